Source: an optimization exercise on an open RTL-to-GDS flow (aim: small area and a short achievable clock period). Production flows keep margins and buffers that such runs may drop. RTL that was checked went through simulation tests only; none was proved equivalent to the original. Order is by start time. A run may have started before the one above it ended, and the first run may already hold edits. Some runs may be left out. An edit can pass the tests and still lose a function that they never use. The RTL of runs 2 to 7, 13, 16, 21, 29, 31 to 33, 35, 36, 42, 43, 48 and 49 was laid out without a check of its function. Power and IR drop assume default switching activity.

==> design.v <==
package fpcvt_pkg;
    localparam int FLAG_W        = 3;
    localparam int FLAG_INVALID  = 2;
    localparam int FLAG_OVERFLOW = 1;
    localparam int FLAG_INEXACT  = 0;
    localparam int FP64_BIAS = 1023;
    localparam logic [63:0] INT64_MAX_C = 64'h7fff_ffff_ffff_ffff;
    localparam logic [63:0] INT64_MIN_C = 64'h8000_0000_0000_0000;
    typedef struct packed {
        logic        sign;
        logic [10:0] exp;
        logic [51:0] mant;
    } fp64_fields_t;
    typedef union packed {
        fp64_fields_t       as_fp;
        logic signed [63:0] as_int;
    } fp64_word_u;
endpackage
`timescale 1ns/10ps
module fp64_to_int64 #(
    parameter int TAG_W = 4
) (
    input  logic                  clk,
    input  logic                  rst,
    input  logic                  in_valid,
    output logic                  in_ready,
    input  fpcvt_pkg::fp64_word_u in_data,
    input  logic [TAG_W-1:0]      in_tag,
    output logic                  res_valid,
    input  logic                  res_ready,
    output logic [63:0]           res_data,
    output logic [fpcvt_pkg::FLAG_W-1:0] res_flags,
    output logic [TAG_W-1:0]      res_tag
);
    logic               sign;
    logic [10:0]        exp_b;
    logic [51:0]        mant;
    logic               is_nan;
    logic               is_inf;
    logic               is_zero;
    logic signed [12:0] exp_unb;
    logic               below_one;
    logic [115:0]       shifted;
    logic [63:0]        int_mag;
    logic [51:0]        frac_bits;
    logic               too_big;
    logic [63:0]        nxt_data;
    logic [fpcvt_pkg::FLAG_W-1:0]  nxt_flags;
    logic               accept;
    assign sign  = in_data.as_fp.sign;
    assign exp_b = in_data.as_fp.exp;
    assign mant  = in_data.as_fp.mant;
    assign is_nan  = (exp_b == 11'h7ff) && (mant != '0);
    assign is_inf  = (exp_b == 11'h7ff) && (mant == '0);
    assign is_zero = (exp_b == '0) && (mant == '0);
    assign exp_unb   = 13'(exp_b) - 13'(fpcvt_pkg::FP64_BIAS);
    assign below_one = exp_unb < 13'sd0;
    assign shifted   = {63'd0, 1'b1, mant} << exp_unb[5:0];
    assign int_mag   = shifted[115:52];
    assign frac_bits = shifted[51:0];
    assign too_big = !below_one && ((exp_unb > 13'sd63)
                   || (int_mag[63] && !(sign && (int_mag[62:0] == '0))));
    always_comb begin
        nxt_data  = '0;
        nxt_flags = '0;
        if (is_nan) begin
            nxt_flags[fpcvt_pkg::FLAG_INVALID] = 1'b1;
        end else if (is_inf || too_big) begin
            nxt_data                 = sign ? fpcvt_pkg::INT64_MIN_C : fpcvt_pkg::INT64_MAX_C;
            nxt_flags[fpcvt_pkg::FLAG_OVERFLOW] = 1'b1;
        end else if (below_one) begin
            nxt_flags[fpcvt_pkg::FLAG_INEXACT] = !is_zero;
        end else begin
            nxt_data                = sign ? -int_mag : int_mag;
            nxt_flags[fpcvt_pkg::FLAG_INEXACT] = |frac_bits;
        end
    end
    assign in_ready = !res_valid || res_ready;
    assign accept   = in_valid && in_ready;
    always_ff @(posedge clk) begin
        if (rst) begin
            res_valid <= 1'b0;
        end else if (accept) begin
            res_valid <= 1'b1;
        end else if (res_ready) begin
            res_valid <= 1'b0;
        end
    end
    always_ff @(posedge clk) begin
        if (accept) begin
            res_data  <= nxt_data;
            res_flags <= nxt_flags;
            res_tag   <= in_tag;
        end
    end
endmodule
`timescale 1ns/10ps
module int64_to_fp64 #(
    parameter int TAG_W = 4
) (
    input  logic                  clk,
    input  logic                  rst,
    input  logic                  in_valid,
    output logic                  in_ready,
    input  fpcvt_pkg::fp64_word_u in_data,
    input  logic [TAG_W-1:0]      in_tag,
    output logic                  res_valid,
    input  logic                  res_ready,
    output logic [63:0]           res_data,
    output logic [fpcvt_pkg::FLAG_W-1:0] res_flags,
    output logic [TAG_W-1:0]      res_tag
);
    logic              neg;
    logic [63:0]       mag;
    logic [5:0]        lead;
    logic [63:0]       norm;
    fpcvt_pkg::fp64_word_u        nxt_word;
    logic [fpcvt_pkg::FLAG_W-1:0] nxt_flags;
    logic              accept;
    assign neg = in_data.as_int[63];
    assign mag = neg ? 64'(-in_data.as_int) : 64'(in_data.as_int);
    always_comb begin
        lead = '0;
        for (int i = 0; i < 64; i++) begin
            if (mag[i]) begin
                lead = 6'(i);
            end
        end
    end
    assign norm = mag << (6'd63 - lead);
    always_comb begin
        nxt_word  = '0;
        nxt_flags = '0;
        if (mag != '0) begin
            nxt_word.as_fp.sign = neg;
            nxt_word.as_fp.exp  = 11'(fpcvt_pkg::FP64_BIAS) + 11'(lead);
            nxt_word.as_fp.mant = norm[62:11];
            nxt_flags[fpcvt_pkg::FLAG_INEXACT] = |norm[10:0];
        end
    end
    assign in_ready = !res_valid || res_ready;
    assign accept   = in_valid && in_ready;
    always_ff @(posedge clk) begin
        if (rst) begin
            res_valid <= 1'b0;
        end else if (accept) begin
            res_valid <= 1'b1;
        end else if (res_ready) begin
            res_valid <= 1'b0;
        end
    end
    always_ff @(posedge clk) begin
        if (accept) begin
            res_data  <= nxt_word;
            res_flags <= nxt_flags;
            res_tag   <= in_tag;
        end
    end
endmodule
`timescale 1ns/10ps
module result_arbiter #(
    parameter int TAG_W = 4
) (
    input  logic                         clk,
    input  logic                         rst,
    input  logic                         req0_valid,
    output logic                         req0_ready,
    input  logic [63:0]                  req0_data,
    input  logic [fpcvt_pkg::FLAG_W-1:0] req0_flags,
    input  logic [TAG_W-1:0]             req0_tag,
    input  logic                         req1_valid,
    output logic                         req1_ready,
    input  logic [63:0]                  req1_data,
    input  logic [fpcvt_pkg::FLAG_W-1:0] req1_flags,
    input  logic [TAG_W-1:0]             req1_tag,
    output logic                         res_valid,
    input  logic                         res_ready,
    output logic [63:0]                  res_data,
    output logic [fpcvt_pkg::FLAG_W-1:0] res_flags,
    output logic [TAG_W-1:0]             res_tag,
    output logic                         res_src
);
    logic prio;
    logic grant1;
    logic xfer;
    assign grant1 = req1_valid && (!req0_valid || prio);
    assign res_valid = req0_valid || req1_valid;
    assign res_src   = grant1;
    assign res_data  = grant1 ? req1_data  : req0_data;
    assign res_flags = grant1 ? req1_flags : req0_flags;
    assign res_tag   = grant1 ? req1_tag   : req0_tag;
    assign req0_ready = res_ready && !grant1;
    assign req1_ready = res_ready && grant1;
    assign xfer = res_valid && res_ready;
    always_ff @(posedge clk) begin
        if (rst) begin
            prio <= 1'b0;
        end else if (xfer) begin
            prio <= !grant1;
        end
    end
endmodule
`timescale 1ns/10ps
module fpcvt_top #(
    parameter int TAG_W = 4
) (
    input  logic                         clk,
    input  logic                         rst,
    input  logic                         f2i_valid,
    output logic                         f2i_ready,
    input  logic [63:0]                  f2i_data,
    input  logic [TAG_W-1:0]             f2i_tag,
    input  logic                         i2f_valid,
    output logic                         i2f_ready,
    input  logic [63:0]                  i2f_data,
    input  logic [TAG_W-1:0]             i2f_tag,
    output logic                         res_valid,
    input  logic                         res_ready,
    output logic [63:0]                  res_data,
    output logic [fpcvt_pkg::FLAG_W-1:0] res_flags,
    output logic [TAG_W-1:0]             res_tag,
    output logic                         res_src
);
    logic                         f2i_res_valid, f2i_res_ready;
    logic [63:0]                  f2i_res_data;
    logic [fpcvt_pkg::FLAG_W-1:0] f2i_res_flags;
    logic [TAG_W-1:0]             f2i_res_tag;
    logic                         i2f_res_valid, i2f_res_ready;
    logic [63:0]                  i2f_res_data;
    logic [fpcvt_pkg::FLAG_W-1:0] i2f_res_flags;
    logic [TAG_W-1:0]             i2f_res_tag;
    fp64_to_int64 #(.TAG_W(TAG_W)) u_f2i (
        .clk      (clk),
        .rst      (rst),
        .in_valid (f2i_valid),
        .in_ready (f2i_ready),
        .in_data  (f2i_data),
        .in_tag   (f2i_tag),
        .res_valid (f2i_res_valid),
        .res_ready (f2i_res_ready),
        .res_data  (f2i_res_data),
        .res_flags (f2i_res_flags),
        .res_tag   (f2i_res_tag)
    );
    int64_to_fp64 #(.TAG_W(TAG_W)) u_i2f (
        .clk      (clk),
        .rst      (rst),
        .in_valid (i2f_valid),
        .in_ready (i2f_ready),
        .in_data  (i2f_data),
        .in_tag   (i2f_tag),
        .res_valid (i2f_res_valid),
        .res_ready (i2f_res_ready),
        .res_data  (i2f_res_data),
        .res_flags (i2f_res_flags),
        .res_tag   (i2f_res_tag)
    );
    result_arbiter #(.TAG_W(TAG_W)) u_arb (
        .clk       (clk),
        .rst       (rst),
        .req0_valid (f2i_res_valid),
        .req0_ready (f2i_res_ready),
        .req0_data  (f2i_res_data),
        .req0_flags (f2i_res_flags),
        .req0_tag   (f2i_res_tag),
        .req1_valid (i2f_res_valid),
        .req1_ready (i2f_res_ready),
        .req1_data  (i2f_res_data),
        .req1_flags (i2f_res_flags),
        .req1_tag   (i2f_res_tag),
        .res_valid (res_valid),
        .res_ready (res_ready),
        .res_data  (res_data),
        .res_flags (res_flags),
        .res_tag   (res_tag),
        .res_src   (res_src)
    );
endmodule
==> run.sh <==
#!/bin/bash
# synth_recipe.tcl (not shown) runs the flow's synth.tcl, then flattens the netlist and writes it again
# the make line also repeats each setting of config.mk as NAME=value (left out here)
make -C /OpenROAD-flow-scripts/flow DESIGN_CONFIG=/design/flow/config.mk WORK_HOME=/design/flow/orfs CLKGATE_MAP_FILE= SYNTH_SCRIPT=/design/flow/synth_recipe.tcl finish
==> config.mk <==
export PLATFORM = sky130hd
export DESIGN_NAME = fpcvt_top
export DESIGN_NICKNAME = fpcvt_top
export VERILOG_FILES = /design/flow/design.v
export SDC_FILE = /design/flow/constraint.sdc
export NUM_CORES = 4
export LEC_CHECK = 0
export CAP_MARGIN = 20
export CORE_MARGIN = 2
export CORE_UTILIZATION = 40
export SETUP_SLACK_MARGIN = 0.4
export SLEW_MARGIN = 20
==> constraint.sdc <==
create_clock -name core_clock -period 7.0 [get_ports {clk}]
set_input_delay 1.4000 -clock core_clock [delete_from_list [all_inputs] [get_ports {clk}]]
set_output_delay 1.4000 -clock core_clock [all_outputs]
set_load 0.01 [all_outputs]
==> results_dict.tcl, run 1 <==
set metrics [dict create \
    ys.flop_type "edfxtp_1" \
    grt_use_met3_pct 7.361 \
    maxCapViolCount 0 \
    cts_buffers 17 \
    max_stage_delay_ps 480 \
    clockBufferDepth 2 \
    slowest_stage "a222oi_1" \
    rows 83 \
    grt.total_usage_pct 34.46 \
    vias 23510 \
    fin_crit_ps 6543 \
    hold_depth 1 \
    place_congestion 0.9929 \
    r2r_slack_ps 3840 \
    critical_path_class "in2reg" \
    worstReg2RegEnd "u_f2i.res_flags[0]" \
    fin_cells 3629 \
    wl_per_cell_um 26.66 \
    dr.pass1.iters 9 \
    clk_latency_ps 440 \
    postRouteWirelength_um 96750 \
    area_growth_pct 31.09 \
    r2r_cells 7 \
    hold_end "u_arb.prio" \
    layout-drive-gt1-share_pct 28.48 \
    cts_sinks 143 \
    yosysUniqueCellTypes 117 \
    ys_warn_count 3 \
    start_util_pct 40.69 \
    grt-ovfl-total 0 \
    cts_tree "built" \
    synth_largest_area_cell "edfxtp_1" \
    use_met1_pct 54.62 \
    crit_path_end_kind "flip-flop" \
    critPathBufInv 6 \
    min_path_type "reg2reg" \
    chipWidth_um 233.1 \
    grt_pass1_vias 21550 \
    grt_antenna_before_repair 2 \
    p_per_area_mw_per_mm2 175.0 \
    synth.ff_latch_count 143 \
    postLayoutCoreUtil_pct 53.34 \
    finalPower_uw 4818 \
    postLayoutSetupSlackWorst_ps 457.1 \
    num-fill-cells 4832 \
    ys_async_sr_fraction_pct 0 \
    die_area_mm2 0.05436 \
    crit_arrival_ps 6640 \
    slew_violations 0 \
    startpoint_type "input port" \
    cpLargestDelayFamily "compound AO/OA/AOI/OAI gates" \
    slew_headroom_pct 29.32 \
    critPathMaxFanout 22 \
    fmax_mhz 152.8 \
    rsz0062_at_grt "false" \
    cp.required_ps 7100 \
    synth-edff-count 140 \
    post-place-ws_ps -190.5 \
    vias_per_cell 6.478 \
    hold_viol 0 \
    path_cells "clkdlybuf4s50_1 -> buf_4 -> buf_4 -> nor4_1 -> nand2_1 -> o32a_1 -> a222oi_1 -> o31ai_1 -> buf_4 -> a211oi_1 -> o31a_1 -> o2bb2ai_4 -> buf_12 -> buf_6 -> a311oi_1 -> a32o_2 -> nor2_1 -> a21oi_1 -> o221ai_1" \
    core_area_mm2 0.05161 \
    grt_max_degree 103 \
    drc 0 \
    grt.busiest_layer "met1" \
    h-tree-depth 4 \
    clkTransAtPathRegs_ps 60 \
    chipHeight_um 233.1 \
    setup-violations-final 0 \
    finalCritPeriodShare_pct 93.47 \
    skew_ps 10.93 \
    drt_first_iter_violations 2574 \
    worst_slew_pin_slew_ps 1060 \
    avgSynthCellArea_um2 8.552 \
    grt_first_pass_wirelength_um 141400 \
    hold_start "u_arb.prio" \
    path_common_cell "buf_4" \
    dp_hpwl_um 78500 \
    syn-cell-area_mm2 0.02100 \
    p_leak_uw 0.01038 \
    grt_use_met2_pct 47.39 \
    vdd_ir_drop_max_uv 171.1 \
    netlist_instances 2456 \
    synth.area.top_cells "edfxtp_1 (20%), mux2i_1 (10%), mux2_2 (7.3%)" \
    portBuffers 215 \
    status "finished clean" \
    antenna-diode-count 0 \
    dp_cells 3566 \
    cts_root_buf "clkbuf_16" \
    io_pins 216 \
    layout.nets 3084 \
    timing.rr.start "u_arb.prio" \
    antenna_left 0 \
    yosysSeqAreaShare_pct 20.30 \
    yosysTopAreaCellShare_pct 20.02 \
]
-- routing by layer --
layer  routed length (um)  vias to the layer above
met5                    7                        -
met4                 1407                        2
met3                 9635                       96
met2                38980                     1190
met1                46730                    11620
li1                     -                    10600
-- worst max-delay path by stage --
stage	from	to	slack, ps	depth (start not counted)
finish	i2f_data[6]	u_i2f.res_data[34]	460	19
CTS	i2f_data[0]	u_i2f.res_data[50]	400	20
global placement	i2f_data[0]	u_i2f.res_data[49]	-200	24
floorplan	f2i_data[52]	u_f2i.res_data[62]	430	26
global route	i2f_data[0]	u_i2f.res_data[48]	370	23
detailed placement	i2f_data[0]	u_i2f.res_data[50]	-190	19
-- per-stage QoR --
step | TNS [ps] | hold slack, ps | area [um^2]
6_report | 0 | 480.0 | 27530
4_1_cts | 0 | 480.4 | 27060
3_3_place_gp | -536.1 | 457.4 | 26440
5_1_grt | 0 | 492.8 | 27530
3_5_place_dp | -940.5 | 468.7 | 26440
2_1_floorplan | 0 | 435.6 | 21030
-- worst reg2reg max path, stage by stage, from the launching register on --
cell	delay [ps]
dfxtp_1	320
nand2b_1	190
nand2_4	80
buf_4	740
nand2_1	170
nand2_1	130
and2_4	560
buf_4	570
-- layout by cell type, fill, tap and decap left out, types with 16 or more instances in the layout --
| cell | netlist | final |
|---|---|---|
| buf_4 | 14 | 453 |
| nand2_1 | 261 | 258 |
| clkdlybuf4s50_1 | 0 | 210 |
| mux2i_1 | 215 | 209 |
| nor2_1 | 151 | 147 |
| edfxtp_1 | 140 | 140 |
| mux2_2 | 136 | 136 |
| o21ai_0 | 129 | 122 |
| a21oi_1 | 91 | 90 |
| nand3_1 | 68 | 66 |
| nor3_1 | 63 | 61 |
| o211ai_1 | 60 | 60 |
| mux4_2 | 58 | 58 |
| xnor2_1 | 48 | 46 |
| xor2_1 | 49 | 45 |
| nor4_1 | 40 | 37 |
| or3_1 | 34 | 34 |
| nand4_1 | 34 | 34 |
| inv_1 | 30 | 30 |
| o22ai_1 | 30 | 30 |
| a31oi_1 | 27 | 27 |
| and2_1 | 28 | 26 |
| o311ai_0 | 28 | 25 |
| o31ai_1 | 27 | 24 |
| and3_1 | 24 | 24 |
| a22oi_1 | 25 | 23 |
| a211oi_1 | 23 | 22 |
| nand2b_1 | 21 | 21 |
| o221ai_1 | 21 | 21 |
| clkbuf_16 | 0 | 18 |
| or2_2 | 16 | 16 |
| o21a_1 | 16 | 16 |
-- flip-flops by register name, summed over array words and instances, names as in the netlist, 3 cells and up --
| register | count |
|---|---|
| u_f2i.res_flags | 3 |
| u_f2i.res_tag | 4 |
| u_i2f.res_tag | 4 |
| u_f2i.res_data | 64 |
| u_i2f.res_data | 64 |
-- final cells by class --
cell class	instances	area (um^2)	share of cell area (%)
Tap cell	680	850.8	3.090
Multi-Input combinational cell	2057	15850	57.55
Timing Repair Buffer	685	5887	21.38
Inverter	32	125.1	0.4544
Clock buffer	18	429.2	1.559
Clock inverter	14	130.1	0.4726
Sequential cell	143	4264	15.49
-- where the power goes --
group | switching (uW) | leakage, uW | total (uW) | internal (uW)
Combinational | 1610 | 0.00872 | 2830 | 1220
Sequential | 33.7 | 0.00138 | 1090 | 1060
Clock | 402 | 0.000278 | 898 | 495
Total | 2050 | 0.0104 | 4820 | 2770
-- kinds of logic (layout without fill, tap and decap cells) --
family / after synthesis / after routing / synth area share, %
and+or+nand+nor: 849 / 849 / 20.98
AOI/OAI and AO/OA: 687 / 687 / 23.84
muxes: 412 / 412 / 24.00
buffers and inverters: 256 / 749 / 6.035
DFF: 143 / 143 / 20.30
xor gates and xnor gates: 102 / 102 / 4.432
adders and majority gates: 7 / 7 / 0.4170
-- cell usage after synthesis (11+ instances only) --
library cell / number
o21ai_0: 129
or3_1: 34
mux2_2: 136
o221ai_1: 21
a22oi_1: 25
nand3_1: 68
nor3_1: 63
nor4_1: 40
or4_1: 20
a32oi_1: 12
xnor2_1: 48
mux2i_1: 215
inv_1: 30
buf_6: 20
or2_2: 16
o22ai_1: 30
o41ai_1: 11
a211oi_1: 23
o21a_1: 16
o2111ai_1: 12
o311ai_0: 28
buf_1: 12
nand2b_1: 21
xor2_1: 49
a21o_1: 15
nand2_1: 261
a21oi_1: 91
a31oi_1: 27
and4_1: 15
buf_2: 68
buf_4: 14
and2_1: 28
clkbuf_1: 107
o31ai_1: 27
nand4_1: 34
and3_1: 24
nor2b_1: 15
nor2_1: 151
mux4_2: 58
o211ai_1: 60
edfxtp_1: 140
-- what timing repair did --
action,CTS,global route
setup endpoints to repair,9,90
pin swaps,4,24
gates cloned,0,1
gates resized for setup,11,59
setup buffers,3,27
hold buffers,0,0
==> inputs of run 2 (changes only) <==
==> design.v (replaced) <==
package fpcvt_pkg;
    localparam int FLAG_W        = 3;
    localparam int FLAG_INVALID  = 2;
    localparam int FLAG_OVERFLOW = 1;
    localparam int FLAG_INEXACT  = 0;
    localparam int FP64_BIAS = 1023;
endpackage
`timescale 1ns/10ps
module fp64_to_int64 #(
    parameter int TAG_W = 4
) (
    input  logic                          clk,
    input  logic                          load,
    input  logic [63:0]                   in_data,
    input  logic [TAG_W-1:0]              in_tag,
    output logic [63:0]                   q_word,
    output logic                          q_cin,
    output logic [fpcvt_pkg::FLAG_W-1:0]  q_flags,
    output logic [TAG_W-1:0]              q_tag
);
    logic        s;
    logic [10:0] e;
    logic [51:0] m;
    logic        m_nz;
    logic        is_nan, too_big, below_one, at_one;
    logic [5:0]  amt;
    logic [5:0]  k;
    logic [64:0] sh [0:6];
    logic [51:0] fmask;
    logic        inexact_n;
    logic [63:0] nxt_word;
    logic [fpcvt_pkg::FLAG_W-1:0] nxt_flags;
    assign s = in_data[63];
    assign e = in_data[62:52];
    assign m = in_data[51:0];
    assign m_nz = |m;
    assign is_nan    = (e == 11'h7ff) && m_nz;
    assign too_big   = e[10] && ((e[9:6] != 4'd0) || (e[5:0] == 6'd63)
                     || ((e[5:0] == 6'd62) && !(s && !m_nz)));
    assign below_one = !e[10] && (e[9:0] != 10'h3ff);
    assign at_one    = !e[10] && (e[9:0] == 10'h3ff);
    assign amt   = ~e[5:0];
    assign sh[0] = {1'b1, m, 12'd0} ^ {65{s}};
    for (genvar j = 0; j < 6; j++) begin : g_sh
        localparam int D = 1 << (5 - j);
        assign sh[j+1] = amt[5-j] ? {{D{s}}, sh[j][64:D]} : sh[j];
    end
    assign k = e[5:0] + 6'd1;
    always_comb begin
        for (int i = 0; i < 52; i++) begin
            fmask[i] = (7'(k) + 7'(i)) < 7'd52;
        end
    end
    assign inexact_n = |(m & fmask);
    always_comb begin
        nxt_word  = {64{s}};
        nxt_flags = '0;
        if (is_nan) begin
            nxt_flags[fpcvt_pkg::FLAG_INVALID] = 1'b1;
        end else if (too_big) begin
            nxt_word = 64'h7fff_ffff_ffff_ffff;
            nxt_flags[fpcvt_pkg::FLAG_OVERFLOW] = 1'b1;
        end else if (below_one) begin
            nxt_flags[fpcvt_pkg::FLAG_INEXACT] = (e != 11'd0) || m_nz;
        end else if (at_one) begin
            nxt_word  = {{63{s}}, !s};
            nxt_flags[fpcvt_pkg::FLAG_INEXACT] = m_nz;
        end else begin
            nxt_word  = sh[6][63:0];
            nxt_flags[fpcvt_pkg::FLAG_INEXACT] = inexact_n;
        end
    end
    always_ff @(posedge clk) begin
        if (load) begin
            q_word  <= nxt_word;
            q_cin   <= s;
            q_flags <= nxt_flags;
            q_tag   <= in_tag;
        end
    end
endmodule
`timescale 1ns/10ps
module int64_to_fp64 #(
    parameter int TAG_W = 4
) (
    input  logic                 clk,
    input  logic                 load,
    input  logic [63:0]          in_data,
    input  logic [TAG_W-1:0]     in_tag,
    output logic [63:0]          q_word,
    output logic                 q_cin,
    output logic                 q_inexact,
    output logic [TAG_W-1:0]     q_tag
);
    logic        s;
    logic [63:0] x;
    logic [63:0] d;
    logic [5:0]  lzd;
    logic [63:0] xs [0:6];
    logic [63:0] z;
    logic        low_nz;
    logic        is_zero;
    logic        pow2neg;
    logic [10:0] exp_v;
    logic [63:0] nxt_word;
    assign x = in_data;
    assign s = x[63];
    assign d[0] = 1'b1;
    assign d[63:1] = x[63:1] ^ x[62:0];
    lzc64 u_lzc (.v(d), .cnt(lzd));
    assign xs[0] = x;
    for (genvar j = 0; j < 6; j++) begin : g_sh
        localparam int D = 1 << (5 - j);
        assign xs[j+1] = lzd[5-j] ? {xs[j][63-D:0], {D{1'b0}}} : xs[j];
    end
    assign z = xs[6] ^ {64{s}};
    assign low_nz  = |xs[6][9:0];
    assign is_zero = (x == 64'd0);
    assign pow2neg = s && !(|(~x[63:1] & x[62:0]));
    assign exp_v   = 11'd1085 - 11'(lzd) + 11'(pow2neg);
    always_comb begin
        nxt_word = {s, exp_v, z[61:10]};
        if (is_zero) nxt_word = '0;
    end
    always_ff @(posedge clk) begin
        if (load) begin
            q_word    <= nxt_word;
            q_cin     <= s && !low_nz;
            q_inexact <= low_nz;
            q_tag     <= in_tag;
        end
    end
endmodule
module lzc64 (
    input  logic [63:0] v,
    output logic [5:0]  cnt
);
    logic [31:0] v1;  logic [0:0] c1 [0:31];
    logic [15:0] v2;  logic [1:0] c2 [0:15];
    logic [7:0]  v3;  logic [2:0] c3 [0:7];
    logic [3:0]  v4;  logic [3:0] c4 [0:3];
    logic [1:0]  v5;  logic [4:0] c5 [0:1];
    always_comb begin
        for (int i = 0; i < 32; i++) begin
            v1[i] = v[2*i+1] | v[2*i];
            c1[i] = !v[2*i+1];
        end
        for (int i = 0; i < 16; i++) begin
            v2[i] = v1[2*i+1] | v1[2*i];
            c2[i] = v1[2*i+1] ? {1'b0, c1[2*i+1]} : {1'b1, c1[2*i]};
        end
        for (int i = 0; i < 8; i++) begin
            v3[i] = v2[2*i+1] | v2[2*i];
            c3[i] = v2[2*i+1] ? {1'b0, c2[2*i+1]} : {1'b1, c2[2*i]};
        end
        for (int i = 0; i < 4; i++) begin
            v4[i] = v3[2*i+1] | v3[2*i];
            c4[i] = v3[2*i+1] ? {1'b0, c3[2*i+1]} : {1'b1, c3[2*i]};
        end
        for (int i = 0; i < 2; i++) begin
            v5[i] = v4[2*i+1] | v4[2*i];
            c5[i] = v4[2*i+1] ? {1'b0, c4[2*i+1]} : {1'b1, c4[2*i]};
        end
        cnt = v5[1] ? {1'b0, c5[1]} : {1'b1, c5[0]};
    end
endmodule
`timescale 1ns/10ps
module result_arbiter #(
    parameter int TAG_W = 4
) (
    input  logic                         clk,
    input  logic                         rst,
    input  logic                         f2i_valid,
    output logic                         f2i_ready,
    input  logic                         i2f_valid,
    output logic                         i2f_ready,
    output logic                         load0,
    output logic                         load1,
    input  logic [63:0]                  word0,
    input  logic                         cin0,
    input  logic [fpcvt_pkg::FLAG_W-1:0] flags0,
    input  logic [TAG_W-1:0]             tag0,
    input  logic [63:0]                  word1,
    input  logic                         cin1,
    input  logic                         inexact1,
    input  logic [TAG_W-1:0]             tag1,
    output logic                         res_valid,
    input  logic                         res_ready,
    output logic [63:0]                  res_data,
    output logic [fpcvt_pkg::FLAG_W-1:0] res_flags,
    output logic [TAG_W-1:0]             res_tag,
    output logic                         res_src
);
    logic held0, held1, prio, grant1;
    logic n_held0, n_held1, n_prio;
    logic take0, take1, xfer;
    logic [63:0] w;
    logic        cin;
    logic [63:0] ones;    
    logic [63:0] carry;
    assign res_valid = held0 | held1;
    assign res_src   = grant1;
    assign take0     = res_ready & !grant1;
    assign take1     = res_ready & grant1;
    assign f2i_ready = !held0 | take0;
    assign i2f_ready = !held1 | take1;
    assign load0     = f2i_valid & f2i_ready;
    assign load1     = i2f_valid & i2f_ready;
    assign xfer      = res_valid & res_ready;
    always_comb begin
        n_held0 = load0 | (held0 & !take0);
        n_held1 = load1 | (held1 & !take1);
        n_prio  = xfer ? !grant1 : prio;
        if (rst) begin
            n_held0 = 1'b0;
            n_held1 = 1'b0;
            n_prio  = 1'b0;
        end
    end
    always_ff @(posedge clk) begin
        held0  <= n_held0;
        held1  <= n_held1;
        prio   <= n_prio;
        grant1 <= n_held1 & (!n_held0 | n_prio);
    end
    assign w   = grant1 ? word1 : word0;
    assign cin = grant1 ? cin1  : cin0;
    always_comb begin
        logic [63:0] p;
        p = w;
        for (int l = 0; l < 6; l++) begin
            for (int i = 0; i < 64; i++) begin
                if ((i >> l) & 1)
                    p[i] = p[i] & p[((i >> l) << l) - 1];
            end
        end
        ones = {p[62:0], 1'b1};
    end
    always_comb begin
        carry = {64{cin}} & ones;
        carry[63:52] = carry[63:52] & {12{!grant1}};
    end
    assign res_data  = w ^ carry;
    assign res_flags = grant1 ? {2'b00, inexact1} : flags0;
    assign res_tag   = grant1 ? tag1 : tag0;
endmodule
`timescale 1ns/10ps
module fpcvt_top #(
    parameter int TAG_W = 4
) (
    input  logic                         clk,
    input  logic                         rst,
    input  logic                         f2i_valid,
    output logic                         f2i_ready,
    input  logic [63:0]                  f2i_data,
    input  logic [TAG_W-1:0]             f2i_tag,
    input  logic                         i2f_valid,
    output logic                         i2f_ready,
    input  logic [63:0]                  i2f_data,
    input  logic [TAG_W-1:0]             i2f_tag,
    output logic                         res_valid,
    input  logic                         res_ready,
    output logic [63:0]                  res_data,
    output logic [fpcvt_pkg::FLAG_W-1:0] res_flags,
    output logic [TAG_W-1:0]             res_tag,
    output logic                         res_src
);
    logic                         load0, load1;
    logic [63:0]                  word0, word1;
    logic                         cin0, cin1;
    logic [fpcvt_pkg::FLAG_W-1:0] flags0;
    logic                         inexact1;
    logic [TAG_W-1:0]             tag0, tag1;
    fp64_to_int64 #(.TAG_W(TAG_W)) u_f2i (
        .clk     (clk),
        .load    (load0),
        .in_data (f2i_data),
        .in_tag  (f2i_tag),
        .q_word  (word0),
        .q_cin   (cin0),
        .q_flags (flags0),
        .q_tag   (tag0)
    );
    int64_to_fp64 #(.TAG_W(TAG_W)) u_i2f (
        .clk       (clk),
        .load      (load1),
        .in_data   (i2f_data),
        .in_tag    (i2f_tag),
        .q_word    (word1),
        .q_cin     (cin1),
        .q_inexact (inexact1),
        .q_tag     (tag1)
    );
    result_arbiter #(.TAG_W(TAG_W)) u_arb (
        .clk       (clk),
        .rst       (rst),
        .f2i_valid (f2i_valid),
        .f2i_ready (f2i_ready),
        .i2f_valid (i2f_valid),
        .i2f_ready (i2f_ready),
        .load0     (load0),
        .load1     (load1),
        .word0     (word0),
        .cin0      (cin0),
        .flags0    (flags0),
        .tag0      (tag0),
        .word1     (word1),
        .cin1      (cin1),
        .inexact1  (inexact1),
        .tag1      (tag1),
        .res_valid (res_valid),
        .res_ready (res_ready),
        .res_data  (res_data),
        .res_flags (res_flags),
        .res_tag   (res_tag),
        .res_src   (res_src)
    );
endmodule
--- a/config.mk
+++ b/config.mk
@@ -5,8 +5,9 @@
 export SDC_FILE = /design/flow/constraint.sdc
 export NUM_CORES = 4
 export LEC_CHECK = 0
+export ABC_CLOCK_PERIOD_IN_PS = 3800
 export CAP_MARGIN = 20
 export CORE_MARGIN = 2
 export CORE_UTILIZATION = 40
-export SETUP_SLACK_MARGIN = 0.4
+export SETUP_SLACK_MARGIN = 3.2
 export SLEW_MARGIN = 20
==> run 2 against run 1 <==
Synthesized area is 4.6% higher. Worst hold slack gained 64 ps. Non-clock buffer count decreased by 58. Highest routed layer is now met4. Largest power group unchanged. Critical endpoint is now res_data[63]. Fmax is 25% higher. Clock-buffer cell count is the same. Utilization grew 7.0 points. Via count increased by 14%. Global-route usage grew 4.1 points. Setup slack gained 1300 ps.
==> results_dict.tcl, run 2 <==
set metrics [dict create \
    status "finished clean" \
    max_stage_delay_ps 570 \
    netlist_instances 2843 \
    layout-drive-gt1-share_pct 35.95 \
    skew_ps 12.78 \
    antenna_left 0 \
    core_area_mm2 0.05403 \
    clkTransAtPathRegs_ps 70 \
    ys.flop_type "edfxtp_1" \
    grt_use_met2_pct 61.44 \
    vdd_ir_drop_max_uv 173.1 \
    clockBufferDepth 2 \
    path_common_cell "buf_6" \
    start_util_pct 40.68 \
    final_cell_mix "mux2i_1 (276), buf_4 (273), nand2_1 (253)" \
    path_cells "buf_12 -> nand3b_4 -> a22o_4 -> or3_4 -> or4_4 -> nor4b_4 -> buf_6 -> and3_4 -> nand4_4 -> or2_1 -> xor2_1 -> o21ai_2 -> buf_6" \
    fmax_mhz 190.4 \
    grt-ovfl-total 0 \
    portBuffers 215 \
    rows 85 \
    vias 26760 \
    dr.pass1.iters 9 \
    rsz0062_at_grt "true" \
    synth_top_cells_by_count "mux2i_1 (343), nor2_1 (287), nand2_1 (271)" \
    cts_buffers 17 \
    grt_pass1_vias 25160 \
    postRouteWirelength_um 117100 \
    slowest_stage "or4_4" \
    ys_warn_count 11 \
    cts_hold_buf 0 \
    startpoint_type "flip-flop" \
    synth-edff-count 142 \
    syn-cell-area_mm2 0.02198 \
    p_leak_uw 0.01244 \
    yosysUniqueCellTypes 105 \
    fin_setup_tns_ps 0 \
    clk_latency_ps 440 \
    grt_first_pass_wirelength_um 164800 \
    yosysTopAreaCellShare_pct 19.40 \
    ys_async_sr_fraction_pct 0 \
    grt.total_usage_pct 38.57 \
    p_per_area_mw_per_mm2 140.4 \
    maxCapViolCount 0 \
    h-tree-depth 4 \
    cts_root_buf "clkbuf_16" \
    io_pins 216 \
    dp_cells 3569 \
    drt_first_iter_violations 3436 \
    fin_crit_ps 5252 \
    dp_hpwl_um 77910 \
    grt_max_degree 83 \
    fin_cells 3947 \
    crit_arrival_ps 3850 \
    finalPower_uw 4575 \
    finalCritPeriodShare_pct 75.04 \
    hold_viol 0 \
    chipHeight_um 238.4 \
    cts_tree "built" \
    worst_slew_pin_slew_ps 1022 \
    synth.area.top_cells "edfxtp_1 (19%), mux2i_1 (16%), nor2_1 (4.9%)" \
    yosysMostFrequentCell "mux2i_1" \
    design_area_mm2 0.03260 \
    wl_per_cell_um 29.67 \
    slew_headroom_pct 31.86 \
    crit_path_end_kind "primary output" \
    grt.busiest_layer "met2" \
    place_congestion 1.077 \
    avgSynthCellArea_um2 7.730 \
    grt_antenna_before_repair 0 \
    die_area_mm2 0.05683 \
    vias_per_cell 6.781 \
    place_area_mm2 0.02560 \
    layout.nets 3423 \
    slew_violations 0 \
    setup-violations-final 0 \
    num-fill-cells 4647 \
    critPathMaxFanout 8 \
    critical_path_class "reg2out" \
    min_path_type "reg2reg" \
    use_met1_pct 48.20 \
    grt_use_met3_pct 7.138 \
    chipWidth_um 238.4 \
    cts_sinks 146 \
    synth_largest_area_cell "edfxtp_1" \
    mostFrequentLayoutCell "mux2i_1" \
    area_growth_pct 48.34 \
    critPathBufInv 3 \
    yosysSeqAreaShare_pct 19.77 \
    drc 0 \
    reg_top3 "u_f2i.q_word (64), u_i2f.q_word (64)" \
    cp.required_ps 5600 \
    synth.ff_latch_count 146 \
    cpLargestDelayFamily "simple AND/OR/NAND/NOR gates" \
]
## run 2: cell type report
class / instances / area [um^2] / area share, %
sequential: 146 / 4348 / 13.34
multi-input combinational: 2346 / 19870 / 60.96
clock buffer: 18 / 429.2 / 1.316
tap: 696 / 870.8 / 2.671
antenna: 2 / 5.005 / 0.01535
clock inverter: 14 / 172.7 / 0.5297
inverter: 98 / 496.7 / 1.524
timing repair buffer: 627 / 6404 / 19.64
## run 2: metrics by stage
stage	hold WS, ps	setup slack [ps]	utilization, %
3_5_place_dp	526.8	991.0	47.39
4_1_cts	535.9	1766	57.04
6_report	543.7	1748	60.34
2_1_floorplan	471.7	2549	-
3_3_place_gp	490.1	948.5	47.39
5_1_grt	596.0	1584	60.33
## run 2: final timing paths
kind                                   start                to  slack, ps  depth (start not counted)
worst min register to register    u_arb.prio        u_arb.prio        540                          2
worst max register to register  u_arb.grant1  u_i2f.q_word[62]       4490                          6
worst max-delay path            u_arb.grant1      res_data[63]       1750                         13
worst min-delay path              u_arb.prio        u_arb.prio        540                          2
## run 2: cell families (layout without fill, tap and decap cells)
family / count (synthesis) / count (layout) / share of synthesized area (%)
flip-flops: 146 / 146 / 19.77
AO/OA/AOI/OAI: 761 / 762 / 23.00
adder cells (fa/ha/maj): 47 / 47 / 2.665
AND/OR/NAND/NOR: 917 / 923 / 20.27
buffers and inverters: 358 / 757 / 6.656
other: 0 / 2 / 0
XOR/XNOR: 203 / 203 / 8.221
multiplexers: 411 / 411 / 19.41
## run 2: where the power goes
part,internal (uW),switching [uW],total [uW]
registers,1060,72.3,1130
logic,1070,1430,2500
clock network,537,407,945
total,2670,1910,4580
## run 2: timing repair
item / in CTS / in global routing
gates resized for setup: 872 / 352
pin swaps: 136 / 124
setup endpoints to repair: 202 / 189
setup buffers: 220 / 89
cloned: 28 / 7
## run 2: worst register-to-register path: stages, from the launching register on
cell and delay, ps:
dfxtp_4 440, bufbuf_16 300, buf_12 230, nand2_1 70, and2_1 170, inv_1 70, and2_4 790
## run 2: metal layers
layer | vias up | share of wire, %
li1 | 11400 | -
met1 | 12920 | 38
met2 | 1845 | 44
met3 | 592 | 9.2
met4 | 0 | 8.1
met5 | - | 0
==> inputs of run 3 (changes only) <==
--- a/config.mk
+++ b/config.mk
@@ -5,9 +5,8 @@
 export SDC_FILE = /design/flow/constraint.sdc
 export NUM_CORES = 4
 export LEC_CHECK = 0
-export ABC_CLOCK_PERIOD_IN_PS = 3800
 export CAP_MARGIN = 20
 export CORE_MARGIN = 2
 export CORE_UTILIZATION = 40
-export SETUP_SLACK_MARGIN = 3.2
+export SETUP_SLACK_MARGIN = 0.4
 export SLEW_MARGIN = 20
==> run 3 against run 2 <==
Register-to-register slack gained 130 ps. Power decreased by 12%. Wire length shrank 13%. First-iteration DRC count fell by 17%. Sequential share of layout area grew 3.8 points. Critical path depth down 1. Design area decreased by 22%. Clock power grew 8%. Critical endpoint unchanged. Fmax fell by 18%.
==> results_dict.tcl, run 3 <==
set metrics [dict create \
    yosysTopAreaCellShare_pct 19.40 \
    postRouteWirelength_um 101900 \
    yosysMostFrequentCell "mux2i_1" \
    fmax_mhz 156.2 \
    place_congestion 1.025 \
    worst_slew_pin_slew_ps 1087 \
    hold_viol 0 \
    reg_top3 "u_f2i.q_word (64), u_i2f.q_word (64)" \
    min_path_type "reg2reg" \
    ys_async_sr_fraction_pct 0 \
    num-fill-cells 5402 \
    synth.ff_latch_count 146 \
    timing.rr.start "u_arb.grant1" \
    finalPower_uw 4022 \
    regArea_mm2 0.004348 \
    die_area_mm2 0.05683 \
    dr.pass1.iters 7 \
    skew_ps 15.75 \
    core_area_mm2 0.05403 \
    rows 85 \
    start_util_pct 40.68 \
    io_pins 216 \
    slew_violations 0 \
    area_growth_pct 15.50 \
    h-tree-depth 4 \
    vias 23800 \
    crit_path_end_kind "primary output" \
    drt_first_iter_violations 2836 \
    synth.area.top_cells "edfxtp_1 (19%), mux2i_1 (16%), nor2_1 (4.9%)" \
    finalCritPeriodShare_pct 91.43 \
    cp.required_ps 5600 \
    slew_headroom_pct 27.51 \
    ys.flop_type "edfxtp_1" \
    grt_antenna_before_repair 1 \
    grt-ovfl-total 0 \
    grt.total_usage_pct 35.02 \
    cts_sinks 146 \
    startpoint_type "flip-flop" \
    setup-violations-final 0 \
    final_cell_mix "mux2i_1 (343), nor2_1 (286), nand2_1 (271)" \
    synth_largest_area_cell "edfxtp_1" \
    syn-cell-area_mm2 0.02198 \
    grt_max_degree 83 \
    vias_per_cell 6.562 \
    synth-edff-count 142 \
    grt_first_pass_wirelength_um 148500 \
    antenna_left 0 \
    crit_start "u_arb.grant1" \
    clockBufferDepth 2 \
    mostFrequentLayoutCell "mux2i_1" \
    cts_root_buf "clkbuf_16" \
    synth_top_cells_by_count "mux2i_1 (343), nor2_1 (287), nand2_1 (271)" \
    fin_crit_ps 6400 \
    status "finished clean" \
    fin_setup_tns_ps 0 \
    critical_path_class "reg2out" \
    cts_tree "built" \
    dp_hpwl_um 79020 \
    grt_pass1_vias 22520 \
    multi_input_area_mm2 0.01624 \
    chipWidth_um 238.4 \
    drc 0 \
    chipHeight_um 238.4 \
    cts_buffers 17 \
    p_per_area_mw_per_mm2 158.4 \
    crit_arrival_ps 5000 \
    yosysSeqAreaShare_pct 19.77 \
    clkTransAtPathRegs_ps 60 \
    netlist_instances 2843 \
    yosysUniqueCellTypes 105 \
    layout.nets 3104 \
    layout-drive-gt1-share_pct 9.215 \
    clk_latency_ps 470 \
    maxCapViolCount 0 \
    p_leak_uw 0.009395 \
    ys_warn_count 11 \
    avgSynthCellArea_um2 7.730 \
    portBuffers 215 \
    vdd_ir_drop_max_uv 172.7 \
    hold_start "u_arb.prio" \
    rsz0062_at_grt "false" \
    wl_per_cell_um 28.10 \
    critPathMaxFanout 38 \
]
-- run 3: cell counts after synthesis --
Identical to the previous run, type by type.
-- run 3: worst paths after layout --
| kind | end | cells past startpoint | slack [ps] |
|---|---|---|---|
| min reg2reg | u_arb.prio | 2 | 540 |
| max reg2reg | u_i2f.q_word[59] | 5 | 4620 |
| max | res_data[63] | 12 | 600 |
| min | u_arb.prio | 2 | 540 |
-- run 3: cells by family after synthesis --
logic type | Yosys count | synth area share (%)
AND/OR/NAND/NOR | 917 | 20.27
multiplexers | 411 | 19.41
adder cells (fa/ha/maj) | 47 | 2.665
flip-flops | 146 | 19.77
buffers and inverters | 358 | 6.656
AO/OA/AOI/OAI | 761 | 23.00
XOR/XNOR | 203 | 8.221
-- run 3: what timing repair did --
item | in CTS | in global routing
pin swaps | 0 | 0
resized for setup | 0 | 3
endpoints found under the setup margin | 2 | 4
hold buffers | 0 | 0
setup buffers | 1 | 0
-- run 3: power breakdown --
| part | total, uW | internal (uW) | leakage, uW | switching [uW] |
|---|---|---|---|---|
| sequential | 1140 | 1060 | 0.00135 | 73.3 |
| clock | 1020 | 629 | 0.000300 | 389 |
| combinational | 1870 | 739 | 0.00775 | 1130 |
-- run 3: per-layer routing --
metal / track usage (%) / part of all wire [%] / vias to the layer above
li1: - / - / 10740
met1: 43.55 / 39 / 11510
met2: 58.81 / 47 / 1259
met3: 5.807 / 8.1 / 292
met4: 16.99 / 5.5 / 0
met5: 0 / 0 / -
-- run 3: through the flow --
stage          cells  hold WS (ps)  worst slack [ps]  utilization (%)  area (um^2)
2_1_floorplan   2843         471.7              1363                -        21980
4_1_cts         3626         531.4             495.7            46.96        25370
3_5_place_dp    3593         520.9             734.1            45.74        24710
6_report        3627         536.8             599.8            46.98        25380
5_1_grt         3627         553.9             414.8            46.98        25380
3_3_place_gp    3593         492.0             861.6            45.73        24710
-- run 3: critical path, cell delays in order (launching register included) --
cell and delay [ps]:
dfxtp_4 600, buf_4 470, nand3_1 190, a221oi_1 440
nand3_1 160, or2_2 370, nor4b_4 460, and3_1 490
nand4_4 150, or2_1 240, xor2_1 140, o21ai_1 200
clkdlybuf4s50_1 580
-- run 3: layout make-up --
cell class / count / area share, %
Multi-Input combinational cell: 2339 / 63.98
Sequential cell: 146 / 17.13
Timing Repair Buffer: 315 / 11.48
Tap cell: 696 / 3.431
Clock buffer: 18 / 1.691
Inverter: 98 / 1.449
Clock inverter: 14 / 0.8330
Antenna cell: 1 / 0.009859
==> inputs of run 4 (changes only) <==
--- a/design.v
+++ b/design.v
@@ -14,7 +14,7 @@
     input  logic [63:0]                   in_data,
     input  logic [TAG_W-1:0]              in_tag,
     output logic [63:0]                   q_word,
-    output logic                          q_cin,
+    output logic                          q_sign,
     output logic [fpcvt_pkg::FLAG_W-1:0]  q_flags,
     output logic [TAG_W-1:0]              q_tag
 );
@@ -40,10 +40,10 @@
     assign below_one = !e[10] && (e[9:0] != 10'h3ff);
     assign at_one    = !e[10] && (e[9:0] == 10'h3ff);
     assign amt   = ~e[5:0];
-    assign sh[0] = {1'b1, m, 12'd0} ^ {65{s}};
+    assign sh[0] = {1'b1, m, 12'd0};
     for (genvar j = 0; j < 6; j++) begin : g_sh
         localparam int D = 1 << (5 - j);
-        assign sh[j+1] = amt[5-j] ? {{D{s}}, sh[j][64:D]} : sh[j];
+        assign sh[j+1] = amt[5-j] ? {{D{1'b0}}, sh[j][64:D]} : sh[j];
     end
     assign k = e[5:0] + 6'd1;
     always_comb begin
@@ -53,17 +53,17 @@
     end
     assign inexact_n = |(m & fmask);
     always_comb begin
-        nxt_word  = {64{s}};
+        nxt_word  = '0;
         nxt_flags = '0;
         if (is_nan) begin
             nxt_flags[fpcvt_pkg::FLAG_INVALID] = 1'b1;
         end else if (too_big) begin
-            nxt_word = 64'h7fff_ffff_ffff_ffff;
+            nxt_word = s ? 64'h8000_0000_0000_0000 : 64'h7fff_ffff_ffff_ffff;
             nxt_flags[fpcvt_pkg::FLAG_OVERFLOW] = 1'b1;
         end else if (below_one) begin
             nxt_flags[fpcvt_pkg::FLAG_INEXACT] = (e != 11'd0) || m_nz;
         end else if (at_one) begin
-            nxt_word  = {{63{s}}, !s};
+            nxt_word  = 64'd1;
             nxt_flags[fpcvt_pkg::FLAG_INEXACT] = m_nz;
         end else begin
             nxt_word  = sh[6][63:0];
@@ -73,7 +73,7 @@
     always_ff @(posedge clk) begin
         if (load) begin
             q_word  <= nxt_word;
-            q_cin   <= s;
+            q_sign   <= s;
             q_flags <= nxt_flags;
             q_tag   <= in_tag;
         end
@@ -88,8 +88,7 @@
     input  logic [63:0]          in_data,
     input  logic [TAG_W-1:0]     in_tag,
     output logic [63:0]          q_word,
-    output logic                 q_cin,
-    output logic                 q_inexact,
+    output logic                 q_sticky,
     output logic [TAG_W-1:0]     q_tag
 );
     logic        s;
@@ -97,7 +96,6 @@
     logic [63:0] d;
     logic [5:0]  lzd;
     logic [63:0] xs [0:6];
-    logic [63:0] z;
     logic        low_nz;
     logic        is_zero;
     logic        pow2neg;
@@ -113,20 +111,18 @@
         localparam int D = 1 << (5 - j);
         assign xs[j+1] = lzd[5-j] ? {xs[j][63-D:0], {D{1'b0}}} : xs[j];
     end
-    assign z = xs[6] ^ {64{s}};
     assign low_nz  = |xs[6][9:0];
     assign is_zero = (x == 64'd0);
     assign pow2neg = s && !(|(~x[63:1] & x[62:0]));
     assign exp_v   = 11'd1085 - 11'(lzd) + 11'(pow2neg);
     always_comb begin
-        nxt_word = {s, exp_v, z[61:10]};
+        nxt_word = {s, exp_v, xs[6][61:10]};
         if (is_zero) nxt_word = '0;
     end
     always_ff @(posedge clk) begin
         if (load) begin
             q_word    <= nxt_word;
-            q_cin     <= s && !low_nz;
-            q_inexact <= low_nz;
+            q_sticky  <= low_nz;
             q_tag     <= in_tag;
         end
     end
@@ -177,12 +173,11 @@
     output logic                         load0,
     output logic                         load1,
     input  logic [63:0]                  word0,
-    input  logic                         cin0,
+    input  logic                         sign0,
     input  logic [fpcvt_pkg::FLAG_W-1:0] flags0,
     input  logic [TAG_W-1:0]             tag0,
     input  logic [63:0]                  word1,
-    input  logic                         cin1,
-    input  logic                         inexact1,
+    input  logic                         sticky1,
     input  logic [TAG_W-1:0]             tag1,
     output logic                         res_valid,
     input  logic                         res_ready,
@@ -195,9 +190,9 @@
     logic n_held0, n_held1, n_prio;
     logic take0, take1, xfer;
     logic [63:0] w;
-    logic        cin;
-    logic [63:0] ones;    
-    logic [63:0] carry;
+    logic        neg;
+    logic [63:0] below;    
+    logic [63:0] flip;
     assign res_valid = held0 | held1;
     assign res_src   = grant1;
     assign take0     = res_ready & !grant1;
@@ -224,24 +219,24 @@
         grant1 <= n_held1 & (!n_held0 | n_prio);
     end
     assign w   = grant1 ? word1 : word0;
-    assign cin = grant1 ? cin1  : cin0;
+    assign neg = grant1 ? word1[63] : sign0;
     always_comb begin
         logic [63:0] p;
-        p = w;
+        p = {w[62:0], grant1 & sticky1};
         for (int l = 0; l < 6; l++) begin
             for (int i = 0; i < 64; i++) begin
                 if ((i >> l) & 1)
-                    p[i] = p[i] & p[((i >> l) << l) - 1];
+                    p[i] = p[i] | p[((i >> l) << l) - 1];
             end
         end
-        ones = {p[62:0], 1'b1};
+        below = p;
     end
     always_comb begin
-        carry = {64{cin}} & ones;
-        carry[63:52] = carry[63:52] & {12{!grant1}};
+        flip = {64{neg}} & below;
+        flip[63:52] = flip[63:52] & {12{!grant1}};
     end
-    assign res_data  = w ^ carry;
-    assign res_flags = grant1 ? {2'b00, inexact1} : flags0;
+    assign res_data  = w ^ flip;
+    assign res_flags = grant1 ? {2'b00, sticky1} : flags0;
     assign res_tag   = grant1 ? tag1 : tag0;
 endmodule
 `timescale 1ns/10ps
@@ -267,9 +262,8 @@
 );
     logic                         load0, load1;
     logic [63:0]                  word0, word1;
-    logic                         cin0, cin1;
+    logic                         sign0, sticky1;
     logic [fpcvt_pkg::FLAG_W-1:0] flags0;
-    logic                         inexact1;
     logic [TAG_W-1:0]             tag0, tag1;
     fp64_to_int64 #(.TAG_W(TAG_W)) u_f2i (
         .clk     (clk),
@@ -277,7 +271,7 @@
         .in_data (f2i_data),
         .in_tag  (f2i_tag),
         .q_word  (word0),
-        .q_cin   (cin0),
+        .q_sign  (sign0),
         .q_flags (flags0),
         .q_tag   (tag0)
     );
@@ -287,8 +281,7 @@
         .in_data   (i2f_data),
         .in_tag    (i2f_tag),
         .q_word    (word1),
-        .q_cin     (cin1),
-        .q_inexact (inexact1),
+        .q_sticky  (sticky1),
         .q_tag     (tag1)
     );
     result_arbiter #(.TAG_W(TAG_W)) u_arb (
@@ -301,12 +294,11 @@
         .load0     (load0),
         .load1     (load1),
         .word0     (word0),
-        .cin0      (cin0),
+        .sign0     (sign0),
         .flags0    (flags0),
         .tag0      (tag0),
         .word1     (word1),
-        .cin1      (cin1),
-        .inexact1  (inexact1),
+        .sticky1   (sticky1),
         .tag1      (tag1),
         .res_valid (res_valid),
         .res_ready (res_ready),
--- a/config.mk
+++ b/config.mk
@@ -5,6 +5,7 @@
 export SDC_FILE = /design/flow/constraint.sdc
 export NUM_CORES = 4
 export LEC_CHECK = 0
+export ABC_AREA = 1
 export CAP_MARGIN = 20
 export CORE_MARGIN = 2
 export CORE_UTILIZATION = 40
==> run 4 against run 3 <==
Highest routed layer unchanged. Sequential power about the same. Worst hold slack worse by 53 ps. Still clean on timing, DRC and antenna. Via count down 1.3%. Largest cell class unchanged. Critical endpoint is now res_data[47]. Clock skew down 8.2 ps. Final cell count up 10%. Flip-flop and latch count down 1. Clock-buffer cell count down 1. Utilization down 0.19 points.
==> results_dict.tcl, run 4 <==
set metrics [dict create \
    slew_headroom_pct 31.82 \
    grt.total_usage_pct 33.92 \
    startpoint_type "flip-flop" \
    layout.nets 3556 \
    cts_sinks 145 \
    drt_first_iter_violations 2879 \
    post_cts_buffers 0 \
    avgSynthCellArea_um2 5.916 \
    synth-edff-count 141 \
    cts_hold_buf 0 \
    antenna_left 0 \
    dp_hpwl_um 69330 \
    critPathMaxFanout 43 \
    ys_async_sr_fraction_pct 0 \
    chipHeight_um 224.8 \
    synth_largest_area_cell "edfxtp_1" \
    syn-cell-area_mm2 0.01951 \
    place_congestion 1.024 \
    final_cell_mix "nand2_1 (1092), nand3_1 (431), o21ai_0 (275)" \
    rsz0062_at_grt "false" \
    io_pins 216 \
    grt_pass1_vias 21720 \
    post-place-ws_ps 1247 \
    status "finished clean" \
    p_leak_uw 0.01010 \
    worst_slew_pin_slew_ps 1023 \
    critical_path_class "reg2out" \
    drc 0 \
    portBuffers 215 \
    finalCritPeriodShare_pct 83.68 \
    worstReg2RegEnd "u_i2f.q_word[11]" \
    netlist_instances 3297 \
    crit_end "res_data[47]" \
    grt_first_pass_wirelength_um 130900 \
    ys.flop_type "edfxtp_1" \
    yosysUniqueCellTypes 61 \
    postLayoutSetupSlackWorst_ps 1142 \
    clockBufferDepth 2 \
    cts_buffers 17 \
    die_area_mm2 0.05055 \
    chipWidth_um 224.8 \
    yosysMostFrequentCell "nand2_1" \
    vdd_ir_drop_max_uv 154.5 \
    cts_tree "built" \
    dp_cells 3965 \
    fin_crit_ps 5858 \
    hold_viol 0 \
    finalPower_uw 3680 \
    grt_max_degree 72 \
    r2r_slack_ps 4190 \
    slew_violations 0 \
    crit_path_end_kind "primary output" \
    place_area_mm2 0.02179 \
    dr.pass1.iters 6 \
    vias_per_cell 5.873 \
    num-fill-cells 5143 \
    clk_latency_ps 450 \
    fmax_mhz 170.7 \
    cts_resized 0 \
    area_growth_pct 15.01 \
    ys_warn_count 11 \
    rows 80 \
    crit_start "u_arb.grant1" \
    timing.rr.start "u_arb.grant1" \
    vias 23490 \
    yosysTopAreaCellShare_pct 21.71 \
    min_path_type "reg2reg" \
    mostFrequentLayoutCell "nand2_1" \
    synth.ff_latch_count 145 \
    fin_cells 3999 \
    setup-violations-final 0 \
    grt-ovfl-total 0 \
    p_per_area_mw_per_mm2 164.0 \
    r2r_cells 4 \
    maxCapViolCount 0 \
    postRouteWirelength_um 87170 \
    cp.required_ps 5600 \
    wl_per_cell_um 21.80 \
    cts_root_buf "clkbuf_16" \
    core_area_mm2 0.04795 \
    yosysSeqAreaShare_pct 22.12 \
    reg_top3 "u_f2i.q_word (64), u_i2f.q_word (64)" \
    crit_arrival_ps 4460 \
    start_util_pct 40.68 \
    fin_setup_tns_ps 0 \
    grt_antenna_before_repair 2 \
    h-tree-depth 4 \
    synth_top_cells_by_count "nand2_1 (1095), nand3_1 (431), o21ai_0 (275)" \
    skew_ps 7.518 \
    design_area_mm2 0.02243 \
    layout-drive-gt1-share_pct 5.321 \
    synth.area.top_cells "edfxtp_1 (22%), nand2_1 (21%), nand3_1 (11%)" \
    clkTransAtPathRegs_ps 60 \
]
[run 4: metal layers]
metal / up-vias / GRT usage [%] / part of all wire [%]
li1: 11230 / - / -
met1: 10940 / 44.19 / 41
met2: 1126 / 56.79 / 47
met3: 190 / 4.376 / 7.3
met4: 0 / 13.61 / 4.4
met5: - / 0 / 0
[run 4: power by group]
part           switching, uW  internal [uW]  leakage, uW
clock                    429            515     0.000298
sequential              52.0           1060      0.00141
combinational           1030            597      0.00839
total                   1510           2170       0.0101
[run 4: cell families after synthesis]
group / count (synthesis) / synth area share (%)
adder cells (fa/ha/maj): 45 / 2.886
XOR/XNOR: 71 / 3.188
multiplexers: 42 / 2.277
AND/OR/NAND/NOR: 1945 / 42.82
buffers and inverters: 451 / 9.634
flip-flops: 145 / 22.12
AO/OA/AOI/OAI: 598 / 17.08
[run 4: through the flow]
step	utilization [%]	hold WS, ps
final	46.79	484.1
after global routing	46.79	515.4
after CTS	46.74	485.8
after detailed placement	45.45	470.6
after global placement	45.45	466.5
after floorplan	-	446.0
[run 4: worst max-delay path, cell delays in order, from the launching register on]
cell and delay (ps):
dfxtp_4 680, inv_2 470, or2_1 360, o21ai_1 170, inv_2 40, nor2_1 190
nand3_1 140, nor2_2 180, nand2_1 140, nor2_4 240, nand2_4 180, nor2_4 230
inv_2 70, nand2_1 80, xor2_1 200, clkdlybuf4s50_1 580
[run 4: final cells by class]
| cell class | instances | area, um^2 | share of cell area, % |
|---|---|---|---|
| flip-flops and latches | 145 | 4318 | 19.25 |
| repair buffers | 253 | 2430 | 10.83 |
| diodes | 1 | 2.502 | 0.01115 |
| multi-input cells | 2701 | 13350 | 59.52 |
| inverters | 252 | 945.9 | 4.216 |
| well taps | 615 | 769.5 | 3.430 |
| clock buffers | 17 | 425.4 | 1.896 |
| clock inverters | 15 | 191.4 | 0.8533 |
[run 4: worst min-delay path by stage]
stage | slack, ps | endpoint | cells past startpoint | from
detailed placement | 470 | u_arb.prio | 2 | u_arb.prio
floorplan | 450 | u_arb.prio | 2 | u_arb.prio
global placement | 470 | u_arb.prio | 2 | u_arb.prio
finish | 480 | u_arb.prio | 2 | u_arb.prio
global route | 520 | u_arb.prio | 2 | u_arb.prio
CTS | 490 | u_arb.prio | 2 | u_arb.prio
==> inputs of run 5 (changes only) <==
--- a/config.mk
+++ b/config.mk
@@ -9,5 +9,5 @@
 export CAP_MARGIN = 20
 export CORE_MARGIN = 2
 export CORE_UTILIZATION = 40
-export SETUP_SLACK_MARGIN = 0.4
+export SETUP_SLACK_MARGIN = 2.5
 export SLEW_MARGIN = 20
==> run 5 against run 4 <==
Synthesized cell count stayed put. Critical path depth is 2 higher. Via count is 3.9% higher. Die area stayed put. Setup slack better by 1300 ps. Wire length is 5.5% higher. Still clean. Design area is 7.9% higher. Critical path type unchanged.
==> results_dict.tcl, run 5 <==
set metrics [dict create \
    vias_per_cell 5.954 \
    ys_warn_count 11 \
    drt_first_iter_violations 3048 \
    p_sw_share_pct 41.49 \
    dp_hpwl_um 68410 \
    worst_slew_pin_slew_ps 1076 \
    mostFrequentLayoutCell "nand2_1" \
    p_leak_uw 0.01107 \
    synth_comb_area_leader "simple AND/OR/NAND/NOR gates" \
    grt-ovfl-total 0 \
    ys.flop_type "edfxtp_1" \
    min_path_type "reg2reg" \
    yosysUniqueCellTypes 61 \
    cts_sinks 145 \
    path_cells "buf_12 -> buf_16 -> buf_8 -> o21a_1 -> nor2_4 -> nand3_4 -> nor2_4 -> nand2_2 -> nor2_4 -> buf_12 -> nand2_8 -> nor2_4 -> buf_6 -> buf_4 -> a21oi_2 -> xnor2_1 -> buf_2" \
    synthXorXnorAreaFrac_pct 3.188 \
    status "finished clean" \
    synth-edff-count 141 \
    netlist_instances 3297 \
    crit_path_end_kind "primary output" \
    h-tree-depth 4 \
    postRouteWirelength_um 91920 \
    fmax_mhz 219.4 \
    die_area_mm2 0.05055 \
    p_seq_share_pct 29.7 \
    regArea_mm2 0.004318 \
    yosysMostFrequentCell "nand2_1" \
    cp.required_ps 5600 \
    chipHeight_um 224.8 \
    hold_depth 2 \
    post-place-ws_ps 1441 \
    rsz0062_at_grt "true" \
    portBuffers 215 \
    num-fill-cells 4987 \
    reg_top3 "u_f2i.q_word (64), u_i2f.q_word (64)" \
    ys_async_sr_fraction_pct 0 \
    synth_top_cells_by_count "nand2_1 (1095), nand3_1 (431), o21ai_0 (275)" \
    maxCapViolCount 0 \
    path_common_cell "nor2_4" \
    grt.total_usage_pct 34.68 \
    max_stage_delay_ps 410 \
    final_cell_mix "nand2_1 (1060), nand3_1 (425), o21ai_0 (263)" \
    use_met1_pct 44.76 \
    critPathMaxFanout 8 \
    r2r_cells 6 \
    synth.ff_latch_count 145 \
    cpLargestDelayFamily "buffers and inverters" \
    grt_pass1_vias 22650 \
    synth_compound_area_share_pct 17.08 \
    synthAdderAreaFrac_pct 2.886 \
    chipWidth_um 224.8 \
    area_growth_pct 24.06 \
    cts_root_buf "clkbuf_16" \
    vias 24400 \
    slew_violations 0 \
    setup-violations-final 0 \
    layout-drive-gt1-share_pct 12.12 \
    critPathBufInv 7 \
    clockBufferDepth 2 \
    finalCritPeriodShare_pct 65.13 \
    vdd_ir_drop_max_uv 140.0 \
    antenna_left 0 \
    synth.area.top_cells "edfxtp_1 (22%), nand2_1 (21%), nand3_1 (11%)" \
    wl_per_cell_um 22.43 \
    multi_input_area_mm2 0.01410 \
    p_per_area_mw_per_mm2 155.0 \
    io_pins 216 \
    muxShareOfSynthArea_pct 2.277 \
    p_sw_uw 1556 \
    comb_power_share_pct 46.1 \
    finalPower_uw 3751 \
    place_congestion 0.9937 \
    grt.busiest_layer "met2" \
    design_area_mm2 0.02420 \
    dr.pass1.iters 6 \
    fin_setup_tns_ps 0 \
    crit_cells 17 \
    fin_crit_ps 4559 \
    rows 80 \
    power.share.clock_pct 24.1 \
    grt_use_met2_pct 59.00 \
    slowest_stage "dfxtp_4" \
    cts_tree "built" \
    crit_arrival_ps 3160 \
    grt_max_degree 74 \
    skew_ps 14.73 \
    synthSimpleGateAreaFrac_pct 42.82 \
    synth_largest_area_cell "edfxtp_1" \
    grt_use_met3_pct 4.141 \
    yosysSeqAreaShare_pct 22.12 \
    grt_antenna_before_repair 2 \
    layout.nets 3655 \
    avgSynthCellArea_um2 5.916 \
    p_int_uw 2195 \
    clkTransAtPathRegs_ps 70 \
    drc 0 \
    postLayoutCoreUtil_pct 50.47 \
    start_util_pct 40.68 \
    cts_buffers 17 \
    syn-cell-area_mm2 0.01951 \
    postLayoutSetupSlackWorst_ps 2441 \
    hold_viol 0 \
    place_area_mm2 0.02176 \
    startpoint_type "flip-flop" \
    slew_headroom_pct 28.08 \
    critical_path_class "reg2out" \
    grt_first_pass_wirelength_um 133900 \
    clk_latency_ps 440 \
    core_area_mm2 0.04795 \
    yosysTopAreaCellShare_pct 21.71 \
]
==> run 5: cell count changes in the layout (fill, tap and decap cells not counted), moves of 14 or more <==
cell             change
nand2_1             -32
nor2_4              +16
buf_4               +56
nor2_1              -14
clkdlybuf4s50_1     -69
dlymetal6s2s_1      +16
nand2_2             +21
buf_2               +26
dlygate4sd2_1       +17
==> run 5: kinds of logic (layout without fill, tap and decap cells) <==
group	after synthesis	count (layout)
AO/OA/AOI/OAI	598	599
XOR/XNOR	71	71
adder cells (fa/ha/maj)	45	45
buffers and inverters	451	631
flip-flops	145	145
multiplexers	42	42
other	0	1
AND/OR/NAND/NOR	1945	1949
==> run 5: stage by stage <==
step	hold WS (ps)	std cells
after global routing	537.7	4097
after detailed placement	476.9	3961
after floorplan	446.0	3297
after global placement	465.6	3961
final	489.3	4098
after CTS	492.4	4052
==> run 5: worst paths after layout <==
path,start,endpoint,slack (ps)
setup / recovery,u_arb.grant1,res_data[48],2440
hold / removal,u_arb.prio,u_arb.prio,490
setup reg to reg,u_arb.grant1,u_f2i.q_word[5],4300
hold reg to reg,u_arb.prio,u_arb.prio,490
==> run 5: timing repair <==
| item | in CTS | in global routing |
|---|---|---|
| hold endpoints to repair | 0 | 0 |
| gates resized for setup | 254 | 163 |
| setup endpoints to repair | 172 | 155 |
| pin swaps | 32 | 41 |
| cloned | 8 | 8 |
| hold buffers | 0 | 0 |
| setup buffers | 51 | 37 |
==> run 5: tightest hold or removal path, cell delays in order (launching register included) <==
cell	delay, ps
dfxtp_1	310
a21oi_1	70
nor2_1	80
==> run 5: power groups by stage <==
stage	registers (uW)	logic [uW]	clock network, uW
after floorplan	1090	980	0
final	1110	1730	906
after CTS	1110	1640	908
after global placement	1130	1580	0
after global routing	1120	1880	944
after detailed placement	1130	1590	0
==> run 5: layout make-up <==
class / instances / share of cell area (%)
diodes: 1 / 0.01034
inverters: 252 / 4.348
clock inverters: 15 / 0.6204
flip-flops and latches: 145 / 17.84
well taps: 615 / 3.180
clock buffers: 17 / 1.758
repair inverters: 3 / 0.1241
multi-input cells: 2706 / 58.25
repair buffers: 344 / 13.86
==> run 5: per-layer routing <==
layer | share of wire (%) | routed length, um
met5 | 0 | 0
met4 | 4.3 | 3988
met1 | 41 | 37440
met3 | 7.6 | 6969
met2 | 47 | 43530
==> inputs of run 6 (changes only) <==
--- a/config.mk
+++ b/config.mk
@@ -9,5 +9,5 @@
 export CAP_MARGIN = 20
 export CORE_MARGIN = 2
 export CORE_UTILIZATION = 40
-export SETUP_SLACK_MARGIN = 2.5
+export SETUP_SLACK_MARGIN = 3.4
 export SLEW_MARGIN = 20
==> run 6 against run 5 <==
Critical endpoint is now res_data[45]. Worst hold slack gained 30 ps. Wire length grew 30%. Largest cell class unchanged. Synthesized cell count is the same. Clock-buffer cell count is the same. Design area grew 34%. First-iteration DRC count grew 49%. Final cell count grew 7.9%. Utilization grew 17 points. Flip-flop and latch count is the same. Clock skew shrank 4.4 ps.
==> results_dict.tcl, run 6 <==
set metrics [dict create \
    clkTransAtPathRegs_ps 60 \
    fmax_mhz 211.8 \
    area_growth_pct 66.56 \
    grt_first_pass_wirelength_um 150400 \
    grt_antenna_before_repair 5 \
    dp_hpwl_um 69910 \
    slew_violations 0 \
    synth_top_cells_by_count "nand2_1 (1095), nand3_1 (431), o21ai_0 (275)" \
    grt-ovfl-total 0 \
    grt_pass1_vias 24870 \
    ys_warn_count 11 \
    yosysUniqueCellTypes 61 \
    core_area_mm2 0.04795 \
    cts_buffers 17 \
    yosysTopAreaCellShare_pct 21.71 \
    p_leak_uw 0.01413 \
    place_congestion 1.010 \
    cts_hold_buf 0 \
    rows 80 \
    timing.rr.start "u_arb.grant1" \
    setup-violations-final 0 \
    synth_largest_area_cell "edfxtp_1" \
    postRouteWirelength_um 119200 \
    maxCapViolCount 0 \
    crit_start "u_arb.grant1" \
    top_layer "met5" \
    worst_slew_pin_slew_ps 1393 \
    cp.required_ps 5600 \
    avgSynthCellArea_um2 5.916 \
    final_cell_mix "nand2_1 (857), buf_4 (274), nand3_1 (214)" \
    clk_latency_ps 450 \
    dr.pass1.iters 10 \
    worstReg2RegEnd "u_i2f.q_word[12]" \
    r2r_slack_ps 4540 \
    p_per_area_mw_per_mm2 138.2 \
    netlist_instances 3297 \
    hold_start "u_arb.prio" \
    synth.area.top_cells "edfxtp_1 (22%), nand2_1 (21%), nand3_1 (11%)" \
    skew_ps 10.34 \
    p_seq_share_pct 24.9 \
    rsz0062_at_grt "true" \
    met3WireLength_um 14600 \
    ys_async_sr_fraction_pct 0 \
    vias 28760 \
    comb_power_share_pct 53.2 \
    layout-drive-gt1-share_pct 42.50 \
    antenna_left 0 \
    die_area_mm2 0.05055 \
    wl_met2_um 51210 \
    cts_tree "built" \
    yosysMostFrequentCell "nand2_1" \
    status "finished clean" \
    p_sw_share_pct 43.25 \
    clockBufferDepth 2 \
    mostFrequentLayoutCell "nand2_1" \
    min_path_type "reg2reg" \
    finalCritPeriodShare_pct 67.46 \
    io_pins 216 \
    grt.total_usage_pct 39.23 \
    chipHeight_um 224.8 \
    syn-cell-area_mm2 0.01951 \
    critical_path_class "reg2out" \
    drt_first_iter_violations 4549 \
    p_sw_uw 1942 \
    hold_viol 0 \
    crit_path_end_kind "primary output" \
    h-tree-depth 4 \
    grt_max_degree 69 \
    p_int_uw 2548 \
    cts_sinks 145 \
    yosysSeqAreaShare_pct 22.12 \
    drc 0 \
    critPathMaxFanout 8 \
    crit_arrival_ps 3320 \
    wl_met1_um 42610 \
    hold_depth 2 \
    vias_per_cell 6.501 \
    r2r_cells 7 \
    reg_top3 "u_f2i.q_word (64), u_i2f.q_word (64)" \
    startpoint_type "flip-flop" \
    finalPower_uw 4490 \
    synth-edff-count 141 \
    fin_crit_ps 4722 \
    design_area_mm2 0.03249 \
    fin_setup_tns_ps 0 \
    layout.nets 3978 \
    cts_resized 1010 \
    ys.flop_type "edfxtp_1" \
    wl_per_cell_um 26.96 \
    portBuffers 215 \
    vdd_ir_drop_max_uv 144.5 \
    hold_end "u_arb.prio" \
    start_util_pct 40.68 \
    cts_root_buf "clkbuf_16" \
    place_area_mm2 0.02268 \
    synth.ff_latch_count 145 \
    post_cts_buffers 202 \
    chipWidth_um 224.8 \
    power.share.clock_pct 22.0 \
    slew_headroom_pct 6.141 \
]
[run 6: cell types whose count changed in the layout (fill, tap and decap cells not counted), moves of 71 or more]
cell	change
buf_6	+71
nand3_1	-211
nand2_1	-203
nand2_2	+154
inv_1	-86
nand3_2	+156
clkdlybuf4s50_1	-88
buf_4	+181
[run 6: cell type report]
class	instances	area [um^2]
multi-input combinational	2724	18700
tap	615	769.5
timing repair inverter	10	101.3
antenna	3	7.507
timing repair buffer	642	6701
inverter	252	1272
clock buffer	17	425.4
sequential	145	4318
clock inverter	15	195.2
fill	3807	15460
[run 6: power groups by stage]
stage | clock network, uW | logic [uW] | registers (uW)
2_1_floorplan | 0 | 1060 | 1090
3_3_place_gp | 0 | 1660 | 1130
3_5_place_dp | 0 | 1670 | 1130
4_1_cts | 983 | 1920 | 1110
5_1_grt | 1020 | 2500 | 1120
6_report | 986 | 2390 | 1120
[run 6: logic make-up after synthesis]
| family | count (synthesis) | share of synthesized area (%) |
|---|---|---|
| muxes | 42 | 2.277 |
| DFF | 145 | 22.12 |
| and+or+nand+nor | 1945 | 42.82 |
| buffers and inverters | 451 | 9.634 |
| adders and majority gates | 45 | 2.886 |
| xor gates and xnor gates | 71 | 3.188 |
| AOI/OAI and AO/OA | 598 | 17.08 |
[run 6: how the worst max path moves through the flow]
| stage | end | slack [ps] | cells after the start |
|---|---|---|---|
| global route | res_data[26] | 2170 | 15 |
| floorplan | u_i2f.q_word[62] | 3190 | 20 |
| global placement | u_i2f.q_word[26] | 1200 | 18 |
| detailed placement | u_i2f.q_word[4] | 1290 | 19 |
| finish | res_data[45] | 2280 | 14 |
| CTS | res_data[52] | 2470 | 16 |
[run 6: per-stage QoR]
stage	utilization (%)	hold WS [ps]	std cells	setup slack, ps
global route	67.75	558.0	4420	2172
floorplan	-	446.0	3297	3191
CTS	57.35	514.5	4243	2466
finish	67.76	519.0	4423	2278
detailed placement	47.30	499.4	3962	1290
global placement	47.29	461.1	3962	1198
[run 6: worst max-delay path, stage by stage (launching register included)]
cell and delay, ps:
dfxtp_4 420, buf_16 160, buf_4 120, buf_6 190, mux2i_2 280, nand4_1 180
nor2_1 260, nand2_4 110, nor2_4 140, buf_12 130, nand2_8 80, bufbuf_16 290
o21ai_2 150, xor2_2 180, buf_2 160
[run 6: metal layers]
| layer | global-route usage [%] | vias to the layer above |
|---|---|---|
| li1 | - | 12160 |
| met1 | 49.83 | 13320 |
| met2 | 64.93 | 2388 |
| met3 | 5.539 | 884 |
| met4 | 19.97 | 6 |
| met5 | 0 | - |
==> inputs of run 7 (changes only) <==
--- a/config.mk
+++ b/config.mk
@@ -9,5 +9,5 @@
 export CAP_MARGIN = 20
 export CORE_MARGIN = 2
 export CORE_UTILIZATION = 40
-export SETUP_SLACK_MARGIN = 3.4
+export SETUP_SLACK_MARGIN = 3.0
 export SLEW_MARGIN = 20
==> run 7 against run 6 <==
Sequential power barely moved. Clock skew down 0.55 ps. Non-clock buffer count down 178. Global-route usage shrank 2.8 points. Critical path depth did not move. Synthesized area stayed put. Clock power is 5.6% lower. Power fell by 13%. First-iteration DRC count down 31%. Highest routed layer unchanged.
==> results_dict.tcl, run 7 <==
set metrics [dict create \
    timing.rr.start "u_arb.grant1" \
    mostFrequentLayoutCell "nand2_1" \
    synth_top_cells_by_count "nand2_1 (1095), nand3_1 (431), o21ai_0 (275)" \
    vdd_ir_drop_max_uv 188.5 \
    io_pins 216 \
    ys_async_sr_fraction_pct 0 \
    dp_hpwl_um 69460 \
    cts_hold_buf 0 \
    hold_slack_ps 492.2 \
    p_seq_share_pct 28.5 \
    cts_tree "built" \
    wl_per_cell_um 22.97 \
    grt_pass1_vias 23430 \
    portBuffers 215 \
    layout.nets 3783 \
    yosysSeqAreaShare_pct 22.12 \
    p_int_uw 2228 \
    dp_cells 3967 \
    yosysMostFrequentCell "nand2_1" \
    cts_root_buf "clkbuf_16" \
    reg_top3 "u_f2i.q_word (64), u_i2f.q_word (64)" \
    die_area_mm2 0.05055 \
    maxCapViolCount 0 \
    p_per_area_mw_per_mm2 147.8 \
    ys_warn_count 11 \
    p_leak_uw 0.01212 \
    vias_per_cell 6.005 \
    slew_violations 0 \
    final_cell_mix "nand2_1 (1031), nand3_1 (394), o21ai_0 (259)" \
    start_util_pct 40.68 \
    synth_largest_area_cell "edfxtp_1" \
    area_growth_pct 35.94 \
    netlist_instances 3297 \
    antenna-diode-count 0 \
    core_area_mm2 0.04795 \
    critPathBufInv 5 \
    path_common_cell "nand4_1" \
    clkTransAtPathRegs_ps 70 \
    ys.flop_type "edfxtp_1" \
    critPathMaxFanout 8 \
    chipHeight_um 224.8 \
    antenna_left 0 \
    synth.area.top_cells "edfxtp_1 (22%), nand2_1 (21%), nand3_1 (11%)" \
    clockBufferDepth 2 \
    path_cells "buf_12 -> buf_16 -> buf_4 -> mux2i_4 -> nand4_1 -> nor2_1 -> nand2_2 -> nor2_4 -> buf_6 -> nand4_1 -> nor2_2 -> a21oi_2 -> xnor2_1 -> buf_2" \
    yosysTopAreaCellShare_pct 21.71 \
    comb_power_share_pct 47.7 \
    grt-ovfl-total 0 \
    slew_headroom_pct 30.46 \
    startpoint_type "flip-flop" \
    min_path_type "reg2reg" \
    cpLargestDelayFamily "simple AND/OR/NAND/NOR gates" \
    layout-drive-gt1-share_pct 21.75 \
    finalCritPeriodShare_pct 66.71 \
    p_sw_share_pct 43.17 \
    r2r_cells 6 \
    fin_setup_tns_ps 0 \
    fin_crit_ps 4670 \
    fmax_mhz 214.2 \
    slowest_stage "dfxtp_4" \
    crit_arrival_ps 3270 \
    hold_end "u_arb.prio" \
    r2r_slack_ps 4160 \
    rsz0062_at_grt "true" \
    chipWidth_um 224.8 \
    power.share.clock_pct 23.7 \
    hold_depth 2 \
    h-tree-depth 4 \
    p_sw_uw 1692 \
    setup-violations-final 0 \
    syn-cell-area_mm2 0.01951 \
    grt_max_degree 72 \
    skew_ps 9.783 \
    clk_latency_ps 450 \
    crit_start "u_arb.grant1" \
    avgSynthCellArea_um2 5.916 \
    max_stage_delay_ps 510 \
    cp.required_ps 5600 \
    drc 0 \
    grt.total_usage_pct 36.42 \
    synth-edff-count 141 \
    cts_sinks 145 \
    worst_slew_pin_slew_ps 1041 \
    cts_buffers 17 \
    crit_path_end_kind "primary output" \
    yosysUniqueCellTypes 61 \
    place_congestion 1.026 \
    drt_first_iter_violations 3121 \
    rows 80 \
    vias 25370 \
    grt_antenna_before_repair 1 \
    postRouteWirelength_um 97030 \
    dr.pass1.iters 7 \
    grt_first_pass_wirelength_um 140000 \
    fin_cells 4225 \
    synth.ff_latch_count 145 \
    critical_path_class "reg2out" \
    hold_viol 0 \
    status "finished clean" \
    hold_start "u_arb.prio" \
    worstReg2RegEnd "u_f2i.q_word[0]" \
]
-- run 7: cell counts after synthesis --
No cell type changed its count.
-- run 7: area by class of cell --
cell class	instances	area, um^2
clock buffers	17	425.4
clock inverters	15	181.4
fillers	4707	21430
inverters	252	1069
multi-input cells	2714	15290
flip-flops and latches	145	4318
well taps	615	769.5
repair buffers	464	4432
repair inverters	3	33.78
-- run 7: cells by family after synthesis --
group	after synthesis	synth area share, %
buf+inv	451	9.634
simple gates	1945	42.82
compound gates	598	17.08
flops	145	22.12
fa+ha+maj	45	2.886
xor+xnor	71	3.188
mux	42	2.277
-- run 7: worst register-to-register path: cells and delay by family (launching register included) --
family	cells	cell delay, ps
buf+inv	4	1220
simple gates	1	640
flops	1	430
compound gates	1	130
-- run 7: per-layer routing --
metal	wire [um]	GRT usage (%)	vias to the layer above
met5	13	0	-
met4	5217	14.93	2
met3	8215	4.167	308
met2	44980	61.03	1454
met1	38600	47.62	11870
li1	-	-	11740
-- run 7: how the worst max path moves through the flow --
stage	end	depth (start not counted)
4_1_cts	res_data[57]	12
3_3_place_gp	u_i2f.q_word[62]	17
5_1_grt	res_data[63]	18
2_1_floorplan	u_f2i.q_flags[0]	20
6_report	res_data[26]	14
3_5_place_dp	u_i2f.q_word[62]	17
-- run 7: power groups by stage --
stage          Combinational (uW)  Clock, uW  Sequential, uW
3_3_place_gp                 1590          0            1130
2_1_floorplan                 985          0            1090
5_1_grt                      2010        967            1120
3_5_place_dp                 1600          0            1130
4_1_cts                      1720        939            1110
6_report                     1870        931            1120
-- run 7: timing repair --
item                                   CTS  global route
gates cloned                            22            10
pin swaps                               85           105
endpoints found under the hold margin    0             0
gates resized for setup                627           323
setup endpoints to repair              197           183
setup buffers                          107            87
-- run 7: per-stage QoR --
step | power, uW | utilization, % | cell area (um^2) | worst slack, ps
after floorplan | 2076 | - | 19560 | 3002
after global placement | 2723 | 45.56 | 21840 | 1149
after detailed placement | 2730 | 45.56 | 21840 | 1129
after CTS | 3769 | 51.53 | 24700 | 2419
after global routing | 4100 | 55.31 | 26520 | 2227
final | 3920 | 55.31 | 26520 | 2330
==> inputs of run 8 (changes only) <==
--- a/design.v
+++ b/design.v
@@ -22,9 +22,8 @@
     logic [10:0] e;
     logic [51:0] m;
     logic        m_nz;
-    logic        is_nan, too_big, below_one, at_one;
+    logic        is_nan, in_rng, shifted, sat, exact_min, below_one, at_one;
     logic [5:0]  amt;
-    logic [5:0]  k;
     logic [64:0] sh [0:6];
     logic [51:0] fmask;
     logic        inexact_n;
@@ -35,8 +34,10 @@
     assign m = in_data[51:0];
     assign m_nz = |m;
     assign is_nan    = (e == 11'h7ff) && m_nz;
-    assign too_big   = e[10] && ((e[9:6] != 4'd0) || (e[5:0] == 6'd63)
-                     || ((e[5:0] == 6'd62) && !(s && !m_nz)));
+    assign in_rng    = e[10] && (e[9:6] == 4'd0);
+    assign shifted   = in_rng && (e[5:1] != 5'h1f);
+    assign sat       = e[10] && !shifted && !is_nan;
+    assign exact_min = (e == 11'd1086) && s && !m_nz;
     assign below_one = !e[10] && (e[9:0] != 10'h3ff);
     assign at_one    = !e[10] && (e[9:0] == 10'h3ff);
     assign amt   = ~e[5:0];
@@ -45,35 +46,30 @@
         localparam int D = 1 << (5 - j);
         assign sh[j+1] = amt[5-j] ? {{D{1'b0}}, sh[j][64:D]} : sh[j];
     end
-    assign k = e[5:0] + 6'd1;
     always_comb begin
         for (int i = 0; i < 52; i++) begin
-            fmask[i] = (7'(k) + 7'(i)) < 7'd52;
+            fmask[i] = e[5:0] < 6'(51 - i);
         end
     end
     assign inexact_n = |(m & fmask);
     always_comb begin
-        nxt_word  = '0;
+        nxt_word = '0;
+        if (shifted) nxt_word = sh[6][63:0];
+        if (at_one)  nxt_word[0] = 1'b1;
+        if (sat)     nxt_word = s ? 64'h8000_0000_0000_0000 : 64'h7fff_ffff_ffff_ffff;
+    end
+    always_comb begin
         nxt_flags = '0;
-        if (is_nan) begin
-            nxt_flags[fpcvt_pkg::FLAG_INVALID] = 1'b1;
-        end else if (too_big) begin
-            nxt_word = s ? 64'h8000_0000_0000_0000 : 64'h7fff_ffff_ffff_ffff;
-            nxt_flags[fpcvt_pkg::FLAG_OVERFLOW] = 1'b1;
-        end else if (below_one) begin
-            nxt_flags[fpcvt_pkg::FLAG_INEXACT] = (e != 11'd0) || m_nz;
-        end else if (at_one) begin
-            nxt_word  = 64'd1;
-            nxt_flags[fpcvt_pkg::FLAG_INEXACT] = m_nz;
-        end else begin
-            nxt_word  = sh[6][63:0];
-            nxt_flags[fpcvt_pkg::FLAG_INEXACT] = inexact_n;
-        end
+        nxt_flags[fpcvt_pkg::FLAG_INVALID]  = is_nan;
+        nxt_flags[fpcvt_pkg::FLAG_OVERFLOW] = sat && !exact_min;
+        nxt_flags[fpcvt_pkg::FLAG_INEXACT]  = (below_one && ((e != 11'd0) || m_nz))
+                                            || (at_one && m_nz)
+                                            || (shifted && inexact_n);
     end
     always_ff @(posedge clk) begin
         if (load) begin
             q_word  <= nxt_word;
-            q_sign   <= s;
+            q_sign  <= s;
             q_flags <= nxt_flags;
             q_tag   <= in_tag;
         end
@@ -98,7 +94,7 @@
     logic [63:0] xs [0:6];
     logic        low_nz;
     logic        is_zero;
-    logic        pow2neg;
+    logic        pow2neg, pow2neg_v;
     logic [10:0] exp_v;
     logic [63:0] nxt_word;
     assign x = in_data;
@@ -113,7 +109,8 @@
     end
     assign low_nz  = |xs[6][9:0];
     assign is_zero = (x == 64'd0);
-    assign pow2neg = s && !(|(~x[63:1] & x[62:0]));
+    onehot0_63 u_oh (.v(d[63:1]), .ok(pow2neg_v));
+    assign pow2neg = s && pow2neg_v;
     assign exp_v   = 11'd1085 - 11'(lzd) + 11'(pow2neg);
     always_comb begin
         nxt_word = {s, exp_v, xs[6][61:10]};
@@ -160,6 +157,42 @@
         cnt = v5[1] ? {1'b0, c5[1]} : {1'b1, c5[0]};
     end
 endmodule
+module onehot0_63 (
+    input  logic [62:0] v,
+    output logic        ok
+);
+    logic [63:0] a0, m0;
+    logic [31:0] a1, m1;
+    logic [15:0] a2, m2;
+    logic [7:0]  a3, m3;
+    logic [3:0]  a4, m4;
+    logic [1:0]  a5, m5;
+    always_comb begin
+        a0 = {1'b0, v};
+        m0 = '0;
+        for (int i = 0; i < 32; i++) begin
+            a1[i] = a0[2*i+1] | a0[2*i];
+            m1[i] = a0[2*i+1] & a0[2*i];
+        end
+        for (int i = 0; i < 16; i++) begin
+            a2[i] = a1[2*i+1] | a1[2*i];
+            m2[i] = m1[2*i+1] | m1[2*i] | (a1[2*i+1] & a1[2*i]);
+        end
+        for (int i = 0; i < 8; i++) begin
+            a3[i] = a2[2*i+1] | a2[2*i];
+            m3[i] = m2[2*i+1] | m2[2*i] | (a2[2*i+1] & a2[2*i]);
+        end
+        for (int i = 0; i < 4; i++) begin
+            a4[i] = a3[2*i+1] | a3[2*i];
+            m4[i] = m3[2*i+1] | m3[2*i] | (a3[2*i+1] & a3[2*i]);
+        end
+        for (int i = 0; i < 2; i++) begin
+            a5[i] = a4[2*i+1] | a4[2*i];
+            m5[i] = m4[2*i+1] | m4[2*i] | (a4[2*i+1] & a4[2*i]);
+        end
+        ok = !(m5[1] | m5[0] | (a5[1] & a5[0]));
+    end
+endmodule
 `timescale 1ns/10ps
 module result_arbiter #(
     parameter int TAG_W = 4
@@ -189,10 +222,8 @@
     logic held0, held1, prio, grant1;
     logic n_held0, n_held1, n_prio;
     logic take0, take1, xfer;
-    logic [63:0] w;
-    logic        neg;
-    logic [63:0] below;    
-    logic [63:0] flip;
+    logic [63:0] below0, below1;
+    logic [63:0] r0, r1;
     assign res_valid = held0 | held1;
     assign res_src   = grant1;
     assign take0     = res_ready & !grant1;
@@ -218,24 +249,24 @@
         prio   <= n_prio;
         grant1 <= n_held1 & (!n_held0 | n_prio);
     end
-    assign w   = grant1 ? word1 : word0;
-    assign neg = grant1 ? word1[63] : sign0;
-    always_comb begin
+    function automatic [63:0] below_of;
+        input [63:0] v;
+        input        st;
         logic [63:0] p;
-        p = {w[62:0], grant1 & sticky1};
+        p = {v[62:0], st};
         for (int l = 0; l < 6; l++) begin
             for (int i = 0; i < 64; i++) begin
                 if ((i >> l) & 1)
                     p[i] = p[i] | p[((i >> l) << l) - 1];
             end
         end
-        below = p;
-    end
-    always_comb begin
-        flip = {64{neg}} & below;
-        flip[63:52] = flip[63:52] & {12{!grant1}};
-    end
-    assign res_data  = w ^ flip;
+        below_of = p;
+    endfunction
+    assign below0 = below_of(word0, 1'b0);
+    assign below1 = below_of({12'd0, word1[51:0]}, sticky1);
+    assign r0 = word0 ^ ({64{sign0}} & below0);
+    assign r1 = {word1[63:52], word1[51:0] ^ ({52{word1[63]}} & below1[51:0])};
+    assign res_data  = grant1 ? r1 : r0;
     assign res_flags = grant1 ? {2'b00, sticky1} : flags0;
     assign res_tag   = grant1 ? tag1 : tag0;
 endmodule
--- a/config.mk
+++ b/config.mk
@@ -9,5 +9,5 @@
 export CAP_MARGIN = 20
 export CORE_MARGIN = 2
 export CORE_UTILIZATION = 40
-export SETUP_SLACK_MARGIN = 3.0
+export SETUP_SLACK_MARGIN = 2.5
 export SLEW_MARGIN = 20
==> run 8 against run 7 <==
Clock skew down 1.0 ps. Via count down 6.1%. Still clean. Clock-buffer cell count unchanged. Largest power group unchanged. Design area down 12%. Power down 9.5%. Largest cell class unchanged. Non-clock buffer count down 137.
==> results_dict.tcl, run 8 <==
set metrics [dict create \
    p_sw_share_pct 40.74 \
    critPathMaxFanout 7 \
    cts_sinks 145 \
    crit_arrival_ps 3080 \
    fin_crit_ps 4479 \
    synth_largest_area_cell "edfxtp_1" \
    synth-edff-count 141 \
    p_sw_uw 1445 \
    io_pins 216 \
    critical_path_class "reg2out" \
    status "finished clean" \
    chipHeight_um 221.3 \
    path_cells "nor3_4 -> nand4_1 -> nor2_4 -> nand3_4 -> inv_4 -> nand2_4 -> nor2_4 -> buf_4 -> inv_2 -> nor2_4 -> buf_4 -> nand3_1 -> a21oi_1 -> o22ai_4 -> buf_6" \
    worst_slew_pin_slew_ps 916.3 \
    cts_hold_buf 0 \
    die_area_mm2 0.04897 \
    dp_hpwl_um 69200 \
    power.share.clock_pct 26.7 \
    drc 0 \
    p_per_area_mw_per_mm2 152.0 \
    p_seq_share_pct 32.0 \
    layout.nets 3550 \
    wl_per_cell_um 21.97 \
    reg_top3 "u_f2i.q_word (64), u_i2f.q_word (64)" \
    clk_latency_ps 450 \
    grt-ovfl-total 0 \
    vias 23820 \
    vdd_ir_drop_max_uv 194.3 \
    critPathBufInv 5 \
    grt.total_usage_pct 34.01 \
    r2r_cells 5 \
    cts_buffers 17 \
    max_stage_delay_ps 450 \
    clockBufferDepth 2 \
    cpLargestDelayFamily "simple AND/OR/NAND/NOR gates" \
    antenna-diode-count 0 \
    fin_cells 3994 \
    yosysUniqueCellTypes 60 \
    timing.rr.start "u_arb.grant1" \
    final_cell_mix "nand2_1 (906), nand3_1 (435), inv_1 (287)" \
    yosysSeqAreaShare_pct 22.84 \
    p_leak_uw 0.01060 \
    area_growth_pct 23.60 \
    comb_power_share_pct 41.4 \
    cts_tree "built" \
    portBuffers 215 \
    hold_end "u_arb.prio" \
    ys.flop_type "edfxtp_1" \
    synth.ff_latch_count 145 \
    ys_warn_count 12 \
    synth_top_cells_by_count "nand2_1 (931), nand3_1 (446), inv_1 (309)" \
    grt_max_degree 65 \
    rows 79 \
    h-tree-depth 4 \
    hold_depth 2 \
    yosysTopAreaCellShare_pct 22.42 \
    hold_viol 0 \
    mostFrequentLayoutCell "nand2_1" \
    rsz0062_at_grt "true" \
    slowest_stage "edfxtp_1" \
    num-fill-cells 4880 \
    crit_path_end_kind "primary output" \
    start_util_pct 40.57 \
    cp.required_ps 5600 \
    drt_first_iter_violations 2747 \
    avgSynthCellArea_um2 5.899 \
    worstReg2RegEnd "u_f2i.q_word[56]" \
    ys_async_sr_fraction_pct 0 \
    grt_pass1_vias 21160 \
    path_common_cell "nor2_4" \
    multi_input_area_mm2 0.01328 \
    skew_ps 8.754 \
    finalCritPeriodShare_pct 63.98 \
    dr.pass1.iters 6 \
    hold_start "u_arb.prio" \
    fmax_mhz 223.3 \
    maxCapViolCount 0 \
    dp_cells 3889 \
    place_congestion 1.010 \
    slew_headroom_pct 38.77 \
    setup-violations-final 0 \
    fin_setup_tns_ps 0 \
    regArea_mm2 0.004318 \
    syn-cell-area_mm2 0.01889 \
    synth.area.top_cells "edfxtp_1 (22%), nand2_1 (19%), nand3_1 (12%)" \
    chipWidth_um 221.3 \
    clkTransAtPathRegs_ps 70 \
    layout-drive-gt1-share_pct 10.75 \
    yosysMostFrequentCell "nand2_1" \
    core_area_mm2 0.04656 \
    cts_root_buf "clkbuf_16" \
    grt_antenna_before_repair 0 \
    p_int_uw 2102 \
    postRouteWirelength_um 87760 \
    min_path_type "reg2reg" \
    vias_per_cell 5.963 \
    startpoint_type "flip-flop" \
    slew_violations 0 \
    r2r_slack_ps 3700 \
    netlist_instances 3202 \
    grt_first_pass_wirelength_um 128600 \
    antenna_left 0 \
]
[run 8: changes by cell type in the layout (fill, tap and decap cells not counted), sizes merged, moves of 32 or more]
cell / before / now
nand2: 1118 / 937
nor2: 275 / 318
clkdlybuf4s50: 78 / 146
o221ai: 6 / 45
buf: 300 / 124
clkbuf: 57 / 25
inv: 257 / 326
[run 8: cell families after synthesis]
| kind of cell | count (synthesis) | synth area share (%) |
|---|---|---|
| muxes | 41 | 2.173 |
| xor gates and xnor gates | 21 | 0.9738 |
| DFF | 145 | 22.84 |
| AOI/OAI and AO/OA | 628 | 19.65 |
| and+or+nand+nor | 1826 | 41.33 |
| buffers and inverters | 506 | 10.72 |
| adders and majority gates | 35 | 2.305 |
[run 8: what timing repair did]
action | in CTS | in global routing
setup buffers | 36 | 27
endpoints found under the setup margin | 112 | 127
gates resized for setup | 213 | 160
cloned | 4 | 5
pin swaps | 28 | 40
[run 8: worst max-delay path by stage]
stage / from / endpoint / slack, ps / cells after the start
4_1_cts: u_i2f.q_sticky / res_data[50] / 2430 / 16
3_3_place_gp: i2f_data[12] / u_i2f.q_word[39] / 1490 / 18
5_1_grt: u_i2f.q_word[15] / res_data[44] / 2350 / 17
2_1_floorplan: i2f_data[46] / u_i2f.q_word[54] / 2770 / 18
6_report: u_f2i.q_word[0] / res_data[50] / 2520 / 15
3_5_place_dp: i2f_data[13] / u_i2f.q_word[39] / 1500 / 18
[run 8: cell type report]
cell class,count,area share (%)
Sequential cell,145,18.50
Multi-Input combinational cell,2555,56.89
Clock inverter,14,0.7343
Tap cell,607,3.253
Timing Repair inverter,3,0.06432
Inverter,326,5.386
Timing Repair Buffer,327,13.36
Clock buffer,17,1.822
[run 8: power by group through the flow]
stage | Combinational, uW | Clock, uW | Sequential, uW
after floorplan | 833 | 0 | 1110
after global placement | 1370 | 0 | 1150
after detailed placement | 1380 | 0 | 1150
after CTS | 1400 | 959 | 1130
after global routing | 1600 | 996 | 1140
final | 1470 | 946 | 1130
[run 8: stage by stage]
stage	hold WS, ps	power (uW)	cell area, um^2	util [%]	setup slack (ps)
floorplan	446.0	1946	18890	-	2766
global placement	469.8	2518	21370	45.90	1489
detailed placement	476.3	2528	21370	45.91	1502
CTS	492.2	3490	22640	48.62	2429
global route	522.4	3736	23340	50.14	2352
finish	500.1	3547	23340	50.14	2521
[run 8: routing by layer]
layer	vias to the layer above	GRT usage, %	share of wire [%]
li1	11280	-	-
met4	0	11.34	3.6
met3	151	5.750	8.9
met1	11130	49.79	46
met2	1260	50.28	42
met5	-	0	0
[run 8: worst min-delay path, stage by stage (launching register included)]
cell and delay, ps:
dfxtp_1 310, a21oi_1 70, nor2_1 80
==> inputs of run 9 (changes only) <==
==> flow/run.sh (new file) <==
#!/bin/bash
# The standard layout, with the port buffers made as buf_4 cells instead of
# the buffer_ports default (a slow delay cell on this platform).
set -euo pipefail
export BUFFER_PORTS_ARGS="-buffer_cell sky130_fd_sc_hd__buf_4"
bash standard.sh > flow_standard.log 2>&1
==> standard.sh (new file) <==
#!/bin/bash
# synth_recipe.tcl (not shown) runs the flow's synth.tcl, then flattens the netlist and writes it again
# the make line also repeats each setting of config.mk as NAME=value (left out here)
make -C /OpenROAD-flow-scripts/flow DESIGN_CONFIG=/design/flow/config.mk WORK_HOME=/design/flow/orfs CLKGATE_MAP_FILE= SYNTH_SCRIPT=/design/flow/synth_recipe.tcl "${@:-finish}"
--- a/config.mk
+++ b/config.mk
@@ -9,5 +9,5 @@
 export CAP_MARGIN = 20
 export CORE_MARGIN = 2
 export CORE_UTILIZATION = 40
-export SETUP_SLACK_MARGIN = 2.5
+export SETUP_SLACK_MARGIN = 3.2
 export SLEW_MARGIN = 20
removed: run.sh
==> run 9 against run 8 <==
Still clean. Clock-buffer cell count up 1. Sequential share of layout area is 1.6 points lower. Power is 5.7% higher. Via count rose by 4.2%. Setup slack worse by 14 ps. Global-route usage is 1.9 points higher. Utilization grew 4.8 points. First-iteration DRC count is 1.0% higher. Non-clock buffer count is 111 higher. Sequential power about the same. Die area is the same. Synthesized cell count unchanged. Critical path type unchanged.
==> results_dict.tcl, run 9 <==
set metrics [dict create \
    status "finished clean" \
    dr.pass1.iters 8 \
    cts_tree "built" \
    p_per_area_mw_per_mm2 146.5 \
    final_cell_mix "nand2_1 (851), nand3_1 (393), buf_4 (350)" \
    setup-violations-final 0 \
    grt_pass1_vias 22400 \
    grt_first_pass_wirelength_um 136000 \
    vdd_ir_drop_max_uv 148.5 \
    cp.required_ps 5600 \
    yosysUniqueCellTypes 60 \
    worstReg2RegEnd "u_i2f.q_word[0]" \
    maxCapViolCount 0 \
    dp_hpwl_um 67720 \
    grt.total_usage_pct 35.89 \
    postRouteWirelength_um 93270 \
    slew_violations 0 \
    grt_max_degree 73 \
    yosysTopAreaCellShare_pct 22.42 \
    grt_use_met2_pct 51.38 \
    drc 0 \
    wl_met1_um 41480 \
    reg_top3 "u_f2i.q_word (64), u_i2f.q_word (64)" \
    io_pins 216 \
    yosysMostFrequentCell "nand2_1" \
    slew_headroom_pct 36.39 \
    cts_root_buf "clkbuf_16" \
    min_path_type "reg2reg" \
    wl_met2_um 37990 \
    use_met1_pct 51.70 \
    grt.busiest_layer "met1" \
    clockBufferDepth 2 \
    wl_per_cell_um 22.67 \
    place_congestion 1.034 \
    start_util_pct 40.57 \
    vias_per_cell 6.034 \
    vias 24830 \
    skew_ps 11.22 \
    hold_viol 0 \
    yosysSeqAreaShare_pct 22.84 \
    synth_largest_area_cell "edfxtp_1" \
    die_area_mm2 0.04897 \
    fin_crit_ps 4493 \
    met3WireLength_um 9571 \
    mostFrequentLayoutCell "nand2_1" \
    crit_end "res_data[6]" \
    layout.nets 3670 \
    area_growth_pct 35.45 \
    netlist_instances 3202 \
    startpoint_type "flip-flop" \
    fmax_mhz 222.6 \
    top_layer "met4" \
    synth_top_cells_by_count "nand2_1 (931), nand3_1 (446), inv_1 (309)" \
    clk_latency_ps 470 \
    antenna_left 0 \
    synth.ff_latch_count 145 \
    synth.area.top_cells "edfxtp_1 (22%), nand2_1 (19%), nand3_1 (12%)" \
    drt_first_iter_violations 2775 \
    rsz0062_at_grt "true" \
    core_area_mm2 0.04656 \
    synth-edff-count 141 \
    place_area_mm2 0.02087 \
    h-tree-depth 4 \
    antenna-diode-count 0 \
    worst_slew_pin_slew_ps 954.1 \
    grt-ovfl-total 0 \
    r2r_cells 5 \
    cts_sinks 145 \
    avgSynthCellArea_um2 5.899 \
    ys_warn_count 12 \
    portBuffers 215 \
    critPathMaxFanout 2 \
    rows 79 \
    ys.flop_type "edfxtp_1" \
    finalCritPeriodShare_pct 64.19 \
    r2r_slack_ps 3910 \
    syn-cell-area_mm2 0.01889 \
    p_leak_uw 0.01141 \
    clkTransAtPathRegs_ps 70 \
    grt_antenna_before_repair 0 \
    crit_start "u_f2i.q_word[0]" \
    crit_path_end_kind "primary output" \
    grt_use_met3_pct 7.688 \
    design_area_mm2 0.02558 \
    timing.rr.start "u_arb.grant1" \
    chipWidth_um 221.3 \
    chipHeight_um 221.3 \
    cts_buffers 17 \
    critical_path_class "reg2out" \
    fin_setup_tns_ps 0 \
    ys_async_sr_fraction_pct 0 \
    crit_arrival_ps 3090 \
    layout-drive-gt1-share_pct 25.88 \
]
## run 9: changes by cell type in the layout (fill, tap and decap cells not counted), moves of 21 or more
cell	change
buf_6	+42
nand2_2	+43
nand3_2	+36
inv_2	+24
a21oi_1	-21
buf_4	+259
o21ai_0	-51
o21ai_1	+24
nand3_1	-42
clkdlybuf4s50_1	-146
inv_1	-46
nand2_1	-55
dlymetal6s2s_1	-22
## run 9: how the worst min path moves through the flow
stage / cells after the start / end / startpoint
after floorplan: 2 / u_arb.prio / u_arb.prio
after global placement: 2 / u_arb.prio / u_arb.prio
after detailed placement: 2 / u_arb.prio / u_arb.prio
after CTS: 2 / u_arb.prio / u_arb.prio
after global routing: 2 / u_arb.prio / u_arb.prio
final: 2 / u_arb.prio / u_arb.prio
## run 9: timing repair
item | in CTS | in global routing
endpoints found under the setup margin | 187 | 192
setup buffers | 110 | 74
hold buffers | 0 | 0
gates resized for setup | 342 | 272
cloned | 19 | 9
pin swaps | 80 | 79
## run 9: area by class of cell
cell class / count / area (um^2)
timing repair buffer: 438 / 3979
clock buffer: 18 / 429.2
fill: 4700 / 20970
timing repair inverter: 4 / 27.53
multi-input combinational: 2563 / 14540
tap: 607 / 759.5
sequential: 145 / 4315
inverter: 326 / 1346
clock inverter: 14 / 186.4
## run 9: report_power, final
group | switching [uW] | total, uW | internal [uW]
registers | 72.1 | 1130 | 1060
logic | 1050 | 1640 | 590
clock network | 434 | 978 | 545
total | 1550 | 3750 | 2200
## run 9: per-stage QoR
stage,util [%],cells,power [uW],worst slack (ps),hold WS [ps]
after floorplan,-,3202,1960,3212,446.0
after global placement,44.83,3871,2480,1384,469.9
after global routing,54.95,4115,3935,2427,582.2
final,54.95,4115,3748,2507,511.4
after CTS,51.17,4032,3617,2499,505.3
after detailed placement,44.83,3871,2488,1334,489.4
## run 9: worst max-delay path, stage by stage, from the launching register on
cell,delay (ps)
edfxtp_1,560
nor3_4,190
nand4_1,190
buf_4,200
buf_6,100
buf_6,100
buf_6,100
buf_6,100
buf_6,100
buf_6,110
buf_6,100
buf_6,100
buf_6,100
buf_6,110
nand2_4,60
xnor2_2,120
o2bb2ai_2,130
buf_4,140
## run 9: cell families (layout without fill, tap and decap cells)
| kind of cell | count (synthesis) | count (layout) | share of synthesized area [%] |
|---|---|---|---|
| flops | 145 | 145 | 22.84 |
| fa+ha+maj | 35 | 35 | 2.305 |
| buf+inv | 506 | 800 | 10.72 |
| compound gates | 628 | 631 | 19.65 |
| mux | 41 | 41 | 2.173 |
| simple gates | 1826 | 1835 | 41.33 |
| xor+xnor | 21 | 21 | 0.9738 |
==> inputs of run 10 (changes only) <==
--- a/flow/run.sh
+++ b/flow/run.sh
@@ -3,4 +3,5 @@
 # the buffer_ports default (a slow delay cell on this platform).
 set -euo pipefail
 export BUFFER_PORTS_ARGS="-buffer_cell sky130_fd_sc_hd__buf_4"
+export RECOVER_POWER=100
 bash standard.sh > flow_standard.log 2>&1
--- a/config.mk
+++ b/config.mk
@@ -9,5 +9,5 @@
 export CAP_MARGIN = 20
 export CORE_MARGIN = 2
 export CORE_UTILIZATION = 40
-export SETUP_SLACK_MARGIN = 3.2
+export SETUP_SLACK_MARGIN = 2.5
 export SLEW_MARGIN = 20
==> run 10 against run 9 <==
The layout now fails its checks (max-capacitance violations, max-slew violations). Flip-flop and latch count unchanged. Largest power group unchanged. Non-clock buffer count decreased by 141. First-iteration DRC count increased by 1.9%. Via count decreased by 4.7%. Clock skew increased by 6.2 ps. Critical path type unchanged.
==> results_dict.tcl, run 10 <==
set metrics [dict create \
    status "complete, but fails checks" \
    violations "max-capacitance violations, max-slew violations" \
    portBuffers 215 \
    min_path_type "reg2reg" \
    synth_largest_area_cell "edfxtp_1" \
    regArea_mm2 0.004314 \
    grt_first_pass_wirelength_um 128500 \
    startpoint_type "flip-flop" \
    synth.area.top_cells "edfxtp_1 (22%), nand2_1 (19%), nand3_1 (12%)" \
    yosysSeqAreaShare_pct 22.84 \
    drc 0 \
    fin_setup_tns_ps 0 \
    cts_buffers 17 \
    worstReg2RegEnd "u_i2f.q_word[55]" \
    yosysMostFrequentCell "nand2_1" \
    grt_pass1_vias 20870 \
    rows 79 \
    crit_path_end_kind "primary output" \
    critical_path_class "reg2out" \
    p_leak_uw 0.01010 \
    mostFrequentLayoutCell "nand2_1" \
    ys.flop_type "edfxtp_1" \
    cts_tree "built" \
    multi_input_area_mm2 0.01290 \
    clkTransAtPathRegs_ps 80 \
    cp.required_ps 5600 \
    fin_crit_ps 5537 \
    setup-violations-final 0 \
    num-fill-cells 5083 \
    rsz0062_at_grt "true" \
    area_growth_pct 16.16 \
    vdd_ir_drop_max_uv 160.9 \
    dr.pass1.iters 7 \
    io_pins 216 \
    skew_ps 17.38 \
    dp_cells 3872 \
    clockBufferDepth 2 \
    grt_max_degree 80 \
    fmax_mhz 180.6 \
    p_per_area_mw_per_mm2 158.5 \
    avgSynthCellArea_um2 5.899 \
    hold_viol 0 \
    r2r_cells 4 \
    dp_hpwl_um 68370 \
    timing.rr.start "u_arb.grant1" \
    place_congestion 0.9905 \
    antenna-diode-count 0 \
    cts_hold_buf 0 \
    slew_violations 253 \
    fin_cells 3964 \
    postRouteWirelength_um 86770 \
    hold_depth 2 \
    finalCritPeriodShare_pct 79.10 \
    cts_root_buf "clkbuf_16" \
    ys_warn_count 12 \
    syn-cell-area_mm2 0.01889 \
    crit_arrival_ps 4140 \
    chipHeight_um 221.3 \
    grt.total_usage_pct 33.89 \
    vias_per_cell 5.971 \
    chipWidth_um 221.3 \
    yosysTopAreaCellShare_pct 22.42 \
    r2r_slack_ps 2000 \
    grt_antenna_before_repair 0 \
    worst_slew_pin_slew_ps 3839 \
    netlist_instances 3202 \
    hold_start "u_arb.prio" \
    maxCapViolCount 6 \
    ys_async_sr_fraction_pct 0 \
    drt_first_iter_violations 2829 \
    layout-drive-gt1-share_pct 11.11 \
    cts_sinks 145 \
    wl_per_cell_um 21.89 \
    grt-ovfl-total 0 \
    reg_top3 "u_f2i.q_word (64), u_i2f.q_word (64)" \
    vias 23670 \
    layout.nets 3519 \
    start_util_pct 40.57 \
    die_area_mm2 0.04897 \
    yosysUniqueCellTypes 60 \
    clk_latency_ps 460 \
    slew_headroom_pct -155.9 \
    synth-edff-count 141 \
    hold_end "u_arb.prio" \
    synth.ff_latch_count 145 \
    h-tree-depth 4 \
    core_area_mm2 0.04656 \
    critPathMaxFanout 6 \
    antenna_left 0 \
    final_cell_mix "nand2_1 (921), nand3_1 (439), inv_1 (304)" \
    synth_top_cells_by_count "nand2_1 (931), nand3_1 (446), inv_1 (309)" \
]
[run 10: cell counts after synthesis]
Identical to the previous run, type by type.
[run 10: what timing repair did]
action / CTS / global route
gates resized for setup: 71 / 68
gates cloned: 3 / 3
setup buffers: 33 / 21
endpoints found under the setup margin: 105 / 99
pin swaps: 22 / 29
[run 10: worst max-delay path, cell delays in order, from the launching register on]
cell and delay, ps:
edfxtp_1 490, nor2_1 230, nand2_1 100, nor2_1 260
nand3_4 100, nor2_1 330, nand3_4 130, clkinvlp_2 150
nand2_4 60, nor2_1 420, inv_4 90, nor2_4 180
nand3b_1 140, nand3_2 110, nand2_2 60, o21ai_0 600
buf_6 190
[run 10: stage by stage]
stage               worst slack, ps  hold WS, ps  utilization [%]  instance area (um^2)  power (uW)
CTS                            2465        488.8            46.98                 21870        3479
detailed placement             1445        472.7            44.50                 20720        2480
floorplan                      2766        446.0                -                 18890        1946
global route                   1285        505.0            47.13                 21940        3668
finish                         1463        487.4            47.13                 21940        3477
global placement               1442        466.5            44.48                 20710        2470
[run 10: layout make-up]
type,count,area share [%]
tap,607,3.462
multi-input combinational,2557,58.80
clock inverter,14,0.8497
sequential,145,19.66
timing repair buffer,297,9.632
inverter,326,5.634
clock buffer,18,1.956
[run 10: per-layer routing]
layer / wire length (um) / share of wire, % / track usage (%)
met5: 0 / 0 / 0
met4: 2928 / 3.4 / 11.21
met3: 7983 / 9.2 / 5.378
met2: 36410 / 42 / 49.54
met1: 39450 / 45 / 50.31
[run 10: how the worst max path moves through the flow]
stage          slack (ps)                to      startpoint
2_1_floorplan        2770  u_i2f.q_word[54]    i2f_data[46]
5_1_grt              1280   u_f2i.q_word[3]    f2i_data[56]
3_3_place_gp         1440  u_i2f.q_word[37]    i2f_data[42]
6_report             1460      res_data[44]  u_i2f.q_sticky
4_1_cts              2460      res_data[45]  u_i2f.q_sticky
3_5_place_dp         1450  u_i2f.q_word[10]    i2f_data[42]
[run 10: power breakdown]
group	switching [uW]	internal [uW]
registers	66.5	1070
clock network	423	545
logic	937	440
total	1430	2050
[run 10: cell families (layout without fill, tap and decap cells)]
| family | after synthesis | after routing | share of synthesized area (%) |
|---|---|---|---|
| XOR/XNOR | 21 | 21 | 0.9738 |
| AND/OR/NAND/NOR | 1826 | 1832 | 41.33 |
| buffers and inverters | 506 | 655 | 10.72 |
| multiplexers | 41 | 41 | 2.173 |
| adder cells (fa/ha/maj) | 35 | 35 | 2.305 |
| AO/OA/AOI/OAI | 628 | 628 | 19.65 |
| flip-flops | 145 | 145 | 22.84 |
==> inputs of run 11 (changes only) <==
--- a/flow/run.sh
+++ b/flow/run.sh
@@ -3,5 +3,4 @@
 # the buffer_ports default (a slow delay cell on this platform).
 set -euo pipefail
 export BUFFER_PORTS_ARGS="-buffer_cell sky130_fd_sc_hd__buf_4"
-export RECOVER_POWER=100
 bash standard.sh > flow_standard.log 2>&1
==> run 11 against run 10 <==
Flip-flop and latch count did not move. Register-to-register slack better by 2200 ps. Setup slack improved by 1100 ps. Global-route usage is the same. Clock-buffer cell count did not move. Critical path depth unchanged. Power is 1.2% higher. Design area up 1.8%. Critical path type unchanged. Non-clock buffer count did not move. Highest routed layer unchanged. Largest cell class unchanged. Fmax is 24% higher. The run now finishes clean. Synthesized area stayed put.
==> results_dict.tcl, run 11 <==
set metrics [dict create \
    r2r_cells 4 \
    clkTransAtPathRegs_ps 70 \
    chipWidth_um 221.3 \
    hold_depth 2 \
    dr.pass1.iters 8 \
    fin_crit_ps 4476 \
    grt.total_usage_pct 33.89 \
    crit_start "u_i2f.q_word[0]" \
    cp.required_ps 5600 \
    synth.area.top_cells "edfxtp_1 (22%), nand2_1 (19%), nand3_1 (12%)" \
    yosysMostFrequentCell "nand2_1" \
    fin_setup_tns_ps 0 \
    layout-drive-gt1-share_pct 13.64 \
    grt_max_degree 80 \
    grt_first_pass_wirelength_um 128500 \
    dp_cells 3872 \
    cts_root_buf "clkbuf_16" \
    ys_async_sr_fraction_pct 0 \
    synth_top_cells_by_count "nand2_1 (931), nand3_1 (446), inv_1 (309)" \
    worstReg2RegEnd "u_i2f.q_word[55]" \
    synth-edff-count 141 \
    worst_slew_pin_slew_ps 944.9 \
    hold_end "u_arb.prio" \
    io_pins 216 \
    timing.rr.start "u_arb.grant1" \
    core_area_mm2 0.04656 \
    skew_ps 15.01 \
    yosysTopAreaCellShare_pct 22.42 \
    die_area_mm2 0.04897 \
    crit_path_end_kind "primary output" \
    setup-violations-final 0 \
    postRouteWirelength_um 86830 \
    cts_tree "built" \
    finalCritPeriodShare_pct 63.94 \
    grt_pass1_vias 20870 \
    clockBufferDepth 2 \
    grt_antenna_before_repair 0 \
    place_congestion 0.9905 \
    slew_violations 0 \
    hold_start "u_arb.prio" \
    h-tree-depth 4 \
    dp_hpwl_um 68370 \
    postLayoutCoreUtil_pct 47.96 \
    mostFrequentLayoutCell "nand2_1" \
    synth.ff_latch_count 145 \
    reg_top3 "u_f2i.q_word (64), u_i2f.q_word (64)" \
    p_per_area_mw_per_mm2 157.6 \
    grt-ovfl-total 0 \
    ys.flop_type "edfxtp_1" \
    postLayoutSetupSlackWorst_ps 2524 \
    layout.nets 3519 \
    r2r_slack_ps 4240 \
    vias 23610 \
    fin_cells 3965 \
    cts_sinks 145 \
    cts_buffers 17 \
    vdd_ir_drop_max_uv 161.3 \
    multi_input_area_mm2 0.01306 \
    yosysUniqueCellTypes 60 \
    fmax_mhz 223.4 \
    final_cell_mix "nand2_1 (919), nand3_1 (438), inv_1 (303)" \
    synth_largest_area_cell "edfxtp_1" \
    slew_headroom_pct 37.01 \
    drt_first_iter_violations 2805 \
    p_leak_uw 0.01036 \
    portBuffers 215 \
    antenna_left 0 \
    start_util_pct 40.57 \
    crit_arrival_ps 3080 \
    drc 0 \
    netlist_instances 3202 \
    syn-cell-area_mm2 0.01889 \
    critical_path_class "reg2out" \
    regArea_mm2 0.004315 \
    avgSynthCellArea_um2 5.899 \
    critPathMaxFanout 6 \
    num-fill-cells 5008 \
    place_area_mm2 0.02072 \
    rows 79 \
    post-place-ws_ps 1445 \
    status "finished clean" \
    clk_latency_ps 460 \
    rsz0062_at_grt "true" \
    ys_warn_count 12 \
    startpoint_type "flip-flop" \
    area_growth_pct 18.22 \
    yosysSeqAreaShare_pct 22.84 \
    wl_per_cell_um 21.90 \
    design_area_mm2 0.02233 \
    chipHeight_um 221.3 \
    min_path_type "reg2reg" \
    maxCapViolCount 0 \
    vias_per_cell 5.955 \
    hold_viol 0 \
]
run 11: cell counts after synthesis:
Identical to the previous run, type by type.
run 11: timing repair:
item	4_1_cts	5_1_grt
resized for setup	71	68
hold buffers	0	0
endpoints found under the hold margin	0	0
gates cloned	3	3
setup buffers	33	21
setup endpoints to repair	105	99
pin swaps	22	29
run 11: cells by family (layout without fill, tap and decap cells):
| family | Yosys count | in the layout | synth area share, % |
|---|---|---|---|
| AND/OR/NAND/NOR | 1826 | 1832 | 41.33 |
| AO/OA/AOI/OAI | 628 | 628 | 19.65 |
| buffers and inverters | 506 | 655 | 10.72 |
| flip-flops | 145 | 145 | 22.84 |
| multiplexers | 41 | 41 | 2.173 |
| adder cells (fa/ha/maj) | 35 | 35 | 2.305 |
| XOR/XNOR | 21 | 21 | 0.9738 |
| other | 0 | 1 | 0 |
run 11: stage by stage:
step / hold slack [ps] / total power [uW]
after floorplan: 446.0 / 1946
after global placement: 466.5 / 2470
after detailed placement: 472.7 / 2480
after CTS: 488.8 / 3479
after global routing: 505.0 / 3707
final: 486.7 / 3518
run 11: worst max path at each step:
stage	end	cells after the start	slack [ps]
6_report	res_data[44]	16	2520
5_1_grt	res_data[44]	16	2400
4_1_cts	res_data[45]	16	2460
3_5_place_dp	u_i2f.q_word[10]	17	1450
3_3_place_gp	u_i2f.q_word[37]	18	1440
2_1_floorplan	u_i2f.q_word[54]	18	2770
run 11: cell type report:
type / count / share of cell area, %
multi-input combinational: 2557 / 58.49
sequential: 145 / 19.33
clock buffer: 18 / 1.922
antenna: 1 / 0.01121
clock inverter: 14 / 0.8349
tap: 607 / 3.401
inverter: 326 / 5.547
timing repair buffer: 297 / 10.47
run 11: layer usage:
| layer | GRT usage (%) | share of wire (%) | vias to the layer above |
|---|---|---|---|
| met5 | 0 | 0 | - |
| met1 | 50.31 | 46 | 11060 |
| met3 | 5.378 | 9.0 | 141 |
| met2 | 49.54 | 42 | 1209 |
| li1 | - | - | 11210 |
| met4 | 11.21 | 3.5 | 0 |
run 11: worst max-delay path: stages, from the launching register on:
cell	delay (ps)
edfxtp_1	530
nor2_4	180
nand2_2	90
nor2_4	130
nand3_4	90
nor2_4	150
nand3_4	110
inv_4	80
nand2_4	60
nor2_4	200
inv_4	70
nor2_4	170
nand3b_1	150
nand3_2	120
nand2_2	80
o21ai_4	250
buf_6	130
run 11: where the power goes:
part           switching [uW]  total, uW  internal (uW)
Combinational             945       1420            475
Clock                     424        969            545
Sequential               68.5       1130           1060
Total                    1440       3520           2080
==> inputs of run 12 (changes only) <==
==> flow/run.sh (replaced) <==
#!/bin/bash
# The standard layout, with the port buffers made as buf_2 cells instead of
# the buffer_ports default (a slow delay cell on this platform).
set -euo pipefail
export BUFFER_PORTS_ARGS="-buffer_cell sky130_fd_sc_hd__buf_2"
bash standard.sh > flow_standard.log 2>&1
--- a/config.mk
+++ b/config.mk
@@ -8,6 +8,6 @@
 export ABC_AREA = 1
 export CAP_MARGIN = 20
 export CORE_MARGIN = 2
-export CORE_UTILIZATION = 40
-export SETUP_SLACK_MARGIN = 2.5
+export CORE_UTILIZATION = 65
+export SETUP_SLACK_MARGIN = 2.8
 export SLEW_MARGIN = 20
==> run 12 against run 11 <==
The flow now stops in global routing. Synthesized cell count unchanged. Synthesized area unchanged.
==> results_dict.tcl, run 12 <==
set metrics [dict create \
    yosysSeqAreaShare_pct 22.84 \
    status "aborted with a tool error" \
    chipWidth_um 174.5 \
    synth.ff_latch_count 145 \
    cts_root_buf "clkbuf_16" \
    ys_warn_count 12 \
    h-tree-depth 4 \
    cts_sinks 145 \
    cts_buffers 17 \
    io_pins 216 \
    netlist_instances 3202 \
    portBuffers 215 \
    place_area_mm2 0.01988 \
    stop_error "[ERROR GRT-0232] Routing congestion too high. Check the congestion heatmap in the GUI." \
    yosysTopAreaCellShare_pct 22.42 \
    clockBufferDepth 2 \
    synth-edff-count 141 \
    grt_max_degree 81 \
    avgSynthCellArea_um2 5.899 \
    chipHeight_um 174.5 \
    grt-ovfl-total 5 \
    yosysUniqueCellTypes 60 \
    rows 62 \
    grt.total_usage_pct 77.74 \
    synth_largest_area_cell "edfxtp_1" \
    place_congestion 1.145 \
    ys.flop_type "edfxtp_1" \
    dp_hpwl_um 58350 \
    start_util_pct 65.98 \
    yosysMostFrequentCell "nand2_1" \
    stop_stage "global routing" \
    synth.area.top_cells "edfxtp_1 (22%), nand2_1 (19%), nand3_1 (12%)" \
    synth_top_cells_by_count "nand2_1 (931), nand3_1 (446), inv_1 (309)" \
    cts_hold_buf 0 \
    syn-cell-area_mm2 0.01889 \
    ys_async_sr_fraction_pct 0 \
]
## run 12: kinds of logic after synthesis
logic type      share of synthesized area, %
simple gates                           41.33
flops                                  22.84
fa+ha+maj                              2.305
compound gates                         19.65
xor+xnor                              0.9738
mux                                    2.173
buf+inv                                10.72
## run 12: worst max path at each step
stage,end,depth (start not counted),slack (ps)
4_1_cts,res_data[44],15,2550
2_1_floorplan,u_i2f.q_word[54],18,2870
3_5_place_dp,u_i2f.q_word[39],19,1460
3_3_place_gp,u_i2f.q_word[45],18,1660
## run 12: what timing repair did
action	CTS
setup endpoints to repair	168
gates resized for setup	148
pin swaps	31
gates cloned	8
setup buffers	52
## run 12: through the flow
stage | hold WS [ps] | cells | worst slack [ps] | power (uW)
after CTS | 495.3 | 3736 | 2555 | 3389
after detailed placement | 479.5 | 3644 | 1464 | 2379
after global placement | 465.5 | 3642 | 1656 | 2339
after floorplan | 446.0 | 3202 | 2869 | 1946
## run 12: metal layers
layer / GRT overflow / GRT usage, %
met1: 0 / 80.56
met2: 4 / 88.94
met3: 0 / 68.70
met4: 1 / 66.98
met5: 0 / 52.08
## run 12: power by group through the flow
| stage | clock (uW) | sequential (uW) | combinational, uW |
|---|---|---|---|
| CTS | 965 | 1130 | 1300 |
| detailed placement | 0 | 1140 | 1240 |
| global placement | 0 | 1140 | 1200 |
| floorplan | 0 | 1110 | 833 |
==> inputs of run 13 (changes only) <==
--- a/design.v
+++ b/design.v
@@ -16,7 +16,8 @@
     output logic [63:0]                   q_word,
     output logic                          q_sign,
     output logic [fpcvt_pkg::FLAG_W-1:0]  q_flags,
-    output logic [TAG_W-1:0]              q_tag
+    output logic [TAG_W-1:0]              q_tag,
+    output logic [6:0]                    q_blk
 );
     logic        s;
     logic [10:0] e;
@@ -29,6 +30,7 @@
     logic        inexact_n;
     logic [63:0] nxt_word;
     logic [fpcvt_pkg::FLAG_W-1:0] nxt_flags;
+    logic [6:0]  nxt_blk;
     assign s = in_data[63];
     assign e = in_data[62:52];
     assign m = in_data[51:0];
@@ -66,12 +68,18 @@
                                             || (at_one && m_nz)
                                             || (shifted && inexact_n);
     end
+    always_comb begin
+        for (int b = 0; b < 7; b++) begin
+            nxt_blk[b] = |nxt_word[8*b +: 8];
+        end
+    end
     always_ff @(posedge clk) begin
         if (load) begin
             q_word  <= nxt_word;
             q_sign  <= s;
             q_flags <= nxt_flags;
             q_tag   <= in_tag;
+            q_blk   <= nxt_blk;
         end
     end
 endmodule
@@ -85,7 +93,8 @@
     input  logic [TAG_W-1:0]     in_tag,
     output logic [63:0]          q_word,
     output logic                 q_sticky,
-    output logic [TAG_W-1:0]     q_tag
+    output logic [TAG_W-1:0]     q_tag,
+    output logic [5:0]           q_blk
 );
     logic        s;
     logic [63:0] x;
@@ -97,6 +106,7 @@
     logic        pow2neg, pow2neg_v;
     logic [10:0] exp_v;
     logic [63:0] nxt_word;
+    logic [5:0]  nxt_blk;
     assign x = in_data;
     assign s = x[63];
     assign d[0] = 1'b1;
@@ -116,11 +126,18 @@
         nxt_word = {s, exp_v, xs[6][61:10]};
         if (is_zero) nxt_word = '0;
     end
+    always_comb begin
+        for (int b = 0; b < 6; b++) begin
+            nxt_blk[b] = |xs[6][10 + 8*b +: 8];
+        end
+        nxt_blk[0] = nxt_blk[0] | low_nz;
+    end
     always_ff @(posedge clk) begin
         if (load) begin
             q_word    <= nxt_word;
             q_sticky  <= low_nz;
             q_tag     <= in_tag;
+            q_blk     <= nxt_blk;
         end
     end
 endmodule
@@ -209,9 +226,11 @@
     input  logic                         sign0,
     input  logic [fpcvt_pkg::FLAG_W-1:0] flags0,
     input  logic [TAG_W-1:0]             tag0,
+    input  logic [6:0]                   blk0,
     input  logic [63:0]                  word1,
     input  logic                         sticky1,
     input  logic [TAG_W-1:0]             tag1,
+    input  logic [5:0]                   blk1,
     output logic                         res_valid,
     input  logic                         res_ready,
     output logic [63:0]                  res_data,
@@ -251,19 +270,18 @@
     end
     function automatic [63:0] below_of;
         input [63:0] v;
+        input [6:0]  blk;
         input        st;
-        logic [63:0] p;
-        p = {v[62:0], st};
-        for (int l = 0; l < 6; l++) begin
-            for (int i = 0; i < 64; i++) begin
-                if ((i >> l) & 1)
-                    p[i] = p[i] | p[((i >> l) << l) - 1];
-            end
+        logic [7:0]  pb;
+        pb[0] = st;
+        for (int b = 1; b < 8; b++) pb[b] = |(blk & 7'((1 << b) - 1));
+        for (int i = 0; i < 64; i++) begin
+            below_of[i] = pb[i / 8];
+            for (int j = (i / 8) * 8; j < i; j++) below_of[i] = below_of[i] | v[j];
         end
-        below_of = p;
     endfunction
-    assign below0 = below_of(word0, 1'b0);
-    assign below1 = below_of({12'd0, word1[51:0]}, sticky1);
+    assign below0 = below_of(word0, blk0, 1'b0);
+    assign below1 = below_of({12'd0, word1[51:0]}, {1'b0, blk1}, sticky1);
     assign r0 = word0 ^ ({64{sign0}} & below0);
     assign r1 = {word1[63:52], word1[51:0] ^ ({52{word1[63]}} & below1[51:0])};
     assign res_data  = grant1 ? r1 : r0;
@@ -296,6 +314,8 @@
     logic                         sign0, sticky1;
     logic [fpcvt_pkg::FLAG_W-1:0] flags0;
     logic [TAG_W-1:0]             tag0, tag1;
+    logic [6:0]                   blk0;
+    logic [5:0]                   blk1;
     fp64_to_int64 #(.TAG_W(TAG_W)) u_f2i (
         .clk     (clk),
         .load    (load0),
@@ -304,7 +324,8 @@
         .q_word  (word0),
         .q_sign  (sign0),
         .q_flags (flags0),
-        .q_tag   (tag0)
+        .q_tag   (tag0),
+        .q_blk   (blk0)
     );
     int64_to_fp64 #(.TAG_W(TAG_W)) u_i2f (
         .clk       (clk),
@@ -313,7 +334,8 @@
         .in_tag    (i2f_tag),
         .q_word    (word1),
         .q_sticky  (sticky1),
-        .q_tag     (tag1)
+        .q_tag     (tag1),
+        .q_blk     (blk1)
     );
     result_arbiter #(.TAG_W(TAG_W)) u_arb (
         .clk       (clk),
@@ -328,9 +350,11 @@
         .sign0     (sign0),
         .flags0    (flags0),
         .tag0      (tag0),
+        .blk0      (blk0),
         .word1     (word1),
         .sticky1   (sticky1),
         .tag1      (tag1),
+        .blk1      (blk1),
         .res_valid (res_valid),
         .res_ready (res_ready),
         .res_data  (res_data),
==> flow/run.sh (replaced) <==
#!/bin/bash
# The standard layout, with the port buffers made as buf_4 cells instead of
# the buffer_ports default (a slow delay cell on this platform).
set -euo pipefail
export BUFFER_PORTS_ARGS="-buffer_cell sky130_fd_sc_hd__buf_4"
bash standard.sh > flow_standard.log 2>&1
--- a/config.mk
+++ b/config.mk
@@ -8,6 +8,6 @@
 export ABC_AREA = 1
 export CAP_MARGIN = 20
 export CORE_MARGIN = 2
-export CORE_UTILIZATION = 65
+export CORE_UTILIZATION = 40
 export SETUP_SLACK_MARGIN = 2.8
 export SLEW_MARGIN = 20
==> run 13 against run 12 <==
The run now finishes clean. Synthesized area increased by 0.53%. Synthesized cell count increased by 1.1%.
==> results_dict.tcl, run 13 <==
set metrics [dict create \
    status "finished clean" \
    slew_violations 0 \
    io_pins 216 \
    portBuffers 215 \
    ys.flop_type "edfxtp_1" \
    clockBufferDepth 2 \
    post-place-ws_ps 1429 \
    grt_max_degree 76 \
    p_per_area_mw_per_mm2 159.9 \
    synth_largest_area_cell "edfxtp_1" \
    design_area_mm2 0.02353 \
    rows 79 \
    drt_first_iter_violations 2927 \
    wl_per_cell_um 21.78 \
    vias 23780 \
    cts_root_buf "clkbuf_16" \
    synth_top_cells_by_count "nand2_1 (1016), nand3_1 (422), nor2_1 (323)" \
    postLayoutCoreUtil_pct 50.44 \
    clk_latency_ps 470 \
    slew_headroom_pct 32.93 \
    hold_viol 0 \
    grt_pass1_vias 21130 \
    crit_path_end_kind "primary output" \
    grt_first_pass_wirelength_um 128200 \
    mostFrequentLayoutCell "nand2_1" \
    clkTransAtPathRegs_ps 80 \
    critical_path_class "reg2out" \
    h-tree-depth 4 \
    startpoint_type "flip-flop" \
    place_area_mm2 0.02079 \
    reg_top3 "u_f2i.q_word (64), u_i2f.q_word (64), u_f2i.q_blk (7)" \
    start_util_pct 40.70 \
    final_cell_mix "nand2_1 (989), nand3_1 (415), buf_4 (304)" \
    chipHeight_um 221.9 \
    rsz0062_at_grt "true" \
    grt-ovfl-total 0 \
    finalPower_uw 3763 \
    wl_met2_um 36980 \
    critPathMaxFanout 4 \
    yosysTopAreaCellShare_pct 24.35 \
    vdd_ir_drop_max_uv 150.8 \
    synth.area.top_cells "edfxtp_1 (24%), nand2_1 (20%), nand3_1 (11%)" \
    ys_async_sr_fraction_pct 0 \
    cts_sinks 158 \
    yosysSeqAreaShare_pct 24.78 \
    worst_slew_pin_slew_ps 1006 \
    layout-drive-gt1-share_pct 17.45 \
    die_area_mm2 0.04923 \
    place_congestion 1.050 \
    syn-cell-area_mm2 0.01899 \
    netlist_instances 3237 \
    maxCapViolCount 0 \
    synth-edff-count 154 \
    postRouteWirelength_um 88390 \
    p_leak_uw 0.01102 \
    yosysUniqueCellTypes 62 \
    drc 0 \
    dr.pass1.iters 20 \
    postLayoutSetupSlackWorst_ps 2575 \
    cts_tree "built" \
    avgSynthCellArea_um2 5.866 \
    core_area_mm2 0.04665 \
    chipWidth_um 221.9 \
    skew_ps 17.00 \
    top_layer "met4" \
    fin_crit_ps 4425 \
    fmax_mhz 226.0 \
    antenna_left 0 \
    ys_warn_count 12 \
    grt.total_usage_pct 33.82 \
    met3WireLength_um 8351 \
    layout.nets 3612 \
    cp.required_ps 5600 \
    synth.ff_latch_count 158 \
    min_path_type "reg2reg" \
    yosysMostFrequentCell "nand2_1" \
    grt_antenna_before_repair 0 \
    dp_hpwl_um 66630 \
    wl_met1_um 40960 \
    fin_setup_tns_ps 0 \
    vias_per_cell 5.861 \
    setup-violations-final 0 \
    area_growth_pct 23.94 \
    finalCritPeriodShare_pct 63.22 \
    crit_arrival_ps 3030 \
    cts_buffers 17 \
]
-- run 13: what timing repair did --
action,in CTS,in global routing
endpoints found under the setup margin,188,165
pin swaps,16,47
hold buffers,0,0
cloned,8,12
resized for setup,146,165
setup buffers,31,63
-- run 13: critical path, cell delays in order (launching register included) --
cell and delay [ps]:
edfxtp_1 440, nor2_4 190, nand2_4 100, inv_4 90, nand2_8 70, nor2_4 130, nand2_2 100, nor2_4 110
buf_4 120, buf_6 80, buf_4 90, buf_4 90, buf_4 90, buf_6 80, buf_6 90, buf_6 80
buf_6 80, buf_6 80, o21ai_2 50, a31oi_2 230, buf_4 160
-- run 13: cell type report --
type | instances | area (um^2)
fill | 4945 | 23120
timing repair inverter | 2 | 12.51
tap | 607 | 759.5
sequential | 158 | 4706
clock buffer | 17 | 425.4
antenna | 1 | 2.502
inverter | 335 | 1316
clock inverter | 15 | 210.2
multi-input combinational | 2582 | 13160
timing repair buffer | 341 | 2944
-- run 13: cell families (layout without fill, tap and decap cells) --
group	Yosys count	after routing	share of synthesized area, %
adders and majority gates	34	34	2.240
and+or+nand+nor	1897	1906	42.24
AOI/OAI and AO/OA	599	599	17.91
other	0	1	0
xor gates and xnor gates	22	22	1.015
buffers and inverters	506	710	10.69
muxes	21	21	1.120
DFF	158	158	24.78
-- run 13: path summary, 6_finish.rpt --
check                           cells after the start  slack (ps)                to            from
worst max-delay path                               20        2570      res_data[58]  u_f2i.q_blk[0]
worst min-delay path                                2         510        u_arb.prio      u_arb.prio
worst max register to register                      5        4290  u_f2i.q_word[62]    u_arb.grant1
worst min register to register                      2         510        u_arb.prio      u_arb.prio
-- run 13: layer usage --
metal | vias up | track usage (%)
li1 | 11280 | -
met1 | 11160 | 50.92
met2 | 1215 | 49.61
met3 | 132 | 5.765
met4 | 0 | 8.435
met5 | - | 0
-- run 13: power breakdown --
group / total, uW / switching [uW] / internal [uW] / leakage, uW
Clock: 985 / 463 / 522 / 0.000309
Sequential: 1210 / 57.2 / 1150 / 0.00152
Combinational: 1570 / 1030 / 540 / 0.00919
Total: 3760 / 1550 / 2210 / 0.0110
-- run 13: per-stage QoR --
step | hold WS, ps | cells
global placement | 463.0 | 3911
finish | 510.5 | 4058
floorplan | 446.0 | 3237
CTS | 511.2 | 3982
global route | 550.1 | 4057
detailed placement | 490.0 | 3911
==> inputs of run 14 (changes only) <==
==> design.v: back to that of run 8 <==
==> flow/run.sh (replaced) <==
#!/bin/bash
# The standard layout, with the port buffers made as buf_2 cells instead of
# the buffer_ports default (a slow delay cell on this platform).
set -euo pipefail
export BUFFER_PORTS_ARGS="-buffer_cell sky130_fd_sc_hd__buf_2"
bash standard.sh > flow_standard.log 2>&1
--- a/config.mk
+++ b/config.mk
@@ -8,6 +8,7 @@
 export ABC_AREA = 1
 export CAP_MARGIN = 20
 export CORE_MARGIN = 2
-export CORE_UTILIZATION = 40
+export CORE_UTILIZATION = 50
 export SETUP_SLACK_MARGIN = 2.8
 export SLEW_MARGIN = 20
+export TNS_END_PERCENT = 20
==> run 14 against run 13 <==
Final cell count shrank 3.6%. Clock skew down 1.0 ps. Power decreased by 7.9%. Critical path type unchanged. Setup slack got worse by 170 ps. Non-clock buffer count fell by 11. Sequential power shrank 5%. Critical endpoint is now res_data[51]. Wire length barely moved. Sequential share of layout area shrank 0.61 points. Utilization rose by 9.1 points.
==> results_dict.tcl, run 14 <==
set metrics [dict create \
    clkTransAtPathRegs_ps 70 \
    synthAdderAreaFrac_pct 2.305 \
    ys.flop_type "edfxtp_1" \
    die_area_mm2 0.03935 \
    layout.nets 3558 \
    startpoint_type "flip-flop" \
    muxShareOfSynthArea_pct 2.173 \
    critPathMaxFanout 4 \
    fmax_mhz 217.8 \
    yosysTopAreaCellShare_pct 22.42 \
    reg_top3 "u_f2i.q_word (64), u_i2f.q_word (64)" \
    clockBufferDepth 2 \
    place_congestion 1.029 \
    wl_per_cell_um 22.62 \
    grt_pass1_vias 21970 \
    cts_root_buf "clkbuf_16" \
    status "finished clean" \
    cp.required_ps 5600 \
    dp_hpwl_um 64450 \
    cts_sinks 145 \
    postLayoutCoreUtil_pct 59.53 \
    slew_headroom_pct 32.40 \
    dr.pass1.iters 8 \
    cts_buffers 17 \
    yosysMostFrequentCell "nand2_1" \
    synth_largest_area_cell "edfxtp_1" \
    clk_latency_ps 450 \
    cpLargestDelayFamily "simple AND/OR/NAND/NOR gates" \
    chipWidth_um 198.4 \
    rsz0062_at_grt "true" \
    hold_viol 0 \
    rows 71 \
    synth.area.top_cells "edfxtp_1 (22%), nand2_1 (19%), nand3_1 (12%)" \
    final_cell_mix "nand2_1 (906), nand3_1 (439), inv_1 (300)" \
    path_common_cell "nor2_4" \
    slew_violations 0 \
    grt_max_degree 81 \
    synthXorXnorAreaFrac_pct 0.9738 \
    layout-drive-gt1-share_pct 15.93 \
    vdd_ir_drop_max_uv 194.5 \
    area_growth_pct 17.87 \
    core_area_mm2 0.03740 \
    slowest_stage "edfxtp_1" \
    chipHeight_um 198.4 \
    drc 0 \
    h-tree-depth 4 \
    vias_per_cell 6.394 \
    fin_setup_tns_ps 0 \
    crit_cells 16 \
    synth.ff_latch_count 145 \
    mostFrequentLayoutCell "nand2_1" \
    max_stage_delay_ps 520 \
    ys_async_sr_fraction_pct 0 \
    vias 25000 \
    critPathBufInv 3 \
    setup-violations-final 0 \
    synthSimpleGateAreaFrac_pct 41.33 \
    ys_warn_count 12 \
    start_util_pct 50.50 \
    grt-ovfl-total 0 \
    critical_path_class "reg2out" \
    synth_compound_area_share_pct 19.65 \
    maxCapViolCount 0 \
    postRouteWirelength_um 88460 \
    grt_first_pass_wirelength_um 128500 \
    yosysUniqueCellTypes 60 \
    fin_crit_ps 4592 \
    cts_tree "built" \
    synth_comb_area_leader "simple AND/OR/NAND/NOR gates" \
    crit_arrival_ps 3190 \
    hold_depth 2 \
    min_path_type "reg2reg" \
    netlist_instances 3202 \
    io_pins 216 \
    grt_antenna_before_repair 3 \
    p_leak_uw 0.01041 \
    skew_ps 16.00 \
    crit_path_end_kind "primary output" \
    finalCritPeriodShare_pct 65.60 \
    portBuffers 215 \
    synth-edff-count 141 \
    avgSynthCellArea_um2 5.899 \
    antenna_left 0 \
    synth_top_cells_by_count "nand2_1 (931), nand3_1 (446), inv_1 (309)" \
    r2r_cells 4 \
    grt.total_usage_pct 42.98 \
    path_cells "nor2_2 -> nand2_2 -> nor2_4 -> nand3_2 -> nor2_4 -> nand2_4 -> nor3_4 -> nand2_4 -> nor2_4 -> buf_6 -> buf_6 -> nand4_1 -> nand3_1 -> nand2_1 -> o21ai_2 -> buf_2" \
    syn-cell-area_mm2 0.01889 \
    yosysSeqAreaShare_pct 22.84 \
    worst_slew_pin_slew_ps 1012 \
    p_per_area_mw_per_mm2 155.7 \
    drt_first_iter_violations 3698 \
]
run 14: cell types whose count changed after synthesis, sizes merged, moves of 8 or more:
cell / previous run / this run
a21oi: 116 / 125
nand3: 423 / 450
nand2: 1023 / 936
nor3: 16 / 38
inv: 333 / 323
o22ai: 52 / 41
mux2i: 19 / 41
o21ai: 315 / 307
o221ai: 3 / 45
edfxtp: 154 / 141
o2111ai: 5 / 13
and2: 13 / 5
nor2: 334 / 317
or2: 20 / 7
run 14: area by class of cell:
cell class / instances / area, um^2
Multi-Input combinational cell: 2561 / 13320
Fill cell: 3595 / 15140
Inverter: 326 / 1260
Antenna cell: 3 / 7.507
Sequential cell: 145 / 4315
Timing Repair Buffer: 330 / 2138
Clock inverter: 14 / 142.6
Tap cell: 511 / 639.4
Timing Repair inverter: 2 / 10.01
Clock buffer: 18 / 429.2
run 14: worst paths after layout:
kind                            slack, ps         endpoint        startpoint
worst min register to register        500       u_arb.prio        u_arb.prio
worst max-delay path                 2410     res_data[51]  u_i2f.q_word[15]
worst min-delay path                  500       u_arb.prio        u_arb.prio
worst max register to register       4100  u_i2f.q_word[9]      u_arb.grant1
run 14: layer usage:
metal | track usage, % | up-vias | part of all wire, %
met1 | 58.23 | 11390 | 39
met5 | 0 | - | 0
met2 | 62.43 | 1946 | 40
met3 | 11.07 | 381 | 14
met4 | 22.86 | 0 | 6.3
li1 | - | 11290 | -
run 14: logic make-up after synthesis:
family          count (synthesis)
simple gates                 1826
xor+xnor                       21
buf+inv                       506
mux                            41
flops                         145
fa+ha+maj                      35
compound gates                628
run 14: worst min-delay path: stages, from the launching register on:
cell	delay, ps
dfxtp_1	320
a21oi_1	70
nor2_1	70
run 14: repair_timing:
item | CTS | global route
gates cloned | 8 | 6
setup buffers | 49 | 38
pin swaps | 29 | 27
resized for setup | 120 | 105
endpoints found under the setup margin | 118 | 191
hold buffers | 0 | 0
run 14: stage by stage:
| step | cells | area (um^2) | power [uW] | hold WS, ps | setup slack (ps) |
|---|---|---|---|---|---|
| floorplan | 3202 | 18890 | 1947 | 446.0 | 2138 |
| global placement | 3774 | 20040 | 2390 | 460.3 | 1654 |
| detailed placement | 3774 | 20040 | 2410 | 479.8 | 1513 |
| CTS | 3863 | 21490 | 3343 | 494.9 | 2523 |
| global route | 3907 | 22260 | 3612 | 515.5 | 2351 |
| finish | 3910 | 22260 | 3466 | 503.1 | 2408 |
run 14: report_power, final:
group          switching [uW]  internal [uW]
Combinational             978            439
Sequential               91.3           1060
Clock                     397            499
==> inputs of run 15 (changes only) <==
==> flow/run.sh (replaced) <==
#!/bin/bash
# The standard layout, with the port buffers made as buf_4 cells instead of
# the buffer_ports default (a slow delay cell on this platform), and setup
# repair limited to sizing, pin swaps and cloning (no buffer chains).
set -euo pipefail
export BUFFER_PORTS_ARGS="-buffer_cell sky130_fd_sc_hd__buf_4"
export SETUP_MOVE_SEQUENCE="unbuffer,sizeup,swap,clone"
bash standard.sh > flow_standard.log 2>&1
--- a/config.mk
+++ b/config.mk
@@ -8,7 +8,6 @@
 export ABC_AREA = 1
 export CAP_MARGIN = 20
 export CORE_MARGIN = 2
-export CORE_UTILIZATION = 50
-export SETUP_SLACK_MARGIN = 2.8
+export CORE_UTILIZATION = 40
+export SETUP_SLACK_MARGIN = 3.0
 export SLEW_MARGIN = 20
-export TNS_END_PERCENT = 20
==> run 15 against run 14 <==
Still clean on timing, DRC and antenna. Clock skew down 4.2 ps. Sequential power about the same. Sequential share of layout area down 1.9 points. First-iteration DRC count down 18%. Global-route usage down 8.0 points. Clock power down 4.0%. Wire length up 3.6%. Final cell count up 1.2%. Setup slack worse by 210 ps. Non-clock buffer count down 69. Fmax down 4.3%.
==> results_dict.tcl, run 15 <==
set metrics [dict create \
    slew_violations 0 \
    grt_first_pass_wirelength_um 132300 \
    yosysUniqueCellTypes 60 \
    p_leak_uw 0.01081 \
    mostFrequentLayoutCell "nand2_1" \
    drt_first_iter_violations 3014 \
    num-fill-cells 4723 \
    synthXorXnorAreaFrac_pct 0.9738 \
    setup-violations-final 0 \
    finalCritPeriodShare_pct 68.54 \
    avgSynthCellArea_um2 5.899 \
    grt-ovfl-total 0 \
    yosysTopAreaCellShare_pct 22.42 \
    layout-drive-gt1-share_pct 25.05 \
    grt_use_met2_pct 50.91 \
    crit_path_end_kind "primary output" \
    drc 0 \
    synth_top_cells_by_count "nand2_1 (931), nand3_1 (446), inv_1 (309)" \
    critical_path_class "reg2out" \
    clkTransAtPathRegs_ps 70 \
    dp_hpwl_um 67930 \
    start_util_pct 40.57 \
    status "finished clean" \
    synth_largest_area_cell "edfxtp_1" \
    cp.required_ps 5600 \
    p_per_area_mw_per_mm2 146.1 \
    slew_headroom_pct 37.93 \
    die_area_mm2 0.04897 \
    hold_viol 0 \
    startpoint_type "flip-flop" \
    min_path_type "reg2reg" \
    yosysSeqAreaShare_pct 22.84 \
    cts_tree "built" \
    vias 24120 \
    rsz0062_at_grt "true" \
    grt_pass1_vias 21420 \
    crit_arrival_ps 3400 \
    ys_warn_count 12 \
    area_growth_pct 30.54 \
    antenna-diode-count 0 \
    fin_setup_tns_ps 0 \
    fin_crit_ps 4798 \
    h-tree-depth 4 \
    grt.total_usage_pct 35.00 \
    vdd_ir_drop_max_uv 195.3 \
    fmax_mhz 208.4 \
    synthAdderAreaFrac_pct 2.305 \
    cts_root_buf "clkbuf_16" \
    cts_sinks 145 \
    clockBufferDepth 2 \
    fin_cells 3956 \
    synth_compound_area_share_pct 19.65 \
    regArea_mm2 0.004315 \
    chipHeight_um 221.3 \
    io_pins 216 \
    syn-cell-area_mm2 0.01889 \
    postRouteWirelength_um 91650 \
    chipWidth_um 221.3 \
    vias_per_cell 6.097 \
    synth-edff-count 141 \
    synth.area.top_cells "edfxtp_1 (22%), nand2_1 (19%), nand3_1 (12%)" \
    skew_ps 11.85 \
    dp_cells 3880 \
    ys_async_sr_fraction_pct 0 \
    synth_comb_area_leader "simple AND/OR/NAND/NOR gates" \
    dr.pass1.iters 6 \
    cts_buffers 17 \
    clk_latency_ps 460 \
    grt.busiest_layer "met1" \
    muxShareOfSynthArea_pct 2.173 \
    core_area_mm2 0.04656 \
    netlist_instances 3202 \
    grt_max_degree 80 \
    rows 79 \
    place_congestion 0.9698 \
    layout.nets 3512 \
    maxCapViolCount 0 \
    multi_input_area_mm2 0.01541 \
    cts_hold_buf 0 \
    yosysMostFrequentCell "nand2_1" \
    final_cell_mix "nand2_1 (838), nand3_1 (266), nor2_1 (258)" \
    worst_slew_pin_slew_ps 931.0 \
    wl_per_cell_um 23.17 \
    grt_use_met3_pct 5.763 \
    critPathMaxFanout 7 \
    portBuffers 215 \
    synthSimpleGateAreaFrac_pct 41.33 \
    ys.flop_type "edfxtp_1" \
    synth.ff_latch_count 145 \
    reg_top3 "u_f2i.q_word (64), u_i2f.q_word (64)" \
    use_met1_pct 51.79 \
    grt_antenna_before_repair 0 \
    antenna_left 0 \
]
==> run 15: routing by layer <==
layer	share of wire (%)	vias to the layer above	wire length (um)
met5	0	-	0
met4	3.7	0	3364
met3	9.8	187	9019
met2	42	1272	38340
met1	45	11410	40920
li1	-	11250	-
==> run 15: repair_timing <==
item | in CTS | in global routing
resized for setup | 352 | 352
pin swaps | 112 | 172
setup buffers | 0 | 0
endpoints found under the setup margin | 118 | 175
cloned | 27 | 17
==> run 15: worst paths after layout <==
path	cells after the start	to	slack [ps]	start
worst min-delay path	2	u_arb.prio	500	u_arb.prio
worst max-delay path	17	res_data[44]	2200	u_i2f.q_word[0]
worst min register to register	2	u_arb.prio	500	u_arb.prio
worst max register to register	4	u_i2f.q_word[59]	4450	u_arb.grant1
==> run 15: stage by stage <==
stage	utilization [%]	area (um^2)	power (uW)	hold WS, ps	worst slack [ps]
floorplan	-	18910	1948	446.0	3014
global placement	44.65	20790	2473	461.2	1543
detailed placement	44.65	20790	2482	479.7	1444
CTS	49.23	22920	3455	494.4	2207
global route	52.96	24660	3788	532.3	2049
finish	52.96	24660	3603	498.6	2202
==> run 15: where the power goes <==
group,internal [uW],switching (uW),total (uW),leakage (uW)
combinational,549,1060,1610,0.00914
clock,487,374,861,0.000266
sequential,1060,67.2,1130,0.00141
==> run 15: worst max-delay path, stage by stage (launching register included) <==
cell,delay [ps]
edfxtp_1,520
nor2_4,200
nand2_4,80
nor2_4,130
nand3_4,100
nor2_4,190
nand3_4,150
inv_4,110
nand2_4,70
nor2_4,130
buf_6,160
clkinvlp_4,150
nor2_4,210
nand3b_1,150
nand3_1,110
nand2_2,70
o21ai_4,240
buf_6,130
==> run 15: final cells by class <==
type | instances | share of cell area (%)
Timing Repair inverter | 6 | 0.1472
Multi-Input combinational cell | 2580 | 62.50
Tap cell | 607 | 3.080
Clock inverter | 12 | 0.4415
Inverter | 326 | 5.445
Timing Repair Buffer | 261 | 9.129
Sequential cell | 145 | 17.50
Clock buffer | 19 | 1.756
==> run 15: kinds of logic (layout without fill, tap and decap cells) <==
group | count (synthesis) | count (layout)
buffers and inverters | 506 | 624
DFF | 145 | 145
xor gates and xnor gates | 21 | 21
AOI/OAI and AO/OA | 628 | 635
and+or+nand+nor | 1826 | 1848
muxes | 41 | 41
adders and majority gates | 35 | 35
==> inputs of run 16 (changes only) <==
--- a/design.v
+++ b/design.v
@@ -222,8 +222,10 @@
     logic held0, held1, prio, grant1;
     logic n_held0, n_held1, n_prio;
     logic take0, take1, xfer;
-    logic [63:0] below0, below1;
-    logic [63:0] r0, r1;
+    logic [63:0] w;
+    logic        neg;
+    logic [63:0] below;    
+    logic [63:0] flip;
     assign res_valid = held0 | held1;
     assign res_src   = grant1;
     assign take0     = res_ready & !grant1;
@@ -249,24 +251,24 @@
         prio   <= n_prio;
         grant1 <= n_held1 & (!n_held0 | n_prio);
     end
-    function automatic [63:0] below_of;
-        input [63:0] v;
-        input        st;
+    assign w   = grant1 ? word1 : word0;
+    assign neg = grant1 ? word1[63] : sign0;
+    always_comb begin
         logic [63:0] p;
-        p = {v[62:0], st};
+        p = {w[62:0], grant1 & sticky1};
         for (int l = 0; l < 6; l++) begin
             for (int i = 0; i < 64; i++) begin
                 if ((i >> l) & 1)
                     p[i] = p[i] | p[((i >> l) << l) - 1];
             end
         end
-        below_of = p;
-    endfunction
-    assign below0 = below_of(word0, 1'b0);
-    assign below1 = below_of({12'd0, word1[51:0]}, sticky1);
-    assign r0 = word0 ^ ({64{sign0}} & below0);
-    assign r1 = {word1[63:52], word1[51:0] ^ ({52{word1[63]}} & below1[51:0])};
-    assign res_data  = grant1 ? r1 : r0;
+        below = p;
+    end
+    always_comb begin
+        flip = {64{neg}} & below;
+        flip[63:52] = flip[63:52] & {12{!grant1}};
+    end
+    assign res_data  = w ^ flip;
     assign res_flags = grant1 ? {2'b00, sticky1} : flags0;
     assign res_tag   = grant1 ? tag1 : tag0;
 endmodule
==> run 16 against run 15 <==
Clock skew down 4.4 ps. Clock power up 11%. Non-clock buffer count up 7. Wire length up 1.9%. Sequential power about the same. Sequential share of layout area up 1.4 points. Final cell count down 7.8%. Highest routed layer is now met5. Global-route usage up 2.5 points. Synthesized cell count down 9.4%. Critical path depth down 3. Utilization down 1.4 points. Via count down 6.2%. Still clean on timing, DRC and antenna.
==> results_dict.tcl, run 16 <==
set metrics [dict create \
    place_congestion 1.083 \
    cts_buffers 17 \
    start_util_pct 40.51 \
    grt_first_pass_wirelength_um 130400 \
    clk_latency_ps 470 \
    wl_per_cell_um 25.61 \
    antenna_left 0 \
    die_area_mm2 0.04650 \
    grt_max_degree 78 \
    synth.ff_latch_count 145 \
    min_path_type "reg2reg" \
    syn-cell-area_mm2 0.01792 \
    dr.pass1.iters 8 \
    rsz0062_at_grt "true" \
    io_pins 216 \
    vias 22620 \
    vdd_ir_drop_max_uv 158.7 \
    crit_arrival_ps 3760 \
    cts_tree "built" \
    fin_crit_ps 5157 \
    maxCapViolCount 0 \
    synth-edff-count 141 \
    h-tree-depth 4 \
    hold_depth 2 \
    portBuffers 215 \
    critPathMaxFanout 24 \
    drc 0 \
    netlist_instances 2901 \
    reg_top3 "u_f2i.q_word (64), u_i2f.q_word (64)" \
    postRouteWirelength_um 93390 \
    p_per_area_mw_per_mm2 165.7 \
    r2r_cells 3 \
    grt.busiest_layer "met1" \
    cts_root_buf "clkbuf_16" \
    cts_sinks 145 \
    crit_path_end_kind "primary output" \
    core_area_mm2 0.04422 \
    yosysSeqAreaShare_pct 24.08 \
    dp_cells 3575 \
    hold_viol 0 \
    synth.area.top_cells "edfxtp_1 (24%), nand2_1 (19%), nand3_1 (11%)" \
    avgSynthCellArea_um2 6.176 \
    cts_hold_buf 0 \
    layout.nets 3216 \
    synth_largest_area_cell "edfxtp_1" \
    skew_ps 7.398 \
    dp_hpwl_um 69300 \
    post_cts_buffers 0 \
    slew_violations 0 \
    mostFrequentLayoutCell "nand2_1" \
    regArea_mm2 0.004318 \
    startpoint_type "flip-flop" \
    fin_cells 3647 \
    clockBufferDepth 2 \
    multi_input_area_mm2 0.01341 \
    ys_async_sr_fraction_pct 0 \
    max_stage_delay_ps 670 \
    grt_use_met3_pct 10.50 \
    fmax_mhz 193.9 \
    status "finished clean" \
    chipWidth_um 215.6 \
    critical_path_class "reg2out" \
    synth_top_cells_by_count "nand2_1 (904), nand3_1 (396), o21ai_0 (242)" \
    grt_use_met2_pct 52.50 \
    path_cells "bufbuf_16 -> mux2i_1 -> nand2_1 -> nor2_4 -> inv_2 -> nor4_4 -> nand2_8 -> inv_8 -> nand2_1 -> inv_2 -> nand2_1 -> nand2_1 -> xor2_1 -> buf_4" \
    setup-violations-final 0 \
    p_leak_uw 0.01021 \
    finalCritPeriodShare_pct 73.67 \
    vias_per_cell 6.201 \
    use_met1_pct 55.88 \
    slew_headroom_pct 19.14 \
    yosysMostFrequentCell "nand2_1" \
    yosysUniqueCellTypes 63 \
    grt.total_usage_pct 37.49 \
    ys_warn_count 12 \
    fin_setup_tns_ps 0 \
    chipHeight_um 215.6 \
    yosysTopAreaCellShare_pct 23.63 \
    path_common_cell "nand2_1" \
    final_cell_mix "nand2_1 (827), nand3_1 (316), buf_4 (225)" \
    cp.required_ps 5600 \
    drt_first_iter_violations 3297 \
    slowest_stage "dfxtp_4" \
    area_growth_pct 27.19 \
    worst_slew_pin_slew_ps 1208 \
    rows 77 \
    clkTransAtPathRegs_ps 70 \
    grt-ovfl-total 0 \
    num-fill-cells 4479 \
    ys.flop_type "edfxtp_1" \
    grt_antenna_before_repair 2 \
    layout-drive-gt1-share_pct 21.68 \
    grt_pass1_vias 19980 \
]
run 16: cell count changes after synthesis, sizes merged, moves of 13 or more:
cell,change
xnor2,+15
inv,-73
xor2,+19
a21oi,-64
clkbuf,-13
nor2,-76
mux2i,+22
o21ai,-54
nand2,-24
or2,+17
nand3,-49
run 16: metrics by stage:
step / setup WS [ps] / hold slack (ps) / utilization, % / cell area [um^2] / power (uW)
2_1_floorplan: 3026 / 446.0 / - / 17920 / 1965
3_3_place_gp: 1607 / 460.2 / 44.74 / 19790 / 2545
3_5_place_dp: 1739 / 476.3 / 44.74 / 19790 / 2541
4_1_cts: 1949 / 495.5 / 48.09 / 21270 / 3590
5_1_grt: 1741 / 552.2 / 51.53 / 22790 / 3931
6_report: 1843 / 488.7 / 51.53 / 22790 / 3776
run 16: timing repair:
action                     CTS  global route
resized for setup          156           288
setup endpoints to repair  183           182
gates cloned                21            18
pin swaps                   25           131
run 16: cells by family (layout without fill, tap and decap cells):
kind of cell	count (synthesis)	count (layout)	share of synthesized area (%)
AND/OR/NAND/NOR	1688	1694	40.83
AO/OA/AOI/OAI	495	500	16.73
buffers and inverters	421	563	9.700
flip-flops	145	145	24.08
multiplexers	63	63	3.604
XOR/XNOR	55	55	2.689
adder cells (fa/ha/maj)	34	34	2.374
other	0	1	0
run 16: layer usage:
| layer | routed length, um | share of wire (%) | up-vias |
|---|---|---|---|
| li1 | - | - | 10210 |
| met1 | 40160 | 43 | 10640 |
| met2 | 37660 | 40 | 1552 |
| met3 | 12570 | 13 | 207 |
| met4 | 2973 | 3.2 | 4 |
| met5 | 25 | 0.027 | - |
run 16: worst paths after layout:
check                                   from               end  slack [ps]
worst max-delay path            u_arb.grant1      res_data[43]        1840
worst min-delay path              u_arb.prio        u_arb.prio         490
worst max register to register  u_arb.grant1  u_i2f.q_word[33]        4820
worst min register to register    u_arb.prio        u_arb.prio         490
run 16: final cells by class:
type / instances / area share [%]
sequential: 145 / 18.95
timing repair inverter: 8 / 0.2141
timing repair buffer: 268 / 11.38
clock buffer: 17 / 1.867
multi-input combinational: 2346 / 58.84
inverter: 255 / 4.601
antenna: 1 / 0.01098
tap: 592 / 3.250
clock inverter: 15 / 0.8950
run 16: where the power goes:
group | internal (uW) | switching (uW) | leakage, uW
combinational | 598 | 1110 | 0.00850
sequential | 1060 | 47.2 | 0.00141
clock | 490 | 470 | 0.000302
total | 2150 | 1630 | 0.0102
run 16: critical path: cells and delay by family (launching register included):
family,cells,cell delay (ps)
and+or+nand+nor,7,1130
buffers and inverters,5,880
muxes,1,380
DFF,1,670
xor gates and xnor gates,1,170
==> inputs of run 17 (changes only) <==
--- a/design.v
+++ b/design.v
@@ -222,10 +222,8 @@
     logic held0, held1, prio, grant1;
     logic n_held0, n_held1, n_prio;
     logic take0, take1, xfer;
-    logic [63:0] w;
-    logic        neg;
-    logic [63:0] below;    
-    logic [63:0] flip;
+    logic [63:0] below0, below1;
+    logic [63:0] r0, r1;
     assign res_valid = held0 | held1;
     assign res_src   = grant1;
     assign take0     = res_ready & !grant1;
@@ -251,24 +249,24 @@
         prio   <= n_prio;
         grant1 <= n_held1 & (!n_held0 | n_prio);
     end
-    assign w   = grant1 ? word1 : word0;
-    assign neg = grant1 ? word1[63] : sign0;
-    always_comb begin
+    function automatic [63:0] below_of;
+        input [63:0] v;
+        input        st;
         logic [63:0] p;
-        p = {w[62:0], grant1 & sticky1};
+        p = {v[62:0], st};
         for (int l = 0; l < 6; l++) begin
             for (int i = 0; i < 64; i++) begin
                 if ((i >> l) & 1)
                     p[i] = p[i] | p[((i >> l) << l) - 1];
             end
         end
-        below = p;
-    end
-    always_comb begin
-        flip = {64{neg}} & below;
-        flip[63:52] = flip[63:52] & {12{!grant1}};
-    end
-    assign res_data  = w ^ flip;
+        below_of = p;
+    endfunction
+    assign below0 = below_of(word0, 1'b0);
+    assign below1 = below_of({12'd0, word1[51:0]}, sticky1);
+    assign r0 = word0 ^ ({64{sign0}} & below0);
+    assign r1 = {word1[63:52], word1[51:0] ^ ({52{word1[63]}} & below1[51:0])};
+    assign res_data  = grant1 ? r1 : r0;
     assign res_flags = grant1 ? {2'b00, sticky1} : flags0;
     assign res_tag   = grant1 ? tag1 : tag0;
 endmodule
==> flow/run.sh (replaced) <==
#!/bin/bash
# The standard layout, with the port buffers made as buf_4 cells instead of
# the buffer_ports default (a slow delay cell on this platform).
set -euo pipefail
export BUFFER_PORTS_ARGS="-buffer_cell sky130_fd_sc_hd__buf_4"
bash standard.sh > flow_standard.log 2>&1
--- a/config.mk
+++ b/config.mk
@@ -5,9 +5,8 @@
 export SDC_FILE = /design/flow/constraint.sdc
 export NUM_CORES = 4
 export LEC_CHECK = 0
-export ABC_AREA = 1
 export CAP_MARGIN = 20
 export CORE_MARGIN = 2
 export CORE_UTILIZATION = 40
-export SETUP_SLACK_MARGIN = 3.0
+export SETUP_SLACK_MARGIN = 2.8
 export SLEW_MARGIN = 20
==> run 17 against run 16 <==
Largest power group unchanged. Power up 0.14%. Critical path depth shrank 4. Still clean. Sequential share of layout area down 1.3 points. Sequential power rose by 5%. Clock power decreased by 0.6%. Clock-buffer cell count did not move. Highest routed layer unchanged. Synthesized cell count is 23% lower. Wire length shrank 11%. Fmax shrank 2.0%. Register-to-register slack got worse by 980 ps. Combinational power shrank 3%. Flip-flop and latch count did not move.
==> results_dict.tcl, run 17 <==
set metrics [dict create \
    status "finished clean" \
    slowest_stage "or4_4" \
    critical_path_class "reg2out" \
    critPathMaxFanout 4 \
    synth.ff_latch_count 145 \
    postRouteWirelength_um 82720 \
    antenna_left 0 \
    grt_pass1_vias 18210 \
    dr.pass1.iters 8 \
    vias 19690 \
    drc 0 \
    critPathBufInv 2 \
    grt_first_pass_wirelength_um 118500 \
    rsz0062_at_grt "true" \
    cts_tree "built" \
    chipHeight_um 213.6 \
    muxShareOfSynthArea_pct 15.03 \
    yosysMostFrequentCell "o21ai_0" \
    vias_per_cell 6.432 \
    synth_top_cells_by_count "o21ai_0 (196), nand2_1 (195), mux2i_1 (183), nor2_1 (183), a21oi_1 (160)" \
    crit_path_end_kind "primary output" \
    reg_top3 "u_f2i.q_word (64), u_i2f.q_word (64)" \
    ys_warn_count 12 \
    cts_sinks 145 \
    path_common_cell "or4_4" \
    wl_per_cell_um 27.02 \
    synthXorXnorAreaFrac_pct 7.673 \
    startpoint_type "flip-flop" \
    layout.nets 2639 \
    hold_viol 0 \
    fin_crit_ps 5264 \
    final_cell_mix "buf_4 (329), nand2_1 (178), nor2_1 (176)" \
    synthSimpleGateAreaFrac_pct 18.46 \
    clockBufferDepth 2 \
    avgSynthCellArea_um2 7.893 \
    setup-violations-final 0 \
    num-fill-cells 3905 \
    core_area_mm2 0.04327 \
    vdd_ir_drop_max_uv 148.6 \
    io_pins 216 \
    grt_antenna_before_repair 2 \
    clkTransAtPathRegs_ps 60 \
    yosysSeqAreaShare_pct 24.54 \
    synth-edff-count 141 \
    mostFrequentLayoutCell "buf_4" \
    drt_first_iter_violations 2155 \
    ys.flop_type "edfxtp_1" \
    synth_largest_area_cell "edfxtp_1" \
    cpLargestDelayFamily "simple AND/OR/NAND/NOR gates" \
    area_growth_pct 39.57 \
    synth.area.top_cells "edfxtp_1 (24%), mux2i_1 (10%), o21ai_0 (5.6%)" \
    yosysUniqueCellTypes 83 \
    cp.required_ps 5600 \
    portBuffers 215 \
    synth_compound_area_share_pct 25.59 \
    ys_async_sr_fraction_pct 0 \
    start_util_pct 40.63 \
    netlist_instances 2227 \
    grt_max_degree 95 \
    grt-ovfl-total 0 \
    fin_setup_tns_ps 0 \
    postLayoutCoreUtil_pct 56.70 \
    dp_hpwl_um 60820 \
    p_leak_uw 0.008931 \
    clk_latency_ps 450 \
    min_path_type "reg2reg" \
    path_cells "or4_4 -> or4_4 -> or4_4 -> nand4b_4 -> buf_6 -> or2_4 -> o31ai_4 -> xor2_1 -> o21ai_2 -> buf_6" \
    worst_slew_pin_slew_ps 1060 \
    p_per_area_mw_per_mm2 154.1 \
    chipWidth_um 213.6 \
    slew_violations 0 \
    antenna-diode-count 0 \
    skew_ps 7.804 \
    maxCapViolCount 0 \
    max_stage_delay_ps 560 \
    syn-cell-area_mm2 0.01758 \
    grt.total_usage_pct 34.99 \
    die_area_mm2 0.04564 \
    fmax_mhz 190.0 \
    cts_buffers 17 \
    yosysTopAreaCellShare_pct 24.09 \
    h-tree-depth 4 \
    cts_root_buf "clkbuf_16" \
    crit_arrival_ps 3860 \
    place_congestion 1.029 \
    finalCritPeriodShare_pct 75.20 \
    layout-drive-gt1-share_pct 36.70 \
    slew_headroom_pct 29.32 \
    rows 76 \
    finalPower_uw 3782 \
    synthAdderAreaFrac_pct 2.648 \
    synth_comb_area_leader "compound AO/OA/AOI/OAI gates" \
    cts_hold_buf 0 \
]
-- run 17: cell type report --
type	instances	area, um^2	area share [%]
flip-flops and latches	145	4318	17.60
inverters	90	416.7	1.698
clock inverters	15	200.2	0.8160
clock buffers	17	425.4	1.734
well taps	585	732.0	2.983
multi-input cells	1819	15030	61.27
repair buffers	391	3411	13.90
-- run 17: final timing paths --
path              startpoint          endpoint  slack (ps)  cells past startpoint
max reg2reg     u_arb.grant1  u_i2f.q_word[21]        3840                      6
min               u_arb.prio        u_arb.prio         530                      2
min reg2reg       u_arb.prio        u_arb.prio         530                      2
max          u_f2i.q_word[3]      res_data[57]        1740                     10
-- run 17: metrics by stage --
step,instance area (um^2),cells,setup slack [ps],hold slack (ps)
final,24530,3062,1736,533.6
after global routing,24530,3062,1670,568.6
after CTS,22660,2985,1683,524.9
after detailed placement,20200,2877,1119,509.6
after global placement,20200,2877,1201,490.3
after floorplan,18490,2227,2475,471.7
-- run 17: power by group --
part	internal [uW]	switching (uW)	total [uW]
clock network	543	412	954
logic	687	972	1660
registers	1060	108	1170
total	2290	1490	3780
-- run 17: what timing repair did --
| action | 4_1_cts | 5_1_grt |
|---|---|---|
| pin swaps | 90 | 89 |
| setup endpoints to repair | 120 | 180 |
| cloned | 8 | 2 |
| gates resized for setup | 242 | 253 |
| setup buffers | 68 | 75 |
-- run 17: worst min-delay path, stage by stage (launching register included) --
cell and delay (ps):
dfxtp_1 330, a21oi_1 120, nor2_1 40
-- run 17: cell families after synthesis --
logic type                 after synthesis
and+or+nand+nor                        668
muxes                                  249
buffers and inverters                  268
adders and majority gates               38
xor gates and xnor gates               154
AOI/OAI and AO/OA                      705
DFF                                    145
-- run 17: per-layer routing --
layer	vias up	GRT usage (%)	part of all wire, %
met4	6	13.63	4.2
li1	8872	-	-
met5	-	0	0.23
met3	225	7.235	9.0
met1	9537	49.89	44
met2	1054	51.61	43
==> inputs of run 18 (changes only) <==
==> flow/run.sh (replaced) <==
#!/bin/bash
# The standard layout, with the port buffers made as buf_2 cells instead of
# the buffer_ports default (a slow delay cell on this platform).
set -euo pipefail
export BUFFER_PORTS_ARGS="-buffer_cell sky130_fd_sc_hd__buf_2"
bash standard.sh > flow_standard.log 2>&1
--- a/config.mk
+++ b/config.mk
@@ -5,8 +5,9 @@
 export SDC_FILE = /design/flow/constraint.sdc
 export NUM_CORES = 4
 export LEC_CHECK = 0
+export ABC_AREA = 1
 export CAP_MARGIN = 20
 export CORE_MARGIN = 2
 export CORE_UTILIZATION = 40
-export SETUP_SLACK_MARGIN = 2.8
+export SETUP_SLACK_MARGIN = 2.5
 export SLEW_MARGIN = 20
==> run 18 against run 17 <==
Setup slack improved by 780 ps. Flip-flop and latch count did not move. Clock power fell by 2%. First-iteration DRC count rose by 28%. Critical path type unchanged. Critical endpoint is now res_data[44]. Largest power group unchanged. Highest routed layer is now met4.
==> results_dict.tcl, run 18 <==
set metrics [dict create \
    status "finished clean" \
    clk_latency_ps 470 \
    yosysTopAreaCellShare_pct 22.42 \
    setup-violations-final 0 \
    timing.rr.start "u_arb.grant1" \
    cpLargestDelayFamily "simple AND/OR/NAND/NOR gates" \
    critical_path_class "reg2out" \
    worstReg2RegEnd "u_f2i.q_sign" \
    crit_cells 15 \
    wl_per_cell_um 21.79 \
    synth.area.top_cells "edfxtp_1 (22%), nand2_1 (19%), nand3_1 (12%)" \
    max_stage_delay_ps 450 \
    chipWidth_um 221.3 \
    grt_pass1_vias 21120 \
    path_cells "nor3_2 -> nand4_1 -> nor2_4 -> nand3_4 -> inv_4 -> nand2_4 -> nor2_4 -> buf_6 -> nand2_2 -> or2_1 -> nand3_1 -> nand2_1 -> or2_1 -> o21ai_2 -> buf_2" \
    area_growth_pct 14.67 \
    slew_headroom_pct 33.28 \
    avgSynthCellArea_um2 5.899 \
    yosysMostFrequentCell "nand2_1" \
    r2r_cells 6 \
    hold_viol 0 \
    chipHeight_um 221.3 \
    reg_top3 "u_f2i.q_word (64), u_i2f.q_word (64)" \
    cp.required_ps 5600 \
    slowest_stage "edfxtp_1" \
    synth-edff-count 141 \
    p_sw_share_pct 41.74 \
    grt-ovfl-total 0 \
    multi_input_area_mm2 0.01296 \
    grt_first_pass_wirelength_um 128400 \
    antenna_left 0 \
    p_seq_share_pct 32.8 \
    drc 0 \
    postLayoutCoreUtil_pct 46.52 \
    final_cell_mix "nand2_1 (922), nand3_1 (440), inv_1 (304)" \
    layout-drive-gt1-share_pct 13.45 \
    synth.ff_latch_count 145 \
    grt.total_usage_pct 33.97 \
    skew_ps 15.89 \
    place_congestion 1.018 \
    vias_per_cell 5.927 \
    yosysUniqueCellTypes 60 \
    h-tree-depth 4 \
    place_area_mm2 0.02027 \
    core_area_mm2 0.04656 \
    netlist_instances 3202 \
    rsz0062_at_grt "true" \
    synth_largest_area_cell "edfxtp_1" \
    ys_warn_count 12 \
    ys.flop_type "edfxtp_1" \
    ys_async_sr_fraction_pct 0 \
    power.share.clock_pct 27.2 \
    cts_root_buf "clkbuf_16" \
    r2r_slack_ps 4080 \
    vias 23520 \
    finalCritPeriodShare_pct 64.06 \
    p_sw_uw 1434 \
    num-fill-cells 5058 \
    yosysSeqAreaShare_pct 22.84 \
    dr.pass1.iters 6 \
    clockBufferDepth 2 \
    layout.nets 3522 \
    critPathMaxFanout 5 \
    maxCapViolCount 0 \
    syn-cell-area_mm2 0.01889 \
    startpoint_type "flip-flop" \
    die_area_mm2 0.04897 \
    cts_hold_buf 0 \
    fmax_mhz 223.0 \
    crit_arrival_ps 3080 \
    start_util_pct 40.57 \
    portBuffers 215 \
    fin_setup_tns_ps 0 \
    design_area_mm2 0.02166 \
    critPathBufInv 3 \
    min_path_type "reg2reg" \
    rows 79 \
    postRouteWirelength_um 86460 \
    mostFrequentLayoutCell "nand2_1" \
    slew_violations 0 \
    dp_hpwl_um 69280 \
    regArea_mm2 0.004315 \
    crit_start "u_f2i.q_word[1]" \
    drt_first_iter_violations 2768 \
    grt_antenna_before_repair 0 \
    clkTransAtPathRegs_ps 70 \
    cts_sinks 145 \
    cts_buffers 17 \
    vdd_ir_drop_max_uv 163.8 \
    io_pins 216 \
    crit_path_end_kind "primary output" \
    p_int_uw 2002 \
    comb_power_share_pct 40.0 \
    synth_top_cells_by_count "nand2_1 (931), nand3_1 (446), inv_1 (309)" \
    fin_crit_ps 4484 \
    crit_end "res_data[44]" \
    worst_slew_pin_slew_ps 997.1 \
    grt_max_degree 81 \
    p_leak_uw 0.01018 \
    p_per_area_mw_per_mm2 158.6 \
    cts_tree "built" \
]
## run 18: cell types whose count changed in the layout (fill, tap and decap cells not counted), moves of 89 or more
cell     delta
inv_1     +254
nor2_1    +114
o21ai_0   +131
buf_2     +214
nand2_1   +744
nand3_1   +386
buf_4     -249
mux2i_1    -89
## run 18: repair_timing
item | 4_1_cts | 5_1_grt
gates resized for setup | 60 | 61
cloned | 1 | 1
endpoints found under the setup margin | 101 | 100
pin swaps | 15 | 22
setup buffers | 30 | 17
## run 18: layout make-up
class | count | area share, %
Antenna cell | 1 | 0.01155
Clock buffer | 19 | 2.045
Clock inverter | 13 | 0.6817
Inverter | 326 | 5.696
Multi-Input combinational cell | 2553 | 59.82
Sequential cell | 145 | 19.92
Tap cell | 607 | 3.506
Timing Repair Buffer | 304 | 8.313
## run 18: worst register-to-register path, stage by stage (launching register included)
cell and delay [ps]:
dfxtp_2 310, buf_4 360, inv_2 120, buf_4 560, a21oi_1 290, nor2_4 120
buf_4 680
## run 18: kinds of logic (layout without fill, tap and decap cells)
group           Yosys count  after routing  synth area share (%)
other cells               0              1                     0
buf+inv                 506            662                 10.72
compound gates          628            629                 19.65
xor+xnor                 21             21                0.9738
fa+ha+maj                35             35                 2.305
simple gates           1826           1827                 41.33
mux                      41             41                 2.173
flops                   145            145                 22.84
## run 18: worst min path at each step
stage,slack (ps),from,cells past startpoint,endpoint
CTS,490,u_arb.prio,2,u_arb.prio
detailed placement,480,u_arb.prio,2,u_arb.prio
global placement,460,u_arb.prio,2,u_arb.prio
finish,500,u_arb.prio,2,u_arb.prio
floorplan,450,u_arb.prio,2,u_arb.prio
global route,550,u_arb.prio,2,u_arb.prio
## run 18: power by group through the flow
stage	logic [uW]	registers, uW	clock network [uW]
finish	1370	1130	936
CTS	1320	1120	955
detailed placement	1290	1140	0
floorplan	833	1110	0
global route	1500	1130	990
global placement	1280	1140	0
## run 18: per-layer routing
layer / wire [um] / track usage (%) / vias up / share of wire (%)
met2: 36820 / 50.53 / 1122 / 43
met5: 0 / 0 / - / 0
met4: 2678 / 10.69 / 0 / 3.1
met3: 7603 / 5.630 / 123 / 8.8
met1: 39360 / 49.78 / 11080 / 46
li1: - / - / 11200 / -
## run 18: stage by stage
stage,instances,setup WS (ps),hold slack [ps],power [uW]
floorplan,3202,2766,446.0,1946
global placement,3885,1740,459.1,2423
detailed placement,3885,1709,477.0,2430
CTS,3948,2501,492.4,3397
global route,3967,2334,550.0,3623
finish,3968,2516,496.0,3436
==> inputs of run 19 (changes only) <==
--- a/config.mk
+++ b/config.mk
@@ -9,5 +9,6 @@
 export CAP_MARGIN = 20
 export CORE_MARGIN = 2
 export CORE_UTILIZATION = 40
+export CTS_BUF_LIST = sky130_fd_sc_hd__clkbuf_8
 export SETUP_SLACK_MARGIN = 2.5
 export SLEW_MARGIN = 20
==> run 19 against run 18 <==
Still clean. Design area grew 0.20%. Wire length grew 0.55%. Die area is the same. Power shrank 6.4%. Critical path type unchanged. Largest cell class unchanged. Worst hold slack gained 5.8 ps. Fmax shrank 1.1%.
==> results_dict.tcl, run 19 <==
set metrics [dict create \
    synth-edff-count 141 \
    slew_violations 0 \
    crit_arrival_ps 3130 \
    setup-violations-final 0 \
    grt.total_usage_pct 34.09 \
    p_sw_uw 1416 \
    slew_headroom_pct 31.92 \
    critical_path_class "reg2out" \
    hold_depth 2 \
    postRouteWirelength_um 86940 \
    hold_slack_ps 501.8 \
    antenna-diode-count 0 \
    maxCapViolCount 0 \
    mostFrequentLayoutCell "nand2_1" \
    grt-ovfl-total 0 \
    cts_buffers 17 \
    synth.ff_latch_count 145 \
    fin_setup_tns_ps 0 \
    p_int_uw 1799 \
    avgSynthCellArea_um2 5.899 \
    synth.area.top_cells "edfxtp_1 (22%), nand2_1 (19%), nand3_1 (12%)" \
    rows 79 \
    grt_max_degree 81 \
    vdd_ir_drop_max_uv 122.5 \
    chipHeight_um 221.3 \
    r2r_cells 6 \
    layout.nets 3532 \
    yosysUniqueCellTypes 60 \
    clk_latency_ps 530 \
    p_leak_uw 0.01017 \
    p_seq_share_pct 35.0 \
    reg_top3 "u_f2i.q_word (64), u_i2f.q_word (64)" \
    netlist_instances 3202 \
    vias 23580 \
    start_util_pct 40.57 \
    syn-cell-area_mm2 0.01889 \
    wl_per_cell_um 21.86 \
    antenna_left 0 \
    fin_crit_ps 4533 \
    grt_pass1_vias 21230 \
    cp.required_ps 5600 \
    rsz0062_at_grt "true" \
    p_sw_share_pct 44.04 \
    power.share.clock_pct 21.7 \
    status "finished clean" \
    layout-drive-gt1-share_pct 14.36 \
    comb_power_share_pct 43.2 \
    postLayoutCoreUtil_pct 46.62 \
    critPathMaxFanout 4 \
    ys_async_sr_fraction_pct 0 \
    final_cell_mix "nand2_1 (919), nand3_1 (434), inv_1 (306)" \
    dp_hpwl_um 69280 \
    dr.pass1.iters 8 \
    synth_top_cells_by_count "nand2_1 (931), nand3_1 (446), inv_1 (309)" \
    vias_per_cell 5.929 \
    p_per_area_mw_per_mm2 148.1 \
    worst_slew_pin_slew_ps 1017 \
    yosysMostFrequentCell "nand2_1" \
    finalCritPeriodShare_pct 64.76 \
    yosysTopAreaCellShare_pct 22.42 \
    core_area_mm2 0.04656 \
    h-tree-depth 4 \
    ys.flop_type "edfxtp_1" \
    crit_path_end_kind "primary output" \
    cts_tree "built" \
    yosysSeqAreaShare_pct 22.84 \
    startpoint_type "flip-flop" \
    chipWidth_um 221.3 \
    fmax_mhz 220.6 \
    cts_root_buf "clkbuf_8" \
    skew_ps 21.72 \
    die_area_mm2 0.04897 \
    portBuffers 215 \
    drt_first_iter_violations 2773 \
    synth_largest_area_cell "edfxtp_1" \
    hold_viol 0 \
    clkTransAtPathRegs_ps 90 \
    ys_warn_count 12 \
    grt_antenna_before_repair 0 \
    drc 0 \
    grt_first_pass_wirelength_um 129000 \
    min_path_type "reg2reg" \
    cts_sinks 145 \
    io_pins 216 \
    clockBufferDepth 2 \
    area_growth_pct 14.90 \
    place_congestion 1.018 \
]
## run 19: cell type report
type | instances | area [um^2]
Timing Repair Buffer | 314 | 1927
Sequential cell | 145 | 4315
Clock buffer | 18 | 247.7
Inverter | 326 | 1239
Clock inverter | 14 | 151.4
Multi-Input combinational cell | 2553 | 13060
Tap cell | 607 | 759.5
Fill cell | 5065 | 24850
## run 19: power groups by stage
stage / registers, uW / logic, uW / clock network [uW]
floorplan: 1110 / 833 / 0
global placement: 1140 / 1280 / 0
detailed placement: 1140 / 1290 / 0
finish: 1130 / 1390 / 699
global route: 1130 / 1520 / 751
CTS: 1120 / 1320 / 714
## run 19: worst paths after layout
path / from / end / slack [ps]
worst max-delay path: u_f2i.q_word[1] / res_data[44] / 2470
worst min-delay path: u_arb.prio / u_arb.prio / 500
worst max register to register: u_arb.grant1 / u_f2i.q_sign / 4060
worst min register to register: u_arb.prio / u_arb.prio / 500
## run 19: worst max-delay path, stage by stage (launching register included)
cell	delay (ps)
edfxtp_1	460
nor3_2	220
nand4_1	200
nor2_4	200
nand3_4	110
inv_4	80
nand2_4	70
nor2_4	140
buf_6	150
nand2_1	80
or2_1	230
nand3_1	70
nand2_1	50
or2_1	250
o21ai_2	110
buf_2	180
## run 19: kinds of logic after synthesis
group           Yosys count  share of synthesized area (%)
buf+inv                 506                          10.72
flops                   145                          22.84
simple gates           1826                          41.33
fa+ha+maj                35                          2.305
xor+xnor                 21                         0.9738
compound gates          628                          19.65
mux                      41                          2.173
## run 19: layer usage
| metal | GRT usage, % | share of wire, % | vias up |
|---|---|---|---|
| met2 | 50.71 | 42 | 1153 |
| met3 | 5.763 | 8.8 | 120 |
| li1 | - | - | 11230 |
| met1 | 49.81 | 46 | 11080 |
| met5 | 0 | 0 | - |
| met4 | 10.98 | 3.5 | 0 |
## run 19: what timing repair did
action / 4_1_cts / 5_1_grt
setup buffers: 35 / 21
resized for setup: 74 / 81
cloned: 1 / 2
setup endpoints to repair: 104 / 101
pin swaps: 18 / 33
hold buffers: 0 / 0
## run 19: through the flow
stage | power (uW) | area, um^2 | std cells | setup slack [ps]
final | 3215 | 21700 | 3977 | 2467
after global routing | 3401 | 21700 | 3977 | 2299
after CTS | 3161 | 21200 | 3953 | 2413
after detailed placement | 2430 | 20270 | 3885 | 1709
after global placement | 2423 | 20270 | 3885 | 1740
after floorplan | 1946 | 18890 | 3202 | 2766
==> inputs of run 20 (changes only) <==
==> flow/run.sh (replaced) <==
#!/bin/bash
# The standard layout, with the port buffers made as buf_1 cells instead of
# the buffer_ports default (a slow delay cell on this platform).
set -euo pipefail
export BUFFER_PORTS_ARGS="-buffer_cell sky130_fd_sc_hd__buf_1"
bash standard.sh > flow_standard.log 2>&1
--- a/config.mk
+++ b/config.mk
@@ -9,6 +9,5 @@
 export CAP_MARGIN = 20
 export CORE_MARGIN = 2
 export CORE_UTILIZATION = 40
-export CTS_BUF_LIST = sky130_fd_sc_hd__clkbuf_8
 export SETUP_SLACK_MARGIN = 2.5
 export SLEW_MARGIN = 20
==> run 20 against run 19 <==
Combinational power decreased by 4%. Clock-buffer cell count decreased by 1. Sequential share of layout area increased by 0.074 points. Register-to-register slack got worse by 40 ps. Largest power group unchanged. Still clean on timing, DRC and antenna. Wire length increased by 0.26%. Die area unchanged.
==> results_dict.tcl, run 20 <==
set metrics [dict create \
    status "finished clean" \
    chipWidth_um 221.3 \
    hold_start "u_arb.prio" \
    critPathBufInv 3 \
    cp.required_ps 5600 \
    layout.nets 3527 \
    place_area_mm2 0.01996 \
    mostFrequentLayoutCell "nand2_1" \
    grt-ovfl-total 0 \
    drt_first_iter_violations 2571 \
    critPathMaxFanout 4 \
    setup-violations-final 0 \
    startpoint_type "flip-flop" \
    postRouteWirelength_um 87160 \
    vias_per_cell 5.964 \
    start_util_pct 40.57 \
    design_area_mm2 0.02162 \
    crit_arrival_ps 3060 \
    reg_top3 "u_f2i.q_word (64), u_i2f.q_word (64)" \
    syn-cell-area_mm2 0.01889 \
    cts_sinks 145 \
    crit_path_end_kind "primary output" \
    hold_depth 2 \
    r2r_cells 6 \
    synth.ff_latch_count 145 \
    place_congestion 0.9984 \
    vdd_ir_drop_max_uv 187.6 \
    maxCapViolCount 0 \
    ys.flop_type "edfxtp_1" \
    yosysUniqueCellTypes 60 \
    h-tree-depth 4 \
    cpLargestDelayFamily "simple AND/OR/NAND/NOR gates" \
    max_stage_delay_ps 450 \
    synth_largest_area_cell "edfxtp_1" \
    drc 0 \
    core_area_mm2 0.04656 \
    rows 79 \
    yosysSeqAreaShare_pct 22.84 \
    grt_pass1_vias 20870 \
    layout-drive-gt1-share_pct 8.262 \
    chipHeight_um 221.3 \
    io_pins 216 \
    area_growth_pct 14.48 \
    regArea_mm2 0.004315 \
    r2r_slack_ps 4020 \
    synth_top_cells_by_count "nand2_1 (931), nand3_1 (446), inv_1 (309)" \
    ys_async_sr_fraction_pct 0 \
    hold_viol 0 \
    cts_tree "built" \
    wl_per_cell_um 21.94 \
    die_area_mm2 0.04897 \
    yosysMostFrequentCell "nand2_1" \
    finalCritPeriodShare_pct 63.68 \
    crit_start "u_f2i.q_word[2]" \
    min_path_type "reg2reg" \
    dr.pass1.iters 6 \
    final_cell_mix "nand2_1 (920), nand3_1 (437), inv_1 (304)" \
    num-fill-cells 5061 \
    fmax_mhz 224.3 \
    skew_ps 23.87 \
    p_leak_uw 0.009694 \
    synth.area.top_cells "edfxtp_1 (22%), nand2_1 (19%), nand3_1 (12%)" \
    p_per_area_mw_per_mm2 159.9 \
    fin_crit_ps 4457 \
    critical_path_class "reg2out" \
    cts_buffers 17 \
    clockBufferDepth 2 \
    grt_antenna_before_repair 0 \
    vias 23690 \
    crit_end "res_data[44]" \
    netlist_instances 3202 \
    yosysTopAreaCellShare_pct 22.42 \
    ys_warn_count 12 \
    cts_root_buf "clkbuf_16" \
    avgSynthCellArea_um2 5.899 \
    slew_headroom_pct 25.22 \
    slew_violations 0 \
    fin_setup_tns_ps 0 \
    portBuffers 215 \
    clkTransAtPathRegs_ps 70 \
    antenna_left 0 \
    multi_input_area_mm2 0.01302 \
    timing.rr.start "u_arb.grant1" \
    clk_latency_ps 470 \
    slowest_stage "edfxtp_1" \
    crit_cells 15 \
    grt.total_usage_pct 34.15 \
    grt_max_degree 81 \
    worst_slew_pin_slew_ps 1122 \
    path_cells "nor3_4 -> nand4_1 -> nor2_4 -> nand3_4 -> inv_4 -> nand2_4 -> nor2_4 -> buf_6 -> nand2_2 -> or2_1 -> nand3_1 -> nand2_1 -> or2_1 -> o21ai_2 -> buf_2" \
    dp_hpwl_um 69450 \
    rsz0062_at_grt "true" \
    synth-edff-count 141 \
    worstReg2RegEnd "u_f2i.q_word[51]" \
    grt_first_pass_wirelength_um 128900 \
]
-- run 20: changes by cell type in the layout (fill, tap and decap cells not counted), moves of 5 or more --
cell       change
buf_2        -205
buf_1        +192
clkbuf_8      -18
clkbuf_16     +16
clkbuf_2      +16
buf_4         -13
a21oi_2        -5
inv_6          -5
o21ai_2        -5
o22ai_2        +5
-- run 20: report_power, final --
| group | total [uW] | internal, uW | leakage (uW) | switching, uW |
|---|---|---|---|---|
| registers | 1130 | 1060 | 0.00141 | 69.4 |
| logic | 1340 | 396 | 0.00797 | 947 |
| clock network | 984 | 550 | 0.000314 | 433 |
| total | 3460 | 2010 | 0.00969 | 1450 |
-- run 20: per-stage QoR --
stage	hold WS, ps	cells	power (uW)	setup WS, ps	utilization [%]
2_1_floorplan	446.0	3202	1946	2766	-
3_3_place_gp	464.5	3877	2396	1470	42.85
3_5_place_dp	481.0	3878	2404	1403	42.87
4_1_cts	497.7	3946	3412	2468	45.27
5_1_grt	555.3	3972	3648	2344	46.44
6_report	507.5	3973	3457	2543	46.45
-- run 20: what timing repair did --
item                       4_1_cts  5_1_grt
pin swaps                       17       34
hold buffers                     0        0
cloned                           2        1
setup endpoints to repair      102      103
gates resized for setup         59      109
setup buffers                   34       25
-- run 20: logic make-up after synthesis --
kind of cell | after synthesis | share of synthesized area, %
DFF | 145 | 22.84
AOI/OAI and AO/OA | 628 | 19.65
and+or+nand+nor | 1826 | 41.33
xor gates and xnor gates | 21 | 0.9738
adders and majority gates | 35 | 2.305
muxes | 41 | 2.173
buffers and inverters | 506 | 10.72
-- run 20: tightest hold or removal path: stages (launching register included) --
cell and delay (ps):
dfxtp_1 310, a21oi_1 70, nor2_1 80
-- run 20: cell type report --
cell class                 instances  share of cell area [%]
sequential                       145                   19.96
inverter                         326                   5.723
antenna                            1                 0.01157
clock inverter                    15                  0.9953
multi-input combinational       2554                   60.23
clock buffer                      17                   1.967
tap                              607                   3.512
timing repair buffer             308                   7.603
-- run 20: worst min path at each step --
stage | endpoint | slack (ps)
finish | u_arb.prio | 510
global route | u_arb.prio | 560
CTS | u_arb.prio | 500
detailed placement | u_arb.prio | 480
global placement | u_arb.prio | 460
floorplan | u_arb.prio | 450
-- run 20: per-layer routing --
| layer | vias to the layer above | share of wire, % | GRT usage [%] |
|---|---|---|---|
| met3 | 128 | 8.5 | 5.776 |
| met4 | 0 | 2.9 | 9.288 |
| met5 | - | 0 | 0 |
| li1 | 11230 | - | - |
| met1 | 11220 | 46 | 50.67 |
| met2 | 1118 | 42 | 50.61 |
==> inputs of run 21 (changes only) <==
--- a/design.v
+++ b/design.v
@@ -222,8 +222,10 @@
     logic held0, held1, prio, grant1;
     logic n_held0, n_held1, n_prio;
     logic take0, take1, xfer;
-    logic [63:0] below0, below1;
-    logic [63:0] r0, r1;
+    logic [63:0] w;
+    logic        neg;
+    logic [63:0] below;    
+    logic [63:0] flip;
     assign res_valid = held0 | held1;
     assign res_src   = grant1;
     assign take0     = res_ready & !grant1;
@@ -249,24 +251,24 @@
         prio   <= n_prio;
         grant1 <= n_held1 & (!n_held0 | n_prio);
     end
-    function automatic [63:0] below_of;
-        input [63:0] v;
-        input        st;
+    assign w   = grant1 ? word1 : word0;
+    assign neg = grant1 ? word1[63] : sign0;
+    always_comb begin
         logic [63:0] p;
-        p = {v[62:0], st};
+        p = {w[62:0], grant1 & sticky1};
         for (int l = 0; l < 6; l++) begin
             for (int i = 0; i < 64; i++) begin
                 if ((i >> l) & 1)
                     p[i] = p[i] | p[((i >> l) << l) - 1];
             end
         end
-        below_of = p;
-    endfunction
-    assign below0 = below_of(word0, 1'b0);
-    assign below1 = below_of({12'd0, word1[51:0]}, sticky1);
-    assign r0 = word0 ^ ({64{sign0}} & below0);
-    assign r1 = {word1[63:52], word1[51:0] ^ ({52{word1[63]}} & below1[51:0])};
-    assign res_data  = grant1 ? r1 : r0;
+        below = p;
+    end
+    always_comb begin
+        flip = {64{neg}} & below;
+        flip[63:52] = flip[63:52] & {12{!grant1}};
+    end
+    assign res_data  = w ^ flip;
     assign res_flags = grant1 ? {2'b00, sticky1} : flags0;
     assign res_tag   = grant1 ? tag1 : tag0;
 endmodule
==> run 21 against run 20 <==
Worst hold slack lost 9.0 ps. Global-route usage grew 3.3 points. Design area decreased by 0.75%. Via count decreased by 5.2%. Final cell count shrank 6.7%. Setup slack worse by 270 ps. Power increased by 4.9%. Critical path type unchanged.
==> results_dict.tcl, run 21 <==
set metrics [dict create \
    antenna_left 0 \
    fmax_mhz 211.7 \
    wl_per_cell_um 24.30 \
    crit_start "u_arb.grant1" \
    path_cells "buf_12 -> buf_6 -> buf_12 -> nand2_2 -> nand2_2 -> nor2_4 -> nand2_2 -> nor2_4 -> inv_2 -> nor4_4 -> nand2_8 -> nor2_4 -> nand2_2 -> nand2_2 -> o211ai_1 -> nand2_1 -> buf_2" \
    synth_top_cells_by_count "nand2_1 (904), nand3_1 (396), o21ai_0 (242)" \
    slowest_stage "dfxtp_4" \
    rows 77 \
    core_area_mm2 0.04422 \
    finalCritPeriodShare_pct 67.47 \
    p_leak_uw 0.009609 \
    r2r_slack_ps 4450 \
    comb_power_share_pct 42.8 \
    syn-cell-area_mm2 0.01792 \
    wl_met2_um 36200 \
    yosysMostFrequentCell "nand2_1" \
    clk_latency_ps 470 \
    netlist_instances 2901 \
    vias_per_cell 6.064 \
    grt.total_usage_pct 37.45 \
    chipHeight_um 215.6 \
    startpoint_type "flip-flop" \
    vias 22470 \
    fin_crit_ps 4723 \
    met3WireLength_um 10950 \
    cts_hold_buf 0 \
    worst_slew_pin_slew_ps 1078 \
    grt_use_met2_pct 51.59 \
    ys.flop_type "edfxtp_1" \
    synth_largest_area_cell "edfxtp_1" \
    grt_pass1_vias 20100 \
    cpLargestDelayFamily "simple AND/OR/NAND/NOR gates" \
    ys_async_sr_fraction_pct 0 \
    crit_cells 17 \
    yosysUniqueCellTypes 63 \
    chipWidth_um 215.6 \
    power.share.clock_pct 26.8 \
    hold_depth 2 \
    hold_viol 0 \
    clkTransAtPathRegs_ps 70 \
    use_met1_pct 55.32 \
    postRouteWirelength_um 90010 \
    cts_tree "built" \
    grt.busiest_layer "met1" \
    skew_ps 12.44 \
    rsz0062_at_grt "true" \
    r2r_cells 8 \
    reg_top3 "u_f2i.q_word (64), u_i2f.q_word (64)" \
    critPathMaxFanout 8 \
    critical_path_class "reg2out" \
    layout-drive-gt1-share_pct 12.50 \
    ys_warn_count 12 \
    maxCapViolCount 0 \
    worstReg2RegEnd "u_f2i.q_word[35]" \
    slew_headroom_pct 27.37 \
    p_sw_uw 1530 \
    p_per_area_mw_per_mm2 169.0 \
    crit_path_end_kind "primary output" \
    io_pins 216 \
    die_area_mm2 0.04650 \
    yosysSeqAreaShare_pct 24.08 \
    status "finished clean" \
    vdd_ir_drop_max_uv 296.5 \
    grt_antenna_before_repair 5 \
    final_cell_mix "nand2_1 (872), nand3_1 (390), inv_1 (233)" \
    crit_end "res_data[54]" \
    postLayoutCoreUtil_pct 48.53 \
    area_growth_pct 19.79 \
    grt-ovfl-total 0 \
    drt_first_iter_violations 3164 \
    mostFrequentLayoutCell "nand2_1" \
    cp.required_ps 5600 \
    path_common_cell "nand2_2" \
    grt_use_met3_pct 10.89 \
    critPathBufInv 5 \
    clockBufferDepth 2 \
    top_layer "met5" \
    synth-edff-count 141 \
    yosysTopAreaCellShare_pct 23.63 \
    slew_violations 0 \
    synth.ff_latch_count 145 \
    dr.pass1.iters 7 \
    p_int_uw 2098 \
    synth.area.top_cells "edfxtp_1 (24%), nand2_1 (19%), nand3_1 (11%)" \
    place_congestion 1.072 \
    drc 0 \
    cts_sinks 145 \
    dp_hpwl_um 69810 \
    h-tree-depth 4 \
    setup-violations-final 0 \
    min_path_type "reg2reg" \
    p_seq_share_pct 30.4 \
    p_sw_share_pct 42.18 \
    timing.rr.start "u_arb.grant1" \
    grt_max_degree 78 \
    layout.nets 3274 \
    crit_arrival_ps 3320 \
    avgSynthCellArea_um2 6.176 \
    fin_setup_tns_ps 0 \
    max_stage_delay_ps 370 \
    cts_root_buf "clkbuf_16" \
    wl_met1_um 39850 \
    cts_buffers 17 \
    start_util_pct 40.51 \
    grt_first_pass_wirelength_um 130000 \
    portBuffers 215 \
]
[run 21: cell count changes after synthesis, moves of 12 or more]
cell,delta
a21oi_1,-63
clkbuf_1,-13
inv_1,-70
mux2i_1,+18
nand2_1,-27
nand3_1,-50
nor2_1,-79
nor3_1,-12
o21ai_0,-54
or2_2,+12
xnor2_1,+15
xor2_1,+19
[run 21: timing repair]
| item | in CTS | in global routing |
|---|---|---|
| setup buffers | 49 | 27 |
| setup endpoints to repair | 122 | 142 |
| hold endpoints to repair | 0 | 0 |
| pin swaps | 29 | 29 |
| resized for setup | 159 | 127 |
| gates cloned | 7 | 1 |
[run 21: area by class of cell]
type / count / area [um^2]
antenna: 1 / 2.502
clock buffer: 17 / 425.4
clock inverter: 15 / 191.4
fill: 4712 / 22760
inverter: 255 / 1018
multi-input combinational: 2338 / 12610
sequential: 145 / 4318
tap: 592 / 740.7
timing repair buffer: 340 / 2137
timing repair inverter: 2 / 17.52
[run 21: cell families (layout without fill, tap and decap cells)]
logic type	count (synthesis)	in the layout	share of synthesized area (%)
muxes	63	63	3.604
and+or+nand+nor	1688	1689	40.83
xor gates and xnor gates	55	55	2.689
other	0	1	0
adders and majority gates	34	34	2.374
AOI/OAI and AO/OA	495	497	16.73
DFF	145	145	24.08
buffers and inverters	421	629	9.700
[run 21: power groups by stage]
stage          registers [uW]  logic, uW  clock network [uW]
6_report                 1100       1550                 972
3_3_place_gp             1120       1330                   0
5_1_grt                  1110       1670                1010
3_5_place_dp             1110       1330                   0
4_1_cts                  1100       1450                 985
2_1_floorplan            1090        874                   0
[run 21: how the worst min path moves through the flow]
stage | start | end | slack, ps
final | u_arb.prio | u_arb.prio | 500
after global routing | u_arb.prio | u_arb.prio | 550
after CTS | u_arb.prio | u_arb.prio | 500
after detailed placement | u_arb.prio | u_arb.prio | 490
after global placement | u_arb.prio | u_arb.prio | 470
after floorplan | u_arb.prio | u_arb.prio | 450
[run 21: worst register-to-register path, delay by kind of cell (launching register included)]
kind	cells	cell delay, ps
AOI/OAI and AO/OA	1	140
buffers and inverters	6	1370
DFF	1	370
and+or+nand+nor	1	190
[run 21: stage by stage]
step | setup slack, ps | instance area (um^2) | total power, uW | hold slack (ps) | instances
2_1_floorplan | 2859 | 17920 | 1964 | 446.0 | 2901
3_3_place_gp | 1259 | 19070 | 2444 | 467.7 | 3588
3_5_place_dp | 1381 | 19070 | 2441 | 485.8 | 3588
4_1_cts | 2251 | 20830 | 3535 | 503.6 | 3676
5_1_grt | 2106 | 21460 | 3790 | 547.9 | 3705
6_report | 2277 | 21460 | 3628 | 498.5 | 3705
==> inputs of run 22 (changes only) <==
--- a/design.v
+++ b/design.v
@@ -25,7 +25,7 @@
     logic        is_nan, in_rng, shifted, sat, exact_min, below_one, at_one;
     logic [5:0]  amt;
     logic [64:0] sh [0:6];
-    logic [51:0] fmask;
+    logic [6:0]  st;
     logic        inexact_n;
     logic [63:0] nxt_word;
     logic [fpcvt_pkg::FLAG_W-1:0] nxt_flags;
@@ -42,16 +42,13 @@
     assign at_one    = !e[10] && (e[9:0] == 10'h3ff);
     assign amt   = ~e[5:0];
     assign sh[0] = {1'b1, m, 12'd0};
+    assign st[0] = 1'b0;
     for (genvar j = 0; j < 6; j++) begin : g_sh
         localparam int D = 1 << (5 - j);
         assign sh[j+1] = amt[5-j] ? {{D{1'b0}}, sh[j][64:D]} : sh[j];
+        assign st[j+1] = st[j] | (amt[5-j] & (|sh[j][D-1:0]));
     end
-    always_comb begin
-        for (int i = 0; i < 52; i++) begin
-            fmask[i] = e[5:0] < 6'(51 - i);
-        end
-    end
-    assign inexact_n = |(m & fmask);
+    assign inexact_n = st[6];
     always_comb begin
         nxt_word = '0;
         if (shifted) nxt_word = sh[6][63:0];
@@ -94,7 +91,7 @@
     logic [63:0] xs [0:6];
     logic        low_nz;
     logic        is_zero;
-    logic        pow2neg, pow2neg_v;
+    logic        pow2neg;
     logic [10:0] exp_v;
     logic [63:0] nxt_word;
     assign x = in_data;
@@ -109,13 +106,9 @@
     end
     assign low_nz  = |xs[6][9:0];
     assign is_zero = (x == 64'd0);
-    onehot0_63 u_oh (.v(d[63:1]), .ok(pow2neg_v));
-    assign pow2neg = s && pow2neg_v;
+    assign pow2neg = s && !(|(~x[63:1] & x[62:0]));
     assign exp_v   = 11'd1085 - 11'(lzd) + 11'(pow2neg);
-    always_comb begin
-        nxt_word = {s, exp_v, xs[6][61:10]};
-        if (is_zero) nxt_word = '0;
-    end
+    assign nxt_word = {s, exp_v & {11{!is_zero}}, xs[6][61:10]};
     always_ff @(posedge clk) begin
         if (load) begin
             q_word    <= nxt_word;
@@ -157,42 +150,6 @@
         cnt = v5[1] ? {1'b0, c5[1]} : {1'b1, c5[0]};
     end
 endmodule
-module onehot0_63 (
-    input  logic [62:0] v,
-    output logic        ok
-);
-    logic [63:0] a0, m0;
-    logic [31:0] a1, m1;
-    logic [15:0] a2, m2;
-    logic [7:0]  a3, m3;
-    logic [3:0]  a4, m4;
-    logic [1:0]  a5, m5;
-    always_comb begin
-        a0 = {1'b0, v};
-        m0 = '0;
-        for (int i = 0; i < 32; i++) begin
-            a1[i] = a0[2*i+1] | a0[2*i];
-            m1[i] = a0[2*i+1] & a0[2*i];
-        end
-        for (int i = 0; i < 16; i++) begin
-            a2[i] = a1[2*i+1] | a1[2*i];
-            m2[i] = m1[2*i+1] | m1[2*i] | (a1[2*i+1] & a1[2*i]);
-        end
-        for (int i = 0; i < 8; i++) begin
-            a3[i] = a2[2*i+1] | a2[2*i];
-            m3[i] = m2[2*i+1] | m2[2*i] | (a2[2*i+1] & a2[2*i]);
-        end
-        for (int i = 0; i < 4; i++) begin
-            a4[i] = a3[2*i+1] | a3[2*i];
-            m4[i] = m3[2*i+1] | m3[2*i] | (a3[2*i+1] & a3[2*i]);
-        end
-        for (int i = 0; i < 2; i++) begin
-            a5[i] = a4[2*i+1] | a4[2*i];
-            m5[i] = m4[2*i+1] | m4[2*i] | (a4[2*i+1] & a4[2*i]);
-        end
-        ok = !(m5[1] | m5[0] | (a5[1] & a5[0]));
-    end
-endmodule
 `timescale 1ns/10ps
 module result_arbiter #(
     parameter int TAG_W = 4
@@ -222,10 +179,8 @@
     logic held0, held1, prio, grant1;
     logic n_held0, n_held1, n_prio;
     logic take0, take1, xfer;
-    logic [63:0] w;
-    logic        neg;
-    logic [63:0] below;    
-    logic [63:0] flip;
+    logic [63:0] below0, below1;
+    logic [63:0] r0, r1;
     assign res_valid = held0 | held1;
     assign res_src   = grant1;
     assign take0     = res_ready & !grant1;
@@ -251,24 +206,24 @@
         prio   <= n_prio;
         grant1 <= n_held1 & (!n_held0 | n_prio);
     end
-    assign w   = grant1 ? word1 : word0;
-    assign neg = grant1 ? word1[63] : sign0;
-    always_comb begin
+    function automatic [63:0] below_of;
+        input [63:0] v;
+        input        st;
         logic [63:0] p;
-        p = {w[62:0], grant1 & sticky1};
+        p = {v[62:0], st};
         for (int l = 0; l < 6; l++) begin
             for (int i = 0; i < 64; i++) begin
                 if ((i >> l) & 1)
                     p[i] = p[i] | p[((i >> l) << l) - 1];
             end
         end
-        below = p;
-    end
-    always_comb begin
-        flip = {64{neg}} & below;
-        flip[63:52] = flip[63:52] & {12{!grant1}};
-    end
-    assign res_data  = w ^ flip;
+        below_of = p;
+    endfunction
+    assign below0 = below_of(word0, 1'b0);
+    assign below1 = below_of({12'd0, word1[51:0]}, sticky1);
+    assign r0 = word0 ^ ({64{sign0}} & below0);
+    assign r1 = {word1[63:52], word1[51:0] ^ ({52{word1[63]}} & below1[51:0])};
+    assign res_data  = grant1 ? r1 : r0;
     assign res_flags = grant1 ? {2'b00, sticky1} : flags0;
     assign res_tag   = grant1 ? tag1 : tag0;
 endmodule
==> run 22 against run 21 <==
Critical path depth down 1. Still clean on timing, DRC and antenna. Via count down 6.4%. Setup slack better by 290 ps. Global-route usage down 5.5 points. Worst hold slack worse by 7.8 ps. Sequential power about the same. Synthesized cell count up 0.24%. First-iteration DRC count down 26%. Design area down 8.0%.
==> results_dict.tcl, run 22 <==
set metrics [dict create \
    status "finished clean" \
    cts_buffers 17 \
    ys.flop_type "edfxtp_1" \
    cp.required_ps 5600 \
    rows 76 \
    drc 0 \
    timing.rr.start "u_arb.grant1" \
    portBuffers 215 \
    dp_cells 3570 \
    setup-violations-final 0 \
    synth.area.top_cells "edfxtp_1 (24%), nand2_1 (18%), nand3_1 (14%)" \
    num-fill-cells 4743 \
    fin_setup_tns_ps 0 \
    crit_path_end_kind "primary output" \
    worst_slew_pin_slew_ps 950.9 \
    layout-drive-gt1-share_pct 6.815 \
    hold_depth 2 \
    hold_end "u_arb.prio" \
    ys_warn_count 11 \
    layout.nets 3215 \
    cts_sinks 145 \
    r2r_slack_ps 4490 \
    synth_top_cells_by_count "nand2_1 (831), nand3_1 (493), o21ai_0 (309)" \
    clkTransAtPathRegs_ps 70 \
    clockBufferDepth 2 \
    synth-edff-count 141 \
    mostFrequentLayoutCell "nand2_1" \
    postLayoutCoreUtil_pct 45.96 \
    vias_per_cell 5.781 \
    synth_largest_area_cell "edfxtp_1" \
    io_pins 216 \
    h-tree-depth 4 \
    cts_hold_buf 0 \
    syn-cell-area_mm2 0.01742 \
    hold_slack_ps 490.7 \
    die_area_mm2 0.04523 \
    fmax_mhz 225.5 \
    ys_async_sr_fraction_pct 0 \
    worstReg2RegEnd "u_i2f.q_word[52]" \
    crit_start "u_f2i.q_word[31]" \
    min_path_type "reg2reg" \
    postLayoutSetupSlackWorst_ps 2566 \
    place_congestion 1.047 \
    grt-ovfl-total 0 \
    hold_start "u_arb.prio" \
    critical_path_class "reg2out" \
    reg_top3 "u_f2i.q_word (64), u_i2f.q_word (64)" \
    p_per_area_mw_per_mm2 162.0 \
    skew_ps 7.655 \
    grt_max_degree 73 \
    vdd_ir_drop_max_uv 146.8 \
    fin_crit_ps 4434 \
    slew_violations 0 \
    slew_headroom_pct 36.61 \
    chipWidth_um 212.7 \
    crit_arrival_ps 3030 \
    synth.ff_latch_count 145 \
    netlist_instances 2908 \
    fin_cells 3637 \
    yosysMostFrequentCell "nand2_1" \
    r2r_cells 4 \
    grt.total_usage_pct 31.96 \
    critPathMaxFanout 3 \
    dp_hpwl_um 58820 \
    final_cell_mix "nand2_1 (817), nand3_1 (490), o21ai_0 (297)" \
    yosysTopAreaCellShare_pct 24.31 \
    clk_latency_ps 440 \
    start_util_pct 40.52 \
    crit_end "res_data[63]" \
    dr.pass1.iters 6 \
    postRouteWirelength_um 74000 \
    yosysSeqAreaShare_pct 24.77 \
    drt_first_iter_violations 2353 \
    hold_viol 0 \
    yosysUniqueCellTypes 57 \
    finalCritPeriodShare_pct 63.34 \
    grt_antenna_before_repair 1 \
    post-place-ws_ps 1787 \
    antenna_left 0 \
    core_area_mm2 0.04298 \
    p_leak_uw 0.008814 \
    cts_tree "built" \
    vias 21030 \
    grt_pass1_vias 18850 \
    rsz0062_at_grt "true" \
    maxCapViolCount 0 \
    wl_per_cell_um 20.35 \
    area_growth_pct 13.43 \
    grt_first_pass_wirelength_um 109800 \
    startpoint_type "flip-flop" \
    chipHeight_um 212.7 \
    antenna-diode-count 0 \
    cts_root_buf "clkbuf_16" \
    avgSynthCellArea_um2 5.989 \
]
==> run 22: cell count changes in the layout (fill, tap and decap cells not counted), moves of 14 or more <==
| cell | change |
|---|---|
| o211ai_1 | -29 |
| xor2_1 | -14 |
| buf_1 | +39 |
| nor2_1 | -34 |
| inv_1 | +54 |
| nand2_2 | -14 |
| o21ai_0 | +75 |
| buf_4 | -35 |
| buf_2 | -38 |
| nand3_1 | +100 |
| a21oi_1 | +48 |
| nand2_1 | -55 |
==> run 22: timing repair <==
item,in CTS,in global routing
gates resized for setup,35,86
cloned,0,3
setup endpoints to repair,124,152
setup buffers,11,21
pin swaps,6,23
==> run 22: final cells by class <==
| cell class | count | area, um^2 | share of cell area (%) |
|---|---|---|---|
| Multi-Input combinational cell | 2286 | 11540 | 58.41 |
| Sequential cell | 145 | 4315 | 21.84 |
| Timing Repair Buffer | 279 | 1394 | 7.056 |
| Inverter | 308 | 1176 | 5.954 |
| Tap cell | 585 | 732.0 | 3.705 |
| Clock buffer | 17 | 425.4 | 2.153 |
| Clock inverter | 15 | 161.4 | 0.8170 |
| Timing Repair inverter | 2 | 12.51 | 0.06334 |
==> run 22: power breakdown <==
part | switching [uW] | leakage (uW) | internal [uW]
registers | 58.0 | 0.00141 | 1060
logic | 821 | 0.00711 | 343
clock network | 412 | 0.000288 | 507
==> run 22: layer usage <==
metal | global-route usage, % | share of wire, % | up-vias | wire length [um]
met5 | 0 | 0.061 | - | 45
met4 | 10.71 | 3.2 | 4 | 2363
met3 | 6.692 | 8.2 | 131 | 6055
met2 | 45.68 | 41 | 903 | 30300
met1 | 47.33 | 48 | 9804 | 35230
li1 | - | - | 10180 | -
==> run 22: worst max-delay path, stage by stage, from the launching register on <==
cell and delay [ps]:
edfxtp_1 440, inv_1 110, nand2_1 80, nor2_2 150, nand2_2 100, nor3_4 240
nand2_2 110, nor3_4 200, nand2_2 90, nor2_4 170, buf_4 170, buf_4 120
nand4_1 130, nand3_1 120, nand3_1 80, o21ai_0 110, buf_1 190
==> run 22: logic make-up (layout without fill, tap and decap cells) <==
kind of cell / Yosys count / in the layout / share of synthesized area, %
AND/OR/NAND/NOR: 1626 / 1627 / 40.40
flip-flops: 145 / 145 / 24.77
AO/OA/AOI/OAI: 567 / 567 / 18.43
XOR/XNOR: 23 / 23 / 1.157
buffers and inverters: 478 / 621 / 10.77
multiplexers: 34 / 34 / 1.961
adder cells (fa/ha/maj): 35 / 35 / 2.514
==> run 22: metrics by stage <==
step	cell area, um^2	total power (uW)
after floorplan	17420	1841
after global placement	18510	2233
after detailed placement	18510	2239
after CTS	19290	3179
after global routing	19760	3383
final	19760	3201
==> inputs of run 23 (changes only) <==
--- a/config.mk
+++ b/config.mk
@@ -9,5 +9,6 @@
 export CAP_MARGIN = 20
 export CORE_MARGIN = 2
 export CORE_UTILIZATION = 40
+export PLACE_DENSITY = 0.75
 export SETUP_SLACK_MARGIN = 2.5
 export SLEW_MARGIN = 20
==> run 23 against run 22 <==
Largest power group unchanged. Critical endpoint is now res_data[48]. Largest cell class unchanged. Still clean on timing, DRC and antenna. Highest routed layer is now met4. Critical path depth shrank 2. Final cell count shrank 0.25%. Synthesized area is the same.
==> results_dict.tcl, run 23 <==
set metrics [dict create \
    status "finished clean" \
    ys_warn_count 11 \
    synth_top_cells_by_count "nand2_1 (831), nand3_1 (493), o21ai_0 (309)" \
    dp_cells 3564 \
    finalPower_uw 3134 \
    hold_viol 0 \
    dr.pass1.iters 8 \
    slew_headroom_pct 32.04 \
    chipHeight_um 212.7 \
    cp.required_ps 5600 \
    start_util_pct 40.52 \
    min_path_type "reg2reg" \
    cts_tree "built" \
    vias_per_cell 5.758 \
    rows 76 \
    crit_path_end_kind "primary output" \
    critPathMaxFanout 8 \
    grt_pass1_vias 17730 \
    grt_first_pass_wirelength_um 98610 \
    num-fill-cells 4648 \
    cts_sinks 145 \
    synth-edff-count 141 \
    finalCritPeriodShare_pct 64.65 \
    ys_async_sr_fraction_pct 0 \
    wl_per_cell_um 18.21 \
    synth_largest_area_cell "edfxtp_1" \
    ys.flop_type "edfxtp_1" \
    cts_root_buf "clkbuf_16" \
    portBuffers 215 \
    chipWidth_um 212.7 \
    cts_buffers 17 \
    p_leak_uw 0.008743 \
    layout.nets 3206 \
    area_growth_pct 12.79 \
    synth.area.top_cells "edfxtp_1 (24%), nand2_1 (18%), nand3_1 (14%)" \
    grt_max_degree 72 \
    antenna_left 0 \
    fin_cells 3628 \
    critical_path_class "reg2out" \
    slew_violations 0 \
    netlist_instances 2908 \
    place_congestion 1.062 \
    grt_antenna_before_repair 0 \
    vdd_ir_drop_max_uv 117.5 \
    clkTransAtPathRegs_ps 70 \
    p_per_area_mw_per_mm2 159.6 \
    reg_top3 "u_f2i.q_word (64), u_i2f.q_word (64)" \
    fin_crit_ps 4525 \
    layout-drive-gt1-share_pct 6.310 \
    synth.ff_latch_count 145 \
    core_area_mm2 0.04298 \
    rsz0062_at_grt "true" \
    postRouteWirelength_um 66080 \
    mostFrequentLayoutCell "nand2_1" \
    fmax_mhz 221.0 \
    avgSynthCellArea_um2 5.989 \
    crit_arrival_ps 3130 \
    grt-ovfl-total 0 \
    setup-violations-final 0 \
    fin_setup_tns_ps 0 \
    drc 0 \
    r2r_cells 4 \
    h-tree-depth 4 \
    drt_first_iter_violations 2798 \
    hold_depth 2 \
    die_area_mm2 0.04523 \
    dp_hpwl_um 50320 \
    io_pins 216 \
    yosysUniqueCellTypes 57 \
    grt.total_usage_pct 27.86 \
    cts_hold_buf 0 \
    clockBufferDepth 2 \
    yosysSeqAreaShare_pct 24.77 \
    skew_ps 6.786 \
    final_cell_mix "nand2_1 (820), nand3_1 (488), o21ai_0 (296)" \
    syn-cell-area_mm2 0.01742 \
    antenna-diode-count 0 \
    startpoint_type "flip-flop" \
    yosysMostFrequentCell "nand2_1" \
    clk_latency_ps 440 \
    vias 20890 \
    yosysTopAreaCellShare_pct 24.31 \
    worst_slew_pin_slew_ps 1019 \
    maxCapViolCount 0 \
]
==> run 23: cell counts after synthesis <==
Identical to the previous run, type by type.
==> run 23: metal layers <==
layer / wire [um] / GRT usage, %
met5: 0 / 0
met4: 1406 / 6.390
met3: 6356 / 3.618
met2: 28380 / 41.94
met1: 29930 / 42.03
==> run 23: where the power goes <==
| group | leakage, uW | total, uW | internal [uW] | switching, uW |
|---|---|---|---|---|
| sequential | 0.00141 | 1120 | 1060 | 58.4 |
| combinational | 0.00705 | 1130 | 339 | 790 |
| clock | 0.000277 | 889 | 472 | 416 |
| total | 0.00874 | 3130 | 1870 | 1260 |
==> run 23: area by class of cell <==
type	instances	area (um^2)	share of cell area (%)
Clock buffer	18	429.2	2.185
Timing Repair Buffer	269	1301	6.624
Multi-Input combinational cell	2289	11560	58.84
Sequential cell	145	4315	21.97
Inverter	308	1169	5.949
Tap cell	585	732.0	3.726
Clock inverter	14	138.9	0.7070
==> run 23: worst max-delay path, stage by stage, from the launching register on <==
cell	delay [ps]
edfxtp_1	420
inv_1	100
nand2_1	90
nor2_2	180
nand2_2	100
nor3_4	240
nand2_2	110
nor3_4	230
nand2_2	100
nor2_4	160
nand2_4	130
o211ai_1	260
nand3_1	190
nand2_1	200
buf_1	160
==> run 23: repair_timing <==
item                       CTS  global route
gates cloned                 3             2
setup endpoints to repair   83           166
hold endpoints to repair     0             0
gates resized for setup     26            80
setup buffers               10            17
pin swaps                    6            27
==> run 23: kinds of logic after synthesis <==
kind of cell	Yosys count	synth area share (%)
multiplexers	34	1.961
flip-flops	145	24.77
adder cells (fa/ha/maj)	35	2.514
AO/OA/AOI/OAI	567	18.43
XOR/XNOR	23	1.157
buffers and inverters	478	10.77
AND/OR/NAND/NOR	1626	40.40
==> run 23: path summary, 6_finish.rpt <==
| path | slack (ps) | to | start |
|---|---|---|---|
| setup reg to reg | 4380 | u_f2i.q_word[59] | u_arb.grant1 |
| hold reg to reg | 490 | u_arb.prio | u_arb.prio |
| setup / recovery | 2470 | res_data[48] | u_f2i.q_word[31] |
| hold / removal | 490 | u_arb.prio | u_arb.prio |
==> run 23: metrics by stage <==
step	hold slack, ps	util (%)	setup WS [ps]	instance area (um^2)
2_1_floorplan	446.0	-	3005	17420
3_3_place_gp	465.8	42.96	1908	18460
3_5_place_dp	473.6	42.96	1921	18460
4_1_cts	489.6	44.71	2487	19220
5_1_grt	524.0	45.71	2357	19650
6_report	488.5	45.71	2475	19650
==> inputs of run 24 (changes only) <==
--- a/config.mk
+++ b/config.mk
@@ -9,6 +9,5 @@
 export CAP_MARGIN = 20
 export CORE_MARGIN = 2
 export CORE_UTILIZATION = 40
-export PLACE_DENSITY = 0.75
-export SETUP_SLACK_MARGIN = 2.5
+export SETUP_SLACK_MARGIN = 2.2
 export SLEW_MARGIN = 20
==> run 24 against run 23 <==
Design area fell by 1.8%. Clock-buffer cell count fell by 1. Via count fell by 0.25%. Power rose by 1.5%. Sequential power barely moved. Utilization fell by 0.81 points.
==> results_dict.tcl, run 24 <==
set metrics [dict create \
    status "finished clean" \
    post-place-ws_ps 1787 \
    ys_async_sr_fraction_pct 0 \
    startpoint_type "flip-flop" \
    grt_antenna_before_repair 1 \
    critical_path_class "reg2out" \
    cp.required_ps 5600 \
    min_path_type "reg2reg" \
    num-fill-cells 4765 \
    synth-edff-count 141 \
    maxCapViolCount 0 \
    setup-violations-final 0 \
    crit_path_end_kind "primary output" \
    r2r_cells 4 \
    io_pins 216 \
    cpLargestDelayFamily "simple AND/OR/NAND/NOR gates" \
    core_area_mm2 0.04298 \
    cts_root_buf "clkbuf_16" \
    final_cell_mix "nand2_1 (830), nand3_1 (492), o21ai_0 (301)" \
    crit_cells 16 \
    fmax_mhz 216.2 \
    synth.ff_latch_count 145 \
    drt_first_iter_violations 2219 \
    postLayoutSetupSlackWorst_ps 2374 \
    slowest_stage "edfxtp_1" \
    synth_largest_area_cell "edfxtp_1" \
    die_area_mm2 0.04523 \
    slew_headroom_pct 34.93 \
    p_int_uw 1899 \
    postRouteWirelength_um 73290 \
    worst_slew_pin_slew_ps 976.1 \
    grt-ovfl-total 0 \
    vias_per_cell 5.767 \
    place_area_mm2 0.01851 \
    comb_power_share_pct 36.0 \
    cts_buffers 17 \
    fin_crit_ps 4626 \
    chipWidth_um 212.7 \
    p_leak_uw 0.008633 \
    antenna-diode-count 0 \
    cts_sinks 145 \
    layout.nets 3191 \
    worstReg2RegEnd "u_i2f.q_word[52]" \
    portBuffers 215 \
    hold_viol 0 \
    start_util_pct 40.52 \
    avgSynthCellArea_um2 5.989 \
    dr.pass1.iters 6 \
    yosysMostFrequentCell "nand2_1" \
    layout-drive-gt1-share_pct 4.855 \
    timing.rr.start "u_arb.grant1" \
    grt.total_usage_pct 31.86 \
    place_congestion 1.047 \
    crit_arrival_ps 3230 \
    wl_per_cell_um 20.28 \
    grt_first_pass_wirelength_um 109500 \
    yosysTopAreaCellShare_pct 24.31 \
    synth_top_cells_by_count "nand2_1 (831), nand3_1 (493), o21ai_0 (309)" \
    clkTransAtPathRegs_ps 70 \
    vias 20840 \
    max_stage_delay_ps 440 \
    yosysSeqAreaShare_pct 24.77 \
    hold_slack_ps 494.0 \
    rows 76 \
    p_seq_share_pct 35.1 \
    crit_start "u_i2f.q_word[7]" \
    slew_violations 0 \
    syn-cell-area_mm2 0.01742 \
    rsz0062_at_grt "false" \
    power.share.clock_pct 28.9 \
    h-tree-depth 4 \
    critPathMaxFanout 7 \
    finalCritPeriodShare_pct 66.09 \
    critPathBufInv 3 \
    netlist_instances 2908 \
    area_growth_pct 10.80 \
    dp_hpwl_um 58820 \
    cts_tree "built" \
    p_sw_share_pct 40.31 \
    r2r_slack_ps 4490 \
    clk_latency_ps 440 \
    antenna_left 0 \
    crit_end "res_data[38]" \
    clockBufferDepth 2 \
    ys.flop_type "edfxtp_1" \
    mostFrequentLayoutCell "nand2_1" \
    p_sw_uw 1282 \
    ys_warn_count 11 \
    reg_top3 "u_f2i.q_word (64), u_i2f.q_word (64)" \
    synth.area.top_cells "edfxtp_1 (24%), nand2_1 (18%), nand3_1 (14%)" \
    yosysUniqueCellTypes 57 \
    finalPower_uw 3181 \
    skew_ps 7.186 \
    chipHeight_um 212.7 \
    p_per_area_mw_per_mm2 164.8 \
    fin_setup_tns_ps 0 \
    grt_pass1_vias 18760 \
    grt_max_degree 73 \
    design_area_mm2 0.01930 \
    path_cells "or2_2 -> nor2_1 -> nand2_1 -> nor2_1 -> nand4_2 -> inv_2 -> nand3_1 -> nor2_4 -> buf_4 -> nand2_1 -> nor2_1 -> nor2_1 -> nand2_1 -> nand3_1 -> nand2_1 -> buf_1" \
    drc 0 \
    vdd_ir_drop_max_uv 146.2 \
]
-- run 24: cell count changes in the layout (fill, tap and decap cells not counted), sizes merged --
| cell | previous run | this run |
|---|---|---|
| buf | 260 | 253 |
| inv | 313 | 314 |
| bufinv | 0 | 1 |
| nor2 | 202 | 199 |
| clkinvlp | 3 | 2 |
| o21ai | 327 | 326 |
| clkbuf | 27 | 22 |
-- run 24: cell type report --
type | count | area (um^2) | area share, %
flip-flops and latches | 145 | 4315 | 22.36
clock inverters | 15 | 161.4 | 0.8364
clock buffers | 17 | 425.4 | 2.204
inverters | 308 | 1160 | 6.010
repair buffers | 258 | 1142 | 5.920
multi-input cells | 2285 | 11360 | 58.87
well taps | 585 | 732.0 | 3.793
-- run 24: per-stage QoR --
| step | util, % | instances |
|---|---|---|
| final | 44.90 | 3613 |
| after global routing | 44.90 | 3613 |
| after CTS | 44.63 | 3607 |
| after detailed placement | 43.06 | 3570 |
| after global placement | 43.06 | 3570 |
| after floorplan | - | 2908 |
-- run 24: repair_timing --
action	4_1_cts	5_1_grt
setup endpoints to repair	29	120
gates resized for setup	15	24
hold buffers	0	0
pin swaps	1	3
setup buffers	5	6
-- run 24: layer usage --
| layer | part of all wire [%] | GRT usage [%] |
|---|---|---|
| met3 | 8.7 | 6.677 |
| met2 | 41 | 45.46 |
| met1 | 47 | 47.23 |
| met4 | 3.1 | 10.68 |
| met5 | 0.018 | 0 |
-- run 24: tightest hold or removal path: stages, from the launching register on --
cell and delay (ps):
dfxtp_1 310, a21oi_1 70, nor2_1 80
-- run 24: power by group through the flow --
| stage | clock [uW] | combinational, uW | sequential (uW) |
|---|---|---|---|
| after floorplan | 0 | 730 | 1110 |
| after global placement | 0 | 1100 | 1130 |
| after detailed placement | 0 | 1100 | 1130 |
| after CTS | 940 | 1120 | 1120 |
| after global routing | 970 | 1270 | 1120 |
| final | 918 | 1150 | 1120 |
-- run 24: worst min path at each step --
stage                     from    endpoint  depth (start not counted)
floorplan           u_arb.prio  u_arb.prio                          2
global placement    u_arb.prio  u_arb.prio                          2
detailed placement  u_arb.prio  u_arb.prio                          2
CTS                 u_arb.prio  u_arb.prio                          2
global route        u_arb.prio  u_arb.prio                          2
finish              u_arb.prio  u_arb.prio                          2
-- run 24: kinds of logic (layout without fill, tap and decap cells) --
family	after synthesis	after routing	share of synthesized area, %
compound gates	567	567	18.43
xor+xnor	23	23	1.157
fa+ha+maj	35	35	2.514
buf+inv	478	598	10.77
flops	145	145	24.77
mux	34	34	1.961
simple gates	1626	1626	40.40
==> inputs of run 25 (changes only) <==
--- a/config.mk
+++ b/config.mk
@@ -9,5 +9,6 @@
 export CAP_MARGIN = 20
 export CORE_MARGIN = 2
 export CORE_UTILIZATION = 40
-export SETUP_SLACK_MARGIN = 2.2
+export SETUP_SLACK_MARGIN = 2.5
 export SLEW_MARGIN = 20
+export SYNTH_HIERARCHICAL = 1
==> run 25 against run 24 <==
Global-route usage fell by 1.4 points. Die area rose by 13%. First-iteration DRC count increased by 38%. Synthesized cell count grew 18%. Clock skew rose by 6.0 ps. Combinational power grew 13%. Wire length increased by 8.3%. Power rose by 5.6%. Sequential power about the same. Clock power down 0.8%. Critical path type is now in2reg.
==> results_dict.tcl, run 25 <==
set metrics [dict create \
    layout-drive-gt1-share_pct 5.797 \
    slew_violations 0 \
    clk_latency_ps 440 \
    antenna_left 0 \
    max_stage_delay_ps 350 \
    design_area_mm2 0.02138 \
    wl_per_cell_um 18.98 \
    grt_max_degree 81 \
    worst_slew_pin_slew_ps 1148 \
    final_cell_mix "nand2_1 (1106), nand3_1 (922), inv_1 (270)" \
    clockBufferDepth 2 \
    ys_warn_count 17 \
    grt_antenna_before_repair 0 \
    maxCapViolCount 0 \
    finalCritPeriodShare_pct 63.31 \
    grt.busiest_layer "met1" \
    vias_per_cell 5.688 \
    antenna-diode-count 0 \
    portBuffers 215 \
    cts_root_buf "clkbuf_16" \
    area_growth_pct 8.212 \
    hold_viol 0 \
    vdd_ir_drop_max_uv 174.5 \
    cts_sinks 145 \
    post-place-ws_ps 1574 \
    core_area_mm2 0.04885 \
    rows 81 \
    io_pins 216 \
    cpLargestDelayFamily "simple AND/OR/NAND/NOR gates" \
    path_cells "buf_1 -> inv_1 -> ha_1 -> nor2_2 -> nand3_2 -> nor2_8 -> nand2_4 -> nor2_8 -> nand3_1 -> nand2_1 -> inv_1 -> buf_12 -> inv_2 -> ha_1 -> inv_1 -> ha_1 -> nand3_1 -> xor2_1 -> a21oi_1" \
    cts_tree "built" \
    cts_buffers 17 \
    slowest_stage "ha_1" \
    startpoint_type "input port" \
    cp.required_ps 7110 \
    dr.pass1.iters 9 \
    chipHeight_um 226.3 \
    cts_hold_buf 0 \
    grt-ovfl-total 0 \
    skew_ps 13.19 \
    syn-cell-area_mm2 0.01976 \
    grt_use_met3_pct 4.043 \
    rsz0062_at_grt "true" \
    slew_headroom_pct 22.83 \
    critPathMaxFanout 54 \
    reg_top3 "u_f2i.q_word (64), u_i2f.q_word (64)" \
    grt_use_met2_pct 44.28 \
    place_area_mm2 0.02067 \
    setup-violations-final 0 \
    crit_arrival_ps 4550 \
    place_congestion 0.9972 \
    r2r_slack_ps 4000 \
    mostFrequentLayoutCell "nand2_1" \
    netlist_instances 3445 \
    grt_pass1_vias 20600 \
    chipWidth_um 226.3 \
    finalPower_uw 3360 \
    h-tree-depth 4 \
    status "finished clean" \
    postLayoutSetupSlackWorst_ps 2568 \
    p_per_area_mw_per_mm2 157.1 \
    dp_hpwl_um 62030 \
    drc 0 \
    vias 23790 \
    drt_first_iter_violations 3063 \
    grt_first_pass_wirelength_um 120400 \
    postRouteWirelength_um 79400 \
    critical_path_class "in2reg" \
    min_path_type "reg2reg" \
    start_util_pct 40.45 \
    fmax_mhz 225.6 \
    grt.total_usage_pct 30.51 \
    fin_crit_ps 4432 \
    p_leak_uw 0.01028 \
    critPathBufInv 6 \
    clkTransAtPathRegs_ps 70 \
    fin_setup_tns_ps 0 \
    crit_path_end_kind "flip-flop" \
    avgSynthCellArea_um2 5.736 \
    use_met1_pct 46.39 \
    die_area_mm2 0.05120 \
    layout.nets 3683 \
]
-- run 25: routing by layer --
metal	wire length [um]	vias up
met5	0	-
met3	7538	133
met1	36430	10740
met2	33030	1282
li1	-	11640
met4	2398	0
-- run 25: repair_timing --
item | in CTS | in global routing
setup endpoints to repair | 62 | 62
cloned | 1 | 0
setup buffers | 0 | 4
pin swaps | 1 | 1
resized for setup | 17 | 24
endpoints found under the hold margin | 0 | 0
-- run 25: worst paths after layout --
path                     start                to  depth (start not counted)
setup / recovery  i2f_data[36]  u_i2f.q_word[56]                         19
hold / removal      u_arb.prio        u_arb.prio                          2
setup reg to reg  u_arb.grant1  u_f2i.q_word[12]                          4
hold reg to reg     u_arb.prio        u_arb.prio                          2
-- run 25: metrics by stage --
| step | util [%] | cells | hold slack, ps |
|---|---|---|---|
| floorplan | - | 3445 | 443.1 |
| global placement | 42.31 | 4146 | 471.5 |
| detailed placement | 42.31 | 4146 | 477.7 |
| CTS | 43.58 | 4179 | 497.0 |
| global route | 43.78 | 4183 | 534.4 |
| finish | 43.78 | 4183 | 500.3 |
-- run 25: layout make-up --
class	instances	area [um^2]
Fill cell	5544	27470
Multi-Input combinational cell	2801	13410
Sequential cell	145	4315
Timing Repair Buffer	249	1141
Inverter	292	1110
Tap cell	664	830.8
Clock buffer	17	425.4
Clock inverter	15	152.6
-- run 25: power breakdown --
| group | leakage [uW] | switching (uW) | internal [uW] |
|---|---|---|---|
| Clock | 0.000284 | 383 | 528 |
| Sequential | 0.00141 | 82.1 | 1070 |
| Combinational | 0.00859 | 924 | 378 |
| Total | 0.0103 | 1390 | 1970 |
-- run 25: worst min-delay path: cells and delay by family (launching register included) --
kind | cells | cell delay [ps]
AO/OA/AOI/OAI | 1 | 70
flip-flops | 1 | 310
AND/OR/NAND/NOR | 1 | 90
==> inputs of run 26 (changes only) <==
--- a/config.mk
+++ b/config.mk
@@ -9,6 +9,5 @@
 export CAP_MARGIN = 20
 export CORE_MARGIN = 2
 export CORE_UTILIZATION = 40
-export SETUP_SLACK_MARGIN = 2.5
+export SETUP_SLACK_MARGIN = 3.0
 export SLEW_MARGIN = 20
-export SYNTH_HIERARCHICAL = 1
==> run 26 against run 25 <==
Combinational power about the same. Final cell count decreased by 11%. Sequential power barely moved. Fmax rose by 2.9%. Via count down 8.6%.
==> results_dict.tcl, run 26 <==
set metrics [dict create \
    fmax_mhz 232.2 \
    start_util_pct 40.52 \
    clkTransAtPathRegs_ps 70 \
    die_area_mm2 0.04523 \
    setup-violations-final 0 \
    grt-ovfl-total 0 \
    cts_root_buf "clkbuf_16" \
    drc 0 \
    post-place-ws_ps 1787 \
    portBuffers 215 \
    reg_top3 "u_f2i.q_word (64), u_i2f.q_word (64)" \
    chipHeight_um 212.7 \
    vias 21750 \
    critical_path_class "reg2out" \
    min_path_type "reg2reg" \
    yosysMostFrequentCell "nand2_1" \
    synth_largest_area_cell "edfxtp_1" \
    grt_pass1_vias 19280 \
    rows 76 \
    startpoint_type "flip-flop" \
    hold_slack_ps 504.9 \
    ys_async_sr_fraction_pct 0 \
    status "finished clean" \
    fin_crit_ps 4307 \
    grt_antenna_before_repair 0 \
    postLayoutSetupSlackWorst_ps 2693 \
    critPathBufInv 4 \
    dp_cells 3570 \
    max_stage_delay_ps 430 \
    postRouteWirelength_um 77130 \
    wl_per_cell_um 20.72 \
    grt_max_degree 73 \
    final_cell_mix "nand2_1 (787), nand3_1 (471), inv_1 (269)" \
    finalCritPeriodShare_pct 61.53 \
    clockBufferDepth 2 \
    layout.nets 3301 \
    p_leak_uw 0.009718 \
    worst_slew_pin_slew_ps 969.4 \
    path_common_cell "nor2_4" \
    slew_violations 0 \
    cp.required_ps 5600 \
    vias_per_cell 5.841 \
    skew_ps 8.954 \
    yosysTopAreaCellShare_pct 24.31 \
    antenna_left 0 \
    core_area_mm2 0.04298 \
    hold_viol 0 \
    critPathMaxFanout 8 \
    layout-drive-gt1-share_pct 15.81 \
    antenna-diode-count 0 \
    area_growth_pct 23.12 \
    vdd_ir_drop_max_uv 135.0 \
    syn-cell-area_mm2 0.01742 \
    synth_top_cells_by_count "nand2_1 (831), nand3_1 (493), o21ai_0 (309)" \
    io_pins 216 \
    grt_first_pass_wirelength_um 113000 \
    crit_arrival_ps 2910 \
    fin_cells 3723 \
    drt_first_iter_violations 2453 \
    ys.flop_type "edfxtp_1" \
    clk_latency_ps 450 \
    synth.area.top_cells "edfxtp_1 (24%), nand2_1 (18%), nand3_1 (14%)" \
    cts_sinks 145 \
    h-tree-depth 4 \
    maxCapViolCount 0 \
    slew_headroom_pct 35.38 \
    fin_setup_tns_ps 0 \
    slowest_stage "edfxtp_1" \
    mostFrequentLayoutCell "nand2_1" \
    cts_tree "built" \
    netlist_instances 2908 \
    p_per_area_mw_per_mm2 154.7 \
    path_cells "nor3_4 -> nand4_1 -> nor2_4 -> nand3_4 -> nor2_4 -> buf_8 -> buf_12 -> nand2_8 -> nand2_4 -> buf_6 -> a21oi_1 -> o21ai_1 -> o21ai_2 -> buf_2" \
    grt.total_usage_pct 32.82 \
    dp_hpwl_um 58820 \
    dr.pass1.iters 6 \
    rsz0062_at_grt "true" \
    cts_hold_buf 0 \
    chipWidth_um 212.7 \
    cts_buffers 17 \
    yosysSeqAreaShare_pct 24.77 \
    yosysUniqueCellTypes 57 \
    synth-edff-count 141 \
    synth.ff_latch_count 145 \
    crit_path_end_kind "primary output" \
    place_congestion 1.047 \
    ys_warn_count 11 \
    avgSynthCellArea_um2 5.989 \
    cpLargestDelayFamily "simple AND/OR/NAND/NOR gates" \
]
run 26: cell families after synthesis:
family / Yosys count / synth area share (%)
AO/OA/AOI/OAI: 567 / 18.43
flip-flops: 145 / 24.77
buffers and inverters: 478 / 10.77
adder cells (fa/ha/maj): 35 / 2.514
multiplexers: 34 / 1.961
AND/OR/NAND/NOR: 1626 / 40.40
XOR/XNOR: 23 / 1.157
run 26: repair_timing:
item,4_1_cts,5_1_grt
setup buffers,55,59
setup endpoints to repair,183,185
cloned,4,3
pin swaps,55,77
gates resized for setup,240,213
run 26: metal layers:
metal | global-route usage (%) | share of wire (%) | up-vias
li1 | - | - | 10380
met2 | 47.41 | 42 | 994
met1 | 48.24 | 46 | 10240
met5 | 0 | 0 | -
met4 | 10.42 | 3.0 | 0
met3 | 7.148 | 9.0 | 135
run 26: worst reg2reg max path, delay by kind of cell (launching register included):
| family | cells | cell delay (ps) |
|---|---|---|
| simple gates | 1 | 140 |
| buf+inv | 2 | 1320 |
| flops | 1 | 340 |
| compound gates | 1 | 270 |
run 26: final cells by class:
class,count,area [um^2]
clock buffer,17,425.4
clock inverter,15,161.4
fill,4551,21540
inverter,308,1182
multi-input combinational,2286,12110
sequential,145,4315
tap,585,732.0
timing repair buffer,366,2506
timing repair inverter,1,7.507
run 26: power breakdown:
part | switching (uW) | internal, uW | total, uW
sequential | 60.9 | 1060 | 1120
combinational | 865 | 410 | 1280
clock | 414 | 507 | 921
total | 1340 | 1980 | 3320
run 26: final timing paths:
path	start	end	slack (ps)	depth (start not counted)
max	u_f2i.q_word[1]	res_data[47]	2690	14
min	u_arb.prio	u_arb.prio	500	2
max reg2reg	u_arb.grant1	u_i2f.q_word[52]	4430	4
min reg2reg	u_arb.prio	u_arb.prio	500	2
run 26: metrics by stage:
step           power [uW]  utilization, %  instance area, um^2
3_3_place_gp         2233           43.06                18510
2_1_floorplan        1841               -                17420
6_report             3317           49.89                21440
3_5_place_dp         2239           43.06                18510
4_1_cts              3237           47.18                20280
5_1_grt              3495           49.89                21440
==> inputs of run 27 (changes only) <==
==> flow/run.sh (replaced) <==
#!/bin/bash
# The standard layout, with the port buffers made as buf_1 cells instead of
# the buffer_ports default (a slow delay cell on this platform), and gate
# sizing free to change a cell's footprint.
set -euo pipefail
export BUFFER_PORTS_ARGS="-buffer_cell sky130_fd_sc_hd__buf_1"
bash standard.sh MATCH_CELL_FOOTPRINT=0 finish > flow_standard.log 2>&1
--- a/config.mk
+++ b/config.mk
@@ -9,5 +9,5 @@
 export CAP_MARGIN = 20
 export CORE_MARGIN = 2
 export CORE_UTILIZATION = 40
-export SETUP_SLACK_MARGIN = 3.0
+export SETUP_SLACK_MARGIN = 2.7
 export SLEW_MARGIN = 20
==> run 27 against run 26 <==
Final cell count shrank 1.6%. Clock-buffer cell count unchanged. Critical path depth rose by 3. Clock skew grew 1.8 ps. Critical endpoint is now res_data[36]. Setup slack improved by 32 ps. First-iteration DRC count rose by 0.24%. Synthesized area did not move. Utilization down 2.8 points. Wire length is 2.8% lower. Via count decreased by 2.1%. Largest power group unchanged. Power decreased by 2.1%. Highest routed layer unchanged. Still clean on timing, DRC and antenna.
==> results_dict.tcl, run 27 <==
set metrics [dict create \
    dr.pass1.iters 8 \
    area_growth_pct 16.26 \
    rsz0062_at_grt "true" \
    synth-edff-count 141 \
    design_area_mm2 0.02025 \
    reg_top3 "u_f2i.q_word (64), u_i2f.q_word (64)" \
    avgSynthCellArea_um2 5.989 \
    p_per_area_mw_per_mm2 160.3 \
    cts_hold_buf 0 \
    ys_async_sr_fraction_pct 0 \
    io_pins 216 \
    yosysSeqAreaShare_pct 24.77 \
    cts_buffers 17 \
    cts_root_buf "clkbuf_16" \
    postRouteWirelength_um 74940 \
    critical_path_class "reg2out" \
    cp.required_ps 5600 \
    min_path_type "reg2reg" \
    skew_ps 10.79 \
    antenna-diode-count 0 \
    rows 76 \
    h-tree-depth 4 \
    fmax_mhz 233.9 \
    chipWidth_um 212.7 \
    setup-violations-final 0 \
    maxCapViolCount 0 \
    vdd_ir_drop_max_uv 154.2 \
    drt_first_iter_violations 2459 \
    max_stage_delay_ps 450 \
    grt.total_usage_pct 32.25 \
    dp_hpwl_um 58820 \
    worst_slew_pin_slew_ps 918.0 \
    num-fill-cells 4684 \
    cpLargestDelayFamily "simple AND/OR/NAND/NOR gates" \
    clockBufferDepth 2 \
    crit_arrival_ps 2880 \
    cts_tree "built" \
    ys_warn_count 11 \
    regArea_mm2 0.004315 \
    core_area_mm2 0.04298 \
    clkTransAtPathRegs_ps 70 \
    timing.rr.start "u_arb.grant1" \
    ys.flop_type "edfxtp_1" \
    layout-drive-gt1-share_pct 9.873 \
    synth.ff_latch_count 145 \
    mostFrequentLayoutCell "nand2_1" \
    chipHeight_um 212.7 \
    syn-cell-area_mm2 0.01742 \
    place_area_mm2 0.01851 \
    slowest_stage "edfxtp_1" \
    vias_per_cell 5.811 \
    portBuffers 215 \
    critPathBufInv 5 \
    start_util_pct 40.52 \
    slew_headroom_pct 37.22 \
    grt_antenna_before_repair 0 \
    status "finished clean" \
    synth_largest_area_cell "edfxtp_1" \
    p_leak_uw 0.009095 \
    drc 0 \
    grt_max_degree 73 \
    grt-ovfl-total 0 \
    fin_setup_tns_ps 0 \
    grt_first_pass_wirelength_um 110900 \
    wl_per_cell_um 20.45 \
    synth.area.top_cells "edfxtp_1 (24%), nand2_1 (18%), nand3_1 (14%)" \
    finalCritPeriodShare_pct 61.08 \
    place_congestion 1.047 \
    critPathMaxFanout 7 \
    slew_violations 0 \
    hold_start "u_arb.prio" \
    clk_latency_ps 440 \
    die_area_mm2 0.04523 \
    startpoint_type "flip-flop" \
    antenna_left 0 \
    hold_viol 0 \
    final_cell_mix "nand2_1 (801), nand3_1 (485), inv_1 (285)" \
    netlist_instances 2908 \
    layout.nets 3242 \
    crit_start "u_i2f.q_word[8]" \
    yosysUniqueCellTypes 57 \
    cts_sinks 145 \
    fin_crit_ps 4275 \
    multi_input_area_mm2 0.01173 \
    yosysTopAreaCellShare_pct 24.31 \
    synth_top_cells_by_count "nand2_1 (831), nand3_1 (493), o21ai_0 (309)" \
    yosysMostFrequentCell "nand2_1" \
    vias 21290 \
    grt_pass1_vias 19030 \
    path_cells "or2_4 -> nor2_4 -> nand2_2 -> nor2_4 -> nand4_4 -> inv_2 -> nand3_2 -> nor2_4 -> buf_12 -> buf_6 -> nand2_4 -> nand2_4 -> nand2_4 -> buf_4 -> nor2_2 -> o21ai_2 -> buf_2" \
    crit_path_end_kind "primary output" \
]
[run 27: metrics by stage]
step	std cells	setup WS (ps)	hold WS (ps)	total power (uW)	util, %
after floorplan	2908	3005	446.0	1841	-
after global placement	3570	1900	462.2	2233	43.06
after detailed placement	3570	1787	476.5	2239	43.06
after CTS	3633	2654	492.5	3198	45.70
after global routing	3664	2586	549.3	3426	47.11
final	3664	2725	489.3	3246	47.11
[run 27: power breakdown]
part / total (uW) / leakage (uW) / internal (uW) / switching [uW]
registers: 1120 / 0.00141 / 1060 / 59.1
logic: 1210 / 0.00739 / 367 / 842
clock network: 919 / 0.000288 / 507 / 412
total: 3250 / 0.00909 / 1930 / 1310
[run 27: layer usage]
| layer | global-route usage, % | up-vias | part of all wire (%) | wire [um] |
|---|---|---|---|---|
| met5 | 0 | - | 0 | 0 |
| met1 | 47.77 | 9942 | 47 | 34990 |
| met2 | 46.16 | 983 | 41 | 30860 |
| met3 | 6.560 | 133 | 8.9 | 6682 |
| li1 | - | 10240 | - | - |
| met4 | 10.95 | 0 | 3.2 | 2419 |
[run 27: final cells by class]
class	instances	share of cell area (%)
Tap cell	585	3.615
Multi-Input combinational cell	2286	57.91
Inverter	308	5.821
Sequential cell	145	21.31
Clock inverter	15	0.7971
Timing Repair inverter	2	0.06179
Timing Repair Buffer	306	8.385
Clock buffer	17	2.101
[run 27: path summary, 6_finish.rpt]
kind,end,slack [ps],cells after the start
setup / recovery,res_data[36],2720,17
hold / removal,u_arb.prio,490,2
setup reg to reg,u_f2i.q_word[63],4450,5
hold reg to reg,u_arb.prio,490,2
[run 27: tightest hold or removal path, cell delays in order, from the launching register on]
cell,delay [ps]
dfxtp_1,310
a21oi_1,70
nor2_1,80
[run 27: cells by family (layout without fill, tap and decap cells)]
kind of cell,count (synthesis),count (layout),share of synthesized area [%]
and+or+nand+nor,1626,1627,40.40
buffers and inverters,478,648,10.77
DFF,145,145,24.77
AOI/OAI and AO/OA,567,567,18.43
adders and majority gates,35,35,2.514
xor gates and xnor gates,23,23,1.157
muxes,34,34,1.961
[run 27: what timing repair did]
item,in CTS,in global routing
cloned,0,3
hold endpoints to repair,0,0
gates resized for setup,113,134
endpoints found under the setup margin,168,174
pin swaps,25,42
setup buffers,31,28
==> inputs of run 28 (changes only) <==
==> flow/run.sh (replaced) <==
#!/bin/bash
# The standard layout, with the port buffers made as buf_1 cells instead of
# the buffer_ports default (a slow delay cell on this platform).
set -euo pipefail
export BUFFER_PORTS_ARGS="-buffer_cell sky130_fd_sc_hd__buf_1"
bash standard.sh > flow_standard.log 2>&1
==> run 28 against run 27 <==
Clock-buffer cell count unchanged. Sequential power about the same. Via count is 0.40% lower. Largest power group unchanged.
==> results_dict.tcl, run 28 <==
set metrics [dict create \
    fin_cells 3664 \
    synth.ff_latch_count 145 \
    start_util_pct 40.52 \
    ys_async_sr_fraction_pct 0 \
    mostFrequentLayoutCell "nand2_1" \
    chipHeight_um 212.7 \
    synthSimpleGateAreaFrac_pct 40.40 \
    synth_largest_area_cell "edfxtp_1" \
    status "finished clean" \
    p_seq_share_pct 34.6 \
    hold_viol 0 \
    rows 76 \
    p_int_uw 1931 \
    grt_first_pass_wirelength_um 110900 \
    fin_crit_ps 4252 \
    cts_buffers 17 \
    synth_comb_area_leader "simple AND/OR/NAND/NOR gates" \
    yosysMostFrequentCell "nand2_1" \
    fin_setup_tns_ps 0 \
    grt_pass1_vias 19030 \
    wl_met2_um 30950 \
    fmax_mhz 235.2 \
    synthAdderAreaFrac_pct 2.514 \
    startpoint_type "flip-flop" \
    core_area_mm2 0.04298 \
    cts_root_buf "clkbuf_16" \
    maxCapViolCount 0 \
    finalCritPeriodShare_pct 60.74 \
    drc 0 \
    grt-ovfl-total 0 \
    postRouteWirelength_um 75040 \
    antenna-diode-count 0 \
    cp.required_ps 5600 \
    synthXorXnorAreaFrac_pct 1.157 \
    synth_compound_area_share_pct 18.43 \
    grt.total_usage_pct 32.25 \
    clockBufferDepth 2 \
    avgSynthCellArea_um2 5.989 \
    finalPower_uw 3236 \
    synth_top_cells_by_count "nand2_1 (831), nand3_1 (493), o21ai_0 (309)" \
    reg_top3 "u_f2i.q_word (64), u_i2f.q_word (64)" \
    met3WireLength_um 6850 \
    top_layer "met4" \
    portBuffers 215 \
    layout-drive-gt1-share_pct 9.484 \
    p_per_area_mw_per_mm2 160.2 \
    synth-edff-count 141 \
    layout.nets 3242 \
    postLayoutCoreUtil_pct 47.00 \
    post-place-ws_ps 1787 \
    rsz0062_at_grt "true" \
    cts_hold_buf 0 \
    vdd_ir_drop_max_uv 131.8 \
    setup-violations-final 0 \
    p_sw_uw 1304 \
    ys.flop_type "edfxtp_1" \
    place_congestion 1.047 \
    dp_hpwl_um 58820 \
    critPathMaxFanout 7 \
    antenna_left 0 \
    h-tree-depth 4 \
    grt_antenna_before_repair 0 \
    min_path_type "reg2reg" \
    postLayoutSetupSlackWorst_ps 2748 \
    yosysSeqAreaShare_pct 24.77 \
    vias_per_cell 5.788 \
    netlist_instances 2908 \
    yosysUniqueCellTypes 57 \
    p_leak_uw 0.009081 \
    grt_max_degree 73 \
    wl_met1_um 34950 \
    slew_headroom_pct 37.45 \
    p_sw_share_pct 40.31 \
    die_area_mm2 0.04523 \
    clkTransAtPathRegs_ps 70 \
    synth.area.top_cells "edfxtp_1 (24%), nand2_1 (18%), nand3_1 (14%)" \
    syn-cell-area_mm2 0.01742 \
    skew_ps 11.70 \
    slew_violations 0 \
    io_pins 216 \
    comb_power_share_pct 37.1 \
    muxShareOfSynthArea_pct 1.961 \
    final_cell_mix "nand2_1 (806), nand3_1 (488), inv_1 (285)" \
    dr.pass1.iters 6 \
    area_growth_pct 16.00 \
    chipWidth_um 212.7 \
    drt_first_iter_violations 2545 \
    vias 21210 \
    crit_path_end_kind "primary output" \
    cts_sinks 145 \
    critical_path_class "reg2out" \
    ys_warn_count 11 \
    dp_cells 3570 \
    worst_slew_pin_slew_ps 938.2 \
    yosysTopAreaCellShare_pct 24.31 \
    power.share.clock_pct 28.3 \
    crit_arrival_ps 2850 \
    clk_latency_ps 440 \
    wl_per_cell_um 20.48 \
    cts_tree "built" \
]
==> run 28: cell counts after synthesis <==
No cell type changed its count.
==> run 28: per-layer routing <==
layer	track usage, %	vias to the layer above
li1	-	10240
met1	47.76	9832
met2	46.16	1017
met3	6.560	120
met4	10.95	0
met5	0	-
==> run 28: worst paths after layout <==
check	startpoint	end	slack, ps	cells after the start
setup / recovery	u_i2f.q_word[8]	res_data[36]	2750	17
setup reg to reg	u_arb.grant1	u_i2f.q_word[52]	4490	4
hold / removal	u_arb.prio	u_arb.prio	490	2
hold reg to reg	u_arb.prio	u_arb.prio	490	2
==> run 28: power groups by stage <==
| stage | logic (uW) | clock network, uW | registers (uW) |
|---|---|---|---|
| detailed placement | 1100 | 0 | 1130 |
| global route | 1330 | 970 | 1120 |
| global placement | 1100 | 0 | 1130 |
| floorplan | 730 | 0 | 1110 |
| finish | 1200 | 917 | 1120 |
| CTS | 1140 | 940 | 1120 |
==> run 28: logic make-up after synthesis <==
kind of cell             count (synthesis)
XOR/XNOR                                23
AO/OA/AOI/OAI                          567
buffers and inverters                  478
flip-flops                             145
adder cells (fa/ha/maj)                 35
multiplexers                            34
AND/OR/NAND/NOR                       1626
==> run 28: what timing repair did <==
| item | CTS | global route |
|---|---|---|
| pin swaps | 25 | 42 |
| cloned | 0 | 4 |
| setup endpoints to repair | 168 | 171 |
| setup buffers | 31 | 27 |
| gates resized for setup | 102 | 110 |
==> run 28: cell type report <==
cell class | instances | area, um^2
fillers | 4673 | 22780
multi-input cells | 2286 | 11670
flip-flops and latches | 145 | 4315
repair buffers | 307 | 1717
inverters | 308 | 1174
well taps | 585 | 732.0
clock buffers | 17 | 425.4
clock inverters | 15 | 161.4
repair inverters | 1 | 7.507
==> run 28: per-stage QoR <==
stage               hold WS [ps]  cell area, um^2
finish                     489.7            20200
global route               549.3            20200
CTS                        492.5            19630
detailed placement         476.5            18510
global placement           462.2            18510
floorplan                  446.0            17420
==> run 28: critical path: stages, from the launching register on <==
cell and delay (ps):
edfxtp_1 450, or2_4 280, nor2_4 120, nand2_2 80, nor2_4 130, nand4_4 120, inv_2 100, nand3_2 90
nor2_4 120, buf_12 140, buf_6 100, nand2_4 40, nand2_2 70, nand2_2 70, nand2_2 60, nand2_1 60
o21ai_2 210, buf_2 170
==> inputs of run 29 (changes only) <==
--- a/design.v
+++ b/design.v
@@ -44,9 +44,9 @@
     assign sh[0] = {1'b1, m, 12'd0};
     assign st[0] = 1'b0;
     for (genvar j = 0; j < 6; j++) begin : g_sh
-        localparam int D = 1 << (5 - j);
-        assign sh[j+1] = amt[5-j] ? {{D{1'b0}}, sh[j][64:D]} : sh[j];
-        assign st[j+1] = st[j] | (amt[5-j] & (|sh[j][D-1:0]));
+        localparam int D = 1 << j;
+        assign sh[j+1] = amt[j] ? {{D{1'b0}}, sh[j][64:D]} : sh[j];
+        assign st[j+1] = st[j] | (amt[j] & (|sh[j][D-1:0]));
     end
     assign inexact_n = st[6];
     always_comb begin
==> run 29 against run 28 <==
Fmax decreased by 3.2%. Clock skew decreased by 4.7 ps. Flip-flop and latch count unchanged. Clock power decreased by 2.9%. Die area increased by 2.6%. Sequential power about the same. Synthesized area increased by 2.7%. Worst hold slack improved by 23 ps. Design area increased by 1.8%. Power increased by 1.3%. Largest power group unchanged.
==> results_dict.tcl, run 29 <==
set metrics [dict create \
    slew_violations 0 \
    io_pins 216 \
    p_per_area_mw_per_mm2 159.3 \
    timing.rr.start "u_arb.grant1" \
    antenna_left 0 \
    wl_per_cell_um 20.13 \
    yosysSeqAreaShare_pct 24.13 \
    clockBufferDepth 2 \
    slowest_stage "edfxtp_1" \
    grt_first_pass_wirelength_um 114600 \
    p_sw_uw 1351 \
    ys.flop_type "edfxtp_1" \
    syn-cell-area_mm2 0.01788 \
    synth.ff_latch_count 145 \
    crit_path_end_kind "primary output" \
    grt.total_usage_pct 31.75 \
    postLayoutSetupSlackWorst_ps 2606 \
    hold_viol 0 \
    yosysUniqueCellTypes 55 \
    drt_first_iter_violations 3078 \
    hold_end "u_arb.prio" \
    critPathBufInv 4 \
    min_path_type "reg2reg" \
    p_int_uw 1927 \
    ys_async_sr_fraction_pct 0 \
    portBuffers 215 \
    dp_hpwl_um 58230 \
    yosysMostFrequentCell "nand2_1" \
    r2r_slack_ps 4290 \
    chipWidth_um 215.4 \
    fin_crit_ps 4394 \
    hold_start "u_arb.prio" \
    netlist_instances 3061 \
    critical_path_class "reg2out" \
    cts_sinks 145 \
    grt_pass1_vias 19420 \
    start_util_pct 40.52 \
    chipHeight_um 215.4 \
    vias_per_cell 5.835 \
    finalCritPeriodShare_pct 62.77 \
    final_cell_mix "nand2_1 (972), nand3_1 (586), inv_1 (266)" \
    maxCapViolCount 0 \
    path_cells "nor2_2 -> nand2_2 -> nor2_4 -> nand3_2 -> nor2_4 -> nand3b_1 -> inv_2 -> nand2_2 -> nor2_4 -> buf_6 -> buf_16 -> nand4_1 -> nand3_1 -> nand2_1 -> o21ai_2 -> buf_2" \
    ys_warn_count 11 \
    area_growth_pct 15.05 \
    cts_root_buf "clkbuf_16" \
    p_seq_share_pct 34.4 \
    layout.nets 3381 \
    core_area_mm2 0.04412 \
    comb_power_share_pct 38.5 \
    cp.required_ps 5600 \
    die_area_mm2 0.04641 \
    antenna-diode-count 0 \
    grt_max_degree 91 \
    crit_arrival_ps 2990 \
    place_area_mm2 0.01882 \
    design_area_mm2 0.02057 \
    fin_setup_tns_ps 0 \
    rsz0062_at_grt "true" \
    reg_top3 "u_f2i.q_word (64), u_i2f.q_word (64)" \
    synth-edff-count 141 \
    p_sw_share_pct 41.22 \
    cpLargestDelayFamily "simple AND/OR/NAND/NOR gates" \
    synth_top_cells_by_count "nand2_1 (1001), nand3_1 (597), inv_1 (274)" \
    status "finished clean" \
    mostFrequentLayoutCell "nand2_1" \
    setup-violations-final 0 \
    worstReg2RegEnd "u_f2i.q_word[41]" \
    h-tree-depth 4 \
    cts_buffers 17 \
    critPathMaxFanout 6 \
    clkTransAtPathRegs_ps 70 \
    r2r_cells 4 \
    vdd_ir_drop_max_uv 181.6 \
    skew_ps 6.975 \
    place_congestion 0.9877 \
    rows 77 \
    slew_headroom_pct 31.64 \
    layout-drive-gt1-share_pct 10.17 \
    post-place-ws_ps 1414 \
    clk_latency_ps 440 \
    grt_antenna_before_repair 0 \
    power.share.clock_pct 27.1 \
    vias 22220 \
    synth_largest_area_cell "edfxtp_1" \
    path_common_cell "nor2_4" \
    yosysTopAreaCellShare_pct 23.68 \
    p_leak_uw 0.009512 \
    fmax_mhz 227.6 \
    worst_slew_pin_slew_ps 1023 \
    startpoint_type "flip-flop" \
    hold_depth 2 \
    avgSynthCellArea_um2 5.842 \
    postRouteWirelength_um 76650 \
    synth.area.top_cells "edfxtp_1 (24%), nand2_1 (21%), nand3_1 (17%)" \
    max_stage_delay_ps 490 \
    grt-ovfl-total 0 \
    cts_tree "built" \
    dr.pass1.iters 8 \
    drc 0 \
]
[run 29: final cells by class]
class	instances	area (um^2)
inverter	295	1122
fill	4808	23550
clock buffer	17	425.4
timing repair inverter	2	12.51
clock inverter	13	130.1
multi-input combinational	2449	12180
timing repair buffer	295	1642
tap	592	740.7
sequential	145	4315
[run 29: kinds of logic (layout without fill, tap and decap cells)]
logic type | after synthesis | count (layout) | share of synthesized area, %
AOI/OAI and AO/OA | 468 | 470 | 14.76
xor gates and xnor gates | 22 | 22 | 1.078
adders and majority gates | 35 | 35 | 2.449
buffers and inverters | 472 | 622 | 10.83
DFF | 145 | 145 | 24.13
muxes | 2 | 2 | 0.1190
and+or+nand+nor | 1917 | 1920 | 46.63
[run 29: power by group through the flow]
stage | clock network, uW | registers [uW] | logic (uW)
after global placement | 0 | 1140 | 1150
after global routing | 936 | 1130 | 1390
after detailed placement | 0 | 1140 | 1160
final | 890 | 1130 | 1260
after floorplan | 0 | 1110 | 774
after CTS | 903 | 1120 | 1200
[run 29: through the flow]
stage	util, %	total power, uW	std cells	hold slack, ps
finish	46.62	3277	3808	513.0
global route	46.62	3458	3808	552.0
CTS	45.35	3221	3780	503.0
detailed placement	42.65	2299	3716	488.3
global placement	42.65	2291	3716	462.8
floorplan	-	1884	3061	446.0
[run 29: worst max path at each step]
| stage | from | to | slack [ps] | cells after the start |
|---|---|---|---|---|
| floorplan | i2f_data[54] | u_i2f.q_word[56] | 3060 | 19 |
| global placement | i2f_data[52] | u_i2f.q_word[38] | 1330 | 18 |
| detailed placement | i2f_data[52] | u_i2f.q_word[32] | 1410 | 18 |
| CTS | u_i2f.q_sticky | res_data[40] | 2600 | 17 |
| global route | u_i2f.q_word[0] | res_data[41] | 2520 | 17 |
| finish | u_i2f.q_sticky | res_data[46] | 2610 | 16 |
[run 29: metal layers]
layer | global-route usage [%] | share of wire [%] | vias to the layer above
met5 | 0 | 0 | -
met4 | 9.379 | 2.7 | 0
met3 | 3.848 | 9.0 | 107
met2 | 47.55 | 43 | 1168
met1 | 47.50 | 46 | 10340
li1 | - | - | 10610
[run 29: repair_timing]
| action | 4_1_cts | 5_1_grt |
|---|---|---|
| pin swaps | 26 | 41 |
| setup endpoints to repair | 110 | 112 |
| hold endpoints to repair | 0 | 0 |
| resized for setup | 122 | 116 |
| setup buffers | 28 | 23 |
| hold buffers | 0 | 0 |
| cloned | 6 | 5 |
==> inputs of run 30 (changes only) <==
--- a/design.v
+++ b/design.v
@@ -44,9 +44,9 @@
     assign sh[0] = {1'b1, m, 12'd0};
     assign st[0] = 1'b0;
     for (genvar j = 0; j < 6; j++) begin : g_sh
-        localparam int D = 1 << j;
-        assign sh[j+1] = amt[j] ? {{D{1'b0}}, sh[j][64:D]} : sh[j];
-        assign st[j+1] = st[j] | (amt[j] & (|sh[j][D-1:0]));
+        localparam int D = 1 << (5 - j);
+        assign sh[j+1] = amt[5-j] ? {{D{1'b0}}, sh[j][64:D]} : sh[j];
+        assign st[j+1] = st[j] | (amt[5-j] & (|sh[j][D-1:0]));
     end
     assign inexact_n = st[6];
     always_comb begin
--- a/config.mk
+++ b/config.mk
@@ -9,5 +9,5 @@
 export CAP_MARGIN = 20
 export CORE_MARGIN = 2
 export CORE_UTILIZATION = 40
-export SETUP_SLACK_MARGIN = 2.7
+export SETUP_SLACK_MARGIN = 2.8
 export SLEW_MARGIN = 20
==> run 30 against run 29 <==
Sequential share of layout area about the same. Via count decreased by 3.7%. Synthesized cell count is 5.0% lower. Critical path type unchanged. Non-clock buffer count increased by 23. Largest cell class unchanged. Design area rose by 0.10%. Power is 0.57% lower. Still clean. Register-to-register slack improved by 190 ps. Clock skew hardly changed. Wire length decreased by 1.1%. Clock-buffer cell count did not move. Largest power group unchanged. Utilization rose by 1.3 points.
==> results_dict.tcl, run 30 <==
set metrics [dict create \
    status "finished clean" \
    chipHeight_um 212.7 \
    portBuffers 215 \
    vias_per_cell 5.820 \
    rows 76 \
    cp.required_ps 5600 \
    slew_headroom_pct 37.38 \
    power.share.clock_pct 28.1 \
    fmax_mhz 231.2 \
    drc 0 \
    syn-cell-area_mm2 0.01742 \
    postLayoutCoreUtil_pct 47.91 \
    path_cells "or2_4 -> nor2_4 -> nand2_2 -> nor2_4 -> nand4_4 -> inv_2 -> nand3_2 -> nor2_4 -> buf_4 -> inv_4 -> nand2_2 -> o21ai_0 -> o22ai_1 -> buf_2" \
    grt.total_usage_pct 32.39 \
    reg_top3 "u_f2i.q_word (64), u_i2f.q_word (64)" \
    r2r_slack_ps 4480 \
    cts_sinks 145 \
    antenna_left 0 \
    die_area_mm2 0.04523 \
    clk_latency_ps 440 \
    p_leak_uw 0.009263 \
    synth_comb_area_leader "simple AND/OR/NAND/NOR gates" \
    grt_first_pass_wirelength_um 111400 \
    grt_antenna_before_repair 0 \
    skew_ps 6.681 \
    rsz0062_at_grt "true" \
    worstReg2RegEnd "u_f2i.q_word[63]" \
    hold_end "u_arb.prio" \
    comb_power_share_pct 37.5 \
    yosysUniqueCellTypes 57 \
    slew_violations 0 \
    dp_hpwl_um 58820 \
    p_per_area_mw_per_mm2 158.2 \
    clockBufferDepth 2 \
    cts_buffers 17 \
    layout-drive-gt1-share_pct 11.94 \
    synth_largest_area_cell "edfxtp_1" \
    clkTransAtPathRegs_ps 70 \
    start_util_pct 40.52 \
    fin_crit_ps 4326 \
    chipWidth_um 212.7 \
    yosysSeqAreaShare_pct 24.77 \
    vias 21390 \
    place_congestion 1.047 \
    crit_arrival_ps 2930 \
    hold_slack_ps 488.1 \
    hold_depth 2 \
    vdd_ir_drop_max_uv 154.9 \
    critical_path_class "reg2out" \
    core_area_mm2 0.04298 \
    p_sw_uw 1316 \
    synthSimpleGateAreaFrac_pct 40.40 \
    synth-edff-count 141 \
    cts_tree "built" \
    min_path_type "reg2reg" \
    timing.rr.start "u_arb.grant1" \
    postLayoutSetupSlackWorst_ps 2674 \
    slowest_stage "edfxtp_1" \
    synthXorXnorAreaFrac_pct 1.157 \
    antenna-diode-count 0 \
    ys_warn_count 11 \
    startpoint_type "flip-flop" \
    mostFrequentLayoutCell "nand2_1" \
    post-place-ws_ps 1787 \
    layout.nets 3253 \
    area_growth_pct 18.24 \
    drt_first_iter_violations 2366 \
    grt_pass1_vias 19160 \
    wl_per_cell_um 20.63 \
    r2r_cells 5 \
    yosysMostFrequentCell "nand2_1" \
    synth.ff_latch_count 145 \
    ys_async_sr_fraction_pct 0 \
    grt_max_degree 73 \
    p_int_uw 1943 \
    hold_start "u_arb.prio" \
    worst_slew_pin_slew_ps 939.3 \
    maxCapViolCount 0 \
    fin_setup_tns_ps 0 \
    hold_viol 0 \
    avgSynthCellArea_um2 5.989 \
    postRouteWirelength_um 75820 \
    path_common_cell "nor2_4" \
    crit_path_end_kind "primary output" \
    finalPower_uw 3259 \
    p_seq_share_pct 34.3 \
    synth_compound_area_share_pct 18.43 \
    muxShareOfSynthArea_pct 1.961 \
    ys.flop_type "edfxtp_1" \
    io_pins 216 \
    netlist_instances 2908 \
    dr.pass1.iters 8 \
    cts_root_buf "clkbuf_16" \
    synth.area.top_cells "edfxtp_1 (24%), nand2_1 (18%), nand3_1 (14%)" \
    p_sw_share_pct 40.37 \
    critPathMaxFanout 6 \
    h-tree-depth 4 \
    yosysTopAreaCellShare_pct 24.31 \
    synth_top_cells_by_count "nand2_1 (831), nand3_1 (493), o21ai_0 (309)" \
    finalCritPeriodShare_pct 61.80 \
    synthAdderAreaFrac_pct 2.514 \
    setup-violations-final 0 \
    max_stage_delay_ps 450 \
    final_cell_mix "nand2_1 (797), nand3_1 (478), inv_1 (279)" \
    grt-ovfl-total 0 \
]
## run 30: layout make-up
type,instances,area (um^2)
Clock buffer,17,425.4
Clock inverter,15,161.4
Fill cell,4666,22390
Inverter,308,1176
Multi-Input combinational cell,2286,11880
Sequential cell,145,4315
Tap cell,585,732.0
Timing Repair Buffer,318,1894
Timing Repair inverter,1,7.507
## run 30: through the flow
stage               std cells  instance area (um^2)
global route             3675                 20590
CTS                      3638                 19780
global placement         3570                 18510
detailed placement       3570                 18510
floorplan                2908                 17420
finish                   3675                 20590
## run 30: power by group through the flow
| stage | clock [uW] | sequential [uW] | combinational [uW] |
|---|---|---|---|
| after CTS | 940 | 1120 | 1150 |
| after global routing | 969 | 1130 | 1350 |
| after detailed placement | 0 | 1130 | 1100 |
| final | 916 | 1120 | 1220 |
| after global placement | 0 | 1130 | 1100 |
| after floorplan | 0 | 1110 | 730 |
## run 30: kinds of logic after synthesis
family,after synthesis
AOI/OAI and AO/OA,567
xor gates and xnor gates,23
adders and majority gates,35
buffers and inverters,478
DFF,145
muxes,34
and+or+nand+nor,1626
## run 30: how the worst max path moves through the flow
stage	from	endpoint	slack, ps	cells after the start
2_1_floorplan	i2f_data[54]	u_i2f.q_word[56]	3010	19
3_3_place_gp	f2i_data[55]	u_f2i.q_word[11]	1900	13
3_5_place_dp	f2i_data[55]	u_f2i.q_word[19]	1790	13
4_1_cts	u_f2i.q_word[0]	res_data[38]	2640	13
5_1_grt	u_f2i.q_word[31]	res_data[59]	2550	18
6_report	u_i2f.q_word[8]	res_data[31]	2670	14
## run 30: timing repair
action	4_1_cts	5_1_grt
setup buffers	35	33
setup endpoints to repair	173	182
cloned	1	4
gates resized for setup	150	160
hold buffers	0	0
pin swaps	35	52
## run 30: metal layers
metal  GRT usage (%)  share of wire (%)
met4           11.12                3.3
met1           47.53                 47
met5               0                  0
met3           6.986                8.6
met2           46.53                 41
## run 30: critical path: cells and delay by family, from the launching register on
family	cells	cell delay, ps
and+or+nand+nor	8	1150
buffers and inverters	4	510
DFF	1	450
AOI/OAI and AO/OA	2	380
==> inputs of run 31 (changes only) <==
--- a/design.v
+++ b/design.v
@@ -179,7 +179,6 @@
     logic held0, held1, prio, grant1;
     logic n_held0, n_held1, n_prio;
     logic take0, take1, xfer;
-    logic [63:0] below0, below1;
     logic [63:0] r0, r1;
     assign res_valid = held0 | held1;
     assign res_src   = grant1;
@@ -206,26 +205,32 @@
         prio   <= n_prio;
         grant1 <= n_held1 & (!n_held0 | n_prio);
     end
-    function automatic [63:0] below_of;
-        input [63:0] v;
-        input        st;
-        logic [63:0] p;
-        p = {v[62:0], st};
-        for (int l = 0; l < 6; l++) begin
-            for (int i = 0; i < 64; i++) begin
+    cond_neg #(.W(64)) u_neg0 (.v(word0), .st(1'b0), .neg(sign0), .r(r0));
+    cond_neg #(.W(52)) u_neg1 (.v(word1[51:0]), .st(sticky1), .neg(word1[63]), .r(r1[51:0]));
+    assign r1[63:52] = word1[63:52];
+    assign res_data  = grant1 ? r1 : r0;
+    assign res_flags = grant1 ? {2'b00, sticky1} : flags0;
+    assign res_tag   = grant1 ? tag1 : tag0;
+endmodule
+module cond_neg #(
+    parameter int W = 64
+) (
+    input  logic [W-1:0] v,
+    input  logic         st,
+    input  logic         neg,
+    output logic [W-1:0] r
+);
+    logic [W-1:0] p;
+    always_comb begin
+        p = {v[W-2:0], st};
+        for (int l = 0; (1 << l) < W; l++) begin
+            for (int i = 0; i < W; i++) begin
                 if ((i >> l) & 1)
                     p[i] = p[i] | p[((i >> l) << l) - 1];
             end
         end
-        below_of = p;
-    endfunction
-    assign below0 = below_of(word0, 1'b0);
-    assign below1 = below_of({12'd0, word1[51:0]}, sticky1);
-    assign r0 = word0 ^ ({64{sign0}} & below0);
-    assign r1 = {word1[63:52], word1[51:0] ^ ({52{word1[63]}} & below1[51:0])};
-    assign res_data  = grant1 ? r1 : r0;
-    assign res_flags = grant1 ? {2'b00, sticky1} : flags0;
-    assign res_tag   = grant1 ? tag1 : tag0;
+    end
+    assign r = v ^ ({W{neg}} & p);
 endmodule
 `timescale 1ns/10ps
 module fpcvt_top #(
--- a/config.mk
+++ b/config.mk
@@ -9,5 +9,5 @@
 export CAP_MARGIN = 20
 export CORE_MARGIN = 2
 export CORE_UTILIZATION = 40
-export SETUP_SLACK_MARGIN = 2.8
+export SETUP_SLACK_MARGIN = 2.7
 export SLEW_MARGIN = 20
==> run 31 against run 30 <==
Setup slack lost 95 ps. Via count barely moved. Combinational power about the same. Sequential power is essentially flat. Worst hold slack better by 64 ps. Utilization is 0.54 points lower. Global-route usage down 0.98 points. Still clean on timing, DRC and antenna. Clock-buffer cell count is the same. Clock power up 3.3%.
==> results_dict.tcl, run 31 <==
set metrics [dict create \
    chipWidth_um 213.9 \
    core_area_mm2 0.04327 \
    ys_warn_count 13 \
    use_met1_pct 46.86 \
    layout.nets 3234 \
    ys.flop_type "edfxtp_1" \
    finalPower_uw 3288 \
    grt-ovfl-total 0 \
    dp_hpwl_um 58200 \
    clockBufferDepth 2 \
    ys_async_sr_fraction_pct 0 \
    setup-violations-final 0 \
    yosysTopAreaCellShare_pct 24.02 \
    fin_setup_tns_ps 0 \
    yosysSeqAreaShare_pct 24.47 \
    path_cells "inv_2 -> buf_4 -> buf_6 -> buf_4 -> buf_4 -> buf_4 -> buf_4 -> buf_4 -> buf_4 -> buf_4 -> buf_4 -> buf_4 -> buf_6 -> buf_6 -> a21oi_2 -> o21ai_1 -> o21ai_1 -> buf_2" \
    grt.total_usage_pct 31.41 \
    cts_tree "built" \
    p_int_uw 1974 \
    reg_top3 "u_f2i.q_word (64), u_i2f.q_word (64)" \
    p_sw_share_pct 39.97 \
    finalCritPeriodShare_pct 63.16 \
    start_util_pct 40.75 \
    grt_use_met3_pct 3.508 \
    cts_hold_buf 0 \
    slew_headroom_pct 38.04 \
    slew_violations 0 \
    dr.pass1.iters 6 \
    portBuffers 215 \
    clkTransAtPathRegs_ps 70 \
    drc 0 \
    rsz0062_at_grt "true" \
    comb_power_share_pct 36.7 \
    skew_ps 10.18 \
    vias_per_cell 5.853 \
    critical_path_class "reg2out" \
    drt_first_iter_violations 2679 \
    synth_largest_area_cell "edfxtp_1" \
    die_area_mm2 0.04577 \
    grt_antenna_before_repair 0 \
    crit_arrival_ps 3020 \
    area_growth_pct 16.25 \
    startpoint_type "flip-flop" \
    vdd_ir_drop_max_uv 160.7 \
    crit_path_end_kind "primary output" \
    power.share.clock_pct 28.8 \
    mostFrequentLayoutCell "nand2_1" \
    synth_top_cells_by_count "nand2_1 (858), nand3_1 (509), o21ai_0 (297)" \
    cts_root_buf "clkbuf_16" \
    grt_max_degree 73 \
    io_pins 216 \
    fmax_mhz 226.2 \
    postRouteWirelength_um 75700 \
    grt_pass1_vias 18710 \
    place_congestion 1.013 \
    synth-edff-count 141 \
    yosysMostFrequentCell "nand2_1" \
    netlist_instances 2904 \
    antenna_left 0 \
    max_stage_delay_ps 480 \
    hold_viol 0 \
    critPathMaxFanout 2 \
    synth.ff_latch_count 145 \
    p_per_area_mw_per_mm2 160.4 \
    p_seq_share_pct 34.6 \
    grt.busiest_layer "met2" \
    synth.area.top_cells "edfxtp_1 (24%), nand2_1 (18%), nand3_1 (14%)" \
    worst_slew_pin_slew_ps 929.4 \
    vias 21400 \
    cts_buffers 17 \
    clk_latency_ps 440 \
    p_leak_uw 0.009066 \
    avgSynthCellArea_um2 6.071 \
    rows 76 \
    cts_sinks 145 \
    p_sw_uw 1314 \
    grt_use_met2_pct 46.92 \
    slowest_stage "edfxtp_1" \
    maxCapViolCount 0 \
    grt_first_pass_wirelength_um 112000 \
    final_cell_mix "nand2_1 (841), nand3_1 (490), o21ai_0 (277)" \
    h-tree-depth 4 \
    layout-drive-gt1-share_pct 11.07 \
    min_path_type "reg2reg" \
    cp.required_ps 5600 \
    yosysUniqueCellTypes 60 \
    antenna-diode-count 0 \
    chipHeight_um 213.9 \
    syn-cell-area_mm2 0.01763 \
    path_common_cell "buf_4" \
    fin_crit_ps 4421 \
    wl_per_cell_um 20.71 \
    status "finished clean" \
]
## run 31: changes by cell type after synthesis, sizes merged, moves of 3 or more
cell    delta
inv       -32
nand2     +29
nor2      -22
nand3     +20
buf       +17
o21ai     -15
clkbuf     -9
o211ai     +9
nor3       +6
nand4      -5
a31oi      -4
o21bai     -4
mux2       +3
## run 31: logic make-up (layout without fill, tap and decap cells)
logic type	count (synthesis)	after routing	share of synthesized area [%]
buffers and inverters	455	619	10.72
adder cells (fa/ha/maj)	35	35	2.484
XOR/XNOR	22	22	1.093
AO/OA/AOI/OAI	553	554	17.99
multiplexers	38	38	2.186
AND/OR/NAND/NOR	1656	1658	41.05
flip-flops	145	145	24.47
## run 31: cell type report
| class | instances | area [um^2] |
|---|---|---|
| fillers | 4659 | 22770 |
| multi-input cells | 2307 | 11970 |
| flip-flops and latches | 145 | 4315 |
| repair buffers | 309 | 1792 |
| inverters | 277 | 1060 |
| well taps | 585 | 732.0 |
| clock buffers | 17 | 425.4 |
| clock inverters | 15 | 193.9 |
| repair inverters | 1 | 6.256 |
## run 31: what timing repair did
action / in CTS / in global routing
setup buffers: 38 / 24
pin swaps: 18 / 36
endpoints found under the hold margin: 0 / 0
gates resized for setup: 91 / 137
setup endpoints to repair: 109 / 178
cloned: 3 / 5
## run 31: critical path: cells and delay by family (launching register included)
kind | cells | cell delay, ps
flip-flops | 1 | 480
buffers and inverters | 15 | 1790
AO/OA/AOI/OAI | 3 | 300
## run 31: per-layer routing
layer	up-vias	routed length (um)	share of wire [%]
li1	10250	-	-
met1	9908	34270	45
met3	114	6640	8.8
met2	1124	32320	43
met5	-	0	0
met4	0	2468	3.3
## run 31: stage by stage
step	hold slack, ps	worst slack [ps]	cell area [um^2]	instances	util (%)
3_5_place_dp	511.2	1465	18580	3554	42.95
3_3_place_gp	456.4	1390	18560	3553	42.89
5_1_grt	549.4	2520	20490	3656	47.37
4_1_cts	526.9	2592	19810	3627	45.78
2_1_floorplan	446.0	3035	17630	2904	-
6_report	552.0	2579	20490	3656	47.37
## run 31: power by group through the flow
stage	clock (uW)	sequential [uW]	combinational [uW]
after floorplan	0	1110	730
after global placement	0	1150	1090
after detailed placement	0	1150	1100
after CTS	961	1130	1140
after global routing	996	1140	1320
final	946	1140	1210
## run 31: worst paths after layout
path	cells after the start	to	from	slack [ps]
setup / recovery	18	res_data[15]	u_f2i.q_word[15]	2580
hold / removal	2	u_arb.prio	u_arb.prio	550
hold reg to reg	2	u_arb.prio	u_arb.prio	550
setup reg to reg	4	u_i2f.q_word[20]	u_arb.grant1	4320
==> inputs of run 32 (changes only) <==
--- a/design.v
+++ b/design.v
@@ -106,8 +106,13 @@
     end
     assign low_nz  = |xs[6][9:0];
     assign is_zero = (x == 64'd0);
-    assign pow2neg = s && !(|(~x[63:1] & x[62:0]));
-    assign exp_v   = 11'd1085 - 11'(lzd) + 11'(pow2neg);
+    assign pow2neg = s && !(|(d[63:1] & ~x[63:1]));
+    always_comb begin
+        exp_v = '0;
+        for (int i = 0; i < 64; i++) begin
+            if (lzd == 6'(i)) exp_v = pow2neg ? 11'(1086 - i) : 11'(1085 - i);
+        end
+    end
     assign nxt_word = {s, exp_v & {11{!is_zero}}, xs[6][61:10]};
     always_ff @(posedge clk) begin
         if (load) begin
@@ -179,6 +184,7 @@
     logic held0, held1, prio, grant1;
     logic n_held0, n_held1, n_prio;
     logic take0, take1, xfer;
+    logic [63:0] below0, below1;
     logic [63:0] r0, r1;
     assign res_valid = held0 | held1;
     assign res_src   = grant1;
@@ -205,32 +211,26 @@
         prio   <= n_prio;
         grant1 <= n_held1 & (!n_held0 | n_prio);
     end
-    cond_neg #(.W(64)) u_neg0 (.v(word0), .st(1'b0), .neg(sign0), .r(r0));
-    cond_neg #(.W(52)) u_neg1 (.v(word1[51:0]), .st(sticky1), .neg(word1[63]), .r(r1[51:0]));
-    assign r1[63:52] = word1[63:52];
-    assign res_data  = grant1 ? r1 : r0;
-    assign res_flags = grant1 ? {2'b00, sticky1} : flags0;
-    assign res_tag   = grant1 ? tag1 : tag0;
-endmodule
-module cond_neg #(
-    parameter int W = 64
-) (
-    input  logic [W-1:0] v,
-    input  logic         st,
-    input  logic         neg,
-    output logic [W-1:0] r
-);
-    logic [W-1:0] p;
-    always_comb begin
-        p = {v[W-2:0], st};
-        for (int l = 0; (1 << l) < W; l++) begin
-            for (int i = 0; i < W; i++) begin
+    function automatic [63:0] below_of;
+        input [63:0] v;
+        input        st;
+        logic [63:0] p;
+        p = {v[62:0], st};
+        for (int l = 0; l < 6; l++) begin
+            for (int i = 0; i < 64; i++) begin
                 if ((i >> l) & 1)
                     p[i] = p[i] | p[((i >> l) << l) - 1];
             end
         end
-    end
-    assign r = v ^ ({W{neg}} & p);
+        below_of = p;
+    endfunction
+    assign below0 = below_of(word0, 1'b0);
+    assign below1 = below_of({12'd0, word1[51:0]}, sticky1);
+    assign r0 = word0 ^ ({64{sign0}} & below0);
+    assign r1 = {word1[63:52], word1[51:0] ^ ({52{word1[63]}} & below1[51:0])};
+    assign res_data  = grant1 ? r1 : r0;
+    assign res_flags = grant1 ? {2'b00, sticky1} : flags0;
+    assign res_tag   = grant1 ? tag1 : tag0;
 endmodule
 `timescale 1ns/10ps
 module fpcvt_top #(
--- a/config.mk
+++ b/config.mk
@@ -9,5 +9,5 @@
 export CAP_MARGIN = 20
 export CORE_MARGIN = 2
 export CORE_UTILIZATION = 40
-export SETUP_SLACK_MARGIN = 2.7
+export SETUP_SLACK_MARGIN = 3.0
 export SLEW_MARGIN = 20
==> run 32 against run 31 <==
Still clean on timing, DRC and antenna. Design area rose by 29%. Die area rose by 0.91%. First-iteration DRC count rose by 5.7%. Clock power fell by 4.9%. Flip-flop and latch count fell by 3. Clock skew rose by 6.3 ps. Fmax fell by 21%. Power rose by 12%. Setup slack got worse by 1200 ps. Worst hold slack got worse by 62 ps. Sequential power barely moved. Critical path type unchanged. Critical endpoint is now res_data[42].
==> results_dict.tcl, run 32 <==
set metrics [dict create \
    ys.flop_type "edfxtp_1" \
    crit_path_end_kind "primary output" \
    clkTransAtPathRegs_ps 70 \
    h-tree-depth 4 \
    place_congestion 1.043 \
    critical_path_class "reg2out" \
    hold_viol 0 \
    die_area_mm2 0.04619 \
    portBuffers 215 \
    grt.total_usage_pct 36.80 \
    yosysSeqAreaShare_pct 23.74 \
    rsz0062_at_grt "true" \
    cts_tree "built" \
    path_common_cell "buf_6" \
    cts_root_buf "clkbuf_16" \
    rows 77 \
    hold_slack_ps 489.5 \
    avgSynthCellArea_um2 6.265 \
    core_area_mm2 0.04403 \
    layout-drive-gt1-share_pct 33.85 \
    grt-ovfl-total 0 \
    final_cell_mix "nand2_1 (644), buf_4 (243), o21ai_0 (242)" \
    cts_buffers 17 \
    finalCritPeriodShare_pct 80.01 \
    maxCapViolCount 0 \
    yosysMostFrequentCell "nand2_1" \
    finalPower_uw 3668 \
    dr.pass1.iters 6 \
    synth-edff-count 138 \
    p_leak_uw 0.01118 \
    antenna_left 0 \
    synth.ff_latch_count 142 \
    wl_per_cell_um 23.58 \
    chipWidth_um 214.9 \
    yosysUniqueCellTypes 61 \
    largest_reg_flops 64 \
    num-fill-cells 4107 \
    grt_first_pass_wirelength_um 130400 \
    slew_headroom_pct 20.94 \
    postRouteWirelength_um 91270 \
    cts_sinks 142 \
    place_area_mm2 0.01956 \
    layout.nets 3440 \
    startpoint_type "flip-flop" \
    syn-cell-area_mm2 0.01779 \
    slowest_stage "nor4_1" \
    slew_violations 0 \
    dp_hpwl_um 64720 \
    area_growth_pct 48.34 \
    clockBufferDepth 2 \
    grt_antenna_before_repair 2 \
    synth.area.top_cells "edfxtp_1 (23%), nand2_1 (15%), o21ai_0 (13%)" \
    largest_register "u_f2i.q_word" \
    critPathMaxFanout 5 \
    io_pins 216 \
    synth_top_cells_by_count "nand2_1 (710), o21ai_0 (448), inv_1 (307)" \
    yosysTopAreaCellShare_pct 23.29 \
    synth_largest_area_cell "edfxtp_1" \
    vdd_ir_drop_max_uv 176.8 \
    netlist_instances 2840 \
    vias 23540 \
    clk_latency_ps 440 \
    ys_warn_count 11 \
    fin_setup_tns_ps 0 \
    cpLargestDelayFamily "simple AND/OR/NAND/NOR gates" \
    setup-violations-final 0 \
    worst_slew_pin_slew_ps 1175 \
    drc 0 \
    ys_async_sr_fraction_pct 0 \
    chipHeight_um 214.9 \
    critPathBufInv 10 \
    fmax_mhz 178.6 \
    drt_first_iter_violations 2832 \
    max_stage_delay_ps 590 \
    skew_ps 16.47 \
    vias_per_cell 6.081 \
    p_per_area_mw_per_mm2 139.0 \
    min_path_type "reg2reg" \
    fin_cells 3871 \
    start_util_pct 40.41 \
    cts_hold_buf 0 \
    antenna-diode-count 0 \
    cp.required_ps 5600 \
    design_area_mm2 0.02639 \
    status "finished clean" \
    grt_pass1_vias 21220 \
    fin_crit_ps 5601 \
    crit_arrival_ps 4200 \
    dp_cells 3522 \
    grt_max_degree 79 \
    reg_top3 "u_f2i.q_word (64), u_i2f.q_word (61)" \
    mostFrequentLayoutCell "nand2_1" \
]
==> run 32: cell count changes in the layout (fill, tap and decap cells not counted), moves of 38 or more <==
cell,before,now
nand3_1,490,70
nand2_1,841,644
buf_6,14,86
buf_1,172,107
o21ai_2,16,125
buf_4,67,243
o21ai_1,17,76
mux2i_1,34,103
buf_2,26,64
nor2_1,142,181
==> run 32: repair_timing <==
action / in CTS / in global routing
setup buffers: 205 / 89
pin swaps: 139 / 158
setup endpoints to repair: 184 / 168
cloned: 18 / 4
gates resized for setup: 790 / 340
==> run 32: power by group <==
| part | leakage, uW | internal, uW | switching [uW] |
|---|---|---|---|
| Sequential | 0.00137 | 1040 | 79.4 |
| Clock | 0.000278 | 502 | 398 |
| Combinational | 0.00953 | 598 | 1050 |
| Total | 0.0112 | 2140 | 1530 |
==> run 32: cell families after synthesis <==
group	synth area share, %
DFF	23.74
xor gates and xnor gates	1.181
buffers and inverters	10.48
muxes	7.151
adders and majority gates	2.321
AOI/OAI and AO/OA	25.13
and+or+nand+nor	30.00
==> run 32: final timing paths <==
check,start,to,slack [ps],depth (start not counted)
worst min-delay path,u_arb.prio,u_arb.prio,490,2
worst max-delay path,u_f2i.q_word[17],res_data[42],1400,26
worst max register to register,u_arb.grant1,u_f2i.q_word[15],4270,6
worst min register to register,u_arb.prio,u_arb.prio,490,2
==> run 32: through the flow <==
step	util [%]	setup WS [ps]
after global routing	59.95	1191
final	59.95	1399
after global placement	44.31	596.3
after detailed placement	44.43	759.1
after floorplan	-	2196
after CTS	55.44	1259
==> run 32: final cells by class <==
class / count / area [um^2] / area share (%)
clock buffer: 18 / 429.2 / 1.626
clock inverter: 14 / 148.9 / 0.5641
inverter: 333 / 1481 / 5.613
multi-input combinational: 2206 / 14710 / 55.71
sequential: 142 / 4225 / 16.01
tap: 592 / 740.7 / 2.806
timing repair buffer: 557 / 4591 / 17.39
timing repair inverter: 9 / 72.57 / 0.2749
==> run 32: worst register-to-register path, stage by stage (launching register included) <==
cell and delay, ps:
dfxtp_2 330, buf_12 200, inv_4 370, a21oi_1 190, nor2_4 600, buf_16 260, buf_4 410
==> run 32: metal layers <==
layer  share of wire (%)  global-route usage, %  vias up
li1                    -                      -    10760
met1                  43                  53.27    11150
met2                  42                  54.05     1391
met3                  11                  7.587      245
met4                 4.0                  12.59        0
met5                   0                      0        -
==> inputs of run 33 (changes only) <==
--- a/config.mk
+++ b/config.mk
@@ -9,5 +9,5 @@
 export CAP_MARGIN = 20
 export CORE_MARGIN = 2
 export CORE_UTILIZATION = 40
-export SETUP_SLACK_MARGIN = 3.0
+export SETUP_SLACK_MARGIN = 2.7
 export SLEW_MARGIN = 20
==> run 33 against run 32 <==
Critical path depth grew 4. Fmax decreased by 0.26%. Clock power shrank 2%. Power fell by 4.6%. Setup slack worse by 15 ps. Critical endpoint is now res_data[51]. Combinational power shrank 9%. Flip-flop and latch count is the same. Synthesized cell count stayed put. Synthesized area is the same. Still clean. Sequential power hardly changed. Highest routed layer unchanged. Clock-buffer cell count fell by 1.
==> results_dict.tcl, run 33 <==
set metrics [dict create \
    status "finished clean" \
    mostFrequentLayoutCell "nand2_1" \
    ys.flop_type "edfxtp_1" \
    cts_hold_buf 0 \
    maxCapViolCount 0 \
    slowest_stage "edfxtp_1" \
    grt-ovfl-total 0 \
    p_sw_share_pct 41.09 \
    grt_max_degree 79 \
    yosysUniqueCellTypes 61 \
    fin_cells 3787 \
    synth.ff_latch_count 142 \
    ys_warn_count 11 \
    io_pins 216 \
    synth-edff-count 138 \
    startpoint_type "flip-flop" \
    power.share.clock_pct 25.2 \
    yosysSeqAreaShare_pct 23.74 \
    slew_violations 0 \
    drc 0 \
    min_path_type "reg2reg" \
    antenna_left 0 \
    vdd_ir_drop_max_uv 188.2 \
    h-tree-depth 4 \
    hold_viol 0 \
    cts_buffers 17 \
    skew_ps 10.48 \
    final_cell_mix "nand2_1 (663), o21ai_0 (333), inv_1 (230)" \
    p_int_uw 2063 \
    timing.rr.start "u_arb.grant1" \
    rsz0062_at_grt "true" \
    cts_sinks 142 \
    p_seq_share_pct 32.0 \
    avgSynthCellArea_um2 6.265 \
    chipWidth_um 214.9 \
    grt_first_pass_wirelength_um 123100 \
    critPathMaxFanout 5 \
    grt_pass1_vias 19850 \
    grt_antenna_before_repair 1 \
    slew_headroom_pct 30.98 \
    multi_input_area_mm2 0.01362 \
    fmax_mhz 178.1 \
    synth_top_cells_by_count "nand2_1 (710), o21ai_0 (448), inv_1 (307)" \
    clk_latency_ps 430 \
    yosysMostFrequentCell "nand2_1" \
    chipHeight_um 214.9 \
    start_util_pct 40.41 \
    fin_setup_tns_ps 0 \
    postLayoutCoreUtil_pct 54.89 \
    grt.total_usage_pct 34.83 \
    reg_top3 "u_f2i.q_word (64), u_i2f.q_word (61)" \
    rows 77 \
    crit_arrival_ps 4220 \
    crit_end "res_data[51]" \
    crit_path_end_kind "primary output" \
    antenna-diode-count 0 \
    dr.pass1.iters 7 \
    clockBufferDepth 2 \
    max_stage_delay_ps 480 \
    layout.nets 3356 \
    portBuffers 215 \
    finalCritPeriodShare_pct 80.22 \
    dp_hpwl_um 64050 \
    place_congestion 1.059 \
    largest_register "u_f2i.q_word" \
    setup-violations-final 0 \
    p_sw_uw 1439 \
    r2r_slack_ps 4480 \
    crit_start "u_f2i.q_word[0]" \
    postRouteWirelength_um 85620 \
    die_area_mm2 0.04619 \
    wl_per_cell_um 22.61 \
    cts_root_buf "clkbuf_16" \
    area_growth_pct 35.82 \
    layout-drive-gt1-share_pct 26.07 \
    netlist_instances 2840 \
    synth_largest_area_cell "edfxtp_1" \
    p_leak_uw 0.01042 \
    vias_per_cell 5.992 \
    synth.area.top_cells "edfxtp_1 (23%), nand2_1 (15%), o21ai_0 (13%)" \
    fin_crit_ps 5615 \
    regArea_mm2 0.004225 \
    syn-cell-area_mm2 0.01779 \
    num-fill-cells 4357 \
    worst_slew_pin_slew_ps 1026 \
    hold_slack_ps 506.0 \
    largest_reg_flops 64 \
    ys_async_sr_fraction_pct 0 \
    vias 22690 \
    yosysTopAreaCellShare_pct 23.29 \
    critical_path_class "reg2out" \
    cp.required_ps 5600 \
    r2r_cells 5 \
    cts_tree "built" \
    worstReg2RegEnd "u_f2i.q_word[17]" \
    clkTransAtPathRegs_ps 70 \
    drt_first_iter_violations 2951 \
    p_per_area_mw_per_mm2 144.9 \
    core_area_mm2 0.04403 \
    comb_power_share_pct 42.8 \
    dp_cells 3528 \
]
-- run 33: power by group through the flow --
stage | Combinational, uW | Clock [uW] | Sequential [uW]
2_1_floorplan | 792 | 0 | 1100
3_3_place_gp | 1190 | 0 | 1130
3_5_place_dp | 1200 | 0 | 1130
4_1_cts | 1360 | 887 | 1110
5_1_grt | 1610 | 926 | 1130
6_report | 1500 | 882 | 1120
-- run 33: cell families after synthesis --
| kind of cell | count (synthesis) | synth area share, % |
|---|---|---|
| DFF | 142 | 23.74 |
| xor gates and xnor gates | 24 | 1.181 |
| muxes | 127 | 7.151 |
| adders and majority gates | 33 | 2.321 |
| and+or+nand+nor | 1242 | 30.00 |
| buffers and inverters | 495 | 10.48 |
| AOI/OAI and AO/OA | 777 | 25.13 |
-- run 33: layer usage --
layer / global-route usage [%] / vias to the layer above / routed length [um]
li1: - / 10550 / -
met1: 51.55 / 10740 / 37830
met2: 51.09 / 1236 / 35870
met3: 7.332 / 172 / 9147
met4: 8.796 / 0 / 2772
met5: 0 / - / 0
-- run 33: worst min path at each step --
stage	start	end	cells past startpoint
global route	u_arb.prio	u_arb.prio	2
global placement	u_arb.prio	u_arb.prio	2
finish	u_arb.prio	u_arb.prio	2
CTS	u_arb.prio	u_arb.prio	2
floorplan	u_arb.prio	u_arb.prio	2
detailed placement	u_arb.prio	u_arb.prio	2
-- run 33: metrics by stage --
step                      total power, uW  cell area, um^2  worst slack [ps]
after detailed placement             2329            19490             776.0
after global placement               2322            19460             716.3
after CTS                            3356            22510              1220
final                                3501            24170              1385
after floorplan                      1890            18230              2196
after global routing                 3662            24170              1093
-- run 33: layout make-up --
class                      instances  area share [%]
sequential                       142           17.48
multi-input combinational       2205           56.36
inverter                         333           5.850
timing repair buffer             480           14.81
clock inverter                    15          0.5592
timing repair inverter             3          0.1139
clock buffer                      17           1.760
tap                              592           3.065
-- run 33: worst max-delay path: cells and delay by family (launching register included) --
kind            cells  cell delay (ps)
flops               1              480
buf+inv             7              720
simple gates       17             1910
compound gates      6              670
-- run 33: what timing repair did --
| item | CTS | global route |
|---|---|---|
| pin swaps | 107 | 109 |
| cloned | 8 | 4 |
| setup buffers | 146 | 69 |
| gates resized for setup | 425 | 305 |
| setup endpoints to repair | 158 | 164 |
==> inputs of run 34 (changes only) <==
--- a/design.v
+++ b/design.v
@@ -92,7 +92,7 @@
     logic        low_nz;
     logic        is_zero;
     logic        pow2neg;
-    logic [10:0] exp_v;
+    logic [10:0] exp_v, exp_n, exp_p;
     logic [63:0] nxt_word;
     assign x = in_data;
     assign s = x[63];
@@ -107,12 +107,9 @@
     assign low_nz  = |xs[6][9:0];
     assign is_zero = (x == 64'd0);
     assign pow2neg = s && !(|(d[63:1] & ~x[63:1]));
-    always_comb begin
-        exp_v = '0;
-        for (int i = 0; i < 64; i++) begin
-            if (lzd == 6'(i)) exp_v = pow2neg ? 11'(1086 - i) : 11'(1085 - i);
-        end
-    end
+    assign exp_n = (lzd[5] ? (lzd[4] ? (lzd[3] ? (lzd[2] ? (lzd[1] ? (lzd[0] ? 11'd1022 : 11'd1023) : (lzd[0] ? 11'd1024 : 11'd1025)) : (lzd[1] ? (lzd[0] ? 11'd1026 : 11'd1027) : (lzd[0] ? 11'd1028 : 11'd1029))) : (lzd[2] ? (lzd[1] ? (lzd[0] ? 11'd1030 : 11'd1031) : (lzd[0] ? 11'd1032 : 11'd1033)) : (lzd[1] ? (lzd[0] ? 11'd1034 : 11'd1035) : (lzd[0] ? 11'd1036 : 11'd1037)))) : (lzd[3] ? (lzd[2] ? (lzd[1] ? (lzd[0] ? 11'd1038 : 11'd1039) : (lzd[0] ? 11'd1040 : 11'd1041)) : (lzd[1] ? (lzd[0] ? 11'd1042 : 11'd1043) : (lzd[0] ? 11'd1044 : 11'd1045))) : (lzd[2] ? (lzd[1] ? (lzd[0] ? 11'd1046 : 11'd1047) : (lzd[0] ? 11'd1048 : 11'd1049)) : (lzd[1] ? (lzd[0] ? 11'd1050 : 11'd1051) : (lzd[0] ? 11'd1052 : 11'd1053))))) : (lzd[4] ? (lzd[3] ? (lzd[2] ? (lzd[1] ? (lzd[0] ? 11'd1054 : 11'd1055) : (lzd[0] ? 11'd1056 : 11'd1057)) : (lzd[1] ? (lzd[0] ? 11'd1058 : 11'd1059) : (lzd[0] ? 11'd1060 : 11'd1061))) : (lzd[2] ? (lzd[1] ? (lzd[0] ? 11'd1062 : 11'd1063) : (lzd[0] ? 11'd1064 : 11'd1065)) : (lzd[1] ? (lzd[0] ? 11'd1066 : 11'd1067) : (lzd[0] ? 11'd1068 : 11'd1069)))) : (lzd[3] ? (lzd[2] ? (lzd[1] ? (lzd[0] ? 11'd1070 : 11'd1071) : (lzd[0] ? 11'd1072 : 11'd1073)) : (lzd[1] ? (lzd[0] ? 11'd1074 : 11'd1075) : (lzd[0] ? 11'd1076 : 11'd1077))) : (lzd[2] ? (lzd[1] ? (lzd[0] ? 11'd1078 : 11'd1079) : (lzd[0] ? 11'd1080 : 11'd1081)) : (lzd[1] ? (lzd[0] ? 11'd1082 : 11'd1083) : (lzd[0] ? 11'd1084 : 11'd1085))))));
+    assign exp_p = (lzd[5] ? (lzd[4] ? (lzd[3] ? (lzd[2] ? (lzd[1] ? (lzd[0] ? 11'd1023 : 11'd1024) : (lzd[0] ? 11'd1025 : 11'd1026)) : (lzd[1] ? (lzd[0] ? 11'd1027 : 11'd1028) : (lzd[0] ? 11'd1029 : 11'd1030))) : (lzd[2] ? (lzd[1] ? (lzd[0] ? 11'd1031 : 11'd1032) : (lzd[0] ? 11'd1033 : 11'd1034)) : (lzd[1] ? (lzd[0] ? 11'd1035 : 11'd1036) : (lzd[0] ? 11'd1037 : 11'd1038)))) : (lzd[3] ? (lzd[2] ? (lzd[1] ? (lzd[0] ? 11'd1039 : 11'd1040) : (lzd[0] ? 11'd1041 : 11'd1042)) : (lzd[1] ? (lzd[0] ? 11'd1043 : 11'd1044) : (lzd[0] ? 11'd1045 : 11'd1046))) : (lzd[2] ? (lzd[1] ? (lzd[0] ? 11'd1047 : 11'd1048) : (lzd[0] ? 11'd1049 : 11'd1050)) : (lzd[1] ? (lzd[0] ? 11'd1051 : 11'd1052) : (lzd[0] ? 11'd1053 : 11'd1054))))) : (lzd[4] ? (lzd[3] ? (lzd[2] ? (lzd[1] ? (lzd[0] ? 11'd1055 : 11'd1056) : (lzd[0] ? 11'd1057 : 11'd1058)) : (lzd[1] ? (lzd[0] ? 11'd1059 : 11'd1060) : (lzd[0] ? 11'd1061 : 11'd1062))) : (lzd[2] ? (lzd[1] ? (lzd[0] ? 11'd1063 : 11'd1064) : (lzd[0] ? 11'd1065 : 11'd1066)) : (lzd[1] ? (lzd[0] ? 11'd1067 : 11'd1068) : (lzd[0] ? 11'd1069 : 11'd1070)))) : (lzd[3] ? (lzd[2] ? (lzd[1] ? (lzd[0] ? 11'd1071 : 11'd1072) : (lzd[0] ? 11'd1073 : 11'd1074)) : (lzd[1] ? (lzd[0] ? 11'd1075 : 11'd1076) : (lzd[0] ? 11'd1077 : 11'd1078))) : (lzd[2] ? (lzd[1] ? (lzd[0] ? 11'd1079 : 11'd1080) : (lzd[0] ? 11'd1081 : 11'd1082)) : (lzd[1] ? (lzd[0] ? 11'd1083 : 11'd1084) : (lzd[0] ? 11'd1085 : 11'd1086))))));
+    assign exp_v = pow2neg ? exp_p : exp_n;
     assign nxt_word = {s, exp_v & {11{!is_zero}}, xs[6][61:10]};
     always_ff @(posedge clk) begin
         if (load) begin
--- a/config.mk
+++ b/config.mk
@@ -9,5 +9,5 @@
 export CAP_MARGIN = 20
 export CORE_MARGIN = 2
 export CORE_UTILIZATION = 40
-export SETUP_SLACK_MARGIN = 2.7
+export SETUP_SLACK_MARGIN = 3.0
 export SLEW_MARGIN = 20
==> run 34 against run 33 <==
Critical path type unchanged. First-iteration DRC count barely moved. Synthesized area decreased by 0.57%. Clock-buffer cell count grew 1. Setup slack improved by 1400 ps.
==> results_dict.tcl, run 34 <==
set metrics [dict create \
    grt_max_degree 73 \
    start_util_pct 40.27 \
    p_sw_uw 1356 \
    synthAdderAreaFrac_pct 2.617 \
    ys_warn_count 11 \
    p_seq_share_pct 33.4 \
    critPathMaxFanout 6 \
    yosysTopAreaCellShare_pct 23.42 \
    vdd_ir_drop_max_uv 175.4 \
    setup-violations-final 0 \
    vias_per_cell 5.917 \
    p_sw_share_pct 41.07 \
    clockBufferDepth 2 \
    timing.rr.start "u_arb.grant1" \
    fin_crit_ps 4202 \
    postRouteWirelength_um 76350 \
    muxShareOfSynthArea_pct 1.308 \
    comb_power_share_pct 39.2 \
    hold_depth 2 \
    fmax_mhz 238.0 \
    crit_path_end_kind "primary output" \
    layout-drive-gt1-share_pct 15.78 \
    antenna_left 0 \
    layout.nets 3327 \
    status "finished clean" \
    netlist_instances 2938 \
    cts_tree "built" \
    wl_per_cell_um 20.34 \
    p_int_uw 1946 \
    clkTransAtPathRegs_ps 70 \
    largest_reg_flops 64 \
    synth_comb_area_leader "simple AND/OR/NAND/NOR gates" \
    yosysUniqueCellTypes 57 \
    ys.flop_type "edfxtp_1" \
    dr.pass1.iters 6 \
    grt.total_usage_pct 31.98 \
    synthXorXnorAreaFrac_pct 1.238 \
    chipWidth_um 214.3 \
    maxCapViolCount 0 \
    chipHeight_um 214.3 \
    power.share.clock_pct 27.4 \
    grt-ovfl-total 0 \
    synth-edff-count 138 \
    critical_path_class "reg2out" \
    final_cell_mix "nand2_1 (903), nand3_1 (442), o21ai_0 (268)" \
    worst_slew_pin_slew_ps 1075 \
    p_per_area_mw_per_mm2 155.3 \
    synth_largest_area_cell "edfxtp_1" \
    hold_viol 0 \
    drt_first_iter_violations 2950 \
    largest_register "u_f2i.q_word" \
    grt_antenna_before_repair 0 \
    portBuffers 215 \
    slew_violations 0 \
    hold_slack_ps 517.3 \
    area_growth_pct 20.20 \
    place_congestion 1.009 \
    rows 77 \
    syn-cell-area_mm2 0.01769 \
    yosysMostFrequentCell "nand2_1" \
    synth_compound_area_share_pct 18.41 \
    post-place-ws_ps 1659 \
    cts_hold_buf 0 \
    drc 0 \
    io_pins 216 \
    clk_latency_ps 430 \
    rsz0062_at_grt "true" \
    cts_sinks 142 \
    p_leak_uw 0.009473 \
    core_area_mm2 0.04393 \
    reg_top3 "u_f2i.q_word (64), u_i2f.q_word (61)" \
    ys_async_sr_fraction_pct 0 \
    mostFrequentLayoutCell "nand2_1" \
    postLayoutSetupSlackWorst_ps 2798 \
    grt_pass1_vias 19810 \
    h-tree-depth 4 \
    antenna-diode-count 0 \
    avgSynthCellArea_um2 6.022 \
    fin_setup_tns_ps 0 \
    finalCritPeriodShare_pct 60.02 \
    hold_end "u_arb.prio" \
    hold_start "u_arb.prio" \
    cts_root_buf "clkbuf_16" \
    worstReg2RegEnd "u_i2f.q_word[39]" \
    synth.ff_latch_count 142 \
    r2r_cells 4 \
    crit_arrival_ps 2800 \
    grt_first_pass_wirelength_um 115400 \
    min_path_type "reg2reg" \
    cp.required_ps 5600 \
    synthSimpleGateAreaFrac_pct 42.65 \
    r2r_slack_ps 4500 \
    synth.area.top_cells "edfxtp_1 (23%), nand2_1 (20%), nand3_1 (13%)" \
    cts_buffers 17 \
    dp_hpwl_um 56590 \
    startpoint_type "flip-flop" \
    num-fill-cells 4679 \
    skew_ps 12.82 \
    die_area_mm2 0.04593 \
    slew_headroom_pct 28.34 \
    yosysSeqAreaShare_pct 23.88 \
    synth_top_cells_by_count "nand2_1 (931), nand3_1 (452), o21ai_0 (313)" \
    vias 22210 \
]
run 34: through the flow:
stage,area [um^2],util [%],power [uW],instances
floorplan,17700,-,1842,2938
global placement,18650,42.45,2240,3598
detailed placement,18650,42.45,2252,3598
CTS,20530,46.72,3233,3719
global route,21270,48.41,3482,3754
finish,21270,48.41,3302,3754
run 34: cell type report:
| class | count | area, um^2 | share of cell area (%) |
|---|---|---|---|
| multi-input cells | 2386 | 12620 | 59.36 |
| flip-flops and latches | 142 | 4225 | 19.87 |
| repair buffers | 346 | 2092 | 9.837 |
| inverters | 253 | 991.0 | 4.660 |
| well taps | 592 | 740.7 | 3.483 |
| clock buffers | 18 | 429.2 | 2.018 |
| clock inverters | 14 | 147.6 | 0.6942 |
| repair inverters | 3 | 17.52 | 0.08237 |
run 34: what timing repair did:
item / CTS / global route
setup buffers: 76 / 29
resized for setup: 184 / 163
setup endpoints to repair: 176 / 172
cloned: 13 / 6
pin swaps: 38 / 60
run 34: layer usage:
metal / global-route usage [%] / share of wire (%)
met5: 0 / 0
met4: 10.32 / 3.5
met3: 5.404 / 10
met2: 47.46 / 42
met1: 46.92 / 44
run 34: cells by family after synthesis:
kind of cell / Yosys count
buf+inv: 424
xor+xnor: 25
flops: 142
fa+ha+maj: 37
compound gates: 580
mux: 23
simple gates: 1707
run 34: power by group through the flow:
| stage | registers, uW | logic (uW) | clock network, uW |
|---|---|---|---|
| global route | 1110 | 1420 | 952 |
| floorplan | 1090 | 750 | 0 |
| global placement | 1120 | 1120 | 0 |
| finish | 1100 | 1290 | 906 |
| CTS | 1100 | 1220 | 916 |
| detailed placement | 1120 | 1130 | 0 |
run 34: critical path, stage by stage, from the launching register on:
cell and delay (ps):
edfxtp_1 420, nor3_2 220, nand4_1 190, nor2_4 170
nand3_4 130, nor2_4 210, buf_12 150, nand2_8 60
o21ai_1 180, o21ai_0 120, o21ai_2 310, clkbuf_2 200
run 34: worst max path at each step:
stage | from | to | slack [ps] | cells past startpoint
detailed placement | i2f_data[60] | u_i2f.q_word[24] | 1660 | 16
CTS | u_f2i.q_word[16] | res_data[45] | 2810 | 15
global placement | i2f_data[60] | u_i2f.q_word[23] | 1780 | 16
floorplan | i2f_data[62] | u_i2f.q_word[56] | 3140 | 19
global route | u_i2f.q_word[0] | res_data[42] | 2710 | 13
finish | u_f2i.q_word[0] | res_data[42] | 2800 | 11
==> inputs of run 35 (changes only) <==
--- a/design.v
+++ b/design.v
@@ -181,7 +181,6 @@
     logic held0, held1, prio, grant1;
     logic n_held0, n_held1, n_prio;
     logic take0, take1, xfer;
-    logic [63:0] below0, below1;
     logic [63:0] r0, r1;
     assign res_valid = held0 | held1;
     assign res_src   = grant1;
@@ -208,26 +207,32 @@
         prio   <= n_prio;
         grant1 <= n_held1 & (!n_held0 | n_prio);
     end
-    function automatic [63:0] below_of;
-        input [63:0] v;
-        input        st;
-        logic [63:0] p;
-        p = {v[62:0], st};
-        for (int l = 0; l < 6; l++) begin
-            for (int i = 0; i < 64; i++) begin
+    cond_neg #(.W(64)) u_neg0 (.v(word0), .st(1'b0), .neg(sign0), .r(r0));
+    cond_neg #(.W(52)) u_neg1 (.v(word1[51:0]), .st(sticky1), .neg(word1[63]), .r(r1[51:0]));
+    assign r1[63:52] = word1[63:52];
+    assign res_data  = grant1 ? r1 : r0;
+    assign res_flags = grant1 ? {2'b00, sticky1} : flags0;
+    assign res_tag   = grant1 ? tag1 : tag0;
+endmodule
+module cond_neg #(
+    parameter int W = 64
+) (
+    input  logic [W-1:0] v,
+    input  logic         st,
+    input  logic         neg,
+    output logic [W-1:0] r
+);
+    logic [W-1:0] p;
+    always_comb begin
+        p = {v[W-2:0], st};
+        for (int l = 0; (1 << l) < W; l++) begin
+            for (int i = 0; i < W; i++) begin
                 if ((i >> l) & 1)
                     p[i] = p[i] | p[((i >> l) << l) - 1];
             end
         end
-        below_of = p;
-    endfunction
-    assign below0 = below_of(word0, 1'b0);
-    assign below1 = below_of({12'd0, word1[51:0]}, sticky1);
-    assign r0 = word0 ^ ({64{sign0}} & below0);
-    assign r1 = {word1[63:52], word1[51:0] ^ ({52{word1[63]}} & below1[51:0])};
-    assign res_data  = grant1 ? r1 : r0;
-    assign res_flags = grant1 ? {2'b00, sticky1} : flags0;
-    assign res_tag   = grant1 ? tag1 : tag0;
+    end
+    assign r = v ^ ({W{neg}} & p);
 endmodule
 `timescale 1ns/10ps
 module fpcvt_top #(
--- a/config.mk
+++ b/config.mk
@@ -11,3 +11,4 @@
 export CORE_UTILIZATION = 40
 export SETUP_SLACK_MARGIN = 3.0
 export SLEW_MARGIN = 20
+export SYNTH_HIERARCHICAL = 1
==> run 35 against run 34 <==
Global-route usage is 1.9 points lower. Non-clock buffer count down 58. Sequential power hardly changed. Die area is 14% higher. Largest cell class unchanged. Critical path type is now in2reg.
==> results_dict.tcl, run 35 <==
set metrics [dict create \
    status "finished clean" \
    startpoint_type "input port" \
    dp_hpwl_um 62920 \
    ys_warn_count 19 \
    portBuffers 215 \
    antenna_left 0 \
    vias 24520 \
    mostFrequentLayoutCell "nand2_1" \
    hold_depth 2 \
    min_path_type "reg2reg" \
    grt.total_usage_pct 30.13 \
    hold_viol 0 \
    grt_first_pass_wirelength_um 124600 \
    core_area_mm2 0.05017 \
    fin_cells 4427 \
    path_common_cell "nor2_1" \
    fmax_mhz 253.0 \
    slew_headroom_pct 32.42 \
    start_util_pct 40.47 \
    grt-ovfl-total 0 \
    chipHeight_um 229.3 \
    fin_setup_tns_ps 0 \
    reg_top3 "u_f2i.q_word (64), u_i2f.q_word (61)" \
    r2r_cells 6 \
    area_growth_pct 12.42 \
    postLayoutCoreUtil_pct 45.50 \
    rows 82 \
    io_pins 216 \
    cts_root_buf "clkbuf_16" \
    chipWidth_um 229.3 \
    clk_latency_ps 470 \
    critical_path_class "in2reg" \
    p_per_area_mw_per_mm2 152.6 \
    postRouteWirelength_um 81790 \
    p_leak_uw 0.01121 \
    layout.nets 3920 \
    worst_slew_pin_slew_ps 1011 \
    slew_violations 0 \
    cp.required_ps 7210 \
    cpLargestDelayFamily "simple AND/OR/NAND/NOR gates" \
    vias_per_cell 5.539 \
    antenna-diode-count 0 \
    r2r_slack_ps 4000 \
    place_congestion 1.017 \
    largest_reg_flops 64 \
    dr.pass1.iters 7 \
    clkTransAtPathRegs_ps 80 \
    drc 0 \
    grt_antenna_before_repair 0 \
    critPathBufInv 4 \
    critPathMaxFanout 7 \
    wl_per_cell_um 18.47 \
    largest_register "u_f2i.q_word" \
    max_stage_delay_ps 450 \
    layout-drive-gt1-share_pct 8.948 \
    fin_crit_ps 3952 \
    vdd_ir_drop_max_uv 218.0 \
    rsz0062_at_grt "true" \
    crit_path_end_kind "flip-flop" \
    cts_buffers 17 \
    skew_ps 15.56 \
    syn-cell-area_mm2 0.02031 \
    cts_sinks 142 \
    cts_tree "built" \
    setup-violations-final 0 \
    netlist_instances 3631 \
    clockBufferDepth 2 \
    cts_hold_buf 0 \
    dp_cells 4340 \
    grt_pass1_vias 21450 \
    h-tree-depth 4 \
    final_cell_mix "nand2_1 (1463), nand3_1 (698), nor2_1 (252)" \
    drt_first_iter_violations 3078 \
    avgSynthCellArea_um2 5.592 \
    grt_max_degree 81 \
    maxCapViolCount 0 \
    slowest_stage "buf_1" \
    path_cells "buf_1 -> inv_2 -> ha_1 -> inv_1 -> nand2_1 -> nor2_1 -> nor2_1 -> nor2_1 -> nand2_1 -> o21ai_1 -> nor2_4 -> nor2_4 -> ha_1 -> inv_1 -> nor2_1 -> nor2_1" \
    crit_arrival_ps 4170 \
    crit_cells 16 \
    die_area_mm2 0.05258 \
    finalCritPeriodShare_pct 56.46 \
]
run 35: timing repair:
action | CTS | global route
gates cloned | 8 | 8
setup buffers | 18 | 21
endpoints found under the setup margin | 111 | 107
gates resized for setup | 36 | 91
pin swaps | 8 | 20
run 35: area by class of cell:
class | count | area (um^2)
well taps | 672 | 840.8
clock inverters | 15 | 230.2
inverters | 273 | 1059
fillers | 5570 | 27340
flip-flops and latches | 142 | 4225
multi-input cells | 3020 | 14420
repair buffers | 288 | 1624
clock buffers | 17 | 425.4
run 35: tightest hold or removal path, delay by kind of cell, from the launching register on:
kind / cells / cell delay, ps
flip-flops: 1 / 340
AO/OA/AOI/OAI: 2 / 140
run 35: final timing paths:
kind	start	to
setup / recovery	i2f_data[6]	u_i2f.q_word[54]
hold / removal	u_arb.held0	u_arb.held0
setup reg to reg	u_arb.grant1	u_i2f.q_tag[3]
hold reg to reg	u_arb.held0	u_arb.held0
run 35: metrics by stage:
stage	setup WS, ps	power [uW]	hold WS, ps	area, um^2
floorplan	3008	1984	503.1	20310
global placement	1862	2400	513.0	21210
detailed placement	1850	2403	509.4	21210
CTS	3006	3449	518.6	22300
global route	2928	3691	557.7	22830
finish	3048	3483	521.6	22830
run 35: routing by layer:
layer | vias to the layer above | wire, um | GRT usage (%)
li1 | 12130 | - | -
met1 | 11220 | 38110 | 44.35
met2 | 1055 | 33720 | 44.17
met3 | 120 | 7785 | 6.487
met4 | 0 | 2162 | 7.752
met5 | - | 0 | 0
run 35: report_power, final:
group	switching [uW]	internal (uW)
clock network	419	609
registers	72.1	1040
logic	939	403
total	1430	2050
==> inputs of run 36 (changes only) <==
--- a/config.mk
+++ b/config.mk
@@ -9,6 +9,5 @@
 export CAP_MARGIN = 20
 export CORE_MARGIN = 2
 export CORE_UTILIZATION = 40
-export SETUP_SLACK_MARGIN = 3.0
+export SETUP_SLACK_MARGIN = 2.7
 export SLEW_MARGIN = 20
-export SYNTH_HIERARCHICAL = 1
==> run 36 against run 35 <==
Critical path type is now reg2out. Die area is 13% lower. Global-route usage is 0.96 points higher. Via count is 12% lower. Non-clock buffer count is 5 lower. Sequential share of layout area is 2.3 points higher. Final cell count is 17% lower.
==> results_dict.tcl, run 36 <==
set metrics [dict create \
    status "finished clean" \
    largest_reg_flops 64 \
    finalCritPeriodShare_pct 62.53 \
    grt-ovfl-total 0 \
    r2r_cells 4 \
    synth-edff-count 138 \
    place_congestion 1.091 \
    rows 76 \
    synth_top_cells_by_count "nand2_1 (905), nand3_1 (501), o21ai_0 (305)" \
    fin_setup_tns_ps 0 \
    grt_antenna_before_repair 0 \
    io_pins 216 \
    chipWidth_um 214.1 \
    synth.area.top_cells "edfxtp_1 (23%), nand2_1 (19%), nand3_1 (14%)" \
    timing.rr.start "u_arb.grant1" \
    vdd_ir_drop_max_uv 164.7 \
    mostFrequentLayoutCell "nand2_1" \
    chipHeight_um 214.1 \
    vias 21600 \
    layout.nets 3247 \
    grt.total_usage_pct 31.09 \
    cp.required_ps 5600 \
    critPathMaxFanout 6 \
    clkTransAtPathRegs_ps 70 \
    cts_root_buf "clkbuf_16" \
    syn-cell-area_mm2 0.01765 \
    p_leak_uw 0.008943 \
    finalPower_uw 3197 \
    maxCapViolCount 0 \
    cts_tree "built" \
    fmax_mhz 228.5 \
    portBuffers 215 \
    cts_sinks 142 \
    critical_path_class "reg2out" \
    skew_ps 14.66 \
    grt_pass1_vias 19230 \
    grt_first_pass_wirelength_um 112200 \
    hold_end "u_arb.prio" \
    reg_top3 "u_f2i.q_word (64), u_i2f.q_word (61)" \
    drc 0 \
    dr.pass1.iters 6 \
    ys.flop_type "edfxtp_1" \
    h-tree-depth 4 \
    hold_depth 2 \
    clk_latency_ps 440 \
    startpoint_type "flip-flop" \
    ys_async_sr_fraction_pct 0 \
    yosysUniqueCellTypes 57 \
    setup-violations-final 0 \
    yosysTopAreaCellShare_pct 23.47 \
    slew_violations 0 \
    worstReg2RegEnd "u_i2f.q_word[2]" \
    slew_headroom_pct 35.70 \
    largest_register "u_f2i.q_word" \
    clockBufferDepth 2 \
    core_area_mm2 0.04336 \
    crit_path_end_kind "primary output" \
    drt_first_iter_violations 2551 \
    final_cell_mix "nand2_1 (888), nand3_1 (495), o21ai_0 (272)" \
    ys_warn_count 13 \
    wl_per_cell_um 20.58 \
    postRouteWirelength_um 75480 \
    worst_slew_pin_slew_ps 964.5 \
    start_util_pct 40.71 \
    hold_start "u_arb.prio" \
    synth.ff_latch_count 142 \
    netlist_instances 2937 \
    cts_buffers 17 \
    die_area_mm2 0.04583 \
    crit_arrival_ps 2980 \
    fin_crit_ps 4377 \
    avgSynthCellArea_um2 6.011 \
    postLayoutCoreUtil_pct 46.76 \
    area_growth_pct 14.84 \
    p_per_area_mw_per_mm2 157.7 \
    yosysSeqAreaShare_pct 23.93 \
    vias_per_cell 5.890 \
    antenna-diode-count 0 \
    r2r_slack_ps 4480 \
    yosysMostFrequentCell "nand2_1" \
    layout-drive-gt1-share_pct 9.994 \
    dp_hpwl_um 57630 \
    grt_max_degree 76 \
    synth_largest_area_cell "edfxtp_1" \
    rsz0062_at_grt "true" \
    min_path_type "reg2reg" \
    antenna_left 0 \
    hold_viol 0 \
]
run 36: repair_timing:
action / 4_1_cts / 5_1_grt
setup endpoints to repair: 114 / 152
hold buffers: 0 / 0
resized for setup: 99 / 126
gates cloned: 0 / 11
pin swaps: 21 / 39
setup buffers: 16 / 17
run 36: cells by family (layout without fill, tap and decap cells):
| family | count (synthesis) | after routing | synth area share, % |
|---|---|---|---|
| xor gates and xnor gates | 26 | 26 | 1.290 |
| and+or+nand+nor | 1686 | 1689 | 41.66 |
| DFF | 142 | 142 | 23.93 |
| AOI/OAI and AO/OA | 568 | 569 | 18.14 |
| muxes | 33 | 33 | 1.885 |
| buffers and inverters | 445 | 586 | 10.48 |
| adders and majority gates | 37 | 37 | 2.622 |
run 36: stage by stage:
stage                     std cells  worst slack [ps]  hold WS (ps)  instance area (um^2)
after floorplan                2937              3166         446.0                 17660
after global placement         3591              1412         463.0                 18620
after detailed placement       3591              1363         477.3                 18630
after CTS                      3639              2563         493.8                 19610
after global routing           3667              2483         526.4                 20270
final                          3667              2623         492.8                 20270
run 36: worst max path at each step:
stage | startpoint | end | slack, ps | cells after the start
final | u_i2f.q_sticky | res_data[38] | 2620 | 16
after detailed placement | i2f_data[38] | u_i2f.q_word[56] | 1360 | 20
after floorplan | i2f_data[30] | u_i2f.q_word[54] | 3170 | 21
after CTS | u_i2f.q_word[0] | res_data[38] | 2560 | 16
after global routing | u_i2f.q_sticky | res_data[38] | 2480 | 16
after global placement | i2f_data[38] | u_i2f.q_word[57] | 1410 | 21
run 36: layout make-up:
type | instances | area (um^2)
fill | 4720 | 23090
timing repair buffer | 283 | 1598
inverter | 270 | 1052
multi-input combinational | 2354 | 12090
clock inverter | 15 | 145.1
clock buffer | 17 | 425.4
sequential | 142 | 4225
timing repair inverter | 1 | 5.005
tap | 585 | 732.0
run 36: power by group:
group          total [uW]  internal, uW  switching [uW]
combinational        1210           363             842
sequential           1110          1040            66.7
clock                 885           472             413
total                3200          1880            1320
run 36: routing by layer:
layer  vias to the layer above  part of all wire [%]  global-route usage (%)
met5                         -                     0                       0
met4                         0                   3.8                   11.16
met3                       168                   9.6                   4.000
met2                      1177                    43                   47.22
met1                      9932                    44                   45.08
li1                      10320                     -                       -
run 36: worst max-delay path: stages (launching register included):
cell and delay, ps:
edfxtp_1 430, nor2_2 190, nand2_2 100, nor2_4 140, nand3_4 110, nor2_4 150
nand3_2 100, nor2_4 150, nand3_2 120, nor2_4 200, buf_4 180, nand2_1 50
nand2_1 90, a21oi_1 90, o21ai_2 140, o21ai_0 140, buf_1 160
==> inputs of run 37 (changes only) <==
--- a/design.v
+++ b/design.v
@@ -181,6 +181,7 @@
     logic held0, held1, prio, grant1;
     logic n_held0, n_held1, n_prio;
     logic take0, take1, xfer;
+    logic [63:0] below0, below1;
     logic [63:0] r0, r1;
     assign res_valid = held0 | held1;
     assign res_src   = grant1;
@@ -207,32 +208,26 @@
         prio   <= n_prio;
         grant1 <= n_held1 & (!n_held0 | n_prio);
     end
-    cond_neg #(.W(64)) u_neg0 (.v(word0), .st(1'b0), .neg(sign0), .r(r0));
-    cond_neg #(.W(52)) u_neg1 (.v(word1[51:0]), .st(sticky1), .neg(word1[63]), .r(r1[51:0]));
-    assign r1[63:52] = word1[63:52];
-    assign res_data  = grant1 ? r1 : r0;
-    assign res_flags = grant1 ? {2'b00, sticky1} : flags0;
-    assign res_tag   = grant1 ? tag1 : tag0;
-endmodule
-module cond_neg #(
-    parameter int W = 64
-) (
-    input  logic [W-1:0] v,
-    input  logic         st,
-    input  logic         neg,
-    output logic [W-1:0] r
-);
-    logic [W-1:0] p;
-    always_comb begin
-        p = {v[W-2:0], st};
-        for (int l = 0; (1 << l) < W; l++) begin
-            for (int i = 0; i < W; i++) begin
+    function automatic [63:0] below_of;
+        input [63:0] v;
+        input        st;
+        logic [63:0] p;
+        p = {v[62:0], st};
+        for (int l = 0; l < 6; l++) begin
+            for (int i = 0; i < 64; i++) begin
                 if ((i >> l) & 1)
                     p[i] = p[i] | p[((i >> l) << l) - 1];
             end
         end
-    end
-    assign r = v ^ ({W{neg}} & p);
+        below_of = p;
+    endfunction
+    assign below0 = below_of(word0, 1'b0);
+    assign below1 = below_of({12'd0, word1[51:0]}, sticky1);
+    assign r0 = word0 ^ ({64{sign0}} & below0);
+    assign r1 = {word1[63:52], word1[51:0] ^ ({52{word1[63]}} & below1[51:0])};
+    assign res_data  = grant1 ? r1 : r0;
+    assign res_flags = grant1 ? {2'b00, sticky1} : flags0;
+    assign res_tag   = grant1 ? tag1 : tag0;
 endmodule
 `timescale 1ns/10ps
 module fpcvt_top #(
==> run 37 against run 36 <==
Still clean. Synthesized cell count barely moved. Via count rose by 0.16%. Die area rose by 0.21%. Combinational power barely moved. Sequential power barely moved. Sequential share of layout area barely moved. Fmax rose by 3.6%. First-iteration DRC count rose by 9.5%. Critical path type unchanged. Highest routed layer unchanged.
==> results_dict.tcl, run 37 <==
set metrics [dict create \
    status "finished clean" \
    avgSynthCellArea_um2 6.022 \
    grt_max_degree 77 \
    maxCapViolCount 0 \
    hold_depth 2 \
    rsz0062_at_grt "true" \
    hold_slack_ps 496.2 \
    cts_hold_buf 0 \
    crit_path_end_kind "primary output" \
    yosysTopAreaCellShare_pct 23.42 \
    cts_sinks 142 \
    dp_hpwl_um 56590 \
    p_leak_uw 0.008928 \
    rows 77 \
    r2r_cells 4 \
    setup-violations-final 0 \
    synth_largest_area_cell "edfxtp_1" \
    min_path_type "reg2reg" \
    syn-cell-area_mm2 0.01769 \
    path_cells "nor2_2 -> nand2_2 -> nor2_4 -> nand3_2 -> nor2_4 -> nand3_4 -> nor2_4 -> buf_4 -> buf_4 -> nand2_1 -> nand3_1 -> nand2_1 -> o22ai_2 -> buf_1" \
    postLayoutSetupSlackWorst_ps 2776 \
    slowest_stage "edfxtp_1" \
    mostFrequentLayoutCell "nand2_1" \
    vias 21630 \
    dr.pass1.iters 9 \
    critPathMaxFanout 7 \
    vdd_ir_drop_max_uv 172.4 \
    postLayoutCoreUtil_pct 46.24 \
    drc 0 \
    finalCritPeriodShare_pct 60.34 \
    yosysUniqueCellTypes 57 \
    crit_arrival_ps 2820 \
    skew_ps 16.17 \
    grt_pass1_vias 19340 \
    startpoint_type "flip-flop" \
    cpLargestDelayFamily "simple AND/OR/NAND/NOR gates" \
    place_congestion 1.009 \
    grt-ovfl-total 0 \
    final_cell_mix "nand2_1 (921), nand3_1 (448), o21ai_0 (284)" \
    largest_register "u_f2i.q_word" \
    yosysMostFrequentCell "nand2_1" \
    clockBufferDepth 2 \
    hold_start "u_arb.prio" \
    area_growth_pct 14.83 \
    grt.total_usage_pct 31.02 \
    cts_root_buf "clkbuf_16" \
    clk_latency_ps 440 \
    chipHeight_um 214.3 \
    wl_per_cell_um 20.05 \
    layout-drive-gt1-share_pct 10.71 \
    portBuffers 215 \
    start_util_pct 40.27 \
    fmax_mhz 236.7 \
    ys.flop_type "edfxtp_1" \
    r2r_slack_ps 4530 \
    grt_first_pass_wirelength_um 112200 \
    synth.ff_latch_count 142 \
    regArea_mm2 0.004225 \
    antenna_left 0 \
    largest_reg_flops 64 \
    cts_tree "built" \
    slew_headroom_pct 27.95 \
    reg_top3 "u_f2i.q_word (64), u_i2f.q_word (61)" \
    fin_crit_ps 4224 \
    post-place-ws_ps 1659 \
    finalPower_uw 3241 \
    cp.required_ps 5600 \
    ys_async_sr_fraction_pct 0 \
    netlist_instances 2938 \
    h-tree-depth 4 \
    synth.area.top_cells "edfxtp_1 (23%), nand2_1 (20%), nand3_1 (13%)" \
    ys_warn_count 11 \
    clkTransAtPathRegs_ps 60 \
    path_common_cell "nor2_4" \
    max_stage_delay_ps 410 \
    timing.rr.start "u_arb.grant1" \
    yosysSeqAreaShare_pct 23.88 \
    grt_antenna_before_repair 0 \
    chipWidth_um 214.3 \
    num-fill-cells 4756 \
    critPathBufInv 3 \
    multi_input_area_mm2 0.01226 \
    critical_path_class "reg2out" \
    postRouteWirelength_um 74050 \
    worst_slew_pin_slew_ps 1081 \
    cts_buffers 17 \
    layout.nets 3266 \
    core_area_mm2 0.04393 \
    antenna-diode-count 0 \
    worstReg2RegEnd "u_i2f.q_word[39]" \
    hold_viol 0 \
    synth-edff-count 138 \
    fin_setup_tns_ps 0 \
    drt_first_iter_violations 2793 \
    die_area_mm2 0.04593 \
    io_pins 216 \
    synth_top_cells_by_count "nand2_1 (931), nand3_1 (452), o21ai_0 (313)" \
    slew_violations 0 \
    p_per_area_mw_per_mm2 159.5 \
    hold_end "u_arb.prio" \
    vias_per_cell 5.858 \
]
-- run 37: logic make-up (layout without fill, tap and decap cells) --
logic type	Yosys count	after routing	synth area share, %
DFF	142	142	23.88
xor gates and xnor gates	25	25	1.238
AOI/OAI and AO/OA	580	581	18.41
buffers and inverters	424	578	9.901
adders and majority gates	37	37	2.617
and+or+nand+nor	1707	1715	42.65
muxes	23	23	1.308
-- run 37: worst min-delay path, stage by stage, from the launching register on --
cell	delay (ps)
dfxtp_1	310
a21oi_1	70
nor2_1	80
-- run 37: repair_timing --
action | 4_1_cts | 5_1_grt
resized for setup | 62 | 122
setup buffers | 27 | 25
setup endpoints to repair | 157 | 159
gates cloned | 5 | 6
pin swaps | 16 | 33
-- run 37: area by class of cell --
class / instances / area share, %
inverters: 253 / 4.909
clock buffers: 18 / 2.112
flip-flops and latches: 142 / 20.80
clock inverters: 14 / 0.7267
repair inverters: 2 / 0.06159
repair buffers: 291 / 7.403
well taps: 592 / 3.646
multi-input cells: 2381 / 60.34
-- run 37: routing by layer --
metal,up-vias,GRT usage (%),wire length (um)
met5,-,0,0
met4,0,8.704,1994
met3,122,4.894,7108
met2,1143,46.29,31370
met1,10030,46.01,33580
li1,10340,-,-
-- run 37: power breakdown --
group | switching, uW | internal [uW]
registers | 61.5 | 1040
logic | 864 | 371
clock network | 400 | 503
-- run 37: worst max path at each step --
stage,startpoint,to,slack [ps],cells after the start
floorplan,i2f_data[62],u_i2f.q_word[56],3140,19
global placement,i2f_data[60],u_i2f.q_word[23],1780,16
detailed placement,i2f_data[60],u_i2f.q_word[24],1660,16
CTS,u_f2i.q_word[19],res_data[48],2650,13
global route,u_i2f.q_word[16],res_data[46],2580,16
finish,u_i2f.q_word[0],res_data[47],2780,14
-- run 37: per-stage QoR --
step	std cells	instance area, um^2
after global routing	3693	20320
final	3693	20320
after detailed placement	3598	18650
after CTS	3662	19720
after global placement	3598	18650
after floorplan	2938	17700
==> inputs of run 38 (changes only) <==
--- a/config.mk
+++ b/config.mk
@@ -9,5 +9,5 @@
 export CAP_MARGIN = 20
 export CORE_MARGIN = 2
 export CORE_UTILIZATION = 40
-export SETUP_SLACK_MARGIN = 2.7
+export SETUP_SLACK_MARGIN = 2.85
 export SLEW_MARGIN = 20
==> run 38 against run 37 <==
Highest routed layer unchanged. Synthesized area is the same. Register-to-register slack worse by 50 ps. Still clean on timing, DRC and antenna. Largest cell class unchanged. Largest power group unchanged. Critical path depth shrank 1. Synthesized cell count is the same.
==> results_dict.tcl, run 38 <==
set metrics [dict create \
    p_leak_uw 0.009218 \
    p_sw_share_pct 41.01 \
    design_area_mm2 0.02084 \
    place_area_mm2 0.01865 \
    antenna_left 0 \
    setup-violations-final 0 \
    grt_first_pass_wirelength_um 112900 \
    r2r_cells 4 \
    rows 77 \
    cts_hold_buf 0 \
    area_growth_pct 17.80 \
    die_area_mm2 0.04593 \
    finalCritPeriodShare_pct 59.84 \
    postRouteWirelength_um 75090 \
    cts_root_buf "clkbuf_16" \
    rsz0062_at_grt "true" \
    critPathMaxFanout 9 \
    ys_warn_count 11 \
    grt_max_degree 77 \
    worstReg2RegEnd "u_i2f.q_word[39]" \
    chipWidth_um 214.3 \
    clockBufferDepth 2 \
    min_path_type "reg2reg" \
    synth.ff_latch_count 142 \
    p_seq_share_pct 33.6 \
    slew_violations 0 \
    postLayoutSetupSlackWorst_ps 2811 \
    layout.nets 3294 \
    clk_latency_ps 440 \
    ys_async_sr_fraction_pct 0 \
    start_util_pct 40.27 \
    dr.pass1.iters 6 \
    io_pins 216 \
    yosysMostFrequentCell "nand2_1" \
    grt_pass1_vias 19480 \
    dp_cells 3598 \
    clkTransAtPathRegs_ps 70 \
    worst_slew_pin_slew_ps 1064 \
    p_per_area_mw_per_mm2 157.7 \
    ys.flop_type "edfxtp_1" \
    timing.rr.start "u_arb.grant1" \
    fmax_mhz 238.7 \
    comb_power_share_pct 38.9 \
    vdd_ir_drop_max_uv 175.6 \
    grt-ovfl-total 0 \
    vias_per_cell 5.889 \
    wl_per_cell_um 20.18 \
    hold_end "u_arb.prio" \
    crit_start "u_f2i.q_word[2]" \
    fin_cells 3721 \
    synth.area.top_cells "edfxtp_1 (23%), nand2_1 (20%), nand3_1 (13%)" \
    slew_headroom_pct 29.05 \
    synth_largest_area_cell "edfxtp_1" \
    synth-edff-count 138 \
    crit_arrival_ps 2790 \
    largest_reg_flops 64 \
    h-tree-depth 4 \
    cts_sinks 142 \
    drt_first_iter_violations 3037 \
    skew_ps 17.80 \
    dp_hpwl_um 56590 \
    antenna-diode-count 0 \
    fin_setup_tns_ps 0 \
    mostFrequentLayoutCell "nand2_1" \
    vias 21910 \
    yosysTopAreaCellShare_pct 23.42 \
    critical_path_class "reg2out" \
    portBuffers 215 \
    crit_path_end_kind "primary output" \
    layout-drive-gt1-share_pct 13.74 \
    netlist_instances 2938 \
    hold_start "u_arb.prio" \
    syn-cell-area_mm2 0.01769 \
    largest_register "u_f2i.q_word" \
    cts_tree "built" \
    status "finished clean" \
    chipHeight_um 214.3 \
    hold_viol 0 \
    grt.total_usage_pct 31.21 \
    post-place-ws_ps 1659 \
    crit_end "res_data[41]" \
    grt_antenna_before_repair 0 \
    p_int_uw 1938 \
    final_cell_mix "nand2_1 (910), nand3_1 (446), o21ai_0 (271)" \
    reg_top3 "u_f2i.q_word (64), u_i2f.q_word (61)" \
    synth_top_cells_by_count "nand2_1 (931), nand3_1 (452), o21ai_0 (313)" \
    startpoint_type "flip-flop" \
    place_congestion 1.009 \
    yosysSeqAreaShare_pct 23.88 \
    fin_crit_ps 4189 \
    avgSynthCellArea_um2 6.022 \
    yosysUniqueCellTypes 57 \
    hold_depth 2 \
    cp.required_ps 5600 \
    cts_buffers 17 \
    drc 0 \
    finalPower_uw 3286 \
    maxCapViolCount 0 \
    power.share.clock_pct 27.6 \
    core_area_mm2 0.04393 \
    r2r_slack_ps 4480 \
    p_sw_uw 1348 \
]
-- run 38: cell count changes in the layout (fill, tap and decap cells not counted), moves of 4 or more --
cell / change
buf_1: -32
buf_2: +20
buf_4: +20
o21ai_0: -13
nand2_1: -11
clkbuf_2: +10
nand2_2: +8
nor2_1: -8
o21ai_2: +8
a21oi_1: -6
a21oi_2: +6
nor2_2: +6
o21ai_1: +5
buf_6: +4
-- run 38: cell type report --
type / instances / area [um^2]
clock buffers: 18 / 429.2
multi-input cells: 2382 / 12460
clock inverters: 14 / 147.6
repair inverters: 3 / 21.27
repair buffers: 317 / 1817
flip-flops and latches: 142 / 4225
fillers: 4694 / 23090
inverters: 253 / 997.2
well taps: 592 / 740.7
-- run 38: worst max-delay path, cell delays in order (launching register included) --
cell and delay (ps):
edfxtp_1 430, nor3_2 210, nand4_1 190, nor2_4 170, nand3_4 130, nor2_4 210, buf_12 140, buf_6 130
nand3_1 70, nand2_1 110, a21oi_1 90, o21ai_1 170, nand2_2 140, buf_6 150
-- run 38: what timing repair did --
item | 4_1_cts | 5_1_grt
endpoints found under the setup margin | 171 | 166
endpoints found under the hold margin | 0 | 0
gates cloned | 6 | 8
gates resized for setup | 124 | 170
setup buffers | 47 | 30
pin swaps | 29 | 57
-- run 38: power groups by stage --
stage / Clock [uW] / Combinational, uW / Sequential, uW
global route: 951 / 1400 / 1110
CTS: 916 / 1190 / 1100
detailed placement: 0 / 1130 / 1120
floorplan: 0 / 750 / 1090
global placement: 0 / 1120 / 1120
finish: 905 / 1280 / 1100
-- run 38: per-layer routing --
| layer | routed length [um] | track usage, % |
|---|---|---|
| met5 | 0 | 0 |
| met4 | 2191 | 9.005 |
| met3 | 7432 | 4.539 |
| met2 | 31660 | 46.60 |
| met1 | 33800 | 46.41 |
-- run 38: cells by family (layout without fill, tap and decap cells) --
| kind of cell | after synthesis | after routing | share of synthesized area, % |
|---|---|---|---|
| AOI/OAI and AO/OA | 580 | 582 | 18.41 |
| muxes | 23 | 23 | 1.308 |
| adders and majority gates | 37 | 37 | 2.617 |
| xor gates and xnor gates | 25 | 25 | 1.238 |
| buffers and inverters | 424 | 605 | 9.901 |
| DFF | 142 | 142 | 23.88 |
| and+or+nand+nor | 1707 | 1715 | 42.65 |
-- run 38: stage by stage --
stage	hold WS, ps	util (%)
2_1_floorplan	446.0	-
5_1_grt	516.2	47.44
3_5_place_dp	473.6	42.45
3_3_place_gp	457.8	42.45
6_report	510.3	47.44
4_1_cts	488.3	45.63
==> inputs of run 39 (changes only) <==
--- a/config.mk
+++ b/config.mk
@@ -8,6 +8,6 @@
 export ABC_AREA = 1
 export CAP_MARGIN = 20
 export CORE_MARGIN = 2
-export CORE_UTILIZATION = 40
-export SETUP_SLACK_MARGIN = 2.85
+export CORE_UTILIZATION = 34
+export SETUP_SLACK_MARGIN = 2.7
 export SLEW_MARGIN = 20
==> run 39 against run 38 <==
Still clean on timing, DRC and antenna. Via count fell by 2.6%. Wire length is 0.92% lower. Fmax fell by 2.6%. Clock power down 2.9%. Final cell count is 1.4% higher. Highest routed layer unchanged.
==> results_dict.tcl, run 39 <==
set metrics [dict create \
    p_leak_uw 0.008858 \
    fin_crit_ps 4301 \
    hold_end "u_arb.prio" \
    muxShareOfSynthArea_pct 1.308 \
    cts_sinks 142 \
    num-fill-cells 5652 \
    synthXorXnorAreaFrac_pct 1.238 \
    p_sw_share_pct 41.10 \
    hold_viol 0 \
    fin_setup_tns_ps 0 \
    portBuffers 215 \
    crit_arrival_ps 2900 \
    crit_cells 14 \
    ys.flop_type "edfxtp_1" \
    crit_path_end_kind "primary output" \
    r2r_cells 4 \
    wl_per_cell_um 19.72 \
    max_stage_delay_ps 430 \
    grt.total_usage_pct 26.29 \
    synth-edff-count 138 \
    post-place-ws_ps 1623 \
    cp.required_ps 5600 \
    slowest_stage "edfxtp_1" \
    path_common_cell "nor2_4" \
    finalPower_uw 3217 \
    comb_power_share_pct 38.5 \
    skew_ps 9.309 \
    path_cells "nor2_2 -> nand2_2 -> nor2_4 -> nand3_4 -> nor2_4 -> nand3_4 -> nor2_4 -> buf_4 -> buf_4 -> nand4_1 -> nand3_1 -> nand2_1 -> o22ai_4 -> buf_2" \
    critical_path_class "reg2out" \
    p_per_area_mw_per_mm2 158.2 \
    chipWidth_um 232.1 \
    synth.area.top_cells "edfxtp_1 (23%), nand2_1 (20%), nand3_1 (13%)" \
    min_path_type "reg2reg" \
    hold_depth 2 \
    fin_cells 3772 \
    postRouteWirelength_um 74400 \
    synthAdderAreaFrac_pct 2.617 \
    yosysUniqueCellTypes 57 \
    dp_hpwl_um 56500 \
    grt_first_pass_wirelength_um 109100 \
    p_seq_share_pct 34.2 \
    grt-ovfl-total 0 \
    cts_buffers 17 \
    worst_slew_pin_slew_ps 941.6 \
    timing.rr.start "u_arb.grant1" \
    clkTransAtPathRegs_ps 70 \
    die_area_mm2 0.05388 \
    vias 21350 \
    grt_antenna_before_repair 2 \
    synth.ff_latch_count 142 \
    p_int_uw 1895 \
    fmax_mhz 232.5 \
    startpoint_type "flip-flop" \
    start_util_pct 34.42 \
    yosysTopAreaCellShare_pct 23.42 \
    area_growth_pct 14.96 \
    r2r_slack_ps 4540 \
    regArea_mm2 0.004225 \
    critPathBufInv 3 \
    drt_first_iter_violations 2770 \
    layout.nets 3257 \
    dr.pass1.iters 8 \
    synthSimpleGateAreaFrac_pct 42.65 \
    antenna_left 0 \
    cts_tree "built" \
    grt_pass1_vias 18000 \
    reg_top3 "u_f2i.q_word (64), u_i2f.q_word (61)" \
    rows 83 \
    synth_comb_area_leader "simple AND/OR/NAND/NOR gates" \
    postLayoutSetupSlackWorst_ps 2699 \
    postLayoutCoreUtil_pct 39.56 \
    final_cell_mix "nand2_1 (916), nand3_1 (446), o21ai_0 (280)" \
    critPathMaxFanout 6 \
    slew_headroom_pct 37.23 \
    setup-violations-final 0 \
    synth_top_cells_by_count "nand2_1 (931), nand3_1 (452), o21ai_0 (313)" \
    maxCapViolCount 0 \
    cts_root_buf "clkbuf_16" \
    dp_cells 3691 \
    core_area_mm2 0.05141 \
    largest_reg_flops 64 \
    avgSynthCellArea_um2 6.022 \
    synth_largest_area_cell "edfxtp_1" \
    slew_violations 0 \
    ys_warn_count 11 \
    layout-drive-gt1-share_pct 10.64 \
    hold_start "u_arb.prio" \
    hold_slack_ps 496.5 \
    power.share.clock_pct 27.3 \
    place_area_mm2 0.01881 \
    drc 0 \
    clk_latency_ps 440 \
    antenna-diode-count 0 \
    multi_input_area_mm2 0.01223 \
    finalCritPeriodShare_pct 61.44 \
    mostFrequentLayoutCell "nand2_1" \
    worstReg2RegEnd "u_i2f.q_word[26]" \
    cpLargestDelayFamily "simple AND/OR/NAND/NOR gates" \
    io_pins 216 \
    grt_max_degree 73 \
    yosysSeqAreaShare_pct 23.88 \
    chipHeight_um 232.1 \
    synth_compound_area_share_pct 18.41 \
    rsz0062_at_grt "true" \
    design_area_mm2 0.02034 \
    place_congestion 1.023 \
    syn-cell-area_mm2 0.01769 \
    ys_async_sr_fraction_pct 0 \
    p_sw_uw 1322 \
    status "finished clean" \
    cts_hold_buf 0 \
    vdd_ir_drop_max_uv 160.4 \
    clockBufferDepth 2 \
    yosysMostFrequentCell "nand2_1" \
    largest_register "u_f2i.q_word" \
    h-tree-depth 4 \
    netlist_instances 2938 \
    vias_per_cell 5.661 \
]
==> run 39: changes by cell type in the layout (fill, tap and decap cells not counted), moves of 8 or more <==
cell,delta
nor2_4,-9
o21ai_0,+9
buf_4,-29
nor2_1,+9
buf_1,+32
a21oi_2,-8
clkbuf_2,-13
buf_2,-14
==> run 39: how the worst max path moves through the flow <==
stage	slack, ps	startpoint	to
after detailed placement	1620	i2f_data[52]	u_i2f.q_word[56]
after CTS	2640	u_i2f.q_word[0]	res_data[51]
after global routing	2550	u_f2i.q_word[19]	res_data[52]
after global placement	1670	i2f_data[52]	u_i2f.q_word[56]
after floorplan	3140	i2f_data[62]	u_i2f.q_word[56]
final	2700	u_i2f.q_word[0]	res_data[51]
==> run 39: layout make-up <==
type	instances	area share, %
clock inverter	15	0.6583
inverter	253	4.835
timing repair buffer	285	7.247
multi-input combinational	2377	60.12
tap	680	4.183
timing repair inverter	3	0.08613
clock buffer	17	2.092
sequential	142	20.78
==> run 39: logic make-up (layout without fill, tap and decap cells) <==
family | Yosys count | in the layout
multiplexers | 23 | 23
AND/OR/NAND/NOR | 1707 | 1711
adder cells (fa/ha/maj) | 37 | 37
buffers and inverters | 424 | 573
flip-flops | 142 | 142
AO/OA/AOI/OAI | 580 | 581
XOR/XNOR | 25 | 25
==> run 39: per-layer routing <==
layer | share of wire [%] | GRT usage, %
met1 | 45 | 39.61
met2 | 43 | 39.05
met3 | 9.8 | 3.217
met4 | 2.7 | 7.071
met5 | 0 | 0
==> run 39: power by group through the flow <==
stage | Combinational (uW) | Clock (uW) | Sequential, uW
final | 1240 | 879 | 1100
after global routing | 1360 | 920 | 1110
after CTS | 1180 | 886 | 1100
after detailed placement | 1150 | 0 | 1120
after global placement | 1150 | 0 | 1110
after floorplan | 750 | 0 | 1090
==> run 39: worst register-to-register path, delay by kind of cell, from the launching register on <==
kind / cells / cell delay [ps]
AO/OA/AOI/OAI: 1 / 260
buffers and inverters: 2 / 1320
flip-flops: 1 / 330
AND/OR/NAND/NOR: 1 / 130
==> run 39: what timing repair did <==
| action | in CTS | in global routing |
|---|---|---|
| pin swaps | 21 | 26 |
| gates resized for setup | 82 | 107 |
| setup buffers | 21 | 20 |
| cloned | 2 | 6 |
| endpoints found under the setup margin | 151 | 162 |
==> inputs of run 40 (changes only) <==
--- a/config.mk
+++ b/config.mk
@@ -8,6 +8,6 @@
 export ABC_AREA = 1
 export CAP_MARGIN = 20
 export CORE_MARGIN = 2
-export CORE_UTILIZATION = 34
+export CORE_UTILIZATION = 50
 export SETUP_SLACK_MARGIN = 2.7
 export SLEW_MARGIN = 20
==> run 40 against run 39 <==
Via count is 2.6% higher. Critical path depth fell by 2. Clock power up 6.8%. Sequential share of layout area up 0.40 points. Still clean. Largest cell class unchanged. Die area is 32% lower. Register-to-register slack worse by 460 ps. Utilization increased by 18 points. Critical endpoint is now res_data[44]. Combinational power barely moved. Final cell count fell by 6.1%. First-iteration DRC count rose by 18%. Fmax down 2.1%.
==> results_dict.tcl, run 40 <==
set metrics [dict create \
    grt_max_degree 73 \
    largest_register "u_f2i.q_word" \
    vdd_ir_drop_max_uv 162.9 \
    wl_met2_um 29730 \
    die_area_mm2 0.03690 \
    core_area_mm2 0.03471 \
    postRouteWirelength_um 73900 \
    cts_hold_buf 0 \
    fin_crit_ps 4392 \
    final_cell_mix "nand2_1 (918), nand3_1 (449), o21ai_0 (290)" \
    syn-cell-area_mm2 0.01769 \
    rsz0062_at_grt "true" \
    synth.area.top_cells "edfxtp_1 (23%), nand2_1 (20%), nand3_1 (13%)" \
    fin_setup_tns_ps 0 \
    grt-ovfl-total 0 \
    num-fill-cells 3605 \
    dp_hpwl_um 55860 \
    area_growth_pct 12.80 \
    synth.ff_latch_count 142 \
    slew_headroom_pct 28.54 \
    hold_viol 0 \
    grt_pass1_vias 18940 \
    drt_first_iter_violations 3270 \
    fmax_mhz 227.7 \
    top_layer "met5" \
    grt.total_usage_pct 38.77 \
    synth_top_cells_by_count "nand2_1 (931), nand3_1 (452), o21ai_0 (313)" \
    yosysMostFrequentCell "nand2_1" \
    regArea_mm2 0.004225 \
    drc 0 \
    antenna_left 0 \
    slew_violations 0 \
    p_leak_uw 0.008844 \
    cp.required_ps 5600 \
    crit_arrival_ps 2990 \
    synth-edff-count 138 \
    portBuffers 215 \
    rows 68 \
    mostFrequentLayoutCell "nand2_1" \
    place_congestion 1.051 \
    synth_largest_area_cell "edfxtp_1" \
    multi_input_area_mm2 0.01221 \
    startpoint_type "flip-flop" \
    antenna-diode-count 0 \
    cts_tree "built" \
    postLayoutSetupSlackWorst_ps 2608 \
    cts_sinks 142 \
    met3WireLength_um 9195 \
    skew_ps 8.014 \
    r2r_cells 6 \
    post-place-ws_ps 1585 \
    start_util_pct 50.97 \
    avgSynthCellArea_um2 6.022 \
    timing.rr.start "u_arb.grant1" \
    grt_first_pass_wirelength_um 109700 \
    clk_latency_ps 430 \
    netlist_instances 2938 \
    dp_cells 3460 \
    fin_cells 3542 \
    worstReg2RegEnd "u_f2i.q_flags[0]" \
    hold_depth 2 \
    critical_path_class "reg2out" \
    finalCritPeriodShare_pct 62.74 \
    postLayoutCoreUtil_pct 57.49 \
    chipHeight_um 192.1 \
    layout-drive-gt1-share_pct 9.848 \
    vias_per_cell 6.184 \
    crit_path_end_kind "primary output" \
    largest_reg_flops 64 \
    yosysTopAreaCellShare_pct 23.42 \
    setup-violations-final 0 \
    wl_met1_um 31460 \
    vias 21900 \
    hold_end "u_arb.prio" \
    ys.flop_type "edfxtp_1" \
    status "finished clean" \
    clkTransAtPathRegs_ps 70 \
    cts_buffers 17 \
    hold_start "u_arb.prio" \
    ys_async_sr_fraction_pct 0 \
    reg_top3 "u_f2i.q_word (64), u_i2f.q_word (61)" \
    crit_start "u_f2i.q_word[0]" \
    maxCapViolCount 0 \
    critPathMaxFanout 6 \
    cts_root_buf "clkbuf_16" \
    grt_antenna_before_repair 1 \
    ys_warn_count 11 \
    layout.nets 3252 \
    dr.pass1.iters 6 \
    yosysSeqAreaShare_pct 23.88 \
    wl_per_cell_um 20.86 \
    h-tree-depth 4 \
    p_per_area_mw_per_mm2 163.6 \
    r2r_slack_ps 4080 \
    min_path_type "reg2reg" \
    chipWidth_um 192.1 \
    io_pins 216 \
    clockBufferDepth 2 \
    worst_slew_pin_slew_ps 1072 \
    yosysUniqueCellTypes 57 \
]
==> run 40: cell counts after synthesis <==
Identical to the previous run, type by type.
==> run 40: layout make-up <==
| type | instances | share of cell area, % |
|---|---|---|
| Tap cell | 455 | 2.853 |
| Timing Repair inverter | 3 | 0.08777 |
| Clock inverter | 15 | 1.016 |
| Multi-Input combinational cell | 2383 | 61.19 |
| Clock buffer | 17 | 2.132 |
| Sequential cell | 142 | 21.17 |
| Timing Repair Buffer | 274 | 6.614 |
| Inverter | 253 | 4.934 |
==> run 40: stage by stage <==
stage / total power [uW] / hold slack (ps) / area, um^2
floorplan: 1842 / 446.0 / 17700
global placement: 2230 / 464.4 / 18470
detailed placement: 2242 / 473.8 / 18470
CTS: 3187 / 490.4 / 19430
global route: 3424 / 552.2 / 19960
finish: 3264 / 488.7 / 19960
==> run 40: timing repair <==
item / CTS / global route
endpoints found under the setup margin: 156 / 159
pin swaps: 11 / 25
cloned: 7 / 7
gates resized for setup: 47 / 113
setup buffers: 14 / 21
==> run 40: critical path: stages, from the launching register on <==
cell	delay, ps
edfxtp_1	480
nor3_2	260
nand4_1	210
nor2_4	210
nand3_4	140
nor2_4	260
nand2_2	120
nand2_2	110
o21ai_4	90
o21ai_1	160
nand2_1	100
o21ai_2	220
buf_2	170
==> run 40: cell families (layout without fill, tap and decap cells) <==
family / count (synthesis) / after routing / synth area share, %
buf+inv: 424 / 562 / 9.901
mux: 23 / 23 / 1.308
simple gates: 1707 / 1716 / 42.65
flops: 142 / 142 / 23.88
compound gates: 580 / 582 / 18.41
xor+xnor: 25 / 25 / 1.238
fa+ha+maj: 37 / 37 / 2.617
==> run 40: how the worst max path moves through the flow <==
stage                  endpoint  cells past startpoint
2_1_floorplan  u_i2f.q_word[56]                     19
3_3_place_gp   u_i2f.q_word[21]                     16
3_5_place_dp    u_i2f.q_word[1]                     16
4_1_cts            res_data[44]                     13
5_1_grt            res_data[52]                     12
6_report           res_data[44]                     12
==> run 40: power by group <==
group / internal [uW] / switching, uW / leakage (uW)
sequential: 1040 / 65.9 / 0.00138
clock: 518 / 421 / 0.000299
combinational: 354 / 864 / 0.00716
==> run 40: per-layer routing <==
| metal | vias to the layer above | GRT usage, % |
|---|---|---|
| met5 | - | 0 |
| met4 | 2 | 17.44 |
| met3 | 200 | 7.692 |
| met2 | 1497 | 54.80 |
| met1 | 9914 | 56.50 |
| li1 | 10290 | - |
==> inputs of run 41 (changes only) <==
--- a/config.mk
+++ b/config.mk
@@ -8,6 +8,6 @@
 export ABC_AREA = 1
 export CAP_MARGIN = 20
 export CORE_MARGIN = 2
-export CORE_UTILIZATION = 50
+export CORE_UTILIZATION = 55
 export SETUP_SLACK_MARGIN = 2.7
 export SLEW_MARGIN = 20
==> run 41 against run 40 <==
Still clean. Final cell count fell by 1.4%. Via count rose by 3.3%. Setup slack improved by 100 ps. Non-clock buffer count fell by 2. Flip-flop and latch count did not move. Highest routed layer unchanged.
==> results_dict.tcl, run 41 <==
set metrics [dict create \
    status "finished clean" \
    fmax_mhz 233.3 \
    slew_violations 0 \
    design_area_mm2 0.01997 \
    grt_pass1_vias 19240 \
    setup-violations-final 0 \
    netlist_instances 2938 \
    cp.required_ps 7280 \
    synth_compound_area_share_pct 18.41 \
    cts_buffers 17 \
    hold_viol 0 \
    ys.flop_type "edfxtp_1" \
    finalCritPeriodShare_pct 61.24 \
    path_common_cell "nand3_1" \
    vdd_ir_drop_max_uv 150.2 \
    synthSimpleGateAreaFrac_pct 42.65 \
    slowest_stage "nor2_2" \
    final_cell_mix "nand2_1 (916), nand3_1 (447), o21ai_0 (293)" \
    worst_slew_pin_slew_ps 1074 \
    p_leak_uw 0.008812 \
    wl_per_cell_um 21.21 \
    fin_setup_tns_ps 0 \
    yosysUniqueCellTypes 57 \
    largest_reg_flops 64 \
    grt.total_usage_pct 41.69 \
    synth.area.top_cells "edfxtp_1 (23%), nand2_1 (20%), nand3_1 (13%)" \
    synthAdderAreaFrac_pct 2.617 \
    crit_path_end_kind "flip-flop" \
    core_area_mm2 0.03164 \
    vias 22630 \
    critical_path_class "in2reg" \
    drc 0 \
    path_cells "buf_1 -> inv_2 -> ha_1 -> inv_1 -> nand3_1 -> inv_1 -> nand2_2 -> nor2_4 -> nand2_4 -> nor2_2 -> nand2_1 -> nand3_1 -> nand3_1 -> nand3_1 -> nand3_1 -> nand2_1" \
    p_per_area_mw_per_mm2 160.5 \
    dp_hpwl_um 54320 \
    rows 65 \
    startpoint_type "input port" \
    avgSynthCellArea_um2 6.022 \
    die_area_mm2 0.03362 \
    cts_tree "built" \
    largest_register "u_f2i.q_word" \
    fin_crit_ps 4287 \
    critPathMaxFanout 22 \
    layout-drive-gt1-share_pct 9.942 \
    crit_arrival_ps 4560 \
    rsz0062_at_grt "true" \
    postLayoutCoreUtil_pct 63.11 \
    postLayoutSetupSlackWorst_ps 2713 \
    synth_comb_area_leader "simple AND/OR/NAND/NOR gates" \
    cts_sinks 142 \
    yosysSeqAreaShare_pct 23.88 \
    place_congestion 1.109 \
    grt_antenna_before_repair 3 \
    ys_warn_count 11 \
    synth.ff_latch_count 142 \
    maxCapViolCount 0 \
    cpLargestDelayFamily "simple AND/OR/NAND/NOR gates" \
    yosysMostFrequentCell "nand2_1" \
    max_stage_delay_ps 790 \
    clockBufferDepth 2 \
    grt_first_pass_wirelength_um 109100 \
    clk_latency_ps 430 \
    postRouteWirelength_um 74050 \
    antenna_left 0 \
    syn-cell-area_mm2 0.01769 \
    grt_max_degree 73 \
    post-place-ws_ps 1497 \
    io_pins 216 \
    hold_slack_ps 504.9 \
    dr.pass1.iters 7 \
    start_util_pct 55.92 \
    muxShareOfSynthArea_pct 1.308 \
    synth_top_cells_by_count "nand2_1 (931), nand3_1 (452), o21ai_0 (313)" \
    reg_top3 "u_f2i.q_word (64), u_i2f.q_word (61)" \
    yosysTopAreaCellShare_pct 23.42 \
    synth-edff-count 138 \
    portBuffers 215 \
    area_growth_pct 12.86 \
    chipWidth_um 183.4 \
    critPathBufInv 4 \
    grt-ovfl-total 0 \
    synth_largest_area_cell "edfxtp_1" \
    slew_headroom_pct 28.39 \
    cts_root_buf "clkbuf_16" \
    h-tree-depth 4 \
    skew_ps 15.85 \
    place_area_mm2 0.01838 \
    layout.nets 3253 \
    clkTransAtPathRegs_ps 70 \
    chipHeight_um 183.4 \
    drt_first_iter_violations 3949 \
    synthXorXnorAreaFrac_pct 1.238 \
    ys_async_sr_fraction_pct 0 \
    min_path_type "reg2reg" \
    mostFrequentLayoutCell "nand2_1" \
    vias_per_cell 6.480 \
]
-- run 41: final timing paths --
| path | to | start | slack [ps] | depth (start not counted) |
|---|---|---|---|---|
| hold reg to reg | u_arb.prio | u_arb.prio | 500 | 2 |
| setup / recovery | u_i2f.q_word[36] | i2f_data[56] | 2710 | 16 |
| hold / removal | u_arb.prio | u_arb.prio | 500 | 2 |
| setup reg to reg | u_f2i.q_word[32] | u_arb.grant1 | 4480 | 5 |
-- run 41: timing repair --
action | CTS | global route
setup buffers | 11 | 24
pin swaps | 11 | 27
cloned | 7 | 12
setup endpoints to repair | 161 | 169
hold buffers | 0 | 0
gates resized for setup | 48 | 117
-- run 41: worst register-to-register path, cell delays in order, from the launching register on --
cell and delay, ps:
dfxtp_2 320, clkbuf_8 290, inv_2 460, a21oi_1 210
nor2_4 120, buf_4 690
-- run 41: routing by layer --
layer | GRT usage [%] | routed length [um] | part of all wire [%] | vias up
met5 | 0 | 17 | 0.023 | -
met2 | 58.44 | 29580 | 40 | 1895
met3 | 10.29 | 10750 | 15 | 345
li1 | - | - | - | 10320
met4 | 19.46 | 4180 | 5.6 | 2
met1 | 59.83 | 29530 | 40 | 10060
-- run 41: cell families after synthesis --
family | count (synthesis)
fa+ha+maj | 37
xor+xnor | 25
flops | 142
buf+inv | 424
mux | 23
compound gates | 580
simple gates | 1707
-- run 41: where the power goes --
| group | total, uW | internal (uW) | switching [uW] |
|---|---|---|---|
| registers | 1110 | 1040 | 67.6 |
| clock network | 850 | 467 | 383 |
| logic | 1240 | 364 | 881 |
| total | 3200 | 1870 | 1330 |
-- run 41: area by class of cell --
cell class / count / area, um^2
multi-input cells: 2386 / 12290
fillers: 3018 / 11670
flip-flops and latches: 142 / 4225
repair buffers: 272 / 1365
inverters: 253 / 1010
well taps: 402 / 503.0
clock buffers: 18 / 429.2
clock inverters: 14 / 126.4
repair inverters: 3 / 17.52
diodes: 2 / 5.005
-- run 41: stage by stage --
step | std cells | power [uW]
floorplan | 2938 | 1842
global placement | 3404 | 2210
detailed placement | 3404 | 2229
CTS | 3454 | 3087
global route | 3490 | 3348
finish | 3492 | 3204
==> inputs of run 42 (changes only) <==
--- a/design.v
+++ b/design.v
@@ -44,9 +44,9 @@
     assign sh[0] = {1'b1, m, 12'd0};
     assign st[0] = 1'b0;
     for (genvar j = 0; j < 6; j++) begin : g_sh
-        localparam int D = 1 << (5 - j);
-        assign sh[j+1] = amt[5-j] ? {{D{1'b0}}, sh[j][64:D]} : sh[j];
-        assign st[j+1] = st[j] | (amt[5-j] & (|sh[j][D-1:0]));
+        localparam int D = 1 << j;
+        assign sh[j+1] = amt[j] ? {{D{1'b0}}, sh[j][64:D]} : sh[j];
+        assign st[j+1] = st[j] | (amt[j] & (|sh[j][D-1:0]));
     end
     assign inexact_n = st[6];
     always_comb begin
--- a/config.mk
+++ b/config.mk
@@ -8,6 +8,6 @@
 export ABC_AREA = 1
 export CAP_MARGIN = 20
 export CORE_MARGIN = 2
-export CORE_UTILIZATION = 55
+export CORE_UTILIZATION = 46
 export SETUP_SLACK_MARGIN = 2.7
 export SLEW_MARGIN = 20
==> run 42 against run 41 <==
Sequential power about the same. Still clean. Via count is 0.69% higher. Clock-buffer cell count fell by 1. Utilization decreased by 8.5 points. Register-to-register slack worse by 290 ps. Synthesized cell count up 2.6%. Sequential share of layout area decreased by 0.62 points. Synthesized area fell by 0.39%. Non-clock buffer count rose by 50.
==> results_dict.tcl, run 42 <==
set metrics [dict create \
    status "finished clean" \
    hold_start "u_arb.prio" \
    min_path_type "reg2reg" \
    critical_path_class "reg2out" \
    io_pins 216 \
    fin_cells 3708 \
    grt.total_usage_pct 38.81 \
    grt_pass1_vias 19780 \
    drt_first_iter_violations 3246 \
    num-fill-cells 3904 \
    dp_cells 3596 \
    chipWidth_um 199.7 \
    critPathMaxFanout 4 \
    yosysSeqAreaShare_pct 23.97 \
    avgSynthCellArea_um2 5.845 \
    chipHeight_um 199.7 \
    slowest_stage "edfxtp_1" \
    ys.flop_type "edfxtp_1" \
    synth-edff-count 138 \
    cts_tree "built" \
    h-tree-depth 4 \
    grt-ovfl-total 0 \
    r2r_cells 5 \
    largest_register "u_f2i.q_word" \
    core_area_mm2 0.03767 \
    r2r_slack_ps 4190 \
    fmax_mhz 228.3 \
    syn-cell-area_mm2 0.01762 \
    largest_reg_flops 64 \
    cts_sinks 142 \
    slew_violations 0 \
    reg_top3 "u_f2i.q_word (64), u_i2f.q_word (61)" \
    yosysUniqueCellTypes 52 \
    skew_ps 8.011 \
    regArea_mm2 0.004225 \
    slew_headroom_pct 29.31 \
    maxCapViolCount 0 \
    synth_top_cells_by_count "nand2_1 (962), nand3_1 (707), inv_1 (227)" \
    grt_first_pass_wirelength_um 116500 \
    synth_largest_area_cell "edfxtp_1" \
    crit_path_end_kind "primary output" \
    netlist_instances 3015 \
    wl_per_cell_um 21.80 \
    postLayoutSetupSlackWorst_ps 2619 \
    start_util_pct 46.79 \
    dp_hpwl_um 60910 \
    fin_crit_ps 4381 \
    layout-drive-gt1-share_pct 11.51 \
    max_stage_delay_ps 500 \
    postRouteWirelength_um 80820 \
    path_common_cell "nand2_2" \
    cp.required_ps 5600 \
    yosysMostFrequentCell "nand2_1" \
    yosysTopAreaCellShare_pct 23.51 \
    rows 71 \
    layout.nets 3362 \
    synth.ff_latch_count 142 \
    cpLargestDelayFamily "simple AND/OR/NAND/NOR gates" \
    antenna_left 0 \
    mostFrequentLayoutCell "nand2_1" \
    crit_cells 15 \
    clkTransAtPathRegs_ps 60 \
    timing.rr.start "u_arb.grant1" \
    hold_depth 2 \
    multi_input_area_mm2 0.01219 \
    cts_buffers 17 \
    path_cells "inv_2 -> nand3_2 -> nor3_4 -> nand2_2 -> nor2_2 -> nand2_1 -> nor2_2 -> nand2_2 -> nor2_4 -> buf_4 -> nand4_1 -> a21o_1 -> nand3_2 -> nand2_2 -> clkbuf_2" \
    worst_slew_pin_slew_ps 1051 \
    vdd_ir_drop_max_uv 176.7 \
    fin_setup_tns_ps 0 \
    hold_end "u_arb.prio" \
    p_per_area_mw_per_mm2 163.6 \
    vias_per_cell 6.145 \
    grt_max_degree 77 \
    post-place-ws_ps 1617 \
    dr.pass1.iters 8 \
    postLayoutCoreUtil_pct 54.60 \
    rsz0062_at_grt "true" \
    worstReg2RegEnd "u_f2i.q_word[8]" \
    p_leak_uw 0.009554 \
    grt_antenna_before_repair 3 \
    crit_arrival_ps 2980 \
    ys_warn_count 11 \
    final_cell_mix "nand2_1 (932), nand3_1 (696), inv_1 (216)" \
    finalCritPeriodShare_pct 62.58 \
    setup-violations-final 0 \
    cts_root_buf "clkbuf_16" \
    area_growth_pct 16.70 \
    place_congestion 1.014 \
    portBuffers 215 \
    ys_async_sr_fraction_pct 0 \
    vias 22780 \
    clockBufferDepth 2 \
    synth.area.top_cells "edfxtp_1 (24%), nand2_1 (20%), nand3_1 (20%)" \
    critPathBufInv 3 \
    startpoint_type "flip-flop" \
    hold_viol 0 \
    drc 0 \
    finalPower_uw 3365 \
    die_area_mm2 0.03989 \
    clk_latency_ps 430 \
]
[run 42: layout make-up]
class	instances	share of cell area, %
antenna	1	0.01217
clock buffer	17	2.069
clock inverter	14	0.9308
inverter	250	4.672
multi-input combinational	2451	59.27
sequential	142	20.55
tap	511	3.109
timing repair buffer	322	9.393
[run 42: worst max-delay path by stage]
| stage | from | end |
|---|---|---|
| final | u_f2i.q_word[33] | res_data[57] |
| after global routing | u_f2i.q_word[31] | res_data[57] |
| after CTS | u_i2f.q_word[0] | res_data[24] |
| after detailed placement | i2f_data[46] | u_i2f.q_word[56] |
| after global placement | i2f_data[46] | u_i2f.q_word[56] |
| after floorplan | i2f_data[62] | u_i2f.q_word[56] |
[run 42: through the flow]
step	cell area, um^2	hold slack (ps)
after floorplan	17630	446.0
after global placement	18540	460.7
after detailed placement	18540	486.3
after CTS	19830	501.5
after global routing	20560	529.4
final	20570	493.3
[run 42: repair_timing]
| item | 4_1_cts | 5_1_grt |
|---|---|---|
| setup endpoints to repair | 107 | 127 |
| hold buffers | 0 | 0 |
| gates cloned | 2 | 4 |
| hold endpoints to repair | 0 | 0 |
| setup buffers | 35 | 39 |
| pin swaps | 22 | 40 |
| gates resized for setup | 114 | 153 |
[run 42: kinds of logic (layout without fill, tap and decap cells)]
family,count (synthesis),count (layout),share of synthesized area (%)
adders and majority gates,37,37,2.627
muxes,1,1,0.06389
AOI/OAI and AO/OA,432,433,13.84
xor gates and xnor gates,20,20,0.9940
other,0,1,0
DFF,142,142,23.97
and+or+nand+nor,1960,1960,48.68
buffers and inverters,423,603,9.826
[run 42: per-layer routing]
metal  GRT usage (%)  up-vias  wire length, um
li1                -    10630                -
met1           54.12    10540            33950
met2           56.69     1420            33770
met3           9.980      195             9558
met4           16.41        0             3543
met5               0        -                0
[run 42: tightest hold or removal path: cells and delay by family, from the launching register on]
family	cells	cell delay, ps
AOI/OAI and AO/OA	1	70
DFF	1	310
and+or+nand+nor	1	80
[run 42: power by group]
part	leakage [uW]	internal (uW)	switching, uW
logic	0.00788	382	907
registers	0.00138	1040	68.3
clock network	0.000298	573	397
==> inputs of run 43 (changes only) <==
--- a/design.v
+++ b/design.v
@@ -28,6 +28,7 @@
     logic [6:0]  st;
     logic        inexact_n;
     logic [63:0] nxt_word;
+    logic [63:0] dsh;
     logic [fpcvt_pkg::FLAG_W-1:0] nxt_flags;
     assign s = in_data[63];
     assign e = in_data[62:52];
@@ -44,16 +45,27 @@
     assign sh[0] = {1'b1, m, 12'd0};
     assign st[0] = 1'b0;
     for (genvar j = 0; j < 6; j++) begin : g_sh
-        localparam int D = 1 << j;
-        assign sh[j+1] = amt[j] ? {{D{1'b0}}, sh[j][64:D]} : sh[j];
-        assign st[j+1] = st[j] | (amt[j] & (|sh[j][D-1:0]));
+        localparam int D = 1 << (5 - j);
+        assign sh[j+1] = amt[5-j] ? {{D{1'b0}}, sh[j][64:D]} : sh[j];
+        assign st[j+1] = st[j] | (amt[5-j] & (|sh[j][D-1:0]));
     end
     assign inexact_n = st[6];
     always_comb begin
-        nxt_word = '0;
-        if (shifted) nxt_word = sh[6][63:0];
-        if (at_one)  nxt_word[0] = 1'b1;
-        if (sat)     nxt_word = s ? 64'h8000_0000_0000_0000 : 64'h7fff_ffff_ffff_ffff;
+        logic [63:0] p;
+        p = {sh[6][62:0], 1'b0};
+        for (int l = 0; l < 6; l++) begin
+            for (int i = 0; i < 64; i++) begin
+                if ((i >> l) & 1)
+                    p[i] = p[i] | p[((i >> l) << l) - 1];
+            end
+        end
+        dsh = sh[6][63:0] ^ ({64{s}} & ~p);
+    end
+    always_comb begin
+        nxt_word = {64{s}};
+        if (shifted) nxt_word = dsh;
+        if (at_one)  nxt_word = {63'd0, !s};
+        if (sat)     nxt_word = 64'h7fff_ffff_ffff_ffff;
     end
     always_comb begin
         nxt_flags = '0;
@@ -181,7 +193,7 @@
     logic held0, held1, prio, grant1;
     logic n_held0, n_held1, n_prio;
     logic take0, take1, xfer;
-    logic [63:0] below0, below1;
+    logic [63:0] below1;
     logic [63:0] r0, r1;
     assign res_valid = held0 | held1;
     assign res_src   = grant1;
@@ -221,9 +233,8 @@
         end
         below_of = p;
     endfunction
-    assign below0 = below_of(word0, 1'b0);
     assign below1 = below_of({12'd0, word1[51:0]}, sticky1);
-    assign r0 = word0 ^ ({64{sign0}} & below0);
+    assign r0 = word0 ^ {64{sign0}};
     assign r1 = {word1[63:52], word1[51:0] ^ ({52{word1[63]}} & below1[51:0])};
     assign res_data  = grant1 ? r1 : r0;
     assign res_flags = grant1 ? {2'b00, sticky1} : flags0;
==> run 43 against run 42 <==
Via count grew 9.5%. Design area rose by 9.3%. Critical path depth stayed put. Synthesized area up 12%. Global-route usage is 0.87 points lower. Highest routed layer is now met5. Still clean on timing, DRC and antenna. Die area grew 11%. Wire length rose by 7.9%. Critical path type unchanged. Worst hold slack better by 2.5 ps. Synthesized cell count up 12%. Non-clock buffer count shrank 18.
==> results_dict.tcl, run 43 <==
set metrics [dict create \
    status "finished clean" \
    grt_first_pass_wirelength_um 129700 \
    crit_path_end_kind "primary output" \
    vdd_ir_drop_max_uv 164.7 \
    slew_headroom_pct 31.59 \
    cts_hold_buf 0 \
    synth_top_cells_by_count "nand2_1 (1031), nand3_1 (779), inv_1 (256)" \
    crit_arrival_ps 3130 \
    hold_slack_ps 495.9 \
    postRouteWirelength_um 87180 \
    grt.busiest_layer "met2" \
    core_area_mm2 0.04204 \
    largest_register "u_f2i.q_word" \
    start_util_pct 46.75 \
    p_leak_uw 0.009963 \
    clkTransAtPathRegs_ps 70 \
    cts_root_buf "clkbuf_16" \
    num-fill-cells 4364 \
    cpLargestDelayFamily "simple AND/OR/NAND/NOR gates" \
    clockBufferDepth 2 \
    regArea_mm2 0.004228 \
    slew_violations 0 \
    syn-cell-area_mm2 0.01965 \
    dr.pass1.iters 7 \
    fin_setup_tns_ps 0 \
    cts_buffers 17 \
    hold_viol 0 \
    ys.flop_type "edfxtp_1" \
    largest_reg_flops 64 \
    mostFrequentLayoutCell "nand2_1" \
    finalPower_uw 3536 \
    synth_largest_area_cell "edfxtp_1" \
    slowest_stage "edfxtp_1" \
    fin_crit_ps 4528 \
    maxCapViolCount 0 \
    clk_latency_ps 450 \
    critical_path_class "reg2out" \
    vias 24960 \
    yosysUniqueCellTypes 53 \
    synth-edff-count 138 \
    die_area_mm2 0.04439 \
    max_stage_delay_ps 450 \
    grt_pass1_vias 22880 \
    skew_ps 16.06 \
    path_common_cell "nor2_4" \
    critPathBufInv 2 \
    reg_top3 "u_f2i.q_word (64), u_i2f.q_word (61)" \
    startpoint_type "flip-flop" \
    dp_hpwl_um 65110 \
    grt_use_met2_pct 64.85 \
    fmax_mhz 220.8 \
    postLayoutCoreUtil_pct 53.45 \
    grt_antenna_before_repair 3 \
    final_cell_mix "nand2_1 (1011), nand3_1 (769), inv_1 (242)" \
    r2r_slack_ps 4290 \
    grt_max_degree 97 \
    synth.area.top_cells "edfxtp_1 (21%), nand3_1 (20%), nand2_1 (20%)" \
    yosysMostFrequentCell "nand2_1" \
    worst_slew_pin_slew_ps 1026 \
    multi_input_area_mm2 0.01403 \
    setup-violations-final 0 \
    area_growth_pct 14.34 \
    wl_per_cell_um 21.58 \
    rows 75 \
    antenna_left 0 \
    ys_async_sr_fraction_pct 0 \
    drt_first_iter_violations 3165 \
    io_pins 216 \
    netlist_instances 3365 \
    chipWidth_um 210.7 \
    post-place-ws_ps 1621 \
    place_congestion 1.045 \
    synth.ff_latch_count 142 \
    vias_per_cell 6.179 \
    grt_use_met3_pct 7.092 \
    grt-ovfl-total 0 \
    postLayoutSetupSlackWorst_ps 2472 \
    finalCritPeriodShare_pct 64.69 \
    layout.nets 3666 \
    cts_tree "built" \
    yosysTopAreaCellShare_pct 21.08 \
    h-tree-depth 4 \
    avgSynthCellArea_um2 5.841 \
    yosysSeqAreaShare_pct 21.49 \
    chipHeight_um 210.7 \
    cts_sinks 142 \
    path_cells "or2_4 -> nor2_4 -> nand2_2 -> nor2_2 -> nand3b_1 -> nor2_4 -> nand2_2 -> nor2_4 -> buf_6 -> nand2_4 -> o21ai_2 -> xnor2_1 -> nand2_1 -> o21ai_1 -> buf_2" \
    grt.total_usage_pct 37.94 \
    ys_warn_count 11 \
    cp.required_ps 5600 \
    p_per_area_mw_per_mm2 157.3 \
    critPathMaxFanout 7 \
    rsz0062_at_grt "true" \
    min_path_type "reg2reg" \
    portBuffers 215 \
    antenna-diode-count 0 \
    drc 0 \
    use_met1_pct 45.13 \
    layout-drive-gt1-share_pct 9.171 \
]
-- run 43: report_power, final --
group          internal (uW)  leakage, uW  switching [uW]
combinational            452      0.00835            1040
sequential              1040      0.00132            66.2
clock                    487     0.000298             459
total                   1970      0.00996            1560
-- run 43: cell families after synthesis --
logic type	synth area share [%]
AOI/OAI and AO/OA	13.32
xor gates and xnor gates	4.590
and+or+nand+nor	48.15
DFF	21.49
adders and majority gates	2.419
buffers and inverters	10.03
-- run 43: layer usage --
| layer | up-vias | routed length (um) | share of wire [%] |
|---|---|---|---|
| li1 | 11740 | - | - |
| met1 | 11570 | 32650 | 37 |
| met2 | 1362 | 41500 | 48 |
| met3 | 285 | 7792 | 8.9 |
| met4 | 2 | 5224 | 6.0 |
| met5 | - | 9 | 0.010 |
-- run 43: layout make-up --
cell class	count	area share [%]
multi-input combinational	2752	62.43
sequential	142	18.81
timing repair buffer	304	8.090
inverter	268	4.900
tap	539	3.001
clock buffer	17	1.893
clock inverter	15	0.7962
timing repair inverter	2	0.07238
-- run 43: worst paths after layout --
| kind | from | to | cells after the start |
|---|---|---|---|
| setup / recovery | u_i2f.q_word[7] | res_data[48] | 15 |
| hold / removal | u_arb.prio | u_arb.prio | 2 |
| hold reg to reg | u_arb.prio | u_arb.prio | 2 |
| setup reg to reg | u_arb.grant1 | u_i2f.q_word[26] | 3 |
-- run 43: worst register-to-register path, cell delays in order (launching register included) --
cell and delay (ps):
dfxtp_4 660, a21oi_1 240, nor2_4 800, buf_4 630
-- run 43: what timing repair did --
action                     CTS  global route
pin swaps                   27            47
hold endpoints to repair     0             0
setup buffers               23            31
gates cloned                 1             9
setup endpoints to repair  145           150
gates resized for setup    115           153
-- run 43: metrics by stage --
step	std cells	instance area [um^2]
final	4039	22470
after detailed placement	3943	20440
after global routing	4039	22470
after global placement	3943	20440
after CTS	3999	21580
after floorplan	3365	19660
==> inputs of run 44 (changes only) <==
--- a/design.v
+++ b/design.v
@@ -28,7 +28,6 @@
     logic [6:0]  st;
     logic        inexact_n;
     logic [63:0] nxt_word;
-    logic [63:0] dsh;
     logic [fpcvt_pkg::FLAG_W-1:0] nxt_flags;
     assign s = in_data[63];
     assign e = in_data[62:52];
@@ -51,21 +50,10 @@
     end
     assign inexact_n = st[6];
     always_comb begin
-        logic [63:0] p;
-        p = {sh[6][62:0], 1'b0};
-        for (int l = 0; l < 6; l++) begin
-            for (int i = 0; i < 64; i++) begin
-                if ((i >> l) & 1)
-                    p[i] = p[i] | p[((i >> l) << l) - 1];
-            end
-        end
-        dsh = sh[6][63:0] ^ ({64{s}} & ~p);
-    end
-    always_comb begin
-        nxt_word = {64{s}};
-        if (shifted) nxt_word = dsh;
-        if (at_one)  nxt_word = {63'd0, !s};
-        if (sat)     nxt_word = 64'h7fff_ffff_ffff_ffff;
+        nxt_word = '0;
+        if (shifted) nxt_word = sh[6][63:0];
+        if (at_one)  nxt_word[0] = 1'b1;
+        if (sat)     nxt_word = s ? 64'h8000_0000_0000_0000 : 64'h7fff_ffff_ffff_ffff;
     end
     always_comb begin
         nxt_flags = '0;
@@ -193,7 +181,7 @@
     logic held0, held1, prio, grant1;
     logic n_held0, n_held1, n_prio;
     logic take0, take1, xfer;
-    logic [63:0] below1;
+    logic [63:0] below0, below1;
     logic [63:0] r0, r1;
     assign res_valid = held0 | held1;
     assign res_src   = grant1;
@@ -233,8 +221,9 @@
         end
         below_of = p;
     endfunction
+    assign below0 = below_of(word0, 1'b0);
     assign below1 = below_of({12'd0, word1[51:0]}, sticky1);
-    assign r0 = word0 ^ {64{sign0}};
+    assign r0 = word0 ^ ({64{sign0}} & below0);
     assign r1 = {word1[63:52], word1[51:0] ^ ({52{word1[63]}} & below1[51:0])};
     assign res_data  = grant1 ? r1 : r0;
     assign res_flags = grant1 ? {2'b00, sticky1} : flags0;
--- a/config.mk
+++ b/config.mk
@@ -9,5 +9,6 @@
 export CAP_MARGIN = 20
 export CORE_MARGIN = 2
 export CORE_UTILIZATION = 46
+export GPL_ROUTABILITY_DRIVEN = 0
 export SETUP_SLACK_MARGIN = 2.7
 export SLEW_MARGIN = 20
==> run 44 against run 43 <==
Clock skew shrank 3.3 ps. Still clean on timing, DRC and antenna. Design area shrank 10%. First-iteration DRC count shrank 11%. Critical path depth shrank 3. Worst hold slack lost 2.0 ps. Sequential share of layout area grew 2.2 points. Power shrank 8.9%. Flip-flop and latch count is the same. Global-route usage shrank 3.3 points. Setup slack gained 180 ps.
==> results_dict.tcl, run 44 <==
set metrics [dict create \
    chipHeight_um 200.1 \
    crit_arrival_ps 2950 \
    worst_slew_pin_slew_ps 1022 \
    grt_antenna_before_repair 2 \
    critPathMaxFanout 5 \
    synth.ff_latch_count 142 \
    yosysSeqAreaShare_pct 23.88 \
    crit_start "u_f2i.q_word[8]" \
    cts_buffers 17 \
    antenna-diode-count 0 \
    postLayoutSetupSlackWorst_ps 2653 \
    startpoint_type "flip-flop" \
    hold_viol 0 \
    power.share.clock_pct 27.8 \
    antenna_left 0 \
    syn-cell-area_mm2 0.01769 \
    grt_pass1_vias 18740 \
    p_int_uw 1910 \
    path_cells "inv_1 -> nand4_1 -> nor3_1 -> nand3_4 -> nor2_4 -> nand2_4 -> nand2_4 -> o21ai_4 -> o21ai_2 -> nand2_1 -> o21ai_2 -> buf_2" \
    rows 71 \
    dp_hpwl_um 55130 \
    largest_register "u_f2i.q_word" \
    cts_hold_buf 0 \
    cts_tree "built" \
    grt_first_pass_wirelength_um 109600 \
    die_area_mm2 0.04005 \
    final_cell_mix "nand2_1 (914), nand3_1 (448), o21ai_0 (288)" \
    yosysMostFrequentCell "nand2_1" \
    r2r_cells 4 \
    maxCapViolCount 0 \
    synth.area.top_cells "edfxtp_1 (23%), nand2_1 (20%), nand3_1 (13%)" \
    reg_top3 "u_f2i.q_word (64), u_i2f.q_word (61)" \
    drt_first_iter_violations 2809 \
    timing.rr.start "u_arb.grant1" \
    dr.pass1.iters 8 \
    drc 0 \
    crit_path_end_kind "primary output" \
    yosysUniqueCellTypes 57 \
    grt-ovfl-total 0 \
    rsz0062_at_grt "true" \
    critical_path_class "reg2out" \
    fmax_mhz 230.1 \
    num-fill-cells 3956 \
    fin_crit_ps 4347 \
    max_stage_delay_ps 460 \
    chipWidth_um 200.1 \
    yosysTopAreaCellShare_pct 23.42 \
    cts_sinks 142 \
    crit_end "res_data[44]" \
    finalCritPeriodShare_pct 62.09 \
    largest_reg_flops 64 \
    skew_ps 12.74 \
    avgSynthCellArea_um2 6.022 \
    slew_violations 0 \
    mostFrequentLayoutCell "nand2_1" \
    p_leak_uw 0.008864 \
    ys_warn_count 11 \
    area_growth_pct 13.71 \
    setup-violations-final 0 \
    p_sw_uw 1309 \
    core_area_mm2 0.03776 \
    grt_max_degree 73 \
    post-place-ws_ps 1470 \
    p_seq_share_pct 34.6 \
    synth-edff-count 138 \
    fin_setup_tns_ps 0 \
    wl_per_cell_um 20.14 \
    worstReg2RegEnd "u_f2i.q_word[3]" \
    cp.required_ps 5600 \
    status "finished clean" \
    ys.flop_type "edfxtp_1" \
    netlist_instances 2938 \
    grt.total_usage_pct 34.68 \
    synth_largest_area_cell "edfxtp_1" \
    comb_power_share_pct 37.6 \
    synth_top_cells_by_count "nand2_1 (931), nand3_1 (452), o21ai_0 (313)" \
    postRouteWirelength_um 72490 \
    postLayoutCoreUtil_pct 53.28 \
    slew_headroom_pct 31.85 \
    min_path_type "reg2reg" \
    vias_per_cell 5.996 \
    clk_latency_ps 440 \
    slowest_stage "edfxtp_1" \
    clockBufferDepth 2 \
    vdd_ir_drop_max_uv 243.5 \
    io_pins 216 \
    p_per_area_mw_per_mm2 160.0 \
    start_util_pct 46.86 \
    layout.nets 3254 \
    p_sw_share_pct 40.66 \
    layout-drive-gt1-share_pct 10.36 \
    portBuffers 215 \
    ys_async_sr_fraction_pct 0 \
    vias 21590 \
    cts_root_buf "clkbuf_16" \
    clkTransAtPathRegs_ps 70 \
    r2r_slack_ps 4470 \
    h-tree-depth 4 \
]
-- run 44: worst max-delay path: cells and delay by family, from the launching register on --
kind / cells / cell delay (ps)
buf+inv: 2 / 310
compound gates: 3 / 560
flops: 1 / 460
simple gates: 7 / 1180
-- run 44: how the worst min path moves through the flow --
stage / start / to / slack, ps / cells after the start
4_1_cts: u_arb.prio / u_arb.prio / 500 / 2
2_1_floorplan: u_arb.prio / u_arb.prio / 450 / 2
3_5_place_dp: u_arb.prio / u_arb.prio / 490 / 2
3_3_place_gp: u_arb.prio / u_arb.prio / 460 / 2
6_report: u_arb.prio / u_arb.prio / 490 / 2
5_1_grt: u_arb.prio / u_arb.prio / 550 / 2
-- run 44: metrics by stage --
step,power (uW),hold WS (ps),cells,cell area [um^2]
floorplan,1842,446.0,2938,17700
global placement,2232,463.1,3511,18500
detailed placement,2243,485.8,3511,18500
CTS,3152,500.9,3568,19510
global route,3389,551.0,3600,20120
finish,3220,493.9,3600,20120
-- run 44: repair_timing --
action	CTS	global route
setup endpoints to repair	164	164
gates resized for setup	68	108
setup buffers	16	25
pin swaps	17	31
cloned	9	7
-- run 44: layer usage --
metal	part of all wire [%]	global-route usage (%)	vias to the layer above
li1	-	-	10310
met1	44	52.40	9811
met2	41	49.16	1286
met3	11	6.004	174
met4	3.6	11.99	2
met5	0.022	0	-
-- run 44: area by class of cell --
class,instances,area (um^2),share of cell area [%]
clock buffers,19,442.9,2.202
inverters,253,1007,5.007
clock inverters,13,130.1,0.6468
well taps,511,639.4,3.178
multi-input cells,2384,12300,61.14
repair buffers,274,1350,6.711
repair inverters,4,22.52,0.1120
flip-flops and latches,142,4225,21.00
-- run 44: kinds of logic after synthesis --
kind of cell	synth area share, %
and+or+nand+nor	42.65
AOI/OAI and AO/OA	18.41
buffers and inverters	9.901
DFF	23.88
adders and majority gates	2.617
xor gates and xnor gates	1.238
muxes	1.308
-- run 44: power by group through the flow --
stage | sequential [uW] | clock [uW] | combinational (uW)
6_report | 1110 | 894 | 1210
5_1_grt | 1120 | 938 | 1330
4_1_cts | 1110 | 901 | 1140
3_5_place_dp | 1130 | 0 | 1120
3_3_place_gp | 1120 | 0 | 1110
2_1_floorplan | 1090 | 0 | 750
==> inputs of run 45 (changes only) <==
--- a/config.mk
+++ b/config.mk
@@ -9,6 +9,6 @@
 export CAP_MARGIN = 20
 export CORE_MARGIN = 2
 export CORE_UTILIZATION = 46
-export GPL_ROUTABILITY_DRIVEN = 0
 export SETUP_SLACK_MARGIN = 2.7
 export SLEW_MARGIN = 20
+export TNS_END_PERCENT = 30
==> run 45 against run 44 <==
Die area unchanged. Via count increased by 1.2%. Wire length grew 3.3%. Clock power rose by 4.3%. First-iteration DRC count rose by 4.3%. Synthesized cell count did not move. Final cell count fell by 0.11%. Worst hold slack worse by 13 ps. Combinational power is essentially flat. Critical endpoint is now res_data[50].
==> results_dict.tcl, run 45 <==
set metrics [dict create \
    p_sw_share_pct 41.25 \
    max_stage_delay_ps 410 \
    chipHeight_um 200.1 \
    crit_path_end_kind "primary output" \
    place_area_mm2 0.01854 \
    rsz0062_at_grt "true" \
    grt.total_usage_pct 35.88 \
    dp_hpwl_um 57300 \
    core_area_mm2 0.03776 \
    design_area_mm2 0.01999 \
    largest_register "u_f2i.q_word" \
    slew_headroom_pct 30.19 \
    yosysUniqueCellTypes 57 \
    p_seq_share_pct 34.0 \
    r2r_slack_ps 4530 \
    skew_ps 9.911 \
    crit_start "u_f2i.q_word[39]" \
    wl_met1_um 33570 \
    p_int_uw 1911 \
    grt_max_degree 73 \
    postLayoutCoreUtil_pct 52.95 \
    ys_async_sr_fraction_pct 0 \
    grt_antenna_before_repair 0 \
    path_common_cell "nand2_1" \
    critical_path_class "reg2out" \
    cts_tree "built" \
    fin_crit_ps 4304 \
    hold_viol 0 \
    synth_top_cells_by_count "nand2_1 (931), nand3_1 (452), o21ai_0 (313)" \
    io_pins 216 \
    top_layer "met4" \
    critPathMaxFanout 8 \
    synth-edff-count 138 \
    finalCritPeriodShare_pct 61.48 \
    num-fill-cells 3956 \
    crit_end "res_data[50]" \
    die_area_mm2 0.04005 \
    hold_depth 2 \
    r2r_cells 4 \
    place_congestion 1.047 \
    slowest_stage "edfxtp_1" \
    fmax_mhz 232.4 \
    yosysTopAreaCellShare_pct 23.42 \
    regArea_mm2 0.004225 \
    cts_root_buf "clkbuf_16" \
    min_path_type "reg2reg" \
    timing.rr.start "u_arb.grant1" \
    mostFrequentLayoutCell "nand2_1" \
    slew_violations 0 \
    comb_power_share_pct 37.3 \
    p_leak_uw 0.008817 \
    layout-drive-gt1-share_pct 9.660 \
    setup-violations-final 0 \
    clkTransAtPathRegs_ps 70 \
    cts_buffers 17 \
    grt_pass1_vias 19020 \
    grt-ovfl-total 0 \
    yosysMostFrequentCell "nand2_1" \
    status "finished clean" \
    rows 71 \
    final_cell_mix "nand2_1 (919), nand3_1 (448), o21ai_0 (291)" \
    synth.area.top_cells "edfxtp_1 (23%), nand2_1 (20%), nand3_1 (13%)" \
    clockBufferDepth 2 \
    vias_per_cell 6.075 \
    avgSynthCellArea_um2 6.022 \
    area_growth_pct 13.00 \
    cp.required_ps 5600 \
    p_sw_uw 1342 \
    path_cells "nor2_1 -> nand2_1 -> nor2_4 -> nand3b_1 -> nor4_4 -> buf_6 -> nand3_1 -> nand2_1 -> a21oi_1 -> o21ai_0 -> o21ai_1 -> buf_1" \
    crit_arrival_ps 2900 \
    multi_input_area_mm2 0.01222 \
    grt_first_pass_wirelength_um 112500 \
    cts_hold_buf 0 \
    cts_sinks 142 \
    postRouteWirelength_um 74850 \
    worst_slew_pin_slew_ps 1047 \
    netlist_instances 2938 \
    portBuffers 215 \
    dr.pass1.iters 7 \
    yosysSeqAreaShare_pct 23.88 \
    start_util_pct 46.86 \
    ys_warn_count 11 \
    syn-cell-area_mm2 0.01769 \
    fin_setup_tns_ps 0 \
    finalPower_uw 3253 \
    vdd_ir_drop_max_uv 189.4 \
    drt_first_iter_violations 2929 \
    maxCapViolCount 0 \
    p_per_area_mw_per_mm2 162.7 \
    drc 0 \
    met3WireLength_um 7649 \
    wl_per_cell_um 20.82 \
    vias 21840 \
    layout.nets 3250 \
    worstReg2RegEnd "u_f2i.q_word[36]" \
    ys.flop_type "edfxtp_1" \
    reg_top3 "u_f2i.q_word (64), u_i2f.q_word (61)" \
    antenna_left 0 \
    largest_reg_flops 64 \
    synth_largest_area_cell "edfxtp_1" \
    wl_met2_um 31110 \
    clk_latency_ps 440 \
    chipWidth_um 200.1 \
    antenna-diode-count 0 \
    h-tree-depth 4 \
    startpoint_type "flip-flop" \
    synth.ff_latch_count 142 \
    power.share.clock_pct 28.7 \
]
==> run 45: cell counts after synthesis <==
No cell type changed its count.
==> run 45: cell type report <==
class                           instances  share of cell area, %
Sequential cell                       142                  21.14
Clock buffer                           18                  2.197
Inverter                              253                  4.819
Timing Repair Buffer                  273                  6.628
Clock inverter                         14                 0.8324
Multi-Input combinational cell       2382                  61.10
Timing Repair inverter                  3                0.08762
Tap cell                              511                  3.198
==> run 45: how the worst min path moves through the flow <==
stage / from / end / slack [ps]
6_report: u_arb.prio / u_arb.prio / 480
5_1_grt: u_arb.prio / u_arb.prio / 510
4_1_cts: u_arb.prio / u_arb.prio / 480
3_5_place_dp: u_arb.prio / u_arb.prio / 470
3_3_place_gp: u_arb.prio / u_arb.prio / 460
2_1_floorplan: u_arb.prio / u_arb.prio / 450
==> run 45: cells by family (layout without fill, tap and decap cells) <==
kind of cell               count (synthesis)  in the layout  synth area share [%]
xor gates and xnor gates                  25             25                 1.238
AOI/OAI and AO/OA                        580            581                 18.41
and+or+nand+nor                         1707           1716                 42.65
buffers and inverters                    424            561                 9.901
muxes                                     23             23                 1.308
DFF                                      142            142                 23.88
adders and majority gates                 37             37                 2.617
==> run 45: per-layer routing <==
metal | track usage (%) | up-vias
met2 | 52.57 | 1368
met1 | 54.24 | 10050
met5 | 0 | -
li1 | - | 10290
met3 | 4.165 | 138
met4 | 11.99 | 0
==> run 45: repair_timing <==
item,4_1_cts,5_1_grt
endpoints found under the hold margin,0,0
setup endpoints to repair,149,169
gates cloned,9,5
resized for setup,46,101
pin swaps,13,26
setup buffers,13,21
==> run 45: worst max-delay path, delay by kind of cell, from the launching register on <==
family / cells / cell delay, ps
AOI/OAI and AO/OA: 3 / 460
buffers and inverters: 2 / 370
DFF: 1 / 410
and+or+nand+nor: 7 / 1220
==> run 45: through the flow <==
stage          hold WS [ps]  setup WS [ps]  cells
2_1_floorplan         446.0           2269   2938
3_3_place_gp          465.0           1629   3516
3_5_place_dp          467.3           1527   3516
4_1_cts               483.8           2600   3570
5_1_grt               511.9           2566   3596
6_report              480.7           2696   3596
==> run 45: power by group through the flow <==
stage | logic (uW) | registers, uW | clock network (uW)
finish | 1210 | 1110 | 932
global route | 1330 | 1110 | 973
CTS | 1160 | 1100 | 939
detailed placement | 1130 | 1120 | 0
global placement | 1130 | 1120 | 0
floorplan | 750 | 1090 | 0
==> inputs of run 46 (changes only) <==
--- a/config.mk
+++ b/config.mk
@@ -11,4 +11,3 @@
 export CORE_UTILIZATION = 46
 export SETUP_SLACK_MARGIN = 2.7
 export SLEW_MARGIN = 20
-export TNS_END_PERCENT = 30
==> run 46 against run 45 <==
First-iteration DRC count fell by 6.6%. Final cell count up 0.11%. Register-to-register slack better by 50 ps. Sequential power barely moved. Clock power about the same. Die area unchanged. Clock-buffer cell count unchanged. Fmax rose by 0.97%. Synthesized area stayed put. Synthesized cell count unchanged. Setup slack gained 41 ps. Utilization down 0.063 points. Largest cell class unchanged. Largest power group unchanged.
==> results_dict.tcl, run 46 <==
set metrics [dict create \
    rows 71 \
    power.share.clock_pct 28.7 \
    chipHeight_um 200.1 \
    slew_headroom_pct 32.37 \
    postRouteWirelength_um 73210 \
    yosysTopAreaCellShare_pct 23.42 \
    hold_slack_ps 492.4 \
    clkTransAtPathRegs_ps 70 \
    die_area_mm2 0.04005 \
    start_util_pct 46.86 \
    timing.rr.start "u_arb.grant1" \
    area_growth_pct 12.86 \
    finalCritPeriodShare_pct 60.89 \
    drt_first_iter_violations 2736 \
    cts_sinks 142 \
    ys_async_sr_fraction_pct 0 \
    reg_top3 "u_f2i.q_word (64), u_i2f.q_word (61)" \
    dp_hpwl_um 56400 \
    r2r_cells 5 \
    setup-violations-final 0 \
    rsz0062_at_grt "true" \
    grt-ovfl-total 0 \
    finalPower_uw 3242 \
    yosysSeqAreaShare_pct 23.88 \
    vdd_ir_drop_max_uv 226.0 \
    mostFrequentLayoutCell "nand2_1" \
    vias_per_cell 5.982 \
    p_seq_share_pct 34.1 \
    cts_tree "built" \
    layout.nets 3254 \
    cts_root_buf "clkbuf_16" \
    synth.area.top_cells "edfxtp_1 (23%), nand2_1 (20%), nand3_1 (13%)" \
    final_cell_mix "nand2_1 (921), nand3_1 (448), o21ai_0 (290)" \
    crit_arrival_ps 2860 \
    p_sw_uw 1307 \
    hold_end "u_arb.prio" \
    synthXorXnorAreaFrac_pct 1.238 \
    worst_slew_pin_slew_ps 1014 \
    slowest_stage "edfxtp_1" \
    netlist_instances 2938 \
    syn-cell-area_mm2 0.01769 \
    status "finished clean" \
    fmax_mhz 234.6 \
    antenna_left 0 \
    fin_setup_tns_ps 0 \
    clk_latency_ps 440 \
    chipWidth_um 200.1 \
    cts_hold_buf 0 \
    layout-drive-gt1-share_pct 9.421 \
    skew_ps 8.900 \
    largest_register "u_f2i.q_word" \
    core_area_mm2 0.03776 \
    wl_per_cell_um 20.34 \
    design_area_mm2 0.01997 \
    p_per_area_mw_per_mm2 162.4 \
    synthAdderAreaFrac_pct 2.617 \
    antenna-diode-count 0 \
    grt_max_degree 73 \
    place_area_mm2 0.01852 \
    min_path_type "reg2reg" \
    grt_antenna_before_repair 0 \
    synth_compound_area_share_pct 18.41 \
    crit_path_end_kind "primary output" \
    muxShareOfSynthArea_pct 1.308 \
    hold_depth 2 \
    p_int_uw 1935 \
    dp_cells 3513 \
    fin_crit_ps 4262 \
    comb_power_share_pct 37.2 \
    max_stage_delay_ps 410 \
    yosysUniqueCellTypes 57 \
    io_pins 216 \
    ys_warn_count 11 \
    grt_pass1_vias 18570 \
    path_cells "nor3_2 -> nand4_1 -> nor2_4 -> nand3_4 -> nor2_4 -> buf_4 -> nand2_4 -> o21ai_1 -> xnor2_1 -> nand2_1 -> nand2_1 -> buf_1" \
    cts_buffers 17 \
    crit_cells 12 \
    place_congestion 1.055 \
    grt.total_usage_pct 34.98 \
    yosysMostFrequentCell "nand2_1" \
    h-tree-depth 4 \
    critPathMaxFanout 6 \
    synth_largest_area_cell "edfxtp_1" \
    grt_first_pass_wirelength_um 109700 \
    portBuffers 215 \
    r2r_slack_ps 4580 \
    critical_path_class "reg2out" \
    p_sw_share_pct 40.31 \
    maxCapViolCount 0 \
    crit_start "u_f2i.q_word[1]" \
    slew_violations 0 \
    fin_cells 3600 \
    dr.pass1.iters 7 \
    avgSynthCellArea_um2 6.022 \
    synth-edff-count 138 \
    vias 21540 \
    startpoint_type "flip-flop" \
    synth_comb_area_leader "simple AND/OR/NAND/NOR gates" \
    hold_start "u_arb.prio" \
    synthSimpleGateAreaFrac_pct 42.65 \
    critPathBufInv 2 \
    largest_reg_flops 64 \
    synth.ff_latch_count 142 \
    p_leak_uw 0.008802 \
    synth_top_cells_by_count "nand2_1 (931), nand3_1 (452), o21ai_0 (313)" \
    cpLargestDelayFamily "simple AND/OR/NAND/NOR gates" \
    cp.required_ps 5600 \
    ys.flop_type "edfxtp_1" \
    worstReg2RegEnd "u_f2i.q_word[9]" \
    clockBufferDepth 2 \
    drc 0 \
    hold_viol 0 \
]
-- run 46: cell types whose count changed in the layout (fill, tap and decap cells not counted), sizes merged --
cell      previous run  this run
inv                255       251
buf                259       262
bufinv               1         4
nand4               37        39
clkinvlp             8         9
nand2              948       947
nor2               188       189
o21ai              340       339
-- run 46: stage by stage --
step                      setup slack [ps]  utilization [%]
after floorplan                       3139                -
after global placement                1537            49.05
after detailed placement              1408            49.05
after CTS                             2702            51.64
after global routing                  2567            52.89
final                                 2738            52.89
-- run 46: cell type report --
class | instances | area [um^2]
repair buffers | 276 | 1308
inverters | 253 | 1010
flip-flops and latches | 142 | 4225
repair inverters | 3 | 20.02
clock buffers | 18 | 429.2
multi-input cells | 2383 | 12160
well taps | 511 | 639.4
clock inverters | 14 | 172.7
fillers | 4082 | 17790
-- run 46: kinds of logic after synthesis --
logic type,Yosys count
adders and majority gates,37
AOI/OAI and AO/OA,580
xor gates and xnor gates,25
DFF,142
and+or+nand+nor,1707
buffers and inverters,424
muxes,23
-- run 46: worst max-delay path by stage --
stage | to | slack (ps)
floorplan | u_i2f.q_word[56] | 3140
global placement | u_i2f.q_word[12] | 1540
global route | res_data[49] | 2570
finish | res_data[49] | 2740
detailed placement | u_i2f.q_word[11] | 1410
CTS | res_data[51] | 2700
-- run 46: repair_timing --
item                                    CTS  global route
endpoints found under the hold margin     0             0
gates resized for setup                  53            85
cloned                                    7             7
pin swaps                                18            26
setup buffers                            19            22
endpoints found under the setup margin  156           159
-- run 46: worst reg2reg max path, stage by stage (launching register included) --
cell	delay (ps)
dfxtp_2	320
buf_6	240
inv_4	420
a21oi_1	210
nor2_4	110
buf_4	700
-- run 46: power by group through the flow --
| stage | clock network, uW | registers, uW | logic [uW] |
|---|---|---|---|
| after global placement | 0 | 1120 | 1120 |
| after global routing | 973 | 1110 | 1320 |
| after CTS | 939 | 1100 | 1150 |
| after floorplan | 0 | 1090 | 750 |
| after detailed placement | 0 | 1120 | 1130 |
| final | 930 | 1100 | 1210 |
-- run 46: metal layers --
metal | vias up | global-route usage, % | share of wire (%)
met5 | - | 0 | 0
li1 | 10320 | - | -
met2 | 1263 | 49.21 | 40
met1 | 9803 | 52.78 | 45
met3 | 149 | 5.500 | 11
met4 | 0 | 13.97 | 3.9
==> inputs of run 47 (changes only) <==
--- a/config.mk
+++ b/config.mk
@@ -9,5 +9,5 @@
 export CAP_MARGIN = 20
 export CORE_MARGIN = 2
 export CORE_UTILIZATION = 46
-export SETUP_SLACK_MARGIN = 2.7
+export SETUP_SLACK_MARGIN = 2.6
 export SLEW_MARGIN = 20
==> run 47 against run 46 <==
Utilization shrank 0.64 points. Critical endpoint is now u_i2f.q_word[56]. Still clean on timing, DRC and antenna. Combinational power about the same. Die area unchanged.
==> results_dict.tcl, run 47 <==
set metrics [dict create \
    r2r_slack_ps 4340 \
    drc 0 \
    cts_hold_buf 0 \
    rsz0062_at_grt "true" \
    largest_register "u_f2i.q_word" \
    dr.pass1.iters 6 \
    rows 71 \
    vias_per_cell 5.996 \
    largest_reg_flops 64 \
    num-fill-cells 4116 \
    antenna_left 0 \
    grt-ovfl-total 0 \
    yosysMostFrequentCell "nand2_1" \
    critical_path_class "in2reg" \
    fin_crit_ps 4305 \
    cts_buffers 17 \
    wl_per_cell_um 20.34 \
    setup-violations-final 0 \
    vias 21500 \
    grt_use_met2_pct 48.83 \
    clkTransAtPathRegs_ps 70 \
    worstReg2RegEnd "u_f2i.q_word[41]" \
    start_util_pct 46.86 \
    postLayoutCoreUtil_pct 52.25 \
    synth_largest_area_cell "edfxtp_1" \
    io_pins 216 \
    maxCapViolCount 0 \
    cts_tree "built" \
    timing.rr.start "u_arb.grant1" \
    ys.flop_type "edfxtp_1" \
    synth-edff-count 138 \
    layout-drive-gt1-share_pct 8.000 \
    p_per_area_mw_per_mm2 163.4 \
    grt_pass1_vias 18410 \
    reg_top3 "u_f2i.q_word (64), u_i2f.q_word (61)" \
    cts_root_buf "clkbuf_16" \
    r2r_cells 5 \
    dp_hpwl_um 56400 \
    clk_latency_ps 440 \
    status "finished clean" \
    postRouteWirelength_um 72950 \
    yosysSeqAreaShare_pct 23.88 \
    h-tree-depth 4 \
    synth.area.top_cells "edfxtp_1 (23%), nand2_1 (20%), nand3_1 (13%)" \
    syn-cell-area_mm2 0.01769 \
    min_path_type "reg2reg" \
    grt_first_pass_wirelength_um 109000 \
    yosysTopAreaCellShare_pct 23.42 \
    grt_antenna_before_repair 0 \
    critPathMaxFanout 57 \
    fmax_mhz 232.3 \
    place_congestion 1.055 \
    crit_path_end_kind "flip-flop" \
    finalCritPeriodShare_pct 61.51 \
    crit_start "i2f_data[27]" \
    crit_end "u_i2f.q_word[56]" \
    clockBufferDepth 2 \
    ys_async_sr_fraction_pct 0 \
    cp.required_ps 7190 \
    startpoint_type "input port" \
    avgSynthCellArea_um2 6.022 \
    final_cell_mix "nand2_1 (925), nand3_1 (450), o21ai_0 (301)" \
    chipHeight_um 200.1 \
    area_growth_pct 11.50 \
    hold_viol 0 \
    grt.busiest_layer "met1" \
    regArea_mm2 0.004225 \
    core_area_mm2 0.03776 \
    drt_first_iter_violations 2718 \
    crit_arrival_ps 4500 \
    synth_top_cells_by_count "nand2_1 (931), nand3_1 (452), o21ai_0 (313)" \
    grt_use_met3_pct 4.735 \
    yosysUniqueCellTypes 57 \
    netlist_instances 2938 \
    portBuffers 215 \
    multi_input_area_mm2 0.01208 \
    skew_ps 7.808 \
    vdd_ir_drop_max_uv 226.2 \
    die_area_mm2 0.04005 \
    worst_slew_pin_slew_ps 1017 \
    chipWidth_um 200.1 \
    fin_setup_tns_ps 0 \
    layout.nets 3240 \
    grt_max_degree 73 \
    grt.total_usage_pct 34.70 \
    slew_violations 0 \
    hold_start "u_arb.prio" \
    slew_headroom_pct 32.18 \
    p_leak_uw 0.008677 \
    synth.ff_latch_count 142 \
    antenna-diode-count 0 \
    mostFrequentLayoutCell "nand2_1" \
    cts_sinks 142 \
    use_met1_pct 53.10 \
    ys_warn_count 11 \
]
-- run 47: changes by cell type in the layout (fill, tap and decap cells not counted), sizes merged --
cell,before,now
buf,262,255
clkbuf,32,26
clkinvlp,9,6
inv,251,254
bufinv,4,3
-- run 47: how the worst min path moves through the flow --
stage,cells past startpoint,end,slack [ps]
after floorplan,2,u_arb.prio,450
after global placement,2,u_arb.prio,470
after detailed placement,2,u_arb.prio,480
after CTS,2,u_arb.prio,500
after global routing,2,u_arb.prio,540
final,2,u_arb.prio,490
-- run 47: final cells by class --
| cell class | instances | share of cell area, % |
|---|---|---|
| timing repair buffer | 263 | 6.051 |
| inverter | 253 | 4.960 |
| clock inverter | 14 | 0.8753 |
| multi-input combinational | 2383 | 61.21 |
| timing repair inverter | 2 | 0.06343 |
| tap | 511 | 3.241 |
| clock buffer | 18 | 2.176 |
| sequential | 142 | 21.42 |
-- run 47: power breakdown --
part	internal, uW	switching [uW]	leakage [uW]
sequential	1040	62.7	0.00138
combinational	344	847	0.00701
clock	537	391	0.000288
total	1920	1300	0.00868
-- run 47: cell families (layout without fill, tap and decap cells) --
kind of cell / after synthesis / in the layout / share of synthesized area, %
simple gates: 1707 / 1718 / 42.65
compound gates: 580 / 580 / 18.41
buf+inv: 424 / 550 / 9.901
flops: 142 / 142 / 23.88
fa+ha+maj: 37 / 37 / 2.617
xor+xnor: 25 / 25 / 1.238
mux: 23 / 23 / 1.308
-- run 47: critical path: stages --
cell	delay [ps]
buf_1	490
inv_1	150
ha_1	330
nor2_1	210
nand3_1	210
nor2_4	280
nand2_1	80
nand2_1	70
nand2_1	60
nand2_1	120
bufinv_8	300
ha_1	260
nand3_1	110
nand2_1	80
o21ai_0	240
nor2_1	80
-- run 47: what timing repair did --
item,CTS,global route
gates cloned,4,9
endpoints found under the hold margin,0,0
gates resized for setup,32,50
setup buffers,15,13
setup endpoints to repair,147,150
pin swaps,14,18
-- run 47: per-stage QoR --
stage               cell area [um^2]  hold WS, ps  std cells  power [uW]  setup slack (ps)
floorplan                      17700        446.0       2938        1842              3139
global placement               18520        465.0       3513        2238              1537
finish                         19730        492.3       3586        3223              2695
detailed placement             18520        479.8       3513        2246              1408
CTS                            19380        495.4       3564        3183              2606
global route                   19730        538.1       3586        3390              2539
-- run 47: layer usage --
metal	wire length, um	share of wire, %
met5	0	0
met4	2723	3.7
met3	7384	10
met2	29680	41
met1	33160	45
==> inputs of run 48 (changes only) <==
--- a/design.v
+++ b/design.v
@@ -16,7 +16,8 @@
     output logic [63:0]                   q_word,
     output logic                          q_sign,
     output logic [fpcvt_pkg::FLAG_W-1:0]  q_flags,
-    output logic [TAG_W-1:0]              q_tag
+    output logic [TAG_W-1:0]              q_tag,
+    output logic [6:0]                    q_blk
 );
     logic        s;
     logic [10:0] e;
@@ -29,6 +30,7 @@
     logic        inexact_n;
     logic [63:0] nxt_word;
     logic [fpcvt_pkg::FLAG_W-1:0] nxt_flags;
+    logic [6:0]  nxt_blk;
     assign s = in_data[63];
     assign e = in_data[62:52];
     assign m = in_data[51:0];
@@ -63,12 +65,18 @@
                                             || (at_one && m_nz)
                                             || (shifted && inexact_n);
     end
+    always_comb begin
+        for (int b = 0; b < 7; b++) begin
+            nxt_blk[b] = |nxt_word[8*b +: 8];
+        end
+    end
     always_ff @(posedge clk) begin
         if (load) begin
             q_word  <= nxt_word;
             q_sign  <= s;
             q_flags <= nxt_flags;
             q_tag   <= in_tag;
+            q_blk   <= nxt_blk;
         end
     end
 endmodule
@@ -82,7 +90,8 @@
     input  logic [TAG_W-1:0]     in_tag,
     output logic [63:0]          q_word,
     output logic                 q_sticky,
-    output logic [TAG_W-1:0]     q_tag
+    output logic [TAG_W-1:0]     q_tag,
+    output logic [5:0]           q_blk
 );
     logic        s;
     logic [63:0] x;
@@ -94,6 +103,7 @@
     logic        pow2neg;
     logic [10:0] exp_v, exp_n, exp_p;
     logic [63:0] nxt_word;
+    logic [5:0]  nxt_blk;
     assign x = in_data;
     assign s = x[63];
     assign d[0] = 1'b1;
@@ -111,11 +121,18 @@
     assign exp_p = (lzd[5] ? (lzd[4] ? (lzd[3] ? (lzd[2] ? (lzd[1] ? (lzd[0] ? 11'd1023 : 11'd1024) : (lzd[0] ? 11'd1025 : 11'd1026)) : (lzd[1] ? (lzd[0] ? 11'd1027 : 11'd1028) : (lzd[0] ? 11'd1029 : 11'd1030))) : (lzd[2] ? (lzd[1] ? (lzd[0] ? 11'd1031 : 11'd1032) : (lzd[0] ? 11'd1033 : 11'd1034)) : (lzd[1] ? (lzd[0] ? 11'd1035 : 11'd1036) : (lzd[0] ? 11'd1037 : 11'd1038)))) : (lzd[3] ? (lzd[2] ? (lzd[1] ? (lzd[0] ? 11'd1039 : 11'd1040) : (lzd[0] ? 11'd1041 : 11'd1042)) : (lzd[1] ? (lzd[0] ? 11'd1043 : 11'd1044) : (lzd[0] ? 11'd1045 : 11'd1046))) : (lzd[2] ? (lzd[1] ? (lzd[0] ? 11'd1047 : 11'd1048) : (lzd[0] ? 11'd1049 : 11'd1050)) : (lzd[1] ? (lzd[0] ? 11'd1051 : 11'd1052) : (lzd[0] ? 11'd1053 : 11'd1054))))) : (lzd[4] ? (lzd[3] ? (lzd[2] ? (lzd[1] ? (lzd[0] ? 11'd1055 : 11'd1056) : (lzd[0] ? 11'd1057 : 11'd1058)) : (lzd[1] ? (lzd[0] ? 11'd1059 : 11'd1060) : (lzd[0] ? 11'd1061 : 11'd1062))) : (lzd[2] ? (lzd[1] ? (lzd[0] ? 11'd1063 : 11'd1064) : (lzd[0] ? 11'd1065 : 11'd1066)) : (lzd[1] ? (lzd[0] ? 11'd1067 : 11'd1068) : (lzd[0] ? 11'd1069 : 11'd1070)))) : (lzd[3] ? (lzd[2] ? (lzd[1] ? (lzd[0] ? 11'd1071 : 11'd1072) : (lzd[0] ? 11'd1073 : 11'd1074)) : (lzd[1] ? (lzd[0] ? 11'd1075 : 11'd1076) : (lzd[0] ? 11'd1077 : 11'd1078))) : (lzd[2] ? (lzd[1] ? (lzd[0] ? 11'd1079 : 11'd1080) : (lzd[0] ? 11'd1081 : 11'd1082)) : (lzd[1] ? (lzd[0] ? 11'd1083 : 11'd1084) : (lzd[0] ? 11'd1085 : 11'd1086))))));
     assign exp_v = pow2neg ? exp_p : exp_n;
     assign nxt_word = {s, exp_v & {11{!is_zero}}, xs[6][61:10]};
+    always_comb begin
+        for (int b = 0; b < 6; b++) begin
+            nxt_blk[b] = |xs[6][10 + 8*b +: 8];
+        end
+        nxt_blk[0] = nxt_blk[0] | low_nz;
+    end
     always_ff @(posedge clk) begin
         if (load) begin
             q_word    <= nxt_word;
             q_sticky  <= low_nz;
             q_tag     <= in_tag;
+            q_blk     <= nxt_blk;
         end
     end
 endmodule
@@ -168,9 +185,11 @@
     input  logic                         sign0,
     input  logic [fpcvt_pkg::FLAG_W-1:0] flags0,
     input  logic [TAG_W-1:0]             tag0,
+    input  logic [6:0]                   blk0,
     input  logic [63:0]                  word1,
     input  logic                         sticky1,
     input  logic [TAG_W-1:0]             tag1,
+    input  logic [5:0]                   blk1,
     output logic                         res_valid,
     input  logic                         res_ready,
     output logic [63:0]                  res_data,
@@ -210,19 +229,18 @@
     end
     function automatic [63:0] below_of;
         input [63:0] v;
+        input [6:0]  blk;
         input        st;
-        logic [63:0] p;
-        p = {v[62:0], st};
-        for (int l = 0; l < 6; l++) begin
-            for (int i = 0; i < 64; i++) begin
-                if ((i >> l) & 1)
-                    p[i] = p[i] | p[((i >> l) << l) - 1];
-            end
+        logic [7:0]  pb;
+        pb[0] = st;
+        for (int b = 1; b < 8; b++) pb[b] = |(blk & 7'((1 << b) - 1));
+        for (int i = 0; i < 64; i++) begin
+            below_of[i] = pb[i / 8];
+            for (int j = (i / 8) * 8; j < i; j++) below_of[i] = below_of[i] | v[j];
         end
-        below_of = p;
     endfunction
-    assign below0 = below_of(word0, 1'b0);
-    assign below1 = below_of({12'd0, word1[51:0]}, sticky1);
+    assign below0 = below_of(word0, blk0, 1'b0);
+    assign below1 = below_of({12'd0, word1[51:0]}, {1'b0, blk1}, sticky1);
     assign r0 = word0 ^ ({64{sign0}} & below0);
     assign r1 = {word1[63:52], word1[51:0] ^ ({52{word1[63]}} & below1[51:0])};
     assign res_data  = grant1 ? r1 : r0;
@@ -255,6 +273,8 @@
     logic                         sign0, sticky1;
     logic [fpcvt_pkg::FLAG_W-1:0] flags0;
     logic [TAG_W-1:0]             tag0, tag1;
+    logic [6:0]                   blk0;
+    logic [5:0]                   blk1;
     fp64_to_int64 #(.TAG_W(TAG_W)) u_f2i (
         .clk     (clk),
         .load    (load0),
@@ -263,7 +283,8 @@
         .q_word  (word0),
         .q_sign  (sign0),
         .q_flags (flags0),
-        .q_tag   (tag0)
+        .q_tag   (tag0),
+        .q_blk   (blk0)
     );
     int64_to_fp64 #(.TAG_W(TAG_W)) u_i2f (
         .clk       (clk),
@@ -272,7 +293,8 @@
         .in_tag    (i2f_tag),
         .q_word    (word1),
         .q_sticky  (sticky1),
-        .q_tag     (tag1)
+        .q_tag     (tag1),
+        .q_blk     (blk1)
     );
     result_arbiter #(.TAG_W(TAG_W)) u_arb (
         .clk       (clk),
@@ -287,9 +309,11 @@
         .sign0     (sign0),
         .flags0    (flags0),
         .tag0      (tag0),
+        .blk0      (blk0),
         .word1     (word1),
         .sticky1   (sticky1),
         .tag1      (tag1),
+        .blk1      (blk1),
         .res_valid (res_valid),
         .res_ready (res_ready),
         .res_data  (res_data),
--- a/config.mk
+++ b/config.mk
@@ -9,5 +9,5 @@
 export CAP_MARGIN = 20
 export CORE_MARGIN = 2
 export CORE_UTILIZATION = 46
-export SETUP_SLACK_MARGIN = 2.6
+export SETUP_SLACK_MARGIN = 2.8
 export SLEW_MARGIN = 20
==> run 48 against run 47 <==
Synthesized cell count rose by 1.2%. Final cell count is 4.1% higher. Fmax increased by 0.57%. Clock-buffer cell count decreased by 1. Wire length up 4.0%. Power up 11%. Sequential power up 9%. Synthesized area rose by 0.57%. Via count rose by 3.7%. Combinational power rose by 21%.
==> results_dict.tcl, run 48 <==
set metrics [dict create \
    slew_headroom_pct 29.51 \
    clkTransAtPathRegs_ps 80 \
    io_pins 216 \
    timing.rr.start "u_arb.grant1" \
    hold_end "u_arb.prio" \
    p_per_area_mw_per_mm2 165.0 \
    p_seq_share_pct 33.4 \
    chipWidth_um 200.7 \
    grt_max_degree 80 \
    maxCapViolCount 0 \
    min_path_type "reg2reg" \
    vias 22290 \
    drc 0 \
    dp_cells 3571 \
    portBuffers 215 \
    worstReg2RegEnd "u_i2f.q_word[50]" \
    crit_path_end_kind "primary output" \
    crit_arrival_ps 2880 \
    setup-violations-final 0 \
    power.share.clock_pct 26.4 \
    slowest_stage "edfxtp_1" \
    netlist_instances 2974 \
    status "finished clean" \
    chipHeight_um 200.7 \
    slew_violations 0 \
    core_area_mm2 0.03838 \
    cts_root_buf "clkbuf_16" \
    yosysUniqueCellTypes 58 \
    h-tree-depth 4 \
    multi_input_area_mm2 0.01223 \
    ys.flop_type "edfxtp_1" \
    synth_largest_area_cell "edfxtp_1" \
    critical_path_class "reg2out" \
    start_util_pct 46.36 \
    syn-cell-area_mm2 0.01779 \
    vdd_ir_drop_max_uv 167.6 \
    synth_top_cells_by_count "nand2_1 (977), nand3_1 (365), o21ai_0 (307)" \
    synth.area.top_cells "edfxtp_1 (25%), nand2_1 (21%), nand3_1 (10%)" \
    ys_warn_count 11 \
    cpLargestDelayFamily "simple AND/OR/NAND/NOR gates" \
    fmax_mhz 233.6 \
    vias_per_cell 5.972 \
    hold_depth 2 \
    regArea_mm2 0.004616 \
    critPathBufInv 3 \
    layout-drive-gt1-share_pct 14.37 \
    p_sw_share_pct 41.64 \
    clockBufferDepth 2 \
    fin_cells 3732 \
    avgSynthCellArea_um2 5.983 \
    cp.required_ps 5600 \
    largest_register "u_f2i.q_word" \
    crit_cells 14 \
    reg_top3 "u_f2i.q_word (64), u_i2f.q_word (61), u_f2i.q_blk (7)" \
    synth.ff_latch_count 155 \
    yosysTopAreaCellShare_pct 25.49 \
    grt.total_usage_pct 35.02 \
    grt-ovfl-total 0 \
    comb_power_share_pct 40.2 \
    hold_viol 0 \
    num-fill-cells 3915 \
    layout.nets 3379 \
    worst_slew_pin_slew_ps 1057 \
    r2r_cells 4 \
    path_cells "nor2_4 -> buf_6 -> nand3_4 -> nor2_4 -> nand2_4 -> nor4_4 -> nor2_1 -> nor2_1 -> nor2_2 -> a21oi_4 -> buf_6 -> xor2_4 -> o21ai_2 -> buf_2" \
    place_area_mm2 0.01873 \
    postLayoutSetupSlackWorst_ps 2719 \
    fin_setup_tns_ps 0 \
    ys_async_sr_fraction_pct 0 \
    max_stage_delay_ps 450 \
    final_cell_mix "nand2_1 (944), nand3_1 (359), inv_1 (271)" \
    skew_ps 19.50 \
    hold_start "u_arb.prio" \
    yosysSeqAreaShare_pct 25.94 \
    design_area_mm2 0.02173 \
    p_int_uw 2092 \
    critPathMaxFanout 3 \
    area_growth_pct 22.13 \
    mostFrequentLayoutCell "nand2_1" \
    cts_tree "built" \
    r2r_slack_ps 4170 \
    clk_latency_ps 450 \
    wl_per_cell_um 20.34 \
    die_area_mm2 0.04027 \
    rows 72 \
    fin_crit_ps 4281 \
    postRouteWirelength_um 75900 \
    drt_first_iter_violations 2772 \
    dp_hpwl_um 55320 \
    dr.pass1.iters 6 \
    grt_first_pass_wirelength_um 111100 \
    yosysMostFrequentCell "nand2_1" \
    grt_pass1_vias 19540 \
    p_leak_uw 0.009833 \
    cts_sinks 155 \
    cts_hold_buf 0 \
    finalCritPeriodShare_pct 61.16 \
    rsz0062_at_grt "true" \
    startpoint_type "flip-flop" \
    antenna-diode-count 0 \
    grt_antenna_before_repair 2 \
    p_sw_uw 1493 \
    cts_buffers 17 \
    post-place-ws_ps 1843 \
    largest_reg_flops 64 \
    synth-edff-count 151 \
    place_congestion 1.026 \
    antenna_left 0 \
]
run 48: cell types whose count changed after synthesis, sizes merged, moves of 17 or more:
cell	delta
o221ai	-23
inv	+74
nor3	-17
nor2	+37
nand3	-99
o22ai	+28
nand2	+41
run 48: what timing repair did:
item	CTS	global route
setup buffers	43	65
setup endpoints to repair	165	119
pin swaps	15	44
gates cloned	7	14
gates resized for setup	136	242
run 48: logic make-up after synthesis:
family | Yosys count | share of synthesized area (%)
simple gates | 1651 | 39.27
xor+xnor | 23 | 1.132
mux | 30 | 1.688
fa+ha+maj | 37 | 2.602
buf+inv | 484 | 10.93
compound gates | 594 | 18.45
flops | 155 | 25.94
run 48: worst reg2reg max path, stage by stage, from the launching register on:
cell	delay, ps
dfxtp_2	590
buf_4	670
a21oi_1	250
nor2_4	120
buf_4	710
run 48: area by class of cell:
cell class / instances / share of cell area, %
multi-input combinational: 2344 / 56.28
sequential: 155 / 21.24
timing repair buffer: 355 / 10.82
inverter: 326 / 5.770
tap: 518 / 2.983
clock buffer: 17 / 1.958
clock inverter: 15 / 0.8983
timing repair inverter: 2 / 0.04606
run 48: power by group through the flow:
stage	Sequential [uW]	Clock, uW	Combinational (uW)
2_1_floorplan	1180	0	804
3_3_place_gp	1200	0	1180
3_5_place_dp	1200	0	1190
4_1_cts	1190	950	1270
5_1_grt	1200	994	1580
6_report	1200	945	1440
run 48: metrics by stage:
| step | utilization, % | power (uW) | hold WS, ps |
|---|---|---|---|
| 2_1_floorplan | - | 1984 | 446.0 |
| 3_3_place_gp | 48.81 | 2382 | 466.7 |
| 3_5_place_dp | 48.81 | 2393 | 470.4 |
| 4_1_cts | 52.65 | 3408 | 489.2 |
| 5_1_grt | 56.62 | 3778 | 532.0 |
| 6_report | 56.62 | 3585 | 482.0 |
run 48: worst max path at each step:
| stage | slack [ps] | startpoint | end |
|---|---|---|---|
| 5_1_grt | 2590 | u_i2f.q_word[63] | res_data[14] |
| 3_5_place_dp | 1840 | i2f_data[60] | u_i2f.q_blk[0] |
| 6_report | 2720 | u_f2i.q_blk[0] | res_data[62] |
| 4_1_cts | 2740 | u_f2i.q_blk[0] | res_data[23] |
| 3_3_place_gp | 1940 | i2f_data[31] | u_i2f.q_blk[2] |
| 2_1_floorplan | 2920 | i2f_data[14] | u_i2f.q_word[62] |
run 48: per-layer routing:
metal	track usage (%)	part of all wire [%]	up-vias
li1	-	-	10450
met1	51.74	43	10300
met2	51.02	41	1352
met3	5.731	11	194
met4	13.15	4.1	2
met5	0	0.017	-
==> inputs of run 49 (changes only) <==
--- a/config.mk
+++ b/config.mk
@@ -9,5 +9,5 @@
 export CAP_MARGIN = 20
 export CORE_MARGIN = 2
 export CORE_UTILIZATION = 46
-export SETUP_SLACK_MARGIN = 2.8
+export SETUP_SLACK_MARGIN = 3.1
 export SLEW_MARGIN = 20
==> run 49 against run 48 <==
Via count rose by 7.6%. Clock skew fell by 8.7 ps. Utilization up 8.3 points. Wire length up 12%. Critical endpoint is now res_data[38]. Critical path type unchanged. Still clean.
==> results_dict.tcl, run 49 <==
set metrics [dict create \
    min_path_type "reg2reg" \
    slew_violations 0 \
    wl_met2_um 35490 \
    ys_warn_count 11 \
    synth-edff-count 151 \
    timing.rr.start "u_arb.grant1" \
    grt_max_degree 87 \
    fin_crit_ps 4275 \
    final_cell_mix "nand2_1 (897), nand3_1 (296), inv_1 (242)" \
    synth_top_cells_by_count "nand2_1 (977), nand3_1 (365), o21ai_0 (307)" \
    grt.total_usage_pct 36.84 \
    mostFrequentLayoutCell "nand2_1" \
    r2r_slack_ps 4320 \
    chipHeight_um 200.7 \
    io_pins 216 \
    postLayoutCoreUtil_pct 64.89 \
    cp.required_ps 5600 \
    chipWidth_um 200.7 \
    netlist_instances 2974 \
    yosysTopAreaCellShare_pct 25.49 \
    grt-ovfl-total 0 \
    synth.ff_latch_count 155 \
    ys_async_sr_fraction_pct 0 \
    layout-drive-gt1-share_pct 26.33 \
    antenna_left 0 \
    cts_sinks 155 \
    hold_start "u_arb.prio" \
    startpoint_type "flip-flop" \
    slew_headroom_pct 31.52 \
    top_layer "met4" \
    cts_hold_buf 0 \
    crit_path_end_kind "primary output" \
    h-tree-depth 4 \
    clk_latency_ps 440 \
    fin_cells 3910 \
    dp_hpwl_um 55190 \
    portBuffers 215 \
    setup-violations-final 0 \
    critical_path_class "reg2out" \
    wl_per_cell_um 21.76 \
    finalCritPeriodShare_pct 61.07 \
    place_congestion 1.031 \
    grt_pass1_vias 20170 \
    skew_ps 10.84 \
    avgSynthCellArea_um2 5.983 \
    layout.nets 3556 \
    dp_cells 3573 \
    reg_top3 "u_f2i.q_word (64), u_i2f.q_word (61), u_f2i.q_blk (7)" \
    fin_setup_tns_ps 0 \
    critPathMaxFanout 3 \
    synth.area.top_cells "edfxtp_1 (25%), nand2_1 (21%), nand3_1 (10%)" \
    grt_antenna_before_repair 2 \
    p_leak_uw 0.01131 \
    postRouteWirelength_um 85100 \
    vias 23970 \
    postLayoutSetupSlackWorst_ps 2725 \
    largest_reg_flops 64 \
    worst_slew_pin_slew_ps 1027 \
    post-place-ws_ps 1866 \
    wl_met1_um 34260 \
    met3WireLength_um 11080 \
    p_per_area_mw_per_mm2 155.0 \
    core_area_mm2 0.03838 \
    yosysMostFrequentCell "nand2_1" \
    crit_arrival_ps 2870 \
    drt_first_iter_violations 3298 \
    rsz0062_at_grt "true" \
    syn-cell-area_mm2 0.01779 \
    clockBufferDepth 2 \
    fmax_mhz 233.9 \
    grt_first_pass_wirelength_um 116400 \
    ys.flop_type "edfxtp_1" \
    start_util_pct 46.36 \
    largest_register "u_f2i.q_word" \
    crit_start "u_i2f.q_blk[1]" \
    vias_per_cell 6.131 \
    rows 72 \
    cts_root_buf "clkbuf_16" \
    die_area_mm2 0.04027 \
    synth_largest_area_cell "edfxtp_1" \
    yosysUniqueCellTypes 58 \
    yosysSeqAreaShare_pct 25.94 \
    cts_tree "built" \
    maxCapViolCount 0 \
    clkTransAtPathRegs_ps 80 \
    hold_viol 0 \
    vdd_ir_drop_max_uv 178.4 \
    cts_buffers 17 \
    status "finished clean" \
    drc 0 \
    area_growth_pct 39.96 \
    dr.pass1.iters 8 \
]
[run 49: cells by family after synthesis]
kind of cell	after synthesis	synth area share, %
AND/OR/NAND/NOR	1651	39.27
flip-flops	155	25.94
multiplexers	30	1.688
AO/OA/AOI/OAI	594	18.45
adder cells (fa/ha/maj)	37	2.602
buffers and inverters	484	10.93
XOR/XNOR	23	1.132
[run 49: report_power, final]
part	internal [uW]	switching, uW
clock network	485	459
logic	622	1090
registers	1130	68.4
[run 49: path summary, 6_finish.rpt]
path / to / depth (start not counted)
max: res_data[38] / 15
min: u_arb.prio / 2
max reg2reg: u_i2f.q_word[48] / 4
min reg2reg: u_arb.prio / 2
[run 49: what timing repair did]
action / in CTS / in global routing
pin swaps: 52 / 141
cloned: 19 / 31
resized for setup: 297 / 544
setup endpoints to repair: 179 / 158
setup buffers: 121 / 133
[run 49: through the flow]
step / hold slack [ps] / instance area (um^2) / power, uW
after CTS: 492.6 / 21560 / 3519
final: 489.0 / 24900 / 3859
after floorplan: 446.0 / 17810 / 1984
after detailed placement: 474.2 / 18750 / 2396
after global routing: 506.2 / 24900 / 4024
after global placement: 467.8 / 18750 / 2384
[run 49: final cells by class]
type	count	area, um^2
fill	3510	13480
multi-input combinational	2355	13450
sequential	155	4616
timing repair buffer	517	4192
inverter	326	1315
tap	518	648.1
clock buffer	17	425.4
clock inverter	15	192.7
timing repair inverter	6	65.06
antenna	1	2.502
[run 49: critical path, stage by stage (launching register included)]
cell and delay, ps:
edfxtp_1 430, nor2_4 210, nand2_2 120, nor2_1 130, inv_1 80, nor2_2 140
inv_2 50, nor3_2 110, inv_1 80, nor2_1 120, inv_1 70, o21ai_1 210
nand2_1 140, buf_4 160, a32o_2 260, buf_6 130
[run 49: per-layer routing]
| layer | vias up | global-route usage, % |
|---|---|---|
| li1 | 10840 | - |
| met4 | 0 | 13.68 |
| met5 | - | 0 |
| met3 | 334 | 7.354 |
| met2 | 1872 | 54.12 |
| met1 | 10930 | 53.27 |

[static timing again, ports no longer ideal]
In the flow no input, the clock included, has a driving cell. The finished layouts below were timed again as built, in two steps. Step 1 assumes that a clkbuf_16 drives the clock port and a buf_2 every other input. Step 2 also shifts input and output timing later by t, the mid clock arrival at the registers, as if the neighbouring blocks saw the same clock. a / b / c = ideal / step 1 / step 2; a / b = the first two.
| run | t, ns | setup slack, ns | hold WS [ns] |
|---|---|---|---|
| run 1 | 0.492 | 0.457 / 0.459 / -0.033 | 0.480 / 0.480 / 0.480 |
| run 2 | 0.478 | 1.748 / 1.700 / 1.801 | 0.544 / 0.544 / 0.544 |
| run 3 | 0.522 | 0.600 / 0.544 / 0.740 | 0.537 / 0.537 / 0.537 |
| run 4 | 0.494 | 1.142 / 1.088 / 1.116 | 0.484 / 0.484 / 0.484 |
| run 5 | 0.484 | 2.441 / 2.389 / 2.089 | 0.489 / 0.489 / 0.489 |
| run 6 | 0.514 | 2.278 / 2.217 / 2.004 | 0.519 / 0.519 / 0.519 |
| run 7 | 0.502 | 2.330 / 2.274 / 2.535 | 0.492 / 0.492 / 0.492 |
| run 8 | 0.507 | 2.521 / 2.465 / 2.063 | 0.500 / 0.500 / 0.500 |
| run 9 | 0.524 | 2.507 / 2.450 / 2.694 | 0.511 / 0.511 / 0.511 |
| run 10 | 0.512 | 1.463 / 1.405 / 1.013 | 0.487 / 0.487 / 0.487 |
| run 11 | 0.514 | 2.524 / 2.467 / 2.201 | 0.487 / 0.487 / 0.487 |
| run 13 | 0.511 | 2.575 / 2.521 / 2.371 | 0.511 / 0.511 / 0.511 |
| run 14 | 0.502 | 2.408 / 2.350 / 2.221 | 0.503 / 0.503 / 0.503 |
| run 15 | 0.508 | 2.202 / 2.147 / 1.781 | 0.499 / 0.499 / 0.499 |
| run 16 | 0.525 | 1.843 / 1.787 / 1.801 | 0.489 / 0.489 / 0.489 |
| run 17 | 0.499 | 1.736 / 1.689 / 2.171 | 0.534 / 0.534 / 0.534 |
| run 18 | 0.518 | 2.516 / 2.457 / 2.160 | 0.496 / 0.496 / 0.496 |
| run 19 | 0.576 | 2.467 / 2.413 / 1.991 | 0.502 / 0.502 / 0.502 |
| run 20 | 0.516 | 2.543 / 2.484 / 2.139 | 0.507 / 0.507 / 0.507 |
| run 21 | 0.524 | 2.277 / 2.218 / 2.019 | 0.499 / 0.499 / 0.499 |
| run 22 | 0.493 | 2.566 / 2.511 / 2.125 | 0.491 / 0.491 / 0.491 |
| run 23 | 0.484 | 2.475 / 2.426 / 2.213 | 0.488 / 0.488 / 0.488 |
| run 24 | 0.496 | 2.374 / 2.317 / 1.956 | 0.494 / 0.494 / 0.494 |
| run 25 | 0.486 | 2.568 / 2.600 / 2.113 | 0.500 / 0.500 / 0.500 |
| run 26 | 0.502 | 2.693 / 2.633 / 2.632 | 0.505 / 0.505 / 0.505 |
| run 27 | 0.487 | 2.725 / 2.675 / 2.313 | 0.489 / 0.489 / 0.489 |
| run 28 | 0.485 | 2.748 / 2.699 / 2.356 | 0.490 / 0.490 / 0.490 |
| run 29 | 0.496 | 2.606 / 2.552 / 2.367 | 0.513 / 0.513 / 0.513 |
| run 30 | 0.493 | 2.674 / 2.618 / 2.469 | 0.488 / 0.488 / 0.488 |
| run 31 | 0.490 | 2.579 / 2.524 / 2.368 | 0.552 / 0.552 / 0.552 |
| run 32 | 0.493 | 1.399 / 1.347 / 1.707 | 0.490 / 0.490 / 0.490 |
| run 33 | 0.486 | 1.385 / 1.326 / 1.696 | 0.506 / 0.506 / 0.506 |
| run 34 | 0.483 | 2.798 / 2.746 / 2.655 | 0.517 / 0.517 / 0.517 |
| run 35 | 0.526 | 3.048 / 2.994 / 2.555 | 0.522 / 0.522 / 0.522 |
| run 36 | 0.487 | 2.623 / 2.570 / 2.443 | 0.493 / 0.493 / 0.493 |
| run 37 | 0.483 | 2.776 / 2.720 / 2.410 | 0.496 / 0.496 / 0.496 |
| run 38 | 0.479 | 2.811 / 2.760 / 2.531 | 0.510 / 0.510 / 0.510 |
| run 39 | 0.487 | 2.699 / 2.644 / 2.406 | 0.497 / 0.497 / 0.497 |
| run 40 | 0.474 | 2.608 / 2.560 / 2.405 | 0.489 / 0.489 / 0.489 |
| run 41 | 0.474 | 2.713 / 2.679 / 2.263 | 0.505 / 0.505 / 0.505 |
| run 42 | 0.478 | 2.619 / 2.568 / 2.291 | 0.493 / 0.493 / 0.493 |
| run 43 | 0.499 | 2.472 / 2.421 / 2.298 | 0.496 / 0.496 / 0.496 |
| run 44 | 0.480 | 2.653 / 2.604 / 2.417 | 0.494 / 0.494 / 0.494 |
| run 45 | 0.487 | 2.696 / 2.647 / 2.325 | 0.481 / 0.481 / 0.481 |
| run 46 | 0.481 | 2.738 / 2.690 / 2.407 | 0.492 / 0.492 / 0.492 |
| run 47 | 0.483 | 2.695 / 2.671 / 2.232 | 0.492 / 0.492 / 0.492 |
| run 48 | 0.491 | 2.719 / 2.666 / 2.469 | 0.482 / 0.482 / 0.482 |
| run 49 | 0.495 | 2.725 / 2.672 / 2.628 | 0.489 / 0.489 / 0.489 |
Met with ideal ports but missed after step 2: setup timing in run 1. For run 35, which loses most, drivers alone change the setup slack by -0.054 ns; drivers and shift together by -0.493 ns.
